Source: an optimization exercise on an open RTL-to-GDS flow (aim: small area, a short achievable clock period and few clock cycles per item). Production flows keep margins and buffers that such runs may drop. At most, simulation tests tie the RTL to the original design; equivalence was not proved. Runs are listed by start time; runs that overlapped did not see each other's results, and the first one shown may already differ from the original design. Not every run is shown, and edits may drop behaviour that the tests do not exercise. For runs 4, 9 to 11, 14 to 21, 23, 25, 27, 32, 34, 40 to 42, 44 and 48, only the layout was checked, not whether the RTL still works.

==> design/flow/run.sh <==
#!/bin/bash
# synth_recipe.tcl (not shown) runs the flow's synth.tcl, then flattens the netlist and writes it again
# the make line also repeats each setting of config.mk as NAME=value (left out here)
make -C /OpenROAD-flow-scripts/flow DESIGN_CONFIG=/design/flow/config.mk WORK_HOME=/design/flow/orfs CLKGATE_MAP_FILE= SYNTH_SCRIPT=/design/flow/synth_recipe.tcl finish
==> design/flow/config.mk <==
export PLATFORM = sky130hd
export DESIGN_NAME = hsl_to_rgb_converter_unit
export DESIGN_NICKNAME = hsl_to_rgb_converter_unit
export VERILOG_FILES = /design/flow/design.v
export SDC_FILE = /design/flow/constraint.sdc
export NUM_CORES = 4
export LEC_CHECK = 0
export CAP_MARGIN = 20
export CORE_MARGIN = 2
export CORE_UTILIZATION = 40
export PLACE_DENSITY = 0.6
export SLEW_MARGIN = 20
==> design/flow/constraint.sdc <==
create_clock -name core_clock -period 7.0 [get_ports {clk}]
set_input_delay 1.4000 -clock core_clock [delete_from_list [all_inputs] [get_ports {clk}]]
set_output_delay 1.4000 -clock core_clock [all_outputs]
set_load 0.01 [all_outputs]
==> design/flow/design.v <==
`timescale 1ns / 1ps
package hslrgb_pkg;
  localparam int FRACTION_BITS = 12;
  localparam int HUE_W  = 15;
  localparam int CH_W   = 13;
  localparam int FRAC_W = 12;    
  localparam logic [HUE_W-1:0] HUE_SECTOR = 15'd3840;
  localparam logic [HUE_W-1:0] HUE_FULL   = 15'd23040;
  localparam int              DIV_SHIFT   = 8;
  localparam int              DIV_ODD     = 15;
  localparam int              RECIP_W     = 21;
  localparam int              RECIP_SHIFT = 24;
  localparam logic [RECIP_W-1:0] RECIP    = 21'd1118481;   
  typedef enum logic [2:0] {
    SECT_0 = 3'd0,
    SECT_1 = 3'd1,
    SECT_2 = 3'd2,
    SECT_3 = 3'd3,
    SECT_4 = 3'd4,
    SECT_5 = 3'd5
  } sector_t;
  typedef struct packed {
    logic [HUE_W-1:0] hue;
    logic [CH_W-1:0]  saturation;
    logic [CH_W-1:0]  lightness;
  } hsl_t;
  typedef struct packed {
    logic [CH_W-1:0] red;
    logic [CH_W-1:0] green;
    logic [CH_W-1:0] blue;
  } rgb_t;
endpackage
`timescale 1ns / 1ps
module hslrgb_div #(
  parameter int FRACTION_BITS = hslrgb_pkg::FRACTION_BITS
) (
  input  logic                                     clk,
  input  logic                                     en,
  input  logic [FRACTION_BITS+hslrgb_pkg::FRAC_W:0] prod_i,
  output logic [FRACTION_BITS:0]                   quot_o
);
  localparam int VW = FRACTION_BITS + 1;
  localparam int QW = VW + hslrgb_pkg::FRAC_W - hslrgb_pkg::DIV_SHIFT;
  localparam int MW = QW + hslrgb_pkg::RECIP_W;
  localparam int EW = QW + 4;
  logic [QW-1:0] q;
  logic [MW-1:0] mul;
  logic [QW-1:0] q_r, q_nxt;
  logic [QW-1:0] est_r, est_nxt;
  logic [EW-1:0] est15;
  logic [EW-1:0] rem;
  logic          fix;
  logic [VW-1:0] quot_r, quot_nxt;
  always_comb begin
    q       = QW'(prod_i >> hslrgb_pkg::DIV_SHIFT);
    mul     = MW'(q) * MW'(hslrgb_pkg::RECIP);
    q_nxt   = q;
    est_nxt = QW'(mul >> hslrgb_pkg::RECIP_SHIFT);
  end
  always_comb begin
    est15    = EW'(est_r) * EW'(hslrgb_pkg::DIV_ODD);
    rem      = EW'(q_r) - est15;
    fix      = (rem >= EW'(hslrgb_pkg::DIV_ODD));
    quot_nxt = VW'(est_r + QW'(fix));
  end
  always_ff @(posedge clk) begin
    if (en) begin
      q_r    <= q_nxt;
      est_r  <= est_nxt;
      quot_r <= quot_nxt;
    end
  end
  assign quot_o = quot_r;
endmodule
`timescale 1ns / 1ps
module hsl_to_rgb_converter_unit #(
  parameter int FRACTION_BITS = hslrgb_pkg::FRACTION_BITS
) (
  input  logic             clk,
  input  logic             rst_n,
  input  logic             in_valid,
  output logic             in_stall,
  input  hslrgb_pkg::hsl_t in_data,
  output logic             out_valid,
  input  logic             out_stall,
  output hslrgb_pkg::rgb_t out_data
);
  localparam int VW = FRACTION_BITS + 1;    
  localparam int CW = (VW > hslrgb_pkg::CH_W) ? VW : hslrgb_pkg::CH_W;
  localparam int PW = VW + hslrgb_pkg::FRAC_W;
  localparam int HW = hslrgb_pkg::HUE_W;
  localparam int FW = hslrgb_pkg::FRAC_W;
  localparam logic [CW-1:0] ONE_C = CW'(1) << FRACTION_BITS;
  localparam logic [VW:0]   ONE_T = (VW + 1)'(1) << FRACTION_BITS;
  localparam logic [VW-1:0] ONE_V = VW'(1) << FRACTION_BITS;
  logic       en;
  logic [5:0] vld_r, vld_nxt;
  assign en       = !(vld_r[5] && out_stall);
  assign in_stall = !en;
  always_comb begin
    vld_nxt = {vld_r[4:0], in_valid};
  end
  always_ff @(posedge clk) begin
    if (!rst_n) begin
      vld_r <= '0;
    end else if (en) begin
      vld_r <= vld_nxt;
    end
  end
  logic [HW-1:0]       hue_s;
  logic [CW-1:0]       sat_e, lig_e;
  logic [VW-1:0]       sat_s, lig_s;
  logic [VW:0]         two_l, l_dev;
  hslrgb_pkg::sector_t sect;
  logic [HW-1:0]       s1_hue_r, s1_hue_nxt;
  hslrgb_pkg::sector_t s1_sector_r, s1_sector_nxt;
  logic [VW-1:0]       s1_sat_r, s1_sat_nxt;
  logic [VW-1:0]       s1_lig_r, s1_lig_nxt;
  logic [VW-1:0]       s1_omt_r, s1_omt_nxt;
  always_comb begin
    hue_s = (in_data.hue > hslrgb_pkg::HUE_FULL) ? hslrgb_pkg::HUE_FULL : in_data.hue;
    sat_e = CW'(in_data.saturation);
    lig_e = CW'(in_data.lightness);
    sat_s = VW'((sat_e > ONE_C) ? ONE_C : sat_e);
    lig_s = VW'((lig_e > ONE_C) ? ONE_C : lig_e);
    two_l = {lig_s, 1'b0};
    l_dev = (two_l >= ONE_T) ? (two_l - ONE_T) : (ONE_T - two_l);
    if (hue_s >= HW'(5 * hslrgb_pkg::HUE_SECTOR)) begin
      sect = hslrgb_pkg::SECT_5;
    end else if (hue_s >= HW'(4 * hslrgb_pkg::HUE_SECTOR)) begin
      sect = hslrgb_pkg::SECT_4;
    end else if (hue_s >= HW'(3 * hslrgb_pkg::HUE_SECTOR)) begin
      sect = hslrgb_pkg::SECT_3;
    end else if (hue_s >= HW'(2 * hslrgb_pkg::HUE_SECTOR)) begin
      sect = hslrgb_pkg::SECT_2;
    end else if (hue_s >= hslrgb_pkg::HUE_SECTOR) begin
      sect = hslrgb_pkg::SECT_1;
    end else begin
      sect = hslrgb_pkg::SECT_0;
    end
    s1_hue_nxt    = hue_s;
    s1_sector_nxt = sect;
    s1_sat_nxt    = sat_s;
    s1_lig_nxt    = lig_s;
    s1_omt_nxt    = VW'(ONE_T - l_dev);
  end
  logic [2*VW-1:0]     cprod;
  logic [HW-1:0]       base;
  logic [FW-1:0]       frac;
  logic [VW-1:0]       s2_c_r, s2_c_nxt;
  logic [FW-1:0]       s2_k_r, s2_k_nxt;
  hslrgb_pkg::sector_t s2_sector_r;
  logic [VW-1:0]       s2_lig_r;
  always_comb begin
    cprod = (2 * VW)'(s1_omt_r) * (2 * VW)'(s1_sat_r);
    unique case (s1_sector_r)
      hslrgb_pkg::SECT_0: base = '0;
      hslrgb_pkg::SECT_1: base = hslrgb_pkg::HUE_SECTOR;
      hslrgb_pkg::SECT_2: base = HW'(2 * hslrgb_pkg::HUE_SECTOR);
      hslrgb_pkg::SECT_3: base = HW'(3 * hslrgb_pkg::HUE_SECTOR);
      hslrgb_pkg::SECT_4: base = HW'(4 * hslrgb_pkg::HUE_SECTOR);
      hslrgb_pkg::SECT_5: base = HW'(5 * hslrgb_pkg::HUE_SECTOR);
      default:            base = '0;
    endcase
    frac     = FW'(s1_hue_r - base);
    s2_c_nxt = VW'(cprod >> FRACTION_BITS);
    case (s1_sector_r)
      hslrgb_pkg::SECT_1, hslrgb_pkg::SECT_3, hslrgb_pkg::SECT_5:
        s2_k_nxt = FW'(hslrgb_pkg::HUE_SECTOR) - frac;
      default:
        s2_k_nxt = frac;
    endcase
  end
  logic [VW-1:0]       c_half;
  logic [PW-1:0]       s3_prod_r, s3_prod_nxt;
  logic [VW-1:0]       s3_m_r, s3_m_nxt;
  logic [VW-1:0]       s3_c_r;
  hslrgb_pkg::sector_t s3_sector_r;
  always_comb begin
    c_half      = s2_c_r >> 1;
    s3_prod_nxt = PW'(s2_c_r) * PW'(s2_k_r);
    s3_m_nxt    = (s2_lig_r >= c_half) ? (s2_lig_r - c_half) : '0;
  end
  logic [VW-1:0] s5_x;
  hslrgb_div #(
    .FRACTION_BITS(FRACTION_BITS)
  ) u_div (
    .clk    (clk),
    .en     (en),
    .prod_i (s3_prod_r),
    .quot_o (s5_x)
  );
  logic [VW-1:0]       s4_c_r, s4_m_r, s5_c_r, s5_m_r;
  hslrgb_pkg::sector_t s4_sector_r, s5_sector_r;
  logic [VW-1:0]    r_v, g_v, b_v;
  logic [VW:0]      r_sum, g_sum, b_sum;
  hslrgb_pkg::rgb_t out_r, out_nxt;
  always_comb begin
    r_v = '0;
    g_v = '0;
    b_v = '0;
    unique case (s5_sector_r)
      hslrgb_pkg::SECT_0: begin r_v = s5_c_r; g_v = s5_x;   end
      hslrgb_pkg::SECT_1: begin r_v = s5_x;   g_v = s5_c_r; end
      hslrgb_pkg::SECT_2: begin g_v = s5_c_r; b_v = s5_x;   end
      hslrgb_pkg::SECT_3: begin g_v = s5_x;   b_v = s5_c_r; end
      hslrgb_pkg::SECT_4: begin r_v = s5_x;   b_v = s5_c_r; end
      default:            begin r_v = s5_c_r; b_v = s5_x;   end
    endcase
    r_sum = (VW + 1)'(r_v) + (VW + 1)'(s5_m_r);
    g_sum = (VW + 1)'(g_v) + (VW + 1)'(s5_m_r);
    b_sum = (VW + 1)'(b_v) + (VW + 1)'(s5_m_r);
    out_nxt.red   = hslrgb_pkg::CH_W'((r_sum > ONE_T) ? ONE_V : VW'(r_sum));
    out_nxt.green = hslrgb_pkg::CH_W'((g_sum > ONE_T) ? ONE_V : VW'(g_sum));
    out_nxt.blue  = hslrgb_pkg::CH_W'((b_sum > ONE_T) ? ONE_V : VW'(b_sum));
  end
  always_ff @(posedge clk) begin
    if (en) begin
      s1_hue_r    <= s1_hue_nxt;
      s1_sector_r <= s1_sector_nxt;
      s1_sat_r    <= s1_sat_nxt;
      s1_lig_r    <= s1_lig_nxt;
      s1_omt_r    <= s1_omt_nxt;
      s2_c_r      <= s2_c_nxt;
      s2_k_r      <= s2_k_nxt;
      s2_sector_r <= s1_sector_r;
      s2_lig_r    <= s1_lig_r;
      s3_prod_r   <= s3_prod_nxt;
      s3_m_r      <= s3_m_nxt;
      s3_c_r      <= s2_c_r;
      s3_sector_r <= s2_sector_r;
      s4_c_r      <= s3_c_r;
      s4_m_r      <= s3_m_r;
      s4_sector_r <= s3_sector_r;
      s5_c_r      <= s4_c_r;
      s5_m_r      <= s4_m_r;
      s5_sector_r <= s4_sector_r;
      out_r       <= out_nxt;
    end
  end
  assign out_valid = vld_r[5];
  assign out_data  = out_r;
endmodule
==> results of run 1 <==
[cells in the final DEF (no fill, tap or decap), drive strengths merged, types with 18 or more instances in the layout]
master,netlist,routed
a21oi,95,95
xor2,54,54
nor2,135,135
inv,389,395
a211oi,19,19
fa,270,270
o21a,21,21
xnor2,78,78
nand3,29,29
nand4,18,18
a21o,40,40
clkbuf,79,43
nor2b,60,60
nand2,317,317
edfxtp,280,280
ha,312,312
o21ai,81,81
nor3,36,36
nand2b,22,22
a22o,32,32
clkdlybuf4s50,0,85
a31oi,23,23
and2,125,125
[layout make-up]
cell class | instances | area share
Sequential cell | 286 | 0.282
Tap cell | 873 | 0.0361
Multi-Input combinational cell | 1914 | 0.566
Clock inverter | 18 | 0.00600
Timing Repair Buffer | 95 | 0.0310
Clock buffer | 43 | 0.0306
Inverter | 389 | 0.0483
[metrics by stage]
stage | setup slack, ns | util | area, µm² | std cells
final | 0.361 | 0.449 | 30200 | 3618
after global routing | 0.0142 | 0.449 | 30200 | 3618
after CTS | 0.0933 | 0.448 | 30200 | 3615
after detailed placement | 0.115 | 0.431 | 29100 | 3554
after global placement | 0.371 | 0.431 | 29100 | 3554
after floorplan | 0.0268 | - | 27400 | 2669
[final timing paths]
check                      start                to  slack (ns)
setup / recovery  u_div.est_r[3]  u_div.quot_r[12]        0.36
hold / removal      s1_lig_r[12]      s2_lig_r[12]        0.41
setup reg to reg  u_div.est_r[3]  u_div.quot_r[12]        0.36
hold reg to reg     s1_lig_r[12]      s2_lig_r[12]        0.41
[timing repair]
item	CTS	global route
setup buffers	0	3
setup endpoints to repair	0	3
gates resized for setup	0	4
hold endpoints to repair	0	0
[state kept, by name, indices dropped and copies added, names as in the netlist, 14 cells and up]
register,cells
u_div.q_r,17
s3_prod_r,17
out_r,39
u_div.est_r,14
[logic make-up (layout without fill, tap and decap cells)]
| family | after synthesis | after routing | synth area share |
|---|---|---|---|
| buffers and inverters | 469 | 545 | 0.0644 |
| multiplexers | 18 | 18 | 0.00695 |
| AO/OA/AOI/OAI | 386 | 386 | 0.0940 |
| adder cells (fa/ha/maj) | 583 | 583 | 0.341 |
| flip-flops | 286 | 286 | 0.312 |
| AND/OR/NAND/NOR | 795 | 795 | 0.140 |
| XOR/XNOR | 132 | 132 | 0.0423 |
[metal layers]
metal / GRT usage / part of all wire / vias up
li1: - / - / 9041
met1: 0.221 / 0.44 / 9282
met2: 0.294 / 0.49 / 379
met3: 0.0289 / 0.045 / 90
met4: 0.0481 / 0.023 / 0
met5: 0 / 0 / -
[worst register-to-register path, stage by stage (launching register included)]
cell and delay (ns):
edfxtp_1 0.44, inv_1 0.19, fa_1 0.47, fa_1 0.51, inv_1 0.04, ha_1 0.32, nor2b_1 0.14, o21ai_0 0.22
a21boi_0 0.13, o21ai_1 0.23, a211oi_1 0.14, o31ai_1 0.23, o21ai_0 0.14, xnor2_1 0.14, ha_1 0.32, o221a_2 0.21
o2111ai_1 0.11, a2111o_1 0.38, a2111oi_1 0.44, nand4_1 0.18, nor4b_2 0.26, nand4_1 0.28, ha_2 0.32, nand4_1 0.13
nor2_1 0.08, and2_1 0.18, nand2_1 0.08, xnor2_1 0.07
==> metrics.cfg, run 1 <==
[status]
status=complete, no violations

[route]
dr.pass1.iters=5
ant_nets=0
dr.first_iter.drc_count=943
viasPerCell=5.19
drt-wirelength-per-cell_um=16.3
num_vias=18800
wirelength_um=59100
drc=0

[timing]
holdWs_ns=0.405
setup_viol_count_final=0
slew_violations=0
hold_viol=0
max-slew-margin-rel=0.247
min_period_over_period=0.948
tightest_slew_ns=1.13
max_clock_freq_ghz=0.151
fin_crit_ns=6.64
rsz0062_at_grt=false
tns_ns=0
fin_skew_ns=0.0167

[synthesis]
synth_top_area_frac=0.307
yosys_warnings=2
ys_seq_area_frac=0.312
yosys_most_used_dff=edfxtp_1
synth_cells=2669
synth_edf_count=280
post-synth-top-area-cell=edfxtp_1
mappedNetlistArea_mm2=0.0273
synth.most_common_cell=inv_1
synth_common_cells=inv_1 (389), nand2_1 (317), ha_1 (312), edfxtp_1 (280), fa_1 (270)
syn_avg_cell_area_um2=10.2
ys_ff_latch=286
synth.distinct_cells=69
ys_top_cells_by_area=edfxtp_1 (31%), fa_1 (20%), ha_1 (14%)
ys_async_sr_fraction=0

[global_routing]
grt_pass1_vias=19500
antenna_found_initial=2
globalRouteTotalUtil=0.171
grt_start_max_net_pins=169
grt_pass1_wl_um=97600
grt-ovfl-total=0

[setup_path]
crit_required_ns=7.29
path_buf_inv=2
crit_family=compound AO/OA/AOI/OAI gates
cp.depth=27
cp-start-kind=flop
cp-end-kind=flop
crit_arrival_ns=6.93
slowest_delay_ns=0.51
reg2reg_depth=27
crit_type=reg2reg
slowest_stage=fa_1
crit_path_max_fanout=6
crit_top_cell=nand4_1

[clock_tree]
hold_buffers=0
htree_levels=2
cts-root-buf=clkbuf_16
path_clk_slew_ns=0.06
clock_path_buffers=3
cts_buffers=35
cts_tree=built
clock_sinks=286
insertion_delay_ns=0.56

[min_path]
hold_class=reg2reg
worstHoldPathCells=0

[finish]
n_antenna_cell=0
regArea_mm2=0.00853
drive_above_1_share=0.0328
syn_to_final_growth_pct=10.5
final_nets=3348
multi_input_area_mm2=0.0171
fillers=6229

[die]
die_y_um=265
start_util=0.406
io_pins=86
die_area_mm2=0.0705
fp.dieW_um=265
placementRows=95
core_area_mm2=0.0674

[flow_run]
drv_cap=0

[placement]
gp_congestion=0.860
dpl.hpwl_um=46200
portBuffers=85

Testbench counts, summed over its fixed seeds: cycles 8,048, items 8,000.
Power of run 1 is not shown: default switching activity piles up to over one toggle a cycle in this logic, so the estimate is an artifact.
==> run 2: too many edits to list; what changed since run 1 <==
design/flow/design.v: 243 -> 2211 lines; modules unchanged: 0
  hslrgb_mul_c: new, 748 lines, not shown
  hslrgb_mul_x: new, 752 lines, shown in part
  hslrgb_div: edited, 41 -> 565 lines, not shown
  hsl_to_rgb_converter_unit: edited, 168 -> 125 lines, not shown
  code outside the modules changed too, not shown
==> module hslrgb_mul_x as of run 2, first 87 of 752 lines <==
module hslrgb_mul_x (
  input  logic [11:0] a_i,
  input  logic [11:0] b_i,
  output logic [15:0] prod_o
);
  logic t1;
  logic t2;
  logic t3;
  logic t4;
  logic t5;
  logic t6;
  logic t7;
  logic t8;
  logic t9;
  logic t10;
  logic t11;
  logic t12;
  logic t13;
  logic t14;
  logic t15;
  logic t16;
  logic t17;
  logic t18;
  logic t19;
  logic t20;
  logic t21;
  logic t22;
  logic t23;
  logic t24;
  logic t25;
  logic t26;
  logic t27;
  logic t28;
  logic t29;
  logic t30;
  logic t31;
  logic t32;
  logic t33;
  logic t34;
  logic t35;
  logic t36;
  logic t37;
  logic t38;
  logic t39;
  logic t40;
  logic t41;
  logic t42;
  logic t43;
  logic t44;
  logic t45;
  logic t46;
  logic t47;
  logic t48;
  logic t49;
  logic t50;
  logic t51;
  logic t52;
  logic t53;
  logic t54;
  logic t55;
  logic t56;
  logic t57;
  logic t58;
  logic t59;
  logic t60;
  logic t61;
  logic t62;
  logic t63;
  logic t64;
  logic t65;
  logic t66;
  logic t67;
  logic t68;
  logic t69;
  logic t70;
  logic t71;
  logic t72;
  logic t73;
  logic t74;
  logic t75;
  logic t76;
  logic t77;
  logic t78;
  logic t79;
  logic t80;
  logic t81;
  logic t82;
==> run 2 against run 1 <==
Effect of this change:
- maximum frequency rose by 17%
- global-route usage is 0.90 points higher
- critical endpoint is now s1_c_r[11]
- utilization down 0.23 points
- clock skew down 0.0077 ns
- non-clock buffer count is 5 lower
- register-to-register slack better by 0.98 ns
- largest cell class unchanged
- clock-buffer cell count is 25 lower
- area after synthesis is 33% lower
- still clean on timing, DRC and antenna
- final cell count is 30% lower
- sequential share of layout area down 3.2 points
- via count decreased by 32%
==> metrics.cfg, run 2 <==
[status]
status=complete, no violations

[route]
dr.pass1.iters=5
ant_nets=0
wirelength_um=40100
met2WireLength_um=19600
dr_wl_met3_um=1490
drt-met1-wl_um=18400
top_layer=met4
num_vias=12900
dr.first_iter.drc_count=688
drc=0
viasPerCell=5.08
drt-wirelength-per-cell_um=15.8

[finish]
finalNonFillerCells=2536
regMostFlops=out_r
largest_reg_flops=39
final_cell_mix=inv_1 (286), fa_1 (228), nand2_1 (222)
n_antenna_cell=0
layout_commonest_cell=inv_1
fillers=4328
drive_above_1_share=0.0346
reg.largest.list=out_r x39, s2_q_r x16
syn_to_final_growth_pct=9.91
final_nets=2328

[setup_path]
slowest_delay_ns=0.68
crit_required_ns=7.20
crit_chain=and2_1 -> fa_1 -> fa_1 -> fa_1 -> inv_1 -> fa_1 -> fa_1 -> inv_1 -> ha_1 -> o21a_1 -> o211ai_1 -> a31oi_1 -> o22a_1 -> o41a_4 -> a31oi_4 -> o21bai_1 -> xnor2_1 -> o21ai_0
crit_family=adder cells
crit_arrival_ns=5.85
cp-end-kind=flop
cp-start-kind=flop
slowest_stage=edfxtp_1
path_buf_inv=2
crit_path_max_fanout=17
crit_type=reg2reg
crit_top_cell=fa_1

[clock_tree]
cts_resized=0
clock_sinks=170
cts_buffers=17
insertion_delay_ns=0.48
htree_levels=4
hold_buffers=0
cts_tree=built
path_clk_slew_ns=0.07
cts-root-buf=clkbuf_16
post_cts_buffers=0
clock_path_buffers=2

[die]
fp.dieW_um=219
start_util=0.406
io_pins=86
die_y_um=219
placementRows=78
die_area_mm2=0.0478
core_area_mm2=0.0454

[timing]
slew_violations=0
tightest_slew_ns=0.992
setup_viol_count_final=0
rsz0062_at_grt=false
max-slew-margin-rel=0.338
tns_ns=0
hold_viol=0
max_clock_freq_ghz=0.177
fin_skew_ns=0.00907
fin_crit_ns=5.65
holdWs_ns=0.419
min_period_over_period=0.808
fin_ws_ns=1.35

[global_routing]
grt_pass1_vias=13200
globalRouteTotalUtil=0.180
antenna_found_initial=0
grt-ovfl-total=0
grt_pass1_wl_um=67500
grt_start_max_net_pins=93

[synthesis]
synth_edf_count=166
ys_seq_area_frac=0.275
synth.distinct_cells=71
ys_top_cells_by_area=edfxtp_1 (27%), fa_1 (25%), ha_1 (9.0%)
mappedNetlistArea_mm2=0.0184
synth_common_cells=inv_1 (286), fa_1 (228), nand2_1 (223), and2_1 (168), edfxtp_1 (166)
post-synth-top-area-cell=edfxtp_1
ys_async_sr_fraction=0
ys_ff_latch=170
syn_avg_cell_area_um2=9.65
synth_top_area_frac=0.271
yosys_warnings=1
synth.most_common_cell=inv_1
yosys_most_used_dff=edfxtp_1
synth_cells=1910

[placement]
dp.cells=2504
place_ws_ns=1.36
portBuffers=85
dpl.hpwl_um=30700
gp_congestion=0.833

[flow_run]
drv_cap=0

[min_path]
hold_class=reg2reg

## run 2: through the flow
step | instance area, µm² | util
6_report | 20300 | 0.446
5_1_grt | 20300 | 0.446
4_1_cts | 20300 | 0.446
3_5_place_dp | 19700 | 0.434
3_3_place_gp | 19700 | 0.434
2_1_floorplan | 18400 | -
## run 2: worst register-to-register path, cell delays in order (launching register included)
cell	delay [ns]
edfxtp_1	0.68
and2_1	0.23
fa_1	0.44
fa_1	0.44
fa_1	0.55
inv_1	0.05
fa_1	0.46
fa_1	0.51
inv_1	0.04
ha_1	0.33
o21a_1	0.20
o211ai_1	0.16
a31oi_1	0.08
o22a_1	0.30
o41a_4	0.40
a31oi_4	0.20
o21bai_1	0.10
xnor2_1	0.12
o21ai_0	0.08
## run 2: final cells by class
class | count | area (µm²) | area share
multi-input combinational | 1357 | 11900 | 0.588
sequential | 170 | 5060 | 0.250
inverter | 287 | 1080 | 0.0532
timing repair buffer | 90 | 888 | 0.0439
tap | 600 | 751 | 0.0371
clock buffer | 18 | 429 | 0.0212
clock inverter | 14 | 130 | 0.00643
## run 2: logic make-up after synthesis
family | count (synthesis) | synth area share
flops | 170 | 0.275
buf+inv | 383 | 0.0795
mux | 9 | 0.00530
simple gates | 594 | 0.155
fa+ha+maj | 360 | 0.337
xor+xnor | 80 | 0.0380
compound gates | 314 | 0.110
## run 2: per-layer routing
| metal | vias to the layer above | GRT usage |
|---|---|---|
| met5 | - | 0 |
| met4 | 0 | 0.0569 |
| met3 | 38 | 0.0235 |
| met2 | 266 | 0.303 |
| met1 | 6352 | 0.241 |
| li1 | 6215 | - |
## run 2: worst paths after layout
kind,from,endpoint,slack (ns),cells after the start
setup / recovery,s0_m_r[2],s1_c_r[11],1.35,18
hold / removal,s0_k_r[2],s1_k_r[2],0.42,0
setup reg to reg,s0_m_r[2],s1_c_r[11],1.35,18
hold reg to reg,s0_k_r[2],s1_k_r[2],0.42,0
Testbench counts for the RTL of run 2, summed over its fixed seeds: cycles 8,032, items 8,000.
Power of run 2 is not shown: the default activity estimate is doubtful for this run.
==> run 3: changes to the inputs <==
--- a/design/flow/config.mk
+++ b/design/flow/config.mk
@@ -9,4 +9,5 @@
 export CORE_MARGIN = 2
 export CORE_UTILIZATION = 40
 export PLACE_DENSITY = 0.6
+export SETUP_SLACK_MARGIN = 1.5
 export SLEW_MARGIN = 20
==> run 3 against run 2 <==
Effect of this change:
- die area did not move
- global-route usage rose by 0.21 points
- maximum frequency rose by 7.2%
- synthesized cell count did not move
- critical path depth fell by 2
- clock-buffer cell count did not move
- setup slack improved by 0.38 ns
- first-iteration DRC count rose by 9.9%
- non-clock buffer count rose by 66
- utilization rose by 1.3 points
==> metrics.cfg, run 3 <==
[clock_tree]
cts_buffers=17
cts_tree=built
path_clk_slew_ns=0.07
htree_levels=4
clock_path_buffers=2
cts-root-buf=clkbuf_16
insertion_delay_ns=0.48
clock_sinks=170
hold_buffers=0

[timing]
tns_ns=0
hold_viol=0
max-slew-margin-rel=0.323
fin_skew_ns=0.0105
setup_viol_count_final=0
rsz0062_at_grt=false
min_period_over_period=0.754
fin_crit_ns=5.28
slew_violations=0
tightest_slew_ns=1.01
max_clock_freq_ghz=0.190

[route]
dr.first_iter.drc_count=756
viasPerCell=5.07
wirelength_um=41300
dr.pass1.iters=5
drc=0
num_vias=13200
ant_nets=0
drt-wirelength-per-cell_um=15.9

[finish]
reg.largest.list=out_r x39, s2_q_r x16
n_antenna_cell=0
drive_above_1_share=0.0709
layout_commonest_cell=inv_1
finalNonFillerCells=2602
final_cell_mix=inv_1 (286), fa_1 (227), nand2_1 (222)
final_nets=2394
regMostFlops=out_r
syn_to_final_growth_pct=13.2
largest_reg_flops=39

[setup_path]
r2r_slack_ns=1.72
cp-end-kind=flop
crit_required_ns=7.23
reg2reg_depth=16
rr_startpoint=s0_s_r[10]
crit_type=reg2reg
crit_arrival_ns=5.51
cp-start-kind=flop
crit_path_max_fanout=3
rr_endpoint=s1_c_r[10]

[synthesis]
post-synth-top-area-cell=edfxtp_1
synth_simple_gate_area_frac=0.155
synth.most_common_cell=inv_1
yosys_most_used_dff=edfxtp_1
synth_fa_ha_area_frac=0.337
synthMuxAreaShare=0.00530
synth.distinct_cells=71
syn_avg_cell_area_um2=9.65
synthXorXnorAreaFrac=0.0380
synth_cells=1910
synth_edf_count=166
ys_seq_area_frac=0.275
ys_ff_latch=170
synth_compound_gate_area_share=0.110
mappedNetlistArea_mm2=0.0184
yosys_warnings=1
synth_common_cells=inv_1 (286), fa_1 (228), nand2_1 (223), and2_1 (168), edfxtp_1 (166)
ys_top_cells_by_area=edfxtp_1 (27%), fa_1 (25%), ha_1 (9.0%)
synth_comb_area_leader=adder cells
ys_async_sr_fraction=0
synth_top_area_frac=0.271

[placement]
portBuffers=85
dpl.hpwl_um=30700
dp.cells=2504
gp_congestion=0.833

[global_routing]
grt_start_max_net_pins=93
grt_pass1_wl_um=68200
antenna_found_initial=0
grt-ovfl-total=0
globalRouteTotalUtil=0.182
grt_pass1_vias=13300

[die]
io_pins=86
die_y_um=219
core_area_mm2=0.0454
start_util=0.406
die_area_mm2=0.0478
placementRows=78
fp.dieW_um=219

[min_path]
min-delay-start=s0_k_r[2]
hold_class=reg2reg
worstHoldPathCells=0
holdPathEnd=s1_k_r[2]

[flow_run]
drv_cap=0

[status]
status=complete, no violations

run 3: cell counts after synthesis:
Identical to the previous run, type by type.
run 3: cell families (layout without fill, tap and decap cells):
| family | Yosys count | after routing |
|---|---|---|
| buf+inv | 383 | 475 |
| mux | 9 | 9 |
| fa+ha+maj | 360 | 360 |
| xor+xnor | 80 | 80 |
| compound gates | 314 | 314 |
| flops | 170 | 170 |
| simple gates | 594 | 594 |
run 3: worst max-delay path: stages, from the launching register on:
cell and delay, ns:
edfxtp_1 0.46, buf_4 0.19, and2_1 0.17, fa_1 0.52, inv_1 0.05, fa_1 0.48
inv_1 0.06, fa_1 0.45, fa_1 0.55, fa_1 0.43, ha_1 0.22, or3_1 0.34
o22a_2 0.24, o41a_4 0.39, a31oi_4 0.16, xnor2_1 0.07, mux2_2 0.26
run 3: area by class of cell:
cell class / count / area [µm²]
clock buffers: 18 / 429
clock inverters: 14 / 130
fillers: 4285 / 24500
inverters: 287 / 1080
multi-input cells: 1357 / 12000
flip-flops and latches: 170 / 5060
well taps: 600 / 751
repair buffers: 156 / 1430
run 3: how the worst max path moves through the flow:
stage,start,end,slack (ns),depth (start not counted)
4_1_cts,s0_s_r[7],s1_c_r[11],1.51,18
5_1_grt,s1_c_r[7],s2_q_r[13],1.50,17
3_5_place_dp,s0_m_r[2],s1_c_r[10],1.36,17
2_1_floorplan,s0_m_r[2],s1_c_r[10],1.63,20
3_3_place_gp,s0_m_r[2],s1_c_r[11],1.43,18
6_report,s0_s_r[10],s1_c_r[10],1.72,16
run 3: layer usage:
| layer | routed length, µm | track usage | share of wire | vias up |
|---|---|---|---|---|
| li1 | - | - | - | 6346 |
| met1 | 18800 | 0.242 | 0.46 | 6539 |
| met2 | 20400 | 0.308 | 0.49 | 259 |
| met3 | 1410 | 0.0235 | 0.034 | 40 |
| met4 | 717 | 0.0585 | 0.017 | 0 |
| met5 | 0 | 0 | 0 | - |
run 3: timing repair:
action                     4_1_cts  5_1_grt
setup buffers                   19       47
pin swaps                        0       13
setup endpoints to repair        4       11
resized for setup                0       14
run 3: stage by stage:
step	setup WS, ns	hold WS [ns]	utilization	area (µm²)
finish	1.72	0.419	0.460	20900
CTS	1.51	0.421	0.449	20400
floorplan	1.63	0.400	-	18400
global placement	1.43	0.400	0.434	19700
global route	1.50	0.424	0.460	20900
detailed placement	1.36	0.405	0.434	19700
Power of run 3 is not shown: the default activity estimate is doubtful for this run.
--- run 4: outline of the changes from run 3 ---
design/flow/design.v: 2211 -> 1851 lines; modules unchanged: 1
  hslrgb_mul_c: edited, 748 -> 557 lines, not shown
  hslrgb_mul_x: edited, 752 -> 586 lines, shown in part
  hsl_to_rgb_converter_unit: edited, 125 -> 122 lines, not shown
==> module hslrgb_mul_x as of run 4, first 90 of 586 lines <==
module hslrgb_mul_x (
  input  logic [12:0] x_i,
  input  logic [11:0] y_i,
  output logic [15:0] prod_o
);
  logic t1;
  logic t2;
  logic t3;
  logic t4;
  logic t5;
  logic t6;
  logic t7;
  logic t8;
  logic t9;
  logic t10;
  logic t11;
  logic t12;
  logic t13;
  logic t14;
  logic t15;
  logic t16;
  logic t17;
  logic t18;
  logic t19;
  logic t20;
  logic t21;
  logic t22;
  logic t23;
  logic t24;
  logic t25;
  logic t26;
  logic t27;
  logic t28;
  logic t29;
  logic t30;
  logic t31;
  logic t32;
  logic t33;
  logic t34;
  logic t35;
  logic t36;
  logic t37;
  logic t38;
  logic t39;
  logic t40;
  logic t41;
  logic t42;
  logic t43;
  logic t44;
  logic t45;
  logic t46;
  logic t47;
  logic t48;
  logic t49;
  logic t50;
  logic t51;
  logic t52;
  logic t53;
  logic t54;
  logic t55;
  logic t56;
  logic t57;
  logic t58;
  logic t59;
  logic t60;
  logic t61;
  logic t62;
  logic t63;
  logic t64;
  logic t65;
  logic t66;
  logic t67;
  logic t68;
  logic t69;
  logic t70;
  logic t71;
  logic t72;
  logic t73;
  logic t74;
  logic t75;
  logic t76;
  logic t77;
  logic t78;
  logic t79;
  logic t80;
  logic t81;
  logic t82;
  logic t83;
  logic t84;
  logic t85;
==> run 4 against run 3 <==
Effect of this change:
- highest routed layer unchanged
- register-to-register slack worse by 0.26 ns
- maximum frequency is 4.7% lower
- sequential share of layout area is 0.53 points lower
==> metrics.cfg, run 4 <==
[die]
fp.dieW_um=219
placementRows=78
core_area_mm2=0.0455
io_pins=86
start_util=0.407
die_area_mm2=0.0480
die_y_um=219

[timing]
rsz0062_at_grt=true
tns_ns=0
max_clock_freq_ghz=0.181
slew_violations=0
hold_viol=0
holdWs_ns=0.413
fin_skew_ns=0.0157
min_period_over_period=0.791
tightest_slew_ns=0.966
setup_viol_count_final=0
fin_crit_ns=5.53
max-slew-margin-rel=0.355

[synthesis]
synth_top_area_frac=0.269
synth_common_cells=inv_1 (290), edfxtp_1 (166), ha_1 (161), xnor2_1 (159), nand2_1 (157)
synth.distinct_cells=67
synthMuxAreaShare=0.00568
ys_async_sr_fraction=0
synth_cells=1998
yosys_warnings=1
synth_comb_area_leader=adder cells
synth_simple_gate_area_frac=0.102
synth.most_common_cell=inv_1
synth_compound_gate_area_share=0.167
ys_top_cells_by_area=edfxtp_1 (27%), fa_1 (15%), ha_1 (11%)
ys_seq_area_frac=0.274
post-synth-top-area-cell=edfxtp_1
ys_ff_latch=170
synth_edf_count=166
mappedNetlistArea_mm2=0.0185
syn_avg_cell_area_um2=9.26
synth_fa_ha_area_frac=0.257
synthXorXnorAreaFrac=0.109
yosys_most_used_dff=edfxtp_1

[route]
drt-wirelength-per-cell_um=16.0
dr.pass1.iters=7
num_vias=14100
drc=0
viasPerCell=5.24
wirelength_um=43200
dr.first_iter.drc_count=915
ant_nets=0

[finish]
reg.largest.list=out_r x39, s2_q_r x16
regArea_mm2=0.00506
layout_commonest_cell=inv_1
syn_to_final_growth_pct=15.3
fillers=4334
drive_above_1_share=0.0977
final_nets=2429
regMostFlops=out_r
largest_reg_flops=39
final_cell_mix=inv_1 (284), edfxtp_1 (166), xnor2_1 (157)
n_antenna_cell=0
multi_input_area_mm2=0.0121

[setup_path]
crit_top_cell=fa_1
crit_start=s0_s_r[3]
crit_arrival_ns=5.74
crit_type=reg2reg
rr_startpoint=s0_s_r[3]
cp-start-kind=flop
cp-end-kind=flop
slowest_delay_ns=0.57
crit_required_ns=7.20
crit_chain=buf_6 -> ha_4 -> a22oi_2 -> xor2_2 -> fa_1 -> fa_1 -> inv_2 -> fa_1 -> inv_2 -> fa_1 -> ha_4 -> a21o_1 -> a21o_1 -> a21o_1 -> o2111ai_2 -> nand3_2 -> o41ai_4 -> nor2_2 -> a2111oi_4 -> xnor2_1
slowest_stage=fa_1
crit_path_max_fanout=6

[clock_tree]
cts_buffers=17
cts_tree=built
insertion_delay_ns=0.46
htree_levels=4
cts-root-buf=clkbuf_16
path_clk_slew_ns=0.07
hold_buffers=0
clock_path_buffers=2
clock_sinks=170

[min_path]
min-delay-start=s0_k_r[1]
hold_class=reg2reg

[global_routing]
globalRouteTotalUtil=0.182
grt-ovfl-total=0
grt_start_max_net_pins=95
grt_pass1_vias=13500
antenna_found_initial=0
grt_pass1_wl_um=69400

[placement]
portBuffers=85
dpl.hpwl_um=32200
gp_congestion=0.880

[flow_run]
drv_cap=0

[status]
status=complete, no violations

==> run 4: cell types whose count changed in the layout (fill, tap and decap cells not counted), sizes merged, moves of 31 or more <==
cell / before / now
a22oi: 1 / 124
and2: 168 / 13
buf: 70 / 101
fa: 228 / 137
nand2: 223 / 157
xnor2: 52 / 159
xor2: 28 / 71
==> run 4: cell families after synthesis <==
family,after synthesis
compound gates,461
xor+xnor,230
fa+ha+maj,298
buf+inv,414
flops,170
mux,10
simple gates,415
==> run 4: stage by stage <==
step / util / worst slack, ns / instances / area (µm²)
after CTS: 0.455 / 1.49 / 2641 / 20700
after global placement: 0.436 / 0.991 / 2586 / 19800
after detailed placement: 0.436 / 0.879 / 2586 / 19800
final: 0.469 / 1.47 / 2699 / 21300
after global routing: 0.469 / 1.25 / 2699 / 21300
after floorplan: - / 1.51 / 1998 / 18500
==> run 4: final cells by class <==
class,instances,share of cell area
Clock buffer,17,0.0199
Clock inverter,15,0.00763
Inverter,294,0.0526
Multi-Input combinational cell,1414,0.568
Sequential cell,170,0.237
Tap cell,600,0.0352
Timing Repair Buffer,189,0.0794
==> run 4: worst max-delay path, delay by kind of cell, from the launching register on <==
kind,cells,cell delay [ns]
AND/OR/NAND/NOR,2,0.24
adder cells (fa/ha/maj),6,2.49
buffers and inverters,3,0.25
AO/OA/AOI/OAI,7,1.51
XOR/XNOR,2,0.30
flip-flops,1,0.49
==> run 4: path summary, 6_finish.rpt <==
kind,cells after the start,slack [ns],to
worst max-delay path,20,1.47,s1_c_r[12]
worst min-delay path,0,0.41,s1_k_r[1]
worst max register to register,20,1.47,s1_c_r[12]
worst min register to register,0,0.41,s1_k_r[1]
==> run 4: layer usage <==
| layer | up-vias | wire length (µm) | global-route usage |
|---|---|---|---|
| met5 | - | 0 | 0 |
| met4 | 0 | 784 | 0.0511 |
| met3 | 46 | 2090 | 0.0248 |
| met2 | 372 | 20500 | 0.303 |
| met1 | 6798 | 19800 | 0.249 |
| li1 | 6919 | - | - |
==> run 4: repair_timing <==
action,4_1_cts,5_1_grt
endpoints found under the setup margin,10,10
gates resized for setup,26,38
gates cloned,0,2
setup buffers,23,56
pin swaps,14,37
Power of run 4 is not shown: default switching activity piles up to over one toggle a cycle in this logic, so the estimate is an artifact.
==> run 5: changes to the inputs <==
==> design/flow/design.v: back to that of run 2 <==
--- a/design/flow/config.mk
+++ b/design/flow/config.mk
@@ -9,5 +9,5 @@
 export CORE_MARGIN = 2
 export CORE_UTILIZATION = 40
 export PLACE_DENSITY = 0.6
-export SETUP_SLACK_MARGIN = 1.5
+export SETUP_SLACK_MARGIN = 2.5
 export SLEW_MARGIN = 20
==> run 5 against run 4 <==
Effect of this change:
- area after synthesis decreased by 0.41%
- design area increased by 4.7%
- die area is 0.40% lower
- critical endpoint is now s1_c_r[11]
- first-iteration DRC count is 9.6% lower
- synthesized cell count down 4.4%
- worst hold slack lost 0.0031 ns
- sequential cell count unchanged
==> metrics.cfg, run 5 <==
[global_routing]
grt_pass1_wl_um=72900
grt_start_max_net_pins=93
grt-ovfl-total=0
antenna_found_initial=1
globalRouteTotalUtil=0.194
grt_pass1_vias=14200

[route]
wirelength_um=43900
drt-wirelength-per-cell_um=16.4
dr.first_iter.drc_count=827
num_vias=13600
viasPerCell=5.07
dr.pass1.iters=7
drc=0
ant_nets=0

[setup_path]
slowest_stage=fa_1
crit_type=reg2reg
cp-end-kind=flop
slowest_delay_ns=0.58
crit_arrival_ns=5.35
crit_required_ns=7.18
rr_startpoint=s0_s_r[8]
r2r_slack_ns=1.83
cp-start-kind=flop
rr_endpoint=s1_c_r[11]
path_buf_inv=2
crit_path_max_fanout=6
reg2reg_depth=16
crit_chain=buf_6 -> nand2_1 -> fa_1 -> inv_1 -> fa_1 -> fa_2 -> fa_1 -> fa_1 -> ha_2 -> or3_1 -> o22a_1 -> o41a_4 -> a31oi_4 -> o21bai_1 -> xnor2_1 -> o21ai_0
crit_top_cell=fa_1
crit_family=adder cells

[clock_tree]
htree_levels=4
cts-root-buf=clkbuf_16
clock_path_buffers=2
cts_resized=90
clock_sinks=170
path_clk_slew_ns=0.08
insertion_delay_ns=0.46
cts_tree=built
hold_buffers=0
post_cts_buffers=122
cts_buffers=17

[synthesis]
synth_cells=1910
synth_edf_count=166
synth.most_common_cell=inv_1
ys_top_cells_by_area=edfxtp_1 (27%), fa_1 (25%), ha_1 (9.0%)
yosys_most_used_dff=edfxtp_1
ys_seq_area_frac=0.275
synth_common_cells=inv_1 (286), fa_1 (228), nand2_1 (223), and2_1 (168), edfxtp_1 (166)
post-synth-top-area-cell=edfxtp_1
mappedNetlistArea_mm2=0.0184
ys_async_sr_fraction=0
synth_top_area_frac=0.271
synth.distinct_cells=71
yosys_warnings=1
syn_avg_cell_area_um2=9.65
ys_ff_latch=170

[die]
die_y_um=219
start_util=0.406
placementRows=78
io_pins=86
die_area_mm2=0.0478
core_area_mm2=0.0454
fp.dieW_um=219

[placement]
dpl.hpwl_um=30500
gp_congestion=0.849
portBuffers=85

[timing]
max-slew-margin-rel=0.157
rsz0062_at_grt=true
fin_skew_ns=0.0131
min_period_over_period=0.739
hold_viol=0
fin_crit_ns=5.17
setup_viol_count_final=0
tns_ns=0
tightest_slew_ns=1.26
max_clock_freq_ghz=0.193
slew_violations=0

[finish]
drive_above_1_share=0.182
fillers=4111
syn_to_final_growth_pct=21.2
regMostFlops=out_r
n_antenna_cell=0
layout_commonest_cell=inv_1
final_cell_mix=inv_1 (274), nand2_1 (209), fa_1 (189)
reg.largest.list=out_r x39, s2_q_r x16
final_nets=2474
largest_reg_flops=39

[min_path]
worstHoldPathCells=0
hold_class=reg2reg
min-delay-start=s0_k_r[10]
holdPathEnd=s1_k_r[10]

[status]
status=complete, no violations

[flow_run]
drv_cap=0

==> run 5: worst max-delay path by stage <==
stage,startpoint,endpoint,depth (start not counted),slack [ns]
floorplan,s0_m_r[4],s1_c_r[10],18,1.94
global placement,s0_m_r[4],s1_c_r[10],14,1.55
detailed placement,s0_m_r[2],s1_c_r[10],18,1.49
CTS,s0_s_r[10],s1_c_r[10],18,1.81
global route,s0_m_r[1],s1_c_r[11],16,1.64
finish,s0_s_r[8],s1_c_r[11],16,1.83
==> run 5: area by class of cell <==
cell class	count	area (µm²)	area share
multi-input cells	1359	12800	0.572
flip-flops and latches	170	5060	0.227
repair buffers	234	2070	0.0925
inverters	287	1080	0.0483
well taps	600	751	0.0336
clock buffers	17	425	0.0190
clock inverters	14	184	0.00823
==> run 5: kinds of logic (layout without fill, tap and decap cells) <==
family | count (synthesis) | after routing | synth area share
and+or+nand+nor | 594 | 596 | 0.155
buffers and inverters | 383 | 552 | 0.0795
adders and majority gates | 360 | 360 | 0.337
AOI/OAI and AO/OA | 314 | 314 | 0.110
DFF | 170 | 170 | 0.275
xor gates and xnor gates | 80 | 80 | 0.0380
muxes | 9 | 9 | 0.00530
==> run 5: through the flow <==
stage / instances / util / hold slack, ns / worst slack (ns) / area, µm²
4_1_cts: 2659 / 0.480 / 0.418 / 1.81 / 21800
3_5_place_dp: 2504 / 0.437 / 0.406 / 1.49 / 19800
6_report: 2681 / 0.492 / 0.410 / 1.83 / 22300
3_3_place_gp: 2504 / 0.437 / 0.403 / 1.55 / 19800
5_1_grt: 2681 / 0.492 / 0.420 / 1.64 / 22300
2_1_floorplan: 1910 / - / 0.400 / 1.94 / 18700
==> run 5: worst reg2reg max path, stage by stage, from the launching register on <==
cell	delay, ns
edfxtp_1	0.53
buf_6	0.16
nand2_1	0.08
fa_1	0.55
inv_1	0.05
fa_1	0.46
fa_2	0.38
fa_1	0.58
fa_1	0.43
ha_2	0.20
or3_1	0.37
o22a_1	0.23
o41a_4	0.40
a31oi_4	0.17
o21bai_1	0.11
xnor2_1	0.13
o21ai_0	0.08
==> run 5: layer usage <==
| metal | track usage | routed length, µm | part of all wire | vias to the layer above |
|---|---|---|---|---|
| li1 | - | - | - | 6499 |
| met1 | 0.266 | 20400 | 0.47 | 6761 |
| met2 | 0.326 | 21200 | 0.48 | 306 |
| met3 | 0.0248 | 1770 | 0.040 | 38 |
| met4 | 0.0474 | 538 | 0.012 | 0 |
| met5 | 0 | 0 | 0 | - |
Testbench counts for the RTL of run 5, summed over its fixed seeds: cycles 8,032, items 8,000.
Power of run 5 is not shown: the default activity estimate is doubtful for this run.
==> run 6: changes to the inputs <==
--- a/design/flow/config.mk
+++ b/design/flow/config.mk
@@ -5,9 +5,10 @@
 export SDC_FILE = /design/flow/constraint.sdc
 export NUM_CORES = 4
 export LEC_CHECK = 0
+export ABC_CLOCK_PERIOD_IN_PS = 4500
 export CAP_MARGIN = 20
 export CORE_MARGIN = 2
 export CORE_UTILIZATION = 40
 export PLACE_DENSITY = 0.6
-export SETUP_SLACK_MARGIN = 2.5
+export SETUP_SLACK_MARGIN = 1.5
 export SLEW_MARGIN = 20
==> run 6 against run 5 <==
Effect of this change:
- still clean
- synthesized cell count stayed put
- utilization is 3.3 points lower
- area after synthesis stayed put
- die area stayed put
- first-iteration DRC count is 8.6% lower
- global-route usage is 1.2 points lower
- largest cell class unchanged
==> metrics.cfg, run 6 <==
[status]
status=complete, no violations

[clock_tree]
cts-root-buf=clkbuf_16
clock_sinks=170
cts_buffers=17
path_clk_slew_ns=0.07
insertion_delay_ns=0.48
cts_tree=built
clock_path_buffers=2
hold_buffers=0
htree_levels=4

[synthesis]
yosys_most_used_dff=edfxtp_1
mappedNetlistArea_mm2=0.0184
yosys_warnings=1
ys_top_cells_by_area=edfxtp_1 (27%), fa_1 (25%), ha_1 (9.0%)
ys_seq_area_frac=0.275
syn_avg_cell_area_um2=9.65
synth.distinct_cells=71
synth.most_common_cell=inv_1
synth_top_area_frac=0.271
synth_cells=1910
post-synth-top-area-cell=edfxtp_1
synth_common_cells=inv_1 (286), fa_1 (228), nand2_1 (223), and2_1 (168), edfxtp_1 (166)
ys_ff_latch=170
synth_edf_count=166
ys_async_sr_fraction=0

[flow_run]
drv_cap=0

[route]
ant_nets=0
drc=0
wirelength_um=41300
viasPerCell=5.07
dr.pass1.iters=5
dr.first_iter.drc_count=756
num_vias=13200
drt-wirelength-per-cell_um=15.9

[timing]
max_clock_freq_ghz=0.190
max-slew-margin-rel=0.323
hold_viol=0
tightest_slew_ns=1.01
tns_ns=0
min_period_over_period=0.754
holdWs_ns=0.419
fin_ws_ns=1.72
setup_viol_count_final=0
fin_crit_ns=5.28
rsz0062_at_grt=false
fin_skew_ns=0.0105
slew_violations=0

[die]
io_pins=86
start_util=0.406
die_area_mm2=0.0478
placementRows=78
core_area_mm2=0.0454
die_y_um=219
fp.dieW_um=219

[finish]
regMostFlops=out_r
final_cell_mix=inv_1 (286), fa_1 (227), nand2_1 (222)
largest_reg_flops=39
final_nets=2394
drive_above_1_share=0.0709
reg.largest.list=out_r x39, s2_q_r x16
syn_to_final_growth_pct=13.2
n_antenna_cell=0
final_area_mm2=0.0209
layout_commonest_cell=inv_1

[global_routing]
busiest_layer=met2
use_met3=0.0235
grtUsageMet1=0.242
globalRouteTotalUtil=0.182
grt-ovfl-total=0
grt_start_max_net_pins=93
antenna_found_initial=0
grt_pass1_wl_um=68200
grt_pass1_vias=13300
grt_use_met2=0.308

[setup_path]
crit_arrival_ns=5.51
cp-start-kind=flop
crit_type=reg2reg
crit_path_max_fanout=3
crit_required_ns=7.23
cp-end-kind=flop

[min_path]
hold_class=reg2reg

[placement]
portBuffers=85
postPlaceCellArea_mm2=0.0197
gp_congestion=0.833
dpl.hpwl_um=30700
place_ws_ns=1.36

[run 6: cell counts after synthesis]
Identical to the previous run, type by type.
[run 6: final timing paths]
path	to	depth (start not counted)	start	slack, ns
setup / recovery	s1_c_r[10]	16	s0_s_r[10]	1.72
hold / removal	s1_k_r[2]	0	s0_k_r[2]	0.42
setup reg to reg	s1_c_r[10]	16	s0_s_r[10]	1.72
hold reg to reg	s1_k_r[2]	0	s0_k_r[2]	0.42
[run 6: cells by family after synthesis]
logic type,share of synthesized area
AOI/OAI and AO/OA,0.110
xor gates and xnor gates,0.0380
adders and majority gates,0.337
buffers and inverters,0.0795
DFF,0.275
muxes,0.00530
and+or+nand+nor,0.155
[run 6: routing by layer]
layer / share of wire / vias up / routed length, µm
met5: 0 / - / 0
met4: 0.017 / 0 / 717
met3: 0.034 / 40 / 1410
met2: 0.49 / 259 / 20400
met1: 0.46 / 6539 / 18800
li1: - / 6346 / -
[run 6: final cells by class]
class | instances | area [µm²]
Fill cell | 4285 | 24500
Multi-Input combinational cell | 1357 | 12000
Sequential cell | 170 | 5060
Timing Repair Buffer | 156 | 1430
Inverter | 287 | 1080
Tap cell | 600 | 751
Clock buffer | 18 | 429
Clock inverter | 14 | 130
[run 6: through the flow]
stage,util,std cells
after floorplan,-,1910
after global placement,0.434,2504
after detailed placement,0.434,2504
after CTS,0.449,2555
after global routing,0.460,2602
final,0.460,2602
[run 6: critical path: stages, from the launching register on]
cell	delay, ns
edfxtp_1	0.46
buf_4	0.19
and2_1	0.17
fa_1	0.52
inv_1	0.05
fa_1	0.48
inv_1	0.06
fa_1	0.45
fa_1	0.55
fa_1	0.43
ha_1	0.22
or3_1	0.34
o22a_2	0.24
o41a_4	0.39
a31oi_4	0.16
xnor2_1	0.07
mux2_2	0.26
[run 6: repair_timing]
action | CTS | global route
pin swaps | 0 | 13
resized for setup | 0 | 14
setup endpoints to repair | 4 | 11
setup buffers | 19 | 47
Power of run 6 is not shown: the default activity estimate is doubtful for this run.
==> run 7: changes to the inputs <==
--- a/design/flow/config.mk
+++ b/design/flow/config.mk
@@ -5,10 +5,9 @@
 export SDC_FILE = /design/flow/constraint.sdc
 export NUM_CORES = 4
 export LEC_CHECK = 0
-export ABC_CLOCK_PERIOD_IN_PS = 4500
 export CAP_MARGIN = 20
 export CORE_MARGIN = 2
 export CORE_UTILIZATION = 40
 export PLACE_DENSITY = 0.6
-export SETUP_SLACK_MARGIN = 1.5
+export SETUP_SLACK_MARGIN = 1.0
 export SLEW_MARGIN = 20
==> run 7 against run 6 <==
Effect of this change:
- first-iteration DRC count shrank 9.0%
- register-to-register slack worse by 0.38 ns
- global-route usage is 0.21 points lower
- final cell count is 2.5% lower
==> metrics.cfg, run 7 <==
[status]
status=complete, no violations

[setup_path]
cp-start-kind=flop
cp-end-kind=flop
r2r_slack_ns=1.35
rr_endpoint=s1_c_r[11]
crit_required_ns=7.20
crit_path_max_fanout=17
slowest_delay_ns=0.68
crit_top_cell=fa_1
path_buf_inv=2
reg2reg_depth=18
slowest_stage=edfxtp_1
crit_type=reg2reg
crit_arrival_ns=5.85
cp.depth=18
crit_chain=and2_1 -> fa_1 -> fa_1 -> fa_1 -> inv_1 -> fa_1 -> fa_1 -> inv_1 -> ha_1 -> o21a_1 -> o211ai_1 -> a31oi_1 -> o22a_1 -> o41a_4 -> a31oi_4 -> o21bai_1 -> xnor2_1 -> o21ai_0
rr_startpoint=s0_m_r[2]
crit_family=adder cells

[placement]
postPlaceCellArea_mm2=0.0197
gp_congestion=0.833
portBuffers=85
dpl.hpwl_um=30700
dp.cells=2504

[finish]
n_antenna_cell=0
final_nets=2328
fillers=4328
reg.largest.list=out_r x39, s2_q_r x16
drive_above_1_share=0.0346
finalNonFillerCells=2536
final_cell_mix=inv_1 (286), fa_1 (228), nand2_1 (222)
regMostFlops=out_r
layout_commonest_cell=inv_1
largest_reg_flops=39
final_area_mm2=0.0203
syn_to_final_growth_pct=9.91

[synthesis]
ys_ff_latch=170
yosys_most_used_dff=edfxtp_1
ys_async_sr_fraction=0
post-synth-top-area-cell=edfxtp_1
synth_cells=1910
synth_edf_count=166
synth_common_cells=inv_1 (286), fa_1 (228), nand2_1 (223), and2_1 (168), edfxtp_1 (166)
synth.most_common_cell=inv_1
ys_seq_area_frac=0.275
synth_top_area_frac=0.271
synth.distinct_cells=71
mappedNetlistArea_mm2=0.0184
syn_avg_cell_area_um2=9.65
yosys_warnings=1
ys_top_cells_by_area=edfxtp_1 (27%), fa_1 (25%), ha_1 (9.0%)

[clock_tree]
cts_buffers=17
htree_levels=4
path_clk_slew_ns=0.07
cts-root-buf=clkbuf_16
cts_tree=built
cts_resized=0
insertion_delay_ns=0.48
hold_buffers=0
clock_sinks=170
post_cts_buffers=0
clock_path_buffers=2

[die]
io_pins=86
die_y_um=219
placementRows=78
core_area_mm2=0.0454
start_util=0.406
die_area_mm2=0.0478
fp.dieW_um=219

[route]
num_vias=12900
dr.pass1.iters=5
ant_nets=0
drc=0
drt-wirelength-per-cell_um=15.8
viasPerCell=5.08
dr.first_iter.drc_count=688
wirelength_um=40100

[min_path]
min-delay-start=s0_k_r[2]
worstHoldPathCells=0
hold_class=reg2reg
holdPathEnd=s1_k_r[2]

[timing]
hold_viol=0
tightest_slew_ns=0.992
fin_skew_ns=0.00907
max_clock_freq_ghz=0.177
min_period_over_period=0.808
setup_viol_count_final=0
tns_ns=0
slew_violations=0
fin_crit_ns=5.65
rsz0062_at_grt=false
max-slew-margin-rel=0.338

[flow_run]
drv_cap=0

[global_routing]
antenna_found_initial=0
grt_pass1_vias=13200
globalRouteTotalUtil=0.180
grt_start_max_net_pins=93
grt_pass1_wl_um=67500
grt-ovfl-total=0

run 7: cell counts after synthesis:
No cell type changed its count.
run 7: area by class of cell:
class	instances	area, µm²	share of cell area
Clock buffer	18	429	0.0212
Clock inverter	14	130	0.00643
Inverter	287	1080	0.0532
Multi-Input combinational cell	1357	11900	0.588
Sequential cell	170	5060	0.250
Tap cell	600	751	0.0371
Timing Repair Buffer	90	888	0.0439
run 7: how the worst max path moves through the flow:
| stage | from | end |
|---|---|---|
| 6_report | s0_m_r[2] | s1_c_r[11] |
| 5_1_grt | s0_m_r[2] | s1_c_r[11] |
| 4_1_cts | s0_m_r[2] | s1_c_r[11] |
| 3_5_place_dp | s0_m_r[2] | s1_c_r[10] |
| 3_3_place_gp | s0_m_r[2] | s1_c_r[11] |
| 2_1_floorplan | s0_m_r[2] | s1_c_r[10] |
run 7: per-layer routing:
| metal | global-route usage | routed length (µm) | vias to the layer above | part of all wire |
|---|---|---|---|---|
| li1 | - | - | 6215 | - |
| met1 | 0.241 | 18400 | 6352 | 0.46 |
| met2 | 0.303 | 19600 | 266 | 0.49 |
| met3 | 0.0235 | 1490 | 38 | 0.037 |
| met4 | 0.0569 | 700 | 0 | 0.017 |
| met5 | 0 | 0 | - | 0 |
run 7: kinds of logic after synthesis:
logic type | count (synthesis) | synth area share
fa+ha+maj | 360 | 0.337
flops | 170 | 0.275
mux | 9 | 0.00530
buf+inv | 383 | 0.0795
xor+xnor | 80 | 0.0380
compound gates | 314 | 0.110
simple gates | 594 | 0.155
run 7: through the flow:
stage          worst slack, ns  hold slack, ns   util
6_report                  1.35           0.419  0.446
5_1_grt                   1.07           0.424  0.446
4_1_cts                   1.35           0.421  0.446
3_5_place_dp              1.36           0.405  0.434
3_3_place_gp              1.43           0.400  0.434
2_1_floorplan             1.63           0.400      -
Power of run 7 is not shown: the default activity estimate is doubtful for this run.
==> run 8: changes to the inputs <==
--- a/design/flow/config.mk
+++ b/design/flow/config.mk
@@ -5,9 +5,10 @@
 export SDC_FILE = /design/flow/constraint.sdc
 export NUM_CORES = 4
 export LEC_CHECK = 0
+export ABC_CLOCK_PERIOD_IN_PS = 1500
 export CAP_MARGIN = 20
 export CORE_MARGIN = 2
 export CORE_UTILIZATION = 40
 export PLACE_DENSITY = 0.6
-export SETUP_SLACK_MARGIN = 1.0
+export SETUP_SLACK_MARGIN = 1.5
 export SLEW_MARGIN = 20
==> run 8 against run 7 <==
Effect of this change:
- maximum frequency up 7.2%
- sequential share of layout area is 0.73 points lower
- clock-buffer cell count did not move
- critical endpoint is now s1_c_r[10]
==> metrics.cfg, run 8 <==
[die]
start_util=0.406
die_y_um=219
die_area_mm2=0.0478
io_pins=86
core_area_mm2=0.0454
placementRows=78
fp.dieW_um=219

[synthesis]
synth_top_area_frac=0.271
ys_top_cells_by_area=edfxtp_1 (27%), fa_1 (25%), ha_1 (9.0%)
ys_seq_area_frac=0.275
post-synth-top-area-cell=edfxtp_1
synth_edf_count=166
synth.distinct_cells=71
syn_avg_cell_area_um2=9.65
yosys_most_used_dff=edfxtp_1
synth_common_cells=inv_1 (286), fa_1 (228), nand2_1 (223), and2_1 (168), edfxtp_1 (166)
mappedNetlistArea_mm2=0.0184
synth_cells=1910
yosys_warnings=1
ys_async_sr_fraction=0
synth.most_common_cell=inv_1
ys_ff_latch=170

[flow_run]
drv_cap=0

[route]
dr.first_iter.drc_count=756
dr.pass1.iters=5
viasPerCell=5.07
ant_nets=0
num_vias=13200
drt-wirelength-per-cell_um=15.9
drc=0
wirelength_um=41300

[placement]
dpl.hpwl_um=30700
postPlaceCellArea_mm2=0.0197
portBuffers=85
gp_congestion=0.833

[timing]
max-slew-margin-rel=0.323
max_clock_freq_ghz=0.190
hold_viol=0
tightest_slew_ns=1.01
rsz0062_at_grt=false
min_period_over_period=0.754
tns_ns=0
slew_violations=0
setup_viol_count_final=0
fin_skew_ns=0.0105
fin_crit_ns=5.28

[clock_tree]
cts-root-buf=clkbuf_16
hold_buffers=0
clock_path_buffers=2
clock_sinks=170
insertion_delay_ns=0.48
htree_levels=4
path_clk_slew_ns=0.07
cts_buffers=17
cts_tree=built

[setup_path]
cp-start-kind=flop
crit_type=reg2reg
crit_arrival_ns=5.51
cp-end-kind=flop
crit_required_ns=7.23
crit_path_max_fanout=3

[finish]
multi_input_area_mm2=0.0120
regArea_mm2=0.00506
drive_above_1_share=0.0709
fillers=4285
syn_to_final_growth_pct=13.2
layout_commonest_cell=inv_1
regMostFlops=out_r
largest_reg_flops=39
final_cell_mix=inv_1 (286), fa_1 (227), nand2_1 (222)
n_antenna_cell=0
reg.largest.list=out_r x39, s2_q_r x16
final_nets=2394
final_area_mm2=0.0209

[global_routing]
antenna_found_initial=0
grt_pass1_wl_um=68200
grt_pass1_vias=13300
grt_start_max_net_pins=93
globalRouteTotalUtil=0.182
grt-ovfl-total=0

[min_path]
hold_class=reg2reg

[status]
status=complete, no violations

-- run 8: cell counts after synthesis --
Identical to the previous run, type by type.
-- run 8: final cells by class --
type                    count  share of cell area
clock buffers              18              0.0206
clock inverters            14             0.00624
inverters                 287              0.0516
multi-input cells        1357               0.574
flip-flops and latches    170               0.243
well taps                 600              0.0360
repair buffers            156              0.0687
-- run 8: through the flow --
step           utilization  instances  worst slack [ns]  hold WS [ns]
4_1_cts              0.449       2555              1.51         0.421
6_report             0.460       2602              1.72         0.419
3_5_place_dp         0.434       2504              1.36         0.405
5_1_grt              0.460       2602              1.50         0.424
3_3_place_gp         0.434       2504              1.43         0.400
2_1_floorplan            -       1910              1.63         0.400
-- run 8: cells by family after synthesis --
logic type      Yosys count  share of synthesized area
compound gates          314                      0.110
buf+inv                 383                     0.0795
mux                       9                    0.00530
fa+ha+maj               360                      0.337
simple gates            594                      0.155
xor+xnor                 80                     0.0380
flops                   170                      0.275
-- run 8: timing repair --
item,in CTS,in global routing
gates resized for setup,0,14
pin swaps,0,13
setup buffers,19,47
endpoints found under the hold margin,0,0
endpoints found under the setup margin,4,11
-- run 8: worst paths after layout --
path         startpoint          to  slack (ns)  depth (start not counted)
max          s0_s_r[10]  s1_c_r[10]        1.72                         16
min           s0_k_r[2]   s1_k_r[2]        0.42                          0
min reg2reg   s0_k_r[2]   s1_k_r[2]        0.42                          0
max reg2reg  s0_s_r[10]  s1_c_r[10]        1.72                         16
-- run 8: critical path: stages (launching register included) --
cell and delay [ns]:
edfxtp_1 0.46, buf_4 0.19, and2_1 0.17, fa_1 0.52
inv_1 0.05, fa_1 0.48, inv_1 0.06, fa_1 0.45
fa_1 0.55, fa_1 0.43, ha_1 0.22, or3_1 0.34
o22a_2 0.24, o41a_4 0.39, a31oi_4 0.16, xnor2_1 0.07
mux2_2 0.26
-- run 8: routing by layer --
metal | vias to the layer above | global-route usage | wire (µm)
met3 | 40 | 0.0235 | 1410
met4 | 0 | 0.0585 | 717
li1 | 6346 | - | -
met2 | 259 | 0.308 | 20400
met1 | 6539 | 0.242 | 18800
met5 | - | 0 | 0
Power of run 8 is not shown: the default activity estimate is doubtful for this run.
## Run 9: large edit since run 8, in outline
design/flow/design.v: 2211 -> 2063 lines; modules unchanged: 0
  hslrgb_mul_c: edited, 748 -> 693 lines, not shown
  hslrgb_mul_x: edited, 752 -> 696 lines, shown in part
  hslrgb_div: edited, 565 -> 517 lines, not shown
  hslrgb_fa: new, 7 lines
  hslrgb_ha: new, 7 lines
  hsl_to_rgb_converter_unit: edited, 125 -> 122 lines, not shown
==> module hslrgb_mul_x as of run 9, first 26 of 696 lines <==
module hslrgb_mul_x (
  input  logic [12:0] a_i,
  input  logic [11:0] b_i,
  output logic [15:0] prod_o
);
  logic t1;
  logic t2;
  logic t3;
  logic t4;
  logic t5;
  logic t6;
  logic t7;
  logic t8;
  logic t9;
  logic t10;
  logic t11;
  logic t12;
  logic t13;
  logic t14;
  logic t15;
  logic t16;
  logic t17;
  logic t18;
  logic t19;
  logic t20;
  logic t21;
==> module hslrgb_fa as of run 9 <==
module hslrgb_fa (
  input  logic a_i, b_i, c_i,
  output logic s_o, c_o
);
  assign s_o = a_i ^ b_i ^ c_i;
  assign c_o = (a_i & b_i) | (c_i & (a_i ^ b_i));
endmodule
==> module hslrgb_ha as of run 9 <==
module hslrgb_ha (
  input  logic a_i, b_i,
  output logic s_o, c_o
);
  assign s_o = a_i ^ b_i;
  assign c_o = a_i & b_i;
endmodule
--- a/design/flow/config.mk
+++ b/design/flow/config.mk
@@ -5,10 +5,10 @@
 export SDC_FILE = /design/flow/constraint.sdc
 export NUM_CORES = 4
 export LEC_CHECK = 0
-export ABC_CLOCK_PERIOD_IN_PS = 1500
 export CAP_MARGIN = 20
 export CORE_MARGIN = 2
 export CORE_UTILIZATION = 40
 export PLACE_DENSITY = 0.6
 export SETUP_SLACK_MARGIN = 1.5
 export SLEW_MARGIN = 20
+export SYNTH_HIERARCHICAL = 1
==> run 9 against run 8 <==
Effect of this change:
- register-to-register slack is essentially flat
- non-clock buffer count up 37
- sequential share of layout area is 1.1 points lower
- maximum frequency decreased by 0.17%
- first-iteration DRC count increased by 23%
- utilization is essentially flat
- final cell count rose by 1.9%
- setup slack lost 0.0089 ns
- die area up 3.9%
- highest routed layer unchanged
==> metrics.cfg, run 9 <==
[route]
drt-wirelength-per-cell_um=16.6
num_vias=14100
dr.first_iter.drc_count=927
viasPerCell=5.30
dr.pass1.iters=5
drc=0
ant_nets=0
wirelength_um=44100

[finish]
multi_input_area_mm2=0.0132
regArea_mm2=0.00506
drive_above_1_share=0.0830
n_antenna_cell=0
reg.largest.list=out_r x39, s2_q_r x16
fillers=4456
final_nets=2460
final_cell_mix=nand2_1 (388), fa_1 (275), edfxtp_1 (166)
largest_reg_flops=39
regMostFlops=out_r
layout_commonest_cell=nand2_1
syn_to_final_growth_pct=14.1

[timing]
max-slew-margin-rel=0.369
min_period_over_period=0.755
fin_crit_ns=5.28
tns_ns=0
slew_violations=0
setup_viol_count_final=0
tightest_slew_ns=0.947
hold_viol=0
rsz0062_at_grt=false
max_clock_freq_ghz=0.189
fin_skew_ns=0.0179

[setup_path]
crit_required_ns=7.19
slowest_stage=edfxtp_1
crit_path_max_fanout=12
crit_top_cell=fa_1
cp-start-kind=flop
cp-end-kind=flop
reg2reg_depth=14
crit_arrival_ns=5.48
r2r_slack_ns=1.72
crit_chain=nand2_1 -> fa_1 -> fa_1 -> fa_1 -> fa_1 -> fa_1 -> inv_1 -> ha_1 -> nand4_1 -> or4_1 -> a21oi_2 -> o31ai_1 -> mux2i_1 -> nand3_1
crit_type=reg2reg
slowest_delay_ns=0.62

[clock_tree]
cts_tree=built
htree_levels=4
cts_buffers=17
hold_buffers=0
cts-root-buf=clkbuf_16
path_clk_slew_ns=0.06
insertion_delay_ns=0.45
clock_path_buffers=2
clock_sinks=170

[global_routing]
globalRouteTotalUtil=0.180
antenna_found_initial=0
grt_start_max_net_pins=107
grt_pass1_wl_um=71800
grt-ovfl-total=0
grt_pass1_vias=14100

[flow_run]
drv_cap=0

[die]
core_area_mm2=0.0475
placementRows=80
die_y_um=223
fp.dieW_um=223
start_util=0.403
die_area_mm2=0.0497
io_pins=86

[synthesis]
post-synth-top-area-cell=fa_1
ys_ff_latch=170
synth_cells=1903
mappedNetlistArea_mm2=0.0192
ys_top_cells_by_area=fa_1 (29%), edfxtp_1 (26%), nand2_1 (7.6%)
yosys_most_used_dff=edfxtp_1
synth_edf_count=166
synth.distinct_cells=87
ys_async_sr_fraction=0
synth.most_common_cell=nand2_1
syn_avg_cell_area_um2=10.1
ys_seq_area_frac=0.264
yosys_warnings=7
synth_common_cells=nand2_1 (389), fa_1 (275), edfxtp_1 (166), inv_1 (135), ha_1 (116)
synth_top_area_frac=0.287

[placement]
gp_congestion=0.849
portBuffers=85
dpl.hpwl_um=33000

[min_path]
worstHoldPathCells=0
hold_class=reg2reg

[status]
status=complete, no violations

run 9: worst paths after layout:
kind	endpoint	from
worst max register to register	s1_c_r[8]	s0_s_r[11]
worst max-delay path	s1_c_r[8]	s0_s_r[11]
worst min-delay path	s1_k_r[10]	s0_k_r[10]
worst min register to register	s1_k_r[10]	s0_k_r[10]
run 9: cell type report:
cell class              instances  share of cell area
multi-input cells            1507               0.602
flip-flops and latches        170               0.232
repair buffers                193              0.0812
well taps                     615              0.0352
inverters                     135              0.0232
clock buffers                  19              0.0198
clock inverters                13             0.00653
run 9: metal layers:
layer	GRT usage	wire [µm]
met4	0.0511	680
met1	0.233	19500
met5	0	0
met3	0.0320	1970
met2	0.310	21900
run 9: repair_timing:
item / CTS / global route
hold endpoints to repair: 0 / 0
endpoints found under the setup margin: 4 / 12
setup buffers: 10 / 92
gates resized for setup: 0 / 0
run 9: through the flow:
stage                     std cells  hold WS [ns]   util  setup WS, ns  instance area (µm²)
after floorplan                1924         0.400      -          1.71                19200
after global placement         2518         0.400  0.429          1.49                20400
after detailed placement       2518         0.405  0.429          1.43                20400
after CTS                      2560         0.413  0.443          1.51                21100
after global routing           2652         0.418  0.460          1.52                21900
final                          2652         0.412  0.460          1.72                21900
run 9: cell families after synthesis:
group,count (synthesis),share of synthesized area
AND/OR/NAND/NOR,646,0.150
adder cells (fa/ha/maj),391,0.363
AO/OA/AOI/OAI,349,0.123
buffers and inverters,247,0.0532
flip-flops,170,0.264
XOR/XNOR,79,0.0361
multiplexers,18,0.00947
other,3,0.000588
run 9: worst max-delay path: cells and delay by family (launching register included):
family          cells  cell delay, ns
fa+ha+maj           6            2.95
compound gates      2            0.31
simple gates        4            0.93
buf+inv             1            0.04
flops               1            0.62
mux                 1            0.17
run 9: Yosys stat by module, one instance, submodules excluded:
module | copies in the design | cell area [µm²]
hsl_to_rgb_converter_unit | 1 | 8950
hslrgb_div | 1 | 902
hslrgb_fa | 266 | 20.0
hslrgb_ha | 22 | 12.5
hslrgb_mul_c | 1 | 1940
hslrgb_mul_x | 1 | 1760
Power of run 9 is not shown: the default activity estimate is doubtful for this run.
==> run 10: changes to the inputs <==
--- a/design/flow/design.v
+++ b/design/flow/design.v
@@ -1952,14 +1952,14 @@
   output hslrgb_pkg::rgb_t out_data
 );
   logic       en;
-  logic [3:0] vld_r;
-  assign en       = !(vld_r[3] && out_stall);
+  logic [2:0] vld_r;
+  assign en       = !(vld_r[2] && out_stall);
   assign in_stall = !en;
   always_ff @(posedge clk) begin
     if (!rst_n) begin
       vld_r <= '0;
     end else if (en) begin
-      vld_r <= {vld_r[2:0], in_valid};
+      vld_r <= {vld_r[1:0], in_valid};
     end
   end
   logic [11:0] lmin;
@@ -2024,7 +2024,6 @@
   logic [12:0] s2_m_r, s2_p_r;
   logic [2:0]  s2_sect_r;
   logic [12:0] xm;
-  hslrgb_pkg::rgb_t out_r, out_nxt;
   hslrgb_div u_div (
     .q_i   (s2_q_r),
     .add_i (s2_m_r),
@@ -2032,12 +2031,12 @@
   );
   always_comb begin
     case (s2_sect_r)
-      3'd0:    out_nxt = {s2_p_r, xm,     s2_m_r};
-      3'd1:    out_nxt = {xm,     s2_p_r, s2_m_r};
-      3'd2:    out_nxt = {s2_m_r, s2_p_r, xm};
-      3'd3:    out_nxt = {s2_m_r, xm,     s2_p_r};
-      3'd4:    out_nxt = {xm,     s2_m_r, s2_p_r};
-      default: out_nxt = {s2_p_r, s2_m_r, xm};
+      3'd0:    out_data = {s2_p_r, xm,     s2_m_r};
+      3'd1:    out_data = {xm,     s2_p_r, s2_m_r};
+      3'd2:    out_data = {s2_m_r, s2_p_r, xm};
+      3'd3:    out_data = {s2_m_r, xm,     s2_p_r};
+      3'd4:    out_data = {xm,     s2_m_r, s2_p_r};
+      default: out_data = {s2_p_r, s2_m_r, xm};
     endcase
   end
   always_ff @(posedge clk) begin
@@ -2055,9 +2054,7 @@
       s2_m_r     <= m0;
       s2_p_r     <= peak;
       s2_sect_r  <= s1_sect_r;
-      out_r      <= out_nxt;
     end
   end
-  assign out_valid = vld_r[3];
-  assign out_data  = out_r;
+  assign out_valid = vld_r[2];
 endmodule
==> run 10 against run 9 <==
Effect of this change:
- still clean
- sequential cell count fell by 40
- maximum frequency fell by 13%
- die area fell by 5.1%
- design area fell by 2.6%
- register-to-register slack improved by 0.09 ns
- non-clock buffer count rose by 27
- setup slack got worse by 0.78 ns
- critical endpoint is now out_data[27]
- highest routed layer unchanged
==> metrics.cfg, run 10 <==
[synthesis]
synth.distinct_cells=87
yosys_most_used_dff=edfxtp_1
ys_seq_area_frac=0.213
synth.most_common_cell=nand2_1
synth_top_area_frac=0.303
ys_ff_latch=130
yosys_warnings=7
syn_avg_cell_area_um2=9.56
synth_common_cells=nand2_1 (391), fa_1 (275), inv_1 (138), edfxtp_1 (127), ha_1 (116)
mappedNetlistArea_mm2=0.0182
ys_async_sr_fraction=0
synth_cells=1900
ys_top_cells_by_area=fa_1 (30%), edfxtp_1 (21%), nand2_1 (8.1%)
post-synth-top-area-cell=fa_1
synth_edf_count=127

[timing]
min_period_over_period=0.867
tns_ns=0
setup_viol_count_final=0
tightest_slew_ns=0.994
rsz0062_at_grt=true
hold_viol=0
fin_skew_ns=0.00863
max-slew-margin-rel=0.338
fin_crit_ns=6.07
max_clock_freq_ghz=0.165
slew_violations=0

[global_routing]
grt-ovfl-total=0
globalRouteTotalUtil=0.199
antenna_found_initial=0
grt_start_max_net_pins=131
grt_pass1_wl_um=75400
grt_pass1_vias=14900

[setup_path]
reg2reg_depth=16
slowest_delay_ns=0.52
crit_arrival_ns=4.67
slowest_stage=fa_1
crit_chain=ha_1 -> fa_1 -> fa_1 -> ha_4 -> nand4_1 -> a211oi_2 -> a211oi_2 -> buf_4 -> buf_4 -> buf_6 -> fa_2 -> xnor2_2 -> buf_4 -> a211oi_2 -> a221oi_2 -> buf_2
rr_startpoint=s1_c_r[5]
crit_path_max_fanout=4
cp-start-kind=flop
crit_type=reg2out
crit_family=adder cells
rr_endpoint=s2_q_r[15]
path_buf_inv=5
r2r_slack_ns=1.81
crit_required_ns=5.60
cp-end-kind=primary output

[route]
drc=0
dr.first_iter.drc_count=1020
dr.pass1.iters=7
wirelength_um=45900
viasPerCell=5.40
drt-wirelength-per-cell_um=17.3
num_vias=14300
ant_nets=0

[finish]
regMostFlops=s2_q_r
fillers=4286
n_antenna_cell=0
final_nets=2477
final_cell_mix=nand2_1 (390), fa_1 (268), inv_1 (136)
layout_commonest_cell=nand2_1
drive_above_1_share=0.148
syn_to_final_growth_pct=17.3
largest_reg_flops=16

[clock_tree]
cts_tree=built
insertion_delay_ns=0.44
cts-root-buf=clkbuf_16
clock_path_buffers=2
cts_buffers=17
htree_levels=4
clock_sinks=130
path_clk_slew_ns=0.06

[die]
core_area_mm2=0.0451
placementRows=78
io_pins=86
fp.dieW_um=217
die_y_um=217
die_area_mm2=0.0471
start_util=0.403

[min_path]
min-delay-start=s0_k_r[11]
hold_class=reg2reg
holdPathEnd=s1_k_r[11]
worstHoldPathCells=0

[status]
status=complete, no violations

[flow_run]
drv_cap=0

[placement]
portBuffers=85
dpl.hpwl_um=33400
gp_congestion=0.898

[run 10: metal layers]
metal | track usage | routed length (µm) | vias up
met5 | 0 | 0 | -
met4 | 0.0537 | 926 | 0
met3 | 0.0238 | 1820 | 65
met2 | 0.351 | 23000 | 356
met1 | 0.257 | 20100 | 7200
li1 | - | - | 6709
[run 10: metrics by stage]
stage	util	std cells	instance area [µm²]	hold slack, ns	setup slack [ns]
3_5_place_dp	0.430	2492	19400	0.405	0.470
3_3_place_gp	0.430	2492	19400	0.401	0.562
2_1_floorplan	-	1921	18200	0.400	1.55
6_report	0.472	2653	21300	0.417	0.932
5_1_grt	0.472	2653	21300	0.429	0.757
4_1_cts	0.459	2596	20700	0.417	0.941
[run 10: worst max path at each step]
stage	cells past startpoint	slack, ns	start	end
after detailed placement	15	0.47	s2_q_r[12]	out_data[37]
after CTS	15	0.94	s2_q_r[10]	out_data[33]
after global placement	15	0.56	s2_q_r[12]	out_data[24]
final	16	0.93	s2_q_r[11]	out_data[27]
after floorplan	14	1.55	s2_q_r[12]	out_data[36]
after global routing	16	0.76	s2_q_r[8]	out_data[29]
[run 10: cells by family after synthesis]
logic type | Yosys count | share of synthesized area
mux | 16 | 0.00889
xor+xnor | 79 | 0.0381
flops | 130 | 0.213
buf+inv | 257 | 0.0575
other cells | 3 | 0.000620
fa+ha+maj | 391 | 0.383
compound gates | 356 | 0.132
simple gates | 668 | 0.167
[run 10: Yosys stat by module (local to each module, per instance)]
module                     cells inside  flops+latches  copies in the design  area, µm²
hslrgb_ha                             1              0                    22       12.5
hslrgb_div                          108              0                     1        902
hslrgb_fa                             1              0                   266       20.0
hslrgb_mul_x                        347              0                     1       1760
hsl_to_rgb_converter_unit           782            130                     1       7960
hslrgb_mul_c                        375              0                     1       1940
[run 10: timing repair]
item                       4_1_cts  5_1_grt
hold buffers                     0        0
pin swaps                       50       27
setup endpoints to repair       47       53
setup buffers                   73       57
gates resized for setup        222       48
[run 10: area by class of cell]
cell class / instances / area (µm²) / share of cell area
Inverter: 138 / 520 / 0.0244
Timing Repair Buffer: 220 / 1760 / 0.0824
Multi-Input combinational cell: 1534 / 13800 / 0.648
Sequential cell: 130 / 3870 / 0.182
Clock buffer: 18 / 429 / 0.0201
Clock inverter: 13 / 174 / 0.00817
Tap cell: 600 / 751 / 0.0352
[run 10: worst register-to-register path, delay by kind of cell, from the launching register on]
kind | cells | cell delay, ns
XOR/XNOR | 1 | 0.16
AO/OA/AOI/OAI | 6 | 1.23
AND/OR/NAND/NOR | 1 | 0.09
adder cells (fa/ha/maj) | 6 | 2.86
buffers and inverters | 2 | 0.19
flip-flops | 1 | 0.40
Power of run 10 is left out: the tool's default activity adds up to more than one toggle a clock period on the data nets, which glitch-free logic cannot reach.
## Run 11: large edit since run 10, in outline
design/flow/design.v: 2060 -> 2337 lines; modules unchanged: 0
  hslrgb_mul_c: edited, 693 -> 813 lines, not shown
  hslrgb_mul_x: edited, 696 -> 816 lines, shown in part
  hslrgb_div: edited, 517 -> 565 lines, not shown
  hsl_to_rgb_converter_unit: edited, 119 -> 122 lines, not shown
  removed: hslrgb_fa, hslrgb_ha
==> module hslrgb_mul_x as of run 11, first 72 of 816 lines <==
module hslrgb_mul_x (
  input  logic [12:0] a_i,
  input  logic [11:0] b_i,
  output logic [15:0] prod_o
);
  logic t1;
  logic t2;
  logic t3;
  logic t4;
  logic t5;
  logic t6;
  logic t7;
  logic t8;
  logic t9;
  logic t10;
  logic t11;
  logic t12;
  logic t13;
  logic t14;
  logic t15;
  logic t16;
  logic t17;
  logic t18;
  logic t19;
  logic t20;
  logic t21;
  logic t22;
  logic t23;
  logic t24;
  logic t25;
  logic t26;
  logic t27;
  logic t28;
  logic t29;
  logic t30;
  logic t31;
  logic t32;
  logic t33;
  logic t34;
  logic t35;
  logic t36;
  logic t37;
  logic t38;
  logic t39;
  logic t40;
  logic t41;
  logic t42;
  logic t43;
  logic t44;
  logic t45;
  logic t46;
  logic t47;
  logic t48;
  logic t49;
  logic t50;
  logic t51;
  logic t52;
  logic t53;
  logic t54;
  logic t55;
  logic t56;
  logic t57;
  logic t58;
  logic t59;
  logic t60;
  logic t61;
  logic t62;
  logic t63;
  logic t64;
  logic t65;
  logic t66;
  logic t67;
--- a/design/flow/config.mk
+++ b/design/flow/config.mk
@@ -11,4 +11,3 @@
 export PLACE_DENSITY = 0.6
 export SETUP_SLACK_MARGIN = 1.5
 export SLEW_MARGIN = 20
-export SYNTH_HIERARCHICAL = 1
==> run 11 against run 10 <==
Effect of this change:
- wire length decreased by 4.3%
- still clean
- critical endpoint is now s1_c_r[12]
- critical path type is now reg2reg
- clock-buffer cell count is 2 higher
- highest routed layer unchanged
- synthesized cell count rose by 1.1%
==> metrics.cfg, run 11 <==
[finish]
final_nets=2488
multi_input_area_mm2=0.0126
layout_commonest_cell=inv_1
regMostFlops=out_r
syn_to_final_growth_pct=17.4
largest_reg_flops=39
n_antenna_cell=0
fillers=4226
final_cell_mix=inv_1 (290), fa_1 (223), nand2_1 (218)
reg.largest.list=out_r x39, s2_q_r x16
drive_above_1_share=0.122
regArea_mm2=0.00506
final_core_util=0.473

[setup_path]
slowest_delay_ns=0.56
cp-end-kind=flop
crit_path_max_fanout=7
crit_required_ns=7.21
cp-start-kind=flop
crit_top_cell=fa_1
crit_family=adder cells
slowest_stage=fa_1
path_buf_inv=1
crit_chain=buf_6 -> and2_1 -> ha_1 -> fa_1 -> fa_1 -> fa_1 -> fa_1 -> ha_4 -> a21oi_4 -> a2bb2oi_4 -> o31ai_4 -> a21o_1 -> o31a_1 -> o21a_1 -> o21a_1 -> o31ai_2 -> xnor2_1
r2r_slack_ns=1.53
crit_type=reg2reg
crit_arrival_ns=5.67

[timing]
hold_viol=0
rsz0062_at_grt=true
fin_skew_ns=0.0131
fin_ws_ns=1.53
max-slew-margin-rel=0.337
fin_crit_ns=5.47
setup_viol_count_final=0
tns_ns=0
tightest_slew_ns=0.991
slew_violations=0
min_period_over_period=0.781
max_clock_freq_ghz=0.183

[route]
drc=0
viasPerCell=5.10
drt-wirelength-per-cell_um=16.4
dr.pass1.iters=8
ant_nets=0
wirelength_um=43900
dr.first_iter.drc_count=850
num_vias=13700

[synthesis]
synth_edf_count=166
syn_avg_cell_area_um2=9.72
synth_cells=1921
ys_top_cells_by_area=edfxtp_1 (27%), fa_1 (27%), ha_1 (8.8%)
synth_top_area_frac=0.267
yosys_warnings=1
mappedNetlistArea_mm2=0.0187
yosys_most_used_dff=edfxtp_1
ys_ff_latch=170
post-synth-top-area-cell=edfxtp_1
synth_common_cells=inv_1 (300), fa_1 (248), nand2_1 (232), and2_1 (166), edfxtp_1 (166)
ys_async_sr_fraction=0
ys_seq_area_frac=0.271
synth.distinct_cells=64
synth.most_common_cell=inv_1

[clock_tree]
clock_sinks=170
hold_buffers=0
htree_levels=4
cts_buffers=17
insertion_delay_ns=0.46
cts-root-buf=clkbuf_16
path_clk_slew_ns=0.07
cts_tree=built
clock_path_buffers=2

[die]
placementRows=79
core_area_mm2=0.0464
die_area_mm2=0.0484
die_y_um=220
io_pins=86
fp.dieW_um=220
start_util=0.403

[global_routing]
antenna_found_initial=0
grt_start_max_net_pins=99
grt_pass1_vias=13700
grt_pass1_wl_um=70700
grt-ovfl-total=0
globalRouteTotalUtil=0.186

[placement]
gp_congestion=0.842
portBuffers=85
dpl.hpwl_um=31900
place_ws_ns=1.22

[status]
status=complete, no violations

[flow_run]
drv_cap=0

[min_path]
hold_class=reg2reg

[run 11: routing by layer]
metal / up-vias / GRT usage / wire length (µm)
li1: 6488 / - / -
met1: 6781 / 0.250 / 19400
met2: 352 / 0.319 / 22000
met3: 47 / 0.0265 / 1860
met4: 0 / 0.0425 / 639
met5: - / 0 / 0
[run 11: repair_timing]
action                     CTS  global route
pin swaps                    1            73
setup endpoints to repair    9            11
setup buffers               81            38
gates resized for setup      9            97
gates cloned                 0             0
[run 11: path summary, 6_finish.rpt]
kind / start / end / cells past startpoint
worst max-delay path: s0_m_r[1] / s1_c_r[12] / 17
worst min-delay path: s0_k_r[8] / s1_k_r[8] / 0
worst max register to register: s0_m_r[1] / s1_c_r[12] / 17
worst min register to register: s0_k_r[8] / s1_k_r[8] / 0
[run 11: logic make-up after synthesis]
logic type | count (synthesis) | synth area share
buffers and inverters | 391 | 0.0786
multiplexers | 6 | 0.00322
AO/OA/AOI/OAI | 287 | 0.0981
flip-flops | 170 | 0.271
AND/OR/NAND/NOR | 612 | 0.159
XOR/XNOR | 75 | 0.0352
adder cells (fa/ha/maj) | 380 | 0.354
[run 11: stage by stage]
stage                     hold slack, ns  cell area [µm²]  std cells
after floorplan                    0.400            18700       1921
after global placement             0.401            20000       2531
after detailed placement           0.405            20000       2531
after CTS                          0.410            21200       2643
after global routing               0.415            21900       2682
final                              0.410            21900       2682
[run 11: final cells by class]
cell class | count | area share
multi-input combinational | 1360 | 0.573
sequential | 170 | 0.231
timing repair buffer | 214 | 0.0848
inverter | 300 | 0.0513
tap | 607 | 0.0346
clock buffer | 20 | 0.0199
clock inverter | 11 | 0.00553
Power of run 11 is not shown: the default activity estimate is doubtful for this run.
==> run 12: changes to the inputs <==
==> design/flow/design.v: back to that of run 2 <==
--- a/design/flow/config.mk
+++ b/design/flow/config.mk
@@ -8,6 +8,7 @@
 export CAP_MARGIN = 20
 export CORE_MARGIN = 2
 export CORE_UTILIZATION = 40
+export CTS_BUF_LIST = sky130_fd_sc_hd__clkbuf_4 sky130_fd_sc_hd__clkbuf_8
 export PLACE_DENSITY = 0.6
 export SETUP_SLACK_MARGIN = 1.5
 export SLEW_MARGIN = 20
==> run 12 against run 11 <==
Effect of this change:
- still clean on timing, DRC and antenna
- first-iteration DRC count down 10%
- register-to-register slack better by 0.19 ns
- non-clock buffer count fell by 59
- critical path depth down 1
- setup slack gained 0.19 ns
- critical endpoint is now s1_c_r[4]
==> metrics.cfg, run 12 <==
[synthesis]
yosys_warnings=1
ys_top_cells_by_area=edfxtp_1 (27%), fa_1 (25%), ha_1 (9.0%)
mappedNetlistArea_mm2=0.0184
ys_seq_area_frac=0.275
synth_cells=1910
synth_top_area_frac=0.271
synth.most_common_cell=inv_1
synth.distinct_cells=71
post-synth-top-area-cell=edfxtp_1
synth_common_cells=inv_1 (286), fa_1 (228), nand2_1 (223), and2_1 (168), edfxtp_1 (166)
yosys_most_used_dff=edfxtp_1
synth_edf_count=166
ys_ff_latch=170
ys_async_sr_fraction=0
syn_avg_cell_area_um2=9.65

[route]
drt-wirelength-per-cell_um=15.8
viasPerCell=5.06
num_vias=13200
dr.pass1.iters=5
ant_nets=0
drc=0
wirelength_um=41100
dr.first_iter.drc_count=765

[setup_path]
crit_path_max_fanout=12
reg2reg_depth=16
cp-end-kind=flop
crit_type=reg2reg
cp-start-kind=flop
crit_arrival_ns=5.59
crit_required_ns=7.31

[clock_tree]
cts_buffers=17
hold_buffers=0
clock_path_buffers=2
htree_levels=4
cts-root-buf=clkbuf_8
clock_sinks=170
insertion_delay_ns=0.55
cts_tree=built
path_clk_slew_ns=0.10

[finish]
regMostFlops=out_r
drive_above_1_share=0.0710
layout_commonest_cell=inv_1
final_cell_mix=inv_1 (286), fa_1 (227), nand2_1 (222)
n_antenna_cell=0
largest_reg_flops=39
final_nets=2393
finalNonFillerCells=2601
reg.largest.list=out_r x39, s2_q_r x16
syn_to_final_growth_pct=12.1

[timing]
fin_crit_ns=5.28
min_period_over_period=0.754
tns_ns=0
setup_viol_count_final=0
max_clock_freq_ghz=0.189
max-slew-margin-rel=0.322
holdWs_ns=0.422
hold_viol=0
slew_violations=0
rsz0062_at_grt=false
fin_skew_ns=0.0199
tightest_slew_ns=1.01

[die]
fp.dieW_um=219
core_area_mm2=0.0454
placementRows=78
io_pins=86
start_util=0.406
die_area_mm2=0.0478
die_y_um=219

[flow_run]
drv_cap=0

[placement]
dpl.hpwl_um=30700
dp.cells=2504
portBuffers=85
gp_congestion=0.833

[status]
status=complete, no violations

[min_path]
worstHoldPathCells=0
hold_class=reg2reg

[global_routing]
grt_pass1_wl_um=68100
antenna_found_initial=0
grt_start_max_net_pins=93
globalRouteTotalUtil=0.181
grt_pass1_vias=13300
grt-ovfl-total=0

==> run 12: worst paths after layout <==
path / end / slack, ns / start
setup / recovery: s1_c_r[4] / 1.72 / s0_s_r[5]
hold / removal: s1_k_r[2] / 0.42 / s0_k_r[2]
setup reg to reg: s1_c_r[4] / 1.72 / s0_s_r[5]
hold reg to reg: s1_k_r[2] / 0.42 / s0_k_r[2]
==> run 12: what timing repair did <==
| action | 4_1_cts | 5_1_grt |
|---|---|---|
| resized for setup | 0 | 14 |
| setup endpoints to repair | 4 | 11 |
| setup buffers | 19 | 46 |
| pin swaps | 0 | 13 |
==> run 12: metal layers <==
metal / global-route usage / wire, µm
met1: 0.240 / 18500
met2: 0.308 / 20400
met3: 0.0238 / 1530
met4: 0.0569 / 668
met5: 0 / 0
==> run 12: cell type report <==
type	instances	area, µm²
Sequential cell	170	5060
Fill cell	4321	24700
Tap cell	600	751
Multi-Input combinational cell	1357	12000
Clock inverter	14	130
Clock buffer	18	241
Inverter	287	1080
Timing Repair Buffer	155	1430
==> run 12: cell families after synthesis <==
group / synth area share
fa+ha+maj: 0.337
xor+xnor: 0.0380
compound gates: 0.110
mux: 0.00530
simple gates: 0.155
buf+inv: 0.0795
flops: 0.275
==> run 12: stage by stage <==
step / utilization / instance area, µm² / setup WS [ns]
2_1_floorplan: - / 18400 / 1.63
3_3_place_gp: 0.434 / 19700 / 1.43
3_5_place_dp: 0.434 / 19700 / 1.36
4_1_cts: 0.445 / 20200 / 1.51
5_1_grt: 0.455 / 20700 / 1.51
6_report: 0.455 / 20700 / 1.72
==> run 12: worst max-delay path: stages (launching register included) <==
cell	delay [ns]
edfxtp_1	0.62
and2_1	0.28
fa_1	0.48
fa_1	0.49
fa_1	0.43
fa_1	0.51
ha_1	0.33
a21o_1	0.18
a21o_1	0.20
a21oi_4	0.20
nand2_1	0.09
a21o_1	0.22
a21o_1	0.20
a21o_1	0.20
a21o_1	0.18
xor2_1	0.14
mux2_2	0.27
Testbench counts for the RTL of run 12, summed over its fixed seeds: cycles 8,032, items 8,000.
Power of run 12 is not shown: the default activity estimate is doubtful for this run.
==> run 13: changes to the inputs <==
==> design/flow/flow/run.sh (new file) <==
#!/bin/bash
# The standard layout (standard.sh: ORFS synthesis to finish), except
# that the port buffers use the smallest plain buffer instead of the delay
# buffer buffer_ports picks by default. Every port is still buffered.
set -euo pipefail
bash standard.sh "BUFFER_PORTS_ARGS=-buffer_cell sky130_fd_sc_hd__buf_1" finish > standard_flow.log 2>&1
==> design/flow/standard.sh (new file) <==
#!/bin/bash
# synth_recipe.tcl (not shown) runs the flow's synth.tcl, then flattens the netlist and writes it again
# the make line also repeats each setting of config.mk as NAME=value (left out here)
make -C /OpenROAD-flow-scripts/flow DESIGN_CONFIG=/design/flow/config.mk WORK_HOME=/design/flow/orfs CLKGATE_MAP_FILE= SYNTH_SCRIPT=/design/flow/synth_recipe.tcl "${@:-finish}"
--- a/design/flow/config.mk
+++ b/design/flow/config.mk
@@ -8,7 +8,6 @@
 export CAP_MARGIN = 20
 export CORE_MARGIN = 2
 export CORE_UTILIZATION = 40
-export CTS_BUF_LIST = sky130_fd_sc_hd__clkbuf_4 sky130_fd_sc_hd__clkbuf_8
 export PLACE_DENSITY = 0.6
 export SETUP_SLACK_MARGIN = 1.5
 export SLEW_MARGIN = 20
removed: design/flow/run.sh
==> run 13 against run 12 <==
Effect of this change:
- largest cell class unchanged
- die area unchanged
- via count fell by 0.59%
- highest routed layer unchanged
- sequential share of layout area increased by 0.41 points
- critical endpoint is now s1_c_r[11]
- utilization shrank 0.74 points
==> metrics.cfg, run 13 <==
[synthesis]
synth.distinct_cells=71
yosys_warnings=1
yosys_most_used_dff=edfxtp_1
ys_seq_area_frac=0.275
ys_top_cells_by_area=edfxtp_1 (27%), fa_1 (25%), ha_1 (9.0%)
ys_ff_latch=170
synth_common_cells=inv_1 (286), fa_1 (228), nand2_1 (223), and2_1 (168), edfxtp_1 (166)
synth.most_common_cell=inv_1
ys_async_sr_fraction=0
mappedNetlistArea_mm2=0.0184
syn_avg_cell_area_um2=9.65
synth_top_area_frac=0.271
synth_edf_count=166
synth_cells=1910
post-synth-top-area-cell=edfxtp_1

[finish]
drive_above_1_share=0.0701
final_cell_mix=inv_1 (286), fa_1 (224), nand2_1 (222)
syn_to_final_growth_pct=10.3
reg.largest.list=out_r x39, s2_q_r x16
finalNonFillerCells=2596
final_core_util=0.448
final_nets=2388
fillers=4335
regMostFlops=out_r
n_antenna_cell=0
largest_reg_flops=39
layout_commonest_cell=inv_1

[die]
start_util=0.406
core_area_mm2=0.0454
die_area_mm2=0.0478
die_y_um=219
fp.dieW_um=219
placementRows=78
io_pins=86

[global_routing]
busiest_layer=met2
antenna_found_initial=0
grtUsageMet1=0.239
globalRouteTotalUtil=0.181
grt_pass1_wl_um=68000
grt_pass1_vias=13500
grt_start_max_net_pins=93
use_met3=0.0285
grt-ovfl-total=0
grt_use_met2=0.300

[setup_path]
crit_family=adder cells
crit_path_max_fanout=3
crit_chain=buf_4 -> nand2_1 -> fa_1 -> inv_1 -> fa_2 -> inv_1 -> fa_2 -> fa_1 -> inv_1 -> fa_1 -> ha_4 -> o21a_1 -> o211ai_1 -> a31oi_1 -> o22a_2 -> o41a_4 -> a31oi_4 -> o21bai_1 -> xnor2_1 -> o21ai_1
cp-start-kind=flop
crit_required_ns=7.20
crit_type=reg2reg
slowest_stage=fa_1
crit_arrival_ns=5.55
slowest_delay_ns=0.58
cp-end-kind=flop
path_buf_inv=4

[route]
dr.first_iter.drc_count=630
num_vias=13100
ant_nets=0
drt-wirelength-per-cell_um=15.9
wirelength_um=41200
viasPerCell=5.04
drc=0
dr.pass1.iters=5

[clock_tree]
cts-root-buf=clkbuf_16
cts_tree=built
clock_sinks=170
htree_levels=4
cts_buffers=17
clock_path_buffers=2
insertion_delay_ns=0.49
hold_buffers=0
path_clk_slew_ns=0.07

[flow_run]
drv_cap=0

[placement]
dpl.hpwl_um=30600
dp.cells=2504
gp_congestion=0.843
portBuffers=85

[status]
status=complete, no violations

[timing]
fin_skew_ns=0.0136
rsz0062_at_grt=true
tns_ns=0
tightest_slew_ns=1.06
slew_violations=0
max_clock_freq_ghz=0.187
min_period_over_period=0.765
max-slew-margin-rel=0.294
setup_viol_count_final=0
hold_viol=0
fin_crit_ns=5.35

[min_path]
hold_class=reg2reg

[run 13: worst paths after layout]
check,start,endpoint,slack [ns],cells after the start
worst max-delay path,s0_s_r[10],s1_c_r[11],1.65,20
worst min register to register,s0_k_r[5],s1_k_r[5],0.42,0
worst max register to register,s0_s_r[10],s1_c_r[11],1.65,20
worst min-delay path,s0_k_r[5],s1_k_r[5],0.42,0
[run 13: area by class of cell]
cell class	instances	area [µm²]	share of cell area
clock buffers	17	425	0.0209
clock inverters	15	184	0.00905
inverters	287	1080	0.0530
multi-input cells	1357	12000	0.590
flip-flops and latches	170	5060	0.249
well taps	600	751	0.0369
repair buffers	150	823	0.0405
[run 13: repair_timing]
action / in CTS / in global routing
setup buffers: 33 / 27
hold endpoints to repair: 0 / 0
resized for setup: 0 / 15
setup endpoints to repair: 4 / 9
pin swaps: 1 / 11
[run 13: kinds of logic after synthesis]
logic type / after synthesis / synth area share
AND/OR/NAND/NOR: 594 / 0.155
flip-flops: 170 / 0.275
multiplexers: 9 / 0.00530
buffers and inverters: 383 / 0.0795
AO/OA/AOI/OAI: 314 / 0.110
adder cells (fa/ha/maj): 360 / 0.337
XOR/XNOR: 80 / 0.0380
[run 13: stage by stage]
stage,hold WS (ns),area [µm²],worst slack (ns)
2_1_floorplan,0.400,18400,1.63
3_3_place_gp,0.401,19200,1.42
3_5_place_dp,0.405,19200,1.31
4_1_cts,0.421,20000,1.48
5_1_grt,0.423,20300,1.46
6_report,0.417,20300,1.65
[run 13: metal layers]
layer,part of all wire,routed length (µm)
met3,0.038,1550
met5,0,0
met2,0.48,19800
met1,0.46,18800
met4,0.026,1060
Power of run 13 is not shown: the default activity estimate is doubtful for this run.
==> run 14: too many edits to list; what changed since run 13 <==
design/flow/design.v: 2211 -> 1680 lines; modules unchanged: 1
  hslrgb_mul_c: edited, 748 -> 389 lines, not shown
  hslrgb_booth: new, 17 lines, not shown
  hslrgb_mul_x: edited, 752 -> 548 lines, shown in part
  hsl_to_rgb_converter_unit: edited, 125 -> 140 lines, not shown
==> module hslrgb_mul_x, changes in run 14, first 29 of 780 lines <==
@@ -1,6 +1,8 @@
 module hslrgb_mul_x (
-  input  logic [11:0] a_i,
-  input  logic [11:0] b_i,
+  input  logic [12:0] x_i,
+  input  logic [6:0]  one_i,
+  input  logic [6:0]  two_i,
+  input  logic [5:0]  neg_i,
   output logic [15:0] prod_o
 );
   logic t1;
@@ -264,489 +266,283 @@
   logic t259;
   logic t260;
   logic t261;
-  logic t262;
-  logic t263;
-  logic t264;
-  logic t265;
-  logic t266;
-  logic t267;
-  logic t268;
-  logic t269;
-  logic t270;
-  logic t271;
-  logic t272;
-  logic t273;
-  logic t274;
-  logic t275;
removed: design/flow/flow/run.sh
removed: design/flow/standard.sh
==> design/flow/run.sh (new file) <==
#!/bin/bash
# synth_recipe.tcl (not shown) runs the flow's synth.tcl, then flattens the netlist and writes it again
# the make line also repeats each setting of config.mk as NAME=value (left out here)
make -C /OpenROAD-flow-scripts/flow DESIGN_CONFIG=/design/flow/config.mk WORK_HOME=/design/flow/orfs CLKGATE_MAP_FILE= SYNTH_SCRIPT=/design/flow/synth_recipe.tcl finish
--- a/design/flow/config.mk
+++ b/design/flow/config.mk
@@ -8,6 +8,7 @@
 export CAP_MARGIN = 20
 export CORE_MARGIN = 2
 export CORE_UTILIZATION = 40
+export CTS_BUF_LIST = sky130_fd_sc_hd__clkbuf_4 sky130_fd_sc_hd__clkbuf_8
 export PLACE_DENSITY = 0.6
 export SETUP_SLACK_MARGIN = 1.5
 export SLEW_MARGIN = 20
==> run 14 against run 13 <==
Effect of this change:
- still clean
- die area increased by 1.6%
- non-clock buffer count decreased by 34
- sequential share of layout area increased by 2.5 points
- setup slack improved by 0.069 ns
- area after synthesis increased by 1.6%
- synthesized cell count increased by 1.4%
- clock skew increased by 0.015 ns
- first-iteration DRC count increased by 35%
- critical endpoint unchanged
- highest routed layer unchanged
==> metrics.cfg, run 14 <==
[min_path]
worstHoldPathCells=0
holdPathEnd=s1_sect_r[1]
hold_class=reg2reg
min-delay-start=s0_sect_r[1]

[setup_path]
path_buf_inv=1
slowest_delay_ns=0.71
cp-start-kind=flop
reg2reg_depth=16
crit_type=reg2reg
crit_arrival_ns=5.58
crit_family=adder cells
crit_path_max_fanout=17
crit_chain=mux2_2 -> a22oi_1 -> fa_1 -> fa_1 -> inv_1 -> fa_1 -> ha_1 -> a21o_1 -> a21o_1 -> or3_1 -> o211ai_2 -> a21oi_1 -> or3_4 -> a21oi_2 -> xnor2_1 -> o21ai_1
crit_required_ns=7.30
crit_top_cell=fa_1
r2r_slack_ns=1.72
slowest_stage=edfxtp_1
rr_endpoint=s1_c_r[11]
cp-end-kind=flop
rr_startpoint=s0_m_r[5]

[synthesis]
synth.distinct_cells=77
synth.most_common_cell=inv_1
mappedNetlistArea_mm2=0.0187
ys_ff_latch=189
ys_top_cells_by_area=edfxtp_1 (30%), fa_1 (13%), ha_1 (10%)
syn_avg_cell_area_um2=9.67
yosys_most_used_dff=edfxtp_1
synth_top_area_frac=0.297
yosys_warnings=4
synth_edf_count=185
synth_common_cells=inv_1 (256), edfxtp_1 (185), ha_1 (153), nand2_1 (129), xnor2_1 (128)
ys_async_sr_fraction=0
post-synth-top-area-cell=edfxtp_1
ys_seq_area_frac=0.301
synth_cells=1936

[global_routing]
grt_pass1_wl_um=69800
globalRouteTotalUtil=0.181
grt_start_max_net_pins=113
grtUsageMet1=0.247
grt-ovfl-total=0
antenna_found_initial=0
busiest_layer=met2
grt_use_met2=0.292
use_met3=0.0334
grt_pass1_vias=13700

[finish]
fillers=4437
regMostFlops=out_r
finalNonFillerCells=2574
reg.largest.list=out_r x39, s2_q_r x16
syn_to_final_growth_pct=9.65
final_nets=2272
final_area_mm2=0.0205
drive_above_1_share=0.0793
largest_reg_flops=39
final_cell_mix=inv_1 (256), edfxtp_1 (185), ha_1 (153)
layout_commonest_cell=inv_1

[placement]
gp_congestion=0.895
dp.cells=2517
postPlaceCellArea_mm2=0.0199
dpl.hpwl_um=32100
portBuffers=85

[timing]
tns_ns=0
fin_crit_ns=5.28
max-slew-margin-rel=0.346
fin_skew_ns=0.0289
tightest_slew_ns=0.979
max_clock_freq_ghz=0.189
slew_violations=0
min_period_over_period=0.755
setup_viol_count_final=0
hold_viol=0
rsz0062_at_grt=false

[die]
fp.dieW_um=220
core_area_mm2=0.0464
io_pins=86
die_area_mm2=0.0486
placementRows=79
die_y_um=220
start_util=0.404

[clock_tree]
clock_sinks=189
cts_tree=built
htree_levels=4
insertion_delay_ns=0.58
path_clk_slew_ns=0.10
cts_buffers=17
cts-root-buf=clkbuf_8
clock_path_buffers=2

[route]
dr.pass1.iters=5
dr.first_iter.drc_count=852
wirelength_um=42600
drc=0
num_vias=13800
drt-wirelength-per-cell_um=16.5
ant_nets=0
viasPerCell=5.34

[flow_run]
drv_cap=0

[status]
status=complete, no violations

-- run 14: cell types whose count changed after synthesis, moves of 7 or more --
cell,previous run,this run
nand2_1,223,129
ha_1,132,153
nand2b_1,15,22
a22oi_1,0,91
xnor2_1,52,128
nor2b_1,9,26
buf_1,8,15
edfxtp_1,166,185
inv_1,286,256
mux2_2,3,59
fa_1,228,121
and2_1,168,15
a22o_1,1,48
clkbuf_1,82,94
-- run 14: per-stage QoR --
step,worst slack [ns],hold WS [ns],utilization
2_1_floorplan,1.89,0.400,-
3_3_place_gp,1.54,0.403,0.430
3_5_place_dp,1.46,0.408,0.430
4_1_cts,1.54,0.432,0.439
5_1_grt,1.51,0.439,0.443
6_report,1.72,0.427,0.443
-- run 14: logic make-up after synthesis --
family | synth area share
adder cells (fa/ha/maj) | 0.232
XOR/XNOR | 0.0772
multiplexers | 0.0414
flip-flops | 0.301
AO/OA/AOI/OAI | 0.174
buffers and inverters | 0.0764
AND/OR/NAND/NOR | 0.0982
-- run 14: final cells by class --
class	count	area (µm²)	area share
multi-input cells	1372	11700	0.569
flip-flops and latches	189	5640	0.274
repair buffers	116	1080	0.0528
inverters	257	965	0.0470
well taps	607	759	0.0370
clock buffers	17	234	0.0114
clock inverters	15	161	0.00786
diodes	1	2.50	0.000122
-- run 14: worst max path at each step --
stage,start,end,slack (ns),cells past startpoint
CTS,s0_s_r[0],s1_c_r[11],1.54,16
global placement,s0_s_r[2],s1_c_r[11],1.54,16
floorplan,s0_s_r[2],s1_c_r[11],1.89,18
detailed placement,s0_s_r[4],s1_c_r[11],1.46,16
global route,s2_q_r[13],out_r[36],1.51,19
finish,s0_m_r[5],s1_c_r[11],1.72,16
-- run 14: metal layers --
layer / vias to the layer above / share of wire
met5: - / 0
met4: 0 / 0.018
met3: 53 / 0.050
met2: 355 / 0.46
met1: 6599 / 0.47
li1: 6747 / -
-- run 14: repair_timing --
action                                  CTS  global route
hold buffers                              0             0
setup buffers                             0            24
endpoints found under the setup margin    2            11
pin swaps                                 0             1
gates resized for setup                   2             3
Power of run 14 is left out: the tool's default activity adds up to more than one toggle a clock period on the data nets, which glitch-free logic cannot reach.
==> run 15: changes to the inputs <==
--- a/design/flow/config.mk
+++ b/design/flow/config.mk
@@ -8,7 +8,6 @@
 export CAP_MARGIN = 20
 export CORE_MARGIN = 2
 export CORE_UTILIZATION = 40
-export CTS_BUF_LIST = sky130_fd_sc_hd__clkbuf_4 sky130_fd_sc_hd__clkbuf_8
 export PLACE_DENSITY = 0.6
-export SETUP_SLACK_MARGIN = 1.5
+export SETUP_SLACK_MARGIN = 2.5
 export SLEW_MARGIN = 20
==> run 15 against run 14 <==
Effect of this change:
- worst hold slack lost 0.014 ns
- sequential cell count is the same
- first-iteration DRC count grew 40%
- design area grew 9.9%
- final cell count grew 5.8%
- critical path depth grew 3
- setup slack gained 0.43 ns
- critical path type unchanged
==> metrics.cfg, run 15 <==
[global_routing]
grt-ovfl-total=0
busiest_layer=met2
globalRouteTotalUtil=0.199
grt_pass1_wl_um=76200
grt_use_met2=0.334
use_met3=0.0326
grtUsageMet1=0.262
antenna_found_initial=0
grt_start_max_net_pins=95
grt_pass1_vias=14500

[clock_tree]
htree_levels=4
hold_buffers=0
cts_tree=built
insertion_delay_ns=0.46
path_clk_slew_ns=0.08
clock_path_buffers=2
cts-root-buf=clkbuf_16
clock_sinks=189
cts_buffers=17

[synthesis]
ys_async_sr_fraction=0
ys_ff_latch=189
mappedNetlistArea_mm2=0.0187
synth_edf_count=185
synth_common_cells=inv_1 (256), edfxtp_1 (185), ha_1 (153), nand2_1 (129), xnor2_1 (128)
synth.most_common_cell=inv_1
syn_avg_cell_area_um2=9.67
yosys_most_used_dff=edfxtp_1
synth.distinct_cells=77
ys_seq_area_frac=0.301
post-synth-top-area-cell=edfxtp_1
ys_top_cells_by_area=edfxtp_1 (30%), fa_1 (13%), ha_1 (10%)
synth_top_area_frac=0.297
yosys_warnings=4
synth_cells=1936

[finish]
largest_reg_flops=39
drive_above_1_share=0.201
final_core_util=0.487
regArea_mm2=0.00564
regMostFlops=out_r
syn_to_final_growth_pct=20.5
n_antenna_cell=0
final_area_mm2=0.0226
reg.largest.list=out_r x39, s2_q_r x16
final_cell_mix=inv_1 (240), edfxtp_1 (185), buf_4 (165)
fillers=4254
multi_input_area_mm2=0.0124
layout_commonest_cell=inv_1
final_nets=2423

[die]
placementRows=79
core_area_mm2=0.0464
die_y_um=220
start_util=0.404
io_pins=86
fp.dieW_um=220
die_area_mm2=0.0486

[placement]
postPlaceCellArea_mm2=0.0200
place_ws_ns=1.63
dpl.hpwl_um=33000
portBuffers=85
gp_congestion=0.881

[setup_path]
crit_required_ns=7.27
cp-start-kind=flop
slowest_stage=edfxtp_1
cp-end-kind=flop
crit_type=reg2reg
reg2reg_depth=19
slowest_delay_ns=0.51
crit_path_max_fanout=6
crit_top_cell=fa_1
crit_chain=mux2_4 -> a22o_4 -> fa_1 -> fa_1 -> inv_1 -> fa_1 -> inv_2 -> ha_4 -> nand2_1 -> or4_1 -> o31a_1 -> o21ai_4 -> o211ai_4 -> buf_4 -> nand2_2 -> and2_4 -> o21a_1 -> nor3_1 -> o41ai_1
crit_arrival_ns=5.12

[route]
dr.first_iter.drc_count=1193
dr.pass1.iters=5
viasPerCell=5.41
drc=0
ant_nets=0
drt-wirelength-per-cell_um=17.6
num_vias=14700
wirelength_um=48000

[timing]
max-slew-margin-rel=0.194
fin_skew_ns=0.0157
min_period_over_period=0.693
slew_violations=0
tns_ns=0
tightest_slew_ns=1.21
hold_viol=0
rsz0062_at_grt=true
fin_ws_ns=2.15
max_clock_freq_ghz=0.206
fin_crit_ns=4.85
setup_viol_count_final=0

[min_path]
worstHoldPathCells=0
hold_class=reg2reg

[status]
status=complete, no violations

[flow_run]
drv_cap=0

## run 15: cells by family after synthesis
kind of cell,after synthesis,synth area share
xor+xnor,163,0.0772
buf+inv,375,0.0764
simple gates,391,0.0982
compound gates,473,0.174
flops,189,0.301
mux,70,0.0414
fa+ha+maj,275,0.232
## run 15: metrics by stage
step | std cells | hold slack (ns)
floorplan | 1936 | 0.400
global placement | 2515 | 0.401
detailed placement | 2515 | 0.408
CTS | 2679 | 0.415
global route | 2723 | 0.439
finish | 2723 | 0.413
## run 15: area by class of cell
| class | count | area share |
|---|---|---|
| Multi-Input combinational cell | 1374 | 0.549 |
| Sequential cell | 189 | 0.250 |
| Timing Repair Buffer | 265 | 0.100 |
| Inverter | 257 | 0.0428 |
| Tap cell | 607 | 0.0337 |
| Clock buffer | 17 | 0.0189 |
| Clock inverter | 14 | 0.00577 |
## run 15: worst max-delay path, delay by kind of cell (launching register included)
kind                     cells  cell delay [ns]
adder cells (fa/ha/maj)      4             1.75
AO/OA/AOI/OAI                6             0.97
AND/OR/NAND/NOR              5             0.83
flip-flops                   1             0.51
multiplexers                 1             0.35
buffers and inverters        3             0.26
## run 15: path summary, 6_finish.rpt
path                                     end  slack (ns)         start
worst min register to register  s2_sect_r[1]        0.41  s1_sect_r[1]
worst min-delay path            s2_sect_r[1]        0.41  s1_sect_r[1]
worst max-delay path               s1_c_r[9]        2.15     s0_s_r[0]
worst max register to register     s1_c_r[9]        2.15     s0_s_r[0]
## run 15: what timing repair did
action	in CTS	in global routing
resized for setup	75	92
setup buffers	131	44
pin swaps	46	53
endpoints found under the setup margin	43	48
cloned	2	0
## run 15: per-layer routing
layer | part of all wire | wire length [µm]
met5 | 0 | 0
met3 | 0.049 | 2330
met4 | 0.030 | 1450
met2 | 0.48 | 23000
met1 | 0.44 | 21200
Power of run 15 is left out for the same reason.
==> run 16: changes to the inputs <==
--- a/design/flow/config.mk
+++ b/design/flow/config.mk
@@ -9,5 +9,5 @@
 export CORE_MARGIN = 2
 export CORE_UTILIZATION = 40
 export PLACE_DENSITY = 0.6
-export SETUP_SLACK_MARGIN = 2.5
+export SETUP_SLACK_MARGIN = 2.0
 export SLEW_MARGIN = 20
==> run 16 against run 15 <==
Effect of this change:
- still clean
- area after synthesis did not move
- critical endpoint is now s1_c_r[11]
- clock skew rose by 0.0011 ns
- register-to-register slack got worse by 0.13 ns
- highest routed layer unchanged
==> metrics.cfg, run 16 <==
[synthesis]
post-synth-top-area-cell=edfxtp_1
synth_cells=1936
ys_ff_latch=189
synth_edf_count=185
mappedNetlistArea_mm2=0.0187
synth.distinct_cells=77
synth.most_common_cell=inv_1
synth_common_cells=inv_1 (256), edfxtp_1 (185), ha_1 (153), nand2_1 (129), xnor2_1 (128)
ys_top_cells_by_area=edfxtp_1 (30%), fa_1 (13%), ha_1 (10%)
yosys_most_used_dff=edfxtp_1
synth_top_area_frac=0.297
syn_avg_cell_area_um2=9.67
ys_async_sr_fraction=0
yosys_warnings=4
ys_seq_area_frac=0.301

[timing]
fin_ws_ns=2.02
fin_crit_ns=4.98
max-slew-margin-rel=0.294
fin_skew_ns=0.0169
holdWs_ns=0.421
hold_viol=0
rsz0062_at_grt=true
tns_ns=0
max_clock_freq_ghz=0.201
tightest_slew_ns=1.06
setup_viol_count_final=0
min_period_over_period=0.711
slew_violations=0

[clock_tree]
hold_buffers=0
cts_buffers=17
cts_tree=built
clock_path_buffers=2
path_clk_slew_ns=0.08
cts-root-buf=clkbuf_16
insertion_delay_ns=0.47
htree_levels=4
clock_sinks=189

[setup_path]
crit_type=reg2reg
reg2reg_depth=17
crit_required_ns=7.19
crit_path_max_fanout=5
cp-end-kind=flop
crit_arrival_ns=5.16
cp-start-kind=flop
r2r_slack_ns=2.02
rr_startpoint=s0_s_r[0]
rr_endpoint=s1_c_r[11]

[finish]
final_cell_mix=inv_1 (251), edfxtp_1 (185), ha_1 (148)
layout_commonest_cell=inv_1
finalNonFillerCells=2680
largest_reg_flops=39
final_core_util=0.468
final_nets=2379
syn_to_final_growth_pct=15.9
drive_above_1_share=0.140
reg.largest.list=out_r x39, s2_q_r x16
n_antenna_cell=0
final_area_mm2=0.0217
regMostFlops=out_r

[placement]
portBuffers=85
gp_congestion=0.899
dpl.hpwl_um=31900
place_ws_ns=1.46
dp.cells=2517
postPlaceCellArea_mm2=0.0199

[min_path]
hold_class=reg2reg
worstHoldPathCells=0
min-delay-start=s0_sect_r[1]
holdPathEnd=s1_sect_r[1]

[die]
die_y_um=220
fp.dieW_um=220
io_pins=86
start_util=0.404
die_area_mm2=0.0486
placementRows=79
core_area_mm2=0.0464

[global_routing]
grt_start_max_net_pins=112
grt_pass1_wl_um=71100
grt_pass1_vias=13900
grt-ovfl-total=0
antenna_found_initial=0
globalRouteTotalUtil=0.184

[route]
dr.pass1.iters=5
drt-wirelength-per-cell_um=16.7
drc=0
num_vias=14400
wirelength_um=44700
dr.first_iter.drc_count=1018
viasPerCell=5.37
ant_nets=0

[flow_run]
drv_cap=0

[status]
status=complete, no violations

run 16: cell counts after synthesis:
No cell type changed its count.
run 16: metal layers:
| metal | wire length [µm] | vias to the layer above | GRT usage |
|---|---|---|---|
| met2 | 21100 | 435 | 0.296 |
| met4 | 745 | 0 | 0.0597 |
| met1 | 20400 | 6930 | 0.254 |
| li1 | - | 6961 | - |
| met5 | 0 | - | 0 |
| met3 | 2440 | 58 | 0.0283 |
run 16: final cells by class:
cell class / instances / area (µm²)
clock buffer: 20 / 437
multi-input combinational: 1372 / 11900
tap: 607 / 759
sequential: 189 / 5640
timing repair buffer: 223 / 1920
clock inverter: 12 / 71.3
inverter: 257 / 965
fill: 4293 / 24700
run 16: timing repair:
| item | in CTS | in global routing |
|---|---|---|
| setup buffers | 68 | 63 |
| pin swaps | 5 | 22 |
| gates resized for setup | 10 | 42 |
| endpoints found under the setup margin | 20 | 20 |
run 16: worst max path at each step:
stage | slack (ns) | end | start
2_1_floorplan | 2.00 | s1_c_r[11] | s0_s_r[2]
3_3_place_gp | 1.57 | s1_c_r[11] | s0_s_r[2]
3_5_place_dp | 1.46 | s1_c_r[11] | s0_s_r[4]
4_1_cts | 1.96 | s1_c_r[11] | s0_s_r[0]
5_1_grt | 1.92 | s1_c_r[11] | s0_s_r[0]
6_report | 2.02 | s1_c_r[11] | s0_s_r[0]
run 16: logic make-up (layout without fill, tap and decap cells):
family / Yosys count / in the layout / synth area share
adders and majority gates: 275 / 275 / 0.232
buffers and inverters: 375 / 512 / 0.0764
muxes: 70 / 70 / 0.0414
xor gates and xnor gates: 163 / 163 / 0.0772
and+or+nand+nor: 391 / 391 / 0.0982
AOI/OAI and AO/OA: 473 / 473 / 0.174
DFF: 189 / 189 / 0.301
run 16: critical path: stages, from the launching register on:
cell      delay [ns]
edfxtp_1        0.47
buf_6           0.14
mux2_2          0.33
a22oi_2         0.14
fa_1            0.47
fa_1            0.51
inv_1           0.05
fa_1            0.53
ha_4            0.22
a21o_1          0.17
a21o_1          0.19
or3_4           0.36
o211ai_4        0.25
a21oi_2         0.11
or3_4           0.40
a21oi_2         0.16
xnor2_1         0.14
o21ai_1         0.07
Power of run 16 is left out for the same reason.
==> run 17: changes to the inputs <==
==> design/flow/flow/run.sh (new file) <==
#!/bin/bash
# The standard layout (standard.sh: ORFS synthesis to finish), except
# that the port buffers use the smallest plain buffer instead of the delay
# buffer buffer_ports picks by default. Every port is still buffered.
set -euo pipefail
bash standard.sh "BUFFER_PORTS_ARGS=-buffer_cell sky130_fd_sc_hd__buf_1" finish > standard_flow.log 2>&1
==> design/flow/standard.sh (new file) <==
#!/bin/bash
# synth_recipe.tcl (not shown) runs the flow's synth.tcl, then flattens the netlist and writes it again
# the make line also repeats each setting of config.mk as NAME=value (left out here)
make -C /OpenROAD-flow-scripts/flow DESIGN_CONFIG=/design/flow/config.mk WORK_HOME=/design/flow/orfs CLKGATE_MAP_FILE= SYNTH_SCRIPT=/design/flow/synth_recipe.tcl "${@:-finish}"
removed: design/flow/run.sh
==> run 17 against run 16 <==
Effect of this change:
- still clean on timing, DRC and antenna
- utilization down 0.84 points
- final cell count up 0.22%
- area after synthesis unchanged
- synthesized cell count unchanged
- die area unchanged
- maximum frequency up 1.7%
- register-to-register slack better by 0.08 ns
==> metrics.cfg, run 17 <==
[setup_path]
cp-start-kind=flop
cp-end-kind=flop
crit_path_max_fanout=4
crit_arrival_ns=5.11
crit_type=reg2reg
crit_required_ns=7.21

[finish]
largest_reg_flops=39
final_cell_mix=inv_1 (252), edfxtp_1 (185), ha_1 (146)
drive_above_1_share=0.146
reg.largest.list=out_r x39, s2_q_r x16
final_core_util=0.460
layout_commonest_cell=inv_1
multi_input_area_mm2=0.0119
syn_to_final_growth_pct=13.8
fillers=4372
regArea_mm2=0.00564
regMostFlops=out_r
n_antenna_cell=0
final_nets=2385

[placement]
dpl.hpwl_um=31900
portBuffers=85
gp_congestion=0.888

[synthesis]
ys_top_cells_by_area=edfxtp_1 (30%), fa_1 (13%), ha_1 (10%)
synth_top_area_frac=0.297
ys_ff_latch=189
syn_avg_cell_area_um2=9.67
synth_common_cells=inv_1 (256), edfxtp_1 (185), ha_1 (153), nand2_1 (129), xnor2_1 (128)
ys_async_sr_fraction=0
synth_cells=1936
synth.distinct_cells=77
mappedNetlistArea_mm2=0.0187
yosys_warnings=4
yosys_most_used_dff=edfxtp_1
synth.most_common_cell=inv_1
synth_edf_count=185
post-synth-top-area-cell=edfxtp_1
ys_seq_area_frac=0.301

[global_routing]
grt_pass1_vias=14000
grt_pass1_wl_um=71700
antenna_found_initial=0
grt_start_max_net_pins=111
globalRouteTotalUtil=0.188
grt-ovfl-total=0

[route]
drc=0
dr.pass1.iters=7
wirelength_um=44700
ant_nets=0
viasPerCell=5.35
num_vias=14400
drt-wirelength-per-cell_um=16.6
dr.first_iter.drc_count=946

[timing]
tns_ns=0
max_clock_freq_ghz=0.204
tightest_slew_ns=1.02
rsz0062_at_grt=true
setup_viol_count_final=0
max-slew-margin-rel=0.320
min_period_over_period=0.699
holdWs_ns=0.417
slew_violations=0
hold_viol=0
fin_crit_ns=4.89
fin_skew_ns=0.0147

[flow_run]
drv_cap=0

[die]
die_area_mm2=0.0486
io_pins=86
placementRows=79
start_util=0.404
fp.dieW_um=220
die_y_um=220
core_area_mm2=0.0464

[clock_tree]
cts_tree=built
path_clk_slew_ns=0.07
htree_levels=4
clock_sinks=189
hold_buffers=0
cts_buffers=17
clock_path_buffers=2
cts-root-buf=clkbuf_16
insertion_delay_ns=0.49

[status]
status=complete, no violations

[min_path]
hold_class=reg2reg

==> run 17: cell counts after synthesis <==
No cell type changed its count.
==> run 17: worst paths after layout <==
kind                            slack (ns)  depth (start not counted)         start           end
worst min-delay path                  0.42                          0  s1_sect_r[1]  s2_sect_r[1]
worst min register to register        0.42                          0  s1_sect_r[1]  s2_sect_r[1]
worst max register to register        2.11                         17     s0_s_r[4]    s1_c_r[11]
worst max-delay path                  2.11                         17     s0_s_r[4]    s1_c_r[11]
==> run 17: per-layer routing <==
metal | vias up | routed length (µm) | global-route usage
li1 | 6987 | - | -
met1 | 6958 | 20300 | 0.250
met2 | 375 | 21000 | 0.306
met3 | 59 | 2500 | 0.0359
met4 | 0 | 881 | 0.0694
met5 | - | 0 | 0
==> run 17: stage by stage <==
| stage | setup WS, ns | area (µm²) | std cells |
|---|---|---|---|
| after floorplan | 2.00 | 18700 | 1936 |
| after global placement | 1.55 | 19400 | 2518 |
| after detailed placement | 1.43 | 19400 | 2518 |
| after CTS | 1.96 | 20600 | 2618 |
| after global routing | 1.95 | 21300 | 2686 |
| final | 2.11 | 21300 | 2686 |
==> run 17: kinds of logic (layout without fill, tap and decap cells) <==
family / after synthesis / after routing / synth area share
AO/OA/AOI/OAI: 473 / 473 / 0.174
AND/OR/NAND/NOR: 391 / 391 / 0.0982
buffers and inverters: 375 / 518 / 0.0764
adder cells (fa/ha/maj): 275 / 275 / 0.232
flip-flops: 189 / 189 / 0.301
multiplexers: 70 / 70 / 0.0414
XOR/XNOR: 163 / 163 / 0.0772
==> run 17: final cells by class <==
class                      count  share of cell area
clock buffer                  17              0.0200
clock inverter                15             0.00681
inverter                     257              0.0453
multi-input combinational   1372               0.559
sequential                   189               0.264
tap                          607              0.0356
timing repair buffer         229              0.0693
==> run 17: timing repair <==
action                     CTS  global route
pin swaps                    6            26
setup buffers               68            68
setup endpoints to repair   19            23
resized for setup           10            42
==> run 17: worst max-delay path: stages (launching register included) <==
cell	delay [ns]
edfxtp_1	0.42
buf_6	0.13
mux2_2	0.33
a22oi_2	0.21
fa_1	0.48
fa_1	0.51
inv_1	0.05
fa_1	0.52
ha_4	0.21
a21o_1	0.18
a21o_1	0.19
or3_4	0.36
o211ai_4	0.24
a21oi_2	0.09
or3_4	0.38
a21oi_2	0.14
xnor2_1	0.12
o21ai_1	0.07
Power of run 17 is left out for the same reason.
==> run 18: changes to the inputs <==
==> design/flow/run.sh (new file) <==
#!/bin/bash
# synth_recipe.tcl (not shown) runs the flow's synth.tcl, then flattens the netlist and writes it again
# the make line also repeats each setting of config.mk as NAME=value (left out here)
make -C /OpenROAD-flow-scripts/flow DESIGN_CONFIG=/design/flow/config.mk WORK_HOME=/design/flow/orfs CLKGATE_MAP_FILE= SYNTH_SCRIPT=/design/flow/synth_recipe.tcl finish
--- a/design/flow/config.mk
+++ b/design/flow/config.mk
@@ -11,3 +11,4 @@
 export PLACE_DENSITY = 0.6
 export SETUP_SLACK_MARGIN = 2.0
 export SLEW_MARGIN = 20
+export SYNTH_HIERARCHICAL = 1
removed: design/flow/flow/run.sh
removed: design/flow/standard.sh
==> run 18 against run 17 <==
Effect of this change:
- still clean on timing, DRC and antenna
- die area rose by 6.5%
- synthesized cell count is 6.7% higher
- clock-buffer cell count increased by 1
- sequential cell count is 1 higher
- critical path depth down 1
- design area increased by 7.9%
- setup slack got worse by 0.0013 ns
- critical path type unchanged
- critical endpoint is now s1_c_r[10]
- largest cell class unchanged
==> metrics.cfg, run 18 <==
[status]
status=complete, no violations

[timing]
tightest_slew_ns=0.972
setup_viol_count_final=0
fin_ws_ns=2.10
fin_crit_ns=4.90
tns_ns=0
min_period_over_period=0.699
hold_viol=0
rsz0062_at_grt=true
max-slew-margin-rel=0.352
fin_skew_ns=0.0146
max_clock_freq_ghz=0.204
slew_violations=0

[setup_path]
crit_path_max_fanout=8
cp-start-kind=flop
crit_required_ns=7.24
crit_type=reg2reg
crit_arrival_ns=5.14
cp-end-kind=flop

[global_routing]
grt_start_max_net_pins=112
grt_pass1_vias=15100
grt-ovfl-total=0
use_met3=0.0352
grt_pass1_wl_um=78700
busiest_layer=met2
grtUsageMet1=0.249
globalRouteTotalUtil=0.194
antenna_found_initial=0
grt_use_met2=0.320

[synthesis]
synthMuxAreaShare=0.0589
ys_async_sr_fraction=0
synth_compound_gate_area_share=0.179
synth_comb_area_leader=adder cells
syn_avg_cell_area_um2=9.67
yosys_most_used_dff=edfxtp_1
synth.distinct_cells=92
synth.most_common_cell=inv_1
synthXorXnorAreaFrac=0.0778
synth_top_area_frac=0.280
synth_simple_gate_area_frac=0.0996
ys_ff_latch=190
synth_common_cells=inv_1 (279), edfxtp_1 (186), ha_1 (154), xnor2_1 (125), fa_1 (120)
synth_fa_ha_area_frac=0.217
synth_edf_count=186
yosys_warnings=10
ys_seq_area_frac=0.284
post-synth-top-area-cell=edfxtp_1
ys_top_cells_by_area=edfxtp_1 (28%), fa_1 (12%), ha_1 (9.6%)
mappedNetlistArea_mm2=0.0200
synth_cells=2066

[die]
core_area_mm2=0.0492
die_y_um=227
io_pins=86
fp.dieW_um=227
start_util=0.406
die_area_mm2=0.0517
placementRows=81

[finish]
largest_reg_flops=39
final_cell_mix=inv_1 (279), edfxtp_1 (186), ha_1 (141)
drive_above_1_share=0.148
regMostFlops=out_r
final_nets=2489
layout_commonest_cell=inv_1
reg.largest.list=out_r x39, s2_q_r x16
fillers=4507
syn_to_final_growth_pct=15.2
final_area_mm2=0.0230

[clock_tree]
htree_levels=4
clock_path_buffers=2
hold_buffers=0
clock_sinks=190
path_clk_slew_ns=0.08
insertion_delay_ns=0.48
cts-root-buf=clkbuf_16
cts_tree=built
cts_buffers=17

[placement]
portBuffers=85
dpl.hpwl_um=35100
postPlaceCellArea_mm2=0.0211
place_ws_ns=1.52
gp_congestion=0.912

[route]
drt-wirelength-per-cell_um=17.2
ant_nets=0
dr.pass1.iters=6
dr_wl_met3_um=2560
viasPerCell=5.43
dr.first_iter.drc_count=1259
met2WireLength_um=23100
top_layer=met4
num_vias=15500
drt-met1-wl_um=21600
wirelength_um=49000
drc=0

[flow_run]
drv_cap=0

[min_path]
hold_class=reg2reg

-- run 18: changes by cell type after synthesis, moves of 14 or more --
cell      before  now
mux2_2        59   84
a21oi_1       76   91
xor2_1        34   48
a211oi_1       5   20
o22ai_1        1   15
inv_1        256  279
buf_4          2   19
nand2_1      129  111
a22oi_1       91  108
nor2_1       111   83
nor2b_1       26   42
o22a_1         0   14
-- run 18: critical path, stage by stage (launching register included) --
cell	delay, ns
edfxtp_1	0.44
buf_6	0.17
mux2_2	0.34
a22o_4	0.24
fa_1	0.46
fa_1	0.51
inv_1	0.05
fa_1	0.49
inv_1	0.04
ha_1	0.28
nand4_1	0.17
or4_4	0.60
nor3_4	0.17
nor3_2	0.10
o31ai_2	0.24
xor2_1	0.09
mux2_2	0.26
-- run 18: what timing repair did --
item / 4_1_cts / 5_1_grt
resized for setup: 11 / 47
endpoints found under the setup margin: 19 / 25
setup buffers: 69 / 57
pin swaps: 0 / 14
-- run 18: modules after synthesis, one instance, submodules excluded --
module | times used | flip-flops and latches | cell area, µm² | cells
hslrgb_div | 1 | 0 | 1710 | 193
hslrgb_booth | 1 | 0 | 229 | 31
hsl_to_rgb_converter_unit | 1 | 190 | 10200 | 878
hslrgb_mul_c | 1 | 0 | 3430 | 399
hslrgb_mul_x | 1 | 0 | 4440 | 565
-- run 18: area by class of cell --
| class | instances | area, µm² | area share |
|---|---|---|---|
| multi-input combinational | 1463 | 12900 | 0.562 |
| sequential | 190 | 5670 | 0.246 |
| clock buffer | 18 | 429 | 0.0187 |
| clock inverter | 14 | 223 | 0.00968 |
| inverter | 281 | 1050 | 0.0458 |
| antenna | 1 | 2.50 | 0.000109 |
| timing repair buffer | 217 | 1870 | 0.0815 |
| tap | 664 | 831 | 0.0361 |
-- run 18: cell families after synthesis --
logic type                 after synthesis
muxes                                  107
and+or+nand+nor                        390
other                                    1
AOI/OAI and AO/OA                      515
DFF                                    190
xor gates and xnor gates               175
adders and majority gates              275
buffers and inverters                  413
-- run 18: through the flow --
stage | hold WS [ns] | util | instances
after floorplan | 0.400 | - | 2066
after global placement | 0.404 | 0.429 | 2689
after detailed placement | 0.406 | 0.429 | 2689
after CTS | 0.422 | 0.454 | 2790
after global routing | 0.427 | 0.468 | 2847
final | 0.420 | 0.468 | 2848
-- run 18: path summary, 6_finish.rpt --
kind	from	endpoint	slack, ns	cells after the start
worst max-delay path	s0_s_r[5]	s1_c_r[10]	2.10	16
worst max register to register	s0_s_r[5]	s1_c_r[10]	2.10	16
worst min-delay path	s0_sect_r[2]	s1_sect_r[2]	0.42	0
worst min register to register	s0_sect_r[2]	s1_sect_r[2]	0.42	0
Power of run 18 is left out for the same reason.
==> run 19: changes to the inputs <==
==> design/flow/flow/run.sh (new file) <==
#!/bin/bash
# The standard layout (standard.sh: ORFS synthesis to finish) with two
# changes that keep the design and its registers as the standard synthesis
# makes them:
#  - after synthesis, flow/invopt.py removes inverters around full adders
#    (a full adder of inverted inputs gives inverted outputs), a purely
#    combinational rewrite of the netlist;
#  - the port buffers use the smallest plain buffer instead of the delay
#    buffer buffer_ports picks by default. Every port is still buffered.
set -euo pipefail
RES=orfs/results/${FLOW_PLATFORM:-sky130hd}/hsl_to_rgb_converter_unit/base
bash standard.sh synth > standard_synth.log 2>&1
cp $RES/1_2_yosys.v yosys_netlist_orig.v
if python3 flow/invopt.py yosys_netlist_orig.v yosys_netlist_opt.v > invopt.log 2>&1; then
  cp yosys_netlist_opt.v $RES/1_2_yosys.v
  rm -f $RES/1_synth.odb $RES/1_synth.sdc
fi
bash standard.sh "BUFFER_PORTS_ARGS=-buffer_cell sky130_fd_sc_hd__buf_1" finish > standard_flow.log 2>&1
==> design/flow/flow/invopt.py (new file) <==
#!/usr/bin/env python3
"""Remove inverters around full adders in a flat gate-level netlist.

A full adder is self-dual: FA(~a, ~b, ~c) = (~sum, ~cout). Flipping an adder
(feeding it the complements of its inputs and complementing its outputs)
keeps the logic unchanged; a flip is kept when it removes more inverters than
it adds. Only sky130 fa_* and inv_* cells are touched.

usage: invopt.py in.v out.v
"""
import re, sys, copy

LIB = "sky130_fd_sc_hd__"
OUTP = {"X", "Y", "Q", "Q_N", "SUM", "COUT", "HI", "LO"}

def parse(path):
    text = open(path).read()
    m = re.search(r"^\s*module\s+(\S+)\s*\(", text, re.M)
    body_start = m.start()
    cell_re = re.compile(r"^  (" + LIB + r"\w+)\s+(\\\S+ |\S+)\s*\((.*?)\);\n", re.S | re.M)
    cells = {}
    order = []
    first = None
    last = None
    for cm in cell_re.finditer(text):
        if first is None:
            first = cm.start()
        last = cm.end()
        typ, name, body = cm.group(1), cm.group(2).strip(), cm.group(3)
        pins = {}
        for pm in re.finditer(r"\.(\w+)\(\s*(\\\S+ |[^)]*?)\s*\)", body):
            pins[pm.group(1)] = pm.group(2).strip()
        cells[name] = [typ, pins, cm.group(0)]
        order.append(name)
    head = text[:first]
    tail = text[last:]
    # output ports (bits)
    outs = set()
    for om in re.finditer(r"^\s*output\s+(\[(\d+):(\d+)\]\s+)?(\S+);", head, re.M):
        if om.group(1):
            hi, lo = int(om.group(2)), int(om.group(3))
            for b in range(min(hi, lo), max(hi, lo) + 1):
                outs.add(f"{om.group(4)}[{b}]")
        else:
            outs.add(om.group(4))
    return head, tail, cells, order, outs

class NL:
    def __init__(self, cells, order, outs):
        self.cells = cells
        self.order = order
        self.outs = outs
        self.n = 0
        self.newwires = []
        self.rebuild()
    def rebuild(self):
        self.drv = {}
        self.loads = {}
        for name, (typ, pins, _) in self.cells.items():
            for p, net in pins.items():
                if p in OUTP:
                    self.drv[net] = (name, p)
                else:
                    self.loads.setdefault(net, []).append((name, p))
    def is_inv(self, name):
        return self.cells[name][0].startswith(LIB + "inv_")
    def ninv(self):
        return sum(1 for c in self.cells if self.is_inv(c))
    def fresh(self, base):
        self.n += 1
        return f"_inv{base}{self.n}_"

def set_pin(nl, name, pin, net):
    nl.cells[name][1][pin] = net
    nl.cells[name][2] = None

def add_inv(nl, a, y):
    name = nl.fresh("c")
    nl.cells[name] = [LIB + "inv_1", {"A": a, "Y": y}, None]
    nl.order.append(name)
    return name

def sweep(nl):
    changed = True
    while changed:
        changed = False
        nl.rebuild()
        for name in list(nl.cells):
            if nl.is_inv(name):
                y = nl.cells[name][1]["Y"]
                if not nl.loads.get(y) and y not in nl.outs:
                    del nl.cells[name]
                    changed = True

def flip(nl, f):
    nl.rebuild()
    typ, pins, _ = nl.cells[f]
    for p in ("A", "B", "CIN"):
        x = pins[p]
        d = nl.drv.get(x)
        if d and nl.is_inv(d[0]):
            set_pin(nl, f, p, nl.cells[d[0]][1]["A"])
        else:
            inv = [l for l, lp in nl.loads.get(x, []) if nl.is_inv(l)]
            if inv:
                set_pin(nl, f, p, nl.cells[inv[0]][1]["Y"])
            else:
                w = nl.fresh("w")
                nl.newwires.append(w)
                add_inv(nl, x, w)
                set_pin(nl, f, p, w)
    for q in ("SUM", "COUT"):
        z = pins[q]
        zn = nl.fresh("w")
        nl.newwires.append(zn)
        set_pin(nl, f, q, zn)
        need_true = z in nl.outs
        for (l, lp) in nl.loads.get(z, []):
            if l == f:
                continue
            if nl.is_inv(l) and nl.cells[l][1]["Y"] not in nl.outs:
                w = nl.cells[l][1]["Y"]
                for (l2, lp2) in nl.loads.get(w, []):
                    set_pin(nl, l2, lp2, zn)
                del nl.cells[l]
            else:
                need_true = True
        if need_true:
            add_inv(nl, zn, z)
    sweep(nl)

def optimize(nl):
    sweep(nl)
    base = nl.ninv()
    improved = True
    while improved:
        improved = False
        fas = [c for c in nl.cells if nl.cells[c][0].startswith(LIB + "fa_")]
        for f in fas:
            if f not in nl.cells:
                continue
            before = nl.ninv()
            snap = (copy.deepcopy(nl.cells), list(nl.order), nl.n, list(nl.newwires))
            flip(nl, f)
            after = nl.ninv()
            if after < before:
                improved = True
            else:
                nl.cells, nl.order, nl.n, nl.newwires = snap
                nl.rebuild()
    return base, nl.ninv()

def emit(nl, head, tail):
    out = [head.rstrip("\n") + "\n"]
    for w in nl.newwires:
        out.append(f"  wire {w};\n")
    for name in nl.order:
        if name not in nl.cells:
            continue
        typ, pins, text = nl.cells[name]
        if text is not None:
            out.append(text)
            continue
        def fmt(n):
            return n + " " if n.startswith("\\") else n
        ps = ",\n".join(f"    .{p}({fmt(n)})" for p, n in pins.items())
        out.append(f"  {typ} {fmt(name)} (\n{ps}\n  );\n")
    out.append(tail)
    return "".join(out)

if __name__ == "__main__":
    head, tail, cells, order, outs = parse(sys.argv[1])
    nl = NL(cells, order, outs)
    b, a = optimize(nl)
    open(sys.argv[2], "w").write(emit(nl, head, tail))
    print(f"invopt: inverters {b} -> {a}")
==> design/flow/standard.sh (new file) <==
#!/bin/bash
# synth_recipe.tcl (not shown) runs the flow's synth.tcl, then flattens the netlist and writes it again
# the make line also repeats each setting of config.mk as NAME=value (left out here)
make -C /OpenROAD-flow-scripts/flow DESIGN_CONFIG=/design/flow/config.mk WORK_HOME=/design/flow/orfs CLKGATE_MAP_FILE= SYNTH_SCRIPT=/design/flow/synth_recipe.tcl "${@:-finish}"
--- a/design/flow/config.mk
+++ b/design/flow/config.mk
@@ -11,4 +11,3 @@
 export PLACE_DENSITY = 0.6
 export SETUP_SLACK_MARGIN = 2.0
 export SLEW_MARGIN = 20
-export SYNTH_HIERARCHICAL = 1
removed: design/flow/run.sh
==> run 19 against run 18 <==
Effect of this change:
- register-to-register slack worse by 0.03 ns
- maximum frequency is 0.68% lower
- global-route usage is 1.2 points lower
- worst hold slack hardly changed
- sequential share of layout area is 2.8 points higher
- setup slack worse by 0.033 ns
- clock-buffer cell count is 1 higher
- utilization is 1.4 points lower
- die area is 8.5% lower
- first-iteration DRC count is 25% lower
- synthesized cell count is 13% lower
- critical path type unchanged
- critical endpoint is now s1_c_r[11]
- largest cell class unchanged
==> metrics.cfg, run 19 <==
[clock_tree]
path_clk_slew_ns=0.07
clock_sinks=189
clock_path_buffers=2
insertion_delay_ns=0.48
cts_tree=built
cts-root-buf=clkbuf_16
htree_levels=4
hold_buffers=0
cts_buffers=17

[global_routing]
globalRouteTotalUtil=0.182
use_met3=0.0344
grt_pass1_wl_um=68100
antenna_found_initial=0
grt-ovfl-total=0
busiest_layer=met2
grt_use_met2=0.286
grtUsageMet1=0.248
grt_pass1_vias=13100
grt_start_max_net_pins=111

[route]
num_vias=13700
drc=0
ant_nets=0
dr.first_iter.drc_count=950
viasPerCell=5.43
dr.pass1.iters=5
drt-wirelength-per-cell_um=17.0
wirelength_um=42900

[finish]
regMostFlops=out_r
reg.largest.list=out_r x39, s2_q_r x16
final_cell_mix=edfxtp_1 (185), ha_1 (149), nand2_1 (128)
fillers=4191
final_core_util=0.454
finalNonFillerCells=2519
layout_commonest_cell=edfxtp_1
syn_to_final_growth_pct=12.5
n_antenna_cell=0
drive_above_1_share=0.133
largest_reg_flops=39
final_nets=2227

[die]
start_util=0.404
die_y_um=218
fp.dieW_um=218
die_area_mm2=0.0473
placementRows=78
io_pins=86
core_area_mm2=0.0452

[timing]
hold_viol=0
fin_ws_ns=2.07
fin_crit_ns=4.93
min_period_over_period=0.704
fin_skew_ns=0.0125
max-slew-margin-rel=0.347
max_clock_freq_ghz=0.203
tns_ns=0
setup_viol_count_final=0
rsz0062_at_grt=true
slew_violations=0
tightest_slew_ns=0.979

[synthesis]
syn_avg_cell_area_um2=10.1
yosys_warnings=4
mappedNetlistArea_mm2=0.0182
synth_cells=1806

[setup_path]
crit_chain=mux2_2 -> a22o_1 -> fa_2 -> fa_1 -> fa_1 -> ha_1 -> a21o_1 -> a21o_1 -> or3_4 -> o211ai_4 -> a21oi_1 -> or3_4 -> a21oi_2 -> xnor2_1 -> o21ai_1
slowest_delay_ns=0.55
slowest_stage=edfxtp_1
crit_required_ns=7.20
crit_arrival_ns=5.13
cp-start-kind=flop
crit_type=reg2reg
crit_path_max_fanout=6
r2r_slack_ns=2.07
cp-end-kind=flop

[placement]
portBuffers=85
gp_congestion=0.873
dpl.hpwl_um=30400
dp.cells=2380
place_ws_ns=1.43

[min_path]
hold_class=reg2reg

[flow_run]
drv_cap=0

[status]
status=complete, no violations

==> run 19: final timing paths <==
| check | to | cells past startpoint | start |
|---|---|---|---|
| max | s1_c_r[11] | 15 | s0_m3_r[5] |
| min | s2_sect_r[2] | 0 | s1_sect_r[2] |
| max reg2reg | s1_c_r[11] | 15 | s0_m3_r[5] |
| min reg2reg | s2_sect_r[2] | 0 | s1_sect_r[2] |
==> run 19: metal layers <==
layer	share of wire	vias up	routed length, µm
met4	0.018	0	792
met2	0.47	414	20000
met1	0.46	6550	19700
met3	0.055	60	2340
li1	-	6664	-
met5	0	-	0
==> run 19: worst max-delay path: cells and delay by family (launching register included) <==
kind	cells	cell delay [ns]
adders and majority gates	4	1.71
and+or+nand+nor	2	0.76
muxes	1	0.33
AOI/OAI and AO/OA	7	1.18
DFF	1	0.55
xor gates and xnor gates	1	0.12
==> run 19: what timing repair did <==
| item | 4_1_cts | 5_1_grt |
|---|---|---|
| pin swaps | 4 | 12 |
| hold endpoints to repair | 0 | 0 |
| setup buffers | 52 | 57 |
| setup endpoints to repair | 20 | 19 |
| gates resized for setup | 10 | 21 |
==> run 19: area by class of cell <==
| type | count | area (µm²) | share of cell area |
|---|---|---|---|
| clock buffer | 19 | 433 | 0.0211 |
| clock inverter | 11 | 108 | 0.00524 |
| inverter | 127 | 477 | 0.0232 |
| multi-input combinational | 1372 | 11800 | 0.577 |
| sequential | 189 | 5640 | 0.275 |
| tap | 600 | 751 | 0.0366 |
| timing repair buffer | 201 | 1260 | 0.0617 |
==> run 19: metrics by stage <==
| stage | hold WS (ns) | instance area (µm²) |
|---|---|---|
| after floorplan | 0.400 | 18200 |
| after global placement | 0.401 | 18900 |
| after detailed placement | 0.406 | 18900 |
| after CTS | 0.423 | 19900 |
| after global routing | 0.429 | 20500 |
| final | 0.420 | 20500 |
Power of run 19 is left out for the same reason.
==> run 20: changes to the inputs <==
--- a/design/flow/config.mk
+++ b/design/flow/config.mk
@@ -8,6 +8,7 @@
 export CAP_MARGIN = 20
 export CORE_MARGIN = 2
 export CORE_UTILIZATION = 40
+export GPL_TIMING_DRIVEN = 1
 export PLACE_DENSITY = 0.6
 export SETUP_SLACK_MARGIN = 2.0
 export SLEW_MARGIN = 20
==> run 20 against run 19 <==
Effect of this change:
- clock skew unchanged
- critical path depth unchanged
- design area unchanged
- non-clock buffer count unchanged
- still clean
- via count unchanged
- sequential share of layout area unchanged
- area after synthesis unchanged
- register-to-register slack about the same
- worst hold slack unchanged
- global-route usage unchanged
- setup slack unchanged
==> metrics.cfg, run 20 <==
[die]
fp.dieW_um=218
core_area_mm2=0.0452
placementRows=78
start_util=0.404
die_area_mm2=0.0473
die_y_um=218
io_pins=86

[global_routing]
grt_pass1_wl_um=68100
grt-ovfl-total=0
grt_start_max_net_pins=111
globalRouteTotalUtil=0.182
grt_use_met2=0.286
grtUsageMet1=0.248
antenna_found_initial=0
busiest_layer=met2
use_met3=0.0344
grt_pass1_vias=13100

[setup_path]
slowest_delay_ns=0.55
crit_arrival_ns=5.13
slowest_stage=edfxtp_1
cp-end-kind=flop
crit_family=adder cells
crit_path_max_fanout=6
crit_type=reg2reg
path_buf_inv=0
cp-start-kind=flop
crit_chain=mux2_2 -> a22o_1 -> fa_2 -> fa_1 -> fa_1 -> ha_1 -> a21o_1 -> a21o_1 -> or3_4 -> o211ai_4 -> a21oi_1 -> or3_4 -> a21oi_2 -> xnor2_1 -> o21ai_1
crit_required_ns=7.20

[finish]
multi_input_area_mm2=0.0118
reg.largest.list=out_r x39, s2_q_r x16
drive_above_1_share=0.133
layout_commonest_cell=edfxtp_1
n_antenna_cell=0
regArea_mm2=0.00564
final_nets=2227
final_cell_mix=edfxtp_1 (185), ha_1 (149), nand2_1 (128)
regMostFlops=out_r
syn_to_final_growth_pct=12.5
fillers=4191
largest_reg_flops=39

[placement]
gp_congestion=0.873
place_ws_ns=1.43
portBuffers=85
dpl.hpwl_um=30400

[clock_tree]
hold_buffers=0
cts_buffers=17
cts-root-buf=clkbuf_16
clock_sinks=189
htree_levels=4
cts_tree=built
path_clk_slew_ns=0.07
clock_path_buffers=2
insertion_delay_ns=0.48

[timing]
fin_ws_ns=2.07
fin_crit_ns=4.93
min_period_over_period=0.704
holdWs_ns=0.420
max_clock_freq_ghz=0.203
hold_viol=0
max-slew-margin-rel=0.347
rsz0062_at_grt=true
setup_viol_count_final=0
fin_skew_ns=0.0125
slew_violations=0
tns_ns=0
tightest_slew_ns=0.979

[route]
viasPerCell=5.43
num_vias=13700
wirelength_um=42900
dr.pass1.iters=5
dr.first_iter.drc_count=950
drt-wirelength-per-cell_um=17.0
drc=0
ant_nets=0

[synthesis]
yosys_warnings=4
mappedNetlistArea_mm2=0.0182
synth_cells=1806
syn_avg_cell_area_um2=10.1

[flow_run]
drv_cap=0

[min_path]
hold_class=reg2reg

[status]
status=complete, no violations

-- run 20: worst paths after layout --
check	startpoint	to	slack [ns]	cells past startpoint
setup / recovery	s0_m3_r[5]	s1_c_r[11]	2.07	15
hold / removal	s1_sect_r[2]	s2_sect_r[2]	0.42	0
setup reg to reg	s0_m3_r[5]	s1_c_r[11]	2.07	15
hold reg to reg	s1_sect_r[2]	s2_sect_r[2]	0.42	0
-- run 20: worst reg2reg max path: stages (launching register included) --
cell      delay (ns)
edfxtp_1        0.55
mux2_2          0.33
a22o_1          0.25
fa_2            0.55
fa_1            0.45
fa_1            0.48
ha_1            0.23
a21o_1          0.16
a21o_1          0.21
or3_4           0.37
o211ai_4        0.22
a21oi_1         0.11
or3_4           0.40
a21oi_2         0.15
xnor2_1         0.12
o21ai_1         0.08
-- run 20: through the flow --
step	area [µm²]	utilization	instances
after global routing	20500	0.454	2519
after detailed placement	18900	0.419	2380
after CTS	19900	0.441	2462
after global placement	18900	0.419	2380
after floorplan	18200	-	1806
final	20500	0.454	2519
-- run 20: cell type report --
type | instances | share of cell area
multi-input combinational | 1372 | 0.577
inverter | 127 | 0.0232
clock inverter | 11 | 0.00524
clock buffer | 19 | 0.0211
timing repair buffer | 201 | 0.0617
tap | 600 | 0.0366
sequential | 189 | 0.275
-- run 20: repair_timing --
| item | CTS | global route |
|---|---|---|
| setup endpoints to repair | 20 | 19 |
| pin swaps | 4 | 12 |
| gates resized for setup | 10 | 21 |
| setup buffers | 52 | 57 |
-- run 20: layer usage --
| layer | vias up | part of all wire |
|---|---|---|
| li1 | 6664 | - |
| met1 | 6550 | 0.46 |
| met3 | 60 | 0.055 |
| met5 | - | 0 |
| met4 | 0 | 0.018 |
| met2 | 414 | 0.47 |
Power of run 20 is left out for the same reason.
==> run 21: changes to the inputs <==
--- a/design/flow/config.mk
+++ b/design/flow/config.mk
@@ -7,8 +7,7 @@
 export LEC_CHECK = 0
 export CAP_MARGIN = 20
 export CORE_MARGIN = 2
-export CORE_UTILIZATION = 40
-export GPL_TIMING_DRIVEN = 1
-export PLACE_DENSITY = 0.6
+export CORE_UTILIZATION = 55
+export PLACE_DENSITY = 0.75
 export SETUP_SLACK_MARGIN = 2.0
 export SLEW_MARGIN = 20
==> run 21 against run 20 <==
Effect of this change:
- still clean on timing, DRC and antenna
- area after synthesis did not move
- utilization increased by 17 points
- die area fell by 27%
- clock-buffer cell count is 2 lower
==> metrics.cfg, run 21 <==
[status]
status=complete, no violations

[timing]
max-slew-margin-rel=0.392
rsz0062_at_grt=true
holdWs_ns=0.421
fin_crit_ns=4.87
tns_ns=0
fin_skew_ns=0.0126
min_period_over_period=0.696
max_clock_freq_ghz=0.205
slew_violations=0
tightest_slew_ns=0.912
hold_viol=0
setup_viol_count_final=0

[route]
drc=0
num_vias=14200
ant_nets=0
viasPerCell=6.02
dr.first_iter.drc_count=1356
wirelength_um=42700
drt-wirelength-per-cell_um=18.1
dr.pass1.iters=6

[synthesis]
syn_avg_cell_area_um2=10.1
synth_cells=1806
yosys_warnings=4
mappedNetlistArea_mm2=0.0182

[min_path]
min-delay-start=s0_sect_r[1]
hold_class=reg2reg

[clock_tree]
htree_levels=4
cts_buffers=17
clock_path_buffers=2
cts-root-buf=clkbuf_16
clock_sinks=189
path_clk_slew_ns=0.08
insertion_delay_ns=0.46
hold_buffers=0
cts_tree=built

[global_routing]
globalRouteTotalUtil=0.246
grt_pass1_vias=13400
antenna_found_initial=0
grt-ovfl-total=0
grt_pass1_wl_um=67000
grt_start_max_net_pins=118

[setup_path]
crit_family=adder cells
crit_arrival_ns=5.06
cp-start-kind=flop
rr_startpoint=s2_q_r[13]
crit_start=s2_q_r[13]
slowest_delay_ns=0.56
crit_chain=ha_4 -> fa_2 -> fa_1 -> ha_1 -> a211o_1 -> o211ai_1 -> a21oi_2 -> a221o_1 -> a21oi_4 -> o31a_1 -> o21a_1 -> inv_1 -> fa_2 -> nand2b_4 -> o21ai_2 -> nor2_1 -> a221o_1
slowest_stage=fa_2
crit_type=reg2reg
crit_required_ns=7.19
crit_path_max_fanout=4
cp-end-kind=flop
path_buf_inv=1

[die]
fp.dieW_um=186
start_util=0.559
die_y_um=186
core_area_mm2=0.0326
io_pins=86
die_area_mm2=0.0346
placementRows=66

[finish]
regMostFlops=out_r
largest_reg_flops=39
n_antenna_cell=0
fillers=2569
layout_commonest_cell=edfxtp_1
final_cell_mix=edfxtp_1 (185), ha_1 (147), xnor2_1 (127), nand2_1 (127), inv_1 (126)
drive_above_1_share=0.141
reg.largest.list=out_r x39, s2_q_r x16
final_nets=2230
syn_to_final_growth_pct=11.9

[placement]
gp_congestion=0.904
portBuffers=85
dpl.hpwl_um=29500

[flow_run]
drv_cap=0

[run 21: routing by layer]
| metal | wire, µm | vias up | global-route usage |
|---|---|---|---|
| met4 | 993 | 0 | 0.0668 |
| met1 | 18200 | 6898 | 0.334 |
| met3 | 3000 | 91 | 0.0399 |
| li1 | - | 6667 | - |
| met5 | 0 | - | 0 |
| met2 | 20500 | 590 | 0.412 |
[run 21: cell type report]
type	count	area, µm²	area share
Clock inverter	15	150	0.00736
Sequential cell	189	5640	0.276
Inverter	127	477	0.0234
Timing Repair Buffer	204	1250	0.0614
Tap cell	442	553	0.0271
Multi-Input combinational cell	1372	11900	0.584
Clock buffer	17	425	0.0208
[run 21: worst paths after layout]
path,end,depth (start not counted),slack (ns)
max,out_r[36],17,2.13
min,s1_sect_r[1],0,0.42
max reg2reg,out_r[36],17,2.13
min reg2reg,s1_sect_r[1],0,0.42
[run 21: timing repair]
| item | CTS | global route |
|---|---|---|
| resized for setup | 14 | 31 |
| endpoints found under the setup margin | 19 | 22 |
| pin swaps | 8 | 24 |
| setup buffers | 52 | 61 |
[run 21: stage by stage]
| stage | util | instance area, µm² | std cells | setup slack, ns |
|---|---|---|---|---|
| CTS | 0.605 | 19700 | 2305 | 1.99 |
| global placement | 0.573 | 18700 | 2221 | 1.46 |
| floorplan | - | 18200 | 1806 | 2.02 |
| detailed placement | 0.573 | 18700 | 2221 | 1.39 |
| finish | 0.626 | 20400 | 2366 | 2.13 |
| global route | 0.626 | 20400 | 2366 | 1.90 |
Power of run 21 is left out for the same reason.
==> run 22: changes to the inputs <==
--- a/design/flow/design.v
+++ b/design/flow/design.v
@@ -413,8 +413,8 @@
   output logic [6:0]  two_o,
   output logic [5:0]  neg_o
 );
-  logic [13:0] y;
-  assign y = {1'b0, y_i, 1'b0};    
+  logic [14:0] y;
+  assign y = {2'b0, y_i, 1'b0};    
   always_comb begin
     for (int i = 0; i < 7; i++) begin
       one_o[i] = y[2*i+1] ^ y[2*i];
--- a/design/flow/config.mk
+++ b/design/flow/config.mk
@@ -7,7 +7,7 @@
 export LEC_CHECK = 0
 export CAP_MARGIN = 20
 export CORE_MARGIN = 2
-export CORE_UTILIZATION = 55
-export PLACE_DENSITY = 0.75
+export CORE_UTILIZATION = 40
+export PLACE_DENSITY = 0.6
 export SETUP_SLACK_MARGIN = 2.0
 export SLEW_MARGIN = 20
==> run 22 against run 21 <==
Effect of this change:
- via count down 3.9%
- critical path type unchanged
- die area rose by 37%
- wire length grew 0.35%
- sequential share of layout area down 0.14 points
- area after synthesis unchanged
- clock skew is essentially flat
- utilization decreased by 17 points
- global-route usage decreased by 6.5 points
==> metrics.cfg, run 22 <==
[finish]
largest_reg_flops=39
fillers=4191
reg.largest.list=out_r x39, s2_q_r x16
layout_commonest_cell=edfxtp_1
regMostFlops=out_r
drive_above_1_share=0.133
syn_to_final_growth_pct=12.5
n_antenna_cell=0
final_nets=2227
regArea_mm2=0.00564
final_core_util=0.454
multi_input_area_mm2=0.0118
final_cell_mix=edfxtp_1 (185), ha_1 (149), nand2_1 (128)

[die]
placementRows=78
die_area_mm2=0.0473
core_area_mm2=0.0452
die_y_um=218
start_util=0.404
io_pins=86
fp.dieW_um=218

[global_routing]
grt_start_max_net_pins=111
grt_pass1_wl_um=68100
antenna_found_initial=0
grt-ovfl-total=0
grt_pass1_vias=13100
globalRouteTotalUtil=0.182

[clock_tree]
insertion_delay_ns=0.48
clock_path_buffers=2
clock_sinks=189
htree_levels=4
cts_tree=built
cts-root-buf=clkbuf_16
path_clk_slew_ns=0.07
cts_buffers=17

[timing]
tightest_slew_ns=0.979
fin_skew_ns=0.0125
fin_crit_ns=4.93
max-slew-margin-rel=0.347
holdWs_ns=0.420
setup_viol_count_final=0
hold_viol=0
slew_violations=0
min_period_over_period=0.704
rsz0062_at_grt=true
tns_ns=0
max_clock_freq_ghz=0.203

[min_path]
hold_class=reg2reg
min-delay-start=s1_sect_r[2]

[route]
num_vias=13700
drc=0
viasPerCell=5.43
dr.first_iter.drc_count=950
ant_nets=0
drt-wirelength-per-cell_um=17.0
wirelength_um=42900
dr.pass1.iters=5

[setup_path]
cp-start-kind=flop
crit_arrival_ns=5.13
crit_start=s0_m3_r[5]
rr_startpoint=s0_m3_r[5]
cp-end-kind=flop
crit_required_ns=7.20
crit_type=reg2reg
crit_path_max_fanout=6

[synthesis]
mappedNetlistArea_mm2=0.0182
synth_cells=1806
yosys_warnings=2
syn_avg_cell_area_um2=10.1

[placement]
gp_congestion=0.873
portBuffers=85
dpl.hpwl_um=30400

[flow_run]
drv_cap=0

[status]
status=complete, no violations

[run 22: cell types whose count changed in the layout (fill, tap and decap cells not counted), sizes merged]
cell | previous run | this run
clkinvlp | 1 | 0
buf | 204 | 201
bufinv | 0 | 1
clkbuf | 17 | 19
clkinv | 5 | 6
inv | 136 | 131
[run 22: worst paths after layout]
kind              depth (start not counted)  slack [ns]           end
setup / recovery                         15        2.07    s1_c_r[11]
hold / removal                            0        0.42  s2_sect_r[2]
setup reg to reg                         15        2.07    s1_c_r[11]
hold reg to reg                           0        0.42  s2_sect_r[2]
[run 22: what timing repair did]
action | CTS | global route
setup buffers | 52 | 57
setup endpoints to repair | 20 | 19
resized for setup | 10 | 21
pin swaps | 4 | 12
hold buffers | 0 | 0
[run 22: final cells by class]
class | count | area share
inverters | 127 | 0.0232
clock buffers | 19 | 0.0211
repair buffers | 201 | 0.0617
well taps | 600 | 0.0366
multi-input cells | 1372 | 0.577
flip-flops and latches | 189 | 0.275
clock inverters | 11 | 0.00524
[run 22: metal layers]
metal | track usage | wire length [µm] | up-vias | part of all wire
li1 | - | - | 6664 | -
met1 | 0.248 | 19700 | 6550 | 0.46
met2 | 0.286 | 20000 | 414 | 0.47
met3 | 0.0344 | 2340 | 60 | 0.055
met4 | 0.0680 | 792 | 0 | 0.018
met5 | 0 | 0 | - | 0
[run 22: worst max-delay path, stage by stage (launching register included)]
cell and delay (ns):
edfxtp_1 0.55, mux2_2 0.33, a22o_1 0.25, fa_2 0.55
fa_1 0.45, fa_1 0.48, ha_1 0.23, a21o_1 0.16
a21o_1 0.21, or3_4 0.36, o211ai_4 0.22, a21oi_1 0.11
or3_4 0.40, a21oi_2 0.15, xnor2_1 0.12, o21ai_1 0.08
[run 22: stage by stage]
| stage | std cells | area (µm²) | setup slack (ns) |
|---|---|---|---|
| 4_1_cts | 2462 | 19900 | 2.01 |
| 5_1_grt | 2519 | 20500 | 1.90 |
| 3_3_place_gp | 2380 | 18900 | 1.50 |
| 6_report | 2519 | 20500 | 2.07 |
| 2_1_floorplan | 1806 | 18200 | 2.02 |
| 3_5_place_dp | 2380 | 18900 | 1.43 |
Testbench counts for the RTL of run 22, summed over its fixed seeds: cycles 8,032, items 8,000.
Power of run 22 is left out for the same reason.
==> run 23: too many edits to list; what changed since run 22 <==
design/flow/design.v: 1680 -> 1666 lines; modules unchanged: 3
  hslrgb_mul_c: edited, 389 -> 355 lines, shown in part
  hsl_to_rgb_converter_unit: edited, 140 -> 160 lines, not shown
==> module hslrgb_mul_c as of run 23, first 89 of 355 lines <==
module hslrgb_mul_c (
  input  logic [11:0] x_i,
  input  logic [12:0] x3_i,
  input  logic [5:0]  s1_i,
  input  logic [5:0]  s2_i,
  input  logic [5:0]  s3_i,
  output logic [11:0] prod_o
);
  logic t1;
  logic t2;
  logic t3;
  logic t4;
  logic t5;
  logic t6;
  logic t7;
  logic t8;
  logic t9;
  logic t10;
  logic t11;
  logic t12;
  logic t13;
  logic t14;
  logic t15;
  logic t16;
  logic t17;
  logic t18;
  logic t19;
  logic t20;
  logic t21;
  logic t22;
  logic t23;
  logic t24;
  logic t25;
  logic t26;
  logic t27;
  logic t28;
  logic t29;
  logic t30;
  logic t31;
  logic t32;
  logic t33;
  logic t34;
  logic t35;
  logic t36;
  logic t37;
  logic t38;
  logic t39;
  logic t40;
  logic t41;
  logic t42;
  logic t43;
  logic t44;
  logic t45;
  logic t46;
  logic t47;
  logic t48;
  logic t49;
  logic t50;
  logic t51;
  logic t52;
  logic t53;
  logic t54;
  logic t55;
  logic t56;
  logic t57;
  logic t58;
  logic t59;
  logic t60;
  logic t61;
  logic t62;
  logic t63;
  logic t64;
  logic t65;
  logic t66;
  logic t67;
  logic t68;
  logic t69;
  logic t70;
  logic t71;
  logic t72;
  logic t73;
  logic t74;
  logic t75;
  logic t76;
  logic t77;
  logic t78;
  logic t79;
  logic t80;
  logic t81;
==> run 23 against run 22 <==
Effect of this change:
- synthesized cell count is essentially flat
- die area grew 1.3%
- critical endpoint is now s2_q_r[15]
- register-to-register slack lost 0.06 ns
- worst hold slack better by 0.0012 ns
- design area up 2.0%
- clock-buffer cell count is 2 lower
==> metrics.cfg, run 23 <==
[status]
status=complete, no violations

[timing]
rsz0062_at_grt=true
max-slew-margin-rel=0.419
hold_viol=0
tns_ns=0
slew_violations=0
fin_crit_ns=4.99
min_period_over_period=0.712
tightest_slew_ns=0.871
fin_skew_ns=0.0129
holdWs_ns=0.421
max_clock_freq_ghz=0.201
setup_viol_count_final=0

[global_routing]
grt_pass1_wl_um=72300
grt_start_max_net_pins=93
grt-ovfl-total=0
antenna_found_initial=1
grt_pass1_vias=14000
globalRouteTotalUtil=0.190

[route]
dr.pass1.iters=11
ant_nets=0
drt-wirelength-per-cell_um=18.1
num_vias=14300
wirelength_um=45400
dr.first_iter.drc_count=1468
drc=0
viasPerCell=5.68

[die]
die_area_mm2=0.0479
start_util=0.406
core_area_mm2=0.0455
die_y_um=219
io_pins=86
placementRows=78
fp.dieW_um=219

[setup_path]
cp-start-kind=flop
r2r_slack_ns=2.01
crit_arrival_ns=5.20
cp-end-kind=flop
rr_startpoint=s1_c_r[9]
rr_endpoint=s2_q_r[15]
crit_type=reg2reg
crit_required_ns=7.21
crit_start=s1_c_r[9]
crit_path_max_fanout=5
reg2reg_depth=17

[finish]
n_antenna_cell=0
largest_reg_flops=16
regMostFlops=s2_q_r
final_cell_mix=edfxtp_1 (194), ha_1 (157), inv_1 (152)
syn_to_final_growth_pct=13.2
reg.largest.list=s2_q_r x16, s0_hue_r x15
layout_commonest_cell=edfxtp_1
drive_above_1_share=0.116
final_nets=2233
final_area_mm2=0.0209

[placement]
portBuffers=85
postPlaceCellArea_mm2=0.0192
gp_congestion=0.895
dpl.hpwl_um=32200

[min_path]
min-delay-start=s1_sect_r[2]
holdPathEnd=s2_sect_r[2]
worstHoldPathCells=0
hold_class=reg2reg

[clock_tree]
path_clk_slew_ns=0.07
clock_sinks=198
cts_buffers=17
cts_tree=built
htree_levels=4
insertion_delay_ns=0.47
clock_path_buffers=2
cts-root-buf=clkbuf_16

[synthesis]
mappedNetlistArea_mm2=0.0185
synth_cells=1805
syn_avg_cell_area_um2=10.2
yosys_warnings=2

[flow_run]
drv_cap=0

[run 23: final cells by class]
class | count | area, µm²
fill | 4271 | 24600
sequential | 198 | 5910
inverter | 154 | 578
multi-input combinational | 1334 | 11900
timing repair buffer | 197 | 1220
clock buffer | 17 | 425
clock inverter | 15 | 140
tap | 600 | 751
[run 23: per-layer routing]
layer,global-route usage,wire (µm),up-vias
met1,0.251,19700,6889
met2,0.308,21700,553
met5,0,0,-
met3,0.0340,2910,80
li1,-,-,6771
met4,0.0791,1170,0
[run 23: worst max-delay path by stage]
stage | end | slack (ns) | cells after the start
final | s2_q_r[15] | 2.01 | 17
after detailed placement | s1_c_r[11] | 1.46 | 16
after global routing | s2_q_r[15] | 1.87 | 17
after CTS | s2_q_r[15] | 1.94 | 18
after floorplan | s1_c_r[11] | 2.02 | 18
after global placement | s2_q_r[15] | 1.53 | 16
[run 23: timing repair]
action | CTS | global route
pin swaps | 24 | 41
cloned | 0 | 0
gates resized for setup | 22 | 42
setup buffers | 57 | 46
setup endpoints to repair | 12 | 16
hold buffers | 0 | 0
[run 23: worst max-delay path, stage by stage (launching register included)]
cell	delay (ns)
edfxtp_1	0.55
buf_6	0.19
a22oi_2	0.23
xnor2_2	0.11
fa_2	0.57
fa_2	0.44
fa_2	0.54
fa_1	0.45
ha_4	0.33
a21o_1	0.13
a21oi_2	0.05
nor2b_1	0.14
a21oi_2	0.08
a311oi_4	0.28
o21ai_2	0.10
a21boi_2	0.20
nor4_2	0.06
a311o_1	0.28
[run 23: per-stage QoR]
step / setup slack (ns) / utilization / cells
floorplan: 2.02 / - / 1805
global placement: 1.53 / 0.422 / 2380
detailed placement: 1.46 / 0.422 / 2380
CTS: 1.94 / 0.446 / 2469
global route: 1.87 / 0.460 / 2515
finish: 2.01 / 0.460 / 2515
Power of run 23 is left out for the same reason.
==> run 24: changes to the inputs <==
--- a/design/flow/design.v
+++ b/design/flow/design.v
@@ -1527,49 +1527,23 @@
       vld_r <= {vld_r[2:0], in_valid};
     end
   end
-  logic [11:0] lp, lmin;
-  logic        inc, lhi;
-  logic [12:0] m3a, m3b, m3c, m3s, m3y, m3;
-  always_comb begin
-    lhi = in_data.lightness[12] | in_data.lightness[11];
-    inc = in_data.lightness[11];
-    lp  = inc ? ~in_data.lightness[11:0] : in_data.lightness[11:0];
-    m3a = 13'(lp);
-    m3b = {lp, inc};
-    m3c = {11'd0, inc, 1'b0};
-    m3s = m3a ^ m3b ^ m3c;
-    m3y = {((m3a[11:0] & m3b[11:0]) | (m3a[11:0] & m3c[11:0]) | (m3b[11:0] & m3c[11:0])), 1'b0};
-    if (in_data.lightness[12]) begin
-      lmin = '0;
-      m3   = '0;
-    end else begin
-      lmin = lp + 12'(inc);
-      m3   = m3s + m3y;
-    end
-  end
-  logic [11:0] s0_m_r;
-  logic [14:0] s0_hue_r;
-  logic [5:0]  s0_s1_r, s0_s2_r, s0_s3_r;
-  logic [12:0] s0_m3_r;
-  logic        s0_sfull_r, s0_lhi_r;
-  logic [11:0] cmul;
-  logic [12:0] c, lig;
+  logic [11:0] lmin;
+  logic        lhi;
   logic [6:0]  hh;
   logic [7:0]  hlo;
   logic [2:0]  sect;
   logic [3:0]  frac_hi;
   logic [11:0] k;
-  hslrgb_mul_c u_mul_c (
-    .x_i    (s0_m_r),
-    .x3_i   (s0_m3_r),
-    .s1_i   (s0_s1_r),
-    .s2_i   (s0_s2_r),
-    .s3_i   (s0_s3_r),
-    .prod_o (cmul)
-  );
   always_comb begin
-    hh  = s0_hue_r[14:8];
-    hlo = s0_hue_r[7:0];
+    lhi = in_data.lightness[12] | in_data.lightness[11];
+    if (in_data.lightness[12])
+      lmin = '0;
+    else if (in_data.lightness[11])
+      lmin = 12'd0 - in_data.lightness[11:0];
+    else
+      lmin = in_data.lightness[11:0];
+    hh  = in_data.hue[14:8];
+    hlo = in_data.hue[7:0];
     if (hh >= 7'd90) begin
       sect    = 3'd5;
       frac_hi = 4'd0;
@@ -1584,10 +1558,25 @@
     else
       k = {frac_hi, hlo};                     
   end
+  logic [11:0] s0_m_r, s0_k_r;
+  logic [5:0]  s0_s1_r, s0_s2_r, s0_s3_r;
+  logic [12:0] s0_m3_r;
+  logic        s0_sfull_r, s0_lhi_r;
+  logic [2:0]  s0_sect_r;
+  logic [11:0] cmul;
+  logic [12:0] c, lig;
+  hslrgb_mul_c u_mul_c (
+    .x_i    (s0_m_r),
+    .x3_i   (s0_m3_r),
+    .s1_i   (s0_s1_r),
+    .s2_i   (s0_s2_r),
+    .s3_i   (s0_s3_r),
+    .prod_o (cmul)
+  );
   logic [6:0] k_one, k_two;
   logic [5:0] k_neg;
   hslrgb_booth u_booth (
-    .y_i   (k),
+    .y_i   (s0_k_r),
     .one_o (k_one),
     .two_o (k_two),
     .neg_o (k_neg)
@@ -1637,7 +1626,7 @@
   always_ff @(posedge clk) begin
     if (en) begin
       s0_m_r     <= lmin;
-      s0_m3_r    <= m3;
+      s0_m3_r    <= 13'(lmin) + {lmin, 1'b0};
       s0_lhi_r   <= lhi;
       for (int i = 0; i < 6; i++) begin
         s0_s1_r[i] <= ~in_data.saturation[2*i+1] &  in_data.saturation[2*i];
@@ -1645,13 +1634,14 @@
         s0_s3_r[i] <=  in_data.saturation[2*i+1] &  in_data.saturation[2*i];
       end
       s0_sfull_r <= in_data.saturation[12];
-      s0_hue_r   <= in_data.hue;
+      s0_k_r     <= k;
+      s0_sect_r  <= sect;
       s1_c_r     <= c;
       s1_l_r     <= lig;
       s1_one_r   <= k_one;
       s1_two_r   <= k_two;
       s1_neg_r   <= k_neg;
-      s1_sect_r  <= sect;
+      s1_sect_r  <= s0_sect_r;
       s2_q_r     <= q;
       s2_m_r     <= m0;
       s2_p_r     <= peak;
==> run 24 against run 23 <==
Effect of this change:
- area after synthesis decreased by 2.4%
- wire length shrank 4.0%
- clock-buffer cell count is 1 higher
- sequential cell count unchanged
- global-route usage shrank 0.37 points
- worst hold slack got worse by 0.0048 ns
- die area fell by 2.3%
- non-clock buffer count down 10
- register-to-register slack improved by 0.11 ns
- maximum frequency grew 2.2%
- critical endpoint is now s1_c_r[11]
==> metrics.cfg, run 24 <==
[route]
ant_nets=0
num_vias=13600
viasPerCell=5.56
drt-wirelength-per-cell_um=17.8
dr.first_iter.drc_count=1281
dr.pass1.iters=10
wirelength_um=43600
drc=0

[setup_path]
crit_chain=buf_4 -> a222oi_1 -> fa_1 -> fa_1 -> fa_1 -> inv_1 -> ha_1 -> and3_1 -> o2111ai_1 -> a31o_2 -> nand3b_1 -> a21oi_2 -> o311ai_2 -> a21oi_2 -> xor2_1 -> mux2_2
cp-start-kind=flop
crit_type=reg2reg
critPathCapture=s1_c_r[11]
cp-end-kind=flop
rr_endpoint=s1_c_r[11]
crit_path_max_fanout=5
crit_start=s0_m_r[8]
rr_startpoint=s0_m_r[8]
slowest_stage=fa_1
reg2reg_depth=16
slowest_delay_ns=0.52
crit_required_ns=7.22
crit_top_cell=fa_1
r2r_slack_ns=2.12
crit_arrival_ns=5.09

[global_routing]
antenna_found_initial=1
grt_start_max_net_pins=79
globalRouteTotalUtil=0.187
grt_pass1_wl_um=69900
grt-ovfl-total=0
grt_pass1_vias=13200

[min_path]
min-delay-start=s1_sect_r[2]
hold_class=reg2reg

[clock_tree]
cts_tree=built
clock_path_buffers=2
clock_sinks=198
htree_levels=4
insertion_delay_ns=0.47
path_clk_slew_ns=0.07
hold_buffers=0
cts-root-buf=clkbuf_16
cts_buffers=17

[timing]
setup_viol_count_final=0
rsz0062_at_grt=true
max-slew-margin-rel=0.345
max_clock_freq_ghz=0.205
tightest_slew_ns=0.983
tns_ns=0
fin_crit_ns=4.88
min_period_over_period=0.697
hold_viol=0
fin_ws_ns=2.12
fin_skew_ns=0.0173
holdWs_ns=0.416
slew_violations=0

[placement]
gp_congestion=0.881
portBuffers=85
dpl.hpwl_um=31700
place_ws_ns=1.77

[finish]
final_nets=2159
fillers=4174
regArea_mm2=0.00591
drive_above_1_share=0.0875
layout_commonest_cell=edfxtp_1
n_antenna_cell=0
largest_reg_flops=16
final_cell_mix=edfxtp_1 (194), ha_1 (152), xnor2_1 (141)
syn_to_final_growth_pct=11.3
regMostFlops=s2_q_r
multi_input_area_mm2=0.0113

[die]
die_area_mm2=0.0468
placementRows=77
io_pins=86
die_y_um=216
fp.dieW_um=216
start_util=0.407
core_area_mm2=0.0443

[status]
status=complete, no violations

[synthesis]
syn_avg_cell_area_um2=10.3
synth_cells=1747
yosys_warnings=2
mappedNetlistArea_mm2=0.0180

[flow_run]
drv_cap=0

==> run 24: timing repair <==
action                     in CTS  in global routing
cloned                          0                  0
setup endpoints to repair       7                 10
pin swaps                       2                 16
resized for setup               1                 16
setup buffers                  68                 26
==> run 24: critical path, delay by kind of cell, from the launching register on <==
| family | cells | cell delay, ns |
|---|---|---|
| compound gates | 6 | 1.23 |
| xor+xnor | 1 | 0.15 |
| fa+ha+maj | 4 | 1.81 |
| buf+inv | 2 | 0.23 |
| flops | 1 | 0.50 |
| mux | 1 | 0.26 |
| simple gates | 2 | 0.45 |
==> run 24: routing by layer <==
metal  vias up  GRT usage  routed length (µm)
li1       6533          -                   -
met1      6555      0.250               19600
met2       444      0.307               20700
met3        61     0.0317                2450
met4         0     0.0614                 938
met5         -          0                   0
==> run 24: area by class of cell <==
type	count	share of cell area
multi-input cells	1294	0.561
flip-flops and latches	198	0.294
repair buffers	187	0.0539
well taps	592	0.0369
inverters	141	0.0264
clock buffers	18	0.0214
clock inverters	13	0.00667
==> run 24: how the worst min path moves through the flow <==
stage / to / cells past startpoint
2_1_floorplan: s1_sect_r[0] / 0
3_3_place_gp: s3_sect_r[2] / 0
3_5_place_dp: s1_sect_r[0] / 0
4_1_cts: s2_sect_r[2] / 0
5_1_grt: s3_p_r[7] / 0
6_report: s2_sect_r[2] / 0
==> run 24: metrics by stage <==
| stage | std cells | cell area, µm² | util |
|---|---|---|---|
| finish | 2443 | 20100 | 0.453 |
| floorplan | 1747 | 18000 | - |
| CTS | 2417 | 19800 | 0.447 |
| global placement | 2318 | 18700 | 0.423 |
| detailed placement | 2318 | 18700 | 0.423 |
| global route | 2443 | 20100 | 0.453 |
Testbench counts for the RTL of run 24, summed over its fixed seeds: cycles 8,032, items 8,000.
Power of run 24 is left out for the same reason.
==> run 25: changes to the inputs <==
--- a/design/flow/design.v
+++ b/design/flow/design.v
@@ -1527,36 +1527,44 @@
       vld_r <= {vld_r[2:0], in_valid};
     end
   end
-  logic [11:0] lmin;
-  logic        lhi;
+  logic [11:0] lp, lmin;
+  logic        inc, lhi;
+  logic [12:0] m3a, m3b, m3c, m3s, m3y, m3;
   logic [6:0]  hh;
-  logic [7:0]  hlo;
+  logic [7:0]  hlo, klo;
   logic [2:0]  sect;
-  logic [3:0]  frac_hi;
+  logic [3:0]  r, khi;
+  logic        hsat, lo_zero, lo_any;
   logic [11:0] k;
   always_comb begin
     lhi = in_data.lightness[12] | in_data.lightness[11];
-    if (in_data.lightness[12])
+    inc = in_data.lightness[11];
+    lp  = inc ? ~in_data.lightness[11:0] : in_data.lightness[11:0];
+    m3a = 13'(lp);
+    m3b = {lp, inc};
+    m3c = {11'd0, inc, 1'b0};
+    m3s = m3a ^ m3b ^ m3c;
+    m3y = {((m3a[11:0] & m3b[11:0]) | (m3a[11:0] & m3c[11:0]) | (m3b[11:0] & m3c[11:0])), 1'b0};
+    if (in_data.lightness[12]) begin
       lmin = '0;
-    else if (in_data.lightness[11])
-      lmin = 12'd0 - in_data.lightness[11:0];
-    else
-      lmin = in_data.lightness[11:0];
-    hh  = in_data.hue[14:8];
-    hlo = in_data.hue[7:0];
-    if (hh >= 7'd90) begin
-      sect    = 3'd5;
-      frac_hi = 4'd0;
+      m3   = '0;
     end else begin
-      sect    = 3'(hh / 7'd15);
-      frac_hi = 4'(hh % 7'd15);
+      lmin = lp + 12'(inc);
+      m3   = m3s + m3y;
     end
-    if (hh >= 7'd90)
-      k = '0;
-    else if (sect[0])
-      k = {4'd14 - frac_hi, ~hlo} + 12'd1;    
-    else
-      k = {frac_hi, hlo};                     
+    hh      = in_data.hue[14:8];
+    hlo     = in_data.hue[7:0];
+    hsat    = hh >= 7'd90;
+    sect    = hsat ? 3'd5 : 3'(hh / 7'd15);
+    r       = 4'(hh % 7'd15);
+    lo_zero = hlo == 8'd0;
+    lo_any  = 1'b0;
+    for (int i = 0; i < 8; i++) begin
+      klo[i] = hlo[i] ^ (sect[0] & lo_any);
+      lo_any = lo_any | hlo[i];
+    end
+    khi = sect[0] ? 4'd14 - r + 4'(lo_zero) : r;
+    k   = hsat ? 12'd0 : {khi, klo};
   end
   logic [11:0] s0_m_r, s0_k_r;
   logic [5:0]  s0_s1_r, s0_s2_r, s0_s3_r;
@@ -1626,7 +1634,7 @@
   always_ff @(posedge clk) begin
     if (en) begin
       s0_m_r     <= lmin;
-      s0_m3_r    <= 13'(lmin) + {lmin, 1'b0};
+      s0_m3_r    <= m3;
       s0_lhi_r   <= lhi;
       for (int i = 0; i < 6; i++) begin
         s0_s1_r[i] <= ~in_data.saturation[2*i+1] &  in_data.saturation[2*i];
==> run 25 against run 24 <==
Effect of this change:
- via count up 1.5%
- setup slack got worse by 0.022 ns
- clock-buffer cell count decreased by 1
- critical path type unchanged
- highest routed layer unchanged
==> metrics.cfg, run 25 <==
[route]
ant_nets=0
dr.pass1.iters=12
num_vias=13800
wirelength_um=44300
dr.first_iter.drc_count=1761
drc=0
viasPerCell=5.62
drt-wirelength-per-cell_um=18.0

[finish]
largest_reg_flops=16
drive_above_1_share=0.0975
fillers=4244
final_nets=2174
final_core_util=0.450
layout_commonest_cell=edfxtp_1
finalNonFillerCells=2457
final_cell_mix=edfxtp_1 (194), ha_1 (160), inv_1 (138)
regMostFlops=s2_q_r
n_antenna_cell=0
syn_to_final_growth_pct=11.7

[setup_path]
crit_path_max_fanout=6
crit_required_ns=7.22
r2r_slack_ns=2.10
crit_type=reg2reg
cp-start-kind=flop
cp-end-kind=flop
crit_chain=buf_4 -> a22oi_2 -> xnor2_1 -> fa_1 -> fa_2 -> fa_1 -> fa_1 -> ha_4 -> a21o_1 -> a21o_1 -> a21oi_2 -> o21ai_2 -> o311ai_2 -> nand2_1 -> o21a_1 -> nor3_1 -> nor2_1
slowest_delay_ns=0.61
reg2reg_depth=17
rr_startpoint=s1_c_r[10]
slowest_stage=fa_1
crit_family=adder cells
crit_top_cell=fa_1
crit_arrival_ns=5.12
rr_endpoint=s2_q_r[14]
path_buf_inv=1

[global_routing]
grt-ovfl-total=0
grt_pass1_wl_um=69700
grt_start_max_net_pins=133
grt_pass1_vias=13200
antenna_found_initial=0
globalRouteTotalUtil=0.185

[clock_tree]
cts-root-buf=clkbuf_16
path_clk_slew_ns=0.07
hold_buffers=0
htree_levels=4
clock_sinks=198
clock_path_buffers=2
cts_tree=built
insertion_delay_ns=0.47
cts_buffers=17

[die]
die_y_um=217
start_util=0.403
core_area_mm2=0.0451
placementRows=78
io_pins=86
fp.dieW_um=217
die_area_mm2=0.0472

[timing]
setup_viol_count_final=0
min_period_over_period=0.700
tightest_slew_ns=1.04
max_clock_freq_ghz=0.204
slew_violations=0
rsz0062_at_grt=true
tns_ns=0
fin_skew_ns=0.0107
hold_viol=0
fin_crit_ns=4.90
holdWs_ns=0.422
max-slew-margin-rel=0.308

[placement]
dpl.hpwl_um=31400
gp_congestion=0.882
portBuffers=85
dp.cells=2333

[synthesis]
synth_cells=1757
mappedNetlistArea_mm2=0.0182
yosys_warnings=2
syn_avg_cell_area_um2=10.3

[min_path]
holdPathEnd=s2_sect_r[2]
worstHoldPathCells=0
hold_class=reg2reg
min-delay-start=s1_sect_r[2]

[flow_run]
drv_cap=0

[status]
status=complete, no violations

[run 25: stage by stage]
stage / cell area [µm²] / worst slack (ns)
after global routing: 20300 / 1.89
after CTS: 19800 / 1.88
after global placement: 18800 / 1.57
after floorplan: 18200 / 2.01
after detailed placement: 18800 / 1.47
final: 20300 / 2.10
[run 25: cell type report]
type | instances | area [µm²] | share of cell area
multi-input combinational | 1305 | 11500 | 0.565
sequential | 198 | 5910 | 0.291
timing repair buffer | 183 | 1050 | 0.0519
tap | 600 | 751 | 0.0370
inverter | 139 | 522 | 0.0257
clock buffer | 17 | 425 | 0.0209
clock inverter | 15 | 175 | 0.00863
[run 25: routing by layer]
layer / wire length (µm) / global-route usage
met5: 0 / 0
met4: 938 / 0.0642
met3: 2620 / 0.0249
met2: 20900 / 0.302
met1: 19900 / 0.253
[run 25: how the worst max path moves through the flow]
| stage | cells after the start | end | slack (ns) | from |
|---|---|---|---|---|
| 2_1_floorplan | 17 | s2_q_r[14] | 2.01 | s1_c_r[11] |
| 3_3_place_gp | 15 | s2_q_r[14] | 1.57 | s1_neg_r[1] |
| 3_5_place_dp | 15 | s0_k_r[11] | 1.47 | in_data[39] |
| 4_1_cts | 16 | s2_q_r[14] | 1.88 | s1_c_r[10] |
| 5_1_grt | 17 | s2_q_r[14] | 1.89 | s1_c_r[10] |
| 6_report | 17 | s2_q_r[14] | 2.10 | s1_c_r[10] |
[run 25: timing repair]
item | 4_1_cts | 5_1_grt
gates cloned | 0 | 0
endpoints found under the setup margin | 12 | 17
setup buffers | 48 | 44
pin swaps | 1 | 25
gates resized for setup | 3 | 34
Power of run 25 is left out for the same reason.
==> run 26: changes to the inputs <==
--- a/design/flow/design.v
+++ b/design/flow/design.v
@@ -1527,44 +1527,36 @@
       vld_r <= {vld_r[2:0], in_valid};
     end
   end
-  logic [11:0] lp, lmin;
-  logic        inc, lhi;
-  logic [12:0] m3a, m3b, m3c, m3s, m3y, m3;
+  logic [11:0] lmin;
+  logic        lhi;
   logic [6:0]  hh;
-  logic [7:0]  hlo, klo;
+  logic [7:0]  hlo;
   logic [2:0]  sect;
-  logic [3:0]  r, khi;
-  logic        hsat, lo_zero, lo_any;
+  logic [3:0]  frac_hi;
   logic [11:0] k;
   always_comb begin
     lhi = in_data.lightness[12] | in_data.lightness[11];
-    inc = in_data.lightness[11];
-    lp  = inc ? ~in_data.lightness[11:0] : in_data.lightness[11:0];
-    m3a = 13'(lp);
-    m3b = {lp, inc};
-    m3c = {11'd0, inc, 1'b0};
-    m3s = m3a ^ m3b ^ m3c;
-    m3y = {((m3a[11:0] & m3b[11:0]) | (m3a[11:0] & m3c[11:0]) | (m3b[11:0] & m3c[11:0])), 1'b0};
-    if (in_data.lightness[12]) begin
+    if (in_data.lightness[12])
       lmin = '0;
-      m3   = '0;
+    else if (in_data.lightness[11])
+      lmin = 12'd0 - in_data.lightness[11:0];
+    else
+      lmin = in_data.lightness[11:0];
+    hh  = in_data.hue[14:8];
+    hlo = in_data.hue[7:0];
+    if (hh >= 7'd90) begin
+      sect    = 3'd5;
+      frac_hi = 4'd0;
     end else begin
-      lmin = lp + 12'(inc);
-      m3   = m3s + m3y;
+      sect    = 3'(hh / 7'd15);
+      frac_hi = 4'(hh % 7'd15);
     end
-    hh      = in_data.hue[14:8];
-    hlo     = in_data.hue[7:0];
-    hsat    = hh >= 7'd90;
-    sect    = hsat ? 3'd5 : 3'(hh / 7'd15);
-    r       = 4'(hh % 7'd15);
-    lo_zero = hlo == 8'd0;
-    lo_any  = 1'b0;
-    for (int i = 0; i < 8; i++) begin
-      klo[i] = hlo[i] ^ (sect[0] & lo_any);
-      lo_any = lo_any | hlo[i];
-    end
-    khi = sect[0] ? 4'd14 - r + 4'(lo_zero) : r;
-    k   = hsat ? 12'd0 : {khi, klo};
+    if (hh >= 7'd90)
+      k = '0;
+    else if (sect[0])
+      k = {4'd14 - frac_hi, ~hlo} + 12'd1;    
+    else
+      k = {frac_hi, hlo};                     
   end
   logic [11:0] s0_m_r, s0_k_r;
   logic [5:0]  s0_s1_r, s0_s2_r, s0_s3_r;
@@ -1634,7 +1626,7 @@
   always_ff @(posedge clk) begin
     if (en) begin
       s0_m_r     <= lmin;
-      s0_m3_r    <= m3;
+      s0_m3_r    <= 13'(lmin) + {lmin, 1'b0};
       s0_lhi_r   <= lhi;
       for (int i = 0; i < 6; i++) begin
         s0_s1_r[i] <= ~in_data.saturation[2*i+1] &  in_data.saturation[2*i];
--- a/design/flow/config.mk
+++ b/design/flow/config.mk
@@ -5,9 +5,10 @@
 export SDC_FILE = /design/flow/constraint.sdc
 export NUM_CORES = 4
 export LEC_CHECK = 0
-export CAP_MARGIN = 20
+export CAP_MARGIN = 10
 export CORE_MARGIN = 2
 export CORE_UTILIZATION = 40
+export CTS_BUF_LIST = sky130_fd_sc_hd__clkbuf_8
 export PLACE_DENSITY = 0.6
 export SETUP_SLACK_MARGIN = 2.0
-export SLEW_MARGIN = 20
+export SLEW_MARGIN = 10
==> run 26 against run 25 <==
Effect of this change:
- design area shrank 2.2%
- global-route usage increased by 0.076 points
- final cell count shrank 0.65%
- still clean on timing, DRC and antenna
- critical endpoint is now s2_q_r[15]
- largest cell class unchanged
- area after synthesis fell by 0.77%
- highest routed layer is now met5
- clock-buffer cell count is the same
- wire length down 2.2%
- critical path type unchanged
==> metrics.cfg, run 26 <==
[finish]
final_cell_mix=edfxtp_1 (194), ha_1 (153), inv_1 (141)
final_area_mm2=0.0199
multi_input_area_mm2=0.0112
n_antenna_cell=0
regMostFlops=s2_q_r
fillers=4210
final_nets=2157
syn_to_final_growth_pct=10.1
drive_above_1_share=0.0860
largest_reg_flops=16
regArea_mm2=0.00591
layout_commonest_cell=edfxtp_1

[route]
drt-wirelength-per-cell_um=17.8
ant_nets=0
num_vias=13600
dr.pass1.iters=10
wirelength_um=43400
viasPerCell=5.59
dr.first_iter.drc_count=1344
drc=0

[global_routing]
grt_start_max_net_pins=79
globalRouteTotalUtil=0.186
grt_pass1_vias=13200
grt-ovfl-total=0
grt_pass1_wl_um=69600
antenna_found_initial=1

[clock_tree]
cts-root-buf=clkbuf_8
hold_buffers=0
insertion_delay_ns=0.53
path_clk_slew_ns=0.11
cts_tree=built
cts_buffers=17
clock_path_buffers=2
htree_levels=4
clock_sinks=198

[placement]
dpl.hpwl_um=31700
portBuffers=85
gp_congestion=0.881
postPlaceCellArea_mm2=0.0187

[die]
core_area_mm2=0.0443
fp.dieW_um=216
io_pins=86
start_util=0.407
die_area_mm2=0.0468
die_y_um=216
placementRows=77

[setup_path]
crit_top_cell=fa_1
crit_path_max_fanout=6
cp-end-kind=flop
cp-start-kind=flop
cp.depth=16
crit_family=adder cells
crit_required_ns=7.27
crit_arrival_ns=5.14
crit_type=reg2reg
crit_chain=buf_6 -> a22oi_1 -> xnor2_1 -> fa_1 -> fa_1 -> fa_1 -> fa_1 -> ha_4 -> and3_1 -> nand4_1 -> o21ai_2 -> a21oi_1 -> o21a_1 -> a31oi_1 -> nor2_1 -> xnor2_1
slowest_delay_ns=0.57
slowest_stage=fa_1
path_buf_inv=1
reg2reg_depth=16

[timing]
setup_viol_count_final=0
hold_viol=0
fin_crit_ns=4.87
max_clock_freq_ghz=0.205
min_period_over_period=0.696
rsz0062_at_grt=true
fin_skew_ns=0.0231
max-slew-margin-rel=0.222
tns_ns=0
slew_violations=0
tightest_slew_ns=1.14

[flow_run]
drv_cap=0

[min_path]
hold_class=reg2reg
worstHoldPathCells=0

[synthesis]
synth_cells=1747
syn_avg_cell_area_um2=10.3
yosys_warnings=2
mappedNetlistArea_mm2=0.0180

[status]
status=complete, no violations

[run 26: path summary, 6_finish.rpt]
| path | start | end | slack [ns] |
|---|---|---|---|
| setup / recovery | s1_two_r[2] | s2_q_r[15] | 2.13 |
| hold / removal | s1_sect_r[2] | s2_sect_r[2] | 0.42 |
| setup reg to reg | s1_two_r[2] | s2_q_r[15] | 2.13 |
| hold reg to reg | s1_sect_r[2] | s2_sect_r[2] | 0.42 |
[run 26: metrics by stage]
stage               hold slack (ns)  worst slack, ns   util  instances
detailed placement            0.405             1.77  0.423       2318
finish                        0.416             2.13  0.448       2441
CTS                           0.411             2.00  0.443       2417
floorplan                     0.400             2.06      -       1747
global route                  0.437             1.96  0.448       2441
global placement              0.405             1.85  0.423       2318
[run 26: metal layers]
metal / share of wire / track usage
met1: 0.45 / 0.249
met2: 0.48 / 0.306
met3: 0.056 / 0.0310
met4: 0.022 / 0.0612
met5: 0.00030 / 0
[run 26: worst register-to-register path, delay by kind of cell (launching register included)]
family / cells / cell delay (ns)
simple gates: 3 / 0.40
compound gates: 5 / 0.94
flops: 1 / 0.56
buf+inv: 1 / 0.19
xor+xnor: 2 / 0.26
fa+ha+maj: 5 / 2.27
[run 26: final cells by class]
cell class	instances	share of cell area
Multi-Input combinational cell	1294	0.566
Clock inverter	14	0.00693
Clock buffer	17	0.0118
Tap cell	592	0.0373
Timing Repair Buffer	185	0.0539
Sequential cell	198	0.297
Inverter	141	0.0266
[run 26: timing repair]
item	4_1_cts	5_1_grt
resized for setup	1	16
setup endpoints to repair	8	10
pin swaps	3	16
setup buffers	68	24
Testbench counts for the RTL of run 26, summed over its fixed seeds: cycles 8,032, items 8,000.
Power of run 26 is left out for the same reason.
==> run 27: changes to the inputs <==
--- a/design/flow/design.v
+++ b/design/flow/design.v
@@ -1582,7 +1582,7 @@
     .neg_o (k_neg)
   );
   always_comb begin
-    c   = s0_sfull_r ? {s0_m_r, 1'b0} : {1'b0, cmul};
+    c   = {1'b0, cmul} | ({s0_m_r, 1'b0} & {13{s0_sfull_r}});
     lig = s0_lhi_r ? (13'd4096 - 13'(s0_m_r)) : 13'(s0_m_r);
   end
   logic [12:0] s1_c_r, s1_l_r;
@@ -1629,9 +1629,9 @@
       s0_m3_r    <= 13'(lmin) + {lmin, 1'b0};
       s0_lhi_r   <= lhi;
       for (int i = 0; i < 6; i++) begin
-        s0_s1_r[i] <= ~in_data.saturation[2*i+1] &  in_data.saturation[2*i];
-        s0_s2_r[i] <=  in_data.saturation[2*i+1] & ~in_data.saturation[2*i];
-        s0_s3_r[i] <=  in_data.saturation[2*i+1] &  in_data.saturation[2*i];
+        s0_s1_r[i] <= ~in_data.saturation[12] & ~in_data.saturation[2*i+1] &  in_data.saturation[2*i];
+        s0_s2_r[i] <= ~in_data.saturation[12] &  in_data.saturation[2*i+1] & ~in_data.saturation[2*i];
+        s0_s3_r[i] <= ~in_data.saturation[12] &  in_data.saturation[2*i+1] &  in_data.saturation[2*i];
       end
       s0_sfull_r <= in_data.saturation[12];
       s0_k_r     <= k;
==> design/flow/config.mk (replaced) <==
export PLATFORM = sky130hd
export DESIGN_NAME = hsl_to_rgb_converter_unit
export DESIGN_NICKNAME = hsl_to_rgb_converter_unit
export VERILOG_FILES = /design/flow/design.v
export SDC_FILE = /design/flow/constraint.sdc
export NUM_CORES = 4
export LEC_CHECK = 0
export CAP_MARGIN = 20
export CORE_MARGIN = 2
export CORE_UTILIZATION = 40
export PLACE_DENSITY = 0.6
export SETUP_SLACK_MARGIN = 2.0
export SLEW_MARGIN = 20
==> run 27 against run 26 <==
Effect of this change:
- setup slack lost 0.048 ns
- highest routed layer is now met4
- sequential share of layout area shrank 0.42 points
- still clean
- via count shrank 0.77%
- largest cell class unchanged
- synthesized cell count shrank 0.17%
==> metrics.cfg, run 27 <==
[status]
status=complete, no violations

[synthesis]
mappedNetlistArea_mm2=0.0181
yosys_warnings=2
synth_cells=1744
syn_avg_cell_area_um2=10.4

[finish]
layout_commonest_cell=edfxtp_1
n_antenna_cell=0
syn_to_final_growth_pct=11.6
largest_reg_flops=16
drive_above_1_share=0.0896
final_cell_mix=edfxtp_1 (194), ha_1 (147), inv_1 (143)
regMostFlops=s2_q_r
final_nets=2140

[setup_path]
cp-start-kind=flop
crit_path_max_fanout=6
cp-end-kind=flop
rr_startpoint=s1_two_r[1]
reg2reg_depth=17
critPathCapture=s2_q_r[10]
crit_required_ns=7.22
rr_endpoint=s2_q_r[10]
r2r_slack_ns=2.08
crit_arrival_ns=5.14
crit_start=s1_two_r[1]
crit_type=reg2reg

[timing]
rsz0062_at_grt=true
slew_violations=0
min_period_over_period=0.703
hold_viol=0
tns_ns=0
fin_ws_ns=2.08
max_clock_freq_ghz=0.203
tightest_slew_ns=0.925
setup_viol_count_final=0
fin_skew_ns=0.0132
fin_crit_ns=4.92
max-slew-margin-rel=0.383

[route]
viasPerCell=5.59
num_vias=13500
ant_nets=0
drt-wirelength-per-cell_um=17.7
dr.pass1.iters=13
dr.first_iter.drc_count=1606
drc=0
wirelength_um=42900

[global_routing]
grt_pass1_wl_um=69200
globalRouteTotalUtil=0.184
antenna_found_initial=0
grt_start_max_net_pins=73
grt_pass1_vias=13300
grt-ovfl-total=0

[flow_run]
drv_cap=0

[die]
die_area_mm2=0.0469
fp.dieW_um=216
die_y_um=216
io_pins=86
placementRows=77
start_util=0.407
core_area_mm2=0.0444

[clock_tree]
cts_tree=built
cts-root-buf=clkbuf_16
htree_levels=4
cts_buffers=17
path_clk_slew_ns=0.06
clock_sinks=198
clock_path_buffers=2
insertion_delay_ns=0.47
hold_buffers=0

[placement]
place_ws_ns=1.69
dpl.hpwl_um=31600
portBuffers=85
gp_congestion=0.867

[min_path]
hold_class=reg2reg

-- run 27: repair_timing --
action	in CTS	in global routing
pin swaps	0	25
endpoints found under the hold margin	0	0
endpoints found under the setup margin	7	12
resized for setup	4	29
setup buffers	36	40
-- run 27: layout make-up --
type | count | area (µm²)
repair buffers | 170 | 997
clock inverters | 11 | 174
fillers | 4093 | 24300
well taps | 592 | 741
flip-flops and latches | 198 | 5910
multi-input cells | 1290 | 11400
clock buffers | 18 | 429
inverters | 144 | 541
-- run 27: worst min-delay path by stage --
stage / start / to / slack, ns / cells past startpoint
after floorplan: s0_sect_r[0] / s1_sect_r[0] / 0.40 / 0
after global routing: s2_sect_r[1] / s3_sect_r[1] / 0.43 / 0
after detailed placement: s2_p_r[7] / s3_p_r[7] / 0.40 / 0
after global placement: s0_sect_r[2] / s1_sect_r[2] / 0.40 / 0
final: s2_sect_r[1] / s3_sect_r[1] / 0.42 / 0
after CTS: s2_sect_r[1] / s3_sect_r[1] / 0.42 / 0
-- run 27: critical path: stages (launching register included) --
cell	delay [ns]
edfxtp_1	0.51
buf_4	0.21
a22oi_1	0.23
xnor2_1	0.10
ha_1	0.34
fa_1	0.57
fa_1	0.44
fa_1	0.61
ha_4	0.24
a21oi_2	0.13
nor2b_1	0.06
o21a_1	0.19
or2_2	0.29
o21ai_1	0.22
a2bb2oi_2	0.18
a21oi_1	0.11
a21oi_1	0.18
xnor2_1	0.08
-- run 27: through the flow --
| step | hold WS, ns | instances | cell area [µm²] | utilization |
|---|---|---|---|---|
| after floorplan | 0.400 | 1744 | 18100 | - |
| after global routing | 0.426 | 2423 | 20100 | 0.454 |
| final | 0.418 | 2423 | 20100 | 0.454 |
| after detailed placement | 0.405 | 2318 | 18800 | 0.422 |
| after CTS | 0.421 | 2383 | 19600 | 0.442 |
| after global placement | 0.404 | 2318 | 18800 | 0.422 |
-- run 27: metal layers --
metal / wire length, µm / share of wire / track usage / up-vias
met5: 0 / 0 / 0 / -
met4: 747 / 0.017 / 0.0589 / 0
met3: 2340 / 0.055 / 0.0258 / 45
met2: 20900 / 0.49 / 0.309 / 440
met1: 19000 / 0.44 / 0.247 / 6556
li1: - / - / - / 6502
Power of run 27 is left out for the same reason.
==> run 28: changes to the inputs <==
--- a/design/flow/design.v
+++ b/design/flow/design.v
@@ -1582,7 +1582,7 @@
     .neg_o (k_neg)
   );
   always_comb begin
-    c   = {1'b0, cmul} | ({s0_m_r, 1'b0} & {13{s0_sfull_r}});
+    c   = s0_sfull_r ? {s0_m_r, 1'b0} : {1'b0, cmul};
     lig = s0_lhi_r ? (13'd4096 - 13'(s0_m_r)) : 13'(s0_m_r);
   end
   logic [12:0] s1_c_r, s1_l_r;
@@ -1629,9 +1629,9 @@
       s0_m3_r    <= 13'(lmin) + {lmin, 1'b0};
       s0_lhi_r   <= lhi;
       for (int i = 0; i < 6; i++) begin
-        s0_s1_r[i] <= ~in_data.saturation[12] & ~in_data.saturation[2*i+1] &  in_data.saturation[2*i];
-        s0_s2_r[i] <= ~in_data.saturation[12] &  in_data.saturation[2*i+1] & ~in_data.saturation[2*i];
-        s0_s3_r[i] <= ~in_data.saturation[12] &  in_data.saturation[2*i+1] &  in_data.saturation[2*i];
+        s0_s1_r[i] <= ~in_data.saturation[2*i+1] &  in_data.saturation[2*i];
+        s0_s2_r[i] <=  in_data.saturation[2*i+1] & ~in_data.saturation[2*i];
+        s0_s3_r[i] <=  in_data.saturation[2*i+1] &  in_data.saturation[2*i];
       end
       s0_sfull_r <= in_data.saturation[12];
       s0_k_r     <= k;
--- a/design/flow/config.mk
+++ b/design/flow/config.mk
@@ -5,9 +5,10 @@
 export SDC_FILE = /design/flow/constraint.sdc
 export NUM_CORES = 4
 export LEC_CHECK = 0
-export CAP_MARGIN = 20
+export ABC_AREA = 1
+export CAP_MARGIN = 10
 export CORE_MARGIN = 2
 export CORE_UTILIZATION = 40
 export PLACE_DENSITY = 0.6
 export SETUP_SLACK_MARGIN = 2.0
-export SLEW_MARGIN = 20
+export SLEW_MARGIN = 10
==> run 28 against run 27 <==
Effect of this change:
- sequential cell count unchanged
- via count up 2.0%
- critical path type unchanged
- area after synthesis down 1.6%
- die area down 1.6%
- clock skew about the same
==> metrics.cfg, run 28 <==
[status]
status=complete, no violations

[placement]
dpl.hpwl_um=33900
place_ws_ns=1.91
gp_congestion=0.923
portBuffers=85
postPlaceCellArea_mm2=0.0186

[finish]
fillers=4297
syn_to_final_growth_pct=11.9
final_area_mm2=0.0199
final_cell_mix=nand2_1 (275), inv_1 (253), edfxtp_1 (194)
largest_reg_flops=16
drive_above_1_share=0.0834
regMostFlops=s2_q_r
final_nets=2322
n_antenna_cell=0
layout_commonest_cell=nand2_1

[global_routing]
grt_start_max_net_pins=125
grt_pass1_wl_um=70800
antenna_found_initial=1
use_met3=0.0272
busiest_layer=met2
grt_use_met2=0.319
grt-ovfl-total=0
grtUsageMet1=0.254
grt_pass1_vias=13400
globalRouteTotalUtil=0.191

[min_path]
holdPathEnd=s3_p_r[12]
min-delay-start=s2_p_r[12]
hold_class=reg2reg
worstHoldPathCells=0

[clock_tree]
hold_buffers=0
cts_buffers=17
clock_path_buffers=2
clock_sinks=198
cts-root-buf=clkbuf_16
insertion_delay_ns=0.46
htree_levels=4
cts_tree=built
path_clk_slew_ns=0.08

[setup_path]
cp-start-kind=flop
r2r_slack_ns=2.22
rr_endpoint=s2_q_r[14]
crit_type=reg2reg
rr_startpoint=s1_c_r[9]
crit_top_cell=fa_1
crit_required_ns=7.21
crit_arrival_ns=4.99
cp-end-kind=flop
slowest_stage=fa_1
crit_chain=clkinvlp_4 -> buf_12 -> o22ai_1 -> xor2_1 -> fa_1 -> fa_1 -> fa_1 -> fa_1 -> ha_1 -> nand2_1 -> nor2_1 -> inv_1 -> nor2_1 -> nand4_1 -> nand4_1 -> nand4_1 -> o211ai_1 -> xor2_1
crit_path_max_fanout=12
slowest_delay_ns=0.57
reg2reg_depth=18

[route]
wirelength_um=44200
viasPerCell=5.30
dr.first_iter.drc_count=1459
drc=0
dr.pass1.iters=6
num_vias=13800
drt-wirelength-per-cell_um=17.0
ant_nets=0

[synthesis]
syn_avg_cell_area_um2=9.36
synth_cells=1897
mappedNetlistArea_mm2=0.0178
yosys_warnings=2

[die]
start_util=0.403
die_y_um=215
fp.dieW_um=215
io_pins=86
core_area_mm2=0.0440
placementRows=77
die_area_mm2=0.0461

[timing]
max-slew-margin-rel=0.364
max_clock_freq_ghz=0.209
tns_ns=0
setup_viol_count_final=0
min_period_over_period=0.683
fin_skew_ns=0.0128
rsz0062_at_grt=true
fin_ws_ns=2.22
tightest_slew_ns=0.950
fin_crit_ns=4.78
slew_violations=0
hold_viol=0

[flow_run]
drv_cap=0

-- run 28: worst max-delay path by stage --
stage                start          to  slack, ns  cells after the start
3_5_place_dp    s1_c_r[12]  s2_q_r[15]       1.91                     14
2_1_floorplan  s1_neg_r[1]  s2_q_r[15]       2.33                     14
4_1_cts         s1_c_r[11]  s2_q_r[15]       2.01                     14
6_report         s1_c_r[9]  s2_q_r[14]       2.22                     18
5_1_grt         s1_c_r[10]  s2_q_r[14]       1.99                     18
3_3_place_gp    s1_c_r[12]  s2_q_r[15]       1.92                     14
-- run 28: final cells by class --
| cell class | instances | area, µm² | area share |
|---|---|---|---|
| clock buffers | 18 | 429 | 0.0216 |
| clock inverters | 14 | 169 | 0.00850 |
| inverters | 276 | 1100 | 0.0551 |
| multi-input cells | 1343 | 10500 | 0.530 |
| flip-flops and latches | 198 | 5910 | 0.297 |
| well taps | 592 | 741 | 0.0373 |
| repair buffers | 165 | 995 | 0.0500 |
| repair inverters | 1 | 7.51 | 0.000378 |
-- run 28: timing repair --
action	CTS	global route
hold endpoints to repair	0	0
gates cloned	0	1
setup buffers	1	74
setup endpoints to repair	2	12
pin swaps	0	0
gates resized for setup	0	18
-- run 28: stage by stage --
stage                     cells  hold slack, ns  utilization
after floorplan            1897           0.400            -
after global placement     2499           0.404        0.422
after detailed placement   2499           0.405        0.422
after CTS                  2532           0.424        0.436
after global routing       2607           0.427        0.451
final                      2607           0.423        0.451
-- run 28: critical path, delay by kind of cell, from the launching register on --
family / cells / cell delay, ns
flip-flops: 1 / 0.46
buffers and inverters: 3 / 0.35
AO/OA/AOI/OAI: 2 / 0.32
AND/OR/NAND/NOR: 6 / 0.79
adder cells (fa/ha/maj): 5 / 2.27
XOR/XNOR: 2 / 0.32
-- run 28: per-layer routing --
layer / routed length (µm) / vias up
met4: 1260 / 2
met5: 13 / -
li1: - / 6768
met1: 19800 / 6500
met3: 2110 / 91
met2: 21100 / 456
Testbench counts for the RTL of run 28, summed over its fixed seeds: cycles 8,032, items 8,000.
Power of run 28 is left out for the same reason.
==> run 29: changes to the inputs <==
--- a/design/flow/config.mk
+++ b/design/flow/config.mk
@@ -10,5 +10,5 @@
 export CORE_MARGIN = 2
 export CORE_UTILIZATION = 40
 export PLACE_DENSITY = 0.6
-export SETUP_SLACK_MARGIN = 2.0
+export SETUP_SLACK_MARGIN = 2.2
 export SLEW_MARGIN = 10
==> run 29 against run 28 <==
Effect of this change:
- still clean on timing, DRC and antenna
- synthesized cell count is the same
- sequential cell count did not move
- area after synthesis did not move
- largest cell class unchanged
==> metrics.cfg, run 29 <==
[placement]
dpl.hpwl_um=33900
gp_congestion=0.923
portBuffers=85

[setup_path]
slowest_delay_ns=0.53
crit_type=reg2reg
crit_required_ns=7.22
crit_family=adder cells
cp.depth=18
slowest_stage=fa_1
reg2reg_depth=18
cp-end-kind=flop
cp-start-kind=flop
path_buf_inv=3
crit_chain=clkinvlp_4 -> buf_6 -> o22ai_4 -> xor2_2 -> fa_1 -> fa_1 -> fa_1 -> fa_1 -> ha_4 -> nand2_2 -> inv_2 -> nand3_2 -> nor2_4 -> nand4_1 -> nand4_1 -> nand4_1 -> o211ai_1 -> xor2_1
crit_top_cell=fa_1
crit_path_max_fanout=5
crit_arrival_ns=4.98

[timing]
tightest_slew_ns=0.940
tns_ns=0
rsz0062_at_grt=true
hold_viol=0
fin_crit_ns=4.77
setup_viol_count_final=0
fin_skew_ns=0.0133
slew_violations=0
max-slew-margin-rel=0.371
max_clock_freq_ghz=0.210
min_period_over_period=0.681

[finish]
drive_above_1_share=0.121
largest_reg_flops=16
n_antenna_cell=0
multi_input_area_mm2=0.0108
regArea_mm2=0.00591
fillers=4211
syn_to_final_growth_pct=15.1
regMostFlops=s2_q_r
layout_commonest_cell=nand2_1
final_cell_mix=nand2_1 (273), inv_1 (237), edfxtp_1 (194)
final_nets=2354

[flow_run]
drv_cap=0

[die]
die_area_mm2=0.0461
core_area_mm2=0.0440
die_y_um=215
placementRows=77
start_util=0.403
fp.dieW_um=215
io_pins=86

[synthesis]
mappedNetlistArea_mm2=0.0178
syn_avg_cell_area_um2=9.36
synth_cells=1897
yosys_warnings=2

[clock_tree]
cts-root-buf=clkbuf_16
htree_levels=4
path_clk_slew_ns=0.09
insertion_delay_ns=0.47
cts_buffers=17
cts_tree=built
clock_path_buffers=2
clock_sinks=198

[route]
drt-wirelength-per-cell_um=17.3
drc=0
num_vias=14100
ant_nets=0
dr.first_iter.drc_count=1299
dr.pass1.iters=6
wirelength_um=45700
viasPerCell=5.34

[global_routing]
grt_pass1_wl_um=71700
antenna_found_initial=1
grt_pass1_vias=13500
grt-ovfl-total=0
grt_start_max_net_pins=125
globalRouteTotalUtil=0.194

[min_path]
worstHoldPathCells=0
hold_class=reg2reg

[status]
status=complete, no violations

[run 29: metrics by stage]
stage | hold WS [ns] | utilization | std cells | area (µm²) | setup WS [ns]
finish | 0.423 | 0.464 | 2639 | 20400 | 2.23
global route | 0.427 | 0.464 | 2639 | 20400 | 2.09
CTS | 0.424 | 0.441 | 2555 | 19400 | 2.22
detailed placement | 0.405 | 0.422 | 2499 | 18600 | 1.91
global placement | 0.404 | 0.422 | 2499 | 18600 | 1.92
floorplan | 0.400 | - | 1897 | 17800 | 2.33
[run 29: per-layer routing]
layer  vias up  part of all wire  track usage
li1       6825                 -            -
met1      6644              0.43        0.256
met2       516              0.48        0.325
met3       113             0.053       0.0273
met4         2             0.033       0.0727
met5         -           0.00028            0
[run 29: what timing repair did]
item / in CTS / in global routing
setup buffers: 24 / 82
hold endpoints to repair: 0 / 0
gates resized for setup: 6 / 74
cloned: 0 / 2
hold buffers: 0 / 0
pin swaps: 0 / 22
setup endpoints to repair: 6 / 16
[run 29: worst reg2reg max path, cell delays in order (launching register included)]
cell	delay, ns
edfxtp_1	0.43
clkinvlp_4	0.20
buf_6	0.19
o22ai_4	0.19
xor2_2	0.17
fa_1	0.45
fa_1	0.49
fa_1	0.52
fa_1	0.53
ha_4	0.33
nand2_2	0.07
inv_2	0.06
nand3_2	0.09
nor2_4	0.14
nand4_1	0.12
nand4_1	0.21
nand4_1	0.11
o211ai_1	0.11
xor2_1	0.09
[run 29: area by class of cell]
type	instances	share of cell area
tap	592	0.0362
timing repair buffer	196	0.0612
multi-input combinational	1343	0.528
clock inverter	14	0.00826
clock buffer	18	0.0210
timing repair inverter	2	0.000490
sequential	198	0.289
inverter	276	0.0562
[run 29: worst paths after layout]
check        startpoint          to  slack, ns
min          s2_p_r[12]  s3_p_r[12]       0.42
min reg2reg  s2_p_r[12]  s3_p_r[12]       0.42
max           s1_c_r[9]  s2_q_r[14]       2.23
max reg2reg   s1_c_r[9]  s2_q_r[14]       2.23
Power of run 29 is left out for the same reason.
==> run 30: changes to the inputs <==
--- a/design/flow/config.mk
+++ b/design/flow/config.mk
@@ -10,5 +10,5 @@
 export CORE_MARGIN = 2
 export CORE_UTILIZATION = 40
 export PLACE_DENSITY = 0.6
-export SETUP_SLACK_MARGIN = 2.2
+export SETUP_SLACK_MARGIN = 1.8
 export SLEW_MARGIN = 10
==> run 30 against run 29 <==
Effect of this change:
- still clean
- via count shrank 3.2%
- first-iteration DRC count shrank 3.4%
- sequential cell count did not move
- critical path depth down 4
- critical endpoint is now s2_q_r[15]
==> metrics.cfg, run 30 <==
[status]
status=complete, no violations

[finish]
multi_input_area_mm2=0.0105
final_nets=2271
layout_commonest_cell=nand2_1
n_antenna_cell=0
largest_reg_flops=16
drive_above_1_share=0.0524
regArea_mm2=0.00591
final_cell_mix=nand2_1 (275), inv_1 (266), edfxtp_1 (194)
fillers=4331
syn_to_final_growth_pct=9.18
regMostFlops=s2_q_r

[setup_path]
crit_top_cell=fa_1
rr_startpoint=s1_c_r[8]
slowest_stage=fa_1
crit_required_ns=7.21
crit_arrival_ns=5.15
crit_type=reg2reg
rr_endpoint=s2_q_r[15]
slowest_delay_ns=0.57
reg2reg_depth=14
cp-end-kind=flop
r2r_slack_ns=2.06
crit_path_max_fanout=13
cp-start-kind=flop
crit_chain=inv_1 -> o22ai_1 -> xor2_1 -> fa_1 -> fa_1 -> fa_1 -> fa_1 -> ha_1 -> a21oi_1 -> o21ai_0 -> o21bai_1 -> a21oi_1 -> o21ai_0 -> xnor2_1

[placement]
gp_congestion=0.923
portBuffers=85
dpl.hpwl_um=33900

[route]
wirelength_um=43700
dr.pass1.iters=6
drt-wirelength-per-cell_um=17.1
met2WireLength_um=20700
num_vias=13700
dr.first_iter.drc_count=1255
drc=0
viasPerCell=5.34
top_layer=met5
dr_wl_met3_um=2190
drt-met1-wl_um=19600
ant_nets=0

[clock_tree]
cts_buffers=17
clock_sinks=198
clock_path_buffers=2
cts_tree=built
insertion_delay_ns=0.47
path_clk_slew_ns=0.08
hold_buffers=0
cts-root-buf=clkbuf_16
htree_levels=4

[die]
fp.dieW_um=215
io_pins=86
placementRows=77
start_util=0.403
die_area_mm2=0.0461
die_y_um=215
core_area_mm2=0.0440

[global_routing]
grt_pass1_wl_um=70700
grt_start_max_net_pins=125
antenna_found_initial=1
grt_pass1_vias=13300
globalRouteTotalUtil=0.191
grt-ovfl-total=0

[min_path]
worstHoldPathCells=0
holdPathEnd=s3_p_r[12]
min-delay-start=s2_p_r[12]
hold_class=reg2reg

[timing]
max-slew-margin-rel=0.347
min_period_over_period=0.706
hold_viol=0
max_clock_freq_ghz=0.202
fin_skew_ns=0.0132
tns_ns=0
tightest_slew_ns=0.979
fin_crit_ns=4.94
rsz0062_at_grt=false
holdWs_ns=0.423
slew_violations=0
setup_viol_count_final=0

[synthesis]
synth_cells=1897
mappedNetlistArea_mm2=0.0178
syn_avg_cell_area_um2=9.36
yosys_warnings=2

[flow_run]
drv_cap=0

-- run 30: timing repair --
| item | in CTS | in global routing |
|---|---|---|
| setup buffers | 0 | 25 |
| endpoints found under the hold margin | 0 | 0 |
| resized for setup | 0 | 3 |
| setup endpoints to repair | 0 | 2 |
-- run 30: how the worst max path moves through the flow --
| stage | start | endpoint | cells after the start |
|---|---|---|---|
| 5_1_grt | s1_neg_r[1] | s2_q_r[15] | 12 |
| 4_1_cts | s1_c_r[12] | s2_q_r[15] | 14 |
| 3_3_place_gp | s1_c_r[12] | s2_q_r[15] | 14 |
| 3_5_place_dp | s1_c_r[12] | s2_q_r[15] | 14 |
| 2_1_floorplan | s1_neg_r[1] | s2_q_r[15] | 14 |
| 6_report | s1_c_r[8] | s2_q_r[15] | 14 |
-- run 30: routing by layer --
metal	vias to the layer above	GRT usage
li1	6659	-
met1	6451	0.254
met2	461	0.318
met3	81	0.0272
met4	2	0.0701
met5	-	0
-- run 30: through the flow --
stage	worst slack (ns)	util	instance area [µm²]	std cells
after CTS	1.90	0.435	19200	2531
after global routing	1.79	0.440	19400	2556
after global placement	1.92	0.422	18600	2499
after detailed placement	1.91	0.422	18600	2499
after floorplan	2.33	-	17800	1897
final	2.06	0.440	19400	2556
-- run 30: layout make-up --
type / count / share of cell area
Multi-Input combinational cell: 1343 / 0.543
Timing Repair Buffer: 115 / 0.0294
Sequential cell: 198 / 0.305
Tap cell: 592 / 0.0382
Clock inverter: 14 / 0.00871
Inverter: 276 / 0.0540
Clock buffer: 18 / 0.0221
-- run 30: critical path: cells and delay by family, from the launching register on --
family	cells	cell delay [ns]
AO/OA/AOI/OAI	6	1.14
buffers and inverters	1	0.48
flip-flops	1	0.42
XOR/XNOR	2	0.34
adder cells (fa/ha/maj)	5	2.30
Power of run 30 is left out for the same reason.
==> run 31: changes to the inputs <==
--- a/design/flow/config.mk
+++ b/design/flow/config.mk
@@ -6,9 +6,9 @@
 export NUM_CORES = 4
 export LEC_CHECK = 0
 export ABC_AREA = 1
-export CAP_MARGIN = 10
+export CAP_MARGIN = 20
 export CORE_MARGIN = 2
 export CORE_UTILIZATION = 40
 export PLACE_DENSITY = 0.6
-export SETUP_SLACK_MARGIN = 1.8
-export SLEW_MARGIN = 10
+export SETUP_SLACK_MARGIN = 2.0
+export SLEW_MARGIN = 20
==> run 31 against run 30 <==
Effect of this change:
- worst hold slack is essentially flat
- critical path depth grew 4
- global-route usage is essentially flat
- setup slack gained 0.16 ns
- die area is the same
- via count grew 1.2%
- first-iteration DRC count grew 16%
- clock-buffer cell count is the same
- maximum frequency grew 3.4%
- register-to-register slack gained 0.16 ns
- critical endpoint is now s2_q_r[14]
- sequential cell count is the same
==> metrics.cfg, run 31 <==
[status]
status=complete, no violations

[setup_path]
slowest_stage=fa_1
crit_path_max_fanout=12
crit_top_cell=fa_1
slowest_delay_ns=0.57
crit_required_ns=7.21
path_buf_inv=3
cp-start-kind=flop
crit_type=reg2reg
crit_chain=clkinvlp_4 -> buf_12 -> o22ai_1 -> xor2_1 -> fa_1 -> fa_1 -> fa_1 -> fa_1 -> ha_1 -> nand2_1 -> nor2_1 -> inv_1 -> nor2_1 -> nand4_1 -> nand4_1 -> nand4_1 -> o211ai_1 -> xor2_1
crit_family=adder cells
crit_arrival_ns=4.99
cp-end-kind=flop

[flow_run]
drv_cap=0

[timing]
rsz0062_at_grt=true
fin_skew_ns=0.0128
hold_viol=0
tightest_slew_ns=0.950
slew_violations=0
max-slew-margin-rel=0.364
tns_ns=0
fin_crit_ns=4.78
setup_viol_count_final=0
min_period_over_period=0.683
max_clock_freq_ghz=0.209

[clock_tree]
cts_buffers=17
cts-root-buf=clkbuf_16
htree_levels=4
clock_sinks=198
insertion_delay_ns=0.46
clock_path_buffers=2
path_clk_slew_ns=0.08
cts_tree=built

[global_routing]
antenna_found_initial=1
grt_pass1_vias=13400
globalRouteTotalUtil=0.191
grt_pass1_wl_um=70800
grt-ovfl-total=0
grt_start_max_net_pins=125

[route]
wirelength_um=44200
dr.first_iter.drc_count=1459
ant_nets=0
drc=0
num_vias=13800
drt-wirelength-per-cell_um=17.0
viasPerCell=5.30
dr.pass1.iters=6

[min_path]
hold_class=reg2reg

[synthesis]
syn_avg_cell_area_um2=9.36
synth_cells=1897
yosys_warnings=2
mappedNetlistArea_mm2=0.0178

[finish]
drive_above_1_share=0.0834
n_antenna_cell=0
multi_input_area_mm2=0.0105
layout_commonest_cell=nand2_1
final_cell_mix=nand2_1 (275), inv_1 (253), edfxtp_1 (194)
regMostFlops=s2_q_r
final_nets=2322
syn_to_final_growth_pct=11.9
regArea_mm2=0.00591
fillers=4297
largest_reg_flops=16

[die]
die_area_mm2=0.0461
start_util=0.403
placementRows=77
io_pins=86
fp.dieW_um=215
core_area_mm2=0.0440
die_y_um=215

[placement]
dpl.hpwl_um=33900
portBuffers=85
gp_congestion=0.923

run 31: area by class of cell:
class / count / area share
Inverter: 276 / 0.0551
Sequential cell: 198 / 0.297
Multi-Input combinational cell: 1343 / 0.530
Tap cell: 592 / 0.0373
Clock buffer: 18 / 0.0216
Clock inverter: 14 / 0.00850
Timing Repair Buffer: 165 / 0.0500
Timing Repair inverter: 1 / 0.000378
run 31: per-stage QoR:
stage	instances	worst slack (ns)	area [µm²]	hold slack [ns]	util
2_1_floorplan	1897	2.33	17800	0.400	-
3_3_place_gp	2499	1.92	18600	0.404	0.422
3_5_place_dp	2499	1.91	18600	0.405	0.422
4_1_cts	2532	2.01	19200	0.424	0.436
5_1_grt	2607	1.99	19900	0.427	0.451
6_report	2607	2.22	19900	0.423	0.451
run 31: layer usage:
layer,wire length (µm),up-vias,global-route usage
met5,13,-,0
met2,21100,456,0.319
li1,-,6768,-
met1,19800,6500,0.254
met4,1260,2,0.0701
met3,2110,91,0.0272
run 31: timing repair:
| item | in CTS | in global routing |
|---|---|---|
| gates resized for setup | 0 | 18 |
| hold buffers | 0 | 0 |
| endpoints found under the setup margin | 2 | 12 |
| setup buffers | 1 | 74 |
| cloned | 0 | 1 |
run 31: path summary, 6_finish.rpt:
kind	startpoint	to	slack [ns]	depth (start not counted)
min reg2reg	s2_p_r[12]	s3_p_r[12]	0.42	0
max reg2reg	s1_c_r[9]	s2_q_r[14]	2.22	18
max	s1_c_r[9]	s2_q_r[14]	2.22	18
min	s2_p_r[12]	s3_p_r[12]	0.42	0
Power of run 31 is left out for the same reason.
==> run 32: changes to the inputs <==
--- a/design/flow/design.v
+++ b/design/flow/design.v
@@ -1527,36 +1527,44 @@
       vld_r <= {vld_r[2:0], in_valid};
     end
   end
-  logic [11:0] lmin;
-  logic        lhi;
+  logic [11:0] lp, lmin;
+  logic        inc, lhi;
+  logic [12:0] m3a, m3b, m3c, m3s, m3y, m3;
   logic [6:0]  hh;
-  logic [7:0]  hlo;
+  logic [7:0]  hlo, klo;
   logic [2:0]  sect;
-  logic [3:0]  frac_hi;
+  logic [3:0]  r, khi;
+  logic        hsat, lo_zero, lo_any;
   logic [11:0] k;
   always_comb begin
     lhi = in_data.lightness[12] | in_data.lightness[11];
-    if (in_data.lightness[12])
+    inc = in_data.lightness[11];
+    lp  = inc ? ~in_data.lightness[11:0] : in_data.lightness[11:0];
+    m3a = 13'(lp);
+    m3b = {lp, inc};
+    m3c = {11'd0, inc, 1'b0};
+    m3s = m3a ^ m3b ^ m3c;
+    m3y = {((m3a[11:0] & m3b[11:0]) | (m3a[11:0] & m3c[11:0]) | (m3b[11:0] & m3c[11:0])), 1'b0};
+    if (in_data.lightness[12]) begin
       lmin = '0;
-    else if (in_data.lightness[11])
-      lmin = 12'd0 - in_data.lightness[11:0];
-    else
-      lmin = in_data.lightness[11:0];
-    hh  = in_data.hue[14:8];
-    hlo = in_data.hue[7:0];
-    if (hh >= 7'd90) begin
-      sect    = 3'd5;
-      frac_hi = 4'd0;
+      m3   = '0;
     end else begin
-      sect    = 3'(hh / 7'd15);
-      frac_hi = 4'(hh % 7'd15);
+      lmin = lp + 12'(inc);
+      m3   = m3s + m3y;
     end
-    if (hh >= 7'd90)
-      k = '0;
-    else if (sect[0])
-      k = {4'd14 - frac_hi, ~hlo} + 12'd1;    
-    else
-      k = {frac_hi, hlo};                     
+    hh      = in_data.hue[14:8];
+    hlo     = in_data.hue[7:0];
+    hsat    = hh >= 7'd90;
+    sect    = hsat ? 3'd5 : 3'(hh / 7'd15);
+    r       = 4'(hh % 7'd15);
+    lo_zero = hlo == 8'd0;
+    lo_any  = 1'b0;
+    for (int i = 0; i < 8; i++) begin
+      klo[i] = hlo[i] ^ (sect[0] & lo_any);
+      lo_any = lo_any | hlo[i];
+    end
+    khi = sect[0] ? 4'd14 - r + 4'(lo_zero) : r;
+    k   = hsat ? 12'd0 : {khi, klo};
   end
   logic [11:0] s0_m_r, s0_k_r;
   logic [5:0]  s0_s1_r, s0_s2_r, s0_s3_r;
@@ -1626,7 +1634,7 @@
   always_ff @(posedge clk) begin
     if (en) begin
       s0_m_r     <= lmin;
-      s0_m3_r    <= 13'(lmin) + {lmin, 1'b0};
+      s0_m3_r    <= m3;
       s0_lhi_r   <= lhi;
       for (int i = 0; i < 6; i++) begin
         s0_s1_r[i] <= ~in_data.saturation[2*i+1] &  in_data.saturation[2*i];
==> run 32 against run 31 <==
Effect of this change:
- utilization up 0.16 points
- via count grew 3.4%
- clock-buffer cell count down 1
- sequential share of layout area shrank 0.30 points
- area after synthesis up 1.5%
- clock skew down 0.0010 ns
==> metrics.cfg, run 32 <==
[clock_tree]
cts_buffers=17
cts-root-buf=clkbuf_16
clock_sinks=198
cts_tree=built
insertion_delay_ns=0.46
path_clk_slew_ns=0.08
htree_levels=4
clock_path_buffers=2
hold_buffers=0

[timing]
setup_viol_count_final=0
rsz0062_at_grt=false
fin_crit_ns=4.81
min_period_over_period=0.687
max-slew-margin-rel=0.315
tns_ns=0
fin_ws_ns=2.19
hold_viol=0
max_clock_freq_ghz=0.208
tightest_slew_ns=1.03
fin_skew_ns=0.0118
slew_violations=0

[setup_path]
crit_start=s1_c_r[8]
cp-end-kind=flop
rr_startpoint=s1_c_r[8]
crit_type=reg2reg
crit_arrival_ns=5.01
crit_path_max_fanout=5
crit_required_ns=7.20
cp-start-kind=flop

[global_routing]
grt_pass1_vias=13900
globalRouteTotalUtil=0.201
grt_start_max_net_pins=139
grt_pass1_wl_um=74800
grt-ovfl-total=0
antenna_found_initial=1

[route]
wirelength_um=47300
drc=0
drt-wirelength-per-cell_um=17.9
ant_nets=0
viasPerCell=5.40
top_layer=met4
dr.pass1.iters=5
num_vias=14300
dr.first_iter.drc_count=1288
dr_wl_met3_um=2870
met2WireLength_um=22400
drt-met1-wl_um=20900

[finish]
regMostFlops=s2_q_r
regArea_mm2=0.00591
layout_commonest_cell=nand2_1
syn_to_final_growth_pct=11.4
multi_input_area_mm2=0.0108
final_cell_mix=nand2_1 (295), inv_1 (263), edfxtp_1 (194)
drive_above_1_share=0.0858
fillers=4251
final_nets=2369
n_antenna_cell=0
finalNonFillerCells=2644
largest_reg_flops=16
final_area_mm2=0.0201

[placement]
dpl.hpwl_um=35900
gp_congestion=0.950
postPlaceCellArea_mm2=0.0188
dp.cells=2534
place_ws_ns=1.90
portBuffers=85

[synthesis]
synth_cells=1937
yosys_warnings=2
syn_avg_cell_area_um2=9.30
mappedNetlistArea_mm2=0.0180

[flow_run]
drv_cap=0

[die]
io_pins=86
core_area_mm2=0.0443
die_area_mm2=0.0468
start_util=0.407
die_y_um=216
fp.dieW_um=216
placementRows=77

[min_path]
hold_class=reg2reg
min-delay-start=s0_sect_r[1]

[status]
status=complete, no violations

[run 32: cell types whose count changed in the layout (fill, tap and decap cells not counted), moves of 4 or more]
cell,delta
clkinvlp_4,-4
nand2_2,+4
o211ai_1,+6
nor2_1,+8
nand3_1,-12
inv_1,+10
nand2_1,+20
ha_1,+8
o21a_1,-4
clkinv_2,+4
or2_2,-4
nand4_1,-8
o221ai_1,-6
[run 32: critical path: stages (launching register included)]
cell	delay (ns)
edfxtp_1	0.44
clkinvlp_4	0.20
buf_4	0.20
o22ai_1	0.19
xor2_1	0.24
fa_1	0.48
fa_1	0.44
fa_1	0.58
fa_1	0.44
ha_2	0.40
nand2_1	0.08
inv_1	0.07
nand3_1	0.08
o21ai_0	0.23
a21oi_2	0.09
o31ai_1	0.28
xnor2_1	0.11
[run 32: per-layer routing]
metal / track usage / up-vias
met2: 0.333 / 561
li1: - / 6831
met4: 0.0687 / 0
met5: 0 / -
met3: 0.0255 / 81
met1: 0.272 / 6816
[run 32: cell type report]
cell class	instances	area share
repair inverters	4	0.00112
multi-input cells	1372	0.538
well taps	592	0.0369
repair buffers	161	0.0462
inverters	285	0.0556
clock inverters	15	0.00717
flip-flops and latches	198	0.294
clock buffers	17	0.0212
[run 32: stage by stage]
step	hold WS [ns]	util
floorplan	0.400	-
global placement	0.404	0.424
detailed placement	0.405	0.424
CTS	0.422	0.438
global route	0.430	0.453
finish	0.420	0.453
[run 32: worst paths after layout]
kind	to	slack, ns	cells after the start
worst max register to register	s2_q_r[15]	2.19	16
worst min-delay path	s1_sect_r[1]	0.42	0
worst max-delay path	s2_q_r[15]	2.19	16
worst min register to register	s1_sect_r[1]	0.42	0
[run 32: repair_timing]
| item | in CTS | in global routing |
|---|---|---|
| pin swaps | 0 | 0 |
| cloned | 0 | 4 |
| resized for setup | 5 | 21 |
| setup endpoints to repair | 4 | 16 |
| setup buffers | 3 | 71 |
Power of run 32 is left out for the same reason.
==> run 33: changes to the inputs <==
==> design/flow/design.v: back to that of run 22 <==
==> run 33 against run 32 <==
Effect of this change:
- utilization down 0.40 points
- setup slack improved by 0.0073 ns
- design area shrank 3.9%
- worst hold slack better by 0.0039 ns
- clock skew barely moved
- maximum frequency increased by 0.15%
- die area shrank 3.5%
- area after synthesis shrank 3.6%
- sequential cell count decreased by 9
==> metrics.cfg, run 33 <==
[status]
status=complete, no violations

[finish]
final_cell_mix=nand2_1 (258), inv_1 (233), edfxtp_1 (185)
n_antenna_cell=0
syn_to_final_growth_pct=11.1
regMostFlops=out_r
largest_reg_flops=39
reg.largest.list=out_r x39, s2_q_r x16
drive_above_1_share=0.0865
final_nets=2272
fillers=4153
layout_commonest_cell=nand2_1

[timing]
rsz0062_at_grt=true
fin_crit_ns=4.80
max-slew-margin-rel=0.306
slew_violations=0
tightest_slew_ns=1.04
tns_ns=0
min_period_over_period=0.686
max_clock_freq_ghz=0.208
setup_viol_count_final=0
hold_viol=0
fin_skew_ns=0.0119

[setup_path]
crit_required_ns=7.20
crit_path_max_fanout=11
rr_startpoint=s0_s_r[0]
crit_type=reg2reg
crit_arrival_ns=5.00
cp-start-kind=flop
crit_start=s0_s_r[0]
cp-end-kind=flop

[global_routing]
grt_pass1_vias=13200
grt_pass1_wl_um=69600
grt-ovfl-total=0
globalRouteTotalUtil=0.197
grt_start_max_net_pins=115
antenna_found_initial=1

[die]
io_pins=86
die_area_mm2=0.0451
die_y_um=212
fp.dieW_um=212
core_area_mm2=0.0430
start_util=0.404
placementRows=76

[clock_tree]
cts_buffers=17
insertion_delay_ns=0.47
path_clk_slew_ns=0.07
clock_path_buffers=2
cts-root-buf=clkbuf_16
cts_tree=built
clock_sinks=189
htree_levels=4

[synthesis]
yosys_warnings=2
syn_avg_cell_area_um2=9.33
synth_cells=1863
mappedNetlistArea_mm2=0.0174

[route]
ant_nets=0
dr.first_iter.drc_count=1306
viasPerCell=5.43
dr.pass1.iters=6
drt-wirelength-per-cell_um=17.4
wirelength_um=44500
num_vias=13800
drc=0

[min_path]
hold_class=reg2reg
min-delay-start=s0_sect_r[0]

[placement]
gp_congestion=0.930
dpl.hpwl_um=34600
portBuffers=85

[flow_run]
drv_cap=0

run 33: stage by stage:
| step | instance area, µm² | worst slack [ns] | instances | hold WS (ns) | util |
|---|---|---|---|---|---|
| after global routing | 19300 | 1.94 | 2550 | 0.420 | 0.449 |
| after floorplan | 17400 | 2.24 | 1863 | 0.400 | - |
| final | 19300 | 2.20 | 2550 | 0.424 | 0.449 |
| after global placement | 18200 | 2.10 | 2460 | 0.402 | 0.423 |
| after CTS | 18700 | 2.00 | 2491 | 0.419 | 0.436 |
| after detailed placement | 18200 | 1.99 | 2460 | 0.405 | 0.423 |
run 33: area by class of cell:
| type | count | area (µm²) | share of cell area |
|---|---|---|---|
| Multi-Input combinational cell | 1339 | 10600 | 0.547 |
| Sequential cell | 189 | 5640 | 0.292 |
| Inverter | 257 | 1020 | 0.0527 |
| Timing Repair Buffer | 144 | 774 | 0.0401 |
| Tap cell | 585 | 732 | 0.0379 |
| Clock buffer | 17 | 425 | 0.0220 |
| Clock inverter | 14 | 128 | 0.00661 |
| Timing Repair inverter | 5 | 25.0 | 0.00130 |
run 33: path summary, 6_finish.rpt:
| path | endpoint | slack [ns] | cells after the start |
|---|---|---|---|
| max | s1_c_r[5] | 2.20 | 22 |
| min | s1_sect_r[0] | 0.42 | 0 |
| max reg2reg | s1_c_r[5] | 2.20 | 22 |
| min reg2reg | s1_sect_r[0] | 0.42 | 0 |
run 33: worst max-delay path, stage by stage (launching register included):
cell      delay [ns]
edfxtp_1        0.40
inv_1           0.14
nand2_2         0.20
o22ai_1         0.18
a21oi_1         0.10
fa_1            0.56
inv_1           0.06
fa_1            0.53
fa_1            0.42
ha_1            0.32
a21oi_1         0.14
o21ai_0         0.11
a21oi_1         0.17
o21ai_2         0.11
nand2_1         0.09
nand2_1         0.09
nand2_1         0.06
nand2_1         0.12
a31oi_2         0.22
inv_1           0.08
or2_2           0.28
nand3_1         0.07
o21ai_0         0.10
run 33: timing repair:
action | in CTS | in global routing
hold buffers | 0 | 0
hold endpoints to repair | 0 | 0
pin swaps | 0 | 2
setup buffers | 0 | 53
endpoints found under the setup margin | 2 | 14
gates cloned | 0 | 5
resized for setup | 3 | 33
run 33: metal layers:
| layer | GRT usage | share of wire | vias up |
|---|---|---|---|
| met1 | 0.264 | 0.45 | 6664 |
| li1 | - | - | 6614 |
| met2 | 0.323 | 0.47 | 480 |
| met4 | 0.0574 | 0.023 | 0 |
| met5 | 0 | 0 | - |
| met3 | 0.0375 | 0.060 | 82 |
Testbench counts for the RTL of run 33, summed over its fixed seeds: cycles 8,032, items 8,000.
Power of run 33 is left out for the same reason.
==> run 34: changes to the inputs <==
--- a/design/flow/design.v
+++ b/design/flow/design.v
@@ -1637,20 +1637,21 @@
   logic [12:0] s2_m_r, s2_p_r;
   logic [2:0]  s2_sect_r;
   logic [12:0] xm;
-  hslrgb_pkg::rgb_t out_r, out_nxt;
+  logic [12:0] s3_x_r, s3_m_r, s3_p_r;
+  logic [2:0]  s3_sect_r;
   hslrgb_div u_div (
     .q_i   (s2_q_r),
     .add_i (s2_m_r),
     .sum_o (xm)
   );
   always_comb begin
-    case (s2_sect_r)
-      3'd0:    out_nxt = {s2_p_r, xm,     s2_m_r};
-      3'd1:    out_nxt = {xm,     s2_p_r, s2_m_r};
-      3'd2:    out_nxt = {s2_m_r, s2_p_r, xm};
-      3'd3:    out_nxt = {s2_m_r, xm,     s2_p_r};
-      3'd4:    out_nxt = {xm,     s2_m_r, s2_p_r};
-      default: out_nxt = {s2_p_r, s2_m_r, xm};
+    case (s3_sect_r)
+      3'd0:    out_data = {s3_p_r, s3_x_r, s3_m_r};
+      3'd1:    out_data = {s3_x_r, s3_p_r, s3_m_r};
+      3'd2:    out_data = {s3_m_r, s3_p_r, s3_x_r};
+      3'd3:    out_data = {s3_m_r, s3_x_r, s3_p_r};
+      3'd4:    out_data = {s3_x_r, s3_m_r, s3_p_r};
+      default: out_data = {s3_p_r, s3_m_r, s3_x_r};
     endcase
   end
   always_ff @(posedge clk) begin
@@ -1672,9 +1673,11 @@
       s2_m_r     <= m0;
       s2_p_r     <= peak;
       s2_sect_r  <= s1_sect_r;
-      out_r      <= out_nxt;
+      s3_x_r     <= xm;
+      s3_m_r     <= s2_m_r;
+      s3_p_r     <= s2_p_r;
+      s3_sect_r  <= s2_sect_r;
     end
   end
   assign out_valid = vld_r[3];
-  assign out_data  = out_r;
 endmodule
==> run 34 against run 33 <==
Effect of this change:
- synthesized cell count grew 1.5%
- maximum frequency hardly changed
- area after synthesis rose by 0.89%
- non-clock buffer count grew 10
- utilization increased by 0.86 points
- global-route usage up 1.3 points
- first-iteration DRC count decreased by 18%
- clock skew increased by 0.0037 ns
- clock-buffer cell count unchanged
- final cell count is 1.7% higher
- critical path type unchanged
- largest cell class unchanged
==> metrics.cfg, run 34 <==
[timing]
max-slew-margin-rel=0.319
min_period_over_period=0.685
rsz0062_at_grt=true
tightest_slew_ns=1.02
tns_ns=0
fin_crit_ns=4.80
fin_skew_ns=0.0155
setup_viol_count_final=0
slew_violations=0
hold_viol=0
max_clock_freq_ghz=0.208

[setup_path]
crit_path_max_fanout=7
cp-start-kind=flop
cp-end-kind=flop
slowest_delay_ns=0.58
crit_family=adder cells
slowest_stage=fa_1
crit_required_ns=7.21
crit_arrival_ns=5.00
path_buf_inv=3
crit_top_cell=fa_1
crit_type=reg2reg
crit_chain=clkinvlp_4 -> buf_4 -> o22ai_1 -> xor2_1 -> fa_1 -> fa_1 -> fa_1 -> fa_1 -> ha_4 -> a21oi_1 -> inv_1 -> a21oi_1 -> nor3_1 -> a211oi_1 -> o21ai_0 -> xor2_1

[status]
status=complete, no violations

[finish]
drive_above_1_share=0.0951
n_antenna_cell=0
final_core_util=0.458
final_cell_mix=nand2_1 (273), inv_1 (260), edfxtp_1 (188)
regMostFlops=s2_q_r
final_nets=2315
multi_input_area_mm2=0.0107
largest_reg_flops=16
fillers=4164
regArea_mm2=0.00573
syn_to_final_growth_pct=12.7
layout_commonest_cell=nand2_1

[die]
start_util=0.406
core_area_mm2=0.0432
io_pins=86
die_y_um=213
die_area_mm2=0.0455
fp.dieW_um=213
placementRows=76

[global_routing]
globalRouteTotalUtil=0.209
grt_pass1_wl_um=73600
grt-ovfl-total=0
grt_use_met2=0.349
grtUsageMet1=0.280
grt_pass1_vias=13700
use_met3=0.0299
antenna_found_initial=0
grt_start_max_net_pins=94
busiest_layer=met2

[route]
ant_nets=0
drc=0
viasPerCell=5.35
drt-wirelength-per-cell_um=18.2
dr.first_iter.drc_count=1075
dr.pass1.iters=7
num_vias=13900
wirelength_um=47100

[clock_tree]
insertion_delay_ns=0.47
htree_levels=4
path_clk_slew_ns=0.08
clock_path_buffers=2
cts_tree=built
clock_sinks=192
cts_buffers=17
cts-root-buf=clkbuf_16

[flow_run]
drv_cap=0

[synthesis]
synth_cells=1891
mappedNetlistArea_mm2=0.0175
syn_avg_cell_area_um2=9.27
yosys_warnings=2

[placement]
dpl.hpwl_um=36700
portBuffers=85
gp_congestion=0.910

[min_path]
hold_class=reg2reg

[run 34: per-stage QoR]
| step | cell area (µm²) | setup slack (ns) | cells | hold WS, ns |
|---|---|---|---|---|
| 2_1_floorplan | 17500 | 2.30 | 1891 | 0.400 |
| 6_report | 19800 | 2.20 | 2594 | 0.422 |
| 5_1_grt | 19800 | 1.93 | 2594 | 0.425 |
| 4_1_cts | 19100 | 2.01 | 2536 | 0.423 |
| 3_5_place_dp | 18400 | 1.79 | 2496 | 0.405 |
| 3_3_place_gp | 18400 | 1.82 | 2496 | 0.403 |
[run 34: final cells by class]
cell class,count,area share
Multi-Input combinational cell,1339,0.539
Clock inverter,15,0.0110
Tap cell,585,0.0370
Timing Repair inverter,3,0.000886
Inverter,289,0.0576
Clock buffer,17,0.0215
Timing Repair Buffer,154,0.0430
Sequential cell,192,0.290
[run 34: final timing paths]
| check | from | to | cells past startpoint | slack [ns] |
|---|---|---|---|---|
| max | s1_c_r[8] | s2_q_r[15] | 16 | 2.20 |
| min | s2_p_r[0] | s3_p_r[0] | 0 | 0.42 |
| max reg2reg | s1_c_r[8] | s2_q_r[15] | 16 | 2.20 |
| min reg2reg | s2_p_r[0] | s3_p_r[0] | 0 | 0.42 |
[run 34: what timing repair did]
action,in CTS,in global routing
hold buffers,0,0
setup buffers,8,55
resized for setup,13,47
gates cloned,0,3
pin swaps,0,9
endpoints found under the setup margin,12,17
[run 34: layer usage]
metal | part of all wire | up-vias
met5 | 0 | -
met1 | 0.45 | 6665
met2 | 0.47 | 425
met4 | 0.026 | 0
met3 | 0.053 | 80
li1 | - | 6715
Power of run 34 is left out for the same reason.
==> run 35: changes to the inputs <==
--- a/design/flow/design.v
+++ b/design/flow/design.v
@@ -21,7 +21,9 @@
 module hslrgb_mul_c (
   input  logic [11:0] x_i,
   input  logic [12:0] x3_i,
-  input  logic [11:0] s_i,
+  input  logic [5:0]  s1_i,
+  input  logic [5:0]  s2_i,
+  input  logic [5:0]  s3_i,
   output logic [11:0] prod_o
 );
   logic t1;
@@ -190,222 +192,186 @@
   logic t164;
   logic t165;
   logic t166;
-  logic t167;
-  logic t168;
-  logic t169;
-  logic t170;
-  logic t171;
-  logic t172;
-  logic t173;
-  logic t174;
-  logic t175;
-  logic t176;
-  logic t177;
-  logic t178;
-  logic t179;
-  logic t180;
-  logic t181;
-  logic t182;
-  logic t183;
-  logic t184;
-  logic [23:0] t185;
-  assign t1 = ~s_i[1] & s_i[0];
-  assign t2 = s_i[1] & ~s_i[0];
-  assign t3 = s_i[1] & s_i[0];
-  assign t4 = (t1 & x_i[0]) | (t3 & x3_i[0]);
-  assign t5 = (t1 & x_i[1]) | (t2 & x_i[0]) | (t3 & x3_i[1]);
-  assign t6 = (t1 & x_i[2]) | (t2 & x_i[1]) | (t3 & x3_i[2]);
-  assign t7 = (t1 & x_i[3]) | (t2 & x_i[2]) | (t3 & x3_i[3]);
-  assign t8 = (t1 & x_i[4]) | (t2 & x_i[3]) | (t3 & x3_i[4]);
-  assign t9 = (t1 & x_i[5]) | (t2 & x_i[4]) | (t3 & x3_i[5]);
-  assign t10 = (t1 & x_i[6]) | (t2 & x_i[5]) | (t3 & x3_i[6]);
-  assign t11 = (t1 & x_i[7]) | (t2 & x_i[6]) | (t3 & x3_i[7]);
-  assign t12 = (t1 & x_i[8]) | (t2 & x_i[7]) | (t3 & x3_i[8]);
-  assign t13 = (t1 & x_i[9]) | (t2 & x_i[8]) | (t3 & x3_i[9]);
-  assign t14 = (t1 & x_i[10]) | (t2 & x_i[9]) | (t3 & x3_i[10]);
-  assign t15 = (t1 & x_i[11]) | (t2 & x_i[10]) | (t3 & x3_i[11]);
-  assign t16 = (t2 & x_i[11]) | (t3 & x3_i[12]);
-  assign t17 = ~s_i[3] & s_i[2];
-  assign t18 = s_i[3] & ~s_i[2];
-  assign t19 = s_i[3] & s_i[2];
-  assign t20 = (t17 & x_i[0]) | (t19 & x3_i[0]);
-  assign t21 = (t17 & x_i[1]) | (t18 & x_i[0]) | (t19 & x3_i[1]);
-  assign t22 = (t17 & x_i[2]) | (t18 & x_i[1]) | (t19 & x3_i[2]);
-  assign t23 = (t17 & x_i[3]) | (t18 & x_i[2]) | (t19 & x3_i[3]);
-  assign t24 = (t17 & x_i[4]) | (t18 & x_i[3]) | (t19 & x3_i[4]);
-  assign t25 = (t17 & x_i[5]) | (t18 & x_i[4]) | (t19 & x3_i[5]);
-  assign t26 = (t17 & x_i[6]) | (t18 & x_i[5]) | (t19 & x3_i[6]);
-  assign t27 = (t17 & x_i[7]) | (t18 & x_i[6]) | (t19 & x3_i[7]);
-  assign t28 = (t17 & x_i[8]) | (t18 & x_i[7]) | (t19 & x3_i[8]);
-  assign t29 = (t17 & x_i[9]) | (t18 & x_i[8]) | (t19 & x3_i[9]);
-  assign t30 = (t17 & x_i[10]) | (t18 & x_i[9]) | (t19 & x3_i[10]);
-  assign t31 = (t17 & x_i[11]) | (t18 & x_i[10]) | (t19 & x3_i[11]);
-  assign t32 = (t18 & x_i[11]) | (t19 & x3_i[12]);
-  assign t33 = ~s_i[5] & s_i[4];
-  assign t34 = s_i[5] & ~s_i[4];
-  assign t35 = s_i[5] & s_i[4];
-  assign t36 = (t33 & x_i[0]) | (t35 & x3_i[0]);
-  assign t37 = (t33 & x_i[1]) | (t34 & x_i[0]) | (t35 & x3_i[1]);
-  assign t38 = (t33 & x_i[2]) | (t34 & x_i[1]) | (t35 & x3_i[2]);
-  assign t39 = (t33 & x_i[3]) | (t34 & x_i[2]) | (t35 & x3_i[3]);
-  assign t40 = (t33 & x_i[4]) | (t34 & x_i[3]) | (t35 & x3_i[4]);
-  assign t41 = (t33 & x_i[5]) | (t34 & x_i[4]) | (t35 & x3_i[5]);
-  assign t42 = (t33 & x_i[6]) | (t34 & x_i[5]) | (t35 & x3_i[6]);
-  assign t43 = (t33 & x_i[7]) | (t34 & x_i[6]) | (t35 & x3_i[7]);
-  assign t44 = (t33 & x_i[8]) | (t34 & x_i[7]) | (t35 & x3_i[8]);
-  assign t45 = (t33 & x_i[9]) | (t34 & x_i[8]) | (t35 & x3_i[9]);
-  assign t46 = (t33 & x_i[10]) | (t34 & x_i[9]) | (t35 & x3_i[10]);
-  assign t47 = (t33 & x_i[11]) | (t34 & x_i[10]) | (t35 & x3_i[11]);
-  assign t48 = (t34 & x_i[11]) | (t35 & x3_i[12]);
-  assign t49 = ~s_i[7] & s_i[6];
-  assign t50 = s_i[7] & ~s_i[6];
-  assign t51 = s_i[7] & s_i[6];
-  assign t52 = (t49 & x_i[0]) | (t51 & x3_i[0]);
-  assign t53 = (t49 & x_i[1]) | (t50 & x_i[0]) | (t51 & x3_i[1]);
-  assign t54 = (t49 & x_i[2]) | (t50 & x_i[1]) | (t51 & x3_i[2]);
-  assign t55 = (t49 & x_i[3]) | (t50 & x_i[2]) | (t51 & x3_i[3]);
-  assign t56 = (t49 & x_i[4]) | (t50 & x_i[3]) | (t51 & x3_i[4]);
-  assign t57 = (t49 & x_i[5]) | (t50 & x_i[4]) | (t51 & x3_i[5]);
-  assign t58 = (t49 & x_i[6]) | (t50 & x_i[5]) | (t51 & x3_i[6]);
-  assign t59 = (t49 & x_i[7]) | (t50 & x_i[6]) | (t51 & x3_i[7]);
-  assign t60 = (t49 & x_i[8]) | (t50 & x_i[7]) | (t51 & x3_i[8]);
-  assign t61 = (t49 & x_i[9]) | (t50 & x_i[8]) | (t51 & x3_i[9]);
-  assign t62 = (t49 & x_i[10]) | (t50 & x_i[9]) | (t51 & x3_i[10]);
-  assign t63 = (t49 & x_i[11]) | (t50 & x_i[10]) | (t51 & x3_i[11]);
-  assign t64 = (t50 & x_i[11]) | (t51 & x3_i[12]);
-  assign t65 = ~s_i[9] & s_i[8];
-  assign t66 = s_i[9] & ~s_i[8];
-  assign t67 = s_i[9] & s_i[8];
-  assign t68 = (t65 & x_i[0]) | (t67 & x3_i[0]);
-  assign t69 = (t65 & x_i[1]) | (t66 & x_i[0]) | (t67 & x3_i[1]);
-  assign t70 = (t65 & x_i[2]) | (t66 & x_i[1]) | (t67 & x3_i[2]);
-  assign t71 = (t65 & x_i[3]) | (t66 & x_i[2]) | (t67 & x3_i[3]);
-  assign t72 = (t65 & x_i[4]) | (t66 & x_i[3]) | (t67 & x3_i[4]);
-  assign t73 = (t65 & x_i[5]) | (t66 & x_i[4]) | (t67 & x3_i[5]);
-  assign t74 = (t65 & x_i[6]) | (t66 & x_i[5]) | (t67 & x3_i[6]);
-  assign t75 = (t65 & x_i[7]) | (t66 & x_i[6]) | (t67 & x3_i[7]);
-  assign t76 = (t65 & x_i[8]) | (t66 & x_i[7]) | (t67 & x3_i[8]);
-  assign t77 = (t65 & x_i[9]) | (t66 & x_i[8]) | (t67 & x3_i[9]);
-  assign t78 = (t65 & x_i[10]) | (t66 & x_i[9]) | (t67 & x3_i[10]);
-  assign t79 = (t65 & x_i[11]) | (t66 & x_i[10]) | (t67 & x3_i[11]);
-  assign t80 = (t66 & x_i[11]) | (t67 & x3_i[12]);
-  assign t81 = ~s_i[11] & s_i[10];
-  assign t82 = s_i[11] & ~s_i[10];
-  assign t83 = s_i[11] & s_i[10];
-  assign t84 = (t81 & x_i[0]) | (t83 & x3_i[0]);
-  assign t85 = (t81 & x_i[1]) | (t82 & x_i[0]) | (t83 & x3_i[1]);
-  assign t86 = (t81 & x_i[2]) | (t82 & x_i[1]) | (t83 & x3_i[2]);
-  assign t87 = (t81 & x_i[3]) | (t82 & x_i[2]) | (t83 & x3_i[3]);
-  assign t88 = (t81 & x_i[4]) | (t82 & x_i[3]) | (t83 & x3_i[4]);
-  assign t89 = (t81 & x_i[5]) | (t82 & x_i[4]) | (t83 & x3_i[5]);
-  assign t90 = (t81 & x_i[6]) | (t82 & x_i[5]) | (t83 & x3_i[6]);
-  assign t91 = (t81 & x_i[7]) | (t82 & x_i[6]) | (t83 & x3_i[7]);
-  assign t92 = (t81 & x_i[8]) | (t82 & x_i[7]) | (t83 & x3_i[8]);
-  assign t93 = (t81 & x_i[9]) | (t82 & x_i[8]) | (t83 & x3_i[9]);
-  assign t94 = (t81 & x_i[10]) | (t82 & x_i[9]) | (t83 & x3_i[10]);
-  assign t95 = (t81 & x_i[11]) | (t82 & x_i[10]) | (t83 & x3_i[11]);
-  assign t96 = (t82 & x_i[11]) | (t83 & x3_i[12]);
-  assign t97 = t12 ^ t26;
-  assign t98 = t12 & t26;
-  assign t99 = t13 ^ t27 ^ t41;
-  assign t100 = (t13 & t27) | (t41 & (t13 ^ t27));
-  assign t101 = t14 ^ t28 ^ t42;
-  assign t102 = (t14 & t28) | (t42 & (t14 ^ t28));
-  assign t103 = t56 ^ t70;
-  assign t104 = t56 & t70;
-  assign t105 = t15 ^ t29 ^ t43;
-  assign t106 = (t15 & t29) | (t43 & (t15 ^ t29));
-  assign t107 = t57 ^ t71 ^ t85;
-  assign t108 = (t57 & t71) | (t85 & (t57 ^ t71));
-  assign t109 = t16 ^ t30 ^ t44;
-  assign t110 = (t16 & t30) | (t44 & (t16 ^ t30));
-  assign t111 = t58 ^ t72 ^ t86;
-  assign t112 = (t58 & t72) | (t86 & (t58 ^ t72));
-  assign t113 = t31 ^ t45 ^ t59;
-  assign t114 = (t31 & t45) | (t59 & (t31 ^ t45));
-  assign t115 = t73 ^ t87;
-  assign t116 = t73 & t87;
-  assign t117 = t32 ^ t46 ^ t60;
-  assign t118 = (t32 & t46) | (t60 & (t32 ^ t46));
-  assign t119 = t74 ^ t88;
-  assign t120 = t74 & t88;
-  assign t121 = t47 ^ t61 ^ t75;
-  assign t122 = (t47 & t61) | (t75 & (t47 ^ t61));
-  assign t123 = t48 ^ t62;
-  assign t124 = t48 & t62;
-  assign t125 = t10 ^ t24;
-  assign t126 = t10 & t24;
-  assign t127 = t11 ^ t25 ^ t39;
-  assign t128 = (t11 & t25) | (t39 & (t11 ^ t25));
-  assign t129 = t97 ^ t40 ^ t54;
-  assign t130 = (t97 & t40) | (t54 & (t97 ^ t40));
-  assign t131 = t98 ^ t99 ^ t55;
-  assign t132 = (t98 & t99) | (t55 & (t98 ^ t99));
-  assign t133 = t100 ^ t101 ^ t103;
-  assign t134 = (t100 & t101) | (t103 & (t100 ^ t101));
-  assign t135 = t102 ^ t104 ^ t105;
-  assign t136 = (t102 & t104) | (t105 & (t102 ^ t104));
-  assign t137 = t106 ^ t108 ^ t109;
-  assign t138 = (t106 & t108) | (t109 & (t106 ^ t108));
-  assign t139 = t110 ^ t112 ^ t113;
-  assign t140 = (t110 & t112) | (t113 & (t110 ^ t112));
-  assign t141 = t114 ^ t116 ^ t117;
-  assign t142 = (t114 & t116) | (t117 & (t114 ^ t116));
-  assign t143 = t118 ^ t120 ^ t121;
-  assign t144 = (t118 & t120) | (t121 & (t118 ^ t120));
-  assign t145 = t122 ^ t123 ^ t76;
-  assign t146 = (t122 & t123) | (t76 & (t122 ^ t123));
-  assign t147 = t124 ^ t63 ^ t77;
-  assign t148 = (t124 & t63) | (t77 & (t124 ^ t63));
-  assign t149 = t64 ^ t78;
-  assign t150 = t64 & t78;
-  assign t151 = t8 ^ t22;
-  assign t152 = t8 & t22;
-  assign t153 = t9 ^ t23 ^ t37;
-  assign t154 = (t9 & t23) | (t37 & (t9 ^ t23));
-  assign t155 = t125 ^ t38 ^ t52;
-  assign t156 = (t125 & t38) | (t52 & (t125 ^ t38));
-  assign t157 = t126 ^ t127 ^ t53;
-  assign t158 = (t126 & t127) | (t53 & (t126 ^ t127));
-  assign t159 = t128 ^ t129 ^ t68;
-  assign t160 = (t128 & t129) | (t68 & (t128 ^ t129));
-  assign t161 = t130 ^ t131 ^ t69;
-  assign t162 = (t130 & t131) | (t69 & (t130 ^ t131));
-  assign t163 = t132 ^ t133 ^ t84;
-  assign t164 = (t132 & t133) | (t84 & (t132 ^ t133));
-  assign t165 = t134 ^ t135 ^ t107;
-  assign t166 = (t134 & t135) | (t107 & (t134 ^ t135));
-  assign t167 = t136 ^ t137 ^ t111;
-  assign t168 = (t136 & t137) | (t111 & (t136 ^ t137));
-  assign t169 = t138 ^ t139 ^ t115;
-  assign t170 = (t138 & t139) | (t115 & (t138 ^ t139));
-  assign t171 = t140 ^ t141 ^ t119;
-  assign t172 = (t140 & t141) | (t119 & (t140 ^ t141));
-  assign t173 = t142 ^ t143 ^ t89;
-  assign t174 = (t142 & t143) | (t89 & (t142 ^ t143));
-  assign t175 = t144 ^ t145 ^ t90;
-  assign t176 = (t144 & t145) | (t90 & (t144 ^ t145));
-  assign t177 = t146 ^ t147 ^ t91;
-  assign t178 = (t146 & t147) | (t91 & (t146 ^ t147));
-  assign t179 = t148 ^ t149 ^ t92;
-  assign t180 = (t148 & t149) | (t92 & (t148 ^ t149));
-  assign t181 = t150 ^ t79 ^ t93;
-  assign t182 = (t150 & t79) | (t93 & (t150 ^ t79));
-  assign t183 = t80 ^ t94;
-  assign t184 = t80 & t94;
-  assign t185 = {1'b0, t96, t184, t182, t180, t178, t176, t174, t172, t170, t168, t166, t164, t162, t160, t158, t156, t154, t152, t151, t7, t6, t5, t4} + {1'b0, 1'b0, t95, t183, t181, t179, t177, t175, t173, t171, t169, t167, t165, t163, t161, t159, t157, t155, t153, t36, t21, t20, 1'b0, 1'b0};
-  assign prod_o[0] = t185[11];
-  assign prod_o[1] = t185[12];
-  assign prod_o[2] = t185[13];
-  assign prod_o[3] = t185[14];
-  assign prod_o[4] = t185[15];
-  assign prod_o[5] = t185[16];
-  assign prod_o[6] = t185[17];
-  assign prod_o[7] = t185[18];
-  assign prod_o[8] = t185[19];
-  assign prod_o[9] = t185[20];
-  assign prod_o[10] = t185[21];
-  assign prod_o[11] = t185[22];
+  logic [23:0] t167;
+  assign t1 = (s1_i[0] & x_i[0]) | (s3_i[0] & x3_i[0]);
+  assign t2 = (s1_i[0] & x_i[1]) | (s2_i[0] & x_i[0]) | (s3_i[0] & x3_i[1]);
+  assign t3 = (s1_i[0] & x_i[2]) | (s2_i[0] & x_i[1]) | (s3_i[0] & x3_i[2]);
+  assign t4 = (s1_i[0] & x_i[3]) | (s2_i[0] & x_i[2]) | (s3_i[0] & x3_i[3]);
+  assign t5 = (s1_i[0] & x_i[4]) | (s2_i[0] & x_i[3]) | (s3_i[0] & x3_i[4]);
+  assign t6 = (s1_i[0] & x_i[5]) | (s2_i[0] & x_i[4]) | (s3_i[0] & x3_i[5]);
+  assign t7 = (s1_i[0] & x_i[6]) | (s2_i[0] & x_i[5]) | (s3_i[0] & x3_i[6]);
+  assign t8 = (s1_i[0] & x_i[7]) | (s2_i[0] & x_i[6]) | (s3_i[0] & x3_i[7]);
+  assign t9 = (s1_i[0] & x_i[8]) | (s2_i[0] & x_i[7]) | (s3_i[0] & x3_i[8]);
+  assign t10 = (s1_i[0] & x_i[9]) | (s2_i[0] & x_i[8]) | (s3_i[0] & x3_i[9]);
+  assign t11 = (s1_i[0] & x_i[10]) | (s2_i[0] & x_i[9]) | (s3_i[0] & x3_i[10]);
+  assign t12 = (s1_i[0] & x_i[11]) | (s2_i[0] & x_i[10]) | (s3_i[0] & x3_i[11]);
+  assign t13 = (s2_i[0] & x_i[11]) | (s3_i[0] & x3_i[12]);
+  assign t14 = (s1_i[1] & x_i[0]) | (s3_i[1] & x3_i[0]);
+  assign t15 = (s1_i[1] & x_i[1]) | (s2_i[1] & x_i[0]) | (s3_i[1] & x3_i[1]);
+  assign t16 = (s1_i[1] & x_i[2]) | (s2_i[1] & x_i[1]) | (s3_i[1] & x3_i[2]);
+  assign t17 = (s1_i[1] & x_i[3]) | (s2_i[1] & x_i[2]) | (s3_i[1] & x3_i[3]);
+  assign t18 = (s1_i[1] & x_i[4]) | (s2_i[1] & x_i[3]) | (s3_i[1] & x3_i[4]);
+  assign t19 = (s1_i[1] & x_i[5]) | (s2_i[1] & x_i[4]) | (s3_i[1] & x3_i[5]);
+  assign t20 = (s1_i[1] & x_i[6]) | (s2_i[1] & x_i[5]) | (s3_i[1] & x3_i[6]);
+  assign t21 = (s1_i[1] & x_i[7]) | (s2_i[1] & x_i[6]) | (s3_i[1] & x3_i[7]);
+  assign t22 = (s1_i[1] & x_i[8]) | (s2_i[1] & x_i[7]) | (s3_i[1] & x3_i[8]);
+  assign t23 = (s1_i[1] & x_i[9]) | (s2_i[1] & x_i[8]) | (s3_i[1] & x3_i[9]);
+  assign t24 = (s1_i[1] & x_i[10]) | (s2_i[1] & x_i[9]) | (s3_i[1] & x3_i[10]);
+  assign t25 = (s1_i[1] & x_i[11]) | (s2_i[1] & x_i[10]) | (s3_i[1] & x3_i[11]);
+  assign t26 = (s2_i[1] & x_i[11]) | (s3_i[1] & x3_i[12]);
+  assign t27 = (s1_i[2] & x_i[0]) | (s3_i[2] & x3_i[0]);
+  assign t28 = (s1_i[2] & x_i[1]) | (s2_i[2] & x_i[0]) | (s3_i[2] & x3_i[1]);
+  assign t29 = (s1_i[2] & x_i[2]) | (s2_i[2] & x_i[1]) | (s3_i[2] & x3_i[2]);
+  assign t30 = (s1_i[2] & x_i[3]) | (s2_i[2] & x_i[2]) | (s3_i[2] & x3_i[3]);
+  assign t31 = (s1_i[2] & x_i[4]) | (s2_i[2] & x_i[3]) | (s3_i[2] & x3_i[4]);
+  assign t32 = (s1_i[2] & x_i[5]) | (s2_i[2] & x_i[4]) | (s3_i[2] & x3_i[5]);
+  assign t33 = (s1_i[2] & x_i[6]) | (s2_i[2] & x_i[5]) | (s3_i[2] & x3_i[6]);
+  assign t34 = (s1_i[2] & x_i[7]) | (s2_i[2] & x_i[6]) | (s3_i[2] & x3_i[7]);
+  assign t35 = (s1_i[2] & x_i[8]) | (s2_i[2] & x_i[7]) | (s3_i[2] & x3_i[8]);
+  assign t36 = (s1_i[2] & x_i[9]) | (s2_i[2] & x_i[8]) | (s3_i[2] & x3_i[9]);
+  assign t37 = (s1_i[2] & x_i[10]) | (s2_i[2] & x_i[9]) | (s3_i[2] & x3_i[10]);
+  assign t38 = (s1_i[2] & x_i[11]) | (s2_i[2] & x_i[10]) | (s3_i[2] & x3_i[11]);
+  assign t39 = (s2_i[2] & x_i[11]) | (s3_i[2] & x3_i[12]);
+  assign t40 = (s1_i[3] & x_i[0]) | (s3_i[3] & x3_i[0]);
+  assign t41 = (s1_i[3] & x_i[1]) | (s2_i[3] & x_i[0]) | (s3_i[3] & x3_i[1]);
+  assign t42 = (s1_i[3] & x_i[2]) | (s2_i[3] & x_i[1]) | (s3_i[3] & x3_i[2]);
+  assign t43 = (s1_i[3] & x_i[3]) | (s2_i[3] & x_i[2]) | (s3_i[3] & x3_i[3]);
+  assign t44 = (s1_i[3] & x_i[4]) | (s2_i[3] & x_i[3]) | (s3_i[3] & x3_i[4]);
+  assign t45 = (s1_i[3] & x_i[5]) | (s2_i[3] & x_i[4]) | (s3_i[3] & x3_i[5]);
+  assign t46 = (s1_i[3] & x_i[6]) | (s2_i[3] & x_i[5]) | (s3_i[3] & x3_i[6]);
+  assign t47 = (s1_i[3] & x_i[7]) | (s2_i[3] & x_i[6]) | (s3_i[3] & x3_i[7]);
+  assign t48 = (s1_i[3] & x_i[8]) | (s2_i[3] & x_i[7]) | (s3_i[3] & x3_i[8]);
+  assign t49 = (s1_i[3] & x_i[9]) | (s2_i[3] & x_i[8]) | (s3_i[3] & x3_i[9]);
+  assign t50 = (s1_i[3] & x_i[10]) | (s2_i[3] & x_i[9]) | (s3_i[3] & x3_i[10]);
+  assign t51 = (s1_i[3] & x_i[11]) | (s2_i[3] & x_i[10]) | (s3_i[3] & x3_i[11]);
+  assign t52 = (s2_i[3] & x_i[11]) | (s3_i[3] & x3_i[12]);
+  assign t53 = (s1_i[4] & x_i[0]) | (s3_i[4] & x3_i[0]);
+  assign t54 = (s1_i[4] & x_i[1]) | (s2_i[4] & x_i[0]) | (s3_i[4] & x3_i[1]);
+  assign t55 = (s1_i[4] & x_i[2]) | (s2_i[4] & x_i[1]) | (s3_i[4] & x3_i[2]);
+  assign t56 = (s1_i[4] & x_i[3]) | (s2_i[4] & x_i[2]) | (s3_i[4] & x3_i[3]);
+  assign t57 = (s1_i[4] & x_i[4]) | (s2_i[4] & x_i[3]) | (s3_i[4] & x3_i[4]);
+  assign t58 = (s1_i[4] & x_i[5]) | (s2_i[4] & x_i[4]) | (s3_i[4] & x3_i[5]);
+  assign t59 = (s1_i[4] & x_i[6]) | (s2_i[4] & x_i[5]) | (s3_i[4] & x3_i[6]);
+  assign t60 = (s1_i[4] & x_i[7]) | (s2_i[4] & x_i[6]) | (s3_i[4] & x3_i[7]);
+  assign t61 = (s1_i[4] & x_i[8]) | (s2_i[4] & x_i[7]) | (s3_i[4] & x3_i[8]);
+  assign t62 = (s1_i[4] & x_i[9]) | (s2_i[4] & x_i[8]) | (s3_i[4] & x3_i[9]);
+  assign t63 = (s1_i[4] & x_i[10]) | (s2_i[4] & x_i[9]) | (s3_i[4] & x3_i[10]);
+  assign t64 = (s1_i[4] & x_i[11]) | (s2_i[4] & x_i[10]) | (s3_i[4] & x3_i[11]);
+  assign t65 = (s2_i[4] & x_i[11]) | (s3_i[4] & x3_i[12]);
+  assign t66 = (s1_i[5] & x_i[0]) | (s3_i[5] & x3_i[0]);
+  assign t67 = (s1_i[5] & x_i[1]) | (s2_i[5] & x_i[0]) | (s3_i[5] & x3_i[1]);
+  assign t68 = (s1_i[5] & x_i[2]) | (s2_i[5] & x_i[1]) | (s3_i[5] & x3_i[2]);
+  assign t69 = (s1_i[5] & x_i[3]) | (s2_i[5] & x_i[2]) | (s3_i[5] & x3_i[3]);
+  assign t70 = (s1_i[5] & x_i[4]) | (s2_i[5] & x_i[3]) | (s3_i[5] & x3_i[4]);
+  assign t71 = (s1_i[5] & x_i[5]) | (s2_i[5] & x_i[4]) | (s3_i[5] & x3_i[5]);
+  assign t72 = (s1_i[5] & x_i[6]) | (s2_i[5] & x_i[5]) | (s3_i[5] & x3_i[6]);
+  assign t73 = (s1_i[5] & x_i[7]) | (s2_i[5] & x_i[6]) | (s3_i[5] & x3_i[7]);
+  assign t74 = (s1_i[5] & x_i[8]) | (s2_i[5] & x_i[7]) | (s3_i[5] & x3_i[8]);
+  assign t75 = (s1_i[5] & x_i[9]) | (s2_i[5] & x_i[8]) | (s3_i[5] & x3_i[9]);
+  assign t76 = (s1_i[5] & x_i[10]) | (s2_i[5] & x_i[9]) | (s3_i[5] & x3_i[10]);
+  assign t77 = (s1_i[5] & x_i[11]) | (s2_i[5] & x_i[10]) | (s3_i[5] & x3_i[11]);
+  assign t78 = (s2_i[5] & x_i[11]) | (s3_i[5] & x3_i[12]);
+  assign t79 = t9 ^ t20;
+  assign t80 = t9 & t20;
+  assign t81 = t10 ^ t21 ^ t32;
+  assign t82 = (t10 & t21) | (t32 & (t10 ^ t21));
+  assign t83 = t11 ^ t22 ^ t33;
+  assign t84 = (t11 & t22) | (t33 & (t11 ^ t22));
+  assign t85 = t44 ^ t55;
+  assign t86 = t44 & t55;
+  assign t87 = t12 ^ t23 ^ t34;
+  assign t88 = (t12 & t23) | (t34 & (t12 ^ t23));
+  assign t89 = t45 ^ t56 ^ t67;
+  assign t90 = (t45 & t56) | (t67 & (t45 ^ t56));
+  assign t91 = t13 ^ t24 ^ t35;
+  assign t92 = (t13 & t24) | (t35 & (t13 ^ t24));
+  assign t93 = t46 ^ t57 ^ t68;
+  assign t94 = (t46 & t57) | (t68 & (t46 ^ t57));
+  assign t95 = t25 ^ t36 ^ t47;
+  assign t96 = (t25 & t36) | (t47 & (t25 ^ t36));
+  assign t97 = t58 ^ t69;
+  assign t98 = t58 & t69;
+  assign t99 = t26 ^ t37 ^ t48;
+  assign t100 = (t26 & t37) | (t48 & (t26 ^ t37));
+  assign t101 = t59 ^ t70;
+  assign t102 = t59 & t70;
+  assign t103 = t38 ^ t49 ^ t60;
+  assign t104 = (t38 & t49) | (t60 & (t38 ^ t49));
+  assign t105 = t39 ^ t50;
+  assign t106 = t39 & t50;
+  assign t107 = t7 ^ t18;
+  assign t108 = t7 & t18;
+  assign t109 = t8 ^ t19 ^ t30;
+  assign t110 = (t8 & t19) | (t30 & (t8 ^ t19));
+  assign t111 = t79 ^ t31 ^ t42;
+  assign t112 = (t79 & t31) | (t42 & (t79 ^ t31));
+  assign t113 = t80 ^ t81 ^ t43;
+  assign t114 = (t80 & t81) | (t43 & (t80 ^ t81));
+  assign t115 = t82 ^ t83 ^ t85;
+  assign t116 = (t82 & t83) | (t85 & (t82 ^ t83));
+  assign t117 = t84 ^ t86 ^ t87;
+  assign t118 = (t84 & t86) | (t87 & (t84 ^ t86));
+  assign t119 = t88 ^ t90 ^ t91;
+  assign t120 = (t88 & t90) | (t91 & (t88 ^ t90));
+  assign t121 = t92 ^ t94 ^ t95;
+  assign t122 = (t92 & t94) | (t95 & (t92 ^ t94));
+  assign t123 = t96 ^ t98 ^ t99;
+  assign t124 = (t96 & t98) | (t99 & (t96 ^ t98));
+  assign t125 = t100 ^ t102 ^ t103;
+  assign t126 = (t100 & t102) | (t103 & (t100 ^ t102));
+  assign t127 = t104 ^ t105 ^ t61;
+  assign t128 = (t104 & t105) | (t61 & (t104 ^ t105));
+  assign t129 = t106 ^ t51 ^ t62;
+  assign t130 = (t106 & t51) | (t62 & (t106 ^ t51));
+  assign t131 = t52 ^ t63;
+  assign t132 = t52 & t63;
+  assign t133 = t5 ^ t16;
+  assign t134 = t5 & t16;
+  assign t135 = t6 ^ t17 ^ t28;
+  assign t136 = (t6 & t17) | (t28 & (t6 ^ t17));
+  assign t137 = t107 ^ t29 ^ t40;
+  assign t138 = (t107 & t29) | (t40 & (t107 ^ t29));
+  assign t139 = t108 ^ t109 ^ t41;
+  assign t140 = (t108 & t109) | (t41 & (t108 ^ t109));
+  assign t141 = t110 ^ t111 ^ t53;
+  assign t142 = (t110 & t111) | (t53 & (t110 ^ t111));
+  assign t143 = t112 ^ t113 ^ t54;
+  assign t144 = (t112 & t113) | (t54 & (t112 ^ t113));
+  assign t145 = t114 ^ t115 ^ t66;
+  assign t146 = (t114 & t115) | (t66 & (t114 ^ t115));
+  assign t147 = t116 ^ t117 ^ t89;
+  assign t148 = (t116 & t117) | (t89 & (t116 ^ t117));
+  assign t149 = t118 ^ t119 ^ t93;
+  assign t150 = (t118 & t119) | (t93 & (t118 ^ t119));
+  assign t151 = t120 ^ t121 ^ t97;
+  assign t152 = (t120 & t121) | (t97 & (t120 ^ t121));
+  assign t153 = t122 ^ t123 ^ t101;
+  assign t154 = (t122 & t123) | (t101 & (t122 ^ t123));
+  assign t155 = t124 ^ t125 ^ t71;
+  assign t156 = (t124 & t125) | (t71 & (t124 ^ t125));
+  assign t157 = t126 ^ t127 ^ t72;
+  assign t158 = (t126 & t127) | (t72 & (t126 ^ t127));
+  assign t159 = t128 ^ t129 ^ t73;
+  assign t160 = (t128 & t129) | (t73 & (t128 ^ t129));
+  assign t161 = t130 ^ t131 ^ t74;
+  assign t162 = (t130 & t131) | (t74 & (t130 ^ t131));
+  assign t163 = t132 ^ t64 ^ t75;
+  assign t164 = (t132 & t64) | (t75 & (t132 ^ t64));
+  assign t165 = t65 ^ t76;
+  assign t166 = t65 & t76;
+  assign t167 = {1'b0, t78, t166, t164, t162, t160, t158, t156, t154, t152, t150, t148, t146, t144, t142, t140, t138, t136, t134, t133, t4, t3, t2, t1} + {1'b0, 1'b0, t77, t165, t163, t161, t159, t157, t155, t153, t151, t149, t147, t145, t143, t141, t139, t137, t135, t27, t15, t14, 1'b0, 1'b0};
+  assign prod_o[0] = t167[11];
+  assign prod_o[1] = t167[12];
+  assign prod_o[2] = t167[13];
+  assign prod_o[3] = t167[14];
+  assign prod_o[4] = t167[15];
+  assign prod_o[5] = t167[16];
+  assign prod_o[6] = t167[17];
+  assign prod_o[7] = t167[18];
+  assign prod_o[8] = t167[19];
+  assign prod_o[9] = t167[20];
+  assign prod_o[10] = t167[21];
+  assign prod_o[11] = t167[22];
 endmodule
 module hslrgb_booth (
   input  logic [11:0] y_i,
@@ -1592,7 +1558,8 @@
     else
       k = {frac_hi, hlo};                     
   end
-  logic [11:0] s0_m_r, s0_s_r, s0_k_r;
+  logic [11:0] s0_m_r, s0_k_r;
+  logic [5:0]  s0_s1_r, s0_s2_r, s0_s3_r;
   logic [12:0] s0_m3_r;
   logic        s0_sfull_r, s0_lhi_r;
   logic [2:0]  s0_sect_r;
@@ -1601,7 +1568,9 @@
   hslrgb_mul_c u_mul_c (
     .x_i    (s0_m_r),
     .x3_i   (s0_m3_r),
-    .s_i    (s0_s_r),
+    .s1_i   (s0_s1_r),
+    .s2_i   (s0_s2_r),
+    .s3_i   (s0_s3_r),
     .prod_o (cmul)
   );
   logic [6:0] k_one, k_two;
@@ -1637,21 +1606,20 @@
   logic [12:0] s2_m_r, s2_p_r;
   logic [2:0]  s2_sect_r;
   logic [12:0] xm;
-  logic [12:0] s3_x_r, s3_m_r, s3_p_r;
-  logic [2:0]  s3_sect_r;
+  hslrgb_pkg::rgb_t out_r, out_nxt;
   hslrgb_div u_div (
     .q_i   (s2_q_r),
     .add_i (s2_m_r),
     .sum_o (xm)
   );
   always_comb begin
-    case (s3_sect_r)
-      3'd0:    out_data = {s3_p_r, s3_x_r, s3_m_r};
-      3'd1:    out_data = {s3_x_r, s3_p_r, s3_m_r};
-      3'd2:    out_data = {s3_m_r, s3_p_r, s3_x_r};
-      3'd3:    out_data = {s3_m_r, s3_x_r, s3_p_r};
-      3'd4:    out_data = {s3_x_r, s3_m_r, s3_p_r};
-      default: out_data = {s3_p_r, s3_m_r, s3_x_r};
+    case (s2_sect_r)
+      3'd0:    out_nxt = {s2_p_r, xm,     s2_m_r};
+      3'd1:    out_nxt = {xm,     s2_p_r, s2_m_r};
+      3'd2:    out_nxt = {s2_m_r, s2_p_r, xm};
+      3'd3:    out_nxt = {s2_m_r, xm,     s2_p_r};
+      3'd4:    out_nxt = {xm,     s2_m_r, s2_p_r};
+      default: out_nxt = {s2_p_r, s2_m_r, xm};
     endcase
   end
   always_ff @(posedge clk) begin
@@ -1659,7 +1627,11 @@
       s0_m_r     <= lmin;
       s0_m3_r    <= 13'(lmin) + {lmin, 1'b0};
       s0_lhi_r   <= lhi;
-      s0_s_r     <= in_data.saturation[11:0];
+      for (int i = 0; i < 6; i++) begin
+        s0_s1_r[i] <= ~in_data.saturation[2*i+1] &  in_data.saturation[2*i];
+        s0_s2_r[i] <=  in_data.saturation[2*i+1] & ~in_data.saturation[2*i];
+        s0_s3_r[i] <=  in_data.saturation[2*i+1] &  in_data.saturation[2*i];
+      end
       s0_sfull_r <= in_data.saturation[12];
       s0_k_r     <= k;
       s0_sect_r  <= sect;
@@ -1673,11 +1645,9 @@
       s2_m_r     <= m0;
       s2_p_r     <= peak;
       s2_sect_r  <= s1_sect_r;
-      s3_x_r     <= xm;
-      s3_m_r     <= s2_m_r;
-      s3_p_r     <= s2_p_r;
-      s3_sect_r  <= s2_sect_r;
+      out_r      <= out_nxt;
     end
   end
   assign out_valid = vld_r[3];
+  assign out_data  = out_r;
 endmodule
--- a/design/flow/config.mk
+++ b/design/flow/config.mk
@@ -9,6 +9,6 @@
 export CAP_MARGIN = 20
 export CORE_MARGIN = 2
 export CORE_UTILIZATION = 40
-export PLACE_DENSITY = 0.6
+export PLACE_DENSITY = 0.7
 export SETUP_SLACK_MARGIN = 2.0
 export SLEW_MARGIN = 20
==> run 35 against run 34 <==
Effect of this change:
- clock-buffer cell count increased by 3
- critical path depth is 1 higher
- non-clock buffer count increased by 7
- critical endpoint is now s2_q_r[14]
- design area decreased by 0.79%
- die area is 0.15% higher
- worst hold slack got worse by 0.0026 ns
- via count is 2.3% higher
- sequential cell count increased by 3
- sequential share of layout area increased by 0.69 points
- wire length down 6.4%
- register-to-register slack worse by 0.07 ns
==> metrics.cfg, run 35 <==
[status]
status=complete, no violations

[placement]
dp.cells=2478
dpl.hpwl_um=33900
gp_congestion=0.978
place_ws_ns=2.05
portBuffers=85

[setup_path]
cp-start-kind=flop
slowest_delay_ns=0.54
crit_required_ns=7.19
rr_endpoint=s2_q_r[14]
reg2reg_depth=17
cp-end-kind=flop
rr_startpoint=s1_c_r[11]
r2r_slack_ns=2.14
crit_chain=clkinvlp_4 -> buf_4 -> buf_4 -> o22ai_1 -> xor2_1 -> fa_1 -> fa_1 -> fa_1 -> fa_1 -> ha_1 -> nand2_1 -> nor2_1 -> a211oi_1 -> nand2_1 -> a21oi_2 -> o21ai_0 -> xor2_1
crit_path_max_fanout=7
crit_family=adder cells
crit_arrival_ns=5.06
slowest_stage=fa_1
crit_top_cell=fa_1
path_buf_inv=3
crit_type=reg2reg

[route]
wirelength_um=44100
dr.first_iter.drc_count=1557
top_layer=met5
num_vias=14200
drt-wirelength-per-cell_um=17.1
viasPerCell=5.49
met2WireLength_um=21000
drc=0
dr.pass1.iters=6
dr_wl_met3_um=3300
ant_nets=0
drt-met1-wl_um=18400

[finish]
n_antenna_cell=0
multi_input_area_mm2=0.0105
regMostFlops=out_r
fillers=4023
largest_reg_flops=39
reg.largest.list=out_r x39, s2_q_r x16
final_nets=2307
syn_to_final_growth_pct=11.7
layout_commonest_cell=nand2_1
finalNonFillerCells=2586
final_cell_mix=nand2_1 (277), inv_1 (242), edfxtp_1 (191)
regArea_mm2=0.00582
drive_above_1_share=0.0765

[clock_tree]
htree_levels=4
path_clk_slew_ns=0.07
cts_tree=built
insertion_delay_ns=0.46
cts-root-buf=clkbuf_16
clock_sinks=195
hold_buffers=0
cts_buffers=17
clock_path_buffers=2

[timing]
hold_viol=0
setup_viol_count_final=0
fin_ws_ns=2.14
tightest_slew_ns=1.10
tns_ns=0
slew_violations=0
max-slew-margin-rel=0.262
fin_crit_ns=4.86
max_clock_freq_ghz=0.206
rsz0062_at_grt=true
min_period_over_period=0.695
fin_skew_ns=0.0112

[global_routing]
grt_pass1_vias=13800
grt_start_max_net_pins=93
antenna_found_initial=1
grt-ovfl-total=0
grt_pass1_wl_um=70700
globalRouteTotalUtil=0.195

[flow_run]
drv_cap=0

[synthesis]
mappedNetlistArea_mm2=0.0176
synth_cells=1885
syn_avg_cell_area_um2=9.31
yosys_warnings=2

[die]
io_pins=86
core_area_mm2=0.0432
die_area_mm2=0.0456
die_y_um=213
placementRows=76
fp.dieW_um=213
start_util=0.407

[min_path]
min-delay-start=s0_sect_r[0]
holdPathEnd=s1_sect_r[0]
worstHoldPathCells=0
hold_class=reg2reg

-- run 35: metal layers --
layer,vias up,track usage
met5,-,0
met2,645,0.328
met4,2,0.0733
li1,6706,-
met3,127,0.0373
met1,6721,0.251
-- run 35: cell type report --
class / instances / share of cell area
Tap cell: 585 / 0.0373
Timing Repair inverter: 2 / 0.000511
Timing Repair Buffer: 161 / 0.0460
Sequential cell: 195 / 0.297
Inverter: 259 / 0.0517
Multi-Input combinational cell: 1352 / 0.538
Clock inverter: 12 / 0.00791
Clock buffer: 20 / 0.0223
-- run 35: how the worst max path moves through the flow --
stage	start	to	cells after the start
6_report	s1_c_r[11]	s2_q_r[14]	17
5_1_grt	s1_c_r[7]	s2_q_r[15]	19
4_1_cts	s1_c_r[11]	s2_q_r[15]	19
3_5_place_dp	s1_c_r[11]	s2_q_r[15]	19
3_3_place_gp	s1_c_r[11]	s2_q_r[13]	20
2_1_floorplan	s1_neg_r[1]	s2_q_r[13]	20
-- run 35: metrics by stage --
stage | util | hold slack, ns | area (µm²)
final | 0.454 | 0.419 | 19600
after global routing | 0.454 | 0.436 | 19600
after CTS | 0.438 | 0.421 | 18900
after floorplan | - | 0.400 | 17600
after global placement | 0.425 | 0.411 | 18300
after detailed placement | 0.425 | 0.408 | 18300
-- run 35: timing repair --
action,in CTS,in global routing
setup buffers,0,74
resized for setup,0,21
setup endpoints to repair,0,5
Testbench counts for the RTL of run 35, summed over its fixed seeds: cycles 8,032, items 8,000.
Power of run 35 is left out for the same reason.
==> run 36: changes to the inputs <==
--- a/design/flow/config.mk
+++ b/design/flow/config.mk
@@ -9,6 +9,6 @@
 export CAP_MARGIN = 20
 export CORE_MARGIN = 2
 export CORE_UTILIZATION = 40
-export PLACE_DENSITY = 0.7
+export PLACE_DENSITY = 0.5
 export SETUP_SLACK_MARGIN = 2.0
 export SLEW_MARGIN = 20
==> run 36 against run 35 <==
Effect of this change:
- design area decreased by 0.11%
- global-route usage increased by 1.3 points
- maximum frequency increased by 1.1%
- area after synthesis unchanged
- worst hold slack improved by 0.011 ns
- final cell count decreased by 0.50%
- still clean on timing, DRC and antenna
- critical path depth unchanged
- first-iteration DRC count decreased by 27%
==> metrics.cfg, run 36 <==
[timing]
fin_crit_ns=4.81
tightest_slew_ns=1.07
min_period_over_period=0.687
slew_violations=0
setup_viol_count_final=0
rsz0062_at_grt=true
hold_viol=0
max-slew-margin-rel=0.287
max_clock_freq_ghz=0.208
tns_ns=0
fin_skew_ns=0.0194

[clock_tree]
cts-root-buf=clkbuf_16
clock_path_buffers=2
cts_tree=built
htree_levels=4
clock_sinks=195
insertion_delay_ns=0.49
path_clk_slew_ns=0.08
cts_buffers=17

[die]
io_pins=86
start_util=0.407
core_area_mm2=0.0432
placementRows=76
die_area_mm2=0.0456
fp.dieW_um=213
die_y_um=213

[route]
wirelength_um=46500
drc=0
num_vias=13800
drt-wirelength-per-cell_um=18.1
ant_nets=0
dr.first_iter.drc_count=1139
dr.pass1.iters=7
viasPerCell=5.36

[global_routing]
antenna_found_initial=0
globalRouteTotalUtil=0.208
grt-ovfl-total=0
grt_pass1_vias=13400
grt_start_max_net_pins=70
grt_pass1_wl_um=73300

[finish]
n_antenna_cell=0
layout_commonest_cell=nand2_1
drive_above_1_share=0.0765
fillers=4227
regMostFlops=out_r
largest_reg_flops=39
final_nets=2294
final_cell_mix=nand2_1 (276), inv_1 (242), edfxtp_1 (191)
finalNonFillerCells=2573
reg.largest.list=out_r x39, s2_q_r x16
syn_to_final_growth_pct=11.5

[setup_path]
cp-start-kind=flop
crit_required_ns=7.24
crit_arrival_ns=5.05
crit_top_cell=fa_1
crit_type=reg2reg
slowest_stage=fa_1
cp-end-kind=flop
crit_chain=clkinvlp_4 -> buf_6 -> buf_4 -> o22ai_1 -> xor2_1 -> fa_1 -> fa_1 -> fa_1 -> fa_1 -> ha_4 -> nand2_1 -> nor2_1 -> a211oi_1 -> nand2_1 -> a21oi_2 -> o21ai_1 -> xor2_1
slowest_delay_ns=0.55
crit_path_max_fanout=8

[flow_run]
drv_cap=0

[placement]
gp_congestion=0.853
dp.cells=2479
dpl.hpwl_um=35700
portBuffers=85

[synthesis]
synth_cells=1885
yosys_warnings=2
syn_avg_cell_area_um2=9.31
mappedNetlistArea_mm2=0.0176

[status]
status=complete, no violations

[min_path]
hold_class=reg2reg

==> run 36: metal layers <==
metal / vias to the layer above / share of wire / routed length [µm] / track usage
met5: - / 0 / 0 / 0
met2: 433 / 0.49 / 22600 / 0.355
met1: 6596 / 0.44 / 20500 / 0.271
met3: 71 / 0.049 / 2270 / 0.0293
li1: 6680 / - / - / -
met4: 0 / 0.024 / 1110 / 0.0723
==> run 36: worst paths after layout <==
check | start | endpoint | slack [ns] | cells past startpoint
worst max-delay path | s1_c_r[8] | s2_q_r[14] | 2.19 | 17
worst min register to register | s0_sect_r[0] | s1_sect_r[0] | 0.43 | 0
worst max register to register | s1_c_r[8] | s2_q_r[14] | 2.19 | 17
worst min-delay path | s0_sect_r[0] | s1_sect_r[0] | 0.43 | 0
==> run 36: stage by stage <==
step / worst slack (ns) / hold slack (ns) / util / instance area, µm²
6_report: 2.19 / 0.430 / 0.454 / 19600
5_1_grt: 1.91 / 0.440 / 0.454 / 19600
4_1_cts: 2.01 / 0.436 / 0.439 / 19000
3_5_place_dp: 2.02 / 0.418 / 0.425 / 18300
3_3_place_gp: 2.02 / 0.417 / 0.425 / 18300
2_1_floorplan: 2.25 / 0.400 / - / 17600
==> run 36: what timing repair did <==
item,4_1_cts,5_1_grt
cloned,0,2
endpoints found under the setup margin,1,7
pin swaps,0,15
hold buffers,0,0
setup buffers,0,60
resized for setup,2,29
==> run 36: area by class of cell <==
type / instances / area [µm²] / share of cell area
repair buffers: 148 / 803 / 0.0410
inverters: 259 / 1010 / 0.0517
repair inverters: 2 / 10.0 / 0.000511
clock buffers: 17 / 425 / 0.0217
well taps: 585 / 732 / 0.0374
multi-input cells: 1352 / 10600 / 0.541
flip-flops and latches: 195 / 5820 / 0.297
clock inverters: 15 / 185 / 0.00946
==> run 36: critical path, delay by kind of cell (launching register included) <==
family                   cells  cell delay, ns
AO/OA/AOI/OAI                4            0.65
flip-flops                   1            0.43
XOR/XNOR                     2            0.36
AND/OR/NAND/NOR              3            0.27
adder cells (fa/ha/maj)      5            2.22
buffers and inverters        3            0.60
Power of run 36 is left out for the same reason.
==> run 37: changes to the inputs <==
--- a/design/flow/config.mk
+++ b/design/flow/config.mk
@@ -9,6 +9,6 @@
 export CAP_MARGIN = 20
 export CORE_MARGIN = 2
 export CORE_UTILIZATION = 40
-export PLACE_DENSITY = 0.5
+export PLACE_DENSITY = 0.6
 export SETUP_SLACK_MARGIN = 2.0
 export SLEW_MARGIN = 20
==> run 37 against run 36 <==
Effect of this change:
- critical endpoint unchanged
- critical path depth shrank 1
- die area unchanged
- sequential cell count did not move
- first-iteration DRC count is 26% higher
- area after synthesis did not move
- clock skew fell by 0.0069 ns
- final cell count rose by 0.31%
- highest routed layer unchanged
- sequential share of layout area grew 0.12 points
- wire length down 2.4%
- via count is 1.6% higher
- worst hold slack got worse by 0.016 ns
==> metrics.cfg, run 37 <==
[setup_path]
crit_type=reg2reg
crit_required_ns=7.23
crit_chain=clkinvlp_4 -> buf_4 -> o22ai_1 -> xor2_1 -> fa_1 -> fa_1 -> fa_1 -> fa_1 -> ha_1 -> nand2_1 -> nor2_1 -> a211oi_1 -> nand2_1 -> a21oi_2 -> o21ai_0 -> xor2_1
cp-start-kind=flop
path_buf_inv=2
cp-end-kind=flop
crit_arrival_ns=4.99
crit_top_cell=fa_1
slowest_stage=fa_1
slowest_delay_ns=0.55
crit_path_max_fanout=7
crit_family=adder cells

[synthesis]
syn_avg_cell_area_um2=9.31
synth_cells=1885
yosys_warnings=2
mappedNetlistArea_mm2=0.0176

[status]
status=complete, no violations

[route]
drc=0
viasPerCell=5.43
dr.pass1.iters=6
dr.first_iter.drc_count=1435
ant_nets=0
drt-wirelength-per-cell_um=17.6
wirelength_um=45300
num_vias=14000

[finish]
drive_above_1_share=0.0746
fillers=4158
final_core_util=0.452
reg.largest.list=out_r x39, s2_q_r x16
n_antenna_cell=0
finalNonFillerCells=2581
final_nets=2302
regMostFlops=out_r
multi_input_area_mm2=0.0105
syn_to_final_growth_pct=11.1
regArea_mm2=0.00582
largest_reg_flops=39
final_cell_mix=nand2_1 (277), inv_1 (241), edfxtp_1 (191)
layout_commonest_cell=nand2_1

[placement]
dpl.hpwl_um=34400
dp.cells=2477
portBuffers=85
gp_congestion=0.967

[clock_tree]
clock_sinks=195
clock_path_buffers=2
hold_buffers=0
htree_levels=4
cts_tree=built
cts_buffers=17
path_clk_slew_ns=0.08
insertion_delay_ns=0.49
cts-root-buf=clkbuf_16

[global_routing]
grt-ovfl-total=0
grt_start_max_net_pins=107
grt_pass1_wl_um=71300
globalRouteTotalUtil=0.201
antenna_found_initial=0
grt_pass1_vias=13500

[timing]
min_period_over_period=0.680
max-slew-margin-rel=0.289
fin_skew_ns=0.0125
hold_viol=0
rsz0062_at_grt=false
setup_viol_count_final=0
holdWs_ns=0.414
tightest_slew_ns=1.06
max_clock_freq_ghz=0.210
tns_ns=0
fin_crit_ns=4.76
slew_violations=0

[die]
start_util=0.407
io_pins=86
die_area_mm2=0.0456
die_y_um=213
placementRows=76
core_area_mm2=0.0432
fp.dieW_um=213

[flow_run]
drv_cap=0

[min_path]
hold_class=reg2reg

[run 37: cell type report]
cell class	instances	area share
Timing Repair Buffer	154	0.0438
Clock inverter	13	0.00609
Inverter	259	0.0520
Tap cell	585	0.0375
Multi-Input combinational cell	1352	0.539
Timing Repair inverter	4	0.00115
Sequential cell	195	0.298
Clock buffer	19	0.0222
[run 37: metal layers]
layer / vias up / track usage / part of all wire
met2: 586 / 0.332 / 0.46
met5: - / 0 / 0
met3: 94 / 0.0393 / 0.068
li1: 6694 / - / -
met4: 0 / 0.0788 / 0.032
met1: 6633 / 0.261 / 0.43
[run 37: timing repair]
item                                    CTS  global route
endpoints found under the setup margin    0             6
setup buffers                             0            68
resized for setup                         0            19
[run 37: final timing paths]
check / to / slack [ns] / from / cells past startpoint
setup / recovery: s2_q_r[14] / 2.24 / s1_c_r[8] / 16
hold / removal: s2_sect_r[1] / 0.41 / s1_sect_r[1] / 0
hold reg to reg: s2_sect_r[1] / 0.41 / s1_sect_r[1] / 0
setup reg to reg: s2_q_r[14] / 2.24 / s1_c_r[8] / 16
[run 37: per-stage QoR]
step	setup WS [ns]	area [µm²]
after floorplan	2.25	17600
after global placement	2.12	18300
after detailed placement	2.03	18300
after CTS	2.03	18900
after global routing	1.96	19500
final	2.24	19500
Power of run 37 is left out for the same reason.
==> run 38: changes to the inputs <==
--- a/design/flow/config.mk
+++ b/design/flow/config.mk
@@ -10,5 +10,5 @@
 export CORE_MARGIN = 2
 export CORE_UTILIZATION = 40
 export PLACE_DENSITY = 0.6
-export SETUP_SLACK_MARGIN = 2.0
+export SETUP_SLACK_MARGIN = 1.9
 export SLEW_MARGIN = 20
==> run 38 against run 37 <==
Effect of this change:
- design area fell by 0.65%
- global-route usage is the same
- still clean
- setup slack worse by 0.19 ns
==> metrics.cfg, run 38 <==
[status]
status=complete, no violations

[setup_path]
crit_arrival_ns=5.18
crit_start=s1_neg_r[2]
crit_type=reg2reg
crit_required_ns=7.23
cp-start-kind=flop
rr_startpoint=s1_neg_r[2]
crit_path_max_fanout=11
cp-end-kind=flop

[clock_tree]
clock_path_buffers=2
cts-root-buf=clkbuf_16
path_clk_slew_ns=0.08
cts_buffers=17
insertion_delay_ns=0.49
clock_sinks=195
htree_levels=4
cts_tree=built

[finish]
fillers=4169
largest_reg_flops=39
reg.largest.list=out_r x39, s2_q_r x16
drive_above_1_share=0.0661
final_nets=2289
layout_commonest_cell=nand2_1
final_cell_mix=nand2_1 (277), inv_1 (241), edfxtp_1 (191)
final_area_mm2=0.0194
regMostFlops=out_r
syn_to_final_growth_pct=10.4
n_antenna_cell=0

[route]
num_vias=13900
dr.first_iter.drc_count=1407
viasPerCell=5.42
ant_nets=0
dr_wl_met3_um=3090
wirelength_um=45100
dr.pass1.iters=6
drt-wirelength-per-cell_um=17.6
drc=0
top_layer=met4
drt-met1-wl_um=19600
met2WireLength_um=20800

[timing]
max_clock_freq_ghz=0.202
fin_ws_ns=2.05
rsz0062_at_grt=false
hold_viol=0
fin_skew_ns=0.0139
setup_viol_count_final=0
tns_ns=0
tightest_slew_ns=1.07
fin_crit_ns=4.95
max-slew-margin-rel=0.287
slew_violations=0
min_period_over_period=0.707

[die]
fp.dieW_um=213
die_y_um=213
core_area_mm2=0.0432
start_util=0.407
die_area_mm2=0.0456
io_pins=86
placementRows=76

[placement]
place_ws_ns=2.03
gp_congestion=0.967
postPlaceCellArea_mm2=0.0183
dpl.hpwl_um=34400
portBuffers=85

[min_path]
min-delay-start=s1_sect_r[1]
hold_class=reg2reg

[global_routing]
grt_pass1_wl_um=71300
grt_pass1_vias=13500
grt-ovfl-total=0
antenna_found_initial=0
globalRouteTotalUtil=0.201
grt_start_max_net_pins=107

[synthesis]
synth_cells=1885
syn_avg_cell_area_um2=9.31
yosys_warnings=2
mappedNetlistArea_mm2=0.0176

[flow_run]
drv_cap=0

[run 38: path summary, 6_finish.rpt]
path	to	slack, ns	depth (start not counted)
max	s2_q_r[14]	2.05	13
min	s2_sect_r[1]	0.41	0
max reg2reg	s2_q_r[14]	2.05	13
min reg2reg	s2_sect_r[1]	0.41	0
[run 38: worst max-delay path, stage by stage, from the launching register on]
cell and delay, ns:
edfxtp_1 0.77, clkinv_1 0.46, xor2_1 0.28, fa_1 0.51, inv_1 0.05, fa_1 0.40, fa_1 0.58, fa_1 0.44
ha_1 0.37, a21oi_1 0.19, o21ai_0 0.11, a21oi_1 0.24, o21ai_0 0.14, xor2_1 0.16
[run 38: timing repair]
| item | CTS | global route |
|---|---|---|
| setup buffers | 0 | 55 |
| gates resized for setup | 0 | 13 |
| setup endpoints to repair | 0 | 4 |
| hold buffers | 0 | 0 |
[run 38: layer usage]
| layer | vias up | track usage |
|---|---|---|
| met3 | 94 | 0.0393 |
| met4 | 0 | 0.0788 |
| li1 | 6669 | - |
| met1 | 6588 | 0.261 |
| met5 | - | 0 |
| met2 | 557 | 0.332 |
[run 38: cell type report]
type | count | area, µm² | area share
multi-input combinational | 1352 | 10500 | 0.541
sequential | 195 | 5820 | 0.300
inverter | 259 | 1010 | 0.0523
timing repair buffer | 141 | 756 | 0.0390
tap | 585 | 732 | 0.0378
clock buffer | 19 | 433 | 0.0223
clock inverter | 13 | 119 | 0.00613
timing repair inverter | 4 | 20.0 | 0.00103
[run 38: stage by stage]
step           hold WS (ns)  instances  utilization
5_1_grt               0.425       2568        0.449
4_1_cts               0.416       2509        0.437
3_3_place_gp          0.405       2477        0.424
6_report              0.413       2568        0.449
3_5_place_dp          0.405       2477        0.424
2_1_floorplan         0.400       1885            -
Power of run 38 is left out for the same reason.
==> run 39: changes to the inputs <==
--- a/design/flow/config.mk
+++ b/design/flow/config.mk
@@ -10,5 +10,5 @@
 export CORE_MARGIN = 2
 export CORE_UTILIZATION = 40
 export PLACE_DENSITY = 0.6
-export SETUP_SLACK_MARGIN = 1.9
+export SETUP_SLACK_MARGIN = 2.1
 export SLEW_MARGIN = 20
==> run 39 against run 38 <==
Effect of this change:
- critical path depth grew 5
- still clean
- wire length up 0.96%
- die area stayed put
- setup slack improved by 0.28 ns
- synthesized cell count is the same
==> metrics.cfg, run 39 <==
[status]
status=complete, no violations

[setup_path]
path_buf_inv=2
rr_endpoint=s2_q_r[11]
crit_path_max_fanout=6
r2r_slack_ns=2.33
crit_chain=clkinvlp_4 -> o22ai_2 -> xor2_1 -> fa_1 -> fa_1 -> fa_1 -> fa_1 -> ha_4 -> a21oi_1 -> o21ai_0 -> a21oi_1 -> nand2_2 -> nand3_2 -> nand2_2 -> nand2_1 -> o211ai_1 -> buf_4 -> xor2_1
crit_family=adder cells
crit_arrival_ns=4.91
crit_required_ns=7.24
reg2reg_depth=18
crit_type=reg2reg
slowest_stage=fa_1
slowest_delay_ns=0.56
crit_top_cell=fa_1
cp-start-kind=flop
cp-end-kind=flop
rr_startpoint=s1_c_r[7]

[clock_tree]
hold_buffers=0
htree_levels=4
cts_buffers=17
clock_sinks=195
clock_path_buffers=2
cts-root-buf=clkbuf_16
insertion_delay_ns=0.49
cts_tree=built
path_clk_slew_ns=0.08

[min_path]
min-delay-start=s1_sect_r[1]
worstHoldPathCells=0
holdPathEnd=s2_sect_r[1]
hold_class=reg2reg

[global_routing]
grt_pass1_vias=13600
grt_pass1_wl_um=71400
grt_start_max_net_pins=107
grt-ovfl-total=0
globalRouteTotalUtil=0.202
antenna_found_initial=0

[timing]
hold_viol=0
setup_viol_count_final=0
fin_skew_ns=0.0122
rsz0062_at_grt=false
tightest_slew_ns=1.09
max-slew-margin-rel=0.270
max_clock_freq_ghz=0.214
tns_ns=0
min_period_over_period=0.667
slew_violations=0
fin_crit_ns=4.67

[route]
dr.pass1.iters=6
dr.first_iter.drc_count=1382
drt-wirelength-per-cell_um=17.5
drc=0
wirelength_um=45500
ant_nets=0
num_vias=14100
viasPerCell=5.41

[synthesis]
syn_avg_cell_area_um2=9.31
mappedNetlistArea_mm2=0.0176
synth_cells=1885
yosys_warnings=2

[finish]
fillers=4129
drive_above_1_share=0.0918
layout_commonest_cell=nand2_1
regMostFlops=out_r
multi_input_area_mm2=0.0106
n_antenna_cell=0
syn_to_final_growth_pct=12.4
final_nets=2321
largest_reg_flops=39
regArea_mm2=0.00582
reg.largest.list=out_r x39, s2_q_r x16
final_cell_mix=nand2_1 (275), inv_1 (231), edfxtp_1 (191)

[die]
die_area_mm2=0.0456
placementRows=76
core_area_mm2=0.0432
start_util=0.407
fp.dieW_um=213
io_pins=86
die_y_um=213

[flow_run]
drv_cap=0

[placement]
dpl.hpwl_um=34400
gp_congestion=0.967
portBuffers=85

run 39: worst reg2reg max path, cell delays in order, from the launching register on:
cell        delay (ns)
edfxtp_1          0.47
clkinvlp_4        0.27
o22ai_2           0.19
xor2_1            0.19
fa_1              0.46
fa_1              0.55
fa_1              0.44
fa_1              0.56
ha_4              0.23
a21oi_1           0.12
o21ai_0           0.09
a21oi_1           0.15
nand2_2           0.09
nand3_2           0.07
nand2_2           0.07
nand2_1           0.06
o211ai_1          0.13
buf_4             0.17
xor2_1            0.13
run 39: final cells by class:
type,instances,area share
clock buffers,19,0.0219
clock inverters,13,0.00602
inverters,259,0.0532
multi-input cells,1352,0.535
flip-flops and latches,195,0.295
well taps,585,0.0371
repair buffers,174,0.0510
repair inverters,3,0.000761
run 39: how the worst max path moves through the flow:
stage / from / endpoint / slack, ns / depth (start not counted)
global placement: s1_c_r[8] / s2_q_r[13] / 2.12 / 20
global route: s1_c_r[7] / s2_q_r[15] / 2.04 / 20
floorplan: s1_neg_r[1] / s2_q_r[13] / 2.25 / 20
finish: s1_c_r[7] / s2_q_r[11] / 2.33 / 18
CTS: s1_c_r[11] / s2_q_r[13] / 2.09 / 19
detailed placement: s1_c_r[11] / s2_q_r[13] / 2.03 / 19
run 39: metrics by stage:
stage          utilization  worst slack [ns]  hold WS, ns  std cells  area, µm²
4_1_cts              0.439              2.09        0.416       2516      18900
6_report             0.457              2.33        0.417       2600      19700
3_5_place_dp         0.424              2.03        0.405       2477      18300
3_3_place_gp         0.424              2.12        0.405       2477      18300
5_1_grt              0.457              2.04        0.425       2600      19700
2_1_floorplan            -              2.25        0.400       1885      17600
run 39: layer usage:
layer,GRT usage,part of all wire,up-vias
li1,-,-,6737
met1,0.259,0.44,6676
met2,0.333,0.46,552
met3,0.0432,0.067,103
met4,0.0809,0.037,0
met5,0,0,-
run 39: what timing repair did:
action	4_1_cts	5_1_grt
resized for setup	3	37
endpoints found under the setup margin	3	7
cloned	0	3
setup buffers	7	81
pin swaps	0	11
Power of run 39 is left out for the same reason.
--- run 40: outline of the changes from run 39 ---
design/flow/design.v: 1653 -> 1681 lines; modules unchanged: 1
  hslrgb_booth: edited, 17 -> 17 lines, not shown
  hslrgb_mul_x: edited, 548 -> 493 lines, shown in part
  hslrgb_div: edited, 565 -> 625 lines, not shown
  hsl_to_rgb_converter_unit: edited, 147 -> 170 lines, not shown
==> module hslrgb_mul_x, changes in run 40, first 48 of 555 lines <==
@@ -1,8 +1,9 @@
 module hslrgb_mul_x (
   input  logic [12:0] x_i,
-  input  logic [6:0]  one_i,
-  input  logic [6:0]  two_i,
-  input  logic [5:0]  neg_i,
+  input  logic [5:0]  one_i,
+  input  logic [5:0]  two_i,
+  input  logic [4:0]  neg_i,
+  input  logic        rnd_i,
   output logic [15:0] prod_o
 );
   logic t1;
@@ -238,35 +239,7 @@
   logic t231;
   logic t232;
   logic t233;
-  logic t234;
-  logic t235;
-  logic t236;
-  logic t237;
-  logic t238;
-  logic t239;
-  logic t240;
-  logic t241;
-  logic t242;
-  logic t243;
-  logic t244;
-  logic t245;
-  logic t246;
-  logic t247;
-  logic t248;
-  logic t249;
-  logic t250;
-  logic t251;
-  logic t252;
-  logic t253;
-  logic t254;
-  logic t255;
-  logic t256;
-  logic t257;
-  logic t258;
-  logic t259;
-  logic t260;
-  logic t261;
-  logic [23:0] t262;
+  logic [23:0] t234;
   assign t1 = ((one_i[0] & x_i[0])) ^ neg_i[0];
--- a/design/flow/config.mk
+++ b/design/flow/config.mk
@@ -10,5 +10,5 @@
 export CORE_MARGIN = 2
 export CORE_UTILIZATION = 40
 export PLACE_DENSITY = 0.6
-export SETUP_SLACK_MARGIN = 2.1
+export SETUP_SLACK_MARGIN = 2.0
 export SLEW_MARGIN = 20
==> run 40 against run 39 <==
Effect of this change:
- via count grew 2.0%
- maximum frequency shrank 0.78%
- critical path depth increased by 1
- global-route usage shrank 0.35 points
- highest routed layer unchanged
==> metrics.cfg, run 40 <==
[die]
placementRows=78
die_y_um=217
core_area_mm2=0.0451
die_area_mm2=0.0471
io_pins=86
start_util=0.402
fp.dieW_um=217

[clock_tree]
htree_levels=4
cts-root-buf=clkbuf_16
insertion_delay_ns=0.49
path_clk_slew_ns=0.07
cts_buffers=17
hold_buffers=0
clock_sinks=195
cts_tree=built
clock_path_buffers=2

[timing]
max_clock_freq_ghz=0.213
max-slew-margin-rel=0.336
fin_skew_ns=0.0131
setup_viol_count_final=0
slew_violations=0
min_period_over_period=0.672
tightest_slew_ns=0.989
fin_crit_ns=4.71
rsz0062_at_grt=false
tns_ns=0
hold_viol=0

[route]
dr_wl_met3_um=2640
wirelength_um=47300
top_layer=met4
viasPerCell=5.34
met2WireLength_um=22300
drc=0
drt-met1-wl_um=20800
drt-wirelength-per-cell_um=17.6
num_vias=14300
dr.first_iter.drc_count=1294
dr.pass1.iters=5
ant_nets=0

[finish]
drive_above_1_share=0.0992
regMostFlops=out_r
final_cell_mix=nand2_1 (296), inv_1 (265), edfxtp_1 (191)
reg.largest.list=out_r x39, s2_q_r x16
largest_reg_flops=39
n_antenna_cell=0
final_nets=2405
fillers=4282
syn_to_final_growth_pct=13.3
layout_commonest_cell=nand2_1

[setup_path]
crit_type=reg2reg
path_buf_inv=5
slowest_delay_ns=0.54
cp.depth=19
slowest_stage=fa_1
crit_path_max_fanout=13
crit_arrival_ns=4.91
crit_required_ns=7.21
reg2reg_depth=19
cp-start-kind=flop
crit_family=adder cells
cp-end-kind=flop
crit_chain=buf_12 -> xor2_1 -> inv_2 -> fa_1 -> inv_1 -> fa_1 -> fa_1 -> ha_1 -> nand2_1 -> nor2_1 -> a211oi_1 -> inv_1 -> a221oi_2 -> nand2_1 -> inv_1 -> o21ai_2 -> fa_2 -> xnor2_2 -> o221ai_1

[global_routing]
grt_start_max_net_pins=124
grt-ovfl-total=0
grt_pass1_vias=14000
globalRouteTotalUtil=0.198
antenna_found_initial=0
grt_pass1_wl_um=74100

[synthesis]
yosys_warnings=2
syn_avg_cell_area_um2=9.30
synth_cells=1951
mappedNetlistArea_mm2=0.0181

[placement]
portBuffers=85
dpl.hpwl_um=35300
gp_congestion=0.912

[flow_run]
drv_cap=0

[status]
status=complete, no violations

[min_path]
worstHoldPathCells=0
hold_class=reg2reg

## run 40: final cells by class
class / instances / area, µm² / share of cell area
Clock buffer: 17 / 425 / 0.0207
Timing Repair Buffer: 179 / 1060 / 0.0517
Timing Repair inverter: 7 / 35.0 / 0.00170
Multi-Input combinational cell: 1378 / 11100 / 0.539
Sequential cell: 195 / 5820 / 0.283
Tap cell: 600 / 751 / 0.0365
Clock inverter: 15 / 193 / 0.00938
Inverter: 295 / 1190 / 0.0580
## run 40: routing by layer
layer | GRT usage | vias up
met3 | 0.0321 | 81
li1 | - | 6946
met1 | 0.263 | 6823
met4 | 0.0742 | 0
met5 | 0 | -
met2 | 0.328 | 498
## run 40: repair_timing
action,in CTS,in global routing
gates cloned,0,7
setup buffers,6,85
pin swaps,1,2
setup endpoints to repair,25,25
endpoints found under the hold margin,0,0
resized for setup,1,43
## run 40: worst paths after layout
kind,start,end,slack (ns)
worst max-delay path,s2_dir_r,out_r[24],2.29
worst min-delay path,s0_sect_r[1],s1_sect_r[1],0.42
worst max register to register,s2_dir_r,out_r[24],2.29
worst min register to register,s0_sect_r[1],s1_sect_r[1],0.42
## run 40: through the flow
step           cells  cell area (µm²)  setup WS, ns  utilization  hold WS [ns]
6_report        2686            20500          2.29        0.456         0.425
5_1_grt         2686            20500          1.95        0.456         0.441
4_1_cts         2594            19700          2.00        0.436         0.426
3_5_place_dp    2556            19000          1.54        0.421         0.408
3_3_place_gp    2556            19000          1.69        0.421         0.404
2_1_floorplan   1951            18200          2.01            -         0.400
Power of run 40 is left out for the same reason.
==> run 41: changes to the inputs <==
--- a/design/flow/design.v
+++ b/design/flow/design.v
@@ -1532,9 +1532,22 @@
       vld_r <= {vld_r[2:0], in_valid};
     end
   end
-  logic [11:0] lp, lmin;
-  logic        inc, lhi;
-  logic [12:0] m3a, m3b, m3c, m3s, m3y, m3;
+  logic [11:0] lmin;
+  logic        lhi;
+  always_comb begin
+    lhi = in_data.lightness[12] | in_data.lightness[11];
+    if (in_data.lightness[12])
+      lmin = '0;
+    else if (in_data.lightness[11])
+      lmin = 12'd0 - in_data.lightness[11:0];
+    else
+      lmin = in_data.lightness[11:0];
+  end
+  logic [11:0] s0_m_r;
+  logic [14:0] s0_hue_r;
+  logic [5:0]  s0_s1_r, s0_s2_r, s0_s3_r;
+  logic [12:0] s0_m3_r;
+  logic        s0_sfull_r, s0_lhi_r;
   logic [6:0]  hh;
   logic [7:0]  hlo;
   logic [2:0]  sect;
@@ -1542,23 +1555,8 @@
   logic        fgt, flt, kdir;
   logic [10:0] keff;
   always_comb begin
-    lhi = in_data.lightness[12] | in_data.lightness[11];
-    inc = in_data.lightness[11];
-    lp  = inc ? ~in_data.lightness[11:0] : in_data.lightness[11:0];
-    m3a = 13'(lp);
-    m3b = {lp, inc};
-    m3c = {11'd0, inc, 1'b0};
-    m3s = m3a ^ m3b ^ m3c;
-    m3y = {((m3a[11:0] & m3b[11:0]) | (m3a[11:0] & m3c[11:0]) | (m3b[11:0] & m3c[11:0])), 1'b0};
-    if (in_data.lightness[12]) begin
-      lmin = '0;
-      m3   = '0;
-    end else begin
-      lmin = lp + 12'(inc);
-      m3   = m3s + m3y;
-    end
-    hh  = in_data.hue[14:8];
-    hlo = in_data.hue[7:0];
+    hh  = s0_hue_r[14:8];
+    hlo = s0_hue_r[7:0];
     if (hh >= 7'd90) begin
       sect    = 3'd5;
       frac_hi = 4'd0;
@@ -1577,12 +1575,6 @@
       kdir = sect[0] ? flt : fgt;
     end
   end
-  logic [11:0] s0_m_r;
-  logic [10:0] s0_k_r;
-  logic [5:0]  s0_s1_r, s0_s2_r, s0_s3_r;
-  logic [12:0] s0_m3_r;
-  logic        s0_sfull_r, s0_lhi_r, s0_dir_r;
-  logic [2:0]  s0_sect_r;
   logic [11:0] cmul;
   logic [12:0] c, lig;
   hslrgb_mul_c u_mul_c (
@@ -1596,7 +1588,7 @@
   logic [5:0] k_one, k_two;
   logic [4:0] k_neg;
   hslrgb_booth u_booth (
-    .y_i   (s0_k_r),
+    .y_i   (keff),
     .one_o (k_one),
     .two_o (k_two),
     .neg_o (k_neg)
@@ -1650,7 +1642,7 @@
   always_ff @(posedge clk) begin
     if (en) begin
       s0_m_r     <= lmin;
-      s0_m3_r    <= m3;
+      s0_m3_r    <= 13'(lmin) + {lmin, 1'b0};
       s0_lhi_r   <= lhi;
       for (int i = 0; i < 6; i++) begin
         s0_s1_r[i] <= ~in_data.saturation[12] & ~in_data.saturation[2*i+1] &  in_data.saturation[2*i];
@@ -1658,16 +1650,14 @@
         s0_s3_r[i] <= ~in_data.saturation[12] &  in_data.saturation[2*i+1] &  in_data.saturation[2*i];
       end
       s0_sfull_r <= in_data.saturation[12];
-      s0_k_r     <= keff;
-      s0_dir_r   <= kdir;
-      s0_sect_r  <= sect;
+      s0_hue_r   <= in_data.hue;
       s1_c_r     <= c;
       s1_l_r     <= lig;
       s1_one_r   <= k_one;
       s1_two_r   <= k_two;
       s1_neg_r   <= k_neg;
-      s1_dir_r   <= s0_dir_r;
-      s1_sect_r  <= s0_sect_r;
+      s1_dir_r   <= kdir;
+      s1_sect_r  <= sect;
       s2_q_r     <= q;
       s2_m_r     <= m0;
       s2_p_r     <= peak;
==> run 41 against run 40 <==
Effect of this change:
- still clean
- wire length decreased by 9.0%
- clock skew increased by 0.0011 ns
- sequential share of layout area increased by 0.71 points
- setup slack got worse by 0.026 ns
- synthesized cell count decreased by 0.36%
- maximum frequency decreased by 0.55%
- worst hold slack got worse by 0.00053 ns
- utilization decreased by 0.35 points
==> metrics.cfg, run 41 <==
[finish]
layout_commonest_cell=inv_1
multi_input_area_mm2=0.0108
reg.largest.list=out_r x39, s2_q_r x16, s0_hue_r x15
n_antenna_cell=0
largest_reg_flops=39
final_nets=2355
fillers=4292
syn_to_final_growth_pct=11.3
regArea_mm2=0.00582
final_cell_mix=inv_1 (275), nand2_1 (271), edfxtp_1 (191)
regMostFlops=out_r
drive_above_1_share=0.0826

[synthesis]
mappedNetlistArea_mm2=0.0180
syn_avg_cell_area_um2=9.26
synth_cells=1944
yosys_warnings=2

[route]
dr.first_iter.drc_count=1080
drt-wirelength-per-cell_um=16.3
dr.pass1.iters=6
drc=0
wirelength_um=43000
num_vias=14000
viasPerCell=5.30
ant_nets=0

[setup_path]
r2r_slack_ns=2.27
crit_family=adder cells
rr_endpoint=out_r[36]
slowest_stage=fa_1
rr_startpoint=s2_dir_r
slowest_delay_ns=0.52
crit_arrival_ns=4.95
crit_required_ns=7.22
crit_path_max_fanout=5
reg2reg_depth=17
crit_type=reg2reg
crit_chain=buf_4 -> xor2_1 -> inv_1 -> fa_1 -> fa_1 -> inv_1 -> fa_1 -> ha_1 -> nand2_1 -> o21ai_0 -> a21oi_1 -> nand2_1 -> inv_1 -> o31ai_1 -> fa_1 -> a22oi_1 -> o21ai_0
cp-start-kind=flop
crit_top_cell=fa_1
cp-end-kind=flop
path_buf_inv=4

[timing]
tightest_slew_ns=0.974
hold_viol=0
min_period_over_period=0.676
rsz0062_at_grt=false
max_clock_freq_ghz=0.211
fin_crit_ns=4.73
setup_viol_count_final=0
fin_skew_ns=0.0142
tns_ns=0
max-slew-margin-rel=0.351
slew_violations=0

[clock_tree]
insertion_delay_ns=0.48
clock_path_buffers=2
path_clk_slew_ns=0.08
clock_sinks=195
cts-root-buf=clkbuf_16
hold_buffers=0
htree_levels=4
cts_buffers=17
cts_tree=built

[global_routing]
grt_pass1_wl_um=71400
globalRouteTotalUtil=0.189
busiest_layer=met2
grt_pass1_vias=13900
grt_use_met2=0.326
antenna_found_initial=0
use_met3=0.0306
grt_start_max_net_pins=115
grtUsageMet1=0.245
grt-ovfl-total=0

[die]
io_pins=86
die_y_um=216
start_util=0.406
core_area_mm2=0.0443
die_area_mm2=0.0467
fp.dieW_um=216
placementRows=77

[min_path]
holdPathEnd=s2_sect_r[1]
hold_class=reg2reg
min-delay-start=s1_sect_r[1]
worstHoldPathCells=0

[placement]
dpl.hpwl_um=33600
gp_congestion=0.916
portBuffers=85

[status]
status=complete, no violations

[flow_run]
drv_cap=0

[run 41: worst reg2reg max path, stage by stage (launching register included)]
cell and delay [ns]:
edfxtp_1 0.47, buf_4 0.18, xor2_1 0.20, inv_1 0.13, fa_1 0.52, fa_1 0.51, inv_1 0.05, fa_1 0.44
ha_1 0.35, nand2_1 0.09, o21ai_0 0.24, a21oi_1 0.10, nand2_1 0.13, inv_1 0.08, o31ai_1 0.26, fa_1 0.48
a22oi_1 0.16, o21ai_0 0.11
[run 41: cell type report]
cell class	instances	area share
Clock buffer	17	0.0212
Clock inverter	15	0.0104
Inverter	303	0.0603
Multi-Input combinational cell	1363	0.540
Sequential cell	195	0.290
Tap cell	592	0.0370
Timing Repair Buffer	151	0.0406
Timing Repair inverter	2	0.000499
[run 41: per-stage QoR]
| step | hold slack, ns | instance area, µm² | util | cells | setup WS, ns |
|---|---|---|---|---|---|
| 2_1_floorplan | 0.400 | 18000 | - | 1944 | 2.07 |
| 3_3_place_gp | 0.404 | 18800 | 0.424 | 2542 | 1.72 |
| 3_5_place_dp | 0.405 | 18800 | 0.424 | 2542 | 1.72 |
| 4_1_cts | 0.424 | 19500 | 0.440 | 2581 | 2.07 |
| 5_1_grt | 0.440 | 20000 | 0.452 | 2638 | 1.99 |
| 6_report | 0.424 | 20000 | 0.452 | 2638 | 2.27 |
[run 41: repair_timing]
action | in CTS | in global routing
gates resized for setup | 0 | 32
gates cloned | 0 | 2
endpoints found under the setup margin | 10 | 18
setup buffers | 7 | 54
[run 41: worst max path at each step]
stage,endpoint,start,depth (start not counted)
floorplan,out_r[36],s2_dir_r,19
global placement,out_r[36],s2_dir_r,16
detailed placement,out_r[36],s2_dir_r,16
CTS,s1_c_r[11],s0_m_r[9],18
global route,s1_c_r[11],s0_m_r[7],18
finish,out_r[36],s2_dir_r,17
[run 41: routing by layer]
metal | share of wire | vias to the layer above
li1 | - | 6841
met1 | 0.45 | 6684
met2 | 0.49 | 406
met3 | 0.048 | 51
met4 | 0.017 | 0
met5 | 0 | -
Power of run 41 is left out for the same reason.
==> run 42: changes to the inputs <==
--- a/design/flow/config.mk
+++ b/design/flow/config.mk
@@ -10,5 +10,5 @@
 export CORE_MARGIN = 2
 export CORE_UTILIZATION = 40
 export PLACE_DENSITY = 0.6
-export SETUP_SLACK_MARGIN = 2.0
+export SETUP_SLACK_MARGIN = 2.3
 export SLEW_MARGIN = 20
==> run 42 against run 41 <==
Effect of this change:
- non-clock buffer count is 19 higher
- via count is 0.11% higher
- synthesized cell count stayed put
==> metrics.cfg, run 42 <==
[timing]
max-slew-margin-rel=0.247
rsz0062_at_grt=true
hold_viol=0
tightest_slew_ns=1.12
min_period_over_period=0.653
setup_viol_count_final=0
max_clock_freq_ghz=0.219
tns_ns=0
fin_skew_ns=0.0164
fin_crit_ns=4.57
slew_violations=0

[clock_tree]
cts_buffers=17
htree_levels=4
path_clk_slew_ns=0.08
insertion_delay_ns=0.47
hold_buffers=0
clock_sinks=195
cts-root-buf=clkbuf_16
clock_path_buffers=2
cts_tree=built

[min_path]
holdPathEnd=s2_sect_r[1]
worstHoldPathCells=0
hold_class=reg2reg
min-delay-start=s1_sect_r[1]

[route]
drt-met1-wl_um=18900
viasPerCell=5.27
met2WireLength_um=21300
num_vias=14000
top_layer=met4
wirelength_um=43800
ant_nets=0
dr_wl_met3_um=2170
drc=0
drt-wirelength-per-cell_um=16.5
dr.pass1.iters=6
dr.first_iter.drc_count=1085

[synthesis]
yosys_warnings=2
syn_avg_cell_area_um2=9.26
mappedNetlistArea_mm2=0.0180
synth_cells=1944

[setup_path]
crit_type=reg2reg
rr_startpoint=s2_dir_r
r2r_slack_ns=2.43
cp-start-kind=flop
reg2reg_depth=18
rr_endpoint=out_r[36]
crit_required_ns=7.21
crit_path_max_fanout=9
crit_arrival_ns=4.77
cp-end-kind=flop

[finish]
final_cell_mix=nand2_1 (269), inv_1 (260), edfxtp_1 (191)
n_antenna_cell=0
syn_to_final_growth_pct=13.7
fillers=4237
drive_above_1_share=0.109
layout_commonest_cell=nand2_1
final_nets=2373
multi_input_area_mm2=0.0111
regArea_mm2=0.00582
largest_reg_flops=39
regMostFlops=out_r
reg.largest.list=out_r x39, s2_q_r x16, s0_hue_r x15

[die]
start_util=0.406
io_pins=86
core_area_mm2=0.0443
placementRows=77
fp.dieW_um=216
die_area_mm2=0.0467
die_y_um=216

[placement]
gp_congestion=0.899
dpl.hpwl_um=33600
portBuffers=85

[global_routing]
grt_pass1_wl_um=71200
grt_pass1_vias=13900
grt_start_max_net_pins=114
globalRouteTotalUtil=0.190
grt-ovfl-total=0
antenna_found_initial=0

[status]
status=complete, no violations

[flow_run]
drv_cap=0

==> run 42: changes by cell type in the layout (fill, tap and decap cells not counted), sizes merged <==
| cell | previous run | this run |
|---|---|---|
| clkinv | 8 | 12 |
| buf | 151 | 170 |
| bufinv | 2 | 1 |
| inv | 289 | 281 |
| clkinvlp | 21 | 25 |
==> run 42: how the worst max path moves through the flow <==
stage                      startpoint        end  slack, ns  cells after the start
after detailed placement     s2_dir_r  out_r[36]       1.87                     17
after floorplan              s2_dir_r  out_r[36]       2.30                     19
final                        s2_dir_r  out_r[36]       2.43                     18
after global routing      s1_one_r[0]  s2_q_r[4]       2.24                     19
after CTS                    s2_dir_r  out_r[36]       2.29                     17
after global placement       s2_dir_r  out_r[36]       1.98                     17
==> run 42: metal layers <==
layer	vias to the layer above	GRT usage
met5	-	0
met4	0	0.0751
met3	83	0.0288
met2	426	0.326
met1	6607	0.240
li1	6881	-
==> run 42: layout make-up <==
class | count | share of cell area
multi-input combinational | 1363 | 0.540
sequential | 195 | 0.284
inverter | 303 | 0.0601
timing repair buffer | 170 | 0.0492
tap | 592 | 0.0362
clock buffer | 17 | 0.0208
clock inverter | 15 | 0.00941
timing repair inverter | 1 | 0.000244
==> run 42: through the flow <==
stage / util / hold slack, ns / instance area (µm²) / std cells / worst slack (ns)
3_3_place_gp: 0.426 / 0.410 / 18900 / 2542 / 1.98
2_1_floorplan: - / 0.400 / 18100 / 1944 / 2.30
6_report: 0.462 / 0.423 / 20500 / 2656 / 2.43
3_5_place_dp: 0.426 / 0.407 / 18900 / 2542 / 1.87
4_1_cts: 0.448 / 0.426 / 19900 / 2611 / 2.29
5_1_grt: 0.462 / 0.431 / 20500 / 2656 / 2.24
==> run 42: what timing repair did <==
action	in CTS	in global routing
gates cloned	0	2
pin swaps	0	30
hold endpoints to repair	0	0
gates resized for setup	22	54
setup buffers	37	43
setup endpoints to repair	42	30
==> run 42: critical path, stage by stage, from the launching register on <==
cell and delay [ns]:
edfxtp_1 0.42, buf_4 0.18, buf_12 0.15, xnor2_4 0.13
buf_4 0.14, fa_1 0.49, inv_1 0.05, fa_1 0.46
fa_1 0.50, ha_1 0.29, nand2_1 0.09, o21ai_2 0.17
a21oi_1 0.10, nand2_2 0.10, inv_2 0.06, o31ai_4 0.22
fa_1 0.47, a22oi_1 0.17, o21ai_1 0.10
Power of run 42 is left out for the same reason.
==> run 43: changes to the inputs <==
==> design/flow/design.v: back to that of run 35 <==
--- a/design/flow/config.mk
+++ b/design/flow/config.mk
@@ -10,5 +10,5 @@
 export CORE_MARGIN = 2
 export CORE_UTILIZATION = 40
 export PLACE_DENSITY = 0.6
-export SETUP_SLACK_MARGIN = 2.3
+export SETUP_SLACK_MARGIN = 2.4
 export SLEW_MARGIN = 20
==> run 43 against run 42 <==
Effect of this change:
- clock-buffer cell count is the same
- global-route usage grew 1.9 points
- design area shrank 1.9%
- critical path depth shrank 2
- setup slack lost 0.081 ns
- critical endpoint is now s2_q_r[14]
==> metrics.cfg, run 43 <==
[route]
dr.pass1.iters=6
viasPerCell=5.47
dr.first_iter.drc_count=1451
drt-wirelength-per-cell_um=18.1
drc=0
wirelength_um=47500
num_vias=14400
ant_nets=0

[timing]
fin_crit_ns=4.65
fin_skew_ns=0.0172
min_period_over_period=0.664
rsz0062_at_grt=true
slew_violations=0
fin_ws_ns=2.35
setup_viol_count_final=0
max-slew-margin-rel=0.221
max_clock_freq_ghz=0.215
tightest_slew_ns=1.16
hold_viol=0
tns_ns=0

[status]
status=complete, no violations

[setup_path]
crit_chain=clkinvlp_4 -> buf_4 -> o22ai_1 -> xor2_1 -> fa_1 -> fa_1 -> fa_1 -> fa_1 -> ha_4 -> nand2_1 -> nor2_1 -> a211oi_1 -> nand2_1 -> a21oi_2 -> o21ai_0 -> xor2_1
crit_family=adder cells
crit_type=reg2reg
cp-start-kind=flop
cp.depth=16
path_buf_inv=2
cp-end-kind=flop
rr_startpoint=s1_c_r[8]
rr_endpoint=s2_q_r[14]
slowest_stage=fa_1
crit_top_cell=fa_1
crit_required_ns=7.23
crit_path_max_fanout=5
crit_arrival_ns=4.88
slowest_delay_ns=0.56
r2r_slack_ns=2.35
reg2reg_depth=16

[die]
placementRows=76
die_area_mm2=0.0456
die_y_um=213
core_area_mm2=0.0432
start_util=0.407
io_pins=86
fp.dieW_um=213

[global_routing]
grt_start_max_net_pins=116
grt_pass1_wl_um=73800
grt-ovfl-total=0
globalRouteTotalUtil=0.209
grt_pass1_vias=13600
antenna_found_initial=0

[clock_tree]
cts_tree=built
cts_buffers=17
clock_path_buffers=2
htree_levels=4
insertion_delay_ns=0.49
clock_sinks=195
path_clk_slew_ns=0.08
cts-root-buf=clkbuf_16

[finish]
drive_above_1_share=0.116
fillers=4134
reg.largest.list=out_r x39, s2_q_r x16
syn_to_final_growth_pct=14.5
final_cell_mix=nand2_1 (274), inv_1 (226), edfxtp_1 (191)
largest_reg_flops=39
final_core_util=0.466
regMostFlops=out_r
final_area_mm2=0.0201
n_antenna_cell=0
layout_commonest_cell=nand2_1
final_nets=2350

[min_path]
holdPathEnd=s2_sect_r[1]
worstHoldPathCells=0
hold_class=reg2reg
min-delay-start=s1_sect_r[1]

[placement]
dpl.hpwl_um=34600
place_ws_ns=2.04
portBuffers=85
gp_congestion=0.958
postPlaceCellArea_mm2=0.0183

[flow_run]
drv_cap=0

[synthesis]
yosys_warnings=2
synth_cells=1885
mappedNetlistArea_mm2=0.0176
syn_avg_cell_area_um2=9.31

## run 43: through the flow
step                      hold WS, ns  instances
after floorplan                 0.400       1885
after detailed placement        0.409       2477
after global placement          0.409       2477
after CTS                       0.429       2564
final                           0.427       2629
after global routing            0.456       2629
## run 43: area by class of cell
cell class	count	area, µm²	share of cell area
Tap cell	585	732	0.0364
Clock inverter	15	174	0.00865
Clock buffer	17	425	0.0212
Timing Repair inverter	2	10.0	0.000498
Sequential cell	195	5820	0.289
Timing Repair Buffer	204	1220	0.0605
Multi-Input combinational cell	1352	10700	0.530
Inverter	259	1070	0.0534
## run 43: worst max path at each step
stage                from          to  slack [ns]
6_report        s1_c_r[8]  s2_q_r[14]        2.35
5_1_grt        s1_c_r[11]  s2_q_r[13]        2.11
4_1_cts         s1_c_r[8]  s2_q_r[13]        2.40
3_5_place_dp    s1_c_r[9]  s2_q_r[13]        2.04
3_3_place_gp    s1_c_r[9]  s2_q_r[13]        2.08
2_1_floorplan  s1_c_r[11]  s2_q_r[13]        2.41
## run 43: routing by layer
metal | vias up | part of all wire | GRT usage
met5 | - | 0 | 0
met4 | 0 | 0.032 | 0.0809
met3 | 104 | 0.067 | 0.0331
met2 | 621 | 0.47 | 0.345
met1 | 6851 | 0.43 | 0.275
li1 | 6795 | - | -
## run 43: repair_timing
action	4_1_cts	5_1_grt
setup buffers	55	63
gates cloned	0	2
gates resized for setup	23	41
hold buffers	0	0
setup endpoints to repair	10	18
pin swaps	19	25
Testbench counts for the RTL of run 43, summed over its fixed seeds: cycles 8,032, items 8,000.
Power of run 43 is left out for the same reason.
--- run 44: outline of the changes from run 43 ---
design/flow/design.v: 1653 -> 1668 lines; modules unchanged: 1
  hslrgb_booth: edited, 17 -> 17 lines, not shown
  hslrgb_mul_x: edited, 548 -> 493 lines, shown in part
  hslrgb_div: edited, 565 -> 625 lines, not shown
  hsl_to_rgb_converter_unit: edited, 147 -> 157 lines, not shown
==> module hslrgb_mul_x, changes in run 44, first 48 of 555 lines <==
@@ -1,8 +1,9 @@
 module hslrgb_mul_x (
   input  logic [12:0] x_i,
-  input  logic [6:0]  one_i,
-  input  logic [6:0]  two_i,
-  input  logic [5:0]  neg_i,
+  input  logic [5:0]  one_i,
+  input  logic [5:0]  two_i,
+  input  logic [4:0]  neg_i,
+  input  logic        rnd_i,
   output logic [15:0] prod_o
 );
   logic t1;
@@ -238,35 +239,7 @@
   logic t231;
   logic t232;
   logic t233;
-  logic t234;
-  logic t235;
-  logic t236;
-  logic t237;
-  logic t238;
-  logic t239;
-  logic t240;
-  logic t241;
-  logic t242;
-  logic t243;
-  logic t244;
-  logic t245;
-  logic t246;
-  logic t247;
-  logic t248;
-  logic t249;
-  logic t250;
-  logic t251;
-  logic t252;
-  logic t253;
-  logic t254;
-  logic t255;
-  logic t256;
-  logic t257;
-  logic t258;
-  logic t259;
-  logic t260;
-  logic t261;
-  logic [23:0] t262;
+  logic [23:0] t234;
   assign t1 = ((one_i[0] & x_i[0])) ^ neg_i[0];
--- a/design/flow/config.mk
+++ b/design/flow/config.mk
@@ -10,5 +10,5 @@
 export CORE_MARGIN = 2
 export CORE_UTILIZATION = 40
 export PLACE_DENSITY = 0.6
-export SETUP_SLACK_MARGIN = 2.4
+export SETUP_SLACK_MARGIN = 2.3
 export SLEW_MARGIN = 20
==> run 44 against run 43 <==
Effect of this change:
- still clean
- register-to-register slack worse by 0.26 ns
- final cell count up 3.5%
- global-route usage down 2.3 points
- setup slack worse by 0.26 ns
- critical path depth up 7
- sequential share of layout area down 2.4 points
- design area up 5.5%
- non-clock buffer count up 25
- wire length down 7.7%
- die area up 1.7%
- worst hold slack better by 0.015 ns
- sequential cell count down 6
- highest routed layer unchanged
==> metrics.cfg, run 44 <==
[global_routing]
grtUsageMet1=0.239
busiest_layer=met2
antenna_found_initial=0
grt_pass1_vias=14100
grt-ovfl-total=0
globalRouteTotalUtil=0.186
use_met3=0.0300
grt_start_max_net_pins=105
grt_use_met2=0.319
grt_pass1_wl_um=70200

[setup_path]
rr_startpoint=s1_k_r[1]
crit_start=s1_k_r[1]
rr_endpoint=s2_q_r[8]
crit_arrival_ns=5.13
crit_path_max_fanout=7
crit_type=reg2reg
cp-end-kind=flop
reg2reg_depth=23
critPathCapture=s2_q_r[8]
r2r_slack_ns=2.09
crit_required_ns=7.22
cp-start-kind=flop

[route]
dr.first_iter.drc_count=1033
ant_nets=0
dr.pass1.iters=6
drc=0
viasPerCell=5.25
drt-wirelength-per-cell_um=16.1
wirelength_um=43800
num_vias=14300

[status]
status=complete, no violations

[clock_tree]
clock_sinks=189
path_clk_slew_ns=0.08
clock_path_buffers=2
insertion_delay_ns=0.47
htree_levels=4
cts_tree=built
hold_buffers=0
cts_buffers=17
cts-root-buf=clkbuf_16

[finish]
reg.largest.list=out_r x39, s2_q_r x16, s0_hue_r x15
fillers=4115
drive_above_1_share=0.164
largest_reg_flops=39
final_nets=2438
final_cell_mix=nand2_1 (281), inv_1 (249), edfxtp_1 (185)
multi_input_area_mm2=0.0116
regArea_mm2=0.00564
regMostFlops=out_r
n_antenna_cell=0
syn_to_final_growth_pct=18.8
layout_commonest_cell=nand2_1

[flow_run]
drv_cap=0

[placement]
dpl.hpwl_um=33200
gp_congestion=0.896
place_ws_ns=1.16
portBuffers=85

[timing]
fin_crit_ns=4.91
max-slew-margin-rel=0.310
fin_ws_ns=2.09
tightest_slew_ns=1.03
slew_violations=0
setup_viol_count_final=0
tns_ns=0
rsz0062_at_grt=true
hold_viol=0
min_period_over_period=0.702
fin_skew_ns=0.0118
max_clock_freq_ghz=0.204

[die]
die_y_um=215
start_util=0.405
placementRows=77
core_area_mm2=0.0441
die_area_mm2=0.0464
fp.dieW_um=215
io_pins=86

[min_path]
min-delay-start=s1_sect_r[2]
hold_class=reg2reg

[synthesis]
synth_cells=1945
yosys_warnings=2
mappedNetlistArea_mm2=0.0179
syn_avg_cell_area_um2=9.18

-- run 44: layer usage --
layer | routed length, µm | up-vias
met5 | 0 | -
met4 | 1190 | 0
met3 | 2240 | 78
met2 | 21300 | 445
met1 | 19100 | 6775
li1 | - | 6998
-- run 44: cell type report --
cell class / count / area share
multi-input combinational: 1386 / 0.546
sequential: 189 / 0.266
timing repair buffer: 229 / 0.0701
inverter: 291 / 0.0550
tap: 592 / 0.0349
clock buffer: 17 / 0.0201
clock inverter: 15 / 0.00726
timing repair inverter: 2 / 0.000472
-- run 44: critical path, stage by stage (launching register included) --
cell and delay, ns:
edfxtp_1 0.42, buf_6 0.15, ha_4 0.27, clkinvlp_4 0.18
buf_6 0.19, o22ai_2 0.14, xor2_1 0.20, fa_1 0.46
fa_1 0.52, fa_1 0.47, ha_4 0.30, nand2_1 0.05
inv_1 0.06, nand3_2 0.10, nor3_4 0.20, a21oi_2 0.09
inv_1 0.07, a21oi_2 0.06, buf_4 0.13, buf_4 0.12
buf_4 0.12, buf_4 0.11, buf_4 0.12, xor2_1 0.13
-- run 44: metrics by stage --
step                      instances  utilization  area (µm²)  hold WS, ns
after floorplan                1945            -       18100        0.400
after global placement         2552        0.428       18900        0.446
after detailed placement       2552        0.428       18900        0.430
after CTS                      2629        0.454       20000        0.449
after global routing           2721        0.481       21200        0.463
final                          2721        0.481       21200        0.441
-- run 44: worst min-delay path by stage --
stage,end,slack (ns),depth (start not counted)
floorplan,s2_sect_r[0],0.40,0
global placement,s2_sect_r[2],0.45,0
detailed placement,s2_sect_r[2],0.43,0
CTS,s2_sect_r[2],0.45,0
global route,s2_sect_r[2],0.46,0
finish,s2_sect_r[2],0.44,0
-- run 44: what timing repair did --
item / in CTS / in global routing
pin swaps: 23 / 66
endpoints found under the setup margin: 40 / 38
resized for setup: 46 / 98
setup buffers: 43 / 90
cloned: 2 / 2
Power of run 44 is left out for the same reason.
==> run 45: changes to the inputs <==
==> design/flow/design.v: back to that of run 35 <==
--- a/design/flow/config.mk
+++ b/design/flow/config.mk
@@ -10,5 +10,5 @@
 export CORE_MARGIN = 2
 export CORE_UTILIZATION = 40
 export PLACE_DENSITY = 0.6
-export SETUP_SLACK_MARGIN = 2.3
+export SETUP_SLACK_MARGIN = 2.2
 export SLEW_MARGIN = 20
==> run 45 against run 44 <==
Effect of this change:
- critical path depth decreased by 4
- setup slack improved by 0.28 ns
- synthesized cell count decreased by 3.1%
- non-clock buffer count decreased by 58
- clock skew increased by 0.00074 ns
- maximum frequency increased by 6.1%
- final cell count decreased by 4.7%
- register-to-register slack improved by 0.28 ns
- die area decreased by 1.7%
==> metrics.cfg, run 45 <==
[placement]
postPlaceCellArea_mm2=0.0183
gp_congestion=0.967
portBuffers=85
dp.cells=2477
dpl.hpwl_um=34400

[timing]
slew_violations=0
tightest_slew_ns=1.08
tns_ns=0
fin_crit_ns=4.63
max_clock_freq_ghz=0.216
hold_viol=0
fin_skew_ns=0.0126
setup_viol_count_final=0
min_period_over_period=0.661
max-slew-margin-rel=0.278
rsz0062_at_grt=true

[finish]
largest_reg_flops=39
final_area_mm2=0.0197
multi_input_area_mm2=0.0106
final_cell_mix=nand2_1 (273), inv_1 (229), edfxtp_1 (191)
reg.largest.list=out_r x39, s2_q_r x16
finalNonFillerCells=2594
n_antenna_cell=0
layout_commonest_cell=nand2_1
syn_to_final_growth_pct=12.5
regArea_mm2=0.00582
final_nets=2315
regMostFlops=out_r
fillers=4138
drive_above_1_share=0.0946

[setup_path]
r2r_slack_ns=2.37
reg2reg_depth=19
cp-start-kind=flop
crit_type=reg2reg
slowest_delay_ns=0.54
crit_arrival_ns=4.88
critPathCapture=s2_q_r[13]
crit_required_ns=7.25
slowest_stage=fa_1
crit_chain=clkinvlp_4 -> o22ai_1 -> xor2_1 -> fa_1 -> fa_1 -> fa_1 -> fa_1 -> ha_4 -> nand2_4 -> nor2_4 -> nand3_2 -> nand2_2 -> nand3_2 -> nand2_2 -> nand2_2 -> o211ai_1 -> nand3_1 -> nand3_1 -> nand2_1
rr_startpoint=s1_c_r[11]
crit_top_cell=fa_1
crit_start=s1_c_r[11]
crit_path_max_fanout=3
cp-end-kind=flop
rr_endpoint=s2_q_r[13]

[min_path]
worstHoldPathCells=0
min-delay-start=s1_sect_r[1]
hold_class=reg2reg

[global_routing]
grt_pass1_vias=13600
grt-ovfl-total=0
grt_start_max_net_pins=107
antenna_found_initial=0
globalRouteTotalUtil=0.204
grt_pass1_wl_um=71900

[status]
status=complete, no violations

[synthesis]
synth_cells=1885
mappedNetlistArea_mm2=0.0176
yosys_warnings=2
syn_avg_cell_area_um2=9.31

[die]
die_area_mm2=0.0456
die_y_um=213
core_area_mm2=0.0432
fp.dieW_um=213
placementRows=76
io_pins=86
start_util=0.407

[clock_tree]
path_clk_slew_ns=0.08
clock_path_buffers=2
cts-root-buf=clkbuf_16
cts_buffers=17
insertion_delay_ns=0.49
cts_tree=built
clock_sinks=195
htree_levels=4

[route]
drt-wirelength-per-cell_um=17.6
viasPerCell=5.42
num_vias=14100
dr.first_iter.drc_count=1441
dr.pass1.iters=6
ant_nets=0
wirelength_um=45500
drc=0

[flow_run]
drv_cap=0

run 45: cell types whose count changed in the layout (fill, tap and decap cells not counted), sizes merged, moves of 9 or more:
cell    change
nand2      -11
xnor2      -15
buf        -57
nor2       +11
a221o      +11
o21ai      -29
inv        -39
a21oi      +28
fa         -10
nor3       -13
o211ai     -19
nand3       -9
run 45: cell type report:
class,count,area share
Clock buffer,19,0.0219
Clock inverter,13,0.00602
Inverter,259,0.0536
Multi-Input combinational cell,1352,0.538
Sequential cell,195,0.295
Tap cell,585,0.0371
Timing Repair Buffer,171,0.0492
run 45: timing repair:
action,in CTS,in global routing
pin swaps,0,22
setup buffers,23,62
cloned,0,0
hold endpoints to repair,0,0
setup endpoints to repair,4,11
hold buffers,0,0
gates resized for setup,5,52
run 45: routing by layer:
layer,part of all wire,GRT usage,wire [µm]
met5,0,0,0
met4,0.038,0.0805,1720
met3,0.066,0.0422,2990
met2,0.46,0.338,21000
met1,0.44,0.261,19800
run 45: worst max-delay path: cells and delay by family, from the launching register on:
family                   cells  cell delay, ns
AO/OA/AOI/OAI                2            0.33
XOR/XNOR                     1            0.24
adder cells (fa/ha/maj)      5            2.29
buffers and inverters        1            0.20
flip-flops                   1            0.43
AND/OR/NAND/NOR             10            0.88
run 45: worst min path at each step:
stage	slack, ns	to
2_1_floorplan	0.40	s1_sect_r[0]
3_3_place_gp	0.40	s2_sect_r[1]
3_5_place_dp	0.40	s2_sect_r[1]
4_1_cts	0.42	s2_sect_r[1]
5_1_grt	0.43	s2_sect_r[1]
6_report	0.41	s2_sect_r[1]
run 45: through the flow:
step | hold WS, ns | util | setup slack, ns
after floorplan | 0.400 | - | 2.25
after global placement | 0.405 | 0.424 | 2.12
after detailed placement | 0.405 | 0.424 | 2.03
after CTS | 0.416 | 0.442 | 2.20
after global routing | 0.425 | 0.457 | 2.12
final | 0.414 | 0.457 | 2.37
Testbench counts for the RTL of run 45, summed over its fixed seeds: cycles 8,032, items 8,000.
Power of run 45 is left out for the same reason.
==> run 46: changes to the inputs <==
--- a/design/flow/config.mk
+++ b/design/flow/config.mk
@@ -8,7 +8,7 @@
 export ABC_AREA = 1
 export CAP_MARGIN = 20
 export CORE_MARGIN = 2
-export CORE_UTILIZATION = 40
-export PLACE_DENSITY = 0.6
+export CORE_UTILIZATION = 50
+export PLACE_DENSITY = 0.65
 export SETUP_SLACK_MARGIN = 2.2
 export SLEW_MARGIN = 20
==> run 46 against run 45 <==
Effect of this change:
- still clean on timing, DRC and antenna
- die area is 20% lower
- sequential share of layout area increased by 0.46 points
- area after synthesis unchanged
- clock skew rose by 0.0046 ns
- critical path depth unchanged
- design area fell by 1.5%
==> metrics.cfg, run 46 <==
[setup_path]
reg2reg_depth=19
crit_family=adder cells
cp-start-kind=flop
slowest_stage=fa_1
crit_type=reg2reg
crit_required_ns=7.22
crit_arrival_ns=4.91
crit_path_max_fanout=6
rr_endpoint=s2_q_r[15]
rr_startpoint=s1_one_r[2]
r2r_slack_ns=2.31
slowest_delay_ns=0.54
path_buf_inv=1
crit_chain=clkinvlp_4 -> o22ai_4 -> xor2_2 -> fa_1 -> fa_1 -> fa_1 -> fa_1 -> ha_4 -> nand2_1 -> nor2_2 -> nand3_1 -> nand2_2 -> nand3_2 -> nand2_2 -> nand2_1 -> o211ai_1 -> nand2_1 -> nand3b_1 -> nand2_1
cp-end-kind=flop

[status]
status=complete, no violations

[clock_tree]
insertion_delay_ns=0.46
clock_sinks=195
cts_buffers=17
cts_tree=built
cts-root-buf=clkbuf_16
hold_buffers=0
path_clk_slew_ns=0.08
clock_path_buffers=2
htree_levels=4

[die]
fp.dieW_um=191
die_y_um=191
die_area_mm2=0.0366
io_pins=86
placementRows=68
start_util=0.508
core_area_mm2=0.0345

[finish]
finalNonFillerCells=2441
n_antenna_cell=0
final_cell_mix=nand2_1 (274), inv_1 (237), edfxtp_1 (191)
final_nets=2292
final_area_mm2=0.0194
drive_above_1_share=0.0811
syn_to_final_growth_pct=10.8
layout_commonest_cell=nand2_1
reg.largest.list=out_r x39, s2_q_r x16
largest_reg_flops=39
regMostFlops=out_r

[placement]
gp_congestion=0.971
postPlaceCellArea_mm2=0.0182
portBuffers=85
dpl.hpwl_um=32900
dp.cells=2350

[timing]
tightest_slew_ns=1.05
hold_viol=0
fin_crit_ns=4.69
fin_skew_ns=0.0171
tns_ns=0
setup_viol_count_final=0
max-slew-margin-rel=0.302
min_period_over_period=0.670
slew_violations=0
max_clock_freq_ghz=0.213
rsz0062_at_grt=true

[min_path]
worstHoldPathCells=0
min-delay-start=s0_sect_r[2]
holdPathEnd=s1_sect_r[2]
hold_class=reg2reg

[route]
top_layer=met4
ant_nets=0
dr.pass1.iters=6
drt-met1-wl_um=18600
met2WireLength_um=21000
dr_wl_met3_um=2570
drt-wirelength-per-cell_um=17.8
dr.first_iter.drc_count=1360
viasPerCell=5.68
wirelength_um=43400
drc=0
num_vias=13900

[global_routing]
grt_start_max_net_pins=116
grt_pass1_wl_um=69900
grt-ovfl-total=0
antenna_found_initial=0
globalRouteTotalUtil=0.243
grt_pass1_vias=13500

[synthesis]
synth_cells=1885
yosys_warnings=2
syn_avg_cell_area_um2=9.31
mappedNetlistArea_mm2=0.0176

[flow_run]
drv_cap=0

[run 46: worst max-delay path by stage]
stage                       to  cells after the start  slack (ns)        start
finish              s2_q_r[15]                     19        2.31  s1_one_r[2]
global route        s2_q_r[15]                     19        2.10    s1_c_r[8]
floorplan           s2_q_r[13]                     20        2.25  s1_neg_r[1]
CTS                 s2_q_r[15]                     19        2.20  s1_one_r[1]
detailed placement  s2_q_r[13]                     19        2.05   s1_c_r[11]
global placement    s2_q_r[13]                     20        2.16   s1_c_r[11]
[run 46: worst register-to-register path: cells and delay by family, from the launching register on]
family,cells,cell delay (ns)
AOI/OAI and AO/OA,2,0.40
xor gates and xnor gates,1,0.19
adders and majority gates,5,2.29
buffers and inverters,1,0.21
DFF,1,0.42
and+or+nand+nor,10,0.95
[run 46: metal layers]
layer,vias up,GRT usage
li1,6673,-
met1,6562,0.318
met2,536,0.408
met3,85,0.0345
met4,0,0.0911
met5,-,0
[run 46: repair_timing]
action | CTS | global route
setup buffers | 20 | 39
pin swaps | 0 | 28
setup endpoints to repair | 4 | 10
endpoints found under the hold margin | 0 | 0
resized for setup | 7 | 35
[run 46: layout make-up]
type / count / area (µm²)
clock buffers: 17 / 425
fillers: 3145 / 15100
repair buffers: 148 / 796
multi-input cells: 1352 / 10600
well taps: 455 / 569
clock inverters: 15 / 189
inverters: 259 / 1020
flip-flops and latches: 195 / 5820
[run 46: per-stage QoR]
stage	utilization	setup WS, ns	hold slack (ns)
4_1_cts	0.549	2.20	0.425
6_report	0.563	2.31	0.424
3_3_place_gp	0.526	2.16	0.409
2_1_floorplan	-	2.25	0.400
3_5_place_dp	0.526	2.05	0.406
5_1_grt	0.563	2.10	0.445
Power of run 46 is left out for the same reason.
==> run 47: changes to the inputs <==
==> design/flow/design.v: back to that of run 22 <==
--- a/design/flow/config.mk
+++ b/design/flow/config.mk
@@ -8,7 +8,7 @@
 export ABC_AREA = 1
 export CAP_MARGIN = 20
 export CORE_MARGIN = 2
-export CORE_UTILIZATION = 50
-export PLACE_DENSITY = 0.65
+export CORE_UTILIZATION = 40
+export PLACE_DENSITY = 0.6
 export SETUP_SLACK_MARGIN = 2.2
 export SLEW_MARGIN = 20
==> run 47 against run 46 <==
Effect of this change:
- critical path depth down 1
- global-route usage down 4.3 points
- utilization down 10 points
- wire length up 4.3%
- die area up 23%
- clock skew down 0.0077 ns
- clock-buffer cell count unchanged
- register-to-register slack better by 0.03 ns
- critical endpoint is now s2_q_r[11]
==> metrics.cfg, run 47 <==
[status]
status=complete, no violations

[die]
io_pins=86
die_area_mm2=0.0451
core_area_mm2=0.0430
placementRows=76
start_util=0.404
fp.dieW_um=212
die_y_um=212

[global_routing]
grt_start_max_net_pins=115
grt_pass1_wl_um=70500
globalRouteTotalUtil=0.200
grt-ovfl-total=0
antenna_found_initial=1
grt_pass1_vias=13400

[setup_path]
crit_path_max_fanout=7
reg2reg_depth=18
cp-start-kind=flop
r2r_slack_ns=2.34
slowest_stage=fa_2
rr_endpoint=s2_q_r[11]
cp-end-kind=flop
crit_type=reg2reg
crit_chain=clkinvlp_4 -> buf_6 -> o22ai_2 -> xor2_1 -> fa_1 -> fa_2 -> fa_1 -> fa_1 -> ha_4 -> nand2_1 -> nand2_1 -> a21oi_2 -> o21ai_1 -> a21o_1 -> nand4_1 -> nand2_1 -> buf_4 -> xor2_1
crit_start=s1_c_r[8]
crit_arrival_ns=4.87
crit_required_ns=7.21
rr_startpoint=s1_c_r[8]
slowest_delay_ns=0.58

[finish]
layout_commonest_cell=nand2_1
drive_above_1_share=0.112
syn_to_final_growth_pct=13.5
final_nets=2299
final_cell_mix=nand2_1 (255), inv_1 (230), edfxtp_1 (185)
regMostFlops=out_r
final_area_mm2=0.0197
n_antenna_cell=0
reg.largest.list=out_r x39, s2_q_r x16
largest_reg_flops=39

[synthesis]
yosys_warnings=2
syn_avg_cell_area_um2=9.33
synth_cells=1863
mappedNetlistArea_mm2=0.0174

[clock_tree]
htree_levels=4
cts-root-buf=clkbuf_16
hold_buffers=0
clock_sinks=189
insertion_delay_ns=0.47
clock_path_buffers=2
path_clk_slew_ns=0.08
cts_buffers=17
cts_tree=built

[placement]
postPlaceCellArea_mm2=0.0182
gp_congestion=0.930
portBuffers=85
place_ws_ns=1.99
dpl.hpwl_um=34600

[timing]
slew_violations=0
holdWs_ns=0.424
max-slew-margin-rel=0.299
rsz0062_at_grt=true
fin_crit_ns=4.66
min_period_over_period=0.665
tns_ns=0
hold_viol=0
fin_skew_ns=0.00943
tightest_slew_ns=1.05
setup_viol_count_final=0
max_clock_freq_ghz=0.215
fin_ws_ns=2.34

[min_path]
holdPathEnd=s1_sect_r[0]
worstHoldPathCells=0
hold_class=reg2reg
min-delay-start=s0_sect_r[0]

[route]
wirelength_um=45300
drt-wirelength-per-cell_um=17.6
dr.first_iter.drc_count=1352
viasPerCell=5.42
drc=0
dr.pass1.iters=6
num_vias=14000
ant_nets=0

[flow_run]
drv_cap=0

==> run 47: per-layer routing <==
layer	wire, µm	part of all wire	GRT usage	vias up
met5	0	0	0	-
met4	1060	0.023	0.0571	0
met3	3040	0.067	0.0381	80
met2	21400	0.47	0.331	539
met1	19800	0.44	0.266	6671
li1	-	-	-	6669
==> run 47: what timing repair did <==
action,in CTS,in global routing
pin swaps,0,30
setup endpoints to repair,13,17
gates cloned,0,5
gates resized for setup,13,64
setup buffers,18,62
==> run 47: worst max path at each step <==
stage	endpoint	slack [ns]	depth (start not counted)
2_1_floorplan	s2_q_r[12]	2.24	20
3_3_place_gp	s2_q_r[14]	2.10	18
3_5_place_dp	s2_q_r[12]	1.99	20
4_1_cts	s2_q_r[14]	2.22	13
5_1_grt	s2_q_r[12]	2.09	20
6_report	s2_q_r[11]	2.34	18
==> run 47: through the flow <==
| stage | std cells | util |
|---|---|---|
| after floorplan | 1863 | - |
| after global placement | 2460 | 0.423 |
| after detailed placement | 2460 | 0.423 |
| after CTS | 2509 | 0.440 |
| after global routing | 2577 | 0.459 |
| final | 2577 | 0.459 |
==> run 47: critical path, delay by kind of cell (launching register included) <==
kind / cells / cell delay (ns)
fa+ha+maj: 5 / 2.26
buf+inv: 3 / 0.56
compound gates: 4 / 0.52
flops: 1 / 0.42
xor+xnor: 2 / 0.36
simple gates: 4 / 0.27
==> run 47: final cells by class <==
type,instances,area [µm²]
Clock buffer,17,425
Clock inverter,14,128
Fill cell,4110,23300
Inverter,257,1010
Multi-Input combinational cell,1342,10800
Sequential cell,189,5640
Tap cell,585,732
Timing Repair Buffer,171,980
Timing Repair inverter,2,10.0
Testbench counts for the RTL of run 47, summed over its fixed seeds: cycles 8,032, items 8,000.
Power of run 47 is left out for the same reason.
==> run 48: changes to the inputs <==
==> design/flow/design.v: back to that of run 41 <==
==> run 48 against run 47 <==
Effect of this change:
- utilization decreased by 0.28 points
- first-iteration DRC count decreased by 22%
- final cell count rose by 3.0%
- area after synthesis rose by 3.6%
- register-to-register slack better by 0.03 ns
- non-clock buffer count is 3 lower
- setup slack improved by 0.034 ns
- maximum frequency is 0.74% higher
- clock skew grew 0.0050 ns
- via count decreased by 0.53%
- design area rose by 2.5%
- critical path type unchanged
- largest cell class unchanged
==> metrics.cfg, run 48 <==
[finish]
fillers=4314
reg.largest.list=out_r x39, s2_q_r x16, s0_hue_r x15
layout_commonest_cell=inv_1
regMostFlops=out_r
final_nets=2372
largest_reg_flops=39
n_antenna_cell=0
final_cell_mix=inv_1 (272), nand2_1 (271), edfxtp_1 (191)
syn_to_final_growth_pct=12.3
drive_above_1_share=0.0945

[synthesis]
yosys_warnings=2
mappedNetlistArea_mm2=0.0180
synth_cells=1944
syn_avg_cell_area_um2=9.26

[route]
viasPerCell=5.23
wirelength_um=42500
drc=0
ant_nets=0
num_vias=13900
drt-wirelength-per-cell_um=16.0
dr.pass1.iters=7
dr.first_iter.drc_count=1054

[timing]
slew_violations=0
tns_ns=0
rsz0062_at_grt=true
min_period_over_period=0.660
max_clock_freq_ghz=0.216
fin_crit_ns=4.62
hold_viol=0
fin_skew_ns=0.0145
setup_viol_count_final=0
tightest_slew_ns=0.977
max-slew-margin-rel=0.349

[clock_tree]
htree_levels=4
cts_tree=built
cts_buffers=17
clock_sinks=195
hold_buffers=0
path_clk_slew_ns=0.07
cts-root-buf=clkbuf_16
clock_path_buffers=2
insertion_delay_ns=0.46

[global_routing]
grt_pass1_vias=13800
grt-ovfl-total=0
globalRouteTotalUtil=0.185
grt_start_max_net_pins=114
antenna_found_initial=0
grt_pass1_wl_um=70100

[setup_path]
r2r_slack_ns=2.38
crit_path_max_fanout=5
crit_arrival_ns=4.91
crit_type=reg2reg
crit_required_ns=7.29
cp-end-kind=flop
cp-start-kind=flop
reg2reg_depth=18

[die]
fp.dieW_um=216
die_y_um=216
io_pins=86
placementRows=77
die_area_mm2=0.0467
core_area_mm2=0.0443
start_util=0.406

[placement]
dpl.hpwl_um=33100
portBuffers=85
gp_congestion=0.947

[min_path]
worstHoldPathCells=0
hold_class=reg2reg

[flow_run]
drv_cap=0

[status]
status=complete, no violations

==> run 48: stage by stage <==
stage | util | cells | area, µm² | hold slack [ns] | setup slack [ns]
after global placement | 0.425 | 2542 | 18800 | 0.407 | 1.95
after CTS | 0.443 | 2600 | 19600 | 0.444 | 2.21
after detailed placement | 0.425 | 2542 | 18800 | 0.424 | 1.83
after global routing | 0.456 | 2655 | 20200 | 0.451 | 2.16
after floorplan | - | 1944 | 18000 | 0.400 | 2.22
final | 0.456 | 2655 | 20200 | 0.437 | 2.38
==> run 48: per-layer routing <==
layer | track usage | part of all wire
met1 | 0.246 | 0.45
met2 | 0.313 | 0.48
met3 | 0.0244 | 0.050
met4 | 0.0587 | 0.024
met5 | 0 | 0
==> run 48: final cells by class <==
| type | instances | area [µm²] | area share |
|---|---|---|---|
| multi-input combinational | 1363 | 10900 | 0.538 |
| clock buffer | 20 | 437 | 0.0216 |
| timing repair inverter | 2 | 10.0 | 0.000495 |
| timing repair buffer | 168 | 981 | 0.0485 |
| sequential | 195 | 5820 | 0.288 |
| inverter | 303 | 1220 | 0.0602 |
| clock inverter | 12 | 129 | 0.00638 |
| tap | 592 | 741 | 0.0366 |
==> run 48: repair_timing <==
item,in CTS,in global routing
hold endpoints to repair,0,0
pin swaps,0,5
setup endpoints to repair,30,30
gates cloned,0,2
resized for setup,9,35
setup buffers,26,53
==> run 48: worst paths after layout <==
path                                   start            to
worst max register to register     s0_m_r[8]    s1_c_r[11]
worst min register to register  s1_sect_r[1]  s2_sect_r[1]
worst max-delay path               s0_m_r[8]    s1_c_r[11]
worst min-delay path            s1_sect_r[1]  s2_sect_r[1]
==> run 48: critical path: stages, from the launching register on <==
cell and delay [ns]:
edfxtp_1 0.51, clkinvlp_4 0.23, o22ai_2 0.19, a21oi_1 0.08, fa_1 0.54, inv_1 0.06, fa_1 0.49, fa_1 0.59
ha_4 0.23, a21oi_1 0.12, o21ai_0 0.11, a21oi_1 0.25, nand2_1 0.14, a21oi_2 0.18, nor2_2 0.07, o21ai_0 0.16
o311ai_1 0.14, or2_2 0.29, o211ai_1 0.09
Power of run 48 is left out for the same reason.
==> run 49: changes to the inputs <==
==> design/flow/design.v: back to that of run 22 <==
--- a/design/flow/config.mk
+++ b/design/flow/config.mk
@@ -10,5 +10,5 @@
 export CORE_MARGIN = 2
 export CORE_UTILIZATION = 40
 export PLACE_DENSITY = 0.6
-export SETUP_SLACK_MARGIN = 2.2
+export SETUP_SLACK_MARGIN = 2.3
 export SLEW_MARGIN = 20
==> run 49 against run 48 <==
Effect of this change:
- final cell count shrank 1.8%
- via count grew 0.93%
- sequential share of layout area shrank 0.80 points
- worst hold slack lost 0.0096 ns
- synthesized cell count shrank 4.2%
- critical path depth grew 2
- global-route usage grew 1.4 points
- register-to-register slack lost 0.03 ns
- utilization grew 1.3 points
- sequential cell count shrank 6
- die area shrank 3.4%
==> metrics.cfg, run 49 <==
[synthesis]
synth_cells=1863
syn_avg_cell_area_um2=9.33
yosys_warnings=2
mappedNetlistArea_mm2=0.0174

[route]
num_vias=14000
drt-wirelength-per-cell_um=17.6
dr.pass1.iters=6
dr.first_iter.drc_count=1260
wirelength_um=45800
ant_nets=0
viasPerCell=5.38
drc=0

[finish]
final_cell_mix=nand2_1 (247), inv_1 (227), edfxtp_1 (185)
syn_to_final_growth_pct=16.0
final_nets=2329
fillers=4093
reg.largest.list=out_r x39, s2_q_r x16
layout_commonest_cell=nand2_1
largest_reg_flops=39
regMostFlops=out_r
n_antenna_cell=0
drive_above_1_share=0.143
finalNonFillerCells=2607

[die]
io_pins=86
die_y_um=212
placementRows=76
core_area_mm2=0.0430
start_util=0.404
fp.dieW_um=212
die_area_mm2=0.0451

[timing]
max-slew-margin-rel=0.299
hold_viol=0
min_period_over_period=0.664
fin_ws_ns=2.35
rsz0062_at_grt=true
holdWs_ns=0.427
fin_skew_ns=0.0106
slew_violations=0
fin_crit_ns=4.65
setup_viol_count_final=0
max_clock_freq_ghz=0.215
tns_ns=0
tightest_slew_ns=1.05

[global_routing]
grt-ovfl-total=0
antenna_found_initial=0
grt_pass1_vias=13300
grt_pass1_wl_um=70700
globalRouteTotalUtil=0.199
grt_start_max_net_pins=126

[placement]
place_ws_ns=1.99
gp_congestion=0.930
dpl.hpwl_um=34400
portBuffers=85
dp.cells=2459

[setup_path]
cp-start-kind=flop
crit_arrival_ns=4.85
crit_required_ns=7.20
cp-end-kind=flop
crit_path_max_fanout=7
crit_type=reg2reg

[clock_tree]
clock_sinks=189
insertion_delay_ns=0.46
path_clk_slew_ns=0.07
htree_levels=4
cts_buffers=17
clock_path_buffers=2
cts_tree=built
cts-root-buf=clkbuf_16

[status]
status=complete, no violations

[flow_run]
drv_cap=0

[min_path]
hold_class=reg2reg

run 49: cell types whose count changed in the layout (fill, tap and decap cells not counted), moves of 11 or more:
cell      change
a221o_1      +11
buf_4        +30
fa_1         -14
inv_1        -45
nand2_1      -24
nand3_1      -15
nor2_1       +12
o211ai_1     -17
o21ai_0      -12
o221ai_1     -12
xnor2_1      -12
run 49: worst paths after layout:
kind	to	slack, ns	startpoint	depth (start not counted)
worst max-delay path	s2_q_r[12]	2.35	s1_c_r[10]	20
worst min-delay path	s1_sect_r[2]	0.43	s0_sect_r[2]	0
worst max register to register	s2_q_r[12]	2.35	s1_c_r[10]	20
worst min register to register	s1_sect_r[2]	0.43	s0_sect_r[2]	0
run 49: layer usage:
metal | global-route usage | routed length [µm] | vias to the layer above
met4 | 0.0605 | 1160 | 0
met5 | 0 | 0 | -
met3 | 0.0346 | 3020 | 86
met2 | 0.329 | 21600 | 532
li1 | - | - | 6714
met1 | 0.267 | 20000 | 6682
run 49: layout make-up:
cell class                      count  area [µm²]  area share
Clock buffer                       17         425      0.0211
Clock inverter                     14         141     0.00702
Inverter                          257        1020      0.0506
Multi-Input combinational cell   1341       11000       0.544
Sequential cell                   189        5640       0.280
Tap cell                          585         732      0.0363
Timing Repair Buffer              202        1230      0.0609
Timing Repair inverter              2        10.0    0.000497
run 49: critical path, cell delays in order, from the launching register on:
cell and delay [ns]:
edfxtp_1 0.43, clkinvlp_4 0.25, o22ai_1 0.22, xor2_1 0.17, ha_1 0.27, fa_1 0.52
fa_1 0.54, fa_1 0.46, ha_4 0.33, nand2_4 0.06, nor2_4 0.13, nand2_2 0.06
o21ai_2 0.14, nand2_1 0.08, nand2_2 0.07, a21o_1 0.17, nand2_1 0.10, nand2_2 0.08
and2_4 0.13, nor2_2 0.03, xor2_1 0.14
run 49: timing repair:
item / CTS / global route
hold buffers: 0 / 0
gates resized for setup: 28 / 95
pin swaps: 3 / 71
cloned: 0 / 4
setup endpoints to repair: 16 / 21
endpoints found under the hold margin: 0 / 0
setup buffers: 31 / 82
run 49: stage by stage:
step / util / area (µm²)
finish: 0.469 / 20100
global route: 0.469 / 20100
CTS: 0.444 / 19100
detailed placement: 0.423 / 18200
global placement: 0.423 / 18200
floorplan: - / 17400
Testbench counts for the RTL of run 49, summed over its fixed seeds: cycles 8,032, items 8,000.
Power of run 49 is left out for the same reason.
==> run 50: changes to the inputs <==
==> design/flow/design.v: back to that of run 35 <==
==> run 50 against run 49 <==
Effect of this change:
- first-iteration DRC count up 15%
- die area grew 1.0%
- final cell count rose by 0.15%
- sequential cell count rose by 6
- utilization decreased by 0.66 points
- design area fell by 0.97%
- register-to-register slack lost 0.04 ns
- critical path type unchanged
==> metrics.cfg, run 50 <==
[global_routing]
antenna_found_initial=0
grt_pass1_vias=13600
grt-ovfl-total=0
globalRouteTotalUtil=0.208
grt_pass1_wl_um=73400
grt_start_max_net_pins=116

[finish]
final_area_mm2=0.0200
layout_commonest_cell=nand2_1
final_nets=2332
finalNonFillerCells=2611
reg.largest.list=out_r x39, s2_q_r x16
final_cell_mix=nand2_1 (273), inv_1 (227), edfxtp_1 (191)
largest_reg_flops=39
syn_to_final_growth_pct=13.6
drive_above_1_share=0.106
n_antenna_cell=0
regMostFlops=out_r
final_core_util=0.462

[timing]
fin_skew_ns=0.0179
max-slew-margin-rel=0.237
setup_viol_count_final=0
max_clock_freq_ghz=0.213
slew_violations=0
fin_crit_ns=4.69
hold_viol=0
rsz0062_at_grt=true
tns_ns=0
tightest_slew_ns=1.14
min_period_over_period=0.670

[clock_tree]
insertion_delay_ns=0.49
cts_buffers=17
clock_sinks=195
cts_tree=built
path_clk_slew_ns=0.08
cts-root-buf=clkbuf_16
htree_levels=4
hold_buffers=0
clock_path_buffers=2

[setup_path]
crit_required_ns=7.23
cp-start-kind=flop
r2r_slack_ns=2.31
cp-end-kind=flop
crit_type=reg2reg
critPathCapture=s2_q_r[14]
crit_path_max_fanout=5
crit_start=s1_c_r[8]
reg2reg_depth=17
rr_endpoint=s2_q_r[14]
rr_startpoint=s1_c_r[8]
crit_arrival_ns=4.92

[die]
io_pins=86
placementRows=76
die_area_mm2=0.0456
core_area_mm2=0.0432
fp.dieW_um=213
start_util=0.407
die_y_um=213

[route]
ant_nets=0
met2WireLength_um=21900
num_vias=14300
viasPerCell=5.49
drc=0
top_layer=met4
drt-wirelength-per-cell_um=17.9
dr_wl_met3_um=3110
dr.first_iter.drc_count=1446
dr.pass1.iters=8
drt-met1-wl_um=20500
wirelength_um=46900

[placement]
postPlaceCellArea_mm2=0.0183
gp_congestion=0.958
dpl.hpwl_um=34600
portBuffers=85
dp.cells=2477

[min_path]
hold_class=reg2reg
worstHoldPathCells=0

[synthesis]
syn_avg_cell_area_um2=9.31
yosys_warnings=2
synth_cells=1885
mappedNetlistArea_mm2=0.0176

[flow_run]
drv_cap=0

[status]
status=complete, no violations

run 50: cell count changes in the layout (fill, tap and decap cells not counted), moves of 9 or more:
cell / delta
clkinvlp_4: +12
nand2_4: -9
nand2_1: +26
a21oi_1: +18
buf_4: -10
o211ai_1: +9
run 50: worst min path at each step:
stage | startpoint | to | slack [ns]
2_1_floorplan | s0_sect_r[0] | s1_sect_r[0] | 0.40
3_3_place_gp | s1_sect_r[1] | s2_sect_r[1] | 0.41
3_5_place_dp | s1_sect_r[1] | s2_sect_r[1] | 0.41
4_1_cts | s1_sect_r[1] | s2_sect_r[1] | 0.43
5_1_grt | s1_sect_r[1] | s2_sect_r[1] | 0.46
6_report | s1_sect_r[1] | s2_sect_r[1] | 0.42
run 50: what timing repair did:
item	4_1_cts	5_1_grt
setup buffers	46	56
endpoints found under the setup margin	6	14
pin swaps	0	26
gates resized for setup	15	45
run 50: area by class of cell:
cell class / count / area [µm²]
fill: 4151 / 23200
multi-input combinational: 1352 / 10600
sequential: 195 / 5820
timing repair buffer: 188 / 1110
inverter: 259 / 1070
tap: 585 / 732
clock buffer: 17 / 425
clock inverter: 15 / 174
run 50: per-stage QoR:
stage	hold slack, ns	setup WS (ns)
after global routing	0.455	2.12
final	0.425	2.31
after detailed placement	0.409	2.04
after global placement	0.409	2.08
after floorplan	0.400	2.41
after CTS	0.429	2.30
run 50: worst max-delay path: stages, from the launching register on:
cell,delay (ns)
edfxtp_1,0.41
clkinvlp_4,0.23
buf_4,0.20
buf_6,0.10
o22ai_2,0.14
xor2_1,0.21
fa_1,0.50
fa_1,0.52
fa_1,0.43
fa_1,0.56
ha_4,0.24
nand2_1,0.08
nor2_1,0.06
a211oi_2,0.21
nand2_2,0.11
a21oi_2,0.17
o21ai_0,0.10
xor2_1,0.15
run 50: routing by layer:
layer  up-vias  GRT usage
met5         -          0
met4         0     0.0721
met3       103     0.0341
met2       608      0.346
met1      6866      0.275
li1       6763          -
Testbench counts for the RTL of run 50, summed over its fixed seeds: cycles 8,032, items 8,000.
Power of run 50 is left out for the same reason.

re-timing with driven ports:
The flow's constraints put no driver on any port. The routed layouts listed below were extracted and timed again, unchanged, in two steps.
Step 1 assumes that a clkbuf_16 drives the clock port and a buf_2 every other input.
Step 2, shift: input delay + t, output delay - t, t = (earliest + latest rising clock arrival at the registers) / 2. This alone moves slack from input paths to output paths.
a / b / c = ideal ports / drivers / drivers and shift; a / b = the first two.
run | shift t [ns] | setup slack, ns | worst setup path after step 2 | pins driven straight from the clock port
run 1 | 0.607 | 0.361 / 0.361 / 0.361 | register to register | 1
run 2 | 0.531 | 1.345 / 1.345 / 1.345 | register to register | 1
run 3 | 0.530 | 1.724 / 1.724 / 1.724 | register to register | 1
run 4 | 0.506 | 1.465 / 1.465 / 1.465 | register to register | 1
run 5 | 0.508 | 1.830 / 1.830 / 1.830 | register to register | 1
run 6 | 0.530 | 1.724 / 1.724 / 1.724 | register to register | 1
run 7 | 0.531 | 1.345 / 1.345 / 1.345 | register to register | 1
run 8 | 0.530 | 1.724 / 1.724 / 1.724 | register to register | 1
run 9 | 0.497 | 1.715 / 1.715 / 1.715 | register to register | 1
run 10 | 0.483 | 0.932 / 0.881 / 1.364 | register to output | 1
run 11 | 0.502 | 1.533 / 1.533 / 1.533 | register to register | 1
run 12 | 0.598 | 1.719 / 1.719 / 1.719 | register to register | 1
run 13 | 0.534 | 1.647 / 1.647 / 1.647 | register to register | 1
run 14 | 0.617 | 1.715 / 1.715 / 1.715 | register to register | 1
run 15 | 0.507 | 2.149 / 2.149 / 2.149 | register to register | 1
run 16 | 0.517 | 2.024 / 2.024 / 1.943 | input to register | 1
run 17 | 0.540 | 2.106 / 2.106 / 2.106 | register to register | 1
run 18 | 0.534 | 2.105 / 2.105 / 1.865 | input to register | 1
run 19 | 0.530 | 2.072 / 2.072 / 2.072 | register to register | 1
run 20 | 0.530 | 2.072 / 2.072 / 2.072 | register to register | 1
run 21 | 0.502 | 2.130 / 2.130 / 2.130 | register to register | 1
run 22 | 0.530 | 2.072 / 2.072 / 2.072 | register to register | 1
run 23 | 0.522 | 2.014 / 2.014 / 2.014 | register to register | 1
run 24 | 0.517 | 2.122 / 2.122 / 1.886 | input to register | 1
run 25 | 0.516 | 2.100 / 2.100 / 1.896 | input to register | 1
run 26 | 0.568 | 2.128 / 2.128 / 1.873 | input to register | 1
run 27 | 0.520 | 2.080 / 2.080 / 2.076 | input to register | 1
run 28 | 0.510 | 2.222 / 2.222 / 2.222 | register to register | 1
run 29 | 0.515 | 2.235 / 2.235 / 2.235 | register to register | 1
run 30 | 0.513 | 2.059 / 2.059 / 2.059 | register to register | 1
run 31 | 0.510 | 2.222 / 2.222 / 2.222 | register to register | 1
run 32 | 0.511 | 2.193 / 2.193 / 2.086 | input to register | 1
run 33 | 0.513 | 2.200 / 2.200 / 2.104 | input to register | 1
run 34 | 0.511 | 2.203 / 2.203 / 2.203 | register to register | 1
run 35 | 0.504 | 2.135 / 2.135 / 2.135 | register to register | 1
run 36 | 0.536 | 2.188 / 2.188 / 2.188 | register to register | 1
run 37 | 0.532 | 2.240 / 2.240 / 2.240 | register to register | 1
run 38 | 0.532 | 2.051 / 2.051 / 2.051 | register to register | 1
run 39 | 0.538 | 2.331 / 2.331 / 2.331 | register to register | 1
run 40 | 0.538 | 2.295 / 2.295 / 1.984 | input to register | 1
run 41 | 0.525 | 2.269 / 2.269 / 2.269 | register to register | 1
run 42 | 0.516 | 2.432 / 2.432 / 2.182 | input to register | 1
run 43 | 0.544 | 2.351 / 2.351 / 2.338 | input to register | 1
run 44 | 0.516 | 2.089 / 2.089 / 2.089 | register to register | 1
run 45 | 0.535 | 2.373 / 2.373 / 2.346 | input to register | 1
run 46 | 0.505 | 2.312 / 2.312 / 2.263 | input to register | 1
run 47 | 0.514 | 2.344 / 2.344 / 2.090 | input to register | 1
run 48 | 0.508 | 2.378 / 2.378 / 2.346 | input to register | 1
run 49 | 0.508 | 2.352 / 2.352 / 2.158 | input to register | 1
run 50 | 0.546 | 2.312 / 2.312 / 2.312 | register to register | 1
After both steps setup and hold are still met in every run listed. For run 40, which loses most, drivers alone change the setup slack by 0.000 ns; drivers and shift together by -0.311 ns.
